What follows belongs to an exercise in optimizing a design on an open flow for small area, a short achievable clock period and few clock cycles per item; a production flow would make more cautious choices.
Where RTL was checked, it was by simulation tests only, not by an equivalence proof against the original.
Runs are listed by start time; runs that overlapped did not see each other's results, and the first one shown may already differ from the original design.
Some runs may be left out. An edit can pass the tests and still lose a function that they never use.
No functional check of the RTL was part of runs 8, 10, 13, 14 and 17.

**flow/run.sh**
```bash
#!/bin/bash
# synth_recipe.tcl (not shown) runs the flow's synth.tcl, then flattens the netlist and writes it again
# the make line also repeats each setting of config.mk as NAME=value (left out here)
make -C /OpenROAD-flow-scripts/flow DESIGN_CONFIG=/design/flow/config.mk WORK_HOME=/design/flow/orfs CLKGATE_MAP_FILE= SYNTH_SCRIPT=/design/flow/synth_recipe.tcl finish
```
**flow/config.mk**
```make
export PLATFORM = sky130hd
export DESIGN_NAME = fm_frontend_top
export DESIGN_NICKNAME = fm_frontend_top
export VERILOG_FILES = /design/flow/design.v
export SDC_FILE = /design/flow/constraint.sdc
export NUM_CORES = 4
export LEC_CHECK = 0
export CAP_MARGIN = 20
export CORE_MARGIN = 2
export CORE_UTILIZATION = 40
export SLEW_MARGIN = 20
```
**flow/constraint.sdc**
```tcl
create_clock -name core_clock -period 12.0 [get_ports {clock}]
set_input_delay 2.4000 -clock core_clock [delete_from_list [all_inputs] [get_ports {clock}]]
set_output_delay 2.4000 -clock core_clock [all_outputs]
set_load 0.01 [all_outputs]
```
**flow/design.v**
```verilog
`default_nettype none
package fm_sample_pkg;
    typedef logic [7:0] byte_t;
    typedef logic signed [32-1:0] sample_t;
    typedef logic signed [2*32-1:0] acc_t;
    typedef struct packed {
        sample_t i;
        sample_t q;
    } iq_t;
    typedef enum logic [1:0] {
        FIR_IDLE,
        FIR_ACCUMULATE,
        FIR_WRITE
    } fir_state_t;
endpackage
`default_nettype wire
`default_nettype none
package fm_coeff_pkg;
    typedef logic signed [32-1:0] coeff_t;
    localparam logic [20*32-1:0] CHANNEL_COEFFS = {
        32'h00000001,
        32'h00000008,
        32'hfffffff3,
        32'h00000009,
        32'h0000000b,
        32'hffffffd3,
        32'h00000045,
        32'hffffffd3,
        32'hffffff31,
        32'h00000257,
        32'h00000257,
        32'hffffff31,
        32'hffffffd3,
        32'h00000045,
        32'hffffffd3,
        32'h0000000b,
        32'h00000009,
        32'hfffffff3,
        32'h00000008,
        32'h00000001
    };
endpackage
`default_nettype wire
`default_nettype none
module sample_fifo #(
    parameter int unsigned WIDTH = 8,
    parameter int unsigned DEPTH = 16
) (
    input  logic             clock,
    input  logic             i_rst_n,
    input  logic             i_wr_en,
    input  logic [WIDTH-1:0] i_din,
    output logic             o_full,
    input  logic             i_rd_en,
    output logic [WIDTH-1:0] o_dout,
    output logic             o_empty
);
    localparam int unsigned PTR_BITS = (DEPTH > 1) ? $clog2(DEPTH) : 1;
    localparam int unsigned CNT_BITS = $clog2(DEPTH + 1);
    localparam logic [PTR_BITS-1:0] LAST_PTR = PTR_BITS'(DEPTH - 1);
    localparam logic [CNT_BITS-1:0] FULL_CNT = CNT_BITS'(DEPTH);
    logic [WIDTH-1:0]    mem [DEPTH];
    logic [PTR_BITS-1:0] wr_ptr;
    logic [PTR_BITS-1:0] rd_ptr;
    logic [CNT_BITS-1:0] count;
    logic                wr_ok;
    logic                rd_ok;
    assign wr_ok = i_wr_en && !o_full;
    assign rd_ok = i_rd_en && !o_empty;
    assign o_full  = (count == FULL_CNT);
    assign o_empty = (count == '0);
    assign o_dout = mem[rd_ptr];
    always_ff @(posedge clock) begin
        if (wr_ok) begin
            mem[wr_ptr] <= i_din;
        end
    end
    always_ff @(posedge clock) begin
        if (!i_rst_n) begin
            wr_ptr <= '0;
            rd_ptr <= '0;
            count  <= '0;
        end else begin
            if (wr_ok) begin
                wr_ptr <= (wr_ptr == LAST_PTR) ? '0 : wr_ptr + 1'b1;
            end
            if (rd_ok) begin
                rd_ptr <= (rd_ptr == LAST_PTR) ? '0 : rd_ptr + 1'b1;
            end
            case ({wr_ok, rd_ok})
                2'b10:   count <= count + 1'b1;
                2'b01:   count <= count - 1'b1;
                default: count <= count;
            endcase
        end
    end
endmodule
`default_nettype wire
`default_nettype none
module iq_decode (
    input  logic                clock,
    input  logic                i_rst_n,
    input  fm_sample_pkg::byte_t i_byte,
    input  logic                i_byte_empty,
    output logic                o_byte_rd_en,
    input  logic                i_busy,
    output fm_sample_pkg::iq_t  o_sample,
    output logic                o_sample_wr_en
);
    logic [1:0]           byte_cnt;
    logic                 sample_valid;
    fm_sample_pkg::byte_t i_lo;
    fm_sample_pkg::byte_t i_hi;
    fm_sample_pkg::byte_t q_lo;
    function automatic fm_sample_pkg::sample_t quantize(
        input logic [16-1:0] raw
    );
        fm_sample_pkg::sample_t ext;
        ext = {{(32 - 16){raw[16-1]}}, raw};
        quantize = ext <<< 10;
    endfunction
    assign o_byte_rd_en   = !i_byte_empty && !sample_valid;
    assign o_sample_wr_en = sample_valid && !i_busy;
    always_ff @(posedge clock) begin
        if (!i_rst_n) begin
            byte_cnt     <= 2'd0;
            sample_valid <= 1'b0;
        end else begin
            if (o_byte_rd_en) begin
                byte_cnt <= byte_cnt + 2'd1;
            end
            if (o_byte_rd_en && byte_cnt == 2'd3) begin
                sample_valid <= 1'b1;
            end else if (o_sample_wr_en) begin
                sample_valid <= 1'b0;
            end
        end
    end
    always_ff @(posedge clock) begin
        if (o_byte_rd_en) begin
            case (byte_cnt)
                2'd0: i_lo <= i_byte;
                2'd1: i_hi <= i_byte;
                2'd2: q_lo <= i_byte;
                default: begin
                    o_sample.i <= quantize({i_hi, i_lo});
                    o_sample.q <= quantize({i_byte, q_lo});
                end
            endcase
        end
    end
endmodule
`default_nettype wire
`default_nettype none
module channel_fir (
    input  logic               clock,
    input  logic               i_rst_n,
    input  fm_sample_pkg::iq_t i_sample,
    input  logic               i_sample_wr_en,
    output logic               o_busy,
    output fm_sample_pkg::iq_t o_result,
    output logic               o_wr_en,
    input  logic               i_out_full
);
    localparam int unsigned TAP_BITS = $clog2(20);
    localparam logic [TAP_BITS-1:0] LAST_TAP = TAP_BITS'(20 - 1);
    fm_sample_pkg::fir_state_t state;
    logic [2*32-1:0] history [20];
    logic [TAP_BITS-1:0]       tap_cnt;
    fm_sample_pkg::acc_t       acc_i;
    fm_sample_pkg::acc_t       acc_q;
    fm_sample_pkg::acc_t       prod_i;
    fm_sample_pkg::acc_t       prod_q;
    fm_sample_pkg::acc_t       acc_i_shr;
    fm_sample_pkg::acc_t       acc_q_shr;
    fm_coeff_pkg::coeff_t      tap_coeff;
    fm_sample_pkg::iq_t        tap_sample;
    assign o_busy  = (state != fm_sample_pkg::FIR_IDLE);
    assign o_wr_en = (state == fm_sample_pkg::FIR_WRITE) && !i_out_full;
    assign tap_coeff = fm_coeff_pkg::CHANNEL_COEFFS[
                           32*(20-1-int'(tap_cnt)) +: 32];
    assign tap_sample = history[tap_cnt];
    assign prod_i = fm_sample_pkg::acc_t'(tap_sample.i)
                  * fm_sample_pkg::acc_t'(tap_coeff);
    assign prod_q = fm_sample_pkg::acc_t'(tap_sample.q)
                  * fm_sample_pkg::acc_t'(tap_coeff);
    assign acc_i_shr  = acc_i >>> 10;
    assign acc_q_shr  = acc_q >>> 10;
    assign o_result.i = acc_i_shr[32-1:0];
    assign o_result.q = acc_q_shr[32-1:0];
    always_ff @(posedge clock) begin
        if (!i_rst_n) begin
            state   <= fm_sample_pkg::FIR_IDLE;
            tap_cnt <= '0;
            for (int k = 0; k < 20; k++) begin
                history[k] <= '0;
            end
        end else begin
            case (state)
                fm_sample_pkg::FIR_IDLE: begin
                    if (i_sample_wr_en) begin
                        history[0] <= i_sample;
                        for (int k = 1; k < 20; k++) begin
                            history[k] <= history[k-1];
                        end
                        tap_cnt <= '0;
                        state   <= fm_sample_pkg::FIR_ACCUMULATE;
                    end
                end
                fm_sample_pkg::FIR_ACCUMULATE: begin
                    tap_cnt <= tap_cnt + 1'b1;
                    if (tap_cnt == LAST_TAP) begin
                        state <= fm_sample_pkg::FIR_WRITE;
                    end
                end
                fm_sample_pkg::FIR_WRITE: begin
                    if (!i_out_full) begin
                        state <= fm_sample_pkg::FIR_IDLE;
                    end
                end
                default: state <= fm_sample_pkg::FIR_IDLE;
            endcase
        end
    end
    always_ff @(posedge clock) begin
        if (state == fm_sample_pkg::FIR_IDLE && i_sample_wr_en) begin
            acc_i <= '0;
            acc_q <= '0;
        end else if (state == fm_sample_pkg::FIR_ACCUMULATE) begin
            acc_i <= acc_i + prod_i;
            acc_q <= acc_q + prod_q;
        end
    end
endmodule
`default_nettype wire
`default_nettype none
module fm_frontend_top (
    input  logic                 clock,
    input  logic                 i_rst_n,
    input  logic                 i_in_wr_en,
    input  fm_sample_pkg::byte_t i_in_din,
    output logic                 o_in_full,
    input  logic                 i_out_rd_en,
    output fm_sample_pkg::iq_t   o_out_iq,
    output logic                 o_out_empty
);
    fm_sample_pkg::byte_t in_dout;
    logic                 in_empty;
    logic                 in_rd_en;
    fm_sample_pkg::iq_t   dec_sample;
    logic                 dec_wr_en;
    logic                 fir_busy;
    fm_sample_pkg::iq_t   fir_result;
    logic                 fir_wr_en;
    logic                 out_full;
    sample_fifo #(
        .WIDTH($bits(in_dout)),
        .DEPTH(16)
    ) in_fifo_inst (
        .clock(clock),
        .i_rst_n(i_rst_n),
        .i_wr_en(i_in_wr_en),
        .i_din(i_in_din),
        .o_full(o_in_full),
        .i_rd_en(in_rd_en),
        .o_dout(in_dout),
        .o_empty(in_empty)
    );
    iq_decode iq_decode_inst (
        .clock(clock),
        .i_rst_n(i_rst_n),
        .i_byte(in_dout),
        .i_byte_empty(in_empty),
        .o_byte_rd_en(in_rd_en),
        .i_busy(fir_busy),
        .o_sample(dec_sample),
        .o_sample_wr_en(dec_wr_en)
    );
    channel_fir channel_fir_inst (
        .clock(clock),
        .i_rst_n(i_rst_n),
        .i_sample(dec_sample),
        .i_sample_wr_en(dec_wr_en),
        .o_busy(fir_busy),
        .o_result(fir_result),
        .o_wr_en(fir_wr_en),
        .i_out_full(out_full)
    );
    sample_fifo #(
        .WIDTH($bits(fir_result)),
        .DEPTH(16)
    ) out_fifo_inst (
        .clock(clock),
        .i_rst_n(i_rst_n),
        .i_wr_en(fir_wr_en),
        .i_din(fir_result),
        .o_full(out_full),
        .i_rd_en(i_out_rd_en),
        .o_dout(o_out_iq),
        .o_empty(o_out_empty)
    );
endmodule
`default_nettype wire
```
==> results of run 1 <==
[placed cells by master, fill, tap and decap left out, types with 15 or more instances in the layout]
cell type	n
o31ai_1	15
clkbuf_1	47
inv_1	1039
xor2_1	35
a21o_1	42
a21oi_1	89
clkinv_2	43
nand4_1	27
a21boi_0	649
clkinv_1	39
a222oi_1	40
a221oi_1	71
and2_1	32
ha_1	332
fa_1	710
and3_1	20
nor2b_1	29
clkbuf_16	199
clkdlybuf4s50_1	76
mux4_2	360
nand2b_1	38
nor2_1	305
a22o_1	70
buf_4	146
or3_1	18
nand2_1	1409
o21ai_0	99
a22oi_1	87
nand3_1	84
nor3_1	23
o22ai_1	25
dfxtp_1	741
edfxtp_1	1208
xnor2_1	102
[final cells by class]
type | instances | area (um2) | share of cell area, %
multi-input cells | 4905 | 46100 | 40.5
clock buffers | 253 | 5240 | 4.60
repair buffers | 231 | 2030 | 1.78
diodes | 1 | 2.50 | 0.00220
inverters | 1042 | 3910 | 3.43
flip-flops and latches | 1956 | 51300 | 45.0
well taps | 3384 | 4230 | 3.72
clock inverters | 119 | 1140 | 0.997
[metal layers]
layer  vias up  GRT usage, %
met5         -             0
met4         0          4.97
met3       351          2.46
met2      1782          33.1
met1     32500          27.8
li1      28600             -
[worst max-delay path by stage]
stage | from | slack, ps | depth (start not counted) | to
after floorplan | channel_fir_inst.tap_cnt[3]$_SDFFE_PN0P_ | 1560 | 38 | channel_fir_inst.acc_i[41]$_SDFFE_PP0P_
after global placement | channel_fir_inst.tap_cnt[2]$_SDFFE_PN0P_ | 900 | 33 | channel_fir_inst.acc_i[41]$_SDFFE_PP0P_
after detailed placement | channel_fir_inst.tap_cnt[2]$_SDFFE_PN0P_ | 670 | 33 | channel_fir_inst.acc_i[41]$_SDFFE_PP0P_
after CTS | channel_fir_inst.tap_cnt[2]$_SDFFE_PN0P_ | 710 | 33 | channel_fir_inst.acc_i[41]$_SDFFE_PP0P_
after global routing | channel_fir_inst.tap_cnt[2]$_SDFFE_PN0P_ | 160 | 33 | channel_fir_inst.acc_i[41]$_SDFFE_PP0P_
final | channel_fir_inst.tap_cnt[2]$_SDFFE_PN0P_ | 840 | 32 | channel_fir_inst.acc_q[41]$_SDFFE_PP0P_
[cells by family (layout without fill, tap and decap cells)]
family	count (synthesis)	in the layout	synth area share [%]
multiplexers	374	374	8.03
adder cells (fa/ha/maj)	1043	1043	17.9
flip-flops	1956	1956	49.8
buffers and inverters	1508	1645	5.57
other	0	1	0
XOR/XNOR	139	139	1.21
AO/OA/AOI/OAI	1291	1291	9.27
AND/OR/NAND/NOR	2058	2058	8.23
[worst max-delay path, delay by kind of cell, from the launching register on]
family,cells,cell delay (ps)
simple gates,2,690
flops,1,690
fa+ha+maj,10,4970
buf+inv,9,1740
compound gates,5,1600
xor+xnor,6,1390
[metrics by stage]
stage	hold WS, ps	util, %	setup slack (ps)
3_3_place_gp	401	42.0	895
6_report	413	44.5	838
5_1_grt	425	44.5	160
4_1_cts	415	44.5	709
3_5_place_dp	405	42.0	667
2_1_floorplan	400	-	1560
[state kept, by name, indices dropped and copies added (netlist names), 5 cells and up, named ones only]
name                      flops
iq_decode_inst.i_hi           8
iq_decode_inst.q_lo           8
out_fifo_inst.count           5
out_fifo_inst.mem          1024
channel_fir_inst.acc_i       32
iq_decode_inst.i_lo           8
in_fifo_inst.count            5
channel_fir_inst.acc_q       32
channel_fir_inst.tap_cnt      5
in_fifo_inst.mem            128
iq_decode_inst.o_sample      32
channel_fir_inst.history    640
==> flow_summary.rst, run 1 <==
.. list-table::
   :header-rows: 1

   * - Metric
     - Value
   * - Result of the run
     - finished clean
   * - Vias in the first global route
     - 65.0k
   * - Cell with the biggest individual delay on the critical path
     - o31ai_4
   * - Post-synth EDFFs
     - 1208
   * - Setup TNS
     - 0 ps
   * - Hold path start
     - iq_decode_inst.i_lo[3]$_DFFE_PP_
   * - Vias
     - 63.3k
   * - Buffer cell driving the clock tree root
     - clkbuf_16
   * - Flip-flop and latch count after synthesis
     - 1956
   * - Top post-synthesis cells by area
     - edfxtp_1 (35%), dfxtp_1 (15%), fa_1 (14%)
   * - Cell area after synthesis
     - 103000 um2
   * - Avg Synthesized Cell Area
     - 12.3 um2
   * - CTS-repair resized insts
     - 0
   * - Floorplan die width
     - 511 um
   * - Leading register cell type out of synthesis
     - edfxtp_1
   * - Final critical-path required period
     - 11160 ps
   * - Worst-case clock skew
     - 69.4 ps
   * - Final clock period utilization by the worst path
     - 93.0%
   * - Wire length of the first global-routing pass
     - 402000 um
   * - Die outline height
     - 511 um
   * - Clk latency of the worst-skew pair
     - 870 ps
   * - Met2 layer wire length in the routed design
     - 126000 um
   * - TritonCTS buffer count
     - 199
   * - Max capacitance violation total
     - 0
   * - Post-detailed-placement half-perimeter wirelength
     - 175000 um
   * - Number of iterations in the first detailed-routing pass
     - 6
   * - Fraction of layout cells with a size suffix above 1
     - 10.4%
   * - Warnings from Yosys
     - 5
   * - Post-synth top area cell
     - edfxtp_1
   * - Sinks on the clock net
     - 1956
   * - Finished Cell Area
     - 114000 um2
   * - Most common cell on crit path
     - fa_1
   * - Maximum frequency from static timing analysis
     - 89.6 MHz
   * - Commonest cells post-synth
     - nand2_1 (1410), edfxtp_1 (1208), inv_1 (1039), dfxtp_1 (748), fa_1 (710)
   * - Number of placed I/O pins
     - 78
   * - Setup bufs post-CTS
     - 0
   * - Critical-path maximum fanout
     - 17
   * - Antenna violations before repair
     - 4
   * - Launch point of the worst reg-to-reg path
     - channel_fir_inst.tap_cnt[2]$_SDFFE_PN0P_
   * - Die Outline Area
     - 261000 um2
   * - Antenna Nets Post-Route
     - 0
   * - Setup-failing EPs final
     - 0
   * - Worst Hold End
     - iq_decode_inst.o_sample[45]$_DFFE_PP_
   * - Register-to-Register Path Depth
     - 32
   * - Area added between synthesis and finish
     - 10.7%
   * - GPL Wtd Cong
     - 0.940
   * - Leading cell type by number of instances after synthesis
     - nand2_1
   * - Total global routing overflow
     - 0
   * - Placed inst area
     - 108000 um2
   * - Share of the synthesized area in the top cell type
     - 35.3%
   * - Initial Utilization
     - 40.1%
   * - Vias/cell
     - 5.32
   * - RSZ-0062 raised after global routing
     - no
   * - Hold buffer count at cts
     - 0
   * - Placeable core area
     - 256000 um2
   * - Worst min path class
     - reg2reg
   * - Least-Margin Pin Slew
     - 1140 ps
   * - Highest metal layer used by the detailed router
     - met4
   * - Total wire length after detailed routing
     - 261000 um
   * - DRC violation count after routing
     - 0
   * - Critical Path Sink Type
     - flop
   * - Category of the most critical setup path
     - reg2reg
   * - Routed metal-1 wirelength
     - 116000 um
   * - Slew Limit Headroom
     - 23.0%
   * - Number of instances in the synthesized netlist
     - 8369
   * - Cell Rows
     - 186
   * - Final Non-Filler Cells
     - 11.9k
   * - Category of the worst setup path launch point
     - flop
   * - Worst hold path cell count
     - 0
   * - Worst path arrival time
     - 11940 ps
   * - Required time worst endpoint
     - 12780 ps
   * - Combined global-route utilization of all metal layers
     - 20.0%
   * - FILL cells
     - 23.2k
   * - Crit path largest cell delay
     - 700 ps
   * - Clock Path Buffers
     - 3
   * - # H-tree levels
     - 4
   * - Total placed cells including tap cells
     - 11.5k
   * - Total number of nets in the final design
     - 9390
   * - Share of flip-flops with an asynchronous set or reset after synthesis
     - 0%
   * - Clock transition at the registers of the reported paths
     - 70 ps
   * - CTS tree
     - built
   * - Final hold violation count
     - 0
   * - Avg WL per Cell
     - 22.0 um
   * - Largest net degree at the start of global routing
     - 216
   * - Fin. max-slew vios
     - 0
   * - R2r endpoint
     - channel_fir_inst.acc_q[41]$_SDFFE_PP0P_
   * - Sequential cell area fraction in the yosys report
     - 49.8%
   * - Port Buffer Count
     - 77
   * - Drt first-iter violations
     - 5747
   * - Worst-case register-to-register setup slack
     - 840 ps
   * - Number of distinct library cell variants in the gate-level netlist after synthesis
     - 82
   * - Met3 WL
     - 13900 um
Testbench counts, summed over its fixed seeds: cycles 45,104, items 2,048.
Power of run 1 is not shown: the default activity estimate is doubtful for this run.
==> inputs of run 2 (changes only) <==
==> flow/design.v (replaced) <==
`default_nettype none
package fm_sample_pkg;
    typedef logic [7:0] byte_t;
    typedef logic signed [32-1:0] sample_t;
    typedef logic signed [2*32-1:0] acc_t;
    typedef struct packed {
        sample_t i;
        sample_t q;
    } iq_t;
    typedef enum logic [1:0] {
        FIR_IDLE,
        FIR_ACCUMULATE,
        FIR_WRITE
    } fir_state_t;
endpackage
`default_nettype wire
`default_nettype none
package fm_coeff_pkg;
    typedef logic signed [32-1:0] coeff_t;
    localparam logic [20*32-1:0] CHANNEL_COEFFS = {
        32'h00000001,
        32'h00000008,
        32'hfffffff3,
        32'h00000009,
        32'h0000000b,
        32'hffffffd3,
        32'h00000045,
        32'hffffffd3,
        32'hffffff31,
        32'h00000257,
        32'h00000257,
        32'hffffff31,
        32'hffffffd3,
        32'h00000045,
        32'hffffffd3,
        32'h0000000b,
        32'h00000009,
        32'hfffffff3,
        32'h00000008,
        32'h00000001
    };
endpackage
`default_nettype wire
`default_nettype none
module channel_fir (
    input  logic          clock,
    input  logic [7:0]    i_s,       
    input  logic [151:0]  i_taps,    
    input  logic [18:0]   i_mask,    
    input  logic          i_hi,      
    output logic [19:0]   o_sum_a,   
    output logic [19:0]   o_sum_b    
);
    logic [92:0] p1_q;
    logic [19:0] sa_q;
    logic [19:0] sb_q;
    wire t1 = i_s[0];
    wire t2 = i_s[1];
    wire t3 = i_s[2];
    wire t4 = i_s[3];
    wire t5 = i_s[4];
    wire t6 = i_s[5];
    wire t7 = i_s[6];
    wire t8 = (i_s[7] ^ i_hi);
    wire t9 = (i_taps[0] & i_mask[0]);
    wire t10 = (i_taps[1] & i_mask[0]);
    wire t11 = (i_taps[2] & i_mask[0]);
    wire t12 = (i_taps[3] & i_mask[0]);
    wire t13 = (i_taps[4] & i_mask[0]);
    wire t14 = (i_taps[5] & i_mask[0]);
    wire t15 = (i_taps[6] & i_mask[0]);
    wire t16 = ((i_taps[7] & i_mask[0]) ^ i_hi);
    wire t17 = (i_taps[8] & i_mask[1]);
    wire t18 = (i_taps[9] & i_mask[1]);
    wire t19 = (i_taps[10] & i_mask[1]);
    wire t20 = (i_taps[11] & i_mask[1]);
    wire t21 = (i_taps[12] & i_mask[1]);
    wire t22 = (i_taps[13] & i_mask[1]);
    wire t23 = (i_taps[14] & i_mask[1]);
    wire t24 = ((i_taps[15] & i_mask[1]) ^ i_hi);
    wire t25 = (i_taps[16] & i_mask[2]);
    wire t26 = (i_taps[17] & i_mask[2]);
    wire t27 = (i_taps[18] & i_mask[2]);
    wire t28 = (i_taps[19] & i_mask[2]);
    wire t29 = (i_taps[20] & i_mask[2]);
    wire t30 = (i_taps[21] & i_mask[2]);
    wire t31 = (i_taps[22] & i_mask[2]);
    wire t32 = ((i_taps[23] & i_mask[2]) ^ i_hi);
    wire t33 = (i_taps[24] & i_mask[3]);
    wire t34 = (i_taps[25] & i_mask[3]);
    wire t35 = (i_taps[26] & i_mask[3]);
    wire t36 = (i_taps[27] & i_mask[3]);
    wire t37 = (i_taps[28] & i_mask[3]);
    wire t38 = (i_taps[29] & i_mask[3]);
    wire t39 = (i_taps[30] & i_mask[3]);
    wire t40 = ((i_taps[31] & i_mask[3]) ^ i_hi);
    wire t41 = (i_taps[32] & i_mask[4]);
    wire t42 = (i_taps[33] & i_mask[4]);
    wire t43 = (i_taps[34] & i_mask[4]);
    wire t44 = (i_taps[35] & i_mask[4]);
    wire t45 = (i_taps[36] & i_mask[4]);
    wire t46 = (i_taps[37] & i_mask[4]);
    wire t47 = (i_taps[38] & i_mask[4]);
    wire t48 = ((i_taps[39] & i_mask[4]) ^ i_hi);
    wire t49 = (i_taps[40] & i_mask[5]);
    wire t50 = (i_taps[41] & i_mask[5]);
    wire t51 = (i_taps[42] & i_mask[5]);
    wire t52 = (i_taps[43] & i_mask[5]);
    wire t53 = (i_taps[44] & i_mask[5]);
    wire t54 = (i_taps[45] & i_mask[5]);
    wire t55 = (i_taps[46] & i_mask[5]);
    wire t56 = ((i_taps[47] & i_mask[5]) ^ i_hi);
    wire t57 = (i_taps[48] & i_mask[6]);
    wire t58 = (i_taps[49] & i_mask[6]);
    wire t59 = (i_taps[50] & i_mask[6]);
    wire t60 = (i_taps[51] & i_mask[6]);
    wire t61 = (i_taps[52] & i_mask[6]);
    wire t62 = (i_taps[53] & i_mask[6]);
    wire t63 = (i_taps[54] & i_mask[6]);
    wire t64 = ((i_taps[55] & i_mask[6]) ^ i_hi);
    wire t65 = (i_taps[56] & i_mask[7]);
    wire t66 = (i_taps[57] & i_mask[7]);
    wire t67 = (i_taps[58] & i_mask[7]);
    wire t68 = (i_taps[59] & i_mask[7]);
    wire t69 = (i_taps[60] & i_mask[7]);
    wire t70 = (i_taps[61] & i_mask[7]);
    wire t71 = (i_taps[62] & i_mask[7]);
    wire t72 = ((i_taps[63] & i_mask[7]) ^ i_hi);
    wire t73 = (i_taps[64] & i_mask[8]);
    wire t74 = (i_taps[65] & i_mask[8]);
    wire t75 = (i_taps[66] & i_mask[8]);
    wire t76 = (i_taps[67] & i_mask[8]);
    wire t77 = (i_taps[68] & i_mask[8]);
    wire t78 = (i_taps[69] & i_mask[8]);
    wire t79 = (i_taps[70] & i_mask[8]);
    wire t80 = ((i_taps[71] & i_mask[8]) ^ i_hi);
    wire t81 = (i_taps[72] & i_mask[9]);
    wire t82 = (i_taps[73] & i_mask[9]);
    wire t83 = (i_taps[74] & i_mask[9]);
    wire t84 = (i_taps[75] & i_mask[9]);
    wire t85 = (i_taps[76] & i_mask[9]);
    wire t86 = (i_taps[77] & i_mask[9]);
    wire t87 = (i_taps[78] & i_mask[9]);
    wire t88 = ((i_taps[79] & i_mask[9]) ^ i_hi);
    wire t89 = (i_taps[80] & i_mask[10]);
    wire t90 = (i_taps[81] & i_mask[10]);
    wire t91 = (i_taps[82] & i_mask[10]);
    wire t92 = (i_taps[83] & i_mask[10]);
    wire t93 = (i_taps[84] & i_mask[10]);
    wire t94 = (i_taps[85] & i_mask[10]);
    wire t95 = (i_taps[86] & i_mask[10]);
    wire t96 = ((i_taps[87] & i_mask[10]) ^ i_hi);
    wire t97 = (i_taps[88] & i_mask[11]);
    wire t98 = (i_taps[89] & i_mask[11]);
    wire t99 = (i_taps[90] & i_mask[11]);
    wire t100 = (i_taps[91] & i_mask[11]);
    wire t101 = (i_taps[92] & i_mask[11]);
    wire t102 = (i_taps[93] & i_mask[11]);
    wire t103 = (i_taps[94] & i_mask[11]);
    wire t104 = ((i_taps[95] & i_mask[11]) ^ i_hi);
    wire t105 = (i_taps[96] & i_mask[12]);
    wire t106 = (i_taps[97] & i_mask[12]);
    wire t107 = (i_taps[98] & i_mask[12]);
    wire t108 = (i_taps[99] & i_mask[12]);
    wire t109 = (i_taps[100] & i_mask[12]);
    wire t110 = (i_taps[101] & i_mask[12]);
    wire t111 = (i_taps[102] & i_mask[12]);
    wire t112 = ((i_taps[103] & i_mask[12]) ^ i_hi);
    wire t113 = (i_taps[104] & i_mask[13]);
    wire t114 = (i_taps[105] & i_mask[13]);
    wire t115 = (i_taps[106] & i_mask[13]);
    wire t116 = (i_taps[107] & i_mask[13]);
    wire t117 = (i_taps[108] & i_mask[13]);
    wire t118 = (i_taps[109] & i_mask[13]);
    wire t119 = (i_taps[110] & i_mask[13]);
    wire t120 = ((i_taps[111] & i_mask[13]) ^ i_hi);
    wire t121 = (i_taps[112] & i_mask[14]);
    wire t122 = (i_taps[113] & i_mask[14]);
    wire t123 = (i_taps[114] & i_mask[14]);
    wire t124 = (i_taps[115] & i_mask[14]);
    wire t125 = (i_taps[116] & i_mask[14]);
    wire t126 = (i_taps[117] & i_mask[14]);
    wire t127 = (i_taps[118] & i_mask[14]);
    wire t128 = ((i_taps[119] & i_mask[14]) ^ i_hi);
    wire t129 = (i_taps[120] & i_mask[15]);
    wire t130 = (i_taps[121] & i_mask[15]);
    wire t131 = (i_taps[122] & i_mask[15]);
    wire t132 = (i_taps[123] & i_mask[15]);
    wire t133 = (i_taps[124] & i_mask[15]);
    wire t134 = (i_taps[125] & i_mask[15]);
    wire t135 = (i_taps[126] & i_mask[15]);
    wire t136 = ((i_taps[127] & i_mask[15]) ^ i_hi);
    wire t137 = (i_taps[128] & i_mask[16]);
    wire t138 = (i_taps[129] & i_mask[16]);
    wire t139 = (i_taps[130] & i_mask[16]);
    wire t140 = (i_taps[131] & i_mask[16]);
    wire t141 = (i_taps[132] & i_mask[16]);
    wire t142 = (i_taps[133] & i_mask[16]);
    wire t143 = (i_taps[134] & i_mask[16]);
    wire t144 = ((i_taps[135] & i_mask[16]) ^ i_hi);
    wire t145 = (i_taps[136] & i_mask[17]);
    wire t146 = (i_taps[137] & i_mask[17]);
    wire t147 = (i_taps[138] & i_mask[17]);
    wire t148 = (i_taps[139] & i_mask[17]);
    wire t149 = (i_taps[140] & i_mask[17]);
    wire t150 = (i_taps[141] & i_mask[17]);
    wire t151 = (i_taps[142] & i_mask[17]);
    wire t152 = ((i_taps[143] & i_mask[17]) ^ i_hi);
    wire t153 = (i_taps[144] & i_mask[18]);
    wire t154 = (i_taps[145] & i_mask[18]);
    wire t155 = (i_taps[146] & i_mask[18]);
    wire t156 = (i_taps[147] & i_mask[18]);
    wire t157 = (i_taps[148] & i_mask[18]);
    wire t158 = (i_taps[149] & i_mask[18]);
    wire t159 = (i_taps[150] & i_mask[18]);
    wire t160 = ((i_taps[151] & i_mask[18]) ^ i_hi);
    wire s161 = t1 ^ t153;
    wire c162 = t1 & t153;
    wire s163 = t2 ^ t154 ^ c162;
    wire c164 = (t2 & t154) | (c162 & (t2 ^ t154));
    wire s165 = t3 ^ t155 ^ c164;
    wire c166 = (t3 & t155) | (c164 & (t3 ^ t155));
    wire s167 = t4 ^ t156 ^ c166;
    wire c168 = (t4 & t156) | (c166 & (t4 ^ t156));
    wire s169 = t5 ^ t157 ^ c168;
    wire c170 = (t5 & t157) | (c168 & (t5 ^ t157));
    wire s171 = t6 ^ t158 ^ c170;
    wire c172 = (t6 & t158) | (c170 & (t6 ^ t158));
    wire s173 = t7 ^ t159 ^ c172;
    wire c174 = (t7 & t159) | (c172 & (t7 ^ t159));
    wire s175 = t8 ^ t160 ^ c174;
    wire c176 = (t8 & t160) | (c174 & (t8 ^ t160));
    wire s177 = t9 ^ t145;
    wire c178 = t9 & t145;
    wire s179 = t10 ^ t146 ^ c178;
    wire c180 = (t10 & t146) | (c178 & (t10 ^ t146));
    wire s181 = t11 ^ t147 ^ c180;
    wire c182 = (t11 & t147) | (c180 & (t11 ^ t147));
    wire s183 = t12 ^ t148 ^ c182;
    wire c184 = (t12 & t148) | (c182 & (t12 ^ t148));
    wire s185 = t13 ^ t149 ^ c184;
    wire c186 = (t13 & t149) | (c184 & (t13 ^ t149));
    wire s187 = t14 ^ t150 ^ c186;
    wire c188 = (t14 & t150) | (c186 & (t14 ^ t150));
    wire s189 = t15 ^ t151 ^ c188;
    wire c190 = (t15 & t151) | (c188 & (t15 ^ t151));
    wire s191 = t16 ^ t152 ^ c190;
    wire c192 = (t16 & t152) | (c190 & (t16 ^ t152));
    wire s193 = t17 ^ t137;
    wire c194 = t17 & t137;
    wire s195 = t18 ^ t138 ^ c194;
    wire c196 = (t18 & t138) | (c194 & (t18 ^ t138));
    wire s197 = t19 ^ t139 ^ c196;
    wire c198 = (t19 & t139) | (c196 & (t19 ^ t139));
    wire s199 = t20 ^ t140 ^ c198;
    wire c200 = (t20 & t140) | (c198 & (t20 ^ t140));
    wire s201 = t21 ^ t141 ^ c200;
    wire c202 = (t21 & t141) | (c200 & (t21 ^ t141));
    wire s203 = t22 ^ t142 ^ c202;
    wire c204 = (t22 & t142) | (c202 & (t22 ^ t142));
    wire s205 = t23 ^ t143 ^ c204;
    wire c206 = (t23 & t143) | (c204 & (t23 ^ t143));
    wire s207 = t24 ^ t144 ^ c206;
    wire c208 = (t24 & t144) | (c206 & (t24 ^ t144));
    wire s209 = t25 ^ t129;
    wire c210 = t25 & t129;
    wire s211 = t26 ^ t130 ^ c210;
    wire c212 = (t26 & t130) | (c210 & (t26 ^ t130));
    wire s213 = t27 ^ t131 ^ c212;
    wire c214 = (t27 & t131) | (c212 & (t27 ^ t131));
    wire s215 = t28 ^ t132 ^ c214;
    wire c216 = (t28 & t132) | (c214 & (t28 ^ t132));
    wire s217 = t29 ^ t133 ^ c216;
    wire c218 = (t29 & t133) | (c216 & (t29 ^ t133));
    wire s219 = t30 ^ t134 ^ c218;
    wire c220 = (t30 & t134) | (c218 & (t30 ^ t134));
    wire s221 = t31 ^ t135 ^ c220;
    wire c222 = (t31 & t135) | (c220 & (t31 ^ t135));
    wire s223 = t32 ^ t136 ^ c222;
    wire c224 = (t32 & t136) | (c222 & (t32 ^ t136));
    wire s225 = t33 ^ t121;
    wire c226 = t33 & t121;
    wire s227 = t34 ^ t122 ^ c226;
    wire c228 = (t34 & t122) | (c226 & (t34 ^ t122));
    wire s229 = t35 ^ t123 ^ c228;
    wire c230 = (t35 & t123) | (c228 & (t35 ^ t123));
    wire s231 = t36 ^ t124 ^ c230;
    wire c232 = (t36 & t124) | (c230 & (t36 ^ t124));
    wire s233 = t37 ^ t125 ^ c232;
    wire c234 = (t37 & t125) | (c232 & (t37 ^ t125));
    wire s235 = t38 ^ t126 ^ c234;
    wire c236 = (t38 & t126) | (c234 & (t38 ^ t126));
    wire s237 = t39 ^ t127 ^ c236;
    wire c238 = (t39 & t127) | (c236 & (t39 ^ t127));
    wire s239 = t40 ^ t128 ^ c238;
    wire c240 = (t40 & t128) | (c238 & (t40 ^ t128));
    wire s241 = t41 ^ t113;
    wire c242 = t41 & t113;
    wire s243 = t42 ^ t114 ^ c242;
    wire c244 = (t42 & t114) | (c242 & (t42 ^ t114));
    wire s245 = t43 ^ t115 ^ c244;
    wire c246 = (t43 & t115) | (c244 & (t43 ^ t115));
    wire s247 = t44 ^ t116 ^ c246;
    wire c248 = (t44 & t116) | (c246 & (t44 ^ t116));
    wire s249 = t45 ^ t117 ^ c248;
    wire c250 = (t45 & t117) | (c248 & (t45 ^ t117));
    wire s251 = t46 ^ t118 ^ c250;
    wire c252 = (t46 & t118) | (c250 & (t46 ^ t118));
    wire s253 = t47 ^ t119 ^ c252;
    wire c254 = (t47 & t119) | (c252 & (t47 ^ t119));
    wire s255 = t48 ^ t120 ^ c254;
    wire c256 = (t48 & t120) | (c254 & (t48 ^ t120));
    wire s257 = t49 ^ t105;
    wire c258 = t49 & t105;
    wire s259 = t50 ^ t106 ^ c258;
    wire c260 = (t50 & t106) | (c258 & (t50 ^ t106));
    wire s261 = t51 ^ t107 ^ c260;
    wire c262 = (t51 & t107) | (c260 & (t51 ^ t107));
    wire s263 = t52 ^ t108 ^ c262;
    wire c264 = (t52 & t108) | (c262 & (t52 ^ t108));
    wire s265 = t53 ^ t109 ^ c264;
    wire c266 = (t53 & t109) | (c264 & (t53 ^ t109));
    wire s267 = t54 ^ t110 ^ c266;
    wire c268 = (t54 & t110) | (c266 & (t54 ^ t110));
    wire s269 = t55 ^ t111 ^ c268;
    wire c270 = (t55 & t111) | (c268 & (t55 ^ t111));
    wire s271 = t56 ^ t112 ^ c270;
    wire c272 = (t56 & t112) | (c270 & (t56 ^ t112));
    wire s273 = t57 ^ t97;
    wire c274 = t57 & t97;
    wire s275 = t58 ^ t98 ^ c274;
    wire c276 = (t58 & t98) | (c274 & (t58 ^ t98));
    wire s277 = t59 ^ t99 ^ c276;
    wire c278 = (t59 & t99) | (c276 & (t59 ^ t99));
    wire s279 = t60 ^ t100 ^ c278;
    wire c280 = (t60 & t100) | (c278 & (t60 ^ t100));
    wire s281 = t61 ^ t101 ^ c280;
    wire c282 = (t61 & t101) | (c280 & (t61 ^ t101));
    wire s283 = t62 ^ t102 ^ c282;
    wire c284 = (t62 & t102) | (c282 & (t62 ^ t102));
    wire s285 = t63 ^ t103 ^ c284;
    wire c286 = (t63 & t103) | (c284 & (t63 ^ t103));
    wire s287 = t64 ^ t104 ^ c286;
    wire c288 = (t64 & t104) | (c286 & (t64 ^ t104));
    wire s289 = t65 ^ t89;
    wire c290 = t65 & t89;
    wire s291 = t66 ^ t90 ^ c290;
    wire c292 = (t66 & t90) | (c290 & (t66 ^ t90));
    wire s293 = t67 ^ t91 ^ c292;
    wire c294 = (t67 & t91) | (c292 & (t67 ^ t91));
    wire s295 = t68 ^ t92 ^ c294;
    wire c296 = (t68 & t92) | (c294 & (t68 ^ t92));
    wire s297 = t69 ^ t93 ^ c296;
    wire c298 = (t69 & t93) | (c296 & (t69 ^ t93));
    wire s299 = t70 ^ t94 ^ c298;
    wire c300 = (t70 & t94) | (c298 & (t70 ^ t94));
    wire s301 = t71 ^ t95 ^ c300;
    wire c302 = (t71 & t95) | (c300 & (t71 ^ t95));
    wire s303 = t72 ^ t96 ^ c302;
    wire c304 = (t72 & t96) | (c302 & (t72 ^ t96));
    wire s305 = t73 ^ t81;
    wire c306 = t73 & t81;
    wire s307 = t74 ^ t82 ^ c306;
    wire c308 = (t74 & t82) | (c306 & (t74 ^ t82));
    wire s309 = t75 ^ t83 ^ c308;
    wire c310 = (t75 & t83) | (c308 & (t75 ^ t83));
    wire s311 = t76 ^ t84 ^ c310;
    wire c312 = (t76 & t84) | (c310 & (t76 ^ t84));
    wire s313 = t77 ^ t85 ^ c312;
    wire c314 = (t77 & t85) | (c312 & (t77 ^ t85));
    wire s315 = t78 ^ t86 ^ c314;
    wire c316 = (t78 & t86) | (c314 & (t78 ^ t86));
    wire s317 = t79 ^ t87 ^ c316;
    wire c318 = (t79 & t87) | (c316 & (t79 ^ t87));
    wire s319 = t80 ^ t88 ^ c318;
    wire c320 = (t80 & t88) | (c318 & (t80 ^ t88));
    wire s321 = s241 ^ s273;
    wire c322 = s241 & s273;
    wire s323 = s243 ^ s275 ^ c322;
    wire c324 = (s243 & s275) | (c322 & (s243 ^ s275));
    wire s325 = s245 ^ s277 ^ c324;
    wire c326 = (s245 & s277) | (c324 & (s245 ^ s277));
    wire s327 = s247 ^ s279 ^ c326;
    wire c328 = (s247 & s279) | (c326 & (s247 ^ s279));
    wire s329 = s249 ^ s281 ^ c328;
    wire c330 = (s249 & s281) | (c328 & (s249 ^ s281));
    wire s331 = s251 ^ s283 ^ c330;
    wire c332 = (s251 & s283) | (c330 & (s251 ^ s283));
    wire s333 = s253 ^ s285 ^ c332;
    wire c334 = (s253 & s285) | (c332 & (s253 ^ s285));
    wire s335 = s255 ^ s287 ^ c334;
    wire c336 = (s255 & s287) | (c334 & (s255 ^ s287));
    wire s337 = c256 ^ c288 ^ c336;
    wire c338 = (c256 & c288) | (c336 & (c256 ^ c288));
    wire s339 = s161 ^ ~s193 ^ s209;
    wire c340 = (s161 & ~s193) | (s209 & (s161 ^ ~s193));
    wire s341 = ~s225 ^ s257 ^ s289;
    wire c342 = (~s225 & s257) | (s289 & (~s225 ^ s257));
    wire s343 = ~s305 ^ ~s321 ^ s339;
    wire c344 = (~s305 & ~s321) | (s339 & (~s305 ^ ~s321));
    wire s345 = s163 ^ ~s195 ^ s211;
    wire c346 = (s163 & ~s195) | (s211 & (s163 ^ ~s195));
    wire s347 = ~s227 ^ s259 ^ s291;
    wire c348 = (~s227 & s259) | (s291 & (~s227 ^ s259));
    wire s349 = ~s307 ^ c340 ^ c342;
    wire c350 = (~s307 & c340) | (c342 & (~s307 ^ c340));
    wire s351 = ~s323 ^ s345 ^ s347;
    wire c352 = (~s323 & s345) | (s347 & (~s323 ^ s345));
    wire s353 = c344 ^ s349 ^ s351;
    wire c354 = (c344 & s349) | (s351 & (c344 ^ s349));
    wire s355 = s193 ^ ~s225 ^ s257;
    wire c356 = (s193 & ~s225) | (s257 & (s193 ^ ~s225));
    wire s357 = s321 ^ s355 ^ s165;
    wire c358 = (s321 & s355) | (s165 & (s321 ^ s355));
    wire s359 = ~s197 ^ s213 ^ ~s229;
    wire c360 = (~s197 & s213) | (~s229 & (~s197 ^ s213));
    wire s361 = s261 ^ s293 ^ ~s309;
    wire c362 = (s261 & s293) | (~s309 & (s261 ^ s293));
    wire s363 = c346 ^ c348 ^ c350;
    wire c364 = (c346 & c348) | (c350 & (c346 ^ c348));
    wire s365 = ~s325 ^ s357 ^ s359;
    wire c366 = (~s325 & s357) | (s359 & (~s325 ^ s357));
    wire s367 = s361 ^ c352 ^ s363;
    wire c368 = (s361 & c352) | (s363 & (s361 ^ c352));
    wire s369 = c354 ^ s365 ^ s367;
    wire c370 = (c354 & s365) | (s367 & (c354 ^ s365));
    wire s371 = s177 ^ s209 ^ ~s305;
    wire c372 = (s177 & s209) | (~s305 & (s177 ^ s209));
    wire s373 = s195 ^ ~s227 ^ s259;
    wire c374 = (s195 & ~s227) | (s259 & (s195 ^ ~s227));
    wire s375 = c356 ^ s371 ^ s323;
    wire c376 = (c356 & s371) | (s323 & (c356 ^ s371));
    wire s377 = s373 ^ c358 ^ c360;
    wire c378 = (s373 & c358) | (c360 & (s373 ^ c358));
    wire s379 = c362 ^ s167 ^ ~s199;
    wire c380 = (c362 & s167) | (~s199 & (c362 ^ s167));
    wire s381 = s215 ^ ~s231 ^ s263;
    wire c382 = (s215 & ~s231) | (s263 & (s215 ^ ~s231));
    wire s383 = s295 ^ ~s311 ^ c364;
    wire c384 = (s295 & ~s311) | (c364 & (s295 ^ ~s311));
    wire s385 = s375 ^ ~s327 ^ c366;
    wire c386 = (s375 & ~s327) | (c366 & (s375 ^ ~s327));
    wire s387 = s377 ^ s379 ^ s381;
    wire c388 = (s377 & s379) | (s381 & (s377 ^ s379));
    wire s389 = c368 ^ s383 ^ s385;
    wire c390 = (c368 & s383) | (s385 & (c368 ^ s383));
    wire s391 = 1'b1 ^ ~s193 ^ s225;
    wire c392 = (1'b1 & ~s193) | (s225 & (1'b1 ^ ~s193));
    wire s393 = ~s289 ^ s321 ^ s179;
    wire c394 = (~s289 & s321) | (s179 & (~s289 ^ s321));
    wire s395 = s211 ^ ~s307 ^ c372;
    wire c396 = (s211 & ~s307) | (c372 & (s211 ^ ~s307));
    wire s397 = s391 ^ s197 ^ ~s229;
    wire c398 = (s391 & s197) | (~s229 & (s391 ^ s197));
    wire s399 = s261 ^ c374 ^ s393;
    wire c400 = (s261 & c374) | (s393 & (s261 ^ c374));
    wire s401 = s395 ^ s325 ^ s397;
    wire c402 = (s395 & s325) | (s397 & (s395 ^ s325));
    wire s403 = c376 ^ s399 ^ c378;
    wire c404 = (c376 & s399) | (c378 & (c376 ^ s399));
    wire s405 = s169 ^ ~s201 ^ s217;
    wire c406 = (s169 & ~s201) | (s217 & (s169 ^ ~s201));
    wire s407 = ~s233 ^ s265 ^ s297;
    wire c408 = (~s233 & s265) | (s297 & (~s233 ^ s265));
    wire s409 = ~s313 ^ c380 ^ c382;
    wire c410 = (~s313 & c380) | (c382 & (~s313 ^ c380));
    wire s411 = c384 ^ s401 ^ c386;
    wire c412 = (c384 & s401) | (c386 & (c384 ^ s401));
    wire s413 = c388 ^ s403 ^ s405;
    wire c414 = (c388 & s403) | (s405 & (c388 ^ s403));
    wire s415 = s407 ^ ~s329 ^ s409;
    wire c416 = (s407 & ~s329) | (s409 & (s407 ^ ~s329));
    wire s417 = ~s305 ^ ~s195 ^ s227;
    wire c418 = (~s305 & ~s195) | (s227 & (~s305 ^ ~s195));
    wire s419 = ~s291 ^ c392 ^ s181;
    wire c420 = (~s291 & c392) | (s181 & (~s291 ^ c392));
    wire s421 = s213 ^ ~s309 ^ c394;
    wire c422 = (s213 & ~s309) | (c394 & (s213 ^ ~s309));
    wire s423 = s323 ^ s417 ^ c396;
    wire c424 = (s323 & s417) | (c396 & (s323 ^ s417));
    wire s425 = c398 ^ s199 ^ ~s231;
    wire c426 = (c398 & s199) | (~s231 & (c398 ^ s199));
    wire s427 = s263 ^ s419 ^ s421;
    wire c428 = (s263 & s419) | (s421 & (s263 ^ s419));
    wire s429 = c400 ^ s423 ^ s327;
    wire c430 = (c400 & s423) | (s327 & (c400 ^ s423));
    wire s431 = c402 ^ s425 ^ s427;
    wire c432 = (c402 & s425) | (s427 & (c402 ^ s425));
    wire s433 = c404 ^ s171 ^ ~s203;
    wire c434 = (c404 & s171) | (~s203 & (c404 ^ s171));
    wire s435 = s219 ^ ~s235 ^ s267;
    wire c436 = (s219 & ~s235) | (s267 & (s219 ^ ~s235));
    wire s437 = s299 ^ ~s315 ^ c406;
    wire c438 = (s299 & ~s315) | (c406 & (s299 ^ ~s315));
    wire s439 = c408 ^ c410 ^ s429;
    wire c440 = (c408 & c410) | (s429 & (c408 ^ c410));
    wire s441 = s257 ^ s289 ^ ~s321;
    wire c442 = (s257 & s289) | (~s321 & (s257 ^ s289));
    wire s443 = ~s307 ^ ~s197 ^ s229;
    wire c444 = (~s307 & ~s197) | (s229 & (~s307 ^ ~s197));
    wire s445 = ~s293 ^ c418 ^ s441;
    wire c446 = (~s293 & c418) | (s441 & (~s293 ^ c418));
    wire s447 = c420 ^ c422 ^ s183;
    wire c448 = (c420 & c422) | (s183 & (c420 ^ c422));
    wire s449 = s215 ^ ~s311 ^ s325;
    wire c450 = (s215 & ~s311) | (s325 & (s215 ^ ~s311));
    wire s451 = s443 ^ s445 ^ c424;
    wire c452 = (s443 & s445) | (c424 & (s443 ^ s445));
    wire s453 = s201 ^ ~s233 ^ s265;
    wire c454 = (s201 & ~s233) | (s265 & (s201 ^ ~s233));
    wire s455 = c426 ^ c428 ^ s447;
    wire c456 = (c426 & c428) | (s447 & (c426 ^ c428));
    wire s457 = s449 ^ s451 ^ c430;
    wire c458 = (s449 & s451) | (c430 & (s449 ^ s451));
    wire s459 = s453 ^ s329 ^ c432;
    wire c460 = (s453 & s329) | (c432 & (s453 ^ s329));
    wire s461 = 1'b1 ^ s305 ^ s259;
    wire c462 = (1'b1 & s305) | (s259 & (1'b1 ^ s305));
    wire s463 = s291 ^ c442 ^ ~s309;
    wire c464 = (s291 & c442) | (~s309 & (s291 ^ c442));
    wire s465 = ~s323 ^ s461 ^ c444;
    wire c466 = (~s323 & s461) | (c444 & (~s323 ^ s461));
    wire s467 = c446 ^ ~s199 ^ s231;
    wire c468 = (c446 & ~s199) | (s231 & (c446 ^ ~s199));
    wire s469 = ~s295 ^ s463 ^ s185;
    wire c470 = (~s295 & s463) | (s185 & (~s295 ^ s463));
    wire s471 = s217 ^ ~s313 ^ c448;
    wire c472 = (s217 & ~s313) | (c448 & (s217 ^ ~s313));
    wire s473 = s327 ^ c450 ^ c452;
    wire c474 = (s327 & c450) | (c452 & (s327 ^ c450));
    wire s475 = s465 ^ s467 ^ s203;
    wire c476 = (s465 & s467) | (s203 & (s465 ^ s467));
    wire s477 = ~s235 ^ s267 ^ c454;
    wire c478 = (~s235 & s267) | (c454 & (~s235 ^ s267));
    wire s479 = c456 ^ s469 ^ s471;
    wire c480 = (c456 & s469) | (s471 & (c456 ^ s469));
    wire s481 = ~i_hi ^ ~s289 ^ s307;
    wire c482 = (~i_hi & ~s289) | (s307 & (~i_hi ^ ~s289));
    wire s483 = s261 ^ s293 ^ c462;
    wire c484 = (s261 & s293) | (c462 & (s261 ^ s293));
    wire s485 = s481 ^ c464 ^ ~s311;
    wire c486 = (s481 & c464) | (~s311 & (s481 ^ c464));
    wire s487 = ~s325 ^ s483 ^ c466;
    wire c488 = (~s325 & s483) | (c466 & (~s325 ^ s483));
    wire s489 = ~s201 ^ s233 ^ ~s297;
    wire c490 = (~s201 & s233) | (~s297 & (~s201 ^ s233));
    wire s491 = c468 ^ s485 ^ s187;
    wire c492 = (c468 & s485) | (s187 & (c468 ^ s485));
    wire s493 = s219 ^ ~s315 ^ c470;
    wire c494 = (s219 & ~s315) | (c470 & (s219 ^ ~s315));
    wire s495 = c472 ^ c474 ^ s487;
    wire c496 = (c472 & c474) | (s487 & (c472 ^ c474));
    wire s497 = ~i_hi ^ s305 ^ ~s291;
    wire c498 = (~i_hi & s305) | (~s291 & (~i_hi ^ s305));
    wire s499 = s309 ^ c482 ^ s497;
    wire c500 = (s309 & c482) | (s497 & (s309 ^ c482));
    wire s501 = c484 ^ s263 ^ s295;
    wire c502 = (c484 & s263) | (s295 & (c484 ^ s263));
    wire s503 = s499 ^ ~s313 ^ c486;
    wire c504 = (s499 & ~s313) | (c486 & (s499 ^ ~s313));
    wire s505 = ~s327 ^ s501 ^ c488;
    wire c506 = (~s327 & s501) | (c488 & (~s327 ^ s501));
    wire s507 = ~s203 ^ s235 ^ ~s299;
    wire c508 = (~s203 & s235) | (~s299 & (~s203 ^ s235));
    wire s509 = 1'b1 ^ s307 ^ ~s293;
    wire c510 = (1'b1 & s307) | (~s293 & (1'b1 ^ s307));
    wire s511 = c498 ^ s311 ^ s509;
    wire c512 = (c498 & s311) | (s509 & (c498 ^ s311));
    wire s513 = c500 ^ s265 ^ s297;
    wire c514 = (c500 & s265) | (s297 & (c500 ^ s265));
    wire s515 = c502 ^ s511 ^ ~s315;
    wire c516 = (c502 & s511) | (~s315 & (c502 ^ s511));
    wire s517 = c504 ^ s513 ^ ~s329;
    wire c518 = (c504 & s513) | (~s329 & (c504 ^ s513));
    wire s519 = 1'b1 ^ s309 ^ c510;
    wire c520 = (1'b1 & s309) | (c510 & (1'b1 ^ s309));
    wire s521 = ~s295 ^ s313 ^ c512;
    wire c522 = (~s295 & s313) | (c512 & (~s295 ^ s313));
    wire s523 = s519 ^ s267 ^ s299;
    wire c524 = (s519 & s267) | (s299 & (s519 ^ s267));
    wire s525 = 1'b1 ^ s311 ^ c520;
    wire c526 = (1'b1 & s311) | (c520 & (1'b1 ^ s311));
    wire s527 = ~s297 ^ s315 ^ c522;
    wire c528 = (~s297 & s315) | (c522 & (~s297 ^ s315));
    wire s529 = s313 ^ c526 ^ ~s299;
    wire c530 = (s313 & c526) | (~s299 & (s313 ^ c526));
    wire s531 = p1_q[4] ^ p1_q[5] ^ p1_q[6];
    wire c532 = (p1_q[4] & p1_q[5]) | (p1_q[6] & (p1_q[4] ^ p1_q[5]));
    wire s533 = p1_q[7] ^ p1_q[8] ^ p1_q[9];
    wire c534 = (p1_q[7] & p1_q[8]) | (p1_q[9] & (p1_q[7] ^ p1_q[8]));
    wire s535 = p1_q[10] ^ c532 ^ s533;
    wire c536 = (p1_q[10] & c532) | (s533 & (p1_q[10] ^ c532));
    wire s537 = p1_q[11] ^ p1_q[12] ^ p1_q[13];
    wire c538 = (p1_q[11] & p1_q[12]) | (p1_q[13] & (p1_q[11] ^ p1_q[12]));
    wire s539 = ~p1_q[14] ^ p1_q[15] ^ p1_q[16];
    wire c540 = (~p1_q[14] & p1_q[15]) | (p1_q[16] & (~p1_q[14] ^ p1_q[15]));
    wire s541 = p1_q[17] ^ p1_q[18] ^ p1_q[19];
    wire c542 = (p1_q[17] & p1_q[18]) | (p1_q[19] & (p1_q[17] ^ p1_q[18]));
    wire s543 = c534 ^ s537 ^ s539;
    wire c544 = (c534 & s537) | (s539 & (c534 ^ s537));
    wire s545 = s541 ^ c536 ^ s543;
    wire c546 = (s541 & c536) | (s543 & (s541 ^ c536));
    wire s547 = p1_q[20] ^ p1_q[21] ^ ~p1_q[22];
    wire c548 = (p1_q[20] & p1_q[21]) | (~p1_q[22] & (p1_q[20] ^ p1_q[21]));
    wire s549 = p1_q[23] ^ ~p1_q[24] ^ p1_q[25];
    wire c550 = (p1_q[23] & ~p1_q[24]) | (p1_q[25] & (p1_q[23] ^ ~p1_q[24]));
    wire s551 = p1_q[26] ^ ~p1_q[27] ^ p1_q[28];
    wire c552 = (p1_q[26] & ~p1_q[27]) | (p1_q[28] & (p1_q[26] ^ ~p1_q[27]));
    wire s553 = p1_q[29] ^ p1_q[30] ^ p1_q[31];
    wire c554 = (p1_q[29] & p1_q[30]) | (p1_q[31] & (p1_q[29] ^ p1_q[30]));
    wire s555 = p1_q[32] ^ p1_q[33] ^ ~p1_q[34];
    wire c556 = (p1_q[32] & p1_q[33]) | (~p1_q[34] & (p1_q[32] ^ p1_q[33]));
    wire s557 = c538 ^ c540 ^ c542;
    wire c558 = (c538 & c540) | (c542 & (c538 ^ c540));
    wire s559 = s547 ^ s549 ^ s551;
    wire c560 = (s547 & s549) | (s551 & (s547 ^ s549));
    wire s561 = s553 ^ s555 ^ c544;
    wire c562 = (s553 & s555) | (c544 & (s553 ^ s555));
    wire s563 = s557 ^ s559 ^ c546;
    wire c564 = (s557 & s559) | (c546 & (s557 ^ s559));
    wire s565 = p1_q[35] ^ p1_q[36] ^ p1_q[14];
    wire c566 = (p1_q[35] & p1_q[36]) | (p1_q[14] & (p1_q[35] ^ p1_q[36]));
    wire s567 = p1_q[37] ^ p1_q[38] ^ p1_q[39];
    wire c568 = (p1_q[37] & p1_q[38]) | (p1_q[39] & (p1_q[37] ^ p1_q[38]));
    wire s569 = p1_q[40] ^ p1_q[41] ^ ~p1_q[42];
    wire c570 = (p1_q[40] & p1_q[41]) | (~p1_q[42] & (p1_q[40] ^ p1_q[41]));
    wire s571 = p1_q[43] ^ ~p1_q[44] ^ p1_q[45];
    wire c572 = (p1_q[43] & ~p1_q[44]) | (p1_q[45] & (p1_q[43] ^ ~p1_q[44]));
    wire s573 = p1_q[46] ^ ~p1_q[47] ^ ~p1_q[48];
    wire c574 = (p1_q[46] & ~p1_q[47]) | (~p1_q[48] & (p1_q[46] ^ ~p1_q[47]));
    wire s575 = c548 ^ c550 ^ c552;
    wire c576 = (c548 & c550) | (c552 & (c548 ^ c550));
    wire s577 = c554 ^ c556 ^ s565;
    wire c578 = (c554 & c556) | (s565 & (c554 ^ c556));
    wire s579 = s567 ^ s569 ^ s571;
    wire c580 = (s567 & s569) | (s571 & (s567 ^ s569));
    wire s581 = s573 ^ c558 ^ c560;
    wire c582 = (s573 & c558) | (c560 & (s573 ^ c558));
    wire s583 = s575 ^ s577 ^ s579;
    wire c584 = (s575 & s577) | (s579 & (s575 ^ s577));
    wire s585 = c562 ^ s581 ^ s583;
    wire c586 = (c562 & s581) | (s583 & (c562 ^ s581));
    wire s587 = p1_q[49] ^ p1_q[50] ^ p1_q[22];
    wire c588 = (p1_q[49] & p1_q[50]) | (p1_q[22] & (p1_q[49] ^ p1_q[50]));
    wire s589 = ~p1_q[24] ^ p1_q[25] ^ p1_q[51];
    wire c590 = (~p1_q[24] & p1_q[25]) | (p1_q[51] & (~p1_q[24] ^ p1_q[25]));
    wire s591 = p1_q[52] ^ p1_q[53] ^ p1_q[54];
    wire c592 = (p1_q[52] & p1_q[53]) | (p1_q[54] & (p1_q[52] ^ p1_q[53]));
    wire s593 = p1_q[55] ^ p1_q[56] ^ p1_q[57];
    wire c594 = (p1_q[55] & p1_q[56]) | (p1_q[57] & (p1_q[55] ^ p1_q[56]));
    wire s595 = ~p1_q[58] ^ p1_q[59] ^ ~p1_q[60];
    wire c596 = (~p1_q[58] & p1_q[59]) | (~p1_q[60] & (~p1_q[58] ^ p1_q[59]));
    wire s597 = p1_q[61] ^ p1_q[62] ^ ~p1_q[63];
    wire c598 = (p1_q[61] & p1_q[62]) | (~p1_q[63] & (p1_q[61] ^ p1_q[62]));
    wire s599 = p1_q[34] ^ ~p1_q[64] ^ c566;
    wire c600 = (p1_q[34] & ~p1_q[64]) | (c566 & (p1_q[34] ^ ~p1_q[64]));
    wire s601 = c568 ^ c570 ^ c572;
    wire c602 = (c568 & c570) | (c572 & (c568 ^ c570));
    wire s603 = c574 ^ s587 ^ s589;
    wire c604 = (c574 & s587) | (s589 & (c574 ^ s587));
    wire s605 = s591 ^ s593 ^ s595;
    wire c606 = (s591 & s593) | (s595 & (s591 ^ s593));
    wire s607 = s597 ^ c576 ^ c578;
    wire c608 = (s597 & c576) | (c578 & (s597 ^ c576));
    wire s609 = c580 ^ s599 ^ s601;
    wire c610 = (c580 & s599) | (s601 & (c580 ^ s599));
    wire s611 = s603 ^ s605 ^ c582;
    wire c612 = (s603 & s605) | (c582 & (s603 ^ s605));
    wire s613 = c584 ^ s607 ^ s609;
    wire c614 = (c584 & s607) | (s609 & (c584 ^ s607));
    wire s615 = s611 ^ c586 ^ s613;
    wire c616 = (s611 & c586) | (s613 & (s611 ^ c586));
    wire s617 = p1_q[65] ^ p1_q[66] ^ p1_q[67];
    wire c618 = (p1_q[65] & p1_q[66]) | (p1_q[67] & (p1_q[65] ^ p1_q[66]));
    wire s619 = p1_q[23] ^ ~p1_q[27] ^ p1_q[68];
    wire c620 = (p1_q[23] & ~p1_q[27]) | (p1_q[68] & (p1_q[23] ^ ~p1_q[27]));
    wire s621 = p1_q[69] ^ p1_q[70] ^ p1_q[71];
    wire c622 = (p1_q[69] & p1_q[70]) | (p1_q[71] & (p1_q[69] ^ p1_q[70]));
    wire s623 = p1_q[14] ^ p1_q[72] ^ p1_q[42];
    wire c624 = (p1_q[14] & p1_q[72]) | (p1_q[42] & (p1_q[14] ^ p1_q[72]));
    wire s625 = ~p1_q[44] ^ p1_q[45] ^ p1_q[48];
    wire c626 = (~p1_q[44] & p1_q[45]) | (p1_q[48] & (~p1_q[44] ^ p1_q[45]));
    wire s627 = ~p1_q[73] ^ c588 ^ c590;
    wire c628 = (~p1_q[73] & c588) | (c590 & (~p1_q[73] ^ c588));
    wire s629 = c592 ^ c594 ^ c596;
    wire c630 = (c592 & c594) | (c596 & (c592 ^ c594));
    wire s631 = c598 ^ s617 ^ s619;
    wire c632 = (c598 & s617) | (s619 & (c598 ^ s617));
    wire s633 = s621 ^ s623 ^ s625;
    wire c634 = (s621 & s623) | (s625 & (s621 ^ s623));
    wire s635 = c600 ^ c602 ^ c604;
    wire c636 = (c600 & c602) | (c604 & (c600 ^ c602));
    wire s637 = c606 ^ s627 ^ s629;
    wire c638 = (c606 & s627) | (s629 & (c606 ^ s627));
    wire s639 = s631 ^ s633 ^ c608;
    wire c640 = (s631 & s633) | (c608 & (s631 ^ s633));
    wire s641 = c610 ^ s635 ^ s637;
    wire c642 = (c610 & s635) | (s637 & (c610 ^ s635));
    wire s643 = c612 ^ s639 ^ c614;
    wire c644 = (c612 & s639) | (c614 & (c612 ^ s639));
    wire s645 = s641 ^ c616 ^ s643;
    wire c646 = (s641 & c616) | (s643 & (s641 ^ c616));
    wire s647 = p1_q[74] ^ ~p1_q[22] ^ p1_q[24];
    wire c648 = (p1_q[74] & ~p1_q[22]) | (p1_q[24] & (p1_q[74] ^ ~p1_q[22]));
    wire s649 = ~p1_q[26] ^ p1_q[75] ^ p1_q[76];
    wire c650 = (~p1_q[26] & p1_q[75]) | (p1_q[76] & (~p1_q[26] ^ p1_q[75]));
    wire s651 = p1_q[77] ^ p1_q[58] ^ ~p1_q[60];
    wire c652 = (p1_q[77] & p1_q[58]) | (~p1_q[60] & (p1_q[77] ^ p1_q[58]));
    wire s653 = p1_q[61] ^ p1_q[78] ^ p1_q[43];
    wire c654 = (p1_q[61] & p1_q[78]) | (p1_q[43] & (p1_q[61] ^ p1_q[78]));
    wire s655 = ~p1_q[47] ^ p1_q[34] ^ p1_q[64];
    wire c656 = (~p1_q[47] & p1_q[34]) | (p1_q[64] & (~p1_q[47] ^ p1_q[34]));
    wire s657 = c618 ^ c620 ^ c622;
    wire c658 = (c618 & c620) | (c622 & (c618 ^ c620));
    wire s659 = c624 ^ c626 ^ s647;
    wire c660 = (c624 & c626) | (s647 & (c624 ^ c626));
    wire s661 = s649 ^ s651 ^ s653;
    wire c662 = (s649 & s651) | (s653 & (s649 ^ s651));
    wire s663 = s655 ^ c628 ^ c630;
    wire c664 = (s655 & c628) | (c630 & (s655 ^ c628));
    wire s665 = c632 ^ c634 ^ s657;
    wire c666 = (c632 & c634) | (s657 & (c632 ^ c634));
    wire s667 = s659 ^ s661 ^ c636;
    wire c668 = (s659 & s661) | (c636 & (s659 ^ s661));
    wire s669 = c638 ^ s663 ^ s665;
    wire c670 = (c638 & s663) | (s665 & (c638 ^ s663));
    wire s671 = c640 ^ s667 ^ c642;
    wire c672 = (c640 & s667) | (c642 & (c640 ^ s667));
    wire s673 = s669 ^ c644 ^ s671;
    wire c674 = (s669 & c644) | (s671 & (s669 ^ c644));
    wire s675 = p1_q[79] ^ p1_q[80] ^ ~p1_q[27];
    wire c676 = (p1_q[79] & p1_q[80]) | (~p1_q[27] & (p1_q[79] ^ p1_q[80]));
    wire s677 = p1_q[81] ^ ~p1_q[14] ^ p1_q[82];
    wire c678 = (p1_q[81] & ~p1_q[14]) | (p1_q[82] & (p1_q[81] ^ ~p1_q[14]));
    wire s679 = p1_q[83] ^ p1_q[84] ^ p1_q[59];
    wire c680 = (p1_q[83] & p1_q[84]) | (p1_q[59] & (p1_q[83] ^ p1_q[84]));
    wire s681 = ~p1_q[63] ^ ~p1_q[42] ^ p1_q[44];
    wire c682 = (~p1_q[63] & ~p1_q[42]) | (p1_q[44] & (~p1_q[63] ^ ~p1_q[42]));
    wire s683 = ~p1_q[46] ^ p1_q[48] ^ p1_q[73];
    wire c684 = (~p1_q[46] & p1_q[48]) | (p1_q[73] & (~p1_q[46] ^ p1_q[48]));
    wire s685 = c648 ^ c650 ^ c652;
    wire c686 = (c648 & c650) | (c652 & (c648 ^ c650));
    wire s687 = c654 ^ c656 ^ s675;
    wire c688 = (c654 & c656) | (s675 & (c654 ^ c656));
    wire s689 = s677 ^ s679 ^ s681;
    wire c690 = (s677 & s679) | (s681 & (s677 ^ s679));
    wire s691 = s683 ^ c658 ^ c660;
    wire c692 = (s683 & c658) | (c660 & (s683 ^ c658));
    wire s693 = c662 ^ s685 ^ s687;
    wire c694 = (c662 & s685) | (s687 & (c662 ^ s685));
    wire s695 = s689 ^ c664 ^ c666;
    wire c696 = (s689 & c664) | (c666 & (s689 ^ c664));
    wire s697 = s691 ^ s693 ^ c668;
    wire c698 = (s691 & s693) | (c668 & (s691 ^ s693));
    wire s699 = s695 ^ c670 ^ c672;
    wire c700 = (s695 & c670) | (c672 & (s695 ^ c670));
    wire s701 = s697 ^ c674 ^ s699;
    wire c702 = (s697 & c674) | (s699 & (s697 ^ c674));
    wire s703 = p1_q[85] ^ p1_q[25] ^ p1_q[26];
    wire c704 = (p1_q[85] & p1_q[25]) | (p1_q[26] & (p1_q[85] ^ p1_q[25]));
    wire s705 = p1_q[86] ^ p1_q[87] ^ ~p1_q[58];
    wire c706 = (p1_q[86] & p1_q[87]) | (~p1_q[58] & (p1_q[86] ^ p1_q[87]));
    wire s707 = p1_q[60] ^ ~p1_q[62] ^ ~p1_q[47];
    wire c708 = (p1_q[60] & ~p1_q[62]) | (~p1_q[47] & (p1_q[60] ^ ~p1_q[62]));
    wire s709 = ~p1_q[34] ^ p1_q[64] ^ c676;
    wire c710 = (~p1_q[34] & p1_q[64]) | (c676 & (~p1_q[34] ^ p1_q[64]));
    wire s711 = c678 ^ c680 ^ c682;
    wire c712 = (c678 & c680) | (c682 & (c678 ^ c680));
    wire s713 = c684 ^ s703 ^ s705;
    wire c714 = (c684 & s703) | (s705 & (c684 ^ s703));
    wire s715 = s707 ^ c686 ^ c688;
    wire c716 = (s707 & c686) | (c688 & (s707 ^ c686));
    wire s717 = c690 ^ s709 ^ s711;
    wire c718 = (c690 & s709) | (s711 & (c690 ^ s709));
    wire s719 = s713 ^ c692 ^ c694;
    wire c720 = (s713 & c692) | (c694 & (s713 ^ c692));
    wire s721 = s715 ^ s717 ^ c696;
    wire c722 = (s715 & s717) | (c696 & (s715 ^ s717));
    wire s723 = s719 ^ c698 ^ s721;
    wire c724 = (s719 & c698) | (s721 & (s719 ^ c698));
    wire s725 = c700 ^ s723 ^ c702;
    wire c726 = (c700 & s723) | (c702 & (c700 ^ s723));
    wire s727 = p1_q[27] ^ p1_q[88] ^ p1_q[89];
    wire c728 = (p1_q[27] & p1_q[88]) | (p1_q[89] & (p1_q[27] ^ p1_q[88]));
    wire s729 = ~p1_q[63] ^ p1_q[45] ^ p1_q[46];
    wire c730 = (~p1_q[63] & p1_q[45]) | (p1_q[46] & (~p1_q[63] ^ p1_q[45]));
    wire s731 = ~p1_q[48] ^ p1_q[73] ^ c704;
    wire c732 = (~p1_q[48] & p1_q[73]) | (c704 & (~p1_q[48] ^ p1_q[73]));
    wire s733 = c706 ^ c708 ^ s727;
    wire c734 = (c706 & c708) | (s727 & (c706 ^ c708));
    wire s735 = s729 ^ c710 ^ c712;
    wire c736 = (s729 & c710) | (c712 & (s729 ^ c710));
    wire s737 = c714 ^ s731 ^ s733;
    wire c738 = (c714 & s731) | (s733 & (c714 ^ s731));
    wire s739 = c716 ^ c718 ^ s735;
    wire c740 = (c716 & c718) | (s735 & (c716 ^ c718));
    wire s741 = s737 ^ s739 ^ c720;
    wire c742 = (s737 & s739) | (c720 & (s737 ^ s739));
    wire s743 = c722 ^ s741 ^ c724;
    wire c744 = (c722 & s741) | (c724 & (c722 ^ s741));
    wire s745 = 1'b1 ^ p1_q[90] ^ ~p1_q[26];
    wire c746 = (1'b1 & p1_q[90]) | (~p1_q[26] & (1'b1 ^ p1_q[90]));
    wire s747 = p1_q[91] ^ p1_q[61] ^ p1_q[62];
    wire c748 = (p1_q[91] & p1_q[61]) | (p1_q[62] & (p1_q[91] ^ p1_q[61]));
    wire s749 = p1_q[47] ^ ~p1_q[64] ^ c728;
    wire c750 = (p1_q[47] & ~p1_q[64]) | (c728 & (p1_q[47] ^ ~p1_q[64]));
    wire s751 = c730 ^ s745 ^ s747;
    wire c752 = (c730 & s745) | (s747 & (c730 ^ s745));
    wire s753 = c732 ^ c734 ^ s749;
    wire c754 = (c732 & c734) | (s749 & (c732 ^ c734));
    wire s755 = s751 ^ c736 ^ c738;
    wire c756 = (s751 & c736) | (c738 & (s751 ^ c736));
    wire s757 = s753 ^ c740 ^ s755;
    wire c758 = (s753 & c740) | (s755 & (s753 ^ c740));
    wire s759 = c742 ^ s757 ^ c744;
    wire c760 = (c742 & s757) | (c744 & (c742 ^ s757));
    wire s761 = p1_q[92] ^ p1_q[27] ^ p1_q[63];
    wire c762 = (p1_q[92] & p1_q[27]) | (p1_q[63] & (p1_q[92] ^ p1_q[27]));
    wire s763 = ~p1_q[46] ^ ~p1_q[73] ^ c746;
    wire c764 = (~p1_q[46] & ~p1_q[73]) | (c746 & (~p1_q[46] ^ ~p1_q[73]));
    wire s765 = c748 ^ s761 ^ c750;
    wire c766 = (c748 & s761) | (c750 & (c748 ^ s761));
    wire s767 = c752 ^ s763 ^ c754;
    wire c768 = (c752 & s763) | (c754 & (c752 ^ s763));
    wire s769 = s765 ^ s767 ^ c756;
    wire c770 = (s765 & s767) | (c756 & (s765 ^ s767));
    wire s771 = c758 ^ s769 ^ c760;
    wire c772 = (c758 & s769) | (c760 & (c758 ^ s769));
    wire s773 = ~p1_q[62] ^ p1_q[47] ^ c762;
    wire c774 = (~p1_q[62] & p1_q[47]) | (c762 & (~p1_q[62] ^ p1_q[47]));
    wire s775 = c764 ^ s773 ^ c766;
    wire c776 = (c764 & s773) | (c766 & (c764 ^ s773));
    wire s777 = c768 ^ s775 ^ c770;
    wire c778 = (c768 & s775) | (c770 & (c768 ^ s775));
    wire s779 = p1_q[92] ^ p1_q[63] ^ c774;
    wire c780 = (p1_q[92] & p1_q[63]) | (c774 & (p1_q[92] ^ p1_q[63]));
    wire s781 = s779 ^ c776 ^ c778;
    wire c782 = (s779 & c776) | (c778 & (s779 ^ c776));
    wire s783 = ~p1_q[92] ^ c780 ^ c782;
    wire c784 = (~p1_q[92] & c780) | (c782 & (~p1_q[92] ^ c780));
    always_ff @(posedge clock) begin
        p1_q[0] <= s341;
        p1_q[1] <= s343;
        p1_q[2] <= s353;
        p1_q[3] <= s369;
        p1_q[4] <= s387;
        p1_q[5] <= c370;
        p1_q[6] <= s389;
        p1_q[7] <= c390;
        p1_q[8] <= s411;
        p1_q[9] <= s413;
        p1_q[10] <= s415;
        p1_q[11] <= s431;
        p1_q[12] <= c412;
        p1_q[13] <= c414;
        p1_q[14] <= s331;
        p1_q[15] <= c416;
        p1_q[16] <= s433;
        p1_q[17] <= s435;
        p1_q[18] <= s437;
        p1_q[19] <= s439;
        p1_q[20] <= s455;
        p1_q[21] <= s173;
        p1_q[22] <= s205;
        p1_q[23] <= s221;
        p1_q[24] <= s237;
        p1_q[25] <= s269;
        p1_q[26] <= s301;
        p1_q[27] <= s317;
        p1_q[28] <= c434;
        p1_q[29] <= c436;
        p1_q[30] <= c438;
        p1_q[31] <= c440;
        p1_q[32] <= s457;
        p1_q[33] <= s459;
        p1_q[34] <= s333;
        p1_q[35] <= s473;
        p1_q[36] <= c458;
        p1_q[37] <= s475;
        p1_q[38] <= s477;
        p1_q[39] <= c460;
        p1_q[40] <= s479;
        p1_q[41] <= s175;
        p1_q[42] <= s207;
        p1_q[43] <= s223;
        p1_q[44] <= s239;
        p1_q[45] <= s271;
        p1_q[46] <= s303;
        p1_q[47] <= s319;
        p1_q[48] <= s335;
        p1_q[49] <= s489;
        p1_q[50] <= s329;
        p1_q[51] <= c476;
        p1_q[52] <= c478;
        p1_q[53] <= c480;
        p1_q[54] <= s491;
        p1_q[55] <= s493;
        p1_q[56] <= s495;
        p1_q[57] <= c176;
        p1_q[58] <= c208;
        p1_q[59] <= c224;
        p1_q[60] <= c240;
        p1_q[61] <= c272;
        p1_q[62] <= c304;
        p1_q[63] <= c320;
        p1_q[64] <= s337;
        p1_q[65] <= c490;
        p1_q[66] <= s503;
        p1_q[67] <= s189;
        p1_q[68] <= c492;
        p1_q[69] <= c494;
        p1_q[70] <= c496;
        p1_q[71] <= s505;
        p1_q[72] <= s507;
        p1_q[73] <= c338;
        p1_q[74] <= c506;
        p1_q[75] <= c508;
        p1_q[76] <= s515;
        p1_q[77] <= s517;
        p1_q[78] <= s191;
        p1_q[79] <= c514;
        p1_q[80] <= s521;
        p1_q[81] <= c516;
        p1_q[82] <= c518;
        p1_q[83] <= s523;
        p1_q[84] <= c192;
        p1_q[85] <= s525;
        p1_q[86] <= c524;
        p1_q[87] <= s527;
        p1_q[88] <= c528;
        p1_q[89] <= s529;
        p1_q[90] <= s315;
        p1_q[91] <= c530;
        p1_q[92] <= i_hi;
    end
    always_ff @(posedge clock) begin
        sa_q <= {1'b1, s783, s781, s777, s771, s759, s743, s725, s701, c646, s645, s615, c564, s561, s545, s535, s531, p1_q[3], p1_q[2], p1_q[0]};
        sb_q <= {c784, 1'b0, 1'b0, c772, 1'b0, 1'b0, c726, 1'b0, 1'b0, s673, 1'b0, 1'b0, s585, s563, 1'b0, 1'b0, 1'b0, 1'b0, 1'b0, p1_q[1]};
    end
    assign o_sum_a = sa_q;
    assign o_sum_b = sb_q;
endmodule
`default_nettype wire
`default_nettype none
module fm_frontend_top (
    input  logic                 clock,
    input  logic                 i_rst_n,
    input  logic                 i_in_wr_en,
    input  fm_sample_pkg::byte_t i_in_din,
    output logic                 o_in_full,
    input  logic                 i_out_rd_en,
    output fm_sample_pkg::iq_t   o_out_iq,
    output logic                 o_out_empty
);
    localparam int RING = 4 * (20 - 1);
    logic       full_q;          
    logic       fresh_q;         
    logic       sv_q;            
    logic [7:0] s_q;
    logic [1:0] nl_q;            
    logic [1:0] ln_q;            
    logic [6:0] p_q;             
    logic [1:0] u_q;             
    logic [20-1:1] t_q;    
    logic [7:0] ring_q [RING];
    logic       v2_q, v3_q;
    logic [1:0] l2_q, l3_q;
    logic [19:0] sum_a, sum_b;
    logic [151:0] taps;
    logic [19:0] lo_q;           
    logic [27:0] pi_q;           
    logic [27:0] rq_q;           
    logic        rv_q;
    logic [27:0] ori_q, orq_q;
    logic        ov_q;
    logic        accept, pop, acc_last;
    logic [1:0]  u_next;
    logic [19:0] third, top;
    logic [27:0] y;
    logic        land_q;
    assign accept   = i_rst_n && i_in_wr_en && !full_q;
    assign pop      = i_rst_n && i_out_rd_en && ov_q;
    assign acc_last = accept && (nl_q == 2'd3);
    assign u_next   = u_q + {1'b0, acc_last} - {1'b0, pop};
    for (genvar k = 1; k < 20; k++) begin : g_taps
        assign taps[8*(k-1) +: 8] = ring_q[4*k-1];
    end
    channel_fir fir_inst (
        .clock  (clock),
        .i_s    (s_q),
        .i_taps (taps),
        .i_mask (t_q),
        .i_hi   (ln_q[0]),
        .o_sum_a(sum_a),
        .o_sum_b(sum_b)
    );
    assign third  = l3_q[0] ? {{8{lo_q[19]}}, lo_q[19:8]} : 20'd0;
    assign top    = sum_a + sum_b + third;
    assign y      = {top, lo_q[7:0]};
    assign land_q = v3_q && (l3_q == 2'd3);
    always_ff @(posedge clock) begin
        s_q  <= i_in_din;
        ln_q <= nl_q;
        l2_q <= ln_q;
        l3_q <= l2_q;
        ring_q[0] <= sv_q ? s_q : ring_q[RING-1];
        for (int i = 1; i < RING; i++) begin
            ring_q[i] <= ring_q[i-1];
        end
    end
    always_ff @(posedge clock) begin
        if (!i_rst_n) begin
            full_q  <= 1'b0;
            fresh_q <= 1'b1;
            sv_q    <= 1'b0;
            nl_q    <= 2'd0;
            p_q     <= 7'd0;
            u_q     <= 2'd0;
            t_q     <= '0;
            v2_q    <= 1'b0;
            v3_q    <= 1'b0;
            rv_q    <= 1'b0;
            ov_q    <= 1'b0;
        end else begin
            sv_q    <= accept;
            fresh_q <= fresh_q && !accept;
            if (accept) nl_q <= nl_q + 2'd1;
            if (sv_q || accept || p_q == 7'(RING - 1)) p_q <= 7'd0;
            else p_q <= p_q + 7'd1;
            u_q     <= u_next;
            full_q  <= !(accept || fresh_q || (!sv_q && p_q == 7'(RING - 2)))
                       || u_next[1];
            if (sv_q && ln_q == 2'd3) t_q <= {t_q[20-2:1], 1'b1};
            v2_q    <= sv_q;
            v3_q    <= v2_q;
            if (pop) begin
                if (!rv_q && !land_q) ov_q <= 1'b0;
                rv_q <= 1'b0;
            end else if (land_q && ov_q) begin
                rv_q <= 1'b1;
            end else if (land_q) begin
                ov_q <= 1'b1;
            end
        end
    end
    always_ff @(posedge clock) begin
        if (v3_q && !l3_q[0]) lo_q <= top;
        if (v3_q && l3_q == 2'd1) pi_q <= y;
        if (land_q && ov_q && !pop) rq_q <= y;
        if ((pop && (rv_q || land_q)) || (land_q && !ov_q)) begin
            ori_q <= pi_q;
            orq_q <= rv_q ? rq_q : y;
        end
    end
    assign o_in_full   = full_q;
    assign o_out_empty = !ov_q;
    assign o_out_iq    = {{4{ori_q[27]}}, ori_q, {4{orq_q[27]}}, orq_q};
endmodule
`default_nettype wire
==> run 2 against run 1 <==
Non-clock buffer count is 149 lower; clock-buffer cell count is 143 lower; first-iteration DRC count is 89% lower; critical path depth is 22 lower; final area is 69% lower; global-route usage is 5.3 points lower; synthesized cell count is 74% lower; critical path type is now in2reg.
==> flow_summary.rst, run 2 <==
.. list-table::
   :header-rows: 1

   * - Metric
     - Value
   * - Result of the run
     - finished clean
   * - Setup TNS
     - 0 ps (unchanged)
   * - Launch point of the worst reg-to-reg path
     - t_q[5]$_SDFFE_PN0P_
   * - Worst min path class
     - reg2reg
   * - Register-to-Register Path Depth
     - 15 (-53%)
   * - Sequential cell area fraction in the yosys report
     - 63.8% (+14 points)
   * - Fin. max-slew vios
     - 0 (unchanged)
   * - Share of flip-flops with an asynchronous set or reset after synthesis
     - 0% (unchanged)
   * - RSZ-0062 raised after global routing
     - no
   * - Number of distinct library cell variants in the gate-level netlist after synthesis
     - 60 (-27%)
   * - Worst hold slack across all endpoints
     - 302 ps (-111 ps)
   * - Number of iterations in the first detailed-routing pass
     - 4 (-2)
   * - Category of the worst setup path launch point
     - input port
   * - Setup-failing EPs final
     - 0 (unchanged)
   * - Synthesized-area fraction occupied by ao, oa, aoi and oai cells
     - 2.49% (-6.8 points)
   * - Total global routing overflow
     - 0 (unchanged)
   * - Buffer cell driving the clock tree root
     - clkbuf_16
   * - Multiplexer area fraction after synthesis
     - 0.883% (-7.1 points)
   * - Vias
     - 14.4k (-77%)
   * - Total wire length after detailed routing
     - 55500 um (-79%)
   * - Slew Limit Headroom
     - 32.8% (+9.8 points)
   * - Floorplan die width
     - 281 um (-45%)
   * - Register containing the most flip-flops in the final layout
     - ring_q
   * - Antenna Nets Post-Route
     - 0 (unchanged)
   * - Critical Path Sink Type
     - flop
   * - TritonCTS buffer count
     - 87 (-56%)
   * - Worst Setup Slack post-DPL
     - 6760 ps (+6090 ps)
   * - Max capacitance violation total
     - 0 (unchanged)
   * - Vias in the first global route
     - 15.5k (-76%)
   * - Hold path start
     - ring_q[60][7]$_DFF_P_
   * - R2r endpoint
     - fir_inst.p1_q[64]$_DFF_P_
   * - Number of instances in the synthesized netlist
     - 2138 (-74%)
   * - Cell with the biggest individual delay on the critical path
     - inv_1
   * - Wire length of the first global-routing pass
     - 87500 um (-78%)
   * - Share of the synthesized area in the top cell type
     - 50.8% (+16 points)
   * - Commonest cells after routing, fill and taps aside
     - dfxtp_1 (777), inv_1 (343), fa_1 (302), nand2_1 (161), edfxtp_1 (132)
   * - Initial Utilization
     - 40.4% (+0.23 points)
   * - CTS tree
     - built
   * - Worst Hold End
     - ring_q[61][7]$_DFF_P_
   * - Largest family of logic cells by synthesized area
     - adder cells
   * - Flip-flop and latch count after synthesis
     - 909 (-54%)
   * - Final clock period utilization by the worst path
     - 38.2% (-55 points)
   * - Warnings from Yosys
     - 3 (-2)
   * - Area added between synthesis and finish
     - 16.5%
   * - Critical-path maximum fanout
     - 24 (+7)
   * - Worst-case clock skew
     - 45.3 ps (-24.1 ps)
   * - Total number of nets in the final design
     - 2629 (-72%)
   * - Vias/cell
     - 4.35 (-18%)
   * - Maximum frequency from static timing analysis
     - 218 MHz (+140%)
   * - Die Outline Area
     - 78800 um2 (-70%)
   * - Area share of fa/ha/maj cells after synthesis
     - 21.9% (+4.0 points)
   * - Ant diodes
     - 0 (-1)
   * - Cell Rows
     - 101 (-46%)
   * - Placeable core area
     - 75800 um2 (-70%)
   * - Least-Margin Pin Slew
     - 1010 ps (-134 ps)
   * - Commonest cells post-synth
     - dfxtp_1 (777), inv_1 (343), fa_1 (302), nand2_1 (161), edfxtp_1 (132)
   * - Top post-synthesis cells by area
     - dfxtp_1 (51%), fa_1 (20%), edfxtp_1 (13%)
   * - DRC violation count after routing
     - 0 (unchanged)
   * - Hold buffer count at cts
     - 0 (unchanged)
   * - Worst path arrival time
     - 5130 ps (-6810 ps)
   * - FILL cells
     - 6588 (-72%)
   * - Final hold violation count
     - 0 (unchanged)
   * - Final critical-path required period
     - 4580 ps (-6580 ps)
   * - Leading cell type by number of instances after synthesis
     - dfxtp_1
   * - Most common library cell in the layout ignoring fill and taps
     - dfxtp_1
   * - Final setup margin
     - 7420 ps (+6580 ps)
   * - Cell area after synthesis
     - 30600 um2 (-70%)
   * - Die outline height
     - 281 um (-45%)
   * - Port Buffer Count
     - 77 (unchanged)
   * - Category of the most critical setup path
     - in2reg
   * - Fraction of layout cells with a size suffix above 1
     - 8.95% (-1.5 points)
   * - Combined global-route utilization of all metal layers
     - 14.7% (-5.3 points)
   * - Clock transition at the registers of the reported paths
     - 70 ps (about the same)
   * - Sinks on the clock net
     - 909 (-54%)
   * - Xor-xnor portion of the synthesized cell area
     - 1.12% (-0.094 points)
   * - Worst hold path cell count
     - 0 (unchanged)
   * - Antenna violations before repair
     - 1 (-3)
   * - Avg Synthesized Cell Area
     - 14.3 um2 (+16%)
   * - Drt first-iter violations
     - 650 (-89%)
   * - Post-synth EDFFs
     - 132 (-89%)
   * - CTS-repair resized insts
     - 0 (unchanged)
   * - Post-synth top area cell
     - dfxtp_1
   * - Critical path, cell by cell
     - clkdlybuf4s50_1, inv_1, nor2_1, ha_1, inv_1, ha_1, xor2_1, and2_1, nor3_1, a21o_1
   * - Post-layout util
     - 47.0% (+2.6 points)
   * - Avg WL per Cell
     - 16.8 um (-24%)
   * - # H-tree levels
     - 3 (-1)
   * - Required time worst endpoint
     - 12550 ps (-230 ps)
   * - Clock Path Buffers
     - 3 (unchanged)
   * - Worst-case register-to-register setup slack
     - 7530 ps (+6690 ps)
   * - Largest registers
     - ring_q x608, fir_inst.p1_q x92
   * - Max reg flops
     - 608 (-41%)
   * - GPL Wtd Cong
     - 0.856 (-9.0%)
   * - Setup bufs post-CTS
     - 0 (unchanged)
   * - Post-synthesis share of cell area spent on and, or, nand and nor gates
     - 4.93% (-3.3 points)
   * - Post-detailed-placement half-perimeter wirelength
     - 41800 um (-76%)
   * - Number of placed I/O pins
     - 78 (unchanged)
   * - Largest net degree at the start of global routing
     - 57 (-74%)
   * - Leading register cell type out of synthesis
     - dfxtp_1
   * - Crit path largest cell delay
     - 790 ps (+90 ps)
   * - Clk latency of the worst-skew pair
     - 660 ps (-210 ps)
## run 2: cell types whose count changed after synthesis, moves of 75 or more
cell      change
edfxtp_1   -1076
a21boi_0    -649
nor2_1      -289
o21ai_0      -96
ha_1        -280
inv_1       -696
fa_1        -408
nand2_1    -1249
nand3_1      -75
clkbuf_1    -342
mux4_2      -360
a22oi_1      -87
## run 2: final cells by class
cell class / count / area [um2] / area share [%]
tap: 978 / 1220 / 3.43
clock buffer: 110 / 2490 / 6.97
timing repair buffer: 82 / 808 / 2.27
multi-input combinational: 839 / 9610 / 27.0
clock inverter: 52 / 709 / 1.99
inverter: 343 / 1290 / 3.61
sequential: 909 / 19500 / 54.8
## run 2: critical path, delay by kind of cell
family                     cells  cell delay (ps)
buffers and inverters          3             1390
and+or+nand+nor                3              450
xor gates and xnor gates       1              180
adders and majority gates      2              500
AOI/OAI and AO/OA              1              200
## run 2: metal layers
layer	track usage (%)	vias up	part of all wire [%]	wire length [um]
met4	5.32	2	3.0	1680
met3	3.41	120	4.6	2540
met2	24.1	284	47	26200
li1	-	6803	-	-
met1	19.0	7204	45	25100
met5	0	-	0.036	20
## run 2: worst max path at each step
stage                               to     from  slack (ps)
finish               full_q$_SDFF_PN0_  i_rst_n        7420
global placement     full_q$_SDFF_PN0_  i_rst_n        6810
floorplan           ori_q[0]$_DFFE_PP_  i_rst_n        6210
global route         full_q$_SDFF_PN0_  i_rst_n        7280
CTS                  full_q$_SDFF_PN0_  i_rst_n        7450
detailed placement   full_q$_SDFF_PN0_  i_rst_n        6760
## run 2: cells by family (layout without fill, tap and decap cells)
family          count (synthesis)  in the layout
flops                         909            909
fa+ha+maj                     355            355
simple gates                  319            319
xor+xnor                       39             39
buf+inv                       390            587
mux                            24             24
compound gates                102            102
## run 2: stage by stage
stage / cells / instance area [um2]
6_report: 3313 / 35600
5_1_grt: 3313 / 35600
4_1_cts: 3313 / 35600
3_5_place_dp: 3151 / 32500
3_3_place_gp: 3151 / 32400
2_1_floorplan: 2138 / 30600
Testbench counts for the RTL of run 2, summed over its fixed seeds: cycles 8,224, items 2,048.
Power of run 2 is not shown: the default activity estimate is doubtful for this run.
==> inputs of run 3 (changes only) <==
==> flow/design.v (replaced) <==
`default_nettype none
package fm_sample_pkg;
    typedef logic [7:0] byte_t;
    typedef logic signed [32-1:0] sample_t;
    typedef logic signed [2*32-1:0] acc_t;
    typedef struct packed {
        sample_t i;
        sample_t q;
    } iq_t;
    typedef enum logic [1:0] {
        FIR_IDLE,
        FIR_ACCUMULATE,
        FIR_WRITE
    } fir_state_t;
endpackage
`default_nettype wire
`default_nettype none
package fm_coeff_pkg;
    typedef logic signed [32-1:0] coeff_t;
    localparam logic [20*32-1:0] CHANNEL_COEFFS = {
        32'h00000001,
        32'h00000008,
        32'hfffffff3,
        32'h00000009,
        32'h0000000b,
        32'hffffffd3,
        32'h00000045,
        32'hffffffd3,
        32'hffffff31,
        32'h00000257,
        32'h00000257,
        32'hffffff31,
        32'hffffffd3,
        32'h00000045,
        32'hffffffd3,
        32'h0000000b,
        32'h00000009,
        32'hfffffff3,
        32'h00000008,
        32'h00000001
    };
endpackage
`default_nettype wire
`default_nettype none
module channel_fir (
    input  logic          clock,
    input  logic [143:0]  i_pf_taps,
    input  logic [17:0]   i_pf_mask,   
    input  logic          i_pf_hi,     
    input  logic [7:0]    i_s,
    input  logic [7:0]    i_t19,
    input  logic          i_m19,
    input  logic          i_hi,
    output logic [19:0]   o_sum_a,    
    output logic [19:0]   o_sum_b     
);
    logic [94:0] pa_q;
    logic [19:0] sa_q;
    logic [19:0] sb_q;
    wire t1 = (i_pf_taps[0] & i_pf_mask[0]);
    wire t2 = (i_pf_taps[1] & i_pf_mask[0]);
    wire t3 = (i_pf_taps[2] & i_pf_mask[0]);
    wire t4 = (i_pf_taps[3] & i_pf_mask[0]);
    wire t5 = (i_pf_taps[4] & i_pf_mask[0]);
    wire t6 = (i_pf_taps[5] & i_pf_mask[0]);
    wire t7 = (i_pf_taps[6] & i_pf_mask[0]);
    wire t8 = ((i_pf_taps[7] & i_pf_mask[0]) ^ i_pf_hi);
    wire t9 = (i_pf_taps[136] & i_pf_mask[17]);
    wire t10 = (i_pf_taps[137] & i_pf_mask[17]);
    wire t11 = (i_pf_taps[138] & i_pf_mask[17]);
    wire t12 = (i_pf_taps[139] & i_pf_mask[17]);
    wire t13 = (i_pf_taps[140] & i_pf_mask[17]);
    wire t14 = (i_pf_taps[141] & i_pf_mask[17]);
    wire t15 = (i_pf_taps[142] & i_pf_mask[17]);
    wire t16 = ((i_pf_taps[143] & i_pf_mask[17]) ^ i_pf_hi);
    logic s17, c18;
    fm_ha s17_ha (.i_a(t1), .i_b(t9), .o_s(s17), .o_c(c18));
    logic s19, c20;
    fm_fa s19_fa (.i_a(t2), .i_b(t10), .i_c(c18), .o_s(s19), .o_c(c20));
    logic s21, c22;
    fm_fa s21_fa (.i_a(t3), .i_b(t11), .i_c(c20), .o_s(s21), .o_c(c22));
    logic s23, c24;
    fm_fa s23_fa (.i_a(t4), .i_b(t12), .i_c(c22), .o_s(s23), .o_c(c24));
    logic s25, c26;
    fm_fa s25_fa (.i_a(t5), .i_b(t13), .i_c(c24), .o_s(s25), .o_c(c26));
    logic s27, c28;
    fm_fa s27_fa (.i_a(t6), .i_b(t14), .i_c(c26), .o_s(s27), .o_c(c28));
    logic s29, c30;
    fm_fa s29_fa (.i_a(t7), .i_b(t15), .i_c(c28), .o_s(s29), .o_c(c30));
    logic s31, c32;
    fm_fa s31_fa (.i_a(t8), .i_b(t16), .i_c(c30), .o_s(s31), .o_c(c32));
    wire t33 = ~(i_pf_taps[8] & i_pf_mask[1]);
    wire t34 = ~(i_pf_taps[9] & i_pf_mask[1]);
    wire t35 = ~(i_pf_taps[10] & i_pf_mask[1]);
    wire t36 = ~(i_pf_taps[11] & i_pf_mask[1]);
    wire t37 = ~(i_pf_taps[12] & i_pf_mask[1]);
    wire t38 = ~(i_pf_taps[13] & i_pf_mask[1]);
    wire t39 = ~(i_pf_taps[14] & i_pf_mask[1]);
    wire t40 = ~((i_pf_taps[15] & i_pf_mask[1]) ^ i_pf_hi);
    wire t41 = ~(i_pf_taps[128] & i_pf_mask[16]);
    wire t42 = ~(i_pf_taps[129] & i_pf_mask[16]);
    wire t43 = ~(i_pf_taps[130] & i_pf_mask[16]);
    wire t44 = ~(i_pf_taps[131] & i_pf_mask[16]);
    wire t45 = ~(i_pf_taps[132] & i_pf_mask[16]);
    wire t46 = ~(i_pf_taps[133] & i_pf_mask[16]);
    wire t47 = ~(i_pf_taps[134] & i_pf_mask[16]);
    wire t48 = ~((i_pf_taps[135] & i_pf_mask[16]) ^ i_pf_hi);
    logic s49, c50;
    assign s49 = t33 ^ t41 ^ 1'b1;
    assign c50 = (t33 & t41) | (1'b1 & (t33 ^ t41));
    logic s51, c52;
    fm_fa s51_fa (.i_a(t34), .i_b(t42), .i_c(c50), .o_s(s51), .o_c(c52));
    logic s53, c54;
    fm_fa s53_fa (.i_a(t35), .i_b(t43), .i_c(c52), .o_s(s53), .o_c(c54));
    logic s55, c56;
    fm_fa s55_fa (.i_a(t36), .i_b(t44), .i_c(c54), .o_s(s55), .o_c(c56));
    logic s57, c58;
    fm_fa s57_fa (.i_a(t37), .i_b(t45), .i_c(c56), .o_s(s57), .o_c(c58));
    logic s59, c60;
    fm_fa s59_fa (.i_a(t38), .i_b(t46), .i_c(c58), .o_s(s59), .o_c(c60));
    logic s61, c62;
    fm_fa s61_fa (.i_a(t39), .i_b(t47), .i_c(c60), .o_s(s61), .o_c(c62));
    logic s63, c64;
    fm_fa s63_fa (.i_a(t40), .i_b(t48), .i_c(c62), .o_s(s63), .o_c(c64));
    wire t65 = (i_pf_taps[16] & i_pf_mask[2]);
    wire t66 = (i_pf_taps[17] & i_pf_mask[2]);
    wire t67 = (i_pf_taps[18] & i_pf_mask[2]);
    wire t68 = (i_pf_taps[19] & i_pf_mask[2]);
    wire t69 = (i_pf_taps[20] & i_pf_mask[2]);
    wire t70 = (i_pf_taps[21] & i_pf_mask[2]);
    wire t71 = (i_pf_taps[22] & i_pf_mask[2]);
    wire t72 = ((i_pf_taps[23] & i_pf_mask[2]) ^ i_pf_hi);
    wire t73 = (i_pf_taps[120] & i_pf_mask[15]);
    wire t74 = (i_pf_taps[121] & i_pf_mask[15]);
    wire t75 = (i_pf_taps[122] & i_pf_mask[15]);
    wire t76 = (i_pf_taps[123] & i_pf_mask[15]);
    wire t77 = (i_pf_taps[124] & i_pf_mask[15]);
    wire t78 = (i_pf_taps[125] & i_pf_mask[15]);
    wire t79 = (i_pf_taps[126] & i_pf_mask[15]);
    wire t80 = ((i_pf_taps[127] & i_pf_mask[15]) ^ i_pf_hi);
    logic s81, c82;
    fm_ha s81_ha (.i_a(t65), .i_b(t73), .o_s(s81), .o_c(c82));
    logic s83, c84;
    fm_fa s83_fa (.i_a(t66), .i_b(t74), .i_c(c82), .o_s(s83), .o_c(c84));
    logic s85, c86;
    fm_fa s85_fa (.i_a(t67), .i_b(t75), .i_c(c84), .o_s(s85), .o_c(c86));
    logic s87, c88;
    fm_fa s87_fa (.i_a(t68), .i_b(t76), .i_c(c86), .o_s(s87), .o_c(c88));
    logic s89, c90;
    fm_fa s89_fa (.i_a(t69), .i_b(t77), .i_c(c88), .o_s(s89), .o_c(c90));
    logic s91, c92;
    fm_fa s91_fa (.i_a(t70), .i_b(t78), .i_c(c90), .o_s(s91), .o_c(c92));
    logic s93, c94;
    fm_fa s93_fa (.i_a(t71), .i_b(t79), .i_c(c92), .o_s(s93), .o_c(c94));
    logic s95, c96;
    fm_fa s95_fa (.i_a(t72), .i_b(t80), .i_c(c94), .o_s(s95), .o_c(c96));
    wire t97 = (i_pf_taps[24] & i_pf_mask[3]);
    wire t98 = (i_pf_taps[25] & i_pf_mask[3]);
    wire t99 = (i_pf_taps[26] & i_pf_mask[3]);
    wire t100 = (i_pf_taps[27] & i_pf_mask[3]);
    wire t101 = (i_pf_taps[28] & i_pf_mask[3]);
    wire t102 = (i_pf_taps[29] & i_pf_mask[3]);
    wire t103 = (i_pf_taps[30] & i_pf_mask[3]);
    wire t104 = ((i_pf_taps[31] & i_pf_mask[3]) ^ i_pf_hi);
    wire t105 = (i_pf_taps[112] & i_pf_mask[14]);
    wire t106 = (i_pf_taps[113] & i_pf_mask[14]);
    wire t107 = (i_pf_taps[114] & i_pf_mask[14]);
    wire t108 = (i_pf_taps[115] & i_pf_mask[14]);
    wire t109 = (i_pf_taps[116] & i_pf_mask[14]);
    wire t110 = (i_pf_taps[117] & i_pf_mask[14]);
    wire t111 = (i_pf_taps[118] & i_pf_mask[14]);
    wire t112 = ((i_pf_taps[119] & i_pf_mask[14]) ^ i_pf_hi);
    logic s113, c114;
    fm_ha s113_ha (.i_a(t97), .i_b(t105), .o_s(s113), .o_c(c114));
    logic s115, c116;
    fm_fa s115_fa (.i_a(t98), .i_b(t106), .i_c(c114), .o_s(s115), .o_c(c116));
    logic s117, c118;
    fm_fa s117_fa (.i_a(t99), .i_b(t107), .i_c(c116), .o_s(s117), .o_c(c118));
    logic s119, c120;
    fm_fa s119_fa (.i_a(t100), .i_b(t108), .i_c(c118), .o_s(s119), .o_c(c120));
    logic s121, c122;
    fm_fa s121_fa (.i_a(t101), .i_b(t109), .i_c(c120), .o_s(s121), .o_c(c122));
    logic s123, c124;
    fm_fa s123_fa (.i_a(t102), .i_b(t110), .i_c(c122), .o_s(s123), .o_c(c124));
    logic s125, c126;
    fm_fa s125_fa (.i_a(t103), .i_b(t111), .i_c(c124), .o_s(s125), .o_c(c126));
    logic s127, c128;
    fm_fa s127_fa (.i_a(t104), .i_b(t112), .i_c(c126), .o_s(s127), .o_c(c128));
    wire t129 = ~(i_pf_taps[32] & i_pf_mask[4]);
    wire t130 = ~(i_pf_taps[33] & i_pf_mask[4]);
    wire t131 = ~(i_pf_taps[34] & i_pf_mask[4]);
    wire t132 = ~(i_pf_taps[35] & i_pf_mask[4]);
    wire t133 = ~(i_pf_taps[36] & i_pf_mask[4]);
    wire t134 = ~(i_pf_taps[37] & i_pf_mask[4]);
    wire t135 = ~(i_pf_taps[38] & i_pf_mask[4]);
    wire t136 = ~((i_pf_taps[39] & i_pf_mask[4]) ^ i_pf_hi);
    wire t137 = ~(i_pf_taps[104] & i_pf_mask[13]);
    wire t138 = ~(i_pf_taps[105] & i_pf_mask[13]);
    wire t139 = ~(i_pf_taps[106] & i_pf_mask[13]);
    wire t140 = ~(i_pf_taps[107] & i_pf_mask[13]);
    wire t141 = ~(i_pf_taps[108] & i_pf_mask[13]);
    wire t142 = ~(i_pf_taps[109] & i_pf_mask[13]);
    wire t143 = ~(i_pf_taps[110] & i_pf_mask[13]);
    wire t144 = ~((i_pf_taps[111] & i_pf_mask[13]) ^ i_pf_hi);
    logic s145, c146;
    assign s145 = t129 ^ t137 ^ 1'b1;
    assign c146 = (t129 & t137) | (1'b1 & (t129 ^ t137));
    logic s147, c148;
    fm_fa s147_fa (.i_a(t130), .i_b(t138), .i_c(c146), .o_s(s147), .o_c(c148));
    logic s149, c150;
    fm_fa s149_fa (.i_a(t131), .i_b(t139), .i_c(c148), .o_s(s149), .o_c(c150));
    logic s151, c152;
    fm_fa s151_fa (.i_a(t132), .i_b(t140), .i_c(c150), .o_s(s151), .o_c(c152));
    logic s153, c154;
    fm_fa s153_fa (.i_a(t133), .i_b(t141), .i_c(c152), .o_s(s153), .o_c(c154));
    logic s155, c156;
    fm_fa s155_fa (.i_a(t134), .i_b(t142), .i_c(c154), .o_s(s155), .o_c(c156));
    logic s157, c158;
    fm_fa s157_fa (.i_a(t135), .i_b(t143), .i_c(c156), .o_s(s157), .o_c(c158));
    logic s159, c160;
    fm_fa s159_fa (.i_a(t136), .i_b(t144), .i_c(c158), .o_s(s159), .o_c(c160));
    wire t161 = (i_pf_taps[40] & i_pf_mask[5]);
    wire t162 = (i_pf_taps[41] & i_pf_mask[5]);
    wire t163 = (i_pf_taps[42] & i_pf_mask[5]);
    wire t164 = (i_pf_taps[43] & i_pf_mask[5]);
    wire t165 = (i_pf_taps[44] & i_pf_mask[5]);
    wire t166 = (i_pf_taps[45] & i_pf_mask[5]);
    wire t167 = (i_pf_taps[46] & i_pf_mask[5]);
    wire t168 = ((i_pf_taps[47] & i_pf_mask[5]) ^ i_pf_hi);
    wire t169 = (i_pf_taps[96] & i_pf_mask[12]);
    wire t170 = (i_pf_taps[97] & i_pf_mask[12]);
    wire t171 = (i_pf_taps[98] & i_pf_mask[12]);
    wire t172 = (i_pf_taps[99] & i_pf_mask[12]);
    wire t173 = (i_pf_taps[100] & i_pf_mask[12]);
    wire t174 = (i_pf_taps[101] & i_pf_mask[12]);
    wire t175 = (i_pf_taps[102] & i_pf_mask[12]);
    wire t176 = ((i_pf_taps[103] & i_pf_mask[12]) ^ i_pf_hi);
    logic s177, c178;
    fm_ha s177_ha (.i_a(t161), .i_b(t169), .o_s(s177), .o_c(c178));
    logic s179, c180;
    fm_fa s179_fa (.i_a(t162), .i_b(t170), .i_c(c178), .o_s(s179), .o_c(c180));
    logic s181, c182;
    fm_fa s181_fa (.i_a(t163), .i_b(t171), .i_c(c180), .o_s(s181), .o_c(c182));
    logic s183, c184;
    fm_fa s183_fa (.i_a(t164), .i_b(t172), .i_c(c182), .o_s(s183), .o_c(c184));
    logic s185, c186;
    fm_fa s185_fa (.i_a(t165), .i_b(t173), .i_c(c184), .o_s(s185), .o_c(c186));
    logic s187, c188;
    fm_fa s187_fa (.i_a(t166), .i_b(t174), .i_c(c186), .o_s(s187), .o_c(c188));
    logic s189, c190;
    fm_fa s189_fa (.i_a(t167), .i_b(t175), .i_c(c188), .o_s(s189), .o_c(c190));
    logic s191, c192;
    fm_fa s191_fa (.i_a(t168), .i_b(t176), .i_c(c190), .o_s(s191), .o_c(c192));
    wire t193 = ~(i_pf_taps[48] & i_pf_mask[6]);
    wire t194 = ~(i_pf_taps[49] & i_pf_mask[6]);
    wire t195 = ~(i_pf_taps[50] & i_pf_mask[6]);
    wire t196 = ~(i_pf_taps[51] & i_pf_mask[6]);
    wire t197 = ~(i_pf_taps[52] & i_pf_mask[6]);
    wire t198 = ~(i_pf_taps[53] & i_pf_mask[6]);
    wire t199 = ~(i_pf_taps[54] & i_pf_mask[6]);
    wire t200 = ~((i_pf_taps[55] & i_pf_mask[6]) ^ i_pf_hi);
    wire t201 = ~(i_pf_taps[88] & i_pf_mask[11]);
    wire t202 = ~(i_pf_taps[89] & i_pf_mask[11]);
    wire t203 = ~(i_pf_taps[90] & i_pf_mask[11]);
    wire t204 = ~(i_pf_taps[91] & i_pf_mask[11]);
    wire t205 = ~(i_pf_taps[92] & i_pf_mask[11]);
    wire t206 = ~(i_pf_taps[93] & i_pf_mask[11]);
    wire t207 = ~(i_pf_taps[94] & i_pf_mask[11]);
    wire t208 = ~((i_pf_taps[95] & i_pf_mask[11]) ^ i_pf_hi);
    logic s209, c210;
    assign s209 = t193 ^ t201 ^ 1'b1;
    assign c210 = (t193 & t201) | (1'b1 & (t193 ^ t201));
    logic s211, c212;
    fm_fa s211_fa (.i_a(t194), .i_b(t202), .i_c(c210), .o_s(s211), .o_c(c212));
    logic s213, c214;
    fm_fa s213_fa (.i_a(t195), .i_b(t203), .i_c(c212), .o_s(s213), .o_c(c214));
    logic s215, c216;
    fm_fa s215_fa (.i_a(t196), .i_b(t204), .i_c(c214), .o_s(s215), .o_c(c216));
    logic s217, c218;
    fm_fa s217_fa (.i_a(t197), .i_b(t205), .i_c(c216), .o_s(s217), .o_c(c218));
    logic s219, c220;
    fm_fa s219_fa (.i_a(t198), .i_b(t206), .i_c(c218), .o_s(s219), .o_c(c220));
    logic s221, c222;
    fm_fa s221_fa (.i_a(t199), .i_b(t207), .i_c(c220), .o_s(s221), .o_c(c222));
    logic s223, c224;
    fm_fa s223_fa (.i_a(t200), .i_b(t208), .i_c(c222), .o_s(s223), .o_c(c224));
    wire t225 = (i_pf_taps[56] & i_pf_mask[7]);
    wire t226 = (i_pf_taps[57] & i_pf_mask[7]);
    wire t227 = (i_pf_taps[58] & i_pf_mask[7]);
    wire t228 = (i_pf_taps[59] & i_pf_mask[7]);
    wire t229 = (i_pf_taps[60] & i_pf_mask[7]);
    wire t230 = (i_pf_taps[61] & i_pf_mask[7]);
    wire t231 = (i_pf_taps[62] & i_pf_mask[7]);
    wire t232 = ((i_pf_taps[63] & i_pf_mask[7]) ^ i_pf_hi);
    wire t233 = (i_pf_taps[80] & i_pf_mask[10]);
    wire t234 = (i_pf_taps[81] & i_pf_mask[10]);
    wire t235 = (i_pf_taps[82] & i_pf_mask[10]);
    wire t236 = (i_pf_taps[83] & i_pf_mask[10]);
    wire t237 = (i_pf_taps[84] & i_pf_mask[10]);
    wire t238 = (i_pf_taps[85] & i_pf_mask[10]);
    wire t239 = (i_pf_taps[86] & i_pf_mask[10]);
    wire t240 = ((i_pf_taps[87] & i_pf_mask[10]) ^ i_pf_hi);
    logic s241, c242;
    fm_ha s241_ha (.i_a(t225), .i_b(t233), .o_s(s241), .o_c(c242));
    logic s243, c244;
    fm_fa s243_fa (.i_a(t226), .i_b(t234), .i_c(c242), .o_s(s243), .o_c(c244));
    logic s245, c246;
    fm_fa s245_fa (.i_a(t227), .i_b(t235), .i_c(c244), .o_s(s245), .o_c(c246));
    logic s247, c248;
    fm_fa s247_fa (.i_a(t228), .i_b(t236), .i_c(c246), .o_s(s247), .o_c(c248));
    logic s249, c250;
    fm_fa s249_fa (.i_a(t229), .i_b(t237), .i_c(c248), .o_s(s249), .o_c(c250));
    logic s251, c252;
    fm_fa s251_fa (.i_a(t230), .i_b(t238), .i_c(c250), .o_s(s251), .o_c(c252));
    logic s253, c254;
    fm_fa s253_fa (.i_a(t231), .i_b(t239), .i_c(c252), .o_s(s253), .o_c(c254));
    logic s255, c256;
    fm_fa s255_fa (.i_a(t232), .i_b(t240), .i_c(c254), .o_s(s255), .o_c(c256));
    wire i257 = ~s241;
    wire i258 = ~s243;
    wire i259 = ~s245;
    wire i260 = ~s247;
    wire i261 = ~s249;
    wire i262 = ~s251;
    wire i263 = ~s253;
    wire i264 = ~s255;
    wire i265 = ~c256;
    wire t266 = (i_pf_taps[64] & i_pf_mask[8]);
    wire t267 = (i_pf_taps[65] & i_pf_mask[8]);
    wire t268 = (i_pf_taps[66] & i_pf_mask[8]);
    wire t269 = (i_pf_taps[67] & i_pf_mask[8]);
    wire t270 = (i_pf_taps[68] & i_pf_mask[8]);
    wire t271 = (i_pf_taps[69] & i_pf_mask[8]);
    wire t272 = (i_pf_taps[70] & i_pf_mask[8]);
    wire t273 = ((i_pf_taps[71] & i_pf_mask[8]) ^ i_pf_hi);
    wire t274 = (i_pf_taps[72] & i_pf_mask[9]);
    wire t275 = (i_pf_taps[73] & i_pf_mask[9]);
    wire t276 = (i_pf_taps[74] & i_pf_mask[9]);
    wire t277 = (i_pf_taps[75] & i_pf_mask[9]);
    wire t278 = (i_pf_taps[76] & i_pf_mask[9]);
    wire t279 = (i_pf_taps[77] & i_pf_mask[9]);
    wire t280 = (i_pf_taps[78] & i_pf_mask[9]);
    wire t281 = ((i_pf_taps[79] & i_pf_mask[9]) ^ i_pf_hi);
    logic s282, c283;
    fm_ha s282_ha (.i_a(t266), .i_b(t274), .o_s(s282), .o_c(c283));
    logic s284, c285;
    fm_fa s284_fa (.i_a(t267), .i_b(t275), .i_c(c283), .o_s(s284), .o_c(c285));
    logic s286, c287;
    fm_fa s286_fa (.i_a(t268), .i_b(t276), .i_c(c285), .o_s(s286), .o_c(c287));
    logic s288, c289;
    fm_fa s288_fa (.i_a(t269), .i_b(t277), .i_c(c287), .o_s(s288), .o_c(c289));
    logic s290, c291;
    fm_fa s290_fa (.i_a(t270), .i_b(t278), .i_c(c289), .o_s(s290), .o_c(c291));
    logic s292, c293;
    fm_fa s292_fa (.i_a(t271), .i_b(t279), .i_c(c291), .o_s(s292), .o_c(c293));
    logic s294, c295;
    fm_fa s294_fa (.i_a(t272), .i_b(t280), .i_c(c293), .o_s(s294), .o_c(c295));
    logic s296, c297;
    fm_fa s296_fa (.i_a(t273), .i_b(t281), .i_c(c295), .o_s(s296), .o_c(c297));
    wire i298 = ~s282;
    wire i299 = ~s284;
    wire i300 = ~s286;
    wire i301 = ~s288;
    wire i302 = ~s290;
    wire i303 = ~s292;
    wire i304 = ~s294;
    wire i305 = ~s296;
    wire i306 = ~c297;
    logic s307, c308;
    fm_fa s307_fa (.i_a(s81), .i_b(s113), .i_c(s177), .o_s(s307), .o_c(c308));
    logic s309, c310;
    fm_fa s309_fa (.i_a(s241), .i_b(i298), .i_c(s49), .o_s(s309), .o_c(c310));
    logic s311, c312;
    fm_fa s311_fa (.i_a(s145), .i_b(s209), .i_c(s307), .o_s(s311), .o_c(c312));
    logic s313, c314;
    fm_fa s313_fa (.i_a(s113), .i_b(s83), .i_c(s115), .o_s(s313), .o_c(c314));
    logic s315, c316;
    fm_fa s315_fa (.i_a(s179), .i_b(s243), .i_c(i299), .o_s(s315), .o_c(c316));
    logic s317, c318;
    fm_fa s317_fa (.i_a(c308), .i_b(s51), .i_c(s147), .o_s(s317), .o_c(c318));
    logic s319, c320;
    fm_fa s319_fa (.i_a(s211), .i_b(c310), .i_c(s313), .o_s(s319), .o_c(c320));
    logic s321, c322;
    fm_fa s321_fa (.i_a(c312), .i_b(s315), .i_c(s317), .o_s(s321), .o_c(c322));
    logic s323, c324;
    fm_fa s323_fa (.i_a(s177), .i_b(s49), .i_c(s145), .o_s(s323), .o_c(c324));
    logic s325, c326;
    fm_fa s325_fa (.i_a(s209), .i_b(s115), .i_c(s323), .o_s(s325), .o_c(c326));
    logic s327, c328;
    fm_fa s327_fa (.i_a(s85), .i_b(s117), .i_c(s181), .o_s(s327), .o_c(c328));
    logic s329, c330;
    fm_fa s329_fa (.i_a(s245), .i_b(c314), .i_c(i300), .o_s(s329), .o_c(c330));
    logic s331, c332;
    fm_fa s331_fa (.i_a(c316), .i_b(s53), .i_c(s149), .o_s(s331), .o_c(c332));
    logic s333, c334;
    fm_fa s333_fa (.i_a(s213), .i_b(c318), .i_c(s325), .o_s(s333), .o_c(c334));
    logic s335, c336;
    fm_fa s335_fa (.i_a(s327), .i_b(c320), .i_c(s329), .o_s(s335), .o_c(c336));
    logic s337, c338;
    fm_fa s337_fa (.i_a(c322), .i_b(s331), .i_c(s333), .o_s(s337), .o_c(c338));
    logic s339, c340;
    fm_fa s339_fa (.i_a(s17), .i_b(s81), .i_c(s113), .o_s(s339), .o_c(c340));
    logic s341, c342;
    fm_fa s341_fa (.i_a(s282), .i_b(s49), .i_c(s145), .o_s(s341), .o_c(c342));
    logic s343, c344;
    fm_fa s343_fa (.i_a(s209), .i_b(s179), .i_c(s339), .o_s(s343), .o_c(c344));
    logic s345, c346;
    fm_fa s345_fa (.i_a(s51), .i_b(s147), .i_c(s211), .o_s(s345), .o_c(c346));
    logic s347, c348;
    fm_fa s347_fa (.i_a(c324), .i_b(s341), .i_c(s117), .o_s(s347), .o_c(c348));
    logic s349, c350;
    fm_fa s349_fa (.i_a(s343), .i_b(c326), .i_c(s345), .o_s(s349), .o_c(c350));
    logic s351, c352;
    fm_fa s351_fa (.i_a(c328), .i_b(s87), .i_c(s119), .o_s(s351), .o_c(c352));
    logic s353, c354;
    fm_fa s353_fa (.i_a(s183), .i_b(s247), .i_c(s347), .o_s(s353), .o_c(c354));
    logic s355, c356;
    fm_fa s355_fa (.i_a(i301), .i_b(c330), .i_c(s55), .o_s(s355), .o_c(c356));
    logic s357, c358;
    fm_fa s357_fa (.i_a(s151), .i_b(s215), .i_c(c332), .o_s(s357), .o_c(c358));
    logic s359, c360;
    fm_fa s359_fa (.i_a(s349), .i_b(c334), .i_c(s351), .o_s(s359), .o_c(c360));
    logic s361, c362;
    fm_fa s361_fa (.i_a(c336), .i_b(s353), .i_c(s355), .o_s(s361), .o_c(c362));
    logic s363, c364;
    fm_fa s363_fa (.i_a(s357), .i_b(c338), .i_c(s359), .o_s(s363), .o_c(c364));
    logic s365, c366;
    fm_fa s365_fa (.i_a(s241), .i_b(s282), .i_c(s19), .o_s(s365), .o_c(c366));
    logic s367, c368;
    fm_fa s367_fa (.i_a(s83), .i_b(s115), .i_c(s284), .o_s(s367), .o_c(c368));
    logic s369, c370;
    fm_fa s369_fa (.i_a(c340), .i_b(s51), .i_c(s147), .o_s(s369), .o_c(c370));
    logic s371, c372;
    fm_fa s371_fa (.i_a(s211), .i_b(c342), .i_c(s181), .o_s(s371), .o_c(c372));
    logic s373, c374;
    fm_fa s373_fa (.i_a(s365), .i_b(s367), .i_c(c344), .o_s(s373), .o_c(c374));
    logic s375, c376;
    fm_fa s375_fa (.i_a(s53), .i_b(s149), .i_c(s213), .o_s(s375), .o_c(c376));
    logic s377, c378;
    fm_fa s377_fa (.i_a(c346), .i_b(s369), .i_c(c348), .o_s(s377), .o_c(c378));
    logic s379, c380;
    fm_fa s379_fa (.i_a(s119), .i_b(s371), .i_c(s373), .o_s(s379), .o_c(c380));
    logic s381, c382;
    fm_fa s381_fa (.i_a(c350), .i_b(s375), .i_c(s89), .o_s(s381), .o_c(c382));
    logic s383, c384;
    fm_fa s383_fa (.i_a(s121), .i_b(s185), .i_c(s249), .o_s(s383), .o_c(c384));
    logic s385, c386;
    fm_fa s385_fa (.i_a(c352), .i_b(i302), .i_c(c354), .o_s(s385), .o_c(c386));
    logic s387, c388;
    fm_fa s387_fa (.i_a(s377), .i_b(c356), .i_c(c358), .o_s(s387), .o_c(c388));
    logic s389, c390;
    fm_fa s389_fa (.i_a(s379), .i_b(s57), .i_c(s153), .o_s(s389), .o_c(c390));
    logic s391, c392;
    fm_fa s391_fa (.i_a(s217), .i_b(c360), .i_c(s381), .o_s(s391), .o_c(c392));
    logic s393, c394;
    fm_fa s393_fa (.i_a(s383), .i_b(s385), .i_c(c362), .o_s(s393), .o_c(c394));
    logic s395, c396;
    fm_fa s395_fa (.i_a(s387), .i_b(s389), .i_c(c364), .o_s(s395), .o_c(c396));
    logic s397, c398;
    fm_fa s397_fa (.i_a(s241), .i_b(s145), .i_c(s209), .o_s(s397), .o_c(c398));
    logic s399, c400;
    fm_fa s399_fa (.i_a(s243), .i_b(s284), .i_c(s397), .o_s(s399), .o_c(c400));
    logic s401, c402;
    fm_fa s401_fa (.i_a(s21), .i_b(s85), .i_c(s117), .o_s(s401), .o_c(c402));
    logic s403, c404;
    fm_fa s403_fa (.i_a(s286), .i_b(c366), .i_c(c368), .o_s(s403), .o_c(c404));
    logic s405, c406;
    fm_fa s405_fa (.i_a(s53), .i_b(s149), .i_c(s213), .o_s(s405), .o_c(c406));
    logic s407, c408;
    fm_fa s407_fa (.i_a(c370), .i_b(s399), .i_c(c372), .o_s(s407), .o_c(c408));
    logic s409, c410;
    fm_fa s409_fa (.i_a(s183), .i_b(s401), .i_c(s403), .o_s(s409), .o_c(c410));
    logic s411, c412;
    fm_fa s411_fa (.i_a(c374), .i_b(s55), .i_c(s151), .o_s(s411), .o_c(c412));
    logic s413, c414;
    fm_fa s413_fa (.i_a(s215), .i_b(c376), .i_c(s405), .o_s(s413), .o_c(c414));
    logic s415, c416;
    fm_fa s415_fa (.i_a(c378), .i_b(s121), .i_c(s407), .o_s(s415), .o_c(c416));
    logic s417, c418;
    fm_fa s417_fa (.i_a(s409), .i_b(c380), .i_c(s411), .o_s(s417), .o_c(c418));
    logic s419, c420;
    fm_fa s419_fa (.i_a(s413), .i_b(s91), .i_c(s123), .o_s(s419), .o_c(c420));
    logic s421, c422;
    fm_fa s421_fa (.i_a(s187), .i_b(s251), .i_c(c382), .o_s(s421), .o_c(c422));
    logic s423, c424;
    fm_fa s423_fa (.i_a(c384), .i_b(i303), .i_c(c386), .o_s(s423), .o_c(c424));
    logic s425, c426;
    fm_fa s425_fa (.i_a(s415), .i_b(c388), .i_c(s59), .o_s(s425), .o_c(c426));
    logic s427, c428;
    fm_fa s427_fa (.i_a(s155), .i_b(s219), .i_c(c390), .o_s(s427), .o_c(c428));
    logic s429, c430;
    fm_fa s429_fa (.i_a(s417), .i_b(c392), .i_c(s419), .o_s(s429), .o_c(c430));
    logic s431, c432;
    fm_fa s431_fa (.i_a(s421), .i_b(s423), .i_c(c394), .o_s(s431), .o_c(c432));
    logic s433, c434;
    fm_fa s433_fa (.i_a(s177), .i_b(s282), .i_c(s243), .o_s(s433), .o_c(c434));
    logic s435, c436;
    fm_fa s435_fa (.i_a(s147), .i_b(s211), .i_c(c398), .o_s(s435), .o_c(c436));
    logic s437, c438;
    fm_fa s437_fa (.i_a(s245), .i_b(s286), .i_c(s433), .o_s(s437), .o_c(c438));
    logic s439, c440;
    fm_fa s439_fa (.i_a(c400), .i_b(s435), .i_c(c402), .o_s(s439), .o_c(c440));
    logic s441, c442;
    fm_fa s441_fa (.i_a(c404), .i_b(s23), .i_c(s87), .o_s(s441), .o_c(c442));
    logic s443, c444;
    fm_fa s443_fa (.i_a(s119), .i_b(s288), .i_c(s437), .o_s(s443), .o_c(c444));
    logic s445, c446;
    fm_fa s445_fa (.i_a(s55), .i_b(s151), .i_c(s215), .o_s(s445), .o_c(c446));
    logic s447, c448;
    fm_fa s447_fa (.i_a(c406), .i_b(c408), .i_c(s185), .o_s(s447), .o_c(c448));
    logic s449, c450;
    fm_fa s449_fa (.i_a(c410), .i_b(s439), .i_c(s441), .o_s(s449), .o_c(c450));
    logic s451, c452;
    fm_fa s451_fa (.i_a(s443), .i_b(c412), .i_c(s57), .o_s(s451), .o_c(c452));
    logic s453, c454;
    fm_fa s453_fa (.i_a(s153), .i_b(s217), .i_c(c414), .o_s(s453), .o_c(c454));
    logic s455, c456;
    fm_fa s455_fa (.i_a(s445), .i_b(s123), .i_c(c416), .o_s(s455), .o_c(c456));
    logic s457, c458;
    fm_fa s457_fa (.i_a(s447), .i_b(s449), .i_c(c418), .o_s(s457), .o_c(c458));
    logic s459, c460;
    fm_fa s459_fa (.i_a(s451), .i_b(s453), .i_c(s93), .o_s(s459), .o_c(c460));
    logic s461, c462;
    fm_fa s461_fa (.i_a(s125), .i_b(s189), .i_c(s253), .o_s(s461), .o_c(c462));
    logic s463, c464;
    fm_fa s463_fa (.i_a(c420), .i_b(c422), .i_c(i304), .o_s(s463), .o_c(c464));
    logic s465, c466;
    fm_fa s465_fa (.i_a(c424), .i_b(s455), .i_c(s61), .o_s(s465), .o_c(c466));
    logic s467, c468;
    fm_fa s467_fa (.i_a(s157), .i_b(s221), .i_c(c426), .o_s(s467), .o_c(c468));
    logic s469, c470;
    fm_fa s469_fa (.i_a(s179), .i_b(s284), .i_c(s245), .o_s(s469), .o_c(c470));
    logic s471, c472;
    fm_fa s471_fa (.i_a(c434), .i_b(s149), .i_c(s213), .o_s(s471), .o_c(c472));
    logic s473, c474;
    fm_fa s473_fa (.i_a(c436), .i_b(s247), .i_c(s288), .o_s(s473), .o_c(c474));
    logic s475, c476;
    fm_fa s475_fa (.i_a(s469), .i_b(c438), .i_c(s471), .o_s(s475), .o_c(c476));
    logic s477, c478;
    fm_fa s477_fa (.i_a(c440), .i_b(s25), .i_c(s89), .o_s(s477), .o_c(c478));
    logic s479, c480;
    fm_fa s479_fa (.i_a(s121), .i_b(s290), .i_c(c442), .o_s(s479), .o_c(c480));
    logic s481, c482;
    fm_fa s481_fa (.i_a(s473), .i_b(c444), .i_c(c446), .o_s(s481), .o_c(c482));
    logic s483, c484;
    fm_fa s483_fa (.i_a(s57), .i_b(s153), .i_c(s217), .o_s(s483), .o_c(c484));
    logic s485, c486;
    fm_fa s485_fa (.i_a(s475), .i_b(s187), .i_c(c448), .o_s(s485), .o_c(c486));
    logic s487, c488;
    fm_fa s487_fa (.i_a(c450), .i_b(s477), .i_c(s479), .o_s(s487), .o_c(c488));
    logic s489, c490;
    fm_fa s489_fa (.i_a(s59), .i_b(s155), .i_c(s219), .o_s(s489), .o_c(c490));
    logic s491, c492;
    fm_fa s491_fa (.i_a(c452), .i_b(c454), .i_c(s481), .o_s(s491), .o_c(c492));
    logic s493, c494;
    fm_fa s493_fa (.i_a(s483), .i_b(s125), .i_c(c456), .o_s(s493), .o_c(c494));
    logic s495, c496;
    fm_fa s495_fa (.i_a(s485), .i_b(s487), .i_c(c458), .o_s(s495), .o_c(c496));
    logic s497, c498;
    fm_fa s497_fa (.i_a(i257), .i_b(s181), .i_c(s286), .o_s(s497), .o_c(c498));
    logic s499, c500;
    fm_fa s499_fa (.i_a(c470), .i_b(s247), .i_c(s497), .o_s(s499), .o_c(c500));
    logic s501, c502;
    fm_fa s501_fa (.i_a(s151), .i_b(s215), .i_c(c472), .o_s(s501), .o_c(c502));
    logic s503, c504;
    fm_fa s503_fa (.i_a(s249), .i_b(s290), .i_c(c474), .o_s(s503), .o_c(c504));
    logic s505, c506;
    fm_fa s505_fa (.i_a(s499), .i_b(c476), .i_c(s501), .o_s(s505), .o_c(c506));
    logic s507, c508;
    fm_fa s507_fa (.i_a(s27), .i_b(s91), .i_c(s123), .o_s(s507), .o_c(c508));
    logic s509, c510;
    fm_fa s509_fa (.i_a(s292), .i_b(c478), .i_c(c480), .o_s(s509), .o_c(c510));
    logic s511, c512;
    fm_fa s511_fa (.i_a(s503), .i_b(c482), .i_c(s59), .o_s(s511), .o_c(c512));
    logic s513, c514;
    fm_fa s513_fa (.i_a(s155), .i_b(s219), .i_c(c484), .o_s(s513), .o_c(c514));
    logic s515, c516;
    fm_fa s515_fa (.i_a(s505), .i_b(s189), .i_c(c486), .o_s(s515), .o_c(c516));
    logic s517, c518;
    fm_fa s517_fa (.i_a(c488), .i_b(s507), .i_c(s509), .o_s(s517), .o_c(c518));
    logic s519, c520;
    fm_fa s519_fa (.i_a(s61), .i_b(s157), .i_c(s221), .o_s(s519), .o_c(c520));
    logic s521, c522;
    fm_fa s521_fa (.i_a(c490), .i_b(c492), .i_c(s511), .o_s(s521), .o_c(c522));
    logic s523, c524;
    fm_fa s523_fa (.i_a(s513), .i_b(c96), .i_c(c128), .o_s(s523), .o_c(c524));
    logic s525, c526;
    fm_fa s525_fa (.i_a(s282), .i_b(i258), .i_c(c498), .o_s(s525), .o_c(c526));
    logic s527, c528;
    fm_fa s527_fa (.i_a(s183), .i_b(s288), .i_c(s249), .o_s(s527), .o_c(c528));
    logic s529, c530;
    fm_fa s529_fa (.i_a(c500), .i_b(s525), .i_c(c502), .o_s(s529), .o_c(c530));
    logic s531, c532;
    fm_fa s531_fa (.i_a(s153), .i_b(s217), .i_c(s251), .o_s(s531), .o_c(c532));
    logic s533, c534;
    fm_fa s533_fa (.i_a(s292), .i_b(c504), .i_c(s527), .o_s(s533), .o_c(c534));
    logic s535, c536;
    fm_fa s535_fa (.i_a(c506), .i_b(s529), .i_c(s29), .o_s(s535), .o_c(c536));
    logic s537, c538;
    fm_fa s537_fa (.i_a(s93), .i_b(s125), .i_c(s294), .o_s(s537), .o_c(c538));
    logic s539, c540;
    fm_fa s539_fa (.i_a(c508), .i_b(c510), .i_c(s531), .o_s(s539), .o_c(c540));
    logic s541, c542;
    fm_fa s541_fa (.i_a(s533), .i_b(s61), .i_c(s157), .o_s(s541), .o_c(c542));
    logic s543, c544;
    fm_fa s543_fa (.i_a(s221), .i_b(c512), .i_c(c514), .o_s(s543), .o_c(c544));
    logic s545, c546;
    fm_fa s545_fa (.i_a(s284), .i_b(i259), .i_c(c526), .o_s(s545), .o_c(c546));
    logic s547, c548;
    fm_fa s547_fa (.i_a(s185), .i_b(s290), .i_c(s251), .o_s(s547), .o_c(c548));
    logic s549, c550;
    fm_fa s549_fa (.i_a(c528), .i_b(s545), .i_c(c530), .o_s(s549), .o_c(c550));
    logic s551, c552;
    fm_fa s551_fa (.i_a(s155), .i_b(s219), .i_c(s253), .o_s(s551), .o_c(c552));
    logic s553, c554;
    fm_fa s553_fa (.i_a(s294), .i_b(c532), .i_c(c534), .o_s(s553), .o_c(c554));
    logic s555, c556;
    fm_fa s555_fa (.i_a(s547), .i_b(s549), .i_c(c192), .o_s(s555), .o_c(c556));
    logic s557, c558;
    fm_fa s557_fa (.i_a(s286), .i_b(i260), .i_c(c546), .o_s(s557), .o_c(c558));
    logic s559, c560;
    fm_fa s559_fa (.i_a(s187), .i_b(s292), .i_c(s253), .o_s(s559), .o_c(c560));
    logic s561, c562;
    fm_fa s561_fa (.i_a(c548), .i_b(s557), .i_c(c550), .o_s(s561), .o_c(c562));
    logic s563, c564;
    fm_fa s563_fa (.i_a(s157), .i_b(s221), .i_c(c32), .o_s(s563), .o_c(c564));
    logic s565, c566;
    fm_fa s565_fa (.i_a(c96), .i_b(c128), .i_c(c297), .o_s(s565), .o_c(c566));
    logic s567, c568;
    fm_fa s567_fa (.i_a(s288), .i_b(i261), .i_c(c558), .o_s(s567), .o_c(c568));
    logic s569, c570;
    fm_fa s569_fa (.i_a(s189), .i_b(s294), .i_c(c256), .o_s(s569), .o_c(c570));
    logic s571, c572;
    fm_fa s571_fa (.i_a(s290), .i_b(i262), .i_c(c256), .o_s(s571), .o_c(c572));
    logic s573, c574;
    fm_fa s573_fa (.i_a(s292), .i_b(i263), .i_c(c192), .o_s(s573), .o_c(c574));
    wire i575 = ~pa_q[33];
    wire i576 = ~pa_q[44];
    wire i577 = ~pa_q[30];
    wire i578 = ~pa_q[43];
    wire t579 = i_s[0];
    wire t580 = i_s[1];
    wire t581 = i_s[2];
    wire t582 = i_s[3];
    wire t583 = i_s[4];
    wire t584 = i_s[5];
    wire t585 = i_s[6];
    wire t586 = (i_s[7] ^ i_hi);
    wire t587 = (i_t19[0] & i_m19);
    wire t588 = (i_t19[1] & i_m19);
    wire t589 = (i_t19[2] & i_m19);
    wire t590 = (i_t19[3] & i_m19);
    wire t591 = (i_t19[4] & i_m19);
    wire t592 = (i_t19[5] & i_m19);
    wire t593 = (i_t19[6] & i_m19);
    wire t594 = ((i_t19[7] & i_m19) ^ i_hi);
    wire i595 = ~i_hi;
    logic s596, c597;
    fm_fa s596_fa (.i_a(pa_q[0]), .i_b(pa_q[1]), .i_c(t579), .o_s(s596), .o_c(c597));
    logic s598, c599;
    fm_fa s598_fa (.i_a(pa_q[2]), .i_b(pa_q[3]), .i_c(t580), .o_s(s598), .o_c(c599));
    logic s600, c601;
    fm_fa s600_fa (.i_a(t588), .i_b(c597), .i_c(s598), .o_s(s600), .o_c(c601));
    logic s602, c603;
    fm_fa s602_fa (.i_a(pa_q[4]), .i_b(pa_q[5]), .i_c(t581), .o_s(s602), .o_c(c603));
    logic s604, c605;
    fm_fa s604_fa (.i_a(t589), .i_b(c599), .i_c(s602), .o_s(s604), .o_c(c605));
    logic s606, c607;
    fm_fa s606_fa (.i_a(pa_q[6]), .i_b(pa_q[7]), .i_c(t582), .o_s(s606), .o_c(c607));
    logic s608, c609;
    assign s608 = 1'b1 ^ t590 ^ c603;
    assign c609 = (1'b1 & t590) | (c603 & (1'b1 ^ t590));
    logic s610, c611;
    fm_fa s610_fa (.i_a(s606), .i_b(c605), .i_c(s608), .o_s(s610), .o_c(c611));
    logic s612, c613;
    fm_fa s612_fa (.i_a(pa_q[8]), .i_b(pa_q[9]), .i_c(pa_q[10]), .o_s(s612), .o_c(c613));
    logic s614, c615;
    fm_fa s614_fa (.i_a(t583), .i_b(t591), .i_c(c607), .o_s(s614), .o_c(c615));
    logic s616, c617;
    fm_fa s616_fa (.i_a(s612), .i_b(c609), .i_c(s614), .o_s(s616), .o_c(c617));
    logic s618, c619;
    fm_fa s618_fa (.i_a(pa_q[11]), .i_b(pa_q[12]), .i_c(pa_q[13]), .o_s(s618), .o_c(c619));
    logic s620, c621;
    fm_fa s620_fa (.i_a(pa_q[14]), .i_b(pa_q[15]), .i_c(t584), .o_s(s620), .o_c(c621));
    logic s622, c623;
    assign s622 = 1'b1 ^ t592 ^ c613;
    assign c623 = (1'b1 & t592) | (c613 & (1'b1 ^ t592));
    logic s624, c625;
    fm_fa s624_fa (.i_a(s618), .i_b(s620), .i_c(c615), .o_s(s624), .o_c(c625));
    logic s626, c627;
    fm_fa s626_fa (.i_a(s622), .i_b(c617), .i_c(s624), .o_s(s626), .o_c(c627));
    logic s628, c629;
    fm_fa s628_fa (.i_a(pa_q[16]), .i_b(pa_q[17]), .i_c(pa_q[18]), .o_s(s628), .o_c(c629));
    logic s630, c631;
    fm_fa s630_fa (.i_a(pa_q[19]), .i_b(pa_q[20]), .i_c(pa_q[21]), .o_s(s630), .o_c(c631));
    logic s632, c633;
    fm_fa s632_fa (.i_a(pa_q[22]), .i_b(pa_q[23]), .i_c(pa_q[24]), .o_s(s632), .o_c(c633));
    logic s634, c635;
    assign s634 = t585 ^ 1'b1 ^ t593;
    assign c635 = (t585 & 1'b1) | (t593 & (t585 ^ 1'b1));
    logic s636, c637;
    fm_fa s636_fa (.i_a(c619), .i_b(c621), .i_c(s628), .o_s(s636), .o_c(c637));
    logic s638, c639;
    fm_fa s638_fa (.i_a(s630), .i_b(s632), .i_c(s634), .o_s(s638), .o_c(c639));
    logic s640, c641;
    fm_fa s640_fa (.i_a(c623), .i_b(s636), .i_c(s638), .o_s(s640), .o_c(c641));
    logic s642, c643;
    fm_fa s642_fa (.i_a(c625), .i_b(s640), .i_c(c627), .o_s(s642), .o_c(c643));
    logic s644, c645;
    fm_fa s644_fa (.i_a(pa_q[25]), .i_b(pa_q[26]), .i_c(pa_q[27]), .o_s(s644), .o_c(c645));
    logic s646, c647;
    fm_fa s646_fa (.i_a(pa_q[28]), .i_b(pa_q[29]), .i_c(pa_q[30]), .o_s(s646), .o_c(c647));
    logic s648, c649;
    fm_fa s648_fa (.i_a(pa_q[31]), .i_b(pa_q[32]), .i_c(pa_q[34]), .o_s(s648), .o_c(c649));
    logic s650, c651;
    fm_fa s650_fa (.i_a(pa_q[35]), .i_b(pa_q[36]), .i_c(pa_q[37]), .o_s(s650), .o_c(c651));
    logic s652, c653;
    fm_fa s652_fa (.i_a(pa_q[38]), .i_b(pa_q[39]), .i_c(pa_q[40]), .o_s(s652), .o_c(c653));
    logic s654, c655;
    fm_fa s654_fa (.i_a(pa_q[41]), .i_b(i575), .i_c(t586), .o_s(s654), .o_c(c655));
    logic s656, c657;
    fm_fa s656_fa (.i_a(t594), .i_b(c629), .i_c(c631), .o_s(s656), .o_c(c657));
    logic s658, c659;
    fm_fa s658_fa (.i_a(c633), .i_b(s644), .i_c(s646), .o_s(s658), .o_c(c659));
    logic s660, c661;
    fm_fa s660_fa (.i_a(s648), .i_b(s650), .i_c(s652), .o_s(s660), .o_c(c661));
    logic s662, c663;
    fm_fa s662_fa (.i_a(c635), .i_b(s654), .i_c(c637), .o_s(s662), .o_c(c663));
    logic s664, c665;
    fm_fa s664_fa (.i_a(s656), .i_b(s658), .i_c(s660), .o_s(s664), .o_c(c665));
    logic s666, c667;
    fm_fa s666_fa (.i_a(c639), .i_b(s662), .i_c(s664), .o_s(s666), .o_c(c667));
    logic s668, c669;
    fm_fa s668_fa (.i_a(c641), .i_b(s666), .i_c(c643), .o_s(s668), .o_c(c669));
    logic s670, c671;
    fm_fa s670_fa (.i_a(pa_q[42]), .i_b(pa_q[43]), .i_c(pa_q[28]), .o_s(s670), .o_c(c671));
    logic s672, c673;
    fm_fa s672_fa (.i_a(pa_q[45]), .i_b(pa_q[46]), .i_c(pa_q[47]), .o_s(s672), .o_c(c673));
    logic s674, c675;
    fm_fa s674_fa (.i_a(pa_q[48]), .i_b(pa_q[49]), .i_c(pa_q[50]), .o_s(s674), .o_c(c675));
    logic s676, c677;
    fm_fa s676_fa (.i_a(pa_q[51]), .i_b(pa_q[52]), .i_c(pa_q[53]), .o_s(s676), .o_c(c677));
    logic s678, c679;
    fm_fa s678_fa (.i_a(pa_q[54]), .i_b(i576), .i_c(i595), .o_s(s678), .o_c(c679));
    logic s680, c681;
    fm_fa s680_fa (.i_a(c645), .i_b(c647), .i_c(c649), .o_s(s680), .o_c(c681));
    logic s682, c683;
    fm_fa s682_fa (.i_a(c651), .i_b(c653), .i_c(s670), .o_s(s682), .o_c(c683));
    logic s684, c685;
    fm_fa s684_fa (.i_a(s672), .i_b(s674), .i_c(s676), .o_s(s684), .o_c(c685));
    logic s686, c687;
    fm_fa s686_fa (.i_a(s678), .i_b(c655), .i_c(c657), .o_s(s686), .o_c(c687));
    logic s688, c689;
    fm_fa s688_fa (.i_a(c659), .i_b(c661), .i_c(s680), .o_s(s688), .o_c(c689));
    logic s690, c691;
    fm_fa s690_fa (.i_a(s682), .i_b(s684), .i_c(c663), .o_s(s690), .o_c(c691));
    logic s692, c693;
    fm_fa s692_fa (.i_a(s686), .i_b(c665), .i_c(s688), .o_s(s692), .o_c(c693));
    logic s694, c695;
    fm_fa s694_fa (.i_a(s690), .i_b(c667), .i_c(s692), .o_s(s694), .o_c(c695));
    logic s696, c697;
    fm_fa s696_fa (.i_a(pa_q[55]), .i_b(pa_q[29]), .i_c(pa_q[56]), .o_s(s696), .o_c(c697));
    logic s698, c699;
    fm_fa s698_fa (.i_a(pa_q[57]), .i_b(pa_q[58]), .i_c(pa_q[59]), .o_s(s698), .o_c(c699));
    logic s700, c701;
    fm_fa s700_fa (.i_a(pa_q[60]), .i_b(pa_q[36]), .i_c(pa_q[37]), .o_s(s700), .o_c(c701));
    logic s702, c703;
    fm_fa s702_fa (.i_a(pa_q[38]), .i_b(pa_q[61]), .i_c(pa_q[62]), .o_s(s702), .o_c(c703));
    logic s704, c705;
    fm_fa s704_fa (.i_a(pa_q[63]), .i_b(pa_q[64]), .i_c(pa_q[65]), .o_s(s704), .o_c(c705));
    logic s706, c707;
    fm_fa s706_fa (.i_a(i_hi), .i_b(c671), .i_c(c673), .o_s(s706), .o_c(c707));
    logic s708, c709;
    fm_fa s708_fa (.i_a(c675), .i_b(c677), .i_c(c679), .o_s(s708), .o_c(c709));
    logic s710, c711;
    fm_fa s710_fa (.i_a(s696), .i_b(s698), .i_c(s700), .o_s(s710), .o_c(c711));
    logic s712, c713;
    fm_fa s712_fa (.i_a(s702), .i_b(s704), .i_c(c681), .o_s(s712), .o_c(c713));
    logic s714, c715;
    fm_fa s714_fa (.i_a(c683), .i_b(c685), .i_c(s706), .o_s(s714), .o_c(c715));
    logic s716, c717;
    fm_fa s716_fa (.i_a(s708), .i_b(s710), .i_c(c687), .o_s(s716), .o_c(c717));
    logic s718, c719;
    fm_fa s718_fa (.i_a(c689), .i_b(s712), .i_c(s714), .o_s(s718), .o_c(c719));
    logic s720, c721;
    fm_fa s720_fa (.i_a(c691), .i_b(s716), .i_c(c693), .o_s(s720), .o_c(c721));
    logic s722, c723;
    fm_fa s722_fa (.i_a(s718), .i_b(c695), .i_c(s720), .o_s(s722), .o_c(c723));
    logic s724, c725;
    fm_fa s724_fa (.i_a(pa_q[66]), .i_b(pa_q[27]), .i_c(pa_q[28]), .o_s(s724), .o_c(c725));
    logic s726, c727;
    fm_fa s726_fa (.i_a(pa_q[33]), .i_b(pa_q[67]), .i_c(pa_q[68]), .o_s(s726), .o_c(c727));
    logic s728, c729;
    fm_fa s728_fa (.i_a(pa_q[69]), .i_b(pa_q[70]), .i_c(pa_q[71]), .o_s(s728), .o_c(c729));
    logic s730, c731;
    fm_fa s730_fa (.i_a(pa_q[48]), .i_b(pa_q[49]), .i_c(pa_q[50]), .o_s(s730), .o_c(c731));
    logic s732, c733;
    fm_fa s732_fa (.i_a(pa_q[36]), .i_b(pa_q[37]), .i_c(pa_q[38]), .o_s(s732), .o_c(c733));
    logic s734, c735;
    fm_fa s734_fa (.i_a(pa_q[72]), .i_b(pa_q[73]), .i_c(pa_q[74]), .o_s(s734), .o_c(c735));
    logic s736, c737;
    fm_fa s736_fa (.i_a(i_hi), .i_b(c697), .i_c(c699), .o_s(s736), .o_c(c737));
    logic s738, c739;
    fm_fa s738_fa (.i_a(c701), .i_b(c703), .i_c(c705), .o_s(s738), .o_c(c739));
    logic s740, c741;
    fm_fa s740_fa (.i_a(s724), .i_b(s726), .i_c(s728), .o_s(s740), .o_c(c741));
    logic s742, c743;
    fm_fa s742_fa (.i_a(s730), .i_b(s732), .i_c(s734), .o_s(s742), .o_c(c743));
    logic s744, c745;
    fm_fa s744_fa (.i_a(c707), .i_b(c709), .i_c(c711), .o_s(s744), .o_c(c745));
    logic s746, c747;
    fm_fa s746_fa (.i_a(s736), .i_b(s738), .i_c(s740), .o_s(s746), .o_c(c747));
    logic s748, c749;
    fm_fa s748_fa (.i_a(s742), .i_b(c713), .i_c(c715), .o_s(s748), .o_c(c749));
    logic s750, c751;
    fm_fa s750_fa (.i_a(s744), .i_b(s746), .i_c(c717), .o_s(s750), .o_c(c751));
    logic s752, c753;
    fm_fa s752_fa (.i_a(s748), .i_b(c719), .i_c(s750), .o_s(s752), .o_c(c753));
    logic s754, c755;
    fm_fa s754_fa (.i_a(c721), .i_b(s752), .i_c(c723), .o_s(s754), .o_c(c755));
    logic s756, c757;
    fm_fa s756_fa (.i_a(pa_q[30]), .i_b(pa_q[33]), .i_c(pa_q[75]), .o_s(s756), .o_c(c757));
    logic s758, c759;
    fm_fa s758_fa (.i_a(pa_q[76]), .i_b(pa_q[77]), .i_c(pa_q[48]), .o_s(s758), .o_c(c759));
    logic s760, c761;
    fm_fa s760_fa (.i_a(pa_q[49]), .i_b(pa_q[50]), .i_c(pa_q[78]), .o_s(s760), .o_c(c761));
    logic s762, c763;
    fm_fa s762_fa (.i_a(pa_q[79]), .i_b(pa_q[80]), .i_c(pa_q[81]), .o_s(s762), .o_c(c763));
    logic s764, c765;
    fm_fa s764_fa (.i_a(i_hi), .i_b(c725), .i_c(c727), .o_s(s764), .o_c(c765));
    logic s766, c767;
    fm_fa s766_fa (.i_a(c729), .i_b(c731), .i_c(c733), .o_s(s766), .o_c(c767));
    logic s768, c769;
    fm_fa s768_fa (.i_a(c735), .i_b(s756), .i_c(s758), .o_s(s768), .o_c(c769));
    logic s770, c771;
    fm_fa s770_fa (.i_a(s760), .i_b(s762), .i_c(c737), .o_s(s770), .o_c(c771));
    logic s772, c773;
    fm_fa s772_fa (.i_a(c739), .i_b(c741), .i_c(c743), .o_s(s772), .o_c(c773));
    logic s774, c775;
    fm_fa s774_fa (.i_a(s764), .i_b(s766), .i_c(s768), .o_s(s774), .o_c(c775));
    logic s776, c777;
    fm_fa s776_fa (.i_a(c745), .i_b(s770), .i_c(c747), .o_s(s776), .o_c(c777));
    logic s778, c779;
    fm_fa s778_fa (.i_a(s772), .i_b(s774), .i_c(c749), .o_s(s778), .o_c(c779));
    logic s780, c781;
    fm_fa s780_fa (.i_a(s776), .i_b(c751), .i_c(s778), .o_s(s780), .o_c(c781));
    logic s782, c783;
    fm_fa s782_fa (.i_a(c753), .i_b(s780), .i_c(c755), .o_s(s782), .o_c(c783));
    logic s784, c785;
    fm_fa s784_fa (.i_a(pa_q[44]), .i_b(pa_q[30]), .i_c(pa_q[82]), .o_s(s784), .o_c(c785));
    logic s786, c787;
    fm_fa s786_fa (.i_a(pa_q[83]), .i_b(pa_q[84]), .i_c(pa_q[37]), .o_s(s786), .o_c(c787));
    logic s788, c789;
    fm_fa s788_fa (.i_a(pa_q[38]), .i_b(pa_q[85]), .i_c(pa_q[86]), .o_s(s788), .o_c(c789));
    logic s790, c791;
    fm_fa s790_fa (.i_a(pa_q[87]), .i_b(i595), .i_c(c757), .o_s(s790), .o_c(c791));
    logic s792, c793;
    fm_fa s792_fa (.i_a(c759), .i_b(c761), .i_c(c763), .o_s(s792), .o_c(c793));
    logic s794, c795;
    fm_fa s794_fa (.i_a(s784), .i_b(s786), .i_c(s788), .o_s(s794), .o_c(c795));
    logic s796, c797;
    fm_fa s796_fa (.i_a(c765), .i_b(c767), .i_c(c769), .o_s(s796), .o_c(c797));
    logic s798, c799;
    fm_fa s798_fa (.i_a(s790), .i_b(s792), .i_c(s794), .o_s(s798), .o_c(c799));
    logic s800, c801;
    fm_fa s800_fa (.i_a(c771), .i_b(c773), .i_c(c775), .o_s(s800), .o_c(c801));
    logic s802, c803;
    fm_fa s802_fa (.i_a(s796), .i_b(s798), .i_c(c777), .o_s(s802), .o_c(c803));
    logic s804, c805;
    fm_fa s804_fa (.i_a(s800), .i_b(c779), .i_c(s802), .o_s(s804), .o_c(c805));
    logic s806, c807;
    fm_fa s806_fa (.i_a(c781), .i_b(s804), .i_c(c783), .o_s(s806), .o_c(c807));
    logic s808, c809;
    fm_fa s808_fa (.i_a(pa_q[88]), .i_b(pa_q[29]), .i_c(pa_q[33]), .o_s(s808), .o_c(c809));
    logic s810, c811;
    fm_fa s810_fa (.i_a(pa_q[49]), .i_b(pa_q[50]), .i_c(pa_q[89]), .o_s(s810), .o_c(c811));
    logic s812, c813;
    assign s812 = pa_q[90] ^ 1'b1 ^ c785;
    assign c813 = (pa_q[90] & 1'b1) | (c785 & (pa_q[90] ^ 1'b1));
    logic s814, c815;
    fm_fa s814_fa (.i_a(c787), .i_b(c789), .i_c(s808), .o_s(s814), .o_c(c815));
    logic s816, c817;
    fm_fa s816_fa (.i_a(s810), .i_b(c791), .i_c(c793), .o_s(s816), .o_c(c817));
    logic s818, c819;
    fm_fa s818_fa (.i_a(c795), .i_b(s812), .i_c(s814), .o_s(s818), .o_c(c819));
    logic s820, c821;
    fm_fa s820_fa (.i_a(c797), .i_b(s816), .i_c(c799), .o_s(s820), .o_c(c821));
    logic s822, c823;
    fm_fa s822_fa (.i_a(s818), .i_b(c801), .i_c(s820), .o_s(s822), .o_c(c823));
    logic s824, c825;
    fm_fa s824_fa (.i_a(c803), .i_b(s822), .i_c(c805), .o_s(s824), .o_c(c825));
    logic s826, c827;
    fm_fa s826_fa (.i_a(pa_q[44]), .i_b(pa_q[91]), .i_c(pa_q[92]), .o_s(s826), .o_c(c827));
    logic s828, c829;
    fm_fa s828_fa (.i_a(c809), .i_b(c811), .i_c(s826), .o_s(s828), .o_c(c829));
    logic s830, c831;
    fm_fa s830_fa (.i_a(c813), .i_b(c815), .i_c(s828), .o_s(s830), .o_c(c831));
    logic s832, c833;
    fm_fa s832_fa (.i_a(c817), .i_b(c819), .i_c(s830), .o_s(s832), .o_c(c833));
    logic s834, c835;
    fm_fa s834_fa (.i_a(c821), .i_b(s832), .i_c(c823), .o_s(s834), .o_c(c835));
    logic s836, c837;
    fm_fa s836_fa (.i_a(pa_q[93]), .i_b(pa_q[94]), .i_c(i_hi), .o_s(s836), .o_c(c837));
    logic s838, c839;
    fm_fa s838_fa (.i_a(i577), .i_b(c827), .i_c(s836), .o_s(s838), .o_c(c839));
    logic s840, c841;
    fm_fa s840_fa (.i_a(c829), .i_b(s838), .i_c(c831), .o_s(s840), .o_c(c841));
    logic s842, c843;
    fm_fa s842_fa (.i_a(c833), .i_b(s840), .i_c(c835), .o_s(s842), .o_c(c843));
    logic s844, c845;
    assign s844 = pa_q[33] ^ 1'b1 ^ i578;
    assign c845 = (pa_q[33] & 1'b1) | (i578 & (pa_q[33] ^ 1'b1));
    logic s846, c847;
    fm_fa s846_fa (.i_a(c837), .i_b(s844), .i_c(c839), .o_s(s846), .o_c(c847));
    logic s848, c849;
    fm_fa s848_fa (.i_a(s846), .i_b(c841), .i_c(c843), .o_s(s848), .o_c(c849));
    logic s850, c851;
    fm_fa s850_fa (.i_a(pa_q[44]), .i_b(i_hi), .i_c(c845), .o_s(s850), .o_c(c851));
    logic s852, c853;
    fm_fa s852_fa (.i_a(s850), .i_b(c847), .i_c(c849), .o_s(s852), .o_c(c853));
    logic s854, c855;
    fm_fa s854_fa (.i_a(i595), .i_b(c851), .i_c(c853), .o_s(s854), .o_c(c855));
    always_ff @(posedge clock) begin
        pa_q[0] <= s309;
        pa_q[1] <= s311;
        pa_q[2] <= s319;
        pa_q[3] <= s321;
        pa_q[4] <= s335;
        pa_q[5] <= s337;
        pa_q[6] <= s361;
        pa_q[7] <= s363;
        pa_q[8] <= s391;
        pa_q[9] <= s393;
        pa_q[10] <= s395;
        pa_q[11] <= s425;
        pa_q[12] <= s427;
        pa_q[13] <= c396;
        pa_q[14] <= s429;
        pa_q[15] <= s431;
        pa_q[16] <= c428;
        pa_q[17] <= s457;
        pa_q[18] <= c430;
        pa_q[19] <= s459;
        pa_q[20] <= s461;
        pa_q[21] <= s463;
        pa_q[22] <= c432;
        pa_q[23] <= s465;
        pa_q[24] <= s467;
        pa_q[25] <= s489;
        pa_q[26] <= s491;
        pa_q[27] <= s95;
        pa_q[28] <= s127;
        pa_q[29] <= s191;
        pa_q[30] <= s255;
        pa_q[31] <= c460;
        pa_q[32] <= c462;
        pa_q[33] <= s296;
        pa_q[34] <= c464;
        pa_q[35] <= s493;
        pa_q[36] <= s63;
        pa_q[37] <= s159;
        pa_q[38] <= s223;
        pa_q[39] <= c466;
        pa_q[40] <= c468;
        pa_q[41] <= s495;
        pa_q[42] <= c192;
        pa_q[43] <= c256;
        pa_q[44] <= c297;
        pa_q[45] <= c494;
        pa_q[46] <= s515;
        pa_q[47] <= s517;
        pa_q[48] <= c64;
        pa_q[49] <= c160;
        pa_q[50] <= c224;
        pa_q[51] <= c496;
        pa_q[52] <= s519;
        pa_q[53] <= s521;
        pa_q[54] <= s523;
        pa_q[55] <= c128;
        pa_q[56] <= c516;
        pa_q[57] <= c518;
        pa_q[58] <= s535;
        pa_q[59] <= s537;
        pa_q[60] <= s539;
        pa_q[61] <= c520;
        pa_q[62] <= c522;
        pa_q[63] <= s541;
        pa_q[64] <= s543;
        pa_q[65] <= c524;
        pa_q[66] <= s31;
        pa_q[67] <= c536;
        pa_q[68] <= c538;
        pa_q[69] <= c540;
        pa_q[70] <= s551;
        pa_q[71] <= s553;
        pa_q[72] <= c542;
        pa_q[73] <= c544;
        pa_q[74] <= s555;
        pa_q[75] <= c552;
        pa_q[76] <= c554;
        pa_q[77] <= s559;
        pa_q[78] <= s561;
        pa_q[79] <= c556;
        pa_q[80] <= s563;
        pa_q[81] <= s565;
        pa_q[82] <= c560;
        pa_q[83] <= s567;
        pa_q[84] <= c562;
        pa_q[85] <= c564;
        pa_q[86] <= c566;
        pa_q[87] <= s569;
        pa_q[88] <= c568;
        pa_q[89] <= c570;
        pa_q[90] <= s571;
        pa_q[91] <= c572;
        pa_q[92] <= s573;
        pa_q[93] <= s294;
        pa_q[94] <= c574;
        sa_q <= {1'b1, s854, s852, s848, s842, s834, s824, s806, s782, s754, s722, s694, s668, s642, s626, c611, s610, c601, s600, t587};
        sb_q <= {c855, 1'b0, 1'b0, 1'b0, 1'b0, c825, c807, 1'b0, 1'b0, 1'b0, 1'b0, c669, 1'b0, 1'b0, 1'b0, s616, 1'b0, s604, 1'b0, s596};
    end
    assign o_sum_a = sa_q;
    assign o_sum_b = sb_q;
endmodule
module fm_fa (
    input  logic i_a,
    input  logic i_b,
    input  logic i_c,
    output logic o_s,
    output logic o_c
);
    assign {o_c, o_s} = {1'b0, i_a} + {1'b0, i_b} + {1'b0, i_c};
endmodule
module fm_ha (
    input  logic i_a,
    input  logic i_b,
    output logic o_s,
    output logic o_c
);
    assign {o_c, o_s} = {1'b0, i_a} + {1'b0, i_b};
endmodule
`default_nettype wire
`default_nettype none
module fm_frontend_top (
    input  logic                 clock,
    input  logic                 i_rst_n,
    input  logic                 i_in_wr_en,
    input  fm_sample_pkg::byte_t i_in_din,
    output logic                 o_in_full,
    input  logic                 i_out_rd_en,
    output fm_sample_pkg::iq_t   o_out_iq,
    output logic                 o_out_empty
);
    localparam int TAPS = 20;
    localparam int RING = 4 * (TAPS - 1);
    logic       full_q;          
    logic       fresh_q;         
    logic       sv_q;            
    logic [7:0] s_q;
    logic [1:0] nl_q;            
    logic [1:0] ln_q;            
    logic [6:0] p_q;             
    logic       u_q;             
    logic [TAPS-1:1] tn_q;       
    logic       m19_q;           
    logic [7:0] ring_q [RING];
    logic        v2_q;
    logic [1:0]  l2_q;
    logic [19:0] sum_a, sum_b;
    logic [143:0] pf_taps;
    logic [19:0] lo_q;           
    logic [27:0] pi_q;           
    logic [27:0] ori_q, orq_q;
    logic        ov_q;
    logic        accept, pop;
    logic [19:0] third, top;
    logic [27:0] y;
    logic        land;
    logic        f00, f01, f10, f11, ring_ok;
    assign accept = i_in_wr_en && !full_q;
    assign pop    = i_out_rd_en && ov_q;
    for (genvar k = 1; k < TAPS - 1; k++) begin : g_taps
        assign pf_taps[8*(k-1) +: 8] = ring_q[4*k-2];
    end
    channel_fir fir_inst (
        .clock    (clock),
        .i_pf_taps(pf_taps),
        .i_pf_mask(tn_q[TAPS-2:1]),
        .i_pf_hi  (nl_q[0]),
        .i_s      (s_q),
        .i_t19    (ring_q[RING-1]),
        .i_m19    (m19_q),
        .i_hi     (ln_q[0]),
        .o_sum_a  (sum_a),
        .o_sum_b  (sum_b)
    );
    assign third = l2_q[0] ? {{8{lo_q[19]}}, lo_q[19:8]} : 20'd0;
    assign top   = sum_a + sum_b + third;
    assign y     = {top, lo_q[7:0]};
    assign land  = v2_q && (l2_q == 2'd3);
    assign ring_ok = fresh_q || (!sv_q && p_q == 7'(RING - 2));
    assign f00 = !ring_ok || (nl_q == 2'd3 && u_q);
    assign f01 = !ring_ok;
    assign f10 = (nl_q == 2'd2) && u_q;
    assign f11 = 1'b0;
    always_ff @(posedge clock) begin
        s_q  <= i_in_din;
        ln_q <= nl_q;
        l2_q <= ln_q;
        ring_q[0] <= sv_q ? s_q : ring_q[RING-1];
        for (int i = 1; i < RING; i++) begin
            ring_q[i] <= ring_q[i-1];
        end
        if (v2_q && !l2_q[0]) lo_q <= top;
        if (v2_q && l2_q == 2'd1) pi_q <= y;
        if (land) begin
            ori_q <= pi_q;
            orq_q <= y;
        end
    end
    always_ff @(posedge clock) begin
        if (!i_rst_n) begin
            full_q  <= 1'b0;
            fresh_q <= 1'b1;
            sv_q    <= 1'b0;
            nl_q    <= 2'd0;
            p_q     <= 7'd0;
            u_q     <= 1'b0;
            tn_q    <= '0;
            m19_q   <= 1'b0;
            v2_q    <= 1'b0;
            ov_q    <= 1'b0;
        end else begin
            sv_q    <= accept;
            fresh_q <= fresh_q && !accept;
            if (accept) nl_q <= nl_q + 2'd1;
            if (sv_q || accept || p_q == 7'(RING - 1)) p_q <= 7'd0;
            else p_q <= p_q + 7'd1;
            if (accept && nl_q == 2'd3) u_q <= 1'b1;
            else if (pop) u_q <= 1'b0;
            full_q  <= accept ? (pop ? f11 : f10) : (pop ? f01 : f00);
            if (accept && nl_q == 2'd3) tn_q <= {tn_q[TAPS-2:1], 1'b1};
            m19_q   <= tn_q[TAPS-1];
            v2_q    <= sv_q;
            if (land) ov_q <= 1'b1;
            else if (pop) ov_q <= 1'b0;
        end
    end
    assign o_in_full   = full_q;
    assign o_out_empty = !ov_q;
    assign o_out_iq    = {{4{ori_q[27]}}, ori_q, {4{orq_q[27]}}, orq_q};
endmodule
`default_nettype wire
--- a/flow/config.mk
+++ b/flow/config.mk
@@ -11 +11,3 @@
 export SLEW_MARGIN = 20
+export SYNTH_HIERARCHICAL = 1
+export SYNTH_MINIMUM_KEEP_SIZE = 0
==> run 3 against run 2 <==
Register-to-register slack lost 470 ps; flip-flop and latch count shrank 29; sequential share of layout area up 0.96 points; worst setup slack lost 360 ps; clock skew shrank 22 ps; clock-buffer cell count is 7 higher; final cell count decreased by 12%; largest cell class unchanged; highest routed layer is now met4.
==> flow_summary.rst, run 3 <==
.. list-table::
   :header-rows: 1

   * - Metric
     - Value
   * - Largest registers
     - ring_q x608, fir_inst.pa_q x95
   * - CTS-repair resized insts
     - 0 (unchanged)
   * - Sequential cell area fraction in the yosys report
     - 64.8% (+1.0 points)
   * - Category of the most critical setup path
     - reg2reg
   * - Buffer cell driving the clock tree root
     - clkbuf_16
   * - Commonest cells post-synth
     - dfxtp_1 (776), fa_1 (342), nand2_1 (120), and2_1 (110), edfxtp_1 (104)
   * - Least-Margin Pin Slew
     - 962 ps (-43.9 ps)
   * - Combined flip-flop and latch cell area
     - 18700 um2 (-4.4%)
   * - Worst Hold End
     - ring_q[73][7]$_DFF_P_
   * - Max reg flops
     - 608 (unchanged)
   * - Cell area after synthesis
     - 28800 um2 (-5.9%)
   * - Post-synth top area cell
     - dfxtp_1
   * - Sinks on the clock net
     - 880 (-3.2%)
   * - Critical-path maximum fanout
     - 9 (-63%)
   * - Commonest cells after routing, fill and taps aside
     - dfxtp_1 (775), fa_1 (342), nand2_1 (120), and2_1 (110), edfxtp_1 (104)
   * - Hold path start
     - ring_q[72][7]$_DFF_P_
   * - Final critical-path required period
     - 4940 ps (+359 ps)
   * - Total number of nets in the final design
     - 2287 (-13%)
   * - Required time worst endpoint
     - 12500 ps (-50 ps)
   * - Share of the synthesized area in the top cell type
     - 53.9% (+3.1 points)
   * - Category of the worst setup path launch point
     - flop
   * - Worst path arrival time
     - 5440 ps (+310 ps)
   * - Warnings from Yosys
     - 10 (+7)
   * - Number of placed I/O pins
     - 78 (unchanged)
   * - Post-detailed-placement half-perimeter wirelength
     - 40500 um (-3.1%)
   * - Register containing the most flip-flops in the final layout
     - ring_q
   * - Number of iterations in the first detailed-routing pass
     - 4 (unchanged)
   * - Total wire length after detailed routing
     - 52300 um (-5.8%)
   * - Worst min path class
     - reg2reg
   * - Worst hold path cell count
     - 0 (unchanged)
   * - Port Buffer Count
     - 77 (unchanged)
   * - Vias in the first global route
     - 13.8k (-11%)
   * - Clk latency of the worst-skew pair
     - 630 ps (-30 ps)
   * - Worst-case clock skew
     - 23.6 ps (-21.6 ps)
   * - Leading cell type by number of instances after synthesis
     - dfxtp_1
   * - CTS tree
     - built
   * - Most common library cell in the layout ignoring fill and taps
     - dfxtp_1
   * - Antenna Nets Post-Route
     - 0 (unchanged)
   * - TritonCTS buffer count
     - 84 (-3.4%)
   * - Setup bufs post-CTS
     - 0 (unchanged)
   * - Clock Path Buffers
     - 3 (unchanged)
   * - Floorplan die width
     - 272 um (-3.0%)
   * - Slew Limit Headroom
     - 35.9% (+3.0 points)
   * - Number of instances in the synthesized netlist
     - 1754 (-18%)
   * - FILL cells
     - 6174 (-6.3%)
   * - Final hold violation count
     - 0 (unchanged)
   * - Die Outline Area
     - 74200 um2 (-5.8%)
   * - Highest metal layer used by the detailed router
     - met4
   * - Result of the run
     - finished clean
   * - Hold buffer count at cts
     - 0 (unchanged)
   * - # H-tree levels
     - 3 (unchanged)
   * - Placeable core area
     - 71400 um2 (-5.9%)
   * - Avg WL per Cell
     - 17.9 um (+7.0%)
   * - Worst-case register-to-register setup slack
     - 7060 ps (-470 ps)
   * - Met2 layer wire length in the routed design
     - 25300 um (-3.4%)
   * - Top post-synthesis cells by area
     - dfxtp_1 (54%), fa_1 (24%), edfxtp_1 (11%)
   * - R2r endpoint
     - fir_inst.sa_q[18]$_DFF_P_
   * - Max capacitance violation total
     - 0 (unchanged)
   * - Antenna violations before repair
     - 0 (-1)
   * - Area added between synthesis and finish
     - 16.3%
   * - Met3 WL
     - 1880 um (-26%)
   * - Share of flip-flops with an asynchronous set or reset after synthesis
     - 0% (unchanged)
   * - Wire length of the first global-routing pass
     - 81500 um (-6.9%)
   * - Launch point of the worst reg-to-reg path
     - ln_q[0]$_DFF_P_
   * - Fraction of layout cells with a size suffix above 1
     - 7.99% (-0.96 points)
   * - Critical Path Sink Type
     - flop
   * - Flip-flop and latch count after synthesis
     - 880 (-3.2%)
   * - Leading register cell type out of synthesis
     - dfxtp_1
   * - Maximum frequency from static timing analysis
     - 202 MHz (-7.3%)
   * - Post-synth EDFFs
     - 104 (-21%)
   * - Avg Synthesized Cell Area
     - 16.4 um2 (+15%)
   * - Die outline height
     - 272 um (-3.0%)
   * - Area of combinational cells with multiple inputs
     - 9740 um2 (+1.3%)
   * - Total global routing overflow
     - 0 (unchanged)
   * - Drt first-iter violations
     - 701 (+7.8%)
   * - Initial Utilization
     - 40.4% (about the same)
   * - Number of distinct library cell variants in the gate-level netlist after synthesis
     - 51 (-15%)
   * - Setup TNS
     - 0 ps (unchanged)
   * - Vias/cell
     - 4.26 (-2.0%)
   * - Setup-failing EPs final
     - 0 (unchanged)
   * - Combined global-route utilization of all metal layers
     - 14.7% (+0.049 points)
   * - Final clock period utilization by the worst path
     - 41.2% (+3.0 points)
   * - Clock transition at the registers of the reported paths
     - 60 ps (about the same)
   * - Register-to-Register Path Depth
     - 10 (-5)
   * - Vias
     - 12.4k (-14%)
   * - Fin. max-slew vios
     - 0 (unchanged)
   * - Routed metal-1 wirelength
     - 24000 um (-4.3%)
   * - GPL Wtd Cong
     - 0.825 (-3.5%)
   * - RSZ-0062 raised after global routing
     - no
   * - DRC violation count after routing
     - 0 (unchanged)
   * - Cell Rows
     - 98 (-3.0%)
   * - Largest net degree at the start of global routing
     - 58 (+1.8%)
[run 3: kinds of logic after synthesis]
family	count (synthesis)	share of synthesized area (%)
muxes	8	0.313
buffers and inverters	90	1.56
other	2	0.0261
adders and majority gates	378	25.3
xor gates and xnor gates	42	1.33
AOI/OAI and AO/OA	75	1.78
DFF	880	64.8
and+or+nand+nor	279	4.87
[run 3: layout make-up]
class,instances,share of cell area [%]
diodes,1,0.00747
clock buffers,117,7.16
clock inverters,37,1.51
inverters,55,0.616
multi-input cells,796,29.1
flip-flops and latches,880,55.7
well taps,950,3.55
repair buffers,80,2.37
[run 3: per-layer routing]
metal	global-route usage [%]	vias to the layer above
met1	20.0	6309
met2	24.2	210
met4	3.92	0
li1	-	5828
met3	3.01	79
met5	0	-
[run 3: through the flow]
stage	setup WS (ps)	hold WS, ps	instance area, um2	util (%)	instances
final	7060	313	33500	46.9	2916
after global routing	6800	314	33500	46.9	2915
after CTS	7000	312	33500	46.9	2915
after detailed placement	7010	312	30600	42.9	2761
after global placement	7050	310	30600	42.9	2761
after floorplan	7360	310	28800	-	1766
[run 3: worst max path at each step]
stage | startpoint | endpoint | slack (ps) | cells after the start
floorplan | fir_inst.pa_q[44]$_DFF_P_ | fir_inst.sa_q[18]$_DFF_P_ | 7360 | 10
global placement | ln_q[0]$_DFF_P_ | fir_inst.sa_q[18]$_DFF_P_ | 7050 | 10
detailed placement | ln_q[0]$_DFF_P_ | fir_inst.sa_q[18]$_DFF_P_ | 7010 | 10
CTS | ln_q[0]$_DFF_P_ | fir_inst.sa_q[18]$_DFF_P_ | 7000 | 10
global route | ln_q[0]$_DFF_P_ | fir_inst.sa_q[18]$_DFF_P_ | 6800 | 10
finish | ln_q[0]$_DFF_P_ | fir_inst.sa_q[18]$_DFF_P_ | 7060 | 10
[run 3: modules after synthesis (local to each module, per instance)]
module	cell area, um2	cells inside	copies in the design
fm_fa	20.0	1	322
channel_fir	3790	358	1
fm_ha	12.5	1	6
fm_frontend_top	18500	1068	1
[run 3: worst max-delay path, cell delays in order, from the launching register on]
cell     delay [ps]
dfxtp_1         710
inv_1           250
fa_1            470
fa_1            550
fa_1            430
fa_1            390
fa_1            390
fa_1            390
fa_1            410
fa_1            410
fa_1            440
Testbench counts for the RTL of run 3, summed over its fixed seeds: cycles 8,216, items 2,048.
Power of run 3 is not shown: the default activity estimate is doubtful for this run.
==> inputs of run 4 (changes only) <==
--- a/flow/config.mk
+++ b/flow/config.mk
@@ -10,2 +10,4 @@
 export CORE_UTILIZATION = 40
+export CTS_BUF_LIST = sky130_fd_sc_hd__clkbuf_4
+export CTS_CLUSTER_SIZE = 30
 export SLEW_MARGIN = 20
==> run 4 against run 3 <==
Still clean; routed wire length increased by 1.7%; final cell count grew 7.5%; maximum frequency shrank 1.6%; final area shrank 0.55%; flip-flop and latch count did not move; sequential share of layout area up 0.31 points; non-clock buffer count stayed put; die area is the same; critical path depth unchanged.
==> flow_summary.rst, run 4 <==
.. list-table::
   :header-rows: 1

   * - Metric
     - Value
   * - Finished Cell Area
     - 33300 um2 (-0.55%)
   * - Leading register cell type out of synthesis
     - dfxtp_1
   * - Post-synth EDFFs
     - 104 (unchanged)
   * - Flip-flop and latch count after synthesis
     - 880 (unchanged)
   * - Area added between synthesis and finish
     - 15.7%
   * - Clock Path Buffers
     - 3 (unchanged)
   * - Floorplan die width
     - 272 um (unchanged)
   * - Worst path arrival time
     - 5870 ps (+430 ps)
   * - Top post-synthesis cells by area
     - dfxtp_1 (54%), fa_1 (24%), edfxtp_1 (11%)
   * - Final clock period utilization by the worst path
     - 41.9% (+0.69 points)
   * - Die Outline Area
     - 74200 um2 (unchanged)
   * - Largest net degree at the start of global routing
     - 58 (unchanged)
   * - Number of instances in the synthesized netlist
     - 1754 (unchanged)
   * - CTS tree
     - built
   * - Setup TNS
     - 0 ps (unchanged)
   * - Launch point of the worst reg-to-reg path
     - ln_q[0]$_DFF_P_
   * - Worst-case clock skew
     - 62.4 ps (+38.8 ps)
   * - RSZ-0062 raised after global routing
     - no
   * - Combined global-route utilization of all metal layers
     - 15.2% (+0.45 points)
   * - DRC violation count after routing
     - 0 (unchanged)
   * - Total global routing overflow
     - 0 (unchanged)
   * - Hold path start
     - ring_q[45][0]$_DFF_P_
   * - Result of the run
     - finished clean
   * - Critical-path maximum fanout
     - 9 (unchanged)
   * - Total wire length after detailed routing
     - 53200 um (+1.7%)
   * - Commonest cells after routing, fill and taps aside
     - dfxtp_1 (775), fa_1 (342), clkbuf_4 (308), nand2_1 (120), and2_1 (110)
   * - Hold buffer count at cts
     - 0 (unchanged)
   * - Number of iterations in the first detailed-routing pass
     - 4 (unchanged)
   * - Crit. Startpoint
     - ln_q[0]$_DFF_P_
   * - Die outline height
     - 272 um (unchanged)
   * - # H-tree levels
     - 4 (+1)
   * - Final critical-path required period
     - 5020 ps (+82.5 ps)
   * - Worst hold slack across all endpoints
     - 281 ps (-31.6 ps)
   * - Initial Utilization
     - 40.4% (unchanged)
   * - Setup-failing EPs final
     - 0 (unchanged)
   * - Buffer cell driving the clock tree root
     - clkbuf_4
   * - Least-Margin Pin Slew
     - 997 ps (+34.8 ps)
   * - Post-detailed-placement half-perimeter wirelength
     - 40500 um (unchanged)
   * - Category of the most critical setup path
     - reg2reg
   * - Antenna violations before repair
     - 1 (+1)
   * - Antenna Nets Post-Route
     - 0 (unchanged)
   * - Register containing the most flip-flops in the final layout
     - ring_q
   * - Required time worst endpoint
     - 12840 ps (+340 ps)
   * - Avg Synthesized Cell Area
     - 16.4 um2 (unchanged)
   * - Clock transition at the registers of the reported paths
     - 60 ps (about the same)
   * - Cell Rows
     - 98 (unchanged)
   * - Setup bufs post-CTS
     - 0 (unchanged)
   * - Final hold violation count
     - 0 (unchanged)
   * - GPL Wtd Cong
     - 0.825 (unchanged)
   * - Worst min path class
     - reg2reg
   * - CTS-repair resized insts
     - 0 (unchanged)
   * - Placeable core area
     - 71400 um2 (unchanged)
   * - Port Buffer Count
     - 77 (unchanged)
   * - Total number of nets in the final design
     - 2408 (+5.3%)
   * - FILL cells
     - 6265 (+1.5%)
   * - Sequential cell area fraction in the yosys report
     - 64.8% (unchanged)
   * - Share of the synthesized area in the top cell type
     - 53.9% (unchanged)
   * - Slew Limit Headroom
     - 33.5% (-2.3 points)
   * - Max reg flops
     - 608 (unchanged)
   * - Cell area after synthesis
     - 28800 um2 (unchanged)
   * - Vias/cell
     - 4.22 (-0.98%)
   * - Vias
     - 13.2k (+6.5%)
   * - Number of placed I/O pins
     - 78 (unchanged)
   * - Fin. max-slew vios
     - 0 (unchanged)
   * - Wire length of the first global-routing pass
     - 83500 um (+2.4%)
   * - Warnings from Yosys
     - 10 (unchanged)
   * - Avg WL per Cell
     - 17.0 um (-5.4%)
   * - Clk latency of the worst-skew pair
     - 1020 ps (+390 ps)
   * - Drt first-iter violations
     - 512 (-27%)
   * - Largest registers
     - ring_q x608, fir_inst.pa_q x95
   * - Post-layout util
     - 46.7% (-0.26 points)
   * - Number of distinct library cell variants in the gate-level netlist after synthesis
     - 51 (unchanged)
   * - Fraction of layout cells with a size suffix above 1
     - 16.2% (+8.2 points)
   * - Maximum frequency from static timing analysis
     - 199 MHz (-1.6%)
   * - Vias in the first global route
     - 14.8k (+7.6%)
   * - Category of the worst setup path launch point
     - flop
   * - TritonCTS buffer count
     - 205 (+140%)
   * - Critical Path Sink Type
     - flop
   * - Post-synth top area cell
     - dfxtp_1
   * - Leading cell type by number of instances after synthesis
     - dfxtp_1
   * - Most common library cell in the layout ignoring fill and taps
     - dfxtp_1
   * - Placed inst area
     - 30600 um2 (unchanged)
   * - Share of flip-flops with an asynchronous set or reset after synthesis
     - 0% (unchanged)
   * - Commonest cells post-synth
     - dfxtp_1 (776), fa_1 (342), nand2_1 (120), and2_1 (110), edfxtp_1 (104)
   * - Max capacitance violation total
     - 0 (unchanged)
   * - Sinks on the clock net
     - 880 (unchanged)
run 4: cell families (layout without fill, tap and decap cells):
logic type / after synthesis / after routing / synth area share, %
AO/OA/AOI/OAI: 75 / 75 / 1.78
XOR/XNOR: 42 / 42 / 1.33
adder cells (fa/ha/maj): 378 / 378 / 25.3
buffers and inverters: 90 / 509 / 1.56
flip-flops: 880 / 880 / 64.8
multiplexers: 8 / 8 / 0.313
other: 2 / 15 / 0.0261
AND/OR/NAND/NOR: 279 / 279 / 4.87
run 4: cell type report:
cell class / count / area, um2 / area share, %
multi-input cells: 796 / 9740 / 29.2
well taps: 950 / 1190 / 3.57
repair buffers: 80 / 793 / 2.38
clock buffers: 308 / 2310 / 6.94
diodes: 1 / 2.50 / 0.00751
flip-flops and latches: 880 / 18700 / 56.0
inverters: 55 / 206 / 0.620
clock inverters: 66 / 407 / 1.22
run 4: metrics by stage:
stage | cells | setup slack (ps)
6_report | 3136 | 6980
5_1_grt | 3136 | 6710
4_1_cts | 3135 | 6920
3_5_place_dp | 2761 | 7010
3_3_place_gp | 2761 | 7050
2_1_floorplan | 1766 | 7360
run 4: critical path, cell delays in order (launching register included):
cell and delay, ps:
dfxtp_1 710, inv_1 260, fa_1 470, fa_1 550, fa_1 430, fa_1 390
fa_1 390, fa_1 390, fa_1 410, fa_1 410, fa_1 440
run 4: final timing paths:
check	slack [ps]	endpoint	cells after the start
min reg2reg	280	ring_q[46][0]$_DFF_P_	0
max	6980	fir_inst.sa_q[18]$_DFF_P_	10
max reg2reg	6980	fir_inst.sa_q[18]$_DFF_P_	10
min	280	ring_q[46][0]$_DFF_P_	0
run 4: modules after synthesis (local to each module, per instance):
| module | times used | cells |
|---|---|---|
| fm_frontend_top | 1 | 1068 |
| channel_fir | 1 | 358 |
| fm_fa | 322 | 1 |
| fm_ha | 6 | 1 |
run 4: metal layers:
metal  vias to the layer above  global-route usage, %  part of all wire (%)
met5                         -                      0                     0
met4                         0                   5.48                   1.6
met3                        71                   4.36                   4.3
met2                       276                   24.5                    49
met1                      6674                   19.5                    45
li1                       6212                      -                     -
Power of run 4 is not shown: the default activity estimate is doubtful for this run.
==> run 5: too many edits to list; what changed since run 4 <==
flow/design.v: 1153 -> 1225 lines; modules unchanged: 2
  channel_fir: edited, 980 -> 1074 lines, shown in part
  fm_frontend_top: edited, 109 -> 87 lines
==> module channel_fir, changes in run 5, first 44 of 1625 lines <==
@@ -2,31 +2,48 @@
     input  logic          clock,
-    input  logic [143:0]  i_pf_taps,
-    input  logic [17:0]   i_pf_mask,   
-    input  logic          i_pf_hi,     
-    input  logic [7:0]    i_s,
-    input  logic [7:0]    i_t19,
-    input  logic          i_m19,
-    input  logic          i_hi,
-    output logic [19:0]   o_sum_a,    
-    output logic [19:0]   o_sum_b     
+    input  logic          i_rst_n,   
+    input  logic          i_sv,      
+    input  logic [7:0]    i_s,       
+    input  logic          i_hi0,     
+    input  logic          i_hi,      
+    input  logic [11:0]   i_lo_hi,   
+    output logic [19:0]   o_sum      
 );
-    logic [94:0] pa_q;
-    logic [19:0] sa_q;
-    logic [19:0] sb_q;
-    wire t1 = (i_pf_taps[0] & i_pf_mask[0]);
-    wire t2 = (i_pf_taps[1] & i_pf_mask[0]);
-    wire t3 = (i_pf_taps[2] & i_pf_mask[0]);
-    wire t4 = (i_pf_taps[3] & i_pf_mask[0]);
-    wire t5 = (i_pf_taps[4] & i_pf_mask[0]);
-    wire t6 = (i_pf_taps[5] & i_pf_mask[0]);
-    wire t7 = (i_pf_taps[6] & i_pf_mask[0]);
-    wire t8 = ((i_pf_taps[7] & i_pf_mask[0]) ^ i_pf_hi);
-    wire t9 = (i_pf_taps[136] & i_pf_mask[17]);
-    wire t10 = (i_pf_taps[137] & i_pf_mask[17]);
-    wire t11 = (i_pf_taps[138] & i_pf_mask[17]);
-    wire t12 = (i_pf_taps[139] & i_pf_mask[17]);
-    wire t13 = (i_pf_taps[140] & i_pf_mask[17]);
-    wire t14 = (i_pf_taps[141] & i_pf_mask[17]);
-    wire t15 = (i_pf_taps[142] & i_pf_mask[17]);
-    wire t16 = ((i_pf_taps[143] & i_pf_mask[17]) ^ i_pf_hi);
+    localparam logic [75:0] POL = 76'b0101010010100101010010100100101001010101010101001010010010100101010010100101;
+    logic [7:0] ring_q [76];
+    logic [89:0] pa_q;
+    logic [19:0] pb_q;
+    logic [19:0] pc_q;
+    logic clr_q, keep_q;
==> module fm_frontend_top as of run 5 <==
module fm_frontend_top (
    input  logic                 clock,
    input  logic                 i_rst_n,
    input  logic                 i_in_wr_en,
    input  fm_sample_pkg::byte_t i_in_din,
    output logic                 o_in_full,
    input  logic                 i_out_rd_en,
    output fm_sample_pkg::iq_t   o_out_iq,
    output logic                 o_out_empty
);
    localparam int TAPS = 20;
    localparam int RING = 4 * (TAPS - 1);
    logic       full_q;          
    logic       fresh_q;         
    logic       sv_q;            
    logic [7:0] s_q;
    logic [1:0] nl_q;            
    logic [1:0] ln_q;            
    logic [6:0] p_q;             
    logic       u_q;             
    logic       lr_q;            
    logic [19:0] sum;
    logic [19:0] lo_q;           
    logic [27:0] pi_q;           
    logic [27:0] ori_q, orq_q;
    logic        ov_q;
    logic        accept, pop;
    logic [27:0] y;
    logic        land;
    logic        f00, f01, f10, f11, ring_ok;
    assign accept = i_in_wr_en && !full_q;
    assign pop    = i_out_rd_en && ov_q;
    channel_fir fir_inst (
        .clock  (clock),
        .i_rst_n(i_rst_n),
        .i_sv   (sv_q),
        .i_s    (s_q),
        .i_hi0  (!lr_q),
        .i_hi   (ln_q[0]),
        .i_lo_hi(lo_q[19:8]),
        .o_sum  (sum)
    );
    assign y    = {sum, lo_q[7:0]};
    assign land = sv_q && (ln_q == 2'd3);
    assign ring_ok = fresh_q || (!sv_q && p_q == 7'(RING - 2));
    assign f00 = !ring_ok || (nl_q == 2'd3 && u_q);
    assign f01 = !ring_ok;
    assign f10 = (nl_q == 2'd2) && u_q;
    assign f11 = 1'b0;
    always_ff @(posedge clock) begin
        s_q  <= i_in_din;
        ln_q <= nl_q;
        if (sv_q && !ln_q[0]) lo_q <= sum;
        if (sv_q && ln_q == 2'd1) pi_q <= y;
        if (land) begin
            ori_q <= pi_q;
            orq_q <= y;
        end
    end
    always_ff @(posedge clock) begin
        if (!i_rst_n) begin
            full_q  <= 1'b1;
            fresh_q <= 1'b1;
            sv_q    <= 1'b0;
            nl_q    <= 2'd0;
            p_q     <= 7'd0;
            u_q     <= 1'b0;
            lr_q    <= 1'b0;
            ov_q    <= 1'b0;
        end else begin
            sv_q    <= accept;
            fresh_q <= fresh_q && !accept;
            if (accept) nl_q <= nl_q + 2'd1;
            if (sv_q || accept || p_q == 7'(RING - 1)) p_q <= 7'd0;
            else p_q <= p_q + 7'd1;
            if (accept && nl_q == 2'd3) u_q <= 1'b1;
            else if (pop) u_q <= 1'b0;
            full_q  <= accept ? (pop ? f11 : f10) : (pop ? f01 : f00);
            lr_q    <= sv_q ? ln_q[0] : !lr_q;
            if (land) ov_q <= 1'b1;
            else if (pop) ov_q <= 1'b0;
        end
    end
    assign o_in_full   = full_q;
    assign o_out_empty = !ov_q;
    assign o_out_iq    = {{4{ori_q[27]}}, ori_q, {4{orq_q[27]}}, orq_q};
endmodule
--- a/flow/config.mk
+++ b/flow/config.mk
@@ -10,4 +10,2 @@
 export CORE_UTILIZATION = 40
-export CTS_BUF_LIST = sky130_fd_sc_hd__clkbuf_4
-export CTS_CLUSTER_SIZE = 30
 export SLEW_MARGIN = 20
==> run 5 against run 4 <==
Sequential share of layout area shrank 2.9 points; synthesized cell count grew 25%; first-iteration DRC count is 71% higher; largest cell class unchanged.
==> flow_summary.rst, run 5 <==
.. list-table::
   :header-rows: 1

   * - Metric
     - Value
   * - Levels on crit path
     - 1 (-9)
   * - Avg Synthesized Cell Area
     - 13.8 um2 (-16%)
   * - Cell with the biggest individual delay on the critical path
     - clkdlybuf4s50_1
   * - Floorplan die width
     - 279 um (+2.3%)
   * - Result of the run
     - finished clean
   * - Sinks on the clock net
     - 868 (-1.4%)
   * - TritonCTS buffer count
     - 83 (-60%)
   * - Largest registers
     - fir_inst.ring_q x608, fir_inst.pa_q x90
   * - Number of placed I/O pins
     - 78 (unchanged)
   * - Clock transition at the registers of the reported paths
     - 70 ps (about the same)
   * - Initial Utilization
     - 40.4% (+0.066 points)
   * - Sequential cell area fraction in the yosys report
     - 61.1% (-3.7 points)
   * - Vias
     - 14.7k (+11%)
   * - Crit path largest cell delay
     - 580 ps (-130 ps)
   * - Setup TNS
     - 0 ps (unchanged)
   * - Final critical-path required period
     - 4040 ps (-985 ps)
   * - Least-Margin Pin Slew
     - 1080 ps (+87.7 ps)
   * - Max capacitance violation total
     - 0 (unchanged)
   * - Leading cell type by number of instances after synthesis
     - dfxtp_1
   * - Cell Rows
     - 100 (+2.0%)
   * - Share of the synthesized area in the top cell type
     - 50.7% (-3.2 points)
   * - Max reg flops
     - 608 (unchanged)
   * - Category of the most critical setup path
     - reg2out
   * - Register containing the most flip-flops in the final layout
     - fir_inst.ring_q
   * - Buffer cell driving the clock tree root
     - clkbuf_16
   * - CTS-repair resized insts
     - 0 (unchanged)
   * - Vias in the first global route
     - 16.2k (+9.5%)
   * - Worst min path class
     - reg2reg
   * - Most common library cell in the layout ignoring fill and taps
     - dfxtp_1
   * - Post-detailed-placement half-perimeter wirelength
     - 42900 um (+5.9%)
   * - Die outline height
     - 279 um (+2.3%)
   * - Critical path, cell by cell
     - clkdlybuf4s50_1
   * - Fin. max-slew vios
     - 0 (unchanged)
   * - Final clock period utilization by the worst path
     - 33.7% (-8.2 points)
   * - Antenna Nets Post-Route
     - 0 (unchanged)
   * - Final hold violation count
     - 0 (unchanged)
   * - Slew Limit Headroom
     - 27.7% (-5.8 points)
   * - Maximum frequency from static timing analysis
     - 248 MHz (+24%)
   * - Placeable core area
     - 74600 um2 (+4.5%)
   * - Leading register cell type out of synthesis
     - dfxtp_1
   * - Critical-path maximum fanout
     - 5 (-4)
   * - Crit-path leading delay family
     - buffers and inverters
   * - Register-to-Register Path Depth
     - 7 (-3)
   * - Total global routing overflow
     - 0 (unchanged)
   * - Commonest cells post-synth
     - dfxtp_1 (764), fa_1 (323), nand2_1 (273), nor2_1 (272), edfxtp_1 (104)
   * - Total number of nets in the final design
     - 2681 (+11%)
   * - Flip-flop and latch count after synthesis
     - 868 (-1.4%)
   * - Total wire length after detailed routing
     - 59000 um (+11%)
   * - Post-synth top area cell
     - dfxtp_1
   * - Hold buffer count at cts
     - 0 (unchanged)
   * - Critical Path Sink Type
     - output port
   * - Ant diodes
     - 0 (-1)
   * - Combined global-route utilization of all metal layers
     - 15.8% (+0.66 points)
   * - Clk latency of the worst-skew pair
     - 640 ps (-380 ps)
   * - Category of the worst setup path launch point
     - flop
   * - Clock Path Buffers
     - 3 (unchanged)
   * - Avg WL per Cell
     - 17.8 um (+4.9%)
   * - FILL cells
     - 6554 (+4.6%)
   * - Drt first-iter violations
     - 877 (+71%)
   * - Number of instances in the synthesized netlist
     - 2192 (+25%)
   * - Post-synth EDFFs
     - 104 (unchanged)
   * - Number of distinct library cell variants in the gate-level netlist after synthesis
     - 51 (unchanged)
   * - Buf/Inv on CP
     - 1 (unchanged)
   * - Antenna violations before repair
     - 0 (-1)
   * - Setup bufs post-CTS
     - 0 (unchanged)
   * - Die Outline Area
     - 77600 um2 (+4.6%)
   * - # H-tree levels
     - 3 (-1)
   * - Worst path arrival time
     - 1640 ps (-4230 ps)
   * - Vias/cell
     - 4.44 (+5.3%)
   * - Fraction of layout cells with a size suffix above 1
     - 7.03% (-9.1 points)
   * - CTS tree
     - built
   * - Largest net degree at the start of global routing
     - 217 (+270%)
   * - GPL Wtd Cong
     - 0.886 (+7.4%)
   * - Cell area after synthesis
     - 30100 um2 (+4.7%)
   * - Wire length of the first global-routing pass
     - 93700 um (+12%)
   * - Setup-failing EPs final
     - 0 (unchanged)
   * - RSZ-0062 raised after global routing
     - no
   * - DRC violation count after routing
     - 0 (unchanged)
   * - Port Buffer Count
     - 77 (unchanged)
   * - Area added between synthesis and finish
     - 15.1%
   * - Worst hold path cell count
     - 1 (+1)
   * - Required time worst endpoint
     - 9600 ps (-3240 ps)
   * - Warnings from Yosys
     - 9 (-1)
   * - Worst-case clock skew
     - 35.6 ps (-26.8 ps)
   * - Number of iterations in the first detailed-routing pass
     - 4 (unchanged)
   * - Commonest cells after routing, fill and taps aside
     - dfxtp_1 (762), fa_1 (323), nand2_1 (273), nor2_1 (271), edfxtp_1 (104)
   * - Top post-synthesis cells by area
     - dfxtp_1 (51%), fa_1 (21%), edfxtp_1 (10%)
   * - Share of flip-flops with an asynchronous set or reset after synthesis
     - 0% (unchanged)
## run 5: modules after synthesis, one instance, submodules excluded
module | times used | flops+latches | area [um2]
fm_ha | 39 | 0 | 12.5
channel_fir | 1 | 739 | 19200
fm_frontend_top | 1 | 129 | 4040
fm_fa | 322 | 0 | 20.0
## run 5: layout make-up
| cell class | count | area (um2) | share of cell area, % |
|---|---|---|---|
| Timing Repair Buffer | 83 | 841 | 2.42 |
| Clock inverter | 35 | 440 | 1.27 |
| Clock buffer | 119 | 2370 | 6.85 |
| Inverter | 60 | 225 | 0.649 |
| Multi-Input combinational cell | 1182 | 11200 | 32.2 |
| Tap cell | 969 | 1210 | 3.50 |
| Sequential cell | 868 | 18400 | 53.1 |
## run 5: logic make-up after synthesis
| family | Yosys count | share of synthesized area, % |
|---|---|---|
| xor+xnor | 40 | 1.16 |
| buf+inv | 143 | 1.90 |
| mux | 10 | 0.365 |
| flops | 868 | 61.1 |
| fa+ha+maj | 391 | 24.3 |
| simple gates | 678 | 9.55 |
| compound gates | 61 | 1.64 |
| other cells | 1 | 0.0124 |
## run 5: routing by layer
layer | wire (um) | track usage, % | vias up
met2 | 28100 | 26.3 | 256
met5 | 0 | 0 | -
li1 | - | - | 7032
met4 | 1490 | 5.49 | 0
met3 | 2420 | 2.99 | 87
met1 | 27100 | 20.8 | 7356
## run 5: final timing paths
kind / from / to / slack, ps
worst min-delay path: fir_inst.ring_q[4][6]$_SDFF_PP0_ / fir_inst.ring_q[5][6]$_SDFF_PN1_ / 350
worst max-delay path: orq_q[27]$_DFFE_PP_ / o_out_iq[27] / 7960
worst min register to register: fir_inst.ring_q[4][6]$_SDFF_PP0_ / fir_inst.ring_q[5][6]$_SDFF_PN1_ / 350
worst max register to register: fir_inst.pa_q[31]$_DFF_P_ / fir_inst.pb_q[9]$_DFF_P_ / 7960
## run 5: metrics by stage
step | util, % | setup slack, ps | instance area, um2 | hold slack, ps | std cells
floorplan | - | 8270 | 30100 | 331 | 2193
detailed placement | 42.7 | 7940 | 31900 | 342 | 3162
finish | 46.5 | 7960 | 34700 | 348 | 3316
global placement | 42.7 | 7940 | 31900 | 342 | 3162
global route | 46.5 | 7810 | 34700 | 364 | 3316
CTS | 46.5 | 7870 | 34700 | 353 | 3316
Testbench counts for the RTL of run 5, summed over its fixed seeds: cycles 8,216, items 2,048.
Power of run 5 is not shown: the default activity estimate is doubtful for this run.
==> inputs of run 6 (changes only) <==
--- a/flow/config.mk
+++ b/flow/config.mk
@@ -10,2 +10,5 @@
 export CORE_UTILIZATION = 40
+export CTS_BUF_LIST = sky130_fd_sc_hd__clkbuf_16
+export CTS_CLUSTER_DIAMETER = 100
+export CTS_CLUSTER_SIZE = 30
 export SLEW_MARGIN = 20
==> run 6 against run 5 <==
Global-route usage decreased by 0.47 points; hold slack improved by 4.9 ps; worst setup slack worse by 13 ps; clock skew shrank 12 ps; first-iteration DRC count grew 3.2%; flip-flop and latch count did not move; die area unchanged; non-clock buffer count unchanged; sequential share of layout area is 2.8 points higher; final cell count fell by 3.1%; critical endpoint is now fir_inst.pb_q[9]$_DFF_P_; largest cell class unchanged.
==> flow_summary.rst, run 6 <==
.. list-table::
   :header-rows: 1

   * - Metric
     - Value
   * - Result of the run
     - finished clean
   * - Share of flip-flops with an asynchronous set or reset after synthesis
     - 0% (unchanged)
   * - Die outline height
     - 279 um (unchanged)
   * - Commonest cells after routing, fill and taps aside
     - dfxtp_1 (762), fa_1 (323), nand2_1 (273), nor2_1 (271), edfxtp_1 (104)
   * - Worst min path class
     - reg2reg
   * - CTS tree
     - built
   * - Top post-synthesis cells by area
     - dfxtp_1 (51%), fa_1 (21%), edfxtp_1 (10%)
   * - Slew Limit Headroom
     - 29.0% (+1.3 points)
   * - Number of distinct library cell variants in the gate-level netlist after synthesis
     - 51 (unchanged)
   * - Total number of nets in the final design
     - 2635 (-1.7%)
   * - Antenna violations before repair
     - 1 (+1)
   * - TritonCTS buffer count
     - 37 (-55%)
   * - Number of iterations in the first detailed-routing pass
     - 4 (unchanged)
   * - Clk latency of the worst-skew pair
     - 600 ps (-40 ps)
   * - Avg Synthesized Cell Area
     - 13.8 um2 (unchanged)
   * - R2r endpoint
     - fir_inst.pb_q[9]$_DFF_P_
   * - Worst hold path cell count
     - 1 (unchanged)
   * - Number of instances in the synthesized netlist
     - 2192 (unchanged)
   * - Flip-flop and latch count after synthesis
     - 868 (unchanged)
   * - Warnings from Yosys
     - 9 (unchanged)
   * - Fin. max-slew vios
     - 0 (unchanged)
   * - Share of the synthesized area in the top cell type
     - 50.7% (unchanged)
   * - Clock transition at the registers of the reported paths
     - 110 ps (+40 ps)
   * - Setup TNS
     - 0 ps (unchanged)
   * - Hold path start
     - fir_inst.ring_q[44][7]$_SDFF_PP0_
   * - Cell Rows
     - 100 (unchanged)
   * - Register-to-Register Path Depth
     - 7 (unchanged)
   * - Vias in the first global route
     - 15.7k (-3.1%)
   * - Leading cell type by number of instances after synthesis
     - dfxtp_1
   * - Final hold violation count
     - 0 (unchanged)
   * - Clock Path Buffers
     - 3 (unchanged)
   * - Floorplan die width
     - 279 um (unchanged)
   * - Category of the most critical setup path
     - reg2reg
   * - Worst-case register-to-register setup slack
     - 7950 ps (about the same)
   * - Port Buffer Count
     - 77 (unchanged)
   * - Leading register cell type out of synthesis
     - dfxtp_1
   * - Vias/cell
     - 4.47 (+0.60%)
   * - Category of the worst setup path launch point
     - flop
   * - Placeable core area
     - 74600 um2 (unchanged)
   * - Launch point of the worst reg-to-reg path
     - fir_inst.pa_q[31]$_DFF_P_
   * - Setup-failing EPs final
     - 0 (unchanged)
   * - Combined global-route utilization of all metal layers
     - 15.4% (-0.47 points)
   * - # H-tree levels
     - 2 (-1)
   * - Ant diodes
     - 0 (unchanged)
   * - Final clock period utilization by the worst path
     - 33.8% (+0.11 points)
   * - Commonest cells post-synth
     - dfxtp_1 (764), fa_1 (323), nand2_1 (273), nor2_1 (272), edfxtp_1 (104)
   * - Total wire length after detailed routing
     - 57800 um (-2.1%)
   * - Area added between synthesis and finish
     - 9.38%
   * - Max capacitance violation total
     - 0 (unchanged)
   * - Post-synth EDFFs
     - 104 (unchanged)
   * - Post-detailed-placement half-perimeter wirelength
     - 42900 um (unchanged)
   * - Required time worst endpoint
     - 12460 ps (+2860 ps)
   * - Drt first-iter violations
     - 905 (+3.2%)
   * - RSZ-0062 raised after global routing
     - no
   * - Worst Hold End
     - fir_inst.ring_q[45][7]$_SDFF_PN1_
   * - Most common library cell in the layout ignoring fill and taps
     - dfxtp_1
   * - GPL Wtd Cong
     - 0.886 (unchanged)
   * - Largest net degree at the start of global routing
     - 217 (unchanged)
   * - Critical-path maximum fanout
     - 4 (-1)
   * - DRC violation count after routing
     - 0 (unchanged)
   * - Sinks on the clock net
     - 868 (unchanged)
   * - Setup bufs post-CTS
     - 0 (unchanged)
   * - Vias
     - 14.4k (-2.5%)
   * - Number of placed I/O pins
     - 78 (unchanged)
   * - Initial Utilization
     - 40.4% (unchanged)
   * - Buffer cell driving the clock tree root
     - clkbuf_16
   * - Hold buffer count at cts
     - 0 (unchanged)
   * - Cell area after synthesis
     - 30100 um2 (unchanged)
   * - Wire length of the first global-routing pass
     - 91300 um (-2.5%)
   * - Largest registers
     - fir_inst.ring_q x608, fir_inst.pa_q x90
   * - Fraction of layout cells with a size suffix above 1
     - 3.65% (-3.4 points)
   * - Final critical-path required period
     - 4050 ps (+12.9 ps)
   * - Max reg flops
     - 608 (unchanged)
   * - Maximum frequency from static timing analysis
     - 247 MHz (-0.32%)
   * - Least-Margin Pin Slew
     - 1070 ps (-19.1 ps)
   * - Sequential cell area fraction in the yosys report
     - 61.1% (unchanged)
   * - Worst-case clock skew
     - 23.3 ps (-12.3 ps)
   * - CTS-repair resized insts
     - 0 (unchanged)
   * - Register containing the most flip-flops in the final layout
     - fir_inst.ring_q
   * - Critical Path Sink Type
     - flop
   * - Total global routing overflow
     - 0 (unchanged)
   * - Post-synth top area cell
     - dfxtp_1
   * - Die Outline Area
     - 77600 um2 (unchanged)
   * - Worst path arrival time
     - 4520 ps (+2880 ps)
   * - Avg WL per Cell
     - 18.0 um (+1.0%)
   * - Antenna Nets Post-Route
     - 0 (unchanged)
run 6: metal layers:
metal  vias to the layer above  share of wire [%]  track usage (%)
met5                         -                  0                0
met4                         0                1.8             3.28
met3                        53                3.9             2.67
met2                       214                 48             26.2
met1                      7230                 46             20.5
li1                       6866                  -                -
run 6: cells by family (layout without fill, tap and decap cells):
logic type / count (synthesis) / after routing / synth area share, %
xor gates and xnor gates: 40 / 40 / 1.16
AOI/OAI and AO/OA: 61 / 61 / 1.64
DFF: 868 / 868 / 61.1
adders and majority gates: 391 / 391 / 24.3
other: 1 / 2 / 0.0124
buffers and inverters: 143 / 195 / 1.90
muxes: 10 / 10 / 0.365
and+or+nand+nor: 678 / 678 / 9.55
run 6: final cells by class:
cell class,count,area (um2)
fill,6684,41600
inverter,60,225
tap,969,1210
multi-input combinational,1182,11200
timing repair buffer,83,841
clock inverter,15,174
clock buffer,37,926
sequential,868,18400
run 6: worst max-delay path, cell delays in order (launching register included):
cell	delay [ps]
dfxtp_1	550
fa_1	510
fa_1	530
fa_1	490
fa_1	470
fa_1	450
fa_1	510
fa_1	410
run 6: through the flow:
| step | hold WS, ps | cell area [um2] | utilization, % | setup slack [ps] | std cells |
|---|---|---|---|---|---|
| 6_report | 353 | 33000 | 44.2 | 7950 | 3214 |
| 5_1_grt | 367 | 33000 | 44.2 | 7790 | 3214 |
| 4_1_cts | 359 | 33000 | 44.2 | 7890 | 3214 |
| 3_5_place_dp | 342 | 31900 | 42.7 | 7940 | 3162 |
| 3_3_place_gp | 342 | 31900 | 42.7 | 7940 | 3162 |
| 2_1_floorplan | 331 | 30100 | - | 8270 | 2193 |
run 6: worst max-delay path by stage:
stage / start / to / slack (ps) / depth (start not counted)
floorplan: fir_inst.pa_q[51]$_DFF_P_ / fir_inst.pb_q[10]$_DFF_P_ / 8270 / 7
global placement: fir_inst.pa_q[12]$_DFF_P_ / fir_inst.pb_q[9]$_DFF_P_ / 7940 / 7
detailed placement: fir_inst.pa_q[31]$_DFF_P_ / fir_inst.pb_q[9]$_DFF_P_ / 7940 / 7
CTS: fir_inst.pa_q[31]$_DFF_P_ / fir_inst.pb_q[9]$_DFF_P_ / 7890 / 7
global route: fir_inst.pa_q[31]$_DFF_P_ / fir_inst.pb_q[9]$_DFF_P_ / 7790 / 7
finish: fir_inst.pa_q[31]$_DFF_P_ / fir_inst.pb_q[9]$_DFF_P_ / 7950 / 7
run 6: Yosys stat by module, one instance, submodules excluded:
module	cell area, um2	copies in the design	flops+latches
channel_fir	19200	1	739
fm_fa	20.0	322	0
fm_frontend_top	4040	1	129
fm_ha	12.5	39	0
Power of run 6 is not shown: the default activity estimate is doubtful for this run.
==> inputs of run 7 (changes only) <==
==> flow/flow/run.sh (new file) <==
#!/bin/bash
# The standard layout, with the port buffers the standard flow's flow inserts made
# from a plain buffer cell instead of the default pick (a delay buffer).
set -euo pipefail
bash standard.sh BUFFER_PORTS_ARGS="-buffer_cell sky130_fd_sc_hd__buf_2" finish > standard.log 2>&1
==> flow/standard.sh (new file) <==
#!/bin/bash
# synth_recipe.tcl (not shown) runs the flow's synth.tcl, then flattens the netlist and writes it again
# the make line also repeats each setting of config.mk as NAME=value (left out here)
make -C /OpenROAD-flow-scripts/flow DESIGN_CONFIG=/design/flow/config.mk WORK_HOME=/design/flow/orfs CLKGATE_MAP_FILE= SYNTH_SCRIPT=/design/flow/synth_recipe.tcl "${@:-finish}"
removed: flow/run.sh
==> run 7 against run 6 <==
Still clean; core utilization down 0.62 points; synthesized cell count stayed put; area after synthesis stayed put; final area decreased by 1.4%; sequential share of layout area increased by 0.80 points.
==> flow_summary.rst, run 7 <==
.. list-table::
   :header-rows: 1

   * - Metric
     - Value
   * - Result of the run
     - finished clean
   * - Cell with the biggest individual delay on the critical path
     - fa_1
   * - Final Non-Filler Cells
     - 3212 (-0.062%)
   * - Sequential cell area fraction in the yosys report
     - 61.1% (unchanged)
   * - Setup bufs post-CTS
     - 0 (unchanged)
   * - Required time worst endpoint
     - 12470 ps (about the same)
   * - Avg WL per Cell
     - 18.3 um (+1.9%)
   * - Number of distinct library cell variants in the gate-level netlist after synthesis
     - 51 (unchanged)
   * - Port Buffer Count
     - 77 (unchanged)
   * - Top post-synthesis cells by area
     - dfxtp_1 (51%), fa_1 (21%), edfxtp_1 (10%)
   * - Buffer cell driving the clock tree root
     - clkbuf_16
   * - Leading cell type by number of instances after synthesis
     - dfxtp_1
   * - Number of iterations in the first detailed-routing pass
     - 4 (unchanged)
   * - Total wire length after detailed routing
     - 58900 um (+1.9%)
   * - Slew Limit Headroom
     - 24.0% (-5.0 points)
   * - Largest registers
     - fir_inst.ring_q x608, fir_inst.pa_q x90
   * - Category of the most critical setup path
     - reg2reg
   * - Final critical-path required period
     - 4060 ps (+12.1 ps)
   * - Clock transition at the registers of the reported paths
     - 110 ps (about the same)
   * - Clk latency of the worst-skew pair
     - 600 ps (about the same)
   * - Clock Path Buffers
     - 3 (unchanged)
   * - Warnings from Yosys
     - 9 (unchanged)
   * - Share of the synthesized area in the top cell type
     - 50.7% (unchanged)
   * - Worst path arrival time
     - 4540 ps (+20 ps)
   * - Avg Synthesized Cell Area
     - 13.8 um2 (unchanged)
   * - Antenna violations before repair
     - 1 (unchanged)
   * - Multiplexer area fraction after synthesis
     - 0.365% (unchanged)
   * - Vias
     - 14.4k (+0.24%)
   * - Cell Rows
     - 100 (unchanged)
   * - Die Outline Area
     - 77600 um2 (unchanged)
   * - Total placed cells including tap cells
     - 3164 (+0.063%)
   * - Register containing the most flip-flops in the final layout
     - fir_inst.ring_q
   * - Maximum frequency from static timing analysis
     - 246 MHz (-0.30%)
   * - Hold buffer count at cts
     - 0 (unchanged)
   * - Post-synthesis share of cell area spent on and, or, nand and nor gates
     - 9.55% (unchanged)
   * - Setup-failing EPs final
     - 0 (unchanged)
   * - Max capacitance violation total
     - 0 (unchanged)
   * - # H-tree levels
     - 2 (unchanged)
   * - Vias in the first global route
     - 15.5k (-1.7%)
   * - Category of the worst setup path launch point
     - flop
   * - Xor-xnor portion of the synthesized cell area
     - 1.16% (unchanged)
   * - Fin. max-slew vios
     - 0 (unchanged)
   * - CTS-repair resized insts
     - 0 (unchanged)
   * - Max reg flops
     - 608 (unchanged)
   * - Largest net degree at the start of global routing
     - 201 (-7.4%)
   * - Number of instances in the synthesized netlist
     - 2192 (unchanged)
   * - Post-detailed-placement half-perimeter wirelength
     - 44500 um (+3.9%)
   * - Combined global-route utilization of all metal layers
     - 15.6% (+0.29 points)
   * - DRC violation count after routing
     - 0 (unchanged)
   * - Synthesized-area fraction occupied by ao, oa, aoi and oai cells
     - 1.64% (unchanged)
   * - Sinks on the clock net
     - 868 (unchanged)
   * - Commonest cells post-synth
     - dfxtp_1 (764), fa_1 (323), nand2_1 (273), nor2_1 (272), edfxtp_1 (104)
   * - Share of flip-flops with an asynchronous set or reset after synthesis
     - 0% (unchanged)
   * - Setup TNS
     - 0 ps (unchanged)
   * - Total global routing overflow
     - 0 (unchanged)
   * - Largest family of logic cells by synthesized area
     - adder cells
   * - Most common cell on crit path
     - fa_1
   * - Final clock period utilization by the worst path
     - 33.9% (+0.10 points)
   * - Post-synth top area cell
     - dfxtp_1
   * - Total number of nets in the final design
     - 2636 (+0.038%)
   * - Critical path, cell by cell
     - fa_1, fa_1, fa_1, fa_1, fa_1, fa_1, fa_1
   * - Vias/cell
     - 4.48 (+0.31%)
   * - Commonest cells after routing, fill and taps aside
     - dfxtp_1 (762), fa_1 (323), nand2_1 (273), nor2_1 (271), edfxtp_1 (104)
   * - Final hold violation count
     - 0 (unchanged)
   * - Placeable core area
     - 74600 um2 (unchanged)
   * - Leading register cell type out of synthesis
     - dfxtp_1
   * - Die outline height
     - 279 um (unchanged)
   * - Least-Margin Pin Slew
     - 1140 ps (+74.9 ps)
   * - GPL Wtd Cong
     - 0.863 (-2.7%)
   * - Worst min path class
     - reg2reg
   * - Floorplan die width
     - 279 um (unchanged)
   * - Post-synth EDFFs
     - 104 (unchanged)
   * - Antenna Nets Post-Route
     - 0 (unchanged)
   * - Drt first-iter violations
     - 857 (-5.3%)
   * - Crit path largest cell delay
     - 590 ps (+40 ps)
   * - Critical-path maximum fanout
     - 4 (unchanged)
   * - TritonCTS buffer count
     - 36 (-2.7%)
   * - Initial Utilization
     - 40.4% (unchanged)
   * - Number of placed I/O pins
     - 78 (unchanged)
   * - Worst-case clock skew
     - 21.4 ps (-1.88 ps)
   * - Area added between synthesis and finish
     - 7.85%
   * - Critical Path Sink Type
     - flop
   * - Worst hold slack across all endpoints
     - 350 ps (-3.66 ps)
   * - Cell area after synthesis
     - 30100 um2 (unchanged)
   * - RSZ-0062 raised after global routing
     - no
   * - Wire length of the first global-routing pass
     - 91800 um (+0.51%)
   * - Fraction of layout cells with a size suffix above 1
     - 6.95% (+3.3 points)
   * - Area share of fa/ha/maj cells after synthesis
     - 24.3% (unchanged)
   * - Flip-flop and latch count after synthesis
     - 868 (unchanged)
   * - Most common library cell in the layout ignoring fill and taps
     - dfxtp_1
   * - CTS tree
     - built
   * - Ant diodes
     - 0 (unchanged)
[run 7: cell families after synthesis]
family          Yosys count
compound gates           61
xor+xnor                 40
fa+ha+maj               391
buf+inv                 143
flops                   868
mux                      10
other cells               1
simple gates            678
[run 7: layout make-up]
type,count,area (um2)
Fill cell,6752,42100
Sequential cell,868,18400
Multi-Input combinational cell,1182,11200
Tap cell,969,1210
Clock buffer,37,926
Timing Repair Buffer,85,458
Inverter,60,225
Clock inverter,11,92.6
[run 7: per-stage QoR]
step | instance area [um2] | utilization [%] | worst slack [ps]
4_1_cts | 32500 | 43.6 | 7960
2_1_floorplan | 30100 | - | 8270
3_5_place_dp | 31500 | 42.2 | 7970
5_1_grt | 32500 | 43.6 | 7860
6_report | 32500 | 43.6 | 7940
3_3_place_gp | 31500 | 42.2 | 7960
[run 7: final timing paths]
path | endpoint | slack (ps) | cells past startpoint | startpoint
setup / recovery | fir_inst.pb_q[8]$_DFF_P_ | 7940 | 7 | fir_inst.pa_q[33]$_DFF_P_
hold / removal | fir_inst.pa_q[56]$_DFF_P_ | 350 | 0 | fir_inst.ring_q[73][5]$_SDFF_PP0_
setup reg to reg | fir_inst.pb_q[8]$_DFF_P_ | 7940 | 7 | fir_inst.pa_q[33]$_DFF_P_
hold reg to reg | fir_inst.pa_q[56]$_DFF_P_ | 350 | 0 | fir_inst.ring_q[73][5]$_SDFF_PP0_
[run 7: layer usage]
metal  share of wire, %  GRT usage [%]
met2                 49           27.0
met4                1.7           3.29
met5                  0              0
met1                 46           21.0
met3                3.1           2.23
[run 7: modules after synthesis, one instance, submodules excluded]
module / copies in the design / flops+latches
fm_ha: 39 / 0
fm_frontend_top: 1 / 129
channel_fir: 1 / 739
fm_fa: 322 / 0
[run 7: critical path, delay by kind of cell (launching register included)]
kind / cells / cell delay (ps)
flops: 1 / 570
fa+ha+maj: 7 / 3380
Power of run 7 is not shown: the default activity estimate is doubtful for this run.
==> inputs of run 8 (changes only) <==
==> flow/design.v (replaced) <==
`default_nettype none
package fm_sample_pkg;
    typedef logic [7:0] byte_t;
    typedef logic signed [32-1:0] sample_t;
    typedef logic signed [2*32-1:0] acc_t;
    typedef struct packed {
        sample_t i;
        sample_t q;
    } iq_t;
    typedef enum logic [1:0] {
        FIR_IDLE,
        FIR_ACCUMULATE,
        FIR_WRITE
    } fir_state_t;
endpackage
`default_nettype wire
`default_nettype none
package fm_coeff_pkg;
    typedef logic signed [32-1:0] coeff_t;
    localparam logic [20*32-1:0] CHANNEL_COEFFS = {
        32'h00000001,
        32'h00000008,
        32'hfffffff3,
        32'h00000009,
        32'h0000000b,
        32'hffffffd3,
        32'h00000045,
        32'hffffffd3,
        32'hffffff31,
        32'h00000257,
        32'h00000257,
        32'hffffff31,
        32'hffffffd3,
        32'h00000045,
        32'hffffffd3,
        32'h0000000b,
        32'h00000009,
        32'hfffffff3,
        32'h00000008,
        32'h00000001
    };
endpackage
`default_nettype wire
`default_nettype none
module channel_fir (
    input  logic          clock,
    input  logic          i_rst_n,   
    input  logic          i_sv,      
    input  logic [7:0]    i_s,       
    input  logic [7:0]    i_din,     
    input  logic          i_hi0,     
    input  logic          i_hi1,     
    input  logic          i_hi,      
    input  logic [11:0]   i_lo_hi,   
    output logic [19:0]   o_sum      
);
    localparam logic [75:0] POL = 76'b0101010010100101010010100100101001010101010101001010010010100101010010100101;
    logic [7:0] ring_q [76];
    logic [89:0] pa_q;
    logic [19:0] pb_q [2];
    logic clr_q, keep_q;
    always_ff @(posedge clock) begin
        clr_q  <= !i_rst_n;
        keep_q <= i_rst_n;
    end
    always_ff @(posedge clock) begin
        for (int i = 0; i < 76; i++) begin
            if (POL[i] ? !keep_q : clr_q) begin
                ring_q[i] <= {8{POL[i]}};
            end else if (i == 0) begin
                ring_q[0] <= i_sv ? (i_s ^ {8{POL[0]}})
                                  : (ring_q[75] ^ {8{POL[0] ^ POL[75]}});
            end else begin
                ring_q[i] <= ring_q[i-1] ^ {8{POL[i] ^ POL[i-1]}};
            end
        end
    end
    wire t1 = ring_q[1][0];
    wire t2 = ring_q[1][1];
    wire t3 = ring_q[1][2];
    wire t4 = ring_q[1][3];
    wire t5 = ring_q[1][4];
    wire t6 = ring_q[1][5];
    wire t7 = ring_q[1][6];
    wire t8 = (ring_q[1][7] ^ i_hi0);
    wire t9 = ring_q[69][0];
    wire t10 = ring_q[69][1];
    wire t11 = ring_q[69][2];
    wire t12 = ring_q[69][3];
    wire t13 = ring_q[69][4];
    wire t14 = ring_q[69][5];
    wire t15 = ring_q[69][6];
    wire t16 = (ring_q[69][7] ^ i_hi0);
    logic s17, c18;
    fm_ha s17_ha (.i_a(t1), .i_b(t9), .o_s(s17), .o_c(c18));
    logic s19, c20;
    fm_fa s19_fa (.i_a(t2), .i_b(t10), .i_c(c18), .o_s(s19), .o_c(c20));
    logic s21, c22;
    fm_fa s21_fa (.i_a(t3), .i_b(t11), .i_c(c20), .o_s(s21), .o_c(c22));
    logic s23, c24;
    fm_fa s23_fa (.i_a(t4), .i_b(t12), .i_c(c22), .o_s(s23), .o_c(c24));
    logic s25, c26;
    fm_fa s25_fa (.i_a(t5), .i_b(t13), .i_c(c24), .o_s(s25), .o_c(c26));
    logic s27, c28;
    fm_fa s27_fa (.i_a(t6), .i_b(t14), .i_c(c26), .o_s(s27), .o_c(c28));
    logic s29, c30;
    fm_fa s29_fa (.i_a(t7), .i_b(t15), .i_c(c28), .o_s(s29), .o_c(c30));
    logic s31, c32;
    fm_fa s31_fa (.i_a(t8), .i_b(t16), .i_c(c30), .o_s(s31), .o_c(c32));
    wire t33 = ring_q[5][0];
    wire t34 = ring_q[5][1];
    wire t35 = ring_q[5][2];
    wire t36 = ring_q[5][3];
    wire t37 = ring_q[5][4];
    wire t38 = ring_q[5][5];
    wire t39 = ring_q[5][6];
    wire t40 = (ring_q[5][7] ^ i_hi0);
    wire t41 = ring_q[65][0];
    wire t42 = ring_q[65][1];
    wire t43 = ring_q[65][2];
    wire t44 = ring_q[65][3];
    wire t45 = ring_q[65][4];
    wire t46 = ring_q[65][5];
    wire t47 = ring_q[65][6];
    wire t48 = (ring_q[65][7] ^ i_hi0);
    logic s49, c50;
    assign s49 = t33 ^ t41 ^ 1'b1;
    assign c50 = (t33 & t41) | (1'b1 & (t33 ^ t41));
    logic s51, c52;
    fm_fa s51_fa (.i_a(t34), .i_b(t42), .i_c(c50), .o_s(s51), .o_c(c52));
    logic s53, c54;
    fm_fa s53_fa (.i_a(t35), .i_b(t43), .i_c(c52), .o_s(s53), .o_c(c54));
    logic s55, c56;
    fm_fa s55_fa (.i_a(t36), .i_b(t44), .i_c(c54), .o_s(s55), .o_c(c56));
    logic s57, c58;
    fm_fa s57_fa (.i_a(t37), .i_b(t45), .i_c(c56), .o_s(s57), .o_c(c58));
    logic s59, c60;
    fm_fa s59_fa (.i_a(t38), .i_b(t46), .i_c(c58), .o_s(s59), .o_c(c60));
    logic s61, c62;
    fm_fa s61_fa (.i_a(t39), .i_b(t47), .i_c(c60), .o_s(s61), .o_c(c62));
    logic s63, c64;
    fm_fa s63_fa (.i_a(t40), .i_b(t48), .i_c(c62), .o_s(s63), .o_c(c64));
    wire t65 = ring_q[9][0];
    wire t66 = ring_q[9][1];
    wire t67 = ring_q[9][2];
    wire t68 = ring_q[9][3];
    wire t69 = ring_q[9][4];
    wire t70 = ring_q[9][5];
    wire t71 = ring_q[9][6];
    wire t72 = (ring_q[9][7] ^ i_hi0);
    wire t73 = ring_q[61][0];
    wire t74 = ring_q[61][1];
    wire t75 = ring_q[61][2];
    wire t76 = ring_q[61][3];
    wire t77 = ring_q[61][4];
    wire t78 = ring_q[61][5];
    wire t79 = ring_q[61][6];
    wire t80 = (ring_q[61][7] ^ i_hi0);
    logic s81, c82;
    fm_ha s81_ha (.i_a(t65), .i_b(t73), .o_s(s81), .o_c(c82));
    logic s83, c84;
    fm_fa s83_fa (.i_a(t66), .i_b(t74), .i_c(c82), .o_s(s83), .o_c(c84));
    logic s85, c86;
    fm_fa s85_fa (.i_a(t67), .i_b(t75), .i_c(c84), .o_s(s85), .o_c(c86));
    logic s87, c88;
    fm_fa s87_fa (.i_a(t68), .i_b(t76), .i_c(c86), .o_s(s87), .o_c(c88));
    logic s89, c90;
    fm_fa s89_fa (.i_a(t69), .i_b(t77), .i_c(c88), .o_s(s89), .o_c(c90));
    logic s91, c92;
    fm_fa s91_fa (.i_a(t70), .i_b(t78), .i_c(c90), .o_s(s91), .o_c(c92));
    logic s93, c94;
    fm_fa s93_fa (.i_a(t71), .i_b(t79), .i_c(c92), .o_s(s93), .o_c(c94));
    logic s95, c96;
    fm_fa s95_fa (.i_a(t72), .i_b(t80), .i_c(c94), .o_s(s95), .o_c(c96));
    wire t97 = ring_q[13][0];
    wire t98 = ring_q[13][1];
    wire t99 = ring_q[13][2];
    wire t100 = ring_q[13][3];
    wire t101 = ring_q[13][4];
    wire t102 = ring_q[13][5];
    wire t103 = ring_q[13][6];
    wire t104 = (ring_q[13][7] ^ i_hi0);
    wire t105 = ring_q[57][0];
    wire t106 = ring_q[57][1];
    wire t107 = ring_q[57][2];
    wire t108 = ring_q[57][3];
    wire t109 = ring_q[57][4];
    wire t110 = ring_q[57][5];
    wire t111 = ring_q[57][6];
    wire t112 = (ring_q[57][7] ^ i_hi0);
    logic s113, c114;
    fm_ha s113_ha (.i_a(t97), .i_b(t105), .o_s(s113), .o_c(c114));
    logic s115, c116;
    fm_fa s115_fa (.i_a(t98), .i_b(t106), .i_c(c114), .o_s(s115), .o_c(c116));
    logic s117, c118;
    fm_fa s117_fa (.i_a(t99), .i_b(t107), .i_c(c116), .o_s(s117), .o_c(c118));
    logic s119, c120;
    fm_fa s119_fa (.i_a(t100), .i_b(t108), .i_c(c118), .o_s(s119), .o_c(c120));
    logic s121, c122;
    fm_fa s121_fa (.i_a(t101), .i_b(t109), .i_c(c120), .o_s(s121), .o_c(c122));
    logic s123, c124;
    fm_fa s123_fa (.i_a(t102), .i_b(t110), .i_c(c122), .o_s(s123), .o_c(c124));
    logic s125, c126;
    fm_fa s125_fa (.i_a(t103), .i_b(t111), .i_c(c124), .o_s(s125), .o_c(c126));
    logic s127, c128;
    fm_fa s127_fa (.i_a(t104), .i_b(t112), .i_c(c126), .o_s(s127), .o_c(c128));
    wire t129 = ring_q[17][0];
    wire t130 = ring_q[17][1];
    wire t131 = ring_q[17][2];
    wire t132 = ring_q[17][3];
    wire t133 = ring_q[17][4];
    wire t134 = ring_q[17][5];
    wire t135 = ring_q[17][6];
    wire t136 = (ring_q[17][7] ^ i_hi0);
    wire t137 = ring_q[53][0];
    wire t138 = ring_q[53][1];
    wire t139 = ring_q[53][2];
    wire t140 = ring_q[53][3];
    wire t141 = ring_q[53][4];
    wire t142 = ring_q[53][5];
    wire t143 = ring_q[53][6];
    wire t144 = (ring_q[53][7] ^ i_hi0);
    logic s145, c146;
    assign s145 = t129 ^ t137 ^ 1'b1;
    assign c146 = (t129 & t137) | (1'b1 & (t129 ^ t137));
    logic s147, c148;
    fm_fa s147_fa (.i_a(t130), .i_b(t138), .i_c(c146), .o_s(s147), .o_c(c148));
    logic s149, c150;
    fm_fa s149_fa (.i_a(t131), .i_b(t139), .i_c(c148), .o_s(s149), .o_c(c150));
    logic s151, c152;
    fm_fa s151_fa (.i_a(t132), .i_b(t140), .i_c(c150), .o_s(s151), .o_c(c152));
    logic s153, c154;
    fm_fa s153_fa (.i_a(t133), .i_b(t141), .i_c(c152), .o_s(s153), .o_c(c154));
    logic s155, c156;
    fm_fa s155_fa (.i_a(t134), .i_b(t142), .i_c(c154), .o_s(s155), .o_c(c156));
    logic s157, c158;
    fm_fa s157_fa (.i_a(t135), .i_b(t143), .i_c(c156), .o_s(s157), .o_c(c158));
    logic s159, c160;
    fm_fa s159_fa (.i_a(t136), .i_b(t144), .i_c(c158), .o_s(s159), .o_c(c160));
    wire t161 = ring_q[21][0];
    wire t162 = ring_q[21][1];
    wire t163 = ring_q[21][2];
    wire t164 = ring_q[21][3];
    wire t165 = ring_q[21][4];
    wire t166 = ring_q[21][5];
    wire t167 = ring_q[21][6];
    wire t168 = (ring_q[21][7] ^ i_hi0);
    wire t169 = ring_q[49][0];
    wire t170 = ring_q[49][1];
    wire t171 = ring_q[49][2];
    wire t172 = ring_q[49][3];
    wire t173 = ring_q[49][4];
    wire t174 = ring_q[49][5];
    wire t175 = ring_q[49][6];
    wire t176 = (ring_q[49][7] ^ i_hi0);
    logic s177, c178;
    fm_ha s177_ha (.i_a(t161), .i_b(t169), .o_s(s177), .o_c(c178));
    logic s179, c180;
    fm_fa s179_fa (.i_a(t162), .i_b(t170), .i_c(c178), .o_s(s179), .o_c(c180));
    logic s181, c182;
    fm_fa s181_fa (.i_a(t163), .i_b(t171), .i_c(c180), .o_s(s181), .o_c(c182));
    logic s183, c184;
    fm_fa s183_fa (.i_a(t164), .i_b(t172), .i_c(c182), .o_s(s183), .o_c(c184));
    logic s185, c186;
    fm_fa s185_fa (.i_a(t165), .i_b(t173), .i_c(c184), .o_s(s185), .o_c(c186));
    logic s187, c188;
    fm_fa s187_fa (.i_a(t166), .i_b(t174), .i_c(c186), .o_s(s187), .o_c(c188));
    logic s189, c190;
    fm_fa s189_fa (.i_a(t167), .i_b(t175), .i_c(c188), .o_s(s189), .o_c(c190));
    logic s191, c192;
    fm_fa s191_fa (.i_a(t168), .i_b(t176), .i_c(c190), .o_s(s191), .o_c(c192));
    wire t193 = ring_q[25][0];
    wire t194 = ring_q[25][1];
    wire t195 = ring_q[25][2];
    wire t196 = ring_q[25][3];
    wire t197 = ring_q[25][4];
    wire t198 = ring_q[25][5];
    wire t199 = ring_q[25][6];
    wire t200 = (ring_q[25][7] ^ i_hi0);
    wire t201 = ring_q[45][0];
    wire t202 = ring_q[45][1];
    wire t203 = ring_q[45][2];
    wire t204 = ring_q[45][3];
    wire t205 = ring_q[45][4];
    wire t206 = ring_q[45][5];
    wire t207 = ring_q[45][6];
    wire t208 = (ring_q[45][7] ^ i_hi0);
    logic s209, c210;
    assign s209 = t193 ^ t201 ^ 1'b1;
    assign c210 = (t193 & t201) | (1'b1 & (t193 ^ t201));
    logic s211, c212;
    fm_fa s211_fa (.i_a(t194), .i_b(t202), .i_c(c210), .o_s(s211), .o_c(c212));
    logic s213, c214;
    fm_fa s213_fa (.i_a(t195), .i_b(t203), .i_c(c212), .o_s(s213), .o_c(c214));
    logic s215, c216;
    fm_fa s215_fa (.i_a(t196), .i_b(t204), .i_c(c214), .o_s(s215), .o_c(c216));
    logic s217, c218;
    fm_fa s217_fa (.i_a(t197), .i_b(t205), .i_c(c216), .o_s(s217), .o_c(c218));
    logic s219, c220;
    fm_fa s219_fa (.i_a(t198), .i_b(t206), .i_c(c218), .o_s(s219), .o_c(c220));
    logic s221, c222;
    fm_fa s221_fa (.i_a(t199), .i_b(t207), .i_c(c220), .o_s(s221), .o_c(c222));
    logic s223, c224;
    fm_fa s223_fa (.i_a(t200), .i_b(t208), .i_c(c222), .o_s(s223), .o_c(c224));
    wire t225 = ring_q[29][0];
    wire t226 = ring_q[29][1];
    wire t227 = ring_q[29][2];
    wire t228 = ring_q[29][3];
    wire t229 = ring_q[29][4];
    wire t230 = ring_q[29][5];
    wire t231 = ring_q[29][6];
    wire t232 = (ring_q[29][7] ^ i_hi0);
    wire t233 = ring_q[41][0];
    wire t234 = ring_q[41][1];
    wire t235 = ring_q[41][2];
    wire t236 = ring_q[41][3];
    wire t237 = ring_q[41][4];
    wire t238 = ring_q[41][5];
    wire t239 = ring_q[41][6];
    wire t240 = (ring_q[41][7] ^ i_hi0);
    logic s241, c242;
    fm_ha s241_ha (.i_a(t225), .i_b(t233), .o_s(s241), .o_c(c242));
    logic s243, c244;
    fm_fa s243_fa (.i_a(t226), .i_b(t234), .i_c(c242), .o_s(s243), .o_c(c244));
    logic s245, c246;
    fm_fa s245_fa (.i_a(t227), .i_b(t235), .i_c(c244), .o_s(s245), .o_c(c246));
    logic s247, c248;
    fm_fa s247_fa (.i_a(t228), .i_b(t236), .i_c(c246), .o_s(s247), .o_c(c248));
    logic s249, c250;
    fm_fa s249_fa (.i_a(t229), .i_b(t237), .i_c(c248), .o_s(s249), .o_c(c250));
    logic s251, c252;
    fm_fa s251_fa (.i_a(t230), .i_b(t238), .i_c(c250), .o_s(s251), .o_c(c252));
    logic s253, c254;
    fm_fa s253_fa (.i_a(t231), .i_b(t239), .i_c(c252), .o_s(s253), .o_c(c254));
    logic s255, c256;
    fm_fa s255_fa (.i_a(t232), .i_b(t240), .i_c(c254), .o_s(s255), .o_c(c256));
    wire i257 = ~s241;
    wire i258 = ~s243;
    wire i259 = ~s245;
    wire i260 = ~s247;
    wire i261 = ~s249;
    wire i262 = ~s251;
    wire i263 = ~s253;
    wire i264 = ~s255;
    wire i265 = ~c256;
    wire t266 = ring_q[33][0];
    wire t267 = ring_q[33][1];
    wire t268 = ring_q[33][2];
    wire t269 = ring_q[33][3];
    wire t270 = ring_q[33][4];
    wire t271 = ring_q[33][5];
    wire t272 = ring_q[33][6];
    wire t273 = (ring_q[33][7] ^ i_hi0);
    wire t274 = ring_q[37][0];
    wire t275 = ring_q[37][1];
    wire t276 = ring_q[37][2];
    wire t277 = ring_q[37][3];
    wire t278 = ring_q[37][4];
    wire t279 = ring_q[37][5];
    wire t280 = ring_q[37][6];
    wire t281 = (ring_q[37][7] ^ i_hi0);
    logic s282, c283;
    fm_ha s282_ha (.i_a(t266), .i_b(t274), .o_s(s282), .o_c(c283));
    logic s284, c285;
    fm_fa s284_fa (.i_a(t267), .i_b(t275), .i_c(c283), .o_s(s284), .o_c(c285));
    logic s286, c287;
    fm_fa s286_fa (.i_a(t268), .i_b(t276), .i_c(c285), .o_s(s286), .o_c(c287));
    logic s288, c289;
    fm_fa s288_fa (.i_a(t269), .i_b(t277), .i_c(c287), .o_s(s288), .o_c(c289));
    logic s290, c291;
    fm_fa s290_fa (.i_a(t270), .i_b(t278), .i_c(c289), .o_s(s290), .o_c(c291));
    logic s292, c293;
    fm_fa s292_fa (.i_a(t271), .i_b(t279), .i_c(c291), .o_s(s292), .o_c(c293));
    logic s294, c295;
    fm_fa s294_fa (.i_a(t272), .i_b(t280), .i_c(c293), .o_s(s294), .o_c(c295));
    logic s296, c297;
    fm_fa s296_fa (.i_a(t273), .i_b(t281), .i_c(c295), .o_s(s296), .o_c(c297));
    wire i298 = ~s282;
    wire i299 = ~s284;
    wire i300 = ~s286;
    wire i301 = ~s288;
    wire i302 = ~s290;
    wire i303 = ~s292;
    wire i304 = ~s294;
    wire i305 = ~s296;
    wire i306 = ~c297;
    wire t307 = ring_q[73][0];
    wire t308 = ring_q[73][1];
    wire t309 = ring_q[73][2];
    wire t310 = ring_q[73][3];
    wire t311 = ring_q[73][4];
    wire t312 = ring_q[73][5];
    wire t313 = ring_q[73][6];
    wire t314 = (ring_q[73][7] ^ i_hi0);
    wire i315 = ~i_hi0;
    wire i316 = ~pa_q[7];
    wire i317 = ~pa_q[16];
    wire i318 = ~pa_q[25];
    wire i319 = ~pa_q[35];
    wire i320 = ~pa_q[45];
    wire i321 = ~pa_q[55];
    wire i322 = ~pa_q[65];
    wire i323 = ~pa_q[75];
    wire i324 = ~pa_q[6];
    wire i325 = ~pa_q[86];
    wire i326 = ~pa_q[15];
    wire i327 = ~pa_q[24];
    wire i328 = ~pa_q[34];
    wire i329 = ~pa_q[77];
    wire i330 = ~pa_q[44];
    wire i331 = ~pa_q[54];
    wire i332 = ~pa_q[64];
    wire i333 = ~pa_q[74];
    wire i334 = ~pa_q[85];
    wire t335 = ~(i_din[7] & i_hi1);
    logic s336, c337;
    assign s336 = 1'b1 ^ pa_q[57] ^ pa_q[58];
    assign c337 = (1'b1 & pa_q[57]) | (pa_q[58] & (1'b1 ^ pa_q[57]));
    logic s338, c339;
    fm_fa s338_fa (.i_a(pa_q[67]), .i_b(pa_q[68]), .i_c(pa_q[48]), .o_s(s338), .o_c(c339));
    logic s340, c341;
    fm_ha s340_ha (.i_a(pa_q[38]), .i_b(pa_q[69]), .o_s(s340), .o_c(c341));
    logic s342, c343;
    fm_fa s342_fa (.i_a(pa_q[78]), .i_b(pa_q[79]), .i_c(pa_q[58]), .o_s(s342), .o_c(c343));
    logic s344, c345;
    fm_fa s344_fa (.i_a(pa_q[48]), .i_b(pa_q[80]), .i_c(pa_q[49]), .o_s(s344), .o_c(c345));
    logic s346, c347;
    assign s346 = 1'b1 ^ pa_q[27] ^ pa_q[28];
    assign c347 = (1'b1 & pa_q[27]) | (pa_q[28] & (1'b1 ^ pa_q[27]));
    logic s348, c349;
    fm_fa s348_fa (.i_a(pa_q[9]), .i_b(pa_q[0]), .i_c(pa_q[29]), .o_s(s348), .o_c(c349));
    logic s350, c351;
    fm_fa s350_fa (.i_a(pa_q[37]), .i_b(pa_q[38]), .i_c(pa_q[18]), .o_s(s350), .o_c(c351));
    logic s352, c353;
    fm_fa s352_fa (.i_a(pa_q[9]), .i_b(pa_q[39]), .i_c(pa_q[10]), .o_s(s352), .o_c(c353));
    logic s354, c355;
    fm_fa s354_fa (.i_a(pa_q[40]), .i_b(pa_q[30]), .i_c(pa_q[11]), .o_s(s354), .o_c(c355));
    logic s356, c357;
    fm_ha s356_ha (.i_a(pa_q[41]), .i_b(pa_q[21]), .o_s(s356), .o_c(c357));
    logic s358, c359;
    assign s358 = 1'b1 ^ pa_q[47] ^ pa_q[48];
    assign c359 = (1'b1 & pa_q[47]) | (pa_q[48] & (1'b1 ^ pa_q[47]));
    logic s360, c361;
    fm_fa s360_fa (.i_a(pa_q[28]), .i_b(pa_q[18]), .i_c(pa_q[49]), .o_s(s360), .o_c(c361));
    logic s362, c363;
    fm_fa s362_fa (.i_a(pa_q[19]), .i_b(pa_q[50]), .i_c(pa_q[40]), .o_s(s362), .o_c(c363));
    logic s364, c365;
    fm_fa s364_fa (.i_a(pa_q[20]), .i_b(pa_q[51]), .i_c(pa_q[31]), .o_s(s364), .o_c(c365));
    logic s366, c367;
    fm_fa s366_fa (.i_a(pa_q[21]), .i_b(pa_q[3]), .i_c(pa_q[52]), .o_s(s366), .o_c(c367));
    logic s368, c369;
    fm_fa s368_fa (.i_a(pa_q[32]), .i_b(pa_q[53]), .i_c(pa_q[33]), .o_s(s368), .o_c(c369));
    logic s370, c371;
    fm_ha s370_ha (.i_a(pa_q[23]), .i_b(pa_q[5]), .o_s(s370), .o_c(c371));
    logic s372, c373;
    fm_fa s372_fa (.i_a(pa_q[38]), .i_b(pa_q[28]), .i_c(pa_q[59]), .o_s(s372), .o_c(c373));
    logic s374, c375;
    fm_fa s374_fa (.i_a(pa_q[29]), .i_b(pa_q[60]), .i_c(pa_q[50]), .o_s(s374), .o_c(c375));
    logic s376, c377;
    fm_fa s376_fa (.i_a(pa_q[30]), .i_b(pa_q[61]), .i_c(pa_q[41]), .o_s(s376), .o_c(c377));
    logic s378, c379;
    fm_fa s378_fa (.i_a(pa_q[31]), .i_b(pa_q[12]), .i_c(pa_q[62]), .o_s(s378), .o_c(c379));
    logic s380, c381;
    fm_fa s380_fa (.i_a(pa_q[42]), .i_b(pa_q[4]), .i_c(pa_q[63]), .o_s(s380), .o_c(c381));
    logic s382, c383;
    fm_fa s382_fa (.i_a(pa_q[43]), .i_b(pa_q[33]), .i_c(pa_q[14]), .o_s(s382), .o_c(c383));
    logic s384, c385;
    fm_fa s384_fa (.i_a(pa_q[64]), .i_b(pa_q[24]), .i_c(pa_q[15]), .o_s(s384), .o_c(c385));
    logic s386, c387;
    fm_fa s386_fa (.i_a(pa_q[35]), .i_b(pa_q[25]), .i_c(pa_q[7]), .o_s(s386), .o_c(c387));
    logic s388, c389;
    fm_fa s388_fa (.i_a(pa_q[39]), .i_b(pa_q[70]), .i_c(pa_q[60]), .o_s(s388), .o_c(c389));
    logic s390, c391;
    fm_fa s390_fa (.i_a(pa_q[40]), .i_b(pa_q[71]), .i_c(pa_q[51]), .o_s(s390), .o_c(c391));
    logic s392, c393;
    fm_fa s392_fa (.i_a(pa_q[41]), .i_b(pa_q[21]), .i_c(pa_q[72]), .o_s(s392), .o_c(c393));
    logic s394, c395;
    fm_fa s394_fa (.i_a(pa_q[52]), .i_b(pa_q[13]), .i_c(pa_q[73]), .o_s(s394), .o_c(c395));
    logic s396, c397;
    fm_fa s396_fa (.i_a(pa_q[53]), .i_b(pa_q[43]), .i_c(pa_q[23]), .o_s(s396), .o_c(c397));
    logic s398, c399;
    fm_fa s398_fa (.i_a(pa_q[74]), .i_b(pa_q[34]), .i_c(pa_q[24]), .o_s(s398), .o_c(c399));
    logic s400, c401;
    fm_fa s400_fa (.i_a(pa_q[45]), .i_b(pa_q[35]), .i_c(pa_q[16]), .o_s(s400), .o_c(c401));
    logic s402, c403;
    fm_fa s402_fa (.i_a(pa_q[76]), .i_b(pa_q[77]), .i_c(i323), .o_s(s402), .o_c(c403));
    logic s404, c405;
    fm_ha s404_ha (.i_a(s340), .i_b(c337), .o_s(s404), .o_c(c405));
    logic s406, c407;
    fm_fa s406_fa (.i_a(pa_q[81]), .i_b(pa_q[70]), .i_c(pa_q[50]), .o_s(s406), .o_c(c407));
    logic s408, c409;
    fm_fa s408_fa (.i_a(pa_q[82]), .i_b(pa_q[61]), .i_c(pa_q[51]), .o_s(s408), .o_c(c409));
    logic s410, c411;
    fm_fa s410_fa (.i_a(pa_q[31]), .i_b(pa_q[83]), .i_c(pa_q[62]), .o_s(s410), .o_c(c411));
    logic s412, c413;
    fm_fa s412_fa (.i_a(pa_q[22]), .i_b(pa_q[84]), .i_c(pa_q[63]), .o_s(s412), .o_c(c413));
    logic s414, c415;
    fm_fa s414_fa (.i_a(pa_q[53]), .i_b(pa_q[33]), .i_c(pa_q[85]), .o_s(s414), .o_c(c415));
    logic s416, c417;
    fm_fa s416_fa (.i_a(pa_q[44]), .i_b(pa_q[34]), .i_c(pa_q[55]), .o_s(s416), .o_c(c417));
    logic s418, c419;
    fm_fa s418_fa (.i_a(pa_q[45]), .i_b(pa_q[25]), .i_c(pa_q[77]), .o_s(s418), .o_c(c419));
    logic s420, c421;
    fm_fa s420_fa (.i_a(i324), .i_b(i325), .i_c(c341), .o_s(s420), .o_c(c421));
    logic s422, c423;
    fm_fa s422_fa (.i_a(c339), .i_b(s342), .i_c(s344), .o_s(s422), .o_c(c423));
    logic s424, c425;
    fm_fa s424_fa (.i_a(pa_q[87]), .i_b(pa_q[68]), .i_c(pa_q[58]), .o_s(s424), .o_c(c425));
    logic s426, c427;
    fm_fa s426_fa (.i_a(pa_q[59]), .i_b(pa_q[81]), .i_c(pa_q[60]), .o_s(s426), .o_c(c427));
    logic s428, c429;
    fm_fa s428_fa (.i_a(pa_q[71]), .i_b(pa_q[61]), .i_c(pa_q[41]), .o_s(s428), .o_c(c429));
    logic s430, c431;
    fm_fa s430_fa (.i_a(pa_q[72]), .i_b(pa_q[32]), .i_c(pa_q[73]), .o_s(s430), .o_c(c431));
    logic s432, c433;
    fm_fa s432_fa (.i_a(pa_q[63]), .i_b(pa_q[43]), .i_c(pa_q[54]), .o_s(s432), .o_c(c433));
    logic s434, c435;
    fm_fa s434_fa (.i_a(pa_q[44]), .i_b(pa_q[65]), .i_c(pa_q[55]), .o_s(s434), .o_c(c435));
    logic s436, c437;
    fm_ha s436_ha (.i_a(pa_q[35]), .i_b(pa_q[7]), .o_s(s436), .o_c(c437));
    logic s438, c439;
    fm_fa s438_fa (.i_a(pa_q[88]), .i_b(pa_q[79]), .i_c(pa_q[68]), .o_s(s438), .o_c(c439));
    logic s440, c441;
    fm_fa s440_fa (.i_a(pa_q[69]), .i_b(pa_q[70]), .i_c(pa_q[82]), .o_s(s440), .o_c(c441));
    logic s442, c443;
    fm_fa s442_fa (.i_a(pa_q[71]), .i_b(pa_q[51]), .i_c(pa_q[83]), .o_s(s442), .o_c(c443));
    logic s444, c445;
    fm_fa s444_fa (.i_a(pa_q[42]), .i_b(pa_q[84]), .i_c(pa_q[73]), .o_s(s444), .o_c(c445));
    logic s446, c447;
    fm_ha s446_ha (.i_a(pa_q[53]), .i_b(pa_q[64]), .o_s(s446), .o_c(c447));
    logic s448, c449;
    fm_fa s448_fa (.i_a(pa_q[89]), .i_b(pa_q[79]), .i_c(pa_q[80]), .o_s(s448), .o_c(c449));
    logic s450, c451;
    fm_ha s450_ha (.i_a(pa_q[81]), .i_b(pa_q[82]), .o_s(s450), .o_c(c451));
    logic s452, c453;
    fm_fa s452_fa (.i_a(pa_q[18]), .i_b(pa_q[0]), .i_c(pa_q[19]), .o_s(s452), .o_c(c453));
    logic s454, c455;
    fm_fa s454_fa (.i_a(pa_q[1]), .i_b(pa_q[30]), .i_c(pa_q[20]), .o_s(s454), .o_c(c455));
    logic s456, c457;
    fm_fa s456_fa (.i_a(pa_q[2]), .i_b(pa_q[31]), .i_c(pa_q[12]), .o_s(s456), .o_c(c457));
    logic s458, c459;
    fm_fa s458_fa (.i_a(pa_q[3]), .i_b(pa_q[32]), .i_c(pa_q[13]), .o_s(s458), .o_c(c459));
    logic s460, c461;
    fm_ha s460_ha (.i_a(pa_q[33]), .i_b(pa_q[14]), .o_s(s460), .o_c(c461));
    logic s462, c463;
    fm_fa s462_fa (.i_a(pa_q[12]), .i_b(pa_q[42]), .i_c(pa_q[22]), .o_s(s462), .o_c(c463));
    logic s464, c465;
    fm_fa s464_fa (.i_a(pa_q[43]), .i_b(pa_q[23]), .i_c(pa_q[14]), .o_s(s464), .o_c(c465));
    logic s466, c467;
    fm_fa s466_fa (.i_a(pa_q[44]), .i_b(pa_q[6]), .i_c(pa_q[16]), .o_s(s466), .o_c(c467));
    logic s468, c469;
    fm_fa s468_fa (.i_a(pa_q[7]), .i_b(pa_q[46]), .i_c(i320), .o_s(s468), .o_c(c469));
    logic s470, c471;
    fm_fa s470_fa (.i_a(s356), .i_b(c347), .i_c(c349), .o_s(s470), .o_c(c471));
    logic s472, c473;
    fm_fa s472_fa (.i_a(pa_q[54]), .i_b(pa_q[15]), .i_c(pa_q[6]), .o_s(s472), .o_c(c473));
    logic s474, c475;
    fm_fa s474_fa (.i_a(pa_q[25]), .i_b(pa_q[16]), .i_c(pa_q[56]), .o_s(s474), .o_c(c475));
    logic s476, c477;
    fm_fa s476_fa (.i_a(i321), .i_b(c357), .i_c(s370), .o_s(s476), .o_c(c477));
    logic s478, c479;
    fm_fa s478_fa (.i_a(c351), .i_b(c353), .i_c(c355), .o_s(s478), .o_c(c479));
    logic s480, c481;
    fm_fa s480_fa (.i_a(s358), .i_b(s360), .i_c(s362), .o_s(s480), .o_c(c481));
    logic s482, c483;
    fm_ha s482_ha (.i_a(s364), .i_b(s366), .o_s(s482), .o_c(c483));
    logic s484, c485;
    fm_fa s484_fa (.i_a(pa_q[66]), .i_b(i322), .i_c(c371), .o_s(s484), .o_c(c485));
    logic s486, c487;
    fm_fa s486_fa (.i_a(c359), .i_b(c361), .i_c(c363), .o_s(s486), .o_c(c487));
    logic s488, c489;
    fm_fa s488_fa (.i_a(c365), .i_b(c367), .i_c(c369), .o_s(s488), .o_c(c489));
    logic s490, c491;
    fm_fa s490_fa (.i_a(s336), .i_b(s372), .i_c(s374), .o_s(s490), .o_c(c491));
    logic s492, c493;
    fm_fa s492_fa (.i_a(s376), .i_b(s378), .i_c(s380), .o_s(s492), .o_c(c493));
    logic s494, c495;
    fm_fa s494_fa (.i_a(s382), .i_b(s384), .i_c(s386), .o_s(s494), .o_c(c495));
    logic s496, c497;
    fm_fa s496_fa (.i_a(c373), .i_b(c375), .i_c(c377), .o_s(s496), .o_c(c497));
    logic s498, c499;
    fm_fa s498_fa (.i_a(c379), .i_b(c381), .i_c(c383), .o_s(s498), .o_c(c499));
    logic s500, c501;
    fm_fa s500_fa (.i_a(c385), .i_b(c387), .i_c(s338), .o_s(s500), .o_c(c501));
    logic s502, c503;
    fm_fa s502_fa (.i_a(s388), .i_b(s390), .i_c(s392), .o_s(s502), .o_c(c503));
    logic s504, c505;
    fm_fa s504_fa (.i_a(s394), .i_b(s396), .i_c(s398), .o_s(s504), .o_c(c505));
    logic s506, c507;
    fm_fa s506_fa (.i_a(s400), .i_b(s402), .i_c(s404), .o_s(s506), .o_c(c507));
    logic s508, c509;
    fm_fa s508_fa (.i_a(c389), .i_b(c391), .i_c(c393), .o_s(s508), .o_c(c509));
    logic s510, c511;
    fm_fa s510_fa (.i_a(c395), .i_b(c397), .i_c(c399), .o_s(s510), .o_c(c511));
    logic s512, c513;
    fm_fa s512_fa (.i_a(c401), .i_b(s406), .i_c(s408), .o_s(s512), .o_c(c513));
    logic s514, c515;
    fm_fa s514_fa (.i_a(s410), .i_b(s412), .i_c(s414), .o_s(s514), .o_c(c515));
    logic s516, c517;
    fm_fa s516_fa (.i_a(s416), .i_b(s418), .i_c(c403), .o_s(s516), .o_c(c517));
    logic s518, c519;
    fm_fa s518_fa (.i_a(c405), .i_b(s420), .i_c(s422), .o_s(s518), .o_c(c519));
    logic s520, c521;
    fm_fa s520_fa (.i_a(i326), .i_b(s436), .i_c(c343), .o_s(s520), .o_c(c521));
    logic s522, c523;
    fm_fa s522_fa (.i_a(c345), .i_b(c407), .i_c(c409), .o_s(s522), .o_c(c523));
    logic s524, c525;
    fm_fa s524_fa (.i_a(c411), .i_b(c413), .i_c(c415), .o_s(s524), .o_c(c525));
    logic s526, c527;
    fm_fa s526_fa (.i_a(c417), .i_b(c419), .i_c(s424), .o_s(s526), .o_c(c527));
    logic s528, c529;
    fm_fa s528_fa (.i_a(s426), .i_b(s428), .i_c(s430), .o_s(s528), .o_c(c529));
    logic s530, c531;
    fm_fa s530_fa (.i_a(s432), .i_b(s434), .i_c(c421), .o_s(s530), .o_c(c531));
    logic s532, c533;
    fm_fa s532_fa (.i_a(pa_q[54]), .i_b(pa_q[75]), .i_c(pa_q[65]), .o_s(s532), .o_c(c533));
    logic s534, c535;
    fm_fa s534_fa (.i_a(pa_q[45]), .i_b(pa_q[16]), .i_c(pa_q[77]), .o_s(s534), .o_c(c535));
    logic s536, c537;
    fm_fa s536_fa (.i_a(i327), .i_b(c437), .i_c(s446), .o_s(s536), .o_c(c537));
    logic s538, c539;
    fm_fa s538_fa (.i_a(c425), .i_b(c427), .i_c(c429), .o_s(s538), .o_c(c539));
    logic s540, c541;
    fm_fa s540_fa (.i_a(c431), .i_b(c433), .i_c(c435), .o_s(s540), .o_c(c541));
    logic s542, c543;
    fm_fa s542_fa (.i_a(s438), .i_b(s440), .i_c(s442), .o_s(s542), .o_c(c543));
    logic s544, c545;
    fm_fa s544_fa (.i_a(pa_q[61]), .i_b(pa_q[52]), .i_c(pa_q[84]), .o_s(s544), .o_c(c545));
    logic s546, c547;
    fm_fa s546_fa (.i_a(pa_q[63]), .i_b(pa_q[74]), .i_c(pa_q[64]), .o_s(s546), .o_c(c547));
    logic s548, c549;
    fm_fa s548_fa (.i_a(pa_q[86]), .i_b(pa_q[75]), .i_c(pa_q[55]), .o_s(s548), .o_c(c549));
    logic s550, c551;
    fm_fa s550_fa (.i_a(pa_q[25]), .i_b(i328), .i_c(i329), .o_s(s550), .o_c(c551));
    logic s552, c553;
    fm_fa s552_fa (.i_a(c447), .i_b(s450), .i_c(c439), .o_s(s552), .o_c(c553));
    logic s554, c555;
    fm_fa s554_fa (.i_a(c441), .i_b(c443), .i_c(c445), .o_s(s554), .o_c(c555));
    logic s556, c557;
    fm_fa s556_fa (.i_a(pa_q[71]), .i_b(pa_q[62]), .i_c(pa_q[73]), .o_s(s556), .o_c(c557));
    logic s558, c559;
    fm_fa s558_fa (.i_a(pa_q[85]), .i_b(pa_q[74]), .i_c(pa_q[86]), .o_s(s558), .o_c(c559));
    logic s560, c561;
    fm_ha s560_ha (.i_a(pa_q[0]), .i_b(pa_q[1]), .o_s(s560), .o_c(c561));
    logic s562, c563;
    fm_fa s562_fa (.i_a(pa_q[9]), .i_b(pa_q[10]), .i_c(pa_q[11]), .o_s(s562), .o_c(c563));
    logic s564, c565;
    fm_ha s564_ha (.i_a(pa_q[2]), .i_b(pa_q[12]), .o_s(s564), .o_c(c565));
    logic s566, c567;
    fm_fa s566_fa (.i_a(pa_q[20]), .i_b(pa_q[11]), .i_c(pa_q[21]), .o_s(s566), .o_c(c567));
    logic s568, c569;
    fm_fa s568_fa (.i_a(pa_q[3]), .i_b(pa_q[22]), .i_c(pa_q[4]), .o_s(s568), .o_c(c569));
    logic s570, c571;
    fm_fa s570_fa (.i_a(pa_q[23]), .i_b(pa_q[5]), .i_c(pa_q[24]), .o_s(s570), .o_c(c571));
    logic s572, c573;
    fm_fa s572_fa (.i_a(pa_q[5]), .i_b(pa_q[34]), .i_c(pa_q[7]), .o_s(s572), .o_c(c573));
    logic s574, c575;
    fm_fa s574_fa (.i_a(pa_q[36]), .i_b(i319), .i_c(s460), .o_s(s574), .o_c(c575));
    logic s576, c577;
    fm_fa s576_fa (.i_a(c453), .i_b(s346), .i_c(s348), .o_s(s576), .o_c(c577));
    logic s578, c579;
    fm_ha s578_ha (.i_a(s454), .i_b(s456), .o_s(s578), .o_c(c579));
    logic s580, c581;
    fm_fa s580_fa (.i_a(c461), .i_b(c455), .i_c(c457), .o_s(s580), .o_c(c581));
    logic s582, c583;
    fm_fa s582_fa (.i_a(c459), .i_b(s350), .i_c(s352), .o_s(s582), .o_c(c583));
    logic s584, c585;
    fm_fa s584_fa (.i_a(s354), .i_b(s462), .i_c(s464), .o_s(s584), .o_c(c585));
    logic s586, c587;
    fm_fa s586_fa (.i_a(s466), .i_b(s468), .i_c(s470), .o_s(s586), .o_c(c587));
    logic s588, c589;
    fm_fa s588_fa (.i_a(c463), .i_b(c465), .i_c(c467), .o_s(s588), .o_c(c589));
    logic s590, c591;
    fm_fa s590_fa (.i_a(s368), .i_b(s472), .i_c(s474), .o_s(s590), .o_c(c591));
    logic s592, c593;
    fm_fa s592_fa (.i_a(c469), .i_b(s476), .i_c(s482), .o_s(s592), .o_c(c593));
    logic s594, c595;
    fm_fa s594_fa (.i_a(c471), .i_b(s478), .i_c(s480), .o_s(s594), .o_c(c595));
    logic s596, c597;
    fm_fa s596_fa (.i_a(c473), .i_b(c475), .i_c(s484), .o_s(s596), .o_c(c597));
    logic s598, c599;
    fm_fa s598_fa (.i_a(c483), .i_b(c477), .i_c(c479), .o_s(s598), .o_c(c599));
    logic s600, c601;
    fm_fa s600_fa (.i_a(s486), .i_b(s488), .i_c(c481), .o_s(s600), .o_c(c601));
    logic s602, c603;
    fm_fa s602_fa (.i_a(s490), .i_b(s492), .i_c(s494), .o_s(s602), .o_c(c603));
    logic s604, c605;
    fm_fa s604_fa (.i_a(c485), .i_b(c487), .i_c(c489), .o_s(s604), .o_c(c605));
    logic s606, c607;
    fm_fa s606_fa (.i_a(s496), .i_b(s498), .i_c(c491), .o_s(s606), .o_c(c607));
    logic s608, c609;
    fm_fa s608_fa (.i_a(c493), .i_b(c495), .i_c(s500), .o_s(s608), .o_c(c609));
    logic s610, c611;
    fm_fa s610_fa (.i_a(s502), .i_b(s504), .i_c(s506), .o_s(s610), .o_c(c611));
    logic s612, c613;
    fm_fa s612_fa (.i_a(c497), .i_b(c499), .i_c(s508), .o_s(s612), .o_c(c613));
    logic s614, c615;
    fm_fa s614_fa (.i_a(s510), .i_b(c501), .i_c(c503), .o_s(s614), .o_c(c615));
    logic s616, c617;
    fm_fa s616_fa (.i_a(c505), .i_b(s512), .i_c(s514), .o_s(s616), .o_c(c617));
    logic s618, c619;
    fm_fa s618_fa (.i_a(s516), .i_b(c507), .i_c(s518), .o_s(s618), .o_c(c619));
    logic s620, c621;
    fm_fa s620_fa (.i_a(c509), .i_b(c511), .i_c(c423), .o_s(s620), .o_c(c621));
    logic s622, c623;
    fm_fa s622_fa (.i_a(s520), .i_b(s522), .i_c(s524), .o_s(s622), .o_c(c623));
    logic s624, c625;
    fm_fa s624_fa (.i_a(c513), .i_b(c515), .i_c(s526), .o_s(s624), .o_c(c625));
    logic s626, c627;
    fm_fa s626_fa (.i_a(s528), .i_b(c517), .i_c(s530), .o_s(s626), .o_c(c627));
    logic s628, c629;
    fm_fa s628_fa (.i_a(s444), .i_b(s532), .i_c(s534), .o_s(s628), .o_c(c629));
    logic s630, c631;
    fm_fa s630_fa (.i_a(s536), .i_b(c521), .i_c(c523), .o_s(s630), .o_c(c631));
    logic s632, c633;
    fm_fa s632_fa (.i_a(c525), .i_b(s538), .i_c(s540), .o_s(s632), .o_c(c633));
    logic s634, c635;
    fm_fa s634_fa (.i_a(c527), .i_b(c529), .i_c(s542), .o_s(s634), .o_c(c635));
    logic s636, c637;
    fm_fa s636_fa (.i_a(c533), .i_b(c535), .i_c(s448), .o_s(s636), .o_c(c637));
    logic s638, c639;
    fm_fa s638_fa (.i_a(s544), .i_b(s546), .i_c(s548), .o_s(s638), .o_c(c639));
    logic s640, c641;
    fm_fa s640_fa (.i_a(s550), .i_b(c537), .i_c(c539), .o_s(s640), .o_c(c641));
    logic s642, c643;
    fm_fa s642_fa (.i_a(c541), .i_b(s552), .i_c(s554), .o_s(s642), .o_c(c643));
    logic s644, c645;
    fm_fa s644_fa (.i_a(pa_q[65]), .i_b(pa_q[35]), .i_c(i330), .o_s(s644), .o_c(c645));
    logic s646, c647;
    fm_fa s646_fa (.i_a(c451), .i_b(c449), .i_c(c545), .o_s(s646), .o_c(c647));
    logic s648, c649;
    fm_fa s648_fa (.i_a(c547), .i_b(c549), .i_c(s556), .o_s(s648), .o_c(c649));
    logic s650, c651;
    fm_fa s650_fa (.i_a(s558), .i_b(c551), .i_c(c553), .o_s(s650), .o_c(c651));
    logic s652, c653;
    assign s652 = 1'b1 ^ pa_q[82] ^ pa_q[72];
    assign c653 = (1'b1 & pa_q[82]) | (pa_q[72] & (1'b1 ^ pa_q[82]));
    logic s654, c655;
    fm_fa s654_fa (.i_a(pa_q[84]), .i_b(pa_q[85]), .i_c(pa_q[75]), .o_s(s654), .o_c(c655));
    logic s656, c657;
    fm_ha s656_ha (.i_a(pa_q[45]), .i_b(i331), .o_s(s656), .o_c(c657));
    logic s658, c659;
    fm_fa s658_fa (.i_a(pa_q[2]), .i_b(pa_q[3]), .i_c(pa_q[4]), .o_s(s658), .o_c(c659));
    logic s660, c661;
    fm_ha s660_ha (.i_a(pa_q[5]), .i_b(pa_q[6]), .o_s(s660), .o_c(c661));
    logic s662, c663;
    fm_fa s662_fa (.i_a(pa_q[13]), .i_b(pa_q[14]), .i_c(pa_q[15]), .o_s(s662), .o_c(c663));
    logic s664, c665;
    fm_fa s664_fa (.i_a(pa_q[17]), .i_b(i317), .i_c(c561), .o_s(s664), .o_c(c665));
    logic s666, c667;
    fm_ha s666_ha (.i_a(s564), .i_b(s562), .o_s(s666), .o_c(c667));
    logic s668, c669;
    fm_fa s668_fa (.i_a(pa_q[26]), .i_b(i318), .i_c(c565), .o_s(s668), .o_c(c669));
    logic s670, c671;
    fm_fa s670_fa (.i_a(c563), .i_b(s452), .i_c(s566), .o_s(s670), .o_c(c671));
    logic s672, c673;
    fm_fa s672_fa (.i_a(s568), .i_b(s570), .i_c(i_din[2]), .o_s(s672), .o_c(c673));
    logic s674, c675;
    fm_fa s674_fa (.i_a(c567), .i_b(c569), .i_c(c571), .o_s(s674), .o_c(c675));
    logic s676, c677;
    fm_fa s676_fa (.i_a(s458), .i_b(s572), .i_c(s574), .o_s(s676), .o_c(c677));
    logic s678, c679;
    fm_fa s678_fa (.i_a(s578), .i_b(s576), .i_c(i_din[3]), .o_s(s678), .o_c(c679));
    logic s680, c681;
    fm_fa s680_fa (.i_a(c573), .i_b(c579), .i_c(c575), .o_s(s680), .o_c(c681));
    logic s682, c683;
    fm_fa s682_fa (.i_a(s580), .i_b(c577), .i_c(s582), .o_s(s682), .o_c(c683));
    logic s684, c685;
    fm_fa s684_fa (.i_a(s584), .i_b(s586), .i_c(i_din[4]), .o_s(s684), .o_c(c685));
    logic s686, c687;
    fm_fa s686_fa (.i_a(c581), .i_b(s588), .i_c(c583), .o_s(s686), .o_c(c687));
    logic s688, c689;
    fm_fa s688_fa (.i_a(c585), .i_b(s590), .i_c(s592), .o_s(s688), .o_c(c689));
    logic s690, c691;
    fm_fa s690_fa (.i_a(c587), .i_b(s594), .i_c(i_din[5]), .o_s(s690), .o_c(c691));
    logic s692, c693;
    fm_fa s692_fa (.i_a(c589), .i_b(c591), .i_c(s596), .o_s(s692), .o_c(c693));
    logic s694, c695;
    fm_fa s694_fa (.i_a(c593), .i_b(s598), .i_c(s600), .o_s(s694), .o_c(c695));
    logic s696, c697;
    fm_fa s696_fa (.i_a(c595), .i_b(s602), .i_c(i_din[6]), .o_s(s696), .o_c(c697));
    logic s698, c699;
    fm_fa s698_fa (.i_a(c597), .i_b(c599), .i_c(s604), .o_s(s698), .o_c(c699));
    logic s700, c701;
    fm_fa s700_fa (.i_a(c601), .i_b(s606), .i_c(c603), .o_s(s700), .o_c(c701));
    logic s702, c703;
    fm_fa s702_fa (.i_a(s608), .i_b(i_din[7]), .i_c(s610), .o_s(s702), .o_c(c703));
    logic s704, c705;
    fm_fa s704_fa (.i_a(c605), .i_b(c607), .i_c(s612), .o_s(s704), .o_c(c705));
    logic s706, c707;
    fm_fa s706_fa (.i_a(s614), .i_b(c609), .i_c(s616), .o_s(s706), .o_c(c707));
    logic s708, c709;
    fm_fa s708_fa (.i_a(t335), .i_b(c611), .i_c(s618), .o_s(s708), .o_c(c709));
    logic s710, c711;
    fm_fa s710_fa (.i_a(c613), .i_b(c615), .i_c(c519), .o_s(s710), .o_c(c711));
    logic s712, c713;
    fm_fa s712_fa (.i_a(s620), .i_b(s622), .i_c(c617), .o_s(s712), .o_c(c713));
    logic s714, c715;
    fm_fa s714_fa (.i_a(s624), .i_b(s626), .i_c(c619), .o_s(s714), .o_c(c715));
    logic s716, c717;
    fm_fa s716_fa (.i_a(s628), .i_b(c531), .i_c(s630), .o_s(s716), .o_c(c717));
    logic s718, c719;
    fm_fa s718_fa (.i_a(c621), .i_b(c623), .i_c(s632), .o_s(s718), .o_c(c719));
    logic s720, c721;
    fm_fa s720_fa (.i_a(c625), .i_b(s634), .i_c(c627), .o_s(s720), .o_c(c721));
    logic s722, c723;
    fm_fa s722_fa (.i_a(c543), .i_b(c629), .i_c(s636), .o_s(s722), .o_c(c723));
    logic s724, c725;
    fm_fa s724_fa (.i_a(s638), .i_b(c631), .i_c(s640), .o_s(s724), .o_c(c725));
    logic s726, c727;
    fm_fa s726_fa (.i_a(c633), .i_b(s642), .i_c(c635), .o_s(s726), .o_c(c727));
    logic s728, c729;
    fm_fa s728_fa (.i_a(s644), .i_b(c555), .i_c(s646), .o_s(s728), .o_c(c729));
    logic s730, c731;
    fm_fa s730_fa (.i_a(c637), .i_b(c639), .i_c(s648), .o_s(s730), .o_c(c731));
    logic s732, c733;
    fm_fa s732_fa (.i_a(c641), .i_b(s650), .i_c(c643), .o_s(s732), .o_c(c733));
    logic s734, c735;
    fm_fa s734_fa (.i_a(s656), .i_b(c557), .i_c(c559), .o_s(s734), .o_c(c735));
    logic s736, c737;
    fm_fa s736_fa (.i_a(s652), .i_b(s654), .i_c(c645), .o_s(s736), .o_c(c737));
    logic s738, c739;
    fm_fa s738_fa (.i_a(c647), .i_b(c649), .i_c(c651), .o_s(s738), .o_c(c739));
    logic s740, c741;
    fm_fa s740_fa (.i_a(pa_q[83]), .i_b(pa_q[86]), .i_c(pa_q[55]), .o_s(s740), .o_c(c741));
    logic s742, c743;
    fm_fa s742_fa (.i_a(i332), .i_b(c657), .i_c(c653), .o_s(s742), .o_c(c743));
    logic s744, c745;
    fm_fa s744_fa (.i_a(pa_q[8]), .i_b(i316), .i_c(s560), .o_s(s744), .o_c(c745));
    logic s746, c747;
    fm_fa s746_fa (.i_a(c661), .i_b(c659), .i_c(s662), .o_s(s746), .o_c(c747));
    logic s748, c749;
    fm_ha s748_ha (.i_a(s664), .i_b(s666), .o_s(s748), .o_c(c749));
    logic s750, c751;
    fm_fa s750_fa (.i_a(c663), .i_b(c665), .i_c(s668), .o_s(s750), .o_c(c751));
    logic s752, c753;
    fm_fa s752_fa (.i_a(c667), .i_b(s670), .i_c(s672), .o_s(s752), .o_c(c753));
    logic s754, c755;
    fm_fa s754_fa (.i_a(c669), .i_b(s674), .i_c(c671), .o_s(s754), .o_c(c755));
    logic s756, c757;
    fm_fa s756_fa (.i_a(s676), .i_b(c673), .i_c(s678), .o_s(s756), .o_c(c757));
    logic s758, c759;
    fm_fa s758_fa (.i_a(c675), .i_b(s680), .i_c(c677), .o_s(s758), .o_c(c759));
    logic s760, c761;
    fm_fa s760_fa (.i_a(s682), .i_b(c679), .i_c(s684), .o_s(s760), .o_c(c761));
    logic s762, c763;
    fm_fa s762_fa (.i_a(c681), .i_b(s686), .i_c(c683), .o_s(s762), .o_c(c763));
    logic s764, c765;
    fm_fa s764_fa (.i_a(s688), .i_b(c685), .i_c(s690), .o_s(s764), .o_c(c765));
    logic s766, c767;
    fm_fa s766_fa (.i_a(c687), .i_b(s692), .i_c(c689), .o_s(s766), .o_c(c767));
    logic s768, c769;
    fm_fa s768_fa (.i_a(s694), .i_b(c691), .i_c(s696), .o_s(s768), .o_c(c769));
    logic s770, c771;
    fm_fa s770_fa (.i_a(c693), .i_b(s698), .i_c(c695), .o_s(s770), .o_c(c771));
    logic s772, c773;
    fm_fa s772_fa (.i_a(s700), .i_b(c697), .i_c(s702), .o_s(s772), .o_c(c773));
    logic s774, c775;
    fm_fa s774_fa (.i_a(c699), .i_b(c701), .i_c(s704), .o_s(s774), .o_c(c775));
    logic s776, c777;
    fm_fa s776_fa (.i_a(s706), .i_b(c703), .i_c(s708), .o_s(s776), .o_c(c777));
    logic s778, c779;
    fm_fa s778_fa (.i_a(c705), .i_b(c707), .i_c(s710), .o_s(s778), .o_c(c779));
    logic s780, c781;
    fm_fa s780_fa (.i_a(s712), .i_b(s714), .i_c(c709), .o_s(s780), .o_c(c781));
    logic s782, c783;
    fm_fa s782_fa (.i_a(s716), .i_b(c711), .i_c(c713), .o_s(s782), .o_c(c783));
    logic s784, c785;
    fm_fa s784_fa (.i_a(s718), .i_b(s720), .i_c(c715), .o_s(s784), .o_c(c785));
    logic s786, c787;
    fm_fa s786_fa (.i_a(s722), .i_b(c717), .i_c(s724), .o_s(s786), .o_c(c787));
    logic s788, c789;
    fm_fa s788_fa (.i_a(c719), .i_b(s726), .i_c(c721), .o_s(s788), .o_c(c789));
    logic s790, c791;
    fm_fa s790_fa (.i_a(s728), .i_b(c723), .i_c(s730), .o_s(s790), .o_c(c791));
    logic s792, c793;
    fm_fa s792_fa (.i_a(c725), .i_b(s732), .i_c(c727), .o_s(s792), .o_c(c793));
    logic s794, c795;
    fm_fa s794_fa (.i_a(s734), .i_b(s736), .i_c(c729), .o_s(s794), .o_c(c795));
    logic s796, c797;
    fm_fa s796_fa (.i_a(c731), .i_b(s738), .i_c(c733), .o_s(s796), .o_c(c797));
    logic s798, c799;
    fm_fa s798_fa (.i_a(c655), .i_b(s740), .i_c(c735), .o_s(s798), .o_c(c799));
    logic s800, c801;
    fm_fa s800_fa (.i_a(s742), .i_b(c737), .i_c(c739), .o_s(s800), .o_c(c801));
    logic s802, c803;
    fm_fa s802_fa (.i_a(pa_q[65]), .i_b(pa_q[77]), .i_c(i333), .o_s(s802), .o_c(c803));
    logic s804, c805;
    fm_ha s804_ha (.i_a(c741), .i_b(c743), .o_s(s804), .o_c(c805));
    logic s806, c807;
    fm_ha s806_ha (.i_a(1'b1), .i_b(pa_q[75]), .o_s(s806), .o_c(c807));
    logic s808, c809;
    fm_ha s808_ha (.i_a(s660), .i_b(s658), .o_s(s808), .o_c(c809));
    logic s810, c811;
    fm_fa s810_fa (.i_a(c745), .i_b(s746), .i_c(s748), .o_s(s810), .o_c(c811));
    logic s812, c813;
    fm_fa s812_fa (.i_a(c747), .i_b(c749), .i_c(s750), .o_s(s812), .o_c(c813));
    logic s814, c815;
    fm_fa s814_fa (.i_a(c751), .i_b(s754), .i_c(c753), .o_s(s814), .o_c(c815));
    logic s816, c817;
    fm_fa s816_fa (.i_a(c755), .i_b(s758), .i_c(c757), .o_s(s816), .o_c(c817));
    logic s818, c819;
    fm_fa s818_fa (.i_a(c759), .i_b(s762), .i_c(c761), .o_s(s818), .o_c(c819));
    logic s820, c821;
    fm_fa s820_fa (.i_a(c763), .i_b(s766), .i_c(c765), .o_s(s820), .o_c(c821));
    logic s822, c823;
    fm_fa s822_fa (.i_a(c767), .i_b(s770), .i_c(c769), .o_s(s822), .o_c(c823));
    logic s824, c825;
    fm_fa s824_fa (.i_a(c771), .i_b(s774), .i_c(c773), .o_s(s824), .o_c(c825));
    logic s826, c827;
    fm_fa s826_fa (.i_a(c775), .i_b(s778), .i_c(s780), .o_s(s826), .o_c(c827));
    logic s828, c829;
    fm_fa s828_fa (.i_a(s782), .i_b(c779), .i_c(s784), .o_s(s828), .o_c(c829));
    logic s830, c831;
    fm_fa s830_fa (.i_a(c783), .i_b(s786), .i_c(s788), .o_s(s830), .o_c(c831));
    logic s832, c833;
    fm_fa s832_fa (.i_a(s790), .i_b(c787), .i_c(s792), .o_s(s832), .o_c(c833));
    logic s834, c835;
    fm_fa s834_fa (.i_a(s794), .i_b(c791), .i_c(s796), .o_s(s834), .o_c(c835));
    logic s836, c837;
    fm_fa s836_fa (.i_a(s798), .i_b(c795), .i_c(s800), .o_s(s836), .o_c(c837));
    logic s838, c839;
    fm_fa s838_fa (.i_a(s802), .i_b(s804), .i_c(c799), .o_s(s838), .o_c(c839));
    logic s840, c841;
    fm_fa s840_fa (.i_a(i334), .i_b(s806), .i_c(c803), .o_s(s840), .o_c(c841));
    logic s842, c843;
    fm_ha s842_ha (.i_a(pa_q[86]), .i_b(pa_q[77]), .o_s(s842), .o_c(c843));
    logic s844, c845;
    fm_ha s844_ha (.i_a(s744), .i_b(s808), .o_s(s844), .o_c(c845));
    logic s846, c847;
    fm_fa s846_fa (.i_a(c809), .i_b(i_din[1]), .i_c(s810), .o_s(s846), .o_c(c847));
    logic s848, c849;
    fm_fa s848_fa (.i_a(c811), .i_b(s812), .i_c(s752), .o_s(s848), .o_c(c849));
    logic s850, c851;
    fm_fa s850_fa (.i_a(c813), .i_b(s756), .i_c(s814), .o_s(s850), .o_c(c851));
    logic s852, c853;
    fm_fa s852_fa (.i_a(s760), .i_b(c815), .i_c(s816), .o_s(s852), .o_c(c853));
    logic s854, c855;
    fm_fa s854_fa (.i_a(s764), .i_b(c817), .i_c(s818), .o_s(s854), .o_c(c855));
    logic s856, c857;
    fm_fa s856_fa (.i_a(s768), .i_b(c819), .i_c(s820), .o_s(s856), .o_c(c857));
    logic s858, c859;
    fm_fa s858_fa (.i_a(s772), .i_b(c821), .i_c(s822), .o_s(s858), .o_c(c859));
    logic s860, c861;
    fm_fa s860_fa (.i_a(c823), .i_b(s776), .i_c(s824), .o_s(s860), .o_c(c861));
    logic s862, c863;
    fm_fa s862_fa (.i_a(c777), .i_b(c825), .i_c(s826), .o_s(s862), .o_c(c863));
    logic s864, c865;
    fm_fa s864_fa (.i_a(c781), .i_b(s828), .i_c(c827), .o_s(s864), .o_c(c865));
    logic s866, c867;
    fm_fa s866_fa (.i_a(c785), .i_b(s830), .i_c(c829), .o_s(s866), .o_c(c867));
    logic s868, c869;
    fm_fa s868_fa (.i_a(c789), .i_b(s832), .i_c(c831), .o_s(s868), .o_c(c869));
    logic s870, c871;
    fm_fa s870_fa (.i_a(c793), .i_b(s834), .i_c(c833), .o_s(s870), .o_c(c871));
    logic s872, c873;
    fm_fa s872_fa (.i_a(c797), .i_b(s836), .i_c(c835), .o_s(s872), .o_c(c873));
    logic s874, c875;
    fm_fa s874_fa (.i_a(s838), .i_b(c801), .i_c(c837), .o_s(s874), .o_c(c875));
    logic s876, c877;
    fm_fa s876_fa (.i_a(s840), .i_b(c805), .i_c(c839), .o_s(s876), .o_c(c877));
    logic s878, c879;
    fm_fa s878_fa (.i_a(c807), .i_b(s842), .i_c(c841), .o_s(s878), .o_c(c879));
    logic s880, c881;
    fm_ha s880_ha (.i_a(i329), .i_b(c843), .o_s(s880), .o_c(c881));
    wire t882 = (i_lo_hi[0] & i_hi);
    wire t883 = (i_lo_hi[1] & i_hi);
    wire t884 = (i_lo_hi[2] & i_hi);
    wire t885 = (i_lo_hi[3] & i_hi);
    wire t886 = (i_lo_hi[4] & i_hi);
    wire t887 = (i_lo_hi[5] & i_hi);
    wire t888 = (i_lo_hi[6] & i_hi);
    wire t889 = (i_lo_hi[7] & i_hi);
    wire t890 = (i_lo_hi[8] & i_hi);
    wire t891 = (i_lo_hi[9] & i_hi);
    wire t892 = (i_lo_hi[10] & i_hi);
    wire t893 = ~(i_lo_hi[11] & i_hi);
    logic s894, c895;
    fm_ha s894_ha (.i_a(pb_q[0][0]), .i_b(pb_q[1][0]), .o_s(s894), .o_c(c895));
    logic s896, c897;
    fm_fa s896_fa (.i_a(pb_q[0][1]), .i_b(pb_q[1][1]), .i_c(t883), .o_s(s896), .o_c(c897));
    logic s898, c899;
    fm_fa s898_fa (.i_a(pb_q[0][2]), .i_b(pb_q[1][2]), .i_c(t884), .o_s(s898), .o_c(c899));
    logic s900, c901;
    fm_fa s900_fa (.i_a(pb_q[0][3]), .i_b(pb_q[1][3]), .i_c(t885), .o_s(s900), .o_c(c901));
    logic s902, c903;
    fm_fa s902_fa (.i_a(pb_q[0][4]), .i_b(pb_q[1][4]), .i_c(t886), .o_s(s902), .o_c(c903));
    logic s904, c905;
    fm_fa s904_fa (.i_a(pb_q[0][5]), .i_b(pb_q[1][5]), .i_c(t887), .o_s(s904), .o_c(c905));
    logic s906, c907;
    fm_fa s906_fa (.i_a(pb_q[0][6]), .i_b(pb_q[1][6]), .i_c(t888), .o_s(s906), .o_c(c907));
    logic s908, c909;
    fm_fa s908_fa (.i_a(pb_q[0][7]), .i_b(pb_q[1][7]), .i_c(t889), .o_s(s908), .o_c(c909));
    logic s910, c911;
    fm_fa s910_fa (.i_a(pb_q[0][8]), .i_b(pb_q[1][8]), .i_c(t890), .o_s(s910), .o_c(c911));
    logic s912, c913;
    fm_fa s912_fa (.i_a(pb_q[0][9]), .i_b(pb_q[1][9]), .i_c(t891), .o_s(s912), .o_c(c913));
    logic s914, c915;
    fm_fa s914_fa (.i_a(pb_q[0][10]), .i_b(pb_q[1][10]), .i_c(t892), .o_s(s914), .o_c(c915));
    logic s916, c917;
    fm_fa s916_fa (.i_a(pb_q[0][11]), .i_b(pb_q[1][11]), .i_c(t893), .o_s(s916), .o_c(c917));
    logic s918, c919;
    fm_ha s918_ha (.i_a(pb_q[0][12]), .i_b(pb_q[1][12]), .o_s(s918), .o_c(c919));
    logic s920, c921;
    fm_ha s920_ha (.i_a(pb_q[0][13]), .i_b(pb_q[1][13]), .o_s(s920), .o_c(c921));
    logic s922, c923;
    fm_ha s922_ha (.i_a(pb_q[0][14]), .i_b(pb_q[1][14]), .o_s(s922), .o_c(c923));
    logic s924, c925;
    fm_ha s924_ha (.i_a(pb_q[0][15]), .i_b(pb_q[1][15]), .o_s(s924), .o_c(c925));
    logic s926, c927;
    fm_ha s926_ha (.i_a(pb_q[0][16]), .i_b(pb_q[1][16]), .o_s(s926), .o_c(c927));
    logic s928, c929;
    fm_ha s928_ha (.i_a(pb_q[0][17]), .i_b(pb_q[1][17]), .o_s(s928), .o_c(c929));
    logic s930, c931;
    fm_ha s930_ha (.i_a(pb_q[0][18]), .i_b(pb_q[1][18]), .o_s(s930), .o_c(c931));
    logic s932, c933;
    fm_ha s932_ha (.i_a(1'b1), .i_b(pb_q[0][19]), .o_s(s932), .o_c(c933));
    always_ff @(posedge clock) begin
        pa_q[0] <= s49;
        pa_q[1] <= s81;
        pa_q[2] <= s113;
        pa_q[3] <= s145;
        pa_q[4] <= s177;
        pa_q[5] <= s209;
        pa_q[6] <= s241;
        pa_q[7] <= s282;
        pa_q[8] <= t307;
        pa_q[9] <= s51;
        pa_q[10] <= s83;
        pa_q[11] <= s115;
        pa_q[12] <= s147;
        pa_q[13] <= s179;
        pa_q[14] <= s211;
        pa_q[15] <= s243;
        pa_q[16] <= s284;
        pa_q[17] <= t308;
        pa_q[18] <= s53;
        pa_q[19] <= s85;
        pa_q[20] <= s117;
        pa_q[21] <= s149;
        pa_q[22] <= s181;
        pa_q[23] <= s213;
        pa_q[24] <= s245;
        pa_q[25] <= s286;
        pa_q[26] <= t309;
        pa_q[27] <= s17;
        pa_q[28] <= s55;
        pa_q[29] <= s87;
        pa_q[30] <= s119;
        pa_q[31] <= s151;
        pa_q[32] <= s183;
        pa_q[33] <= s215;
        pa_q[34] <= s247;
        pa_q[35] <= s288;
        pa_q[36] <= t310;
        pa_q[37] <= s19;
        pa_q[38] <= s57;
        pa_q[39] <= s89;
        pa_q[40] <= s121;
        pa_q[41] <= s153;
        pa_q[42] <= s185;
        pa_q[43] <= s217;
        pa_q[44] <= s249;
        pa_q[45] <= s290;
        pa_q[46] <= t311;
        pa_q[47] <= s21;
        pa_q[48] <= s59;
        pa_q[49] <= s91;
        pa_q[50] <= s123;
        pa_q[51] <= s155;
        pa_q[52] <= s187;
        pa_q[53] <= s219;
        pa_q[54] <= s251;
        pa_q[55] <= s292;
        pa_q[56] <= t312;
        pa_q[57] <= s23;
        pa_q[58] <= s61;
        pa_q[59] <= s93;
        pa_q[60] <= s125;
        pa_q[61] <= s157;
        pa_q[62] <= s189;
        pa_q[63] <= s221;
        pa_q[64] <= s253;
        pa_q[65] <= s294;
        pa_q[66] <= t313;
        pa_q[67] <= s25;
        pa_q[68] <= s63;
        pa_q[69] <= s95;
        pa_q[70] <= s127;
        pa_q[71] <= s159;
        pa_q[72] <= s191;
        pa_q[73] <= s223;
        pa_q[74] <= s255;
        pa_q[75] <= s296;
        pa_q[76] <= t314;
        pa_q[77] <= i_hi0;
        pa_q[78] <= s27;
        pa_q[79] <= c64;
        pa_q[80] <= c96;
        pa_q[81] <= c128;
        pa_q[82] <= c160;
        pa_q[83] <= c192;
        pa_q[84] <= c224;
        pa_q[85] <= c256;
        pa_q[86] <= c297;
        pa_q[87] <= s29;
        pa_q[88] <= s31;
        pa_q[89] <= c32;
        pb_q[0] <= {c881, s880, s878, s876, s874, s872, s870, s868, s866, s864, s862, s860, s858, s856, s854, s852, s850, s848, s846, i_din[0]};
        pb_q[1] <= {1'b0, c879, c877, c875, c873, c871, c869, c867, c865, c863, c861, c859, c857, c855, c853, c851, c849, c847, c845, s844};
    end
    assign o_sum = {s932, s930, s928, s926, s924, s922, s920, s918, s916, s914, s912, s910, s908, s906, s904, s902, s900, s898, s896, t882} + {c931, c929, c927, c925, c923, c921, c919, c917, c915, c913, c911, c909, c907, c905, c903, c901, c899, c897, c895, s894};
endmodule
module fm_fa (
    input  logic i_a,
    input  logic i_b,
    input  logic i_c,
    output logic o_s,
    output logic o_c
);
    assign {o_c, o_s} = {1'b0, i_a} + {1'b0, i_b} + {1'b0, i_c};
endmodule
module fm_ha (
    input  logic i_a,
    input  logic i_b,
    output logic o_s,
    output logic o_c
);
    assign {o_c, o_s} = {1'b0, i_a} + {1'b0, i_b};
endmodule
`default_nettype wire
`default_nettype none
module fm_frontend_top (
    input  logic                 clock,
    input  logic                 i_rst_n,
    input  logic                 i_in_wr_en,
    input  fm_sample_pkg::byte_t i_in_din,
    output logic                 o_in_full,
    input  logic                 i_out_rd_en,
    output fm_sample_pkg::iq_t   o_out_iq,
    output logic                 o_out_empty
);
    localparam int TAPS = 20;
    localparam int RING = 4 * (TAPS - 1);
    logic       full_q;          
    logic       fresh_q;         
    logic       sv_q;            
    logic [7:0] s_q;
    logic [1:0] nl_q;            
    logic [1:0] ln_q;            
    logic [6:0] p_q;             
    logic       u_q;             
    logic       lr_q;            
    logic       hi_q;            
    logic [19:0] sum;
    logic [19:0] lo_q;           
    logic [27:0] pi_q;           
    logic [27:0] ori_q, orq_q;
    logic        ov_q;
    logic        accept, pop;
    logic [27:0] y;
    logic        land;
    logic        f00, f01, f10, f11, ring_ok;
    assign accept = i_in_wr_en && !full_q;
    assign pop    = i_out_rd_en && ov_q;
    channel_fir fir_inst (
        .clock  (clock),
        .i_rst_n(i_rst_n),
        .i_sv   (sv_q),
        .i_s    (s_q),
        .i_din  (i_in_din),
        .i_hi0  (!lr_q),
        .i_hi1  (nl_q[0]),
        .i_hi   (hi_q),
        .i_lo_hi(lo_q[19:8]),
        .o_sum  (sum)
    );
    assign y    = {sum, lo_q[7:0]};
    assign land = sv_q && (ln_q == 2'd3);
    assign ring_ok = fresh_q || (!sv_q && p_q == 7'(RING - 2));
    assign f00 = !ring_ok || (nl_q == 2'd3 && u_q);
    assign f01 = !ring_ok;
    assign f10 = (nl_q == 2'd2) && u_q;
    assign f11 = 1'b0;
    always_ff @(posedge clock) begin
        s_q  <= i_in_din;
        ln_q <= nl_q;
        hi_q <= nl_q[0];
        if (sv_q && !ln_q[0]) lo_q <= sum;
        if (sv_q && ln_q == 2'd1) pi_q <= y;
        if (land) begin
            ori_q <= pi_q;
            orq_q <= y;
        end
    end
    always_ff @(posedge clock) begin
        if (!i_rst_n) begin
            full_q  <= 1'b1;
            fresh_q <= 1'b1;
            sv_q    <= 1'b0;
            nl_q    <= 2'd0;
            p_q     <= 7'd0;
            u_q     <= 1'b0;
            lr_q    <= 1'b0;
            ov_q    <= 1'b0;
        end else begin
            sv_q    <= accept;
            fresh_q <= fresh_q && !accept;
            if (accept) nl_q <= nl_q + 2'd1;
            if (sv_q || accept || p_q == 7'(RING - 1)) p_q <= 7'd0;
            else p_q <= p_q + 7'd1;
            if (accept && nl_q == 2'd3) u_q <= 1'b1;
            else if (pop) u_q <= 1'b0;
            full_q  <= accept ? (pop ? f11 : f10) : (pop ? f01 : f00);
            lr_q    <= sv_q ? ln_q[0] : !lr_q;
            if (land) ov_q <= 1'b1;
            else if (pop) ov_q <= 1'b0;
        end
    end
    assign o_in_full   = full_q;
    assign o_out_empty = !ov_q;
    assign o_out_iq    = {{4{ori_q[27]}}, ori_q, {4{orq_q[27]}}, orq_q};
endmodule
`default_nettype wire
==> run 8 against run 7 <==
Still clean; non-clock buffer count unchanged; area after synthesis about the same; sequential share of layout area down 0.13 points; register-to-register slack worse by 370 ps; die area about the same; critical endpoint is now fir_inst.pb_q[0][9]$_DFF_P_; largest cell class unchanged.
==> flow_summary.rst, run 8 <==
.. list-table::
   :header-rows: 1

   * - Metric
     - Value
   * - Result of the run
     - finished clean
   * - Largest registers
     - fir_inst.ring_q x608, fir_inst.pa_q x90, fir_inst.pb_q x39
   * - Post-synth EDFFs
     - 104 (unchanged)
   * - Flip-flop and latch count after synthesis
     - 868 (unchanged)
   * - Critical Path Sink Type
     - flop
   * - Max capacitance violation total
     - 0 (unchanged)
   * - Vias/cell
     - 4.49 (+0.19%)
   * - Crit-path leading delay family
     - adder cells
   * - Hold buffer count at cts
     - 0 (unchanged)
   * - Placeable core area
     - 74600 um2 (unchanged)
   * - Register-to-Register Path Depth
     - 8 (+1)
   * - Port Buffer Count
     - 77 (unchanged)
   * - Worst path arrival time
     - 4900 ps (+360 ps)
   * - Commonest cells post-synth
     - dfxtp_1 (764), fa_1 (322), nor2_1 (279), nand2_1 (273), edfxtp_1 (104)
   * - Required time worst endpoint
     - 12460 ps (about the same)
   * - Critical path, cell by cell
     - fa_1, fa_1, fa_1, fa_1, fa_1, fa_1, fa_1, fa_1
   * - Total wire length after detailed routing
     - 56400 um (-4.3%)
   * - Largest net degree at the start of global routing
     - 199 (-1.0%)
   * - Buf/Inv on CP
     - 0 (unchanged)
   * - Number of iterations in the first detailed-routing pass
     - 4 (unchanged)
   * - Sequential cell area fraction in the yosys report
     - 61.1% (about the same)
   * - Buffer cell driving the clock tree root
     - clkbuf_16
   * - Antenna violations before repair
     - 1 (unchanged)
   * - # H-tree levels
     - 2 (unchanged)
   * - Wire length of the first global-routing pass
     - 89400 um (-2.6%)
   * - Sinks on the clock net
     - 868 (unchanged)
   * - Hold path start
     - fir_inst.ring_q[73][0]$_SDFF_PP0_
   * - Cell area after synthesis
     - 30200 um2 (about the same)
   * - Avg WL per Cell
     - 17.5 um (-4.7%)
   * - Slew Limit Headroom
     - 30.5% (+6.6 points)
   * - R2r endpoint
     - fir_inst.pb_q[0][9]$_DFF_P_
   * - Total global routing overflow
     - 0 (unchanged)
   * - Ant diodes
     - 0 (unchanged)
   * - Fraction of layout cells with a size suffix above 1
     - 6.86% (-0.090 points)
   * - Share of flip-flops with an asynchronous set or reset after synthesis
     - 0% (unchanged)
   * - Worst-case register-to-register setup slack
     - 7560 ps (-370 ps)
   * - Leading register cell type out of synthesis
     - dfxtp_1
   * - Final critical-path required period
     - 4440 ps (+373 ps)
   * - Share of the synthesized area in the top cell type
     - 50.7% (about the same)
   * - Launch point of the worst reg-to-reg path
     - fir_inst.pa_q[79]$_DFF_P_
   * - Vias
     - 14.5k (+0.65%)
   * - Leading cell type by number of instances after synthesis
     - dfxtp_1
   * - Avg Synthesized Cell Area
     - 13.7 um2 (-0.54%)
   * - Warnings from Yosys
     - 12 (+3)
   * - Number of distinct library cell variants in the gate-level netlist after synthesis
     - 52 (+2.0%)
   * - Levels on crit path
     - 8 (+1)
   * - Worst min path class
     - reg2reg
   * - Maximum frequency from static timing analysis
     - 225 MHz (-8.4%)
   * - Critical-path maximum fanout
     - 3 (-1)
   * - Top post-synthesis cells by area
     - dfxtp_1 (51%), fa_1 (21%), edfxtp_1 (10%)
   * - DRC violation count after routing
     - 0 (unchanged)
   * - Cell Rows
     - 100 (unchanged)
   * - TritonCTS buffer count
     - 36 (unchanged)
   * - Worst-case clock skew
     - 45.2 ps (+23.7 ps)
   * - CTS-repair resized insts
     - 0 (unchanged)
   * - Category of the most critical setup path
     - reg2reg
   * - Die outline height
     - 279 um (about the same)
   * - CTS tree
     - built
   * - Die Outline Area
     - 77600 um2 (about the same)
   * - Number of instances in the synthesized netlist
     - 2205 (+0.59%)
   * - Most common cell on crit path
     - fa_1
   * - Post-detailed-placement half-perimeter wirelength
     - 41900 um (-5.8%)
   * - Fin. max-slew vios
     - 0 (unchanged)
   * - Cell with the biggest individual delay on the critical path
     - fa_1
   * - Area added between synthesis and finish
     - 8.05%
   * - Combined global-route utilization of all metal layers
     - 14.9% (-0.70 points)
   * - Clk latency of the worst-skew pair
     - 600 ps (about the same)
   * - Commonest cells after routing, fill and taps aside
     - dfxtp_1 (762), fa_1 (322), nor2_1 (278), nand2_1 (273), edfxtp_1 (104)
   * - Max reg flops
     - 608 (unchanged)
   * - GPL Wtd Cong
     - 0.863 (about the same)
   * - RSZ-0062 raised after global routing
     - no
   * - Clock transition at the registers of the reported paths
     - 110 ps (about the same)
   * - Crit path largest cell delay
     - 600 ps (about the same)
   * - Post-synth top area cell
     - dfxtp_1
   * - Total number of nets in the final design
     - 2647 (+0.42%)
   * - Final clock period utilization by the worst path
     - 37.0% (+3.1 points)
   * - Critical Path End
     - fir_inst.pb_q[0][9]$_DFF_P_
   * - Crit. Startpoint
     - fir_inst.pa_q[79]$_DFF_P_
   * - Setup-failing EPs final
     - 0 (unchanged)
   * - Final hold violation count
     - 0 (unchanged)
   * - Most common library cell in the layout ignoring fill and taps
     - dfxtp_1
   * - Drt first-iter violations
     - 910 (+6.2%)
   * - Initial Utilization
     - 40.4% (about the same)
   * - Antenna Nets Post-Route
     - 0 (unchanged)
   * - Number of placed I/O pins
     - 78 (unchanged)
   * - Least-Margin Pin Slew
     - 1040 ps (-98.5 ps)
   * - Category of the worst setup path launch point
     - flop
   * - Vias in the first global route
     - 15.7k (+1.7%)
   * - Setup bufs post-CTS
     - 0 (unchanged)
   * - Clock Path Buffers
     - 3 (unchanged)
   * - Floorplan die width
     - 279 um (about the same)
   * - Setup TNS
     - 0 ps (unchanged)
   * - Register containing the most flip-flops in the final layout
     - fir_inst.ring_q
## run 8: cell types whose count changed after synthesis, sizes merged, moves of 2 or more
cell / change
xnor2: +3
nor3: +3
o211ai: -2
nor2: +7
xor2: -3
o21ai: +6
a21o: +2
nand3: -3
inv: +3
a311oi: -3
o21a: -2
a211o: -2
a21oi: -2
## run 8: routing by layer
metal,share of wire [%],global-route usage [%],vias up
met3,2.9,2.17,69
li1,-,-,6886
met5,0,0,-
met2,48,25.3,199
met1,47,20.2,7338
met4,2.3,3.86,0
## run 8: kinds of logic (layout without fill, tap and decap cells)
logic type	count (synthesis)	after routing	share of synthesized area [%]
fa+ha+maj	389	389	24.2
compound gates	63	63	1.54
simple gates	688	688	9.73
mux	10	10	0.365
buf+inv	146	198	1.96
other cells	1	2	0.0124
xor+xnor	40	40	1.16
flops	868	868	61.1
## run 8: per-module statistics from Yosys (local to each module, per instance)
module | flops+latches | times used | cell area [um2]
channel_fir | 739 | 1 | 19200
fm_frontend_top | 129 | 1 | 4050
fm_fa | 0 | 321 | 20.0
fm_ha | 0 | 37 | 12.5
## run 8: worst min path at each step
stage	end	slack, ps	cells past startpoint
after floorplan	fir_inst.pa_q[17]$_DFF_P_	330	0
after global placement	fir_inst.pa_q[46]$_DFF_P_	340	0
after detailed placement	fir_inst.pa_q[46]$_DFF_P_	340	0
after CTS	fir_inst.pa_q[8]$_DFF_P_	360	0
after global routing	fir_inst.pa_q[8]$_DFF_P_	360	0
final	fir_inst.pa_q[8]$_DFF_P_	350	0
## run 8: per-stage QoR
step           instances  worst slack (ps)  util [%]  hold slack, ps  instance area (um2)
2_1_floorplan       2206              7640         -             331                30200
3_3_place_gp        3177              7420      42.2             337                31500
3_5_place_dp        3177              7390      42.2             336                31500
6_report            3227              7560      43.7             353                32600
4_1_cts             3227              7540      43.7             355                32600
5_1_grt             3227              7430      43.7             363                32600
## run 8: layout make-up
type	count	area, um2
fillers	6751	42000
flip-flops and latches	868	18400
multi-input cells	1192	11200
well taps	969	1210
clock buffers	38	951
repair buffers	85	458
inverters	63	236
clock inverters	12	144
## run 8: worst register-to-register path: stages, from the launching register on
cell,delay [ps]
dfxtp_1,460
fa_1,490
fa_1,600
fa_1,470
fa_1,400
fa_1,530
fa_1,450
fa_1,510
fa_1,410
Power of run 8 is not shown: the default activity estimate is doubtful for this run.
==> inputs of run 9 (changes only) <==
--- a/flow/design.v
+++ b/flow/design.v
@@ -59,3 +59,3 @@
     logic [89:0] pa_q;
-    logic [19:0] pb_q [2];
+    logic [19:0] pb_q [3];
     logic clr_q, keep_q;
@@ -927,92 +927,88 @@
     fm_ha s842_ha (.i_a(pa_q[86]), .i_b(pa_q[77]), .o_s(s842), .o_c(c843));
-    logic s844, c845;
-    fm_ha s844_ha (.i_a(s744), .i_b(s808), .o_s(s844), .o_c(c845));
-    logic s846, c847;
-    fm_fa s846_fa (.i_a(c809), .i_b(i_din[1]), .i_c(s810), .o_s(s846), .o_c(c847));
-    logic s848, c849;
-    fm_fa s848_fa (.i_a(c811), .i_b(s812), .i_c(s752), .o_s(s848), .o_c(c849));
-    logic s850, c851;
-    fm_fa s850_fa (.i_a(c813), .i_b(s756), .i_c(s814), .o_s(s850), .o_c(c851));
-    logic s852, c853;
-    fm_fa s852_fa (.i_a(s760), .i_b(c815), .i_c(s816), .o_s(s852), .o_c(c853));
-    logic s854, c855;
-    fm_fa s854_fa (.i_a(s764), .i_b(c817), .i_c(s818), .o_s(s854), .o_c(c855));
+    wire t844 = (i_lo_hi[0] & i_hi);
+    wire t845 = (i_lo_hi[1] & i_hi);
+    wire t846 = (i_lo_hi[2] & i_hi);
+    wire t847 = (i_lo_hi[3] & i_hi);
+    wire t848 = (i_lo_hi[4] & i_hi);
+    wire t849 = (i_lo_hi[5] & i_hi);
+    wire t850 = (i_lo_hi[6] & i_hi);
+    wire t851 = (i_lo_hi[7] & i_hi);
+    wire t852 = (i_lo_hi[8] & i_hi);
+    wire t853 = (i_lo_hi[9] & i_hi);
+    wire t854 = (i_lo_hi[10] & i_hi);
+    wire t855 = ~(i_lo_hi[11] & i_hi);
     logic s856, c857;
-    fm_fa s856_fa (.i_a(s768), .i_b(c819), .i_c(s820), .o_s(s856), .o_c(c857));
+    fm_ha s856_ha (.i_a(pb_q[0][0]), .i_b(pb_q[1][0]), .o_s(s856), .o_c(c857));
     logic s858, c859;
-    fm_fa s858_fa (.i_a(s772), .i_b(c821), .i_c(s822), .o_s(s858), .o_c(c859));
+    fm_fa s858_fa (.i_a(pb_q[0][1]), .i_b(pb_q[1][1]), .i_c(pb_q[2][1]), .o_s(s858), .o_c(c859));
     logic s860, c861;
-    fm_fa s860_fa (.i_a(c823), .i_b(s776), .i_c(s824), .o_s(s860), .o_c(c861));
+    fm_fa s860_fa (.i_a(pb_q[0][2]), .i_b(pb_q[1][2]), .i_c(pb_q[2][2]), .o_s(s860), .o_c(c861));
     logic s862, c863;
-    fm_fa s862_fa (.i_a(c777), .i_b(c825), .i_c(s826), .o_s(s862), .o_c(c863));
+    fm_fa s862_fa (.i_a(pb_q[0][3]), .i_b(pb_q[1][3]), .i_c(pb_q[2][3]), .o_s(s862), .o_c(c863));
     logic s864, c865;
-    fm_fa s864_fa (.i_a(c781), .i_b(s828), .i_c(c827), .o_s(s864), .o_c(c865));
+    fm_fa s864_fa (.i_a(pb_q[0][4]), .i_b(pb_q[1][4]), .i_c(pb_q[2][4]), .o_s(s864), .o_c(c865));
     logic s866, c867;
-    fm_fa s866_fa (.i_a(c785), .i_b(s830), .i_c(c829), .o_s(s866), .o_c(c867));
+    fm_fa s866_fa (.i_a(pb_q[0][5]), .i_b(pb_q[1][5]), .i_c(pb_q[2][5]), .o_s(s866), .o_c(c867));
     logic s868, c869;
-    fm_fa s868_fa (.i_a(c789), .i_b(s832), .i_c(c831), .o_s(s868), .o_c(c869));
+    fm_fa s868_fa (.i_a(pb_q[0][6]), .i_b(pb_q[1][6]), .i_c(pb_q[2][6]), .o_s(s868), .o_c(c869));
     logic s870, c871;
-    fm_fa s870_fa (.i_a(c793), .i_b(s834), .i_c(c833), .o_s(s870), .o_c(c871));
+    fm_fa s870_fa (.i_a(pb_q[0][7]), .i_b(pb_q[1][7]), .i_c(pb_q[2][7]), .o_s(s870), .o_c(c871));
     logic s872, c873;
-    fm_fa s872_fa (.i_a(c797), .i_b(s836), .i_c(c835), .o_s(s872), .o_c(c873));
+    fm_fa s872_fa (.i_a(pb_q[0][8]), .i_b(pb_q[1][8]), .i_c(pb_q[2][8]), .o_s(s872), .o_c(c873));
     logic s874, c875;
-    fm_fa s874_fa (.i_a(s838), .i_b(c801), .i_c(c837), .o_s(s874), .o_c(c875));
+    fm_fa s874_fa (.i_a(pb_q[0][9]), .i_b(pb_q[1][9]), .i_c(pb_q[2][9]), .o_s(s874), .o_c(c875));
     logic s876, c877;
-    fm_fa s876_fa (.i_a(s840), .i_b(c805), .i_c(c839), .o_s(s876), .o_c(c877));
+    fm_fa s876_fa (.i_a(pb_q[0][10]), .i_b(pb_q[1][10]), .i_c(pb_q[2][10]), .o_s(s876), .o_c(c877));
     logic s878, c879;
-    fm_fa s878_fa (.i_a(c807), .i_b(s842), .i_c(c841), .o_s(s878), .o_c(c879));
+    fm_fa s878_fa (.i_a(pb_q[0][11]), .i_b(pb_q[1][11]), .i_c(pb_q[2][11]), .o_s(s878), .o_c(c879));
     logic s880, c881;
-    fm_ha s880_ha (.i_a(i329), .i_b(c843), .o_s(s880), .o_c(c881));
-    wire t882 = (i_lo_hi[0] & i_hi);
-    wire t883 = (i_lo_hi[1] & i_hi);
-    wire t884 = (i_lo_hi[2] & i_hi);
-    wire t885 = (i_lo_hi[3] & i_hi);
-    wire t886 = (i_lo_hi[4] & i_hi);
-    wire t887 = (i_lo_hi[5] & i_hi);
-    wire t888 = (i_lo_hi[6] & i_hi);
-    wire t889 = (i_lo_hi[7] & i_hi);
-    wire t890 = (i_lo_hi[8] & i_hi);
-    wire t891 = (i_lo_hi[9] & i_hi);
-    wire t892 = (i_lo_hi[10] & i_hi);
-    wire t893 = ~(i_lo_hi[11] & i_hi);
+    fm_ha s880_ha (.i_a(pb_q[0][12]), .i_b(pb_q[1][12]), .o_s(s880), .o_c(c881));
+    logic s882, c883;
+    fm_ha s882_ha (.i_a(pb_q[0][13]), .i_b(pb_q[1][13]), .o_s(s882), .o_c(c883));
+    logic s884, c885;
+    fm_ha s884_ha (.i_a(pb_q[0][14]), .i_b(pb_q[1][14]), .o_s(s884), .o_c(c885));
+    logic s886, c887;
+    fm_ha s886_ha (.i_a(pb_q[0][15]), .i_b(pb_q[1][15]), .o_s(s886), .o_c(c887));
+    logic s888, c889;
+    fm_ha s888_ha (.i_a(pb_q[0][16]), .i_b(pb_q[1][16]), .o_s(s888), .o_c(c889));
+    logic s890, c891;
+    fm_ha s890_ha (.i_a(pb_q[0][17]), .i_b(pb_q[1][17]), .o_s(s890), .o_c(c891));
+    logic s892, c893;
+    fm_ha s892_ha (.i_a(pb_q[2][0]), .i_b(t844), .o_s(s892), .o_c(c893));
     logic s894, c895;
-    fm_ha s894_ha (.i_a(pb_q[0][0]), .i_b(pb_q[1][0]), .o_s(s894), .o_c(c895));
+    fm_fa s894_fa (.i_a(t845), .i_b(c857), .i_c(s858), .o_s(s894), .o_c(c895));
     logic s896, c897;
-    fm_fa s896_fa (.i_a(pb_q[0][1]), .i_b(pb_q[1][1]), .i_c(t883), .o_s(s896), .o_c(c897));
+    fm_fa s896_fa (.i_a(t846), .i_b(c859), .i_c(s860), .o_s(s896), .o_c(c897));
     logic s898, c899;
-    fm_fa s898_fa (.i_a(pb_q[0][2]), .i_b(pb_q[1][2]), .i_c(t884), .o_s(s898), .o_c(c899));
+    fm_fa s898_fa (.i_a(t847), .i_b(c861), .i_c(s862), .o_s(s898), .o_c(c899));
     logic s900, c901;
-    fm_fa s900_fa (.i_a(pb_q[0][3]), .i_b(pb_q[1][3]), .i_c(t885), .o_s(s900), .o_c(c901));
+    fm_fa s900_fa (.i_a(t848), .i_b(c863), .i_c(s864), .o_s(s900), .o_c(c901));
     logic s902, c903;
-    fm_fa s902_fa (.i_a(pb_q[0][4]), .i_b(pb_q[1][4]), .i_c(t886), .o_s(s902), .o_c(c903));
+    fm_fa s902_fa (.i_a(t849), .i_b(c865), .i_c(s866), .o_s(s902), .o_c(c903));
     logic s904, c905;
-    fm_fa s904_fa (.i_a(pb_q[0][5]), .i_b(pb_q[1][5]), .i_c(t887), .o_s(s904), .o_c(c905));
+    fm_fa s904_fa (.i_a(t850), .i_b(c867), .i_c(s868), .o_s(s904), .o_c(c905));
     logic s906, c907;
-    fm_fa s906_fa (.i_a(pb_q[0][6]), .i_b(pb_q[1][6]), .i_c(t888), .o_s(s906), .o_c(c907));
+    fm_fa s906_fa (.i_a(t851), .i_b(c869), .i_c(s870), .o_s(s906), .o_c(c907));
     logic s908, c909;
-    fm_fa s908_fa (.i_a(pb_q[0][7]), .i_b(pb_q[1][7]), .i_c(t889), .o_s(s908), .o_c(c909));
+    fm_fa s908_fa (.i_a(t852), .i_b(c871), .i_c(s872), .o_s(s908), .o_c(c909));
     logic s910, c911;
-    fm_fa s910_fa (.i_a(pb_q[0][8]), .i_b(pb_q[1][8]), .i_c(t890), .o_s(s910), .o_c(c911));
+    fm_fa s910_fa (.i_a(t853), .i_b(c873), .i_c(s874), .o_s(s910), .o_c(c911));
     logic s912, c913;
-    fm_fa s912_fa (.i_a(pb_q[0][9]), .i_b(pb_q[1][9]), .i_c(t891), .o_s(s912), .o_c(c913));
+    fm_fa s912_fa (.i_a(t854), .i_b(c875), .i_c(s876), .o_s(s912), .o_c(c913));
     logic s914, c915;
-    fm_fa s914_fa (.i_a(pb_q[0][10]), .i_b(pb_q[1][10]), .i_c(t892), .o_s(s914), .o_c(c915));
+    fm_fa s914_fa (.i_a(t855), .i_b(c877), .i_c(s878), .o_s(s914), .o_c(c915));
     logic s916, c917;
-    fm_fa s916_fa (.i_a(pb_q[0][11]), .i_b(pb_q[1][11]), .i_c(t893), .o_s(s916), .o_c(c917));
+    fm_fa s916_fa (.i_a(pb_q[2][12]), .i_b(s880), .i_c(c879), .o_s(s916), .o_c(c917));
     logic s918, c919;
-    fm_ha s918_ha (.i_a(pb_q[0][12]), .i_b(pb_q[1][12]), .o_s(s918), .o_c(c919));
+    fm_fa s918_fa (.i_a(pb_q[2][13]), .i_b(c881), .i_c(s882), .o_s(s918), .o_c(c919));
     logic s920, c921;
-    fm_ha s920_ha (.i_a(pb_q[0][13]), .i_b(pb_q[1][13]), .o_s(s920), .o_c(c921));
+    fm_fa s920_fa (.i_a(pb_q[2][14]), .i_b(c883), .i_c(s884), .o_s(s920), .o_c(c921));
     logic s922, c923;
-    fm_ha s922_ha (.i_a(pb_q[0][14]), .i_b(pb_q[1][14]), .o_s(s922), .o_c(c923));
+    fm_fa s922_fa (.i_a(pb_q[2][15]), .i_b(c885), .i_c(s886), .o_s(s922), .o_c(c923));
     logic s924, c925;
-    fm_ha s924_ha (.i_a(pb_q[0][15]), .i_b(pb_q[1][15]), .o_s(s924), .o_c(c925));
+    fm_fa s924_fa (.i_a(pb_q[2][16]), .i_b(c887), .i_c(s888), .o_s(s924), .o_c(c925));
     logic s926, c927;
-    fm_ha s926_ha (.i_a(pb_q[0][16]), .i_b(pb_q[1][16]), .o_s(s926), .o_c(c927));
+    fm_fa s926_fa (.i_a(pb_q[2][17]), .i_b(c889), .i_c(s890), .o_s(s926), .o_c(c927));
     logic s928, c929;
-    fm_ha s928_ha (.i_a(pb_q[0][17]), .i_b(pb_q[1][17]), .o_s(s928), .o_c(c929));
-    logic s930, c931;
-    fm_ha s930_ha (.i_a(pb_q[0][18]), .i_b(pb_q[1][18]), .o_s(s930), .o_c(c931));
-    logic s932, c933;
-    fm_ha s932_ha (.i_a(1'b1), .i_b(pb_q[0][19]), .o_s(s932), .o_c(c933));
+    fm_fa s928_fa (.i_a(pb_q[0][18]), .i_b(pb_q[1][18]), .i_c(c891), .o_s(s928), .o_c(c929));
     always_ff @(posedge clock) begin
@@ -1108,6 +1104,7 @@
         pa_q[89] <= c32;
-        pb_q[0] <= {c881, s880, s878, s876, s874, s872, s870, s868, s866, s864, s862, s860, s858, s856, s854, s852, s850, s848, s846, i_din[0]};
-        pb_q[1] <= {1'b0, c879, c877, c875, c873, c871, c869, c867, c865, c863, c861, c859, c857, c855, c853, c851, c849, c847, c845, s844};
+        pb_q[0] <= {1'b0, i329, c807, c805, c801, c797, c793, c789, c785, c781, c777, s776, s772, s768, s764, s760, s756, s752, i_din[1], s744};
+        pb_q[1] <= {1'b0, c843, s842, s840, s838, s836, s834, s832, s830, s828, s826, s824, s822, s820, s818, s816, s814, s812, s810, i_din[0]};
+        pb_q[2] <= {1'b0, 1'b0, c841, c839, c837, c835, c833, c831, c829, c827, c825, c823, c821, c819, c817, c815, c813, c811, c809, s808};
     end
-    assign o_sum = {s932, s930, s928, s926, s924, s922, s920, s918, s916, s914, s912, s910, s908, s906, s904, s902, s900, s898, s896, t882} + {c931, c929, c927, c925, c923, c921, c919, c917, c915, c913, c911, c909, c907, c905, c903, c901, c899, c897, c895, s894};
+    assign o_sum = {1'b1, s928, s926, s924, s922, s920, s918, s916, s914, s912, s910, s908, s906, s904, s902, s900, s898, s896, s894, s856} + {c929, c927, c925, c923, c921, c919, c917, c915, c913, c911, c909, c907, c905, c903, c901, c899, c897, c895, c893, s892};
 endmodule
==> run 9 against run 8 <==
First-iteration DRC count decreased by 10%; final cell count increased by 0.40%; via count about the same; final area increased by 0.77%; sequential share of layout area increased by 0.60 points; maximum frequency increased by 13%; non-clock buffer count unchanged; clock-buffer cell count unchanged; hold slack improved by 4.0 ps; worst setup slack improved by 510 ps; flip-flop and latch count increased by 17; synthesized cell count about the same; critical path type unchanged; critical endpoint is now fir_inst.pb_q[1][9]$_DFF_P_.
==> flow_summary.rst, run 9 <==
.. list-table::
   :header-rows: 1

   * - Metric
     - Value
   * - CTS tree
     - built
   * - Critical-path maximum fanout
     - 3 (unchanged)
   * - RSZ-0062 raised after global routing
     - no
   * - Least-Margin Pin Slew
     - 946 ps (-96.0 ps)
   * - Buffer cell driving the clock tree root
     - clkbuf_16
   * - Clk latency of the worst-skew pair
     - 590 ps (about the same)
   * - # H-tree levels
     - 2 (unchanged)
   * - Max capacitance violation total
     - 0 (unchanged)
   * - Drt first-iter violations
     - 818 (-10%)
   * - Category of the worst setup path launch point
     - flop
   * - Avg WL per Cell
     - 17.0 um (-2.4%)
   * - Clock Path Buffers
     - 3 (unchanged)
   * - Slew Limit Headroom
     - 36.9% (+6.4 points)
   * - Setup bufs post-CTS
     - 0 (unchanged)
   * - Vias
     - 14.5k (-0.021%)
   * - Area of combinational cells with multiple inputs
     - 11100 um2 (-0.76%)
   * - Warnings from Yosys
     - 12 (unchanged)
   * - Leading register cell type out of synthesis
     - dfxtp_1
   * - Number of iterations in the first detailed-routing pass
     - 5 (+1)
   * - Crit. Startpoint
     - fir_inst.pa_q[79]$_DFF_P_
   * - Worst Hold End
     - fir_inst.pa_q[8]$_DFF_P_
   * - Total number of nets in the final design
     - 2648 (+0.038%)
   * - Cell area after synthesis
     - 30400 um2 (+0.79%)
   * - Hold path start
     - fir_inst.ring_q[73][0]$_SDFF_PP0_
   * - Critical Path Sink Type
     - flop
   * - Flip-flop and latch count after synthesis
     - 885 (+2.0%)
   * - Floorplan die width
     - 280 um (+0.39%)
   * - Worst-case clock skew
     - 45.7 ps (+0.511 ps)
   * - Worst min path class
     - reg2reg
   * - Worst hold path cell count
     - 0 (unchanged)
   * - Placeable core area
     - 75600 um2 (+1.3%)
   * - DRC violation count after routing
     - 0 (unchanged)
   * - FILL cells
     - 6862 (+1.6%)
   * - Post-synth top area cell
     - dfxtp_1
   * - Fraction of layout cells with a size suffix above 1
     - 6.99% (+0.12 points)
   * - Cell Rows
     - 101 (+1.0%)
   * - Fin. max-slew vios
     - 0 (unchanged)
   * - Leading cell type by number of instances after synthesis
     - dfxtp_1
   * - CTS-repair resized insts
     - 0 (unchanged)
   * - Number of instances in the synthesized netlist
     - 2207 (+0.091%)
   * - Wire length of the first global-routing pass
     - 87500 um (-2.2%)
   * - Register containing the most flip-flops in the final layout
     - fir_inst.ring_q
   * - Antenna Nets Post-Route
     - 0 (unchanged)
   * - Launch point of the worst reg-to-reg path
     - fir_inst.pa_q[79]$_DFF_P_
   * - Category of the most critical setup path
     - reg2reg
   * - Share of flip-flops with an asynchronous set or reset after synthesis
     - 0% (unchanged)
   * - Worst path arrival time
     - 4390 ps (-510 ps)
   * - Vias/cell
     - 4.47 (-0.42%)
   * - Combined global-route utilization of all metal layers
     - 14.5% (-0.45 points)
   * - Port Buffer Count
     - 77 (unchanged)
   * - Die outline height
     - 280 um (+0.39%)
   * - Worst-case register-to-register setup slack
     - 8070 ps (+510 ps)
   * - Setup-failing EPs final
     - 0 (unchanged)
   * - Antenna violations before repair
     - 1 (unchanged)
   * - Number of distinct library cell variants in the gate-level netlist after synthesis
     - 53 (+1.9%)
   * - Total wire length after detailed routing
     - 55200 um (-2.0%)
   * - Post-detailed-placement half-perimeter wirelength
     - 40800 um (-2.6%)
   * - Die Outline Area
     - 78200 um2 (+0.78%)
   * - Sequential cell area fraction in the yosys report
     - 61.7% (+0.64 points)
   * - Largest registers
     - fir_inst.ring_q x608, fir_inst.pa_q x90, fir_inst.pb_q x56
   * - Final critical-path required period
     - 3930 ps (-508 ps)
   * - Avg Synthesized Cell Area
     - 13.8 um2 (+0.70%)
   * - Combined flip-flop and latch cell area
     - 18800 um2 (+1.8%)
   * - Area added between synthesis and finish
     - 8.03% (about the same)
   * - Number of placed I/O pins
     - 78 (unchanged)
   * - Share of the synthesized area in the top cell type
     - 51.4% (+0.72 points)
   * - Required time worst endpoint
     - 12460 ps (about the same)
   * - Largest net degree at the start of global routing
     - 186 (-6.5%)
   * - Final hold violation count
     - 0 (unchanged)
   * - Max reg flops
     - 608 (unchanged)
   * - Register-to-Register Path Depth
     - 7 (-1)
   * - Result of the run
     - finished clean
   * - Final clock period utilization by the worst path
     - 32.7% (-4.2 points)
   * - Vias in the first global route
     - 15.4k (-2.2%)
   * - R2r endpoint
     - fir_inst.pb_q[1][9]$_DFF_P_
   * - Clock transition at the registers of the reported paths
     - 110 ps (about the same)
   * - Commonest cells after routing, fill and taps aside
     - dfxtp_1 (779), fa_1 (323), nand2_1 (273), nor2_1 (272), edfxtp_1 (104)
   * - Commonest cells post-synth
     - dfxtp_1 (781), fa_1 (323), nand2_1 (273), nor2_1 (273), edfxtp_1 (104)
   * - Hold buffer count at cts
     - 0 (unchanged)
   * - Post-synth EDFFs
     - 104 (unchanged)
   * - GPL Wtd Cong
     - 0.868 (+0.58%)
   * - Top post-synthesis cells by area
     - dfxtp_1 (51%), fa_1 (21%), edfxtp_1 (10%)
   * - Sinks on the clock net
     - 885 (+2.0%)
   * - Most common library cell in the layout ignoring fill and taps
     - dfxtp_1
   * - Initial Utilization
     - 40.2% (-0.22 points)
   * - Maximum frequency from static timing analysis
     - 254 MHz (+13%)
   * - TritonCTS buffer count
     - 37 (+2.8%)
   * - Setup TNS
     - 0 ps (unchanged)
   * - Total global routing overflow
     - 0 (unchanged)
==> run 9: worst max path at each step <==
stage	cells past startpoint	endpoint
2_1_floorplan	4	fir_inst.pb_q[1][9]$_DFF_P_
3_3_place_gp	5	fir_inst.pb_q[1][9]$_DFF_P_
3_5_place_dp	5	fir_inst.pb_q[1][9]$_DFF_P_
4_1_cts	7	fir_inst.pb_q[1][9]$_DFF_P_
5_1_grt	7	fir_inst.pb_q[1][9]$_DFF_P_
6_report	7	fir_inst.pb_q[1][9]$_DFF_P_
==> run 9: cell families after synthesis <==
group | share of synthesized area, %
flops | 61.7
simple gates | 9.57
fa+ha+maj | 23.9
buf+inv | 1.88
compound gates | 1.50
xor+xnor | 1.09
mux | 0.329
other cells | 0.0123
==> run 9: metal layers <==
layer	up-vias	share of wire, %	global-route usage (%)
met5	-	0	0
met4	0	2.0	3.57
met3	67	3.0	2.18
met2	212	47	24.5
met1	7307	47	19.7
li1	6903	-	-
==> run 9: cell type report <==
cell class | instances | area share, %
Sequential cell | 885 | 57.1
Multi-Input combinational cell | 1179 | 33.7
Tap cell | 978 | 3.73
Clock buffer | 38 | 2.90
Timing Repair Buffer | 85 | 1.41
Inverter | 61 | 0.697
Clock inverter | 13 | 0.396
Antenna cell | 1 | 0.00762
==> run 9: worst max-delay path, cell delays in order (launching register included) <==
cell and delay [ps]:
dfxtp_1 440, fa_1 470, fa_1 590, fa_1 470
fa_1 400, fa_1 470, fa_1 540, fa_1 420
==> run 9: Yosys stat by module, one instance, submodules excluded <==
module	cells inside	cell area (um2)	flops+latches
fm_fa	1	20.0	0
channel_fir	1657	19500	756
fm_ha	1	12.5	0
fm_frontend_top	194	4050	129
==> run 9: per-stage QoR <==
stage	cell area (um2)	setup slack (ps)	util [%]	hold WS (ps)	std cells
after global placement	31700	7840	42.0	339	3187
final	32800	8070	43.5	357	3240
after floorplan	30400	8090	-	331	2207
after global routing	32800	7910	43.4	363	3239
after detailed placement	31800	7840	42.0	338	3188
after CTS	32800	8080	43.4	357	3239
Testbench counts for the RTL of run 9, summed over its fixed seeds: cycles 8,216, items 2,048.
Power of run 9 is not shown: the default activity estimate is doubtful for this run.
## Run 10: large edit since run 9, in outline
flow/design.v: 1221 -> 1228 lines; modules unchanged: 2
  channel_fir: edited, 1066 -> 1059 lines, shown in part
  fm_frontend_top: edited, 91 -> 105 lines
==> module channel_fir, changes in run 10, first 52 of 1783 lines <==
@@ -2,3 +2,2 @@
     input  logic          clock,
-    input  logic          i_rst_n,   
     input  logic          i_sv,      
@@ -6,2 +5,3 @@
     input  logic [7:0]    i_din,     
+    input  logic [18:0]   i_mask,    
     input  logic          i_hi0,     
@@ -12,39 +12,27 @@
 );
-    localparam logic [75:0] POL = 76'b0101010010100101010010100100101001010101010101001010010010100101010010100101;
     logic [7:0] ring_q [76];
-    logic [89:0] pa_q;
+    logic [97:0] pa_q;
     logic [19:0] pb_q [3];
-    logic clr_q, keep_q;
     always_ff @(posedge clock) begin
-        clr_q  <= !i_rst_n;
-        keep_q <= i_rst_n;
-    end
-    always_ff @(posedge clock) begin
-        for (int i = 0; i < 76; i++) begin
-            if (POL[i] ? !keep_q : clr_q) begin
-                ring_q[i] <= {8{POL[i]}};
-            end else if (i == 0) begin
-                ring_q[0] <= i_sv ? (i_s ^ {8{POL[0]}})
-                                  : (ring_q[75] ^ {8{POL[0] ^ POL[75]}});
-            end else begin
-                ring_q[i] <= ring_q[i-1] ^ {8{POL[i] ^ POL[i-1]}};
-            end
+        ring_q[0] <= i_sv ? i_s : ring_q[75];
+        for (int i = 1; i < 76; i++) begin
+            ring_q[i] <= ring_q[i-1];
         end
     end
-    wire t1 = ring_q[1][0];
-    wire t2 = ring_q[1][1];
-    wire t3 = ring_q[1][2];
-    wire t4 = ring_q[1][3];
-    wire t5 = ring_q[1][4];
-    wire t6 = ring_q[1][5];
-    wire t7 = ring_q[1][6];
-    wire t8 = (ring_q[1][7] ^ i_hi0);
-    wire t9 = ring_q[69][0];
-    wire t10 = ring_q[69][1];
-    wire t11 = ring_q[69][2];
-    wire t12 = ring_q[69][3];
-    wire t13 = ring_q[69][4];
-    wire t14 = ring_q[69][5];
-    wire t15 = ring_q[69][6];
-    wire t16 = (ring_q[69][7] ^ i_hi0);
+    wire t1 = (ring_q[1][0] & i_mask[0]);
==> module fm_frontend_top, changes in run 10 <==
@@ -22,9 +22,13 @@
     logic       hi_q;            
+    logic [TAPS-2:0] nt_q;
+    logic [1:0]      nr_q;
+    logic [TAPS-2:0] mask;
+    logic            mc;
     logic [19:0] sum;
     logic [19:0] lo_q;           
-    logic [27:0] pi_q;           
-    logic [27:0] ori_q, orq_q;
+    logic [26:0] pi_q;           
+    logic [26:0] ori_q, orq_q;
     logic        ov_q;
     logic        accept, pop;
-    logic [27:0] y;
+    logic [26:0] y;
     logic        land;
@@ -33,5 +37,8 @@
     assign pop    = i_out_rd_en && ov_q;
+    assign mc = (p_q == 7'(RING - 1)) ? (nr_q == 2'd3)
+              : (p_q == 7'(RING - 2)) ? 1'b0
+              : nr_q[1];
+    assign mask = nt_q | ({nt_q[TAPS-3:0], 1'b1} & {(TAPS-1){mc}});
     channel_fir fir_inst (
         .clock  (clock),
-        .i_rst_n(i_rst_n),
         .i_sv   (sv_q),
@@ -39,2 +46,3 @@
         .i_din  (i_in_din),
+        .i_mask (mask),
         .i_hi0  (!lr_q),
@@ -45,3 +53,3 @@
     );
-    assign y    = {sum, lo_q[7:0]};
+    assign y    = {sum[18:0], lo_q[7:0]};
     assign land = sv_q && (ln_q == 2'd3);
@@ -65,3 +73,3 @@
         if (!i_rst_n) begin
-            full_q  <= 1'b1;
+            full_q  <= 1'b0;
             fresh_q <= 1'b1;
@@ -72,2 +80,4 @@
             lr_q    <= 1'b0;
+            nt_q    <= '0;
+            nr_q    <= 2'd0;
             ov_q    <= 1'b0;
@@ -83,2 +93,6 @@
             lr_q    <= sv_q ? ln_q[0] : !lr_q;
+            if (sv_q) begin
+                nr_q <= nr_q + 2'd1;
+                if (nr_q == 2'd3) nt_q <= {nt_q[TAPS-3:0], 1'b1};
+            end
             if (land) ov_q <= 1'b1;
@@ -89,3 +103,3 @@
     assign o_out_empty = !ov_q;
-    assign o_out_iq    = {{4{ori_q[27]}}, ori_q, {4{orq_q[27]}}, orq_q};
+    assign o_out_iq    = {{5{ori_q[26]}}, ori_q, {5{orq_q[26]}}, orq_q};
 endmodule
==> run 10 against run 9 <==
First-iteration DRC count shrank 20%; register-to-register slack lost 1700 ps; non-clock buffer count shrank 1; global-route usage grew 0.50 points; sequential share of layout area grew 2.5 points; routed wire length grew 2.8%; clock-buffer cell count is the same; final cell count shrank 11%; via count shrank 10%; clock skew shrank 28 ps; final area shrank 1.9%; die area shrank 2.3%.
==> flow_summary.rst, run 10 <==
.. list-table::
   :header-rows: 1

   * - Metric
     - Value
   * - Result of the run
     - finished clean
   * - Clk latency of the worst-skew pair
     - 590 ps (about the same)
   * - Antenna Nets Post-Route
     - 0 (unchanged)
   * - Total global routing overflow
     - 0 (unchanged)
   * - Floorplan die width
     - 276 um (-1.1%)
   * - Vias/cell
     - 4.50 (+0.71%)
   * - Initial Utilization
     - 40.6% (+0.34 points)
   * - Commonest cells after routing, fill and taps aside
     - dfxtp_1 (808), fa_1 (323), and2_1 (112), nand2_1 (110), edfxtp_1 (101)
   * - Drt first-iter violations
     - 658 (-20%)
   * - Worst hold path cell count
     - 0 (unchanged)
   * - Leading cell type by number of instances after synthesis
     - dfxtp_1
   * - Warnings from Yosys
     - 12 (unchanged)
   * - Hold path start
     - fir_inst.ring_q[64][2]$_DFF_P_
   * - Max capacitance violation total
     - 0 (unchanged)
   * - Number of iterations in the first detailed-routing pass
     - 5 (unchanged)
   * - Leading register cell type out of synthesis
     - dfxtp_1
   * - Avg WL per Cell
     - 19.7 um (+15%)
   * - Maximum frequency from static timing analysis
     - 177 MHz (-31%)
   * - Total number of nets in the final design
     - 2314 (-13%)
   * - Final hold violation count
     - 0 (unchanged)
   * - Cell Rows
     - 99 (-2.0%)
   * - Most common library cell in the layout ignoring fill and taps
     - dfxtp_1
   * - # H-tree levels
     - 2 (unchanged)
   * - Required time worst endpoint
     - 12480 ps (+20 ps)
   * - Sequential cell area fraction in the yosys report
     - 64.7% (+3.0 points)
   * - Critical path, cell by cell
     - ha_1, nor2_1, o31a_1, a221o_1, and2_1, ha_1, fa_1, fa_1, fa_1, fa_1, fa_1, fa_1, fa_1
   * - CTS-repair resized insts
     - 0 (unchanged)
   * - Worst Hold End
     - fir_inst.ring_q[65][2]$_DFF_P_
   * - Most common cell on crit path
     - fa_1
   * - Commonest cells post-synth
     - dfxtp_1 (808), fa_1 (323), and2_1 (112), nand2_1 (110), edfxtp_1 (101)
   * - Crit. Startpoint
     - p_q[0]$_SDFF_PP0_
   * - Share of the synthesized area in the top cell type
     - 54.5% (+3.0 points)
   * - Critical Path Sink Type
     - flop
   * - Clock transition at the registers of the reported paths
     - 110 ps (about the same)
   * - Placeable core area
     - 73200 um2 (-3.1%)
   * - Category of the worst setup path launch point
     - flop
   * - Sinks on the clock net
     - 909 (+2.7%)
   * - Setup-failing EPs final
     - 0 (unchanged)
   * - Avg Synthesized Cell Area
     - 16.3 um2 (+18%)
   * - CTS tree
     - built
   * - R2r endpoint
     - fir_inst.pa_q[96]$_DFF_P_
   * - Number of placed I/O pins
     - 78 (unchanged)
   * - Hold buffer count at cts
     - 0 (unchanged)
   * - Largest net degree at the start of global routing
     - 43 (-77%)
   * - RSZ-0062 raised after global routing
     - no
   * - Ant diodes
     - 0 (-1)
   * - DRC violation count after routing
     - 0 (unchanged)
   * - Number of instances in the synthesized netlist
     - 1824 (-17%)
   * - Share of flip-flops with an asynchronous set or reset after synthesis
     - 0% (unchanged)
   * - Launch point of the worst reg-to-reg path
     - p_q[0]$_SDFF_PP0_
   * - Number of distinct library cell variants in the gate-level netlist after synthesis
     - 62 (+17%)
   * - Die Outline Area
     - 76400 um2 (-2.3%)
   * - Register containing the most flip-flops in the final layout
     - fir_inst.ring_q
   * - Port Buffer Count
     - 77 (unchanged)
   * - Post-synth top area cell
     - dfxtp_1
   * - Fraction of layout cells with a size suffix above 1
     - 7.53% (+0.54 points)
   * - Fin. max-slew vios
     - 0 (unchanged)
   * - Setup TNS
     - 0 ps (unchanged)
   * - Flip-flop and latch count after synthesis
     - 909 (+2.7%)
   * - Worst min path class
     - reg2reg
   * - Clock Path Buffers
     - 3 (unchanged)
   * - Post-detailed-placement half-perimeter wirelength
     - 45200 um (+11%)
   * - Worst path arrival time
     - 6140 ps (+1750 ps)
   * - GPL Wtd Cong
     - 0.863 (-0.52%)
   * - Critical-path maximum fanout
     - 23 (+20)
   * - Worst-case clock skew
     - 17.6 ps (-28.1 ps)
   * - Worst-case register-to-register setup slack
     - 6340 ps (-1730 ps)
   * - Cell with the biggest individual delay on the critical path
     - ha_1
   * - Vias
     - 13.0k (-10%)
   * - Buffer cell driving the clock tree root
     - clkbuf_16
   * - Die outline height
     - 276 um (-1.1%)
   * - Combined global-route utilization of all metal layers
     - 15.0% (+0.50 points)
   * - Total wire length after detailed routing
     - 56800 um (+2.8%)
   * - Final clock period utilization by the worst path
     - 47.1% (+14 points)
   * - Top post-synthesis cells by area
     - dfxtp_1 (54%), fa_1 (22%), edfxtp_1 (10%)
   * - Slew Limit Headroom
     - 39.4% (+2.5 points)
   * - Setup bufs post-CTS
     - 0 (unchanged)
   * - Post-synth EDFFs
     - 101 (-2.9%)
   * - Register-to-Register Path Depth
     - 13 (+6)
   * - Cell area after synthesis
     - 29700 um2 (-2.3%)
   * - Area added between synthesis and finish
     - 8.46%
   * - Max reg flops
     - 608 (unchanged)
   * - Category of the most critical setup path
     - reg2reg
   * - Vias in the first global route
     - 14.1k (-8.3%)
   * - Antenna violations before repair
     - 5 (+4)
   * - Crit path largest cell delay
     - 760 ps (+170 ps)
   * - Largest registers
     - fir_inst.ring_q x608, fir_inst.pa_q x98, fir_inst.pb_q x56
   * - Wire length of the first global-routing pass
     - 85400 um (-2.3%)
   * - Final critical-path required period
     - 5660 ps (+1730 ps)
   * - Least-Margin Pin Slew
     - 907 ps (-39.1 ps)
   * - TritonCTS buffer count
     - 37 (unchanged)
## run 10: cell types whose count changed after synthesis, sizes merged, moves of 18 or more
cell / before / now
nor2: 273 / 12
nand2: 273 / 110
and2: 13 / 112
nor2b: 100 / 6
clkbuf: 70 / 15
dfxtp: 781 / 808
and3: 2 / 24
a221o: 1 / 19
## run 10: worst max-delay path by stage
stage	end	slack, ps	cells past startpoint
2_1_floorplan	fir_inst.pa_q[68]$_DFF_P_	7350	14
3_3_place_gp	fir_inst.pa_q[72]$_DFF_P_	6550	13
4_1_cts	fir_inst.pa_q[96]$_DFF_P_	6370	13
6_report	fir_inst.pa_q[96]$_DFF_P_	6340	13
3_5_place_dp	fir_inst.pa_q[68]$_DFF_P_	6370	13
5_1_grt	fir_inst.pa_q[96]$_DFF_P_	6160	13
## run 10: layout make-up
| class | count | area (um2) |
|---|---|---|
| clock buffer | 38 | 951 |
| clock inverter | 11 | 95.1 |
| fill | 6416 | 41000 |
| inverter | 47 | 176 |
| multi-input combinational | 836 | 10100 |
| sequential | 909 | 19200 |
| tap | 959 | 1200 |
| timing repair buffer | 84 | 438 |
## run 10: critical path, delay by kind of cell (launching register included)
kind / cells / cell delay (ps)
DFF: 1 / 390
and+or+nand+nor: 2 / 300
adders and majority gates: 9 / 3710
AOI/OAI and AO/OA: 2 / 1150
## run 10: cell families (layout without fill, tap and decap cells)
kind of cell / Yosys count / count (layout) / share of synthesized area [%]
adder cells (fa/ha/maj): 387 / 387 / 24.5
AO/OA/AOI/OAI: 107 / 107 / 2.90
XOR/XNOR: 38 / 38 / 1.12
multiplexers: 10 / 10 / 0.371
flip-flops: 909 / 909 / 64.7
AND/OR/NAND/NOR: 293 / 293 / 5.24
other: 1 / 1 / 0.0126
buffers and inverters: 79 / 180 / 1.19
## run 10: metrics by stage
step	utilization (%)	setup WS [ps]	cell area, um2	instances	hold WS [ps]
2_1_floorplan	-	7350	29700	1824	310
3_3_place_gp	42.6	6550	31200	2835	310
3_5_place_dp	42.6	6370	31200	2835	312
4_1_cts	44.0	6370	32200	2884	321
5_1_grt	44.0	6160	32200	2884	327
6_report	44.0	6340	32200	2884	321
## run 10: modules after synthesis (local to each module, per instance)
| module | cell area [um2] | times used | flops+latches |
|---|---|---|---|
| fm_ha | 12.5 | 33 | 0 |
| fm_frontend_top | 5130 | 1 | 147 |
| channel_fir | 17700 | 1 | 762 |
| fm_fa | 20.0 | 322 | 0 |
## run 10: layer usage
metal / GRT usage, % / wire, um
met2: 24.7 / 26900
met4: 5.27 / 1990
met5: 0 / 11
met3: 2.70 / 2280
met1: 19.9 / 25600
Power of run 10 is not shown: the default activity estimate is doubtful for this run.
==> inputs of run 11 (changes only) <==
--- a/flow/design.v
+++ b/flow/design.v
@@ -1146,4 +1146,7 @@
     logic [1:0]      nr_q;
-    logic [TAPS-2:0] mask;
-    logic            mc;
+    logic [TAPS-2:0] mask_q;
+    logic [6:0]      p_n;
+    logic [TAPS-2:0] nt_n;
+    logic [1:0]      nr_n;
+    logic            mc_n;
     logic [19:0] sum;
@@ -1159,6 +1162,8 @@
     assign pop    = i_out_rd_en && ov_q;
-    assign mc = (p_q == 7'(RING - 1)) ? (nr_q == 2'd3)
-              : (p_q == 7'(RING - 2)) ? 1'b0
-              : nr_q[1];
-    assign mask = nt_q | ({nt_q[TAPS-3:0], 1'b1} & {(TAPS-1){mc}});
+    assign p_n  = (sv_q || accept || p_q == 7'(RING - 1)) ? 7'd0 : p_q + 7'd1;
+    assign nr_n = nr_q + {1'b0, sv_q};
+    assign nt_n = (sv_q && nr_q == 2'd3) ? {nt_q[TAPS-3:0], 1'b1} : nt_q;
+    assign mc_n = (p_n == 7'(RING - 1)) ? (nr_n == 2'd3)
+                : (p_n == 7'(RING - 2)) ? 1'b0
+                : nr_n[1];
     channel_fir fir_inst (
@@ -1168,3 +1173,3 @@
         .i_din  (i_in_din),
-        .i_mask (mask),
+        .i_mask (mask_q),
         .i_hi0  (!lr_q),
@@ -1204,2 +1209,3 @@
             nr_q    <= 2'd0;
+            mask_q  <= '0;
             ov_q    <= 1'b0;
@@ -1209,4 +1215,3 @@
             if (accept) nl_q <= nl_q + 2'd1;
-            if (sv_q || accept || p_q == 7'(RING - 1)) p_q <= 7'd0;
-            else p_q <= p_q + 7'd1;
+            p_q     <= p_n;
             if (accept && nl_q == 2'd3) u_q <= 1'b1;
@@ -1215,6 +1220,5 @@
             lr_q    <= sv_q ? ln_q[0] : !lr_q;
-            if (sv_q) begin
-                nr_q <= nr_q + 2'd1;
-                if (nr_q == 2'd3) nt_q <= {nt_q[TAPS-3:0], 1'b1};
-            end
+            nr_q    <= nr_n;
+            nt_q    <= nt_n;
+            mask_q  <= nt_n | ({nt_n[TAPS-3:0], 1'b1} & {(TAPS-1){mc_n}});
             if (land) ov_q <= 1'b1;
==> run 11 against run 10 <==
Still clean; register-to-register slack better by 1800 ps; die area is 1.2% higher; clock-buffer cell count stayed put; final area is 1.2% higher; flip-flop and latch count is 19 higher; sequential share of layout area is 0.44 points higher; critical endpoint is now fir_inst.pa_q[75]$_DFF_P_; highest routed layer unchanged.
==> flow_summary.rst, run 11 <==
.. list-table::
   :header-rows: 1

   * - Metric
     - Value
   * - Placeable core area
     - 74400 um2 (+1.7%)
   * - Fraction of layout cells with a size suffix above 1
     - 8.52% (+0.99 points)
   * - # H-tree levels
     - 2 (unchanged)
   * - Post-synthesis share of cell area spent on and, or, nand and nor gates
     - 4.76% (-0.48 points)
   * - Post-synth EDFFs
     - 101 (unchanged)
   * - Area share of fa/ha/maj cells after synthesis
     - 24.2% (-0.30 points)
   * - Flip-flop and latch count after synthesis
     - 928 (+2.1%)
   * - Slew Limit Headroom
     - 28.8% (-11 points)
   * - Warnings from Yosys
     - 12 (unchanged)
   * - Critical Path End
     - fir_inst.pa_q[75]$_DFF_P_
   * - TritonCTS buffer count
     - 38 (+2.7%)
   * - Number of placed I/O pins
     - 78 (unchanged)
   * - Top post-synthesis cells by area
     - dfxtp_1 (55%), fa_1 (22%), edfxtp_1 (10%)
   * - Number of iterations in the first detailed-routing pass
     - 4 (-1)
   * - Total wire length after detailed routing
     - 55200 um (-2.8%)
   * - Cell area after synthesis
     - 30100 um2 (+1.3%)
   * - Avg WL per Cell
     - 19.0 um (-3.5%)
   * - Die Outline Area
     - 77400 um2 (+1.2%)
   * - Antenna Nets Post-Route
     - 0 (unchanged)
   * - Register containing the most flip-flops in the final layout
     - fir_inst.ring_q
   * - Combined global-route utilization of all metal layers
     - 14.6% (-0.37 points)
   * - Final clock period utilization by the worst path
     - 31.8% (-15 points)
   * - Post-detailed-placement half-perimeter wirelength
     - 43600 um (-3.5%)
   * - Result of the run
     - finished clean
   * - Drt first-iter violations
     - 596 (-9.4%)
   * - Required time worst endpoint
     - 12490 ps (about the same)
   * - Most common cell on crit path
     - fa_1
   * - Crit. Startpoint
     - mask_q[6]$_SDFF_PN0_
   * - Setup-failing EPs final
     - 0 (unchanged)
   * - Worst-case register-to-register setup slack
     - 8180 ps (+1830 ps)
   * - Clk latency of the worst-skew pair
     - 610 ps (+20 ps)
   * - RSZ-0062 raised after global routing
     - no
   * - DRC violation count after routing
     - 0 (unchanged)
   * - Category of the most critical setup path
     - reg2reg
   * - Leading cell type by number of instances after synthesis
     - dfxtp_1
   * - Setup bufs post-CTS
     - 0 (unchanged)
   * - Commonest cells post-synth
     - dfxtp_1 (827), fa_1 (323), and2_1 (110), edfxtp_1 (101), nand2_1 (73)
   * - Sequential cell area fraction in the yosys report
     - 65.2% (+0.47 points)
   * - Die outline height
     - 278 um (+0.61%)
   * - Total global routing overflow
     - 0 (unchanged)
   * - Critical-path maximum fanout
     - 8 (-65%)
   * - Share of the synthesized area in the top cell type
     - 55.1% (+0.59 points)
   * - Critical Path Sink Type
     - flop
   * - Final hold violation count
     - 0 (unchanged)
   * - Category of the worst setup path launch point
     - flop
   * - Buffer cell driving the clock tree root
     - clkbuf_16
   * - Max reg flops
     - 608 (unchanged)
   * - Least-Margin Pin Slew
     - 1070 ps (+161 ps)
   * - Share of flip-flops with an asynchronous set or reset after synthesis
     - 0% (unchanged)
   * - Register-to-Register Path Depth
     - 10 (-3)
   * - Fin. max-slew vios
     - 0 (unchanged)
   * - Xor-xnor portion of the synthesized cell area
     - 1.19% (+0.074 points)
   * - Wire length of the first global-routing pass
     - 84100 um (-1.6%)
   * - Post-synth top area cell
     - dfxtp_1
   * - Port Buffer Count
     - 77 (unchanged)
   * - Worst-case clock skew
     - 41.6 ps (+24.0 ps)
   * - Largest family of logic cells by synthesized area
     - adder cells
   * - Area added between synthesis and finish
     - 8.44% (about the same)
   * - Floorplan die width
     - 278 um (+0.61%)
   * - Clock Path Buffers
     - 3 (unchanged)
   * - Sinks on the clock net
     - 928 (+2.1%)
   * - Largest registers
     - fir_inst.ring_q x608, fir_inst.pa_q x98, fir_inst.pb_q x56
   * - Initial Utilization
     - 40.4% (-0.18 points)
   * - Antenna violations before repair
     - 6 (+1)
   * - Worst min path class
     - reg2reg
   * - Critical path, cell by cell
     - and2_1, ha_1, inv_1, fa_1, fa_1, fa_1, fa_1, fa_1, fa_1, fa_1
   * - Final critical-path required period
     - 3820 ps (-1830 ps)
   * - Total number of nets in the final design
     - 2326 (+0.52%)
   * - Launch point of the worst reg-to-reg path
     - mask_q[6]$_SDFF_PN0_
   * - R2r endpoint
     - fir_inst.pa_q[75]$_DFF_P_
   * - Largest net degree at the start of global routing
     - 32 (-26%)
   * - Setup TNS
     - 0 ps (unchanged)
   * - Vias
     - 12.7k (-1.9%)
   * - Crit path largest cell delay
     - 510 ps (-250 ps)
   * - Vias in the first global route
     - 13.9k (-1.8%)
   * - Number of instances in the synthesized netlist
     - 1831 (+0.38%)
   * - Most common library cell in the layout ignoring fill and taps
     - dfxtp_1
   * - CTS-repair resized insts
     - 0 (unchanged)
   * - Leading register cell type out of synthesis
     - dfxtp_1
   * - Clock transition at the registers of the reported paths
     - 110 ps (about the same)
   * - Cell with the biggest individual delay on the critical path
     - dfxtp_1
   * - Worst path arrival time
     - 4310 ps (-1830 ps)
   * - Number of distinct library cell variants in the gate-level netlist after synthesis
     - 64 (+3.2%)
   * - Commonest cells after routing, fill and taps aside
     - dfxtp_1 (827), fa_1 (323), and2_1 (110), edfxtp_1 (101), buf_2 (77)
   * - Hold buffer count at cts
     - 0 (unchanged)
   * - CTS tree
     - built
   * - Cell Rows
     - 100 (+1.0%)
   * - Maximum frequency from static timing analysis
     - 262 MHz (+48%)
   * - Avg Synthesized Cell Area
     - 16.4 um2 (+0.86%)
   * - FILL cells
     - 6548 (+2.1%)
   * - Synthesized-area fraction occupied by ao, oa, aoi and oai cells
     - 2.23% (-0.66 points)
   * - Max capacitance violation total
     - 0 (unchanged)
   * - GPL Wtd Cong
     - 0.850 (-1.5%)
   * - Vias/cell
     - 4.39 (-2.6%)
   * - Multiplexer area fraction after synthesis
     - 0.978% (+0.61 points)
==> run 11: changes by cell type after synthesis, sizes merged, moves of 19 or more <==
cell / previous run / this run
a221o: 19 / 0
nand2: 110 / 74
dfxtp: 808 / 827
inv: 47 / 69
nor2: 12 / 31
==> run 11: layout make-up <==
class | count | area, um2 | area share, %
clock inverter | 11 | 105 | 0.322
antenna | 1 | 2.50 | 0.00768
sequential | 928 | 19600 | 60.1
multi-input combinational | 805 | 10000 | 30.8
timing repair buffer | 84 | 438 | 1.34
clock buffer | 38 | 951 | 2.92
inverter | 70 | 263 | 0.806
tap | 969 | 1210 | 3.72
==> run 11: worst min-delay path by stage <==
| stage | startpoint | cells past startpoint | slack [ps] | end |
|---|---|---|---|---|
| 4_1_cts | fir_inst.ring_q[74][4]$_DFF_P_ | 0 | 330 | fir_inst.ring_q[75][4]$_DFF_P_ |
| 3_3_place_gp | fir_inst.ring_q[74][7]$_DFF_P_ | 0 | 310 | fir_inst.ring_q[75][7]$_DFF_P_ |
| 5_1_grt | fir_inst.ring_q[74][4]$_DFF_P_ | 0 | 330 | fir_inst.ring_q[75][4]$_DFF_P_ |
| 3_5_place_dp | fir_inst.ring_q[14][4]$_DFF_P_ | 0 | 310 | fir_inst.ring_q[15][4]$_DFF_P_ |
| 6_report | fir_inst.ring_q[35][4]$_DFF_P_ | 0 | 330 | fir_inst.ring_q[36][4]$_DFF_P_ |
| 2_1_floorplan | fir_inst.ring_q[10][0]$_DFF_P_ | 0 | 310 | fir_inst.ring_q[11][0]$_DFF_P_ |
==> run 11: metrics by stage <==
stage,instance area (um2),worst slack (ps),std cells,utilization [%],hold WS [ps]
6_report,32600,8180,2906,43.8,326
2_1_floorplan,30100,8160,1831,-,310
4_1_cts,32600,8140,2905,43.8,325
3_3_place_gp,31500,7740,2856,42.4,310
5_1_grt,32600,8010,2905,43.8,329
3_5_place_dp,31500,7680,2856,42.4,312
==> run 11: metal layers <==
layer  GRT usage, %  vias up  wire length [um]
li1               -     6001                 -
met1           20.4     6487             25800
met2           23.6      184             25700
met3           2.45       71              2460
met4           4.06        2              1270
met5              0        -                11
==> run 11: worst max-delay path: cells and delay by family (launching register included) <==
kind | cells | cell delay (ps)
flip-flops | 1 | 510
buffers and inverters | 1 | 40
AND/OR/NAND/NOR | 1 | 180
adder cells (fa/ha/maj) | 8 | 2980
==> run 11: cell families after synthesis <==
family,count (synthesis)
AO/OA/AOI/OAI,84
AND/OR/NAND/NOR,264
XOR/XNOR,41
multiplexers,28
buffers and inverters,98
adder cells (fa/ha/maj),387
other,1
flip-flops,928
==> run 11: Yosys stat by module, one instance, submodules excluded <==
module	flip-flops and latches	area [um2]	cells inside
fm_fa	0	20.0	1
channel_fir	762	17700	1142
fm_ha	0	12.5	1
fm_frontend_top	166	5530	334
Testbench counts for the RTL of run 11, summed over its fixed seeds: cycles 8,208, items 2,048.
Power of run 11 is not shown: the default activity estimate is doubtful for this run.
==> inputs of run 12 (changes only) <==
==> flow/flow/run.sh (replaced) <==
#!/bin/bash
# The standard layout, with the port buffers the standard flow's flow inserts made
# from a plain buffer cell instead of the default pick (a delay buffer),
# and the timing repair steps aiming at a setup slack of 8.4 ns.
set -euo pipefail
bash standard.sh BUFFER_PORTS_ARGS="-buffer_cell sky130_fd_sc_hd__buf_2" SETUP_SLACK_MARGIN=8.4 finish > standard.log 2>&1
==> run 12 against run 11 <==
Clock-buffer cell count unchanged; final area is 1.0% higher; critical path depth fell by 9; flip-flop and latch count unchanged; maximum frequency is 5.5% higher; area after synthesis stayed put; first-iteration DRC count grew 6.2%; worst setup slack better by 200 ps; clock skew shrank 16 ps; routed wire length is 1.2% higher; final cell count rose by 0.21%; sequential share of layout area decreased by 0.22 points; highest routed layer unchanged.
==> flow_summary.rst, run 12 <==
.. list-table::
   :header-rows: 1

   * - Metric
     - Value
   * - GPL Wtd Cong
     - 0.877 (+3.1%)
   * - Register-to-Register Path Depth
     - 6 (-4)
   * - Antenna Nets Post-Route
     - 0 (unchanged)
   * - Worst hold slack across all endpoints
     - 319 ps (-6.28 ps)
   * - Worst path arrival time
     - 1220 ps (-3090 ps)
   * - Avg Synthesized Cell Area
     - 16.4 um2 (unchanged)
   * - Port Buffer Count
     - 77 (unchanged)
   * - Routed metal-1 wirelength
     - 26000 um (+0.81%)
   * - Number of iterations in the first detailed-routing pass
     - 4 (unchanged)
   * - Least-Margin Pin Slew
     - 853 ps (-215 ps)
   * - Worst Hold End
     - fir_inst.ring_q[75][6]$_DFF_P_
   * - Largest registers
     - fir_inst.ring_q x608, fir_inst.pa_q x98, fir_inst.pb_q x56
   * - Post-detailed-placement half-perimeter wirelength
     - 43900 um (+0.55%)
   * - Die Outline Area
     - 77400 um2 (unchanged)
   * - Total number of nets in the final design
     - 2335 (+0.39%)
   * - Met2 layer wire length in the routed design
     - 26500 um (+3.1%)
   * - Max capacitance violation total
     - 0 (unchanged)
   * - R2r endpoint
     - fir_inst.pb_q[1][9]$_DFF_P_
   * - Clk latency of the worst-skew pair
     - 600 ps (about the same)
   * - Total wire length after detailed routing
     - 55800 um (+1.2%)
   * - Share of the synthesized area in the top cell type
     - 55.1% (unchanged)
   * - Hold buffer count at cts
     - 0 (unchanged)
   * - Worst-case register-to-register setup slack
     - 8450 ps (+270 ps)
   * - Launch point of the worst reg-to-reg path
     - fir_inst.pa_q[87]$_DFF_P_
   * - Warnings from Yosys
     - 12 (unchanged)
   * - Final clock period utilization by the worst path
     - 30.2% (-1.7 points)
   * - Required time worst endpoint
     - 9600 ps (-2890 ps)
   * - Category of the worst setup path launch point
     - flop
   * - Post-synth top area cell
     - dfxtp_1
   * - RSZ-0062 raised after global routing
     - yes
   * - Largest net degree at the start of global routing
     - 32 (unchanged)
   * - Slew Limit Headroom
     - 42.4% (+14 points)
   * - Register containing the most flip-flops in the final layout
     - fir_inst.ring_q
   * - Commonest cells post-synth
     - dfxtp_1 (827), fa_1 (323), and2_1 (110), edfxtp_1 (101), nand2_1 (73)
   * - Final Non-Filler Cells
     - 2912 (+0.21%)
   * - Crit path largest cell delay
     - 460 ps (-50 ps)
   * - Setup TNS
     - 0 ps (unchanged)
   * - Post-layout util
     - 44.2% (+0.44 points)
   * - Vias/cell
     - 4.44 (+1.1%)
   * - Top post-synthesis cells by area
     - dfxtp_1 (55%), fa_1 (22%), edfxtp_1 (10%)
   * - Number of instances in the synthesized netlist
     - 1831 (unchanged)
   * - Avg WL per Cell
     - 19.2 um (+0.97%)
   * - Clock transition at the registers of the reported paths
     - 120 ps (about the same)
   * - Setup-failing EPs final
     - 0 (unchanged)
   * - Buf/Inv on CP
     - 1 (unchanged)
   * - Most common library cell in the layout ignoring fill and taps
     - dfxtp_1
   * - Worst min path class
     - reg2reg
   * - Crit-path leading delay family
     - flip-flops
   * - Worst hold path cell count
     - 0 (unchanged)
   * - Critical path, cell by cell
     - buf_2
   * - Cell Rows
     - 100 (unchanged)
   * - Area added between synthesis and finish
     - 9.52%
   * - Drt first-iter violations
     - 633 (+6.2%)
   * - Wire length of the first global-routing pass
     - 85100 um (+1.2%)
   * - Clock Path Buffers
     - 3 (unchanged)
   * - Vias in the first global route
     - 14.1k (+1.7%)
   * - Sequential cell area fraction in the yosys report
     - 65.2% (unchanged)
   * - Hold path start
     - fir_inst.ring_q[74][6]$_DFF_P_
   * - Final hold violation count
     - 0 (unchanged)
   * - # H-tree levels
     - 2 (unchanged)
   * - Combined global-route utilization of all metal layers
     - 14.7% (+0.10 points)
   * - Max reg flops
     - 608 (unchanged)
   * - Total placed cells including tap cells
     - 2856 (unchanged)
   * - FILL cells
     - 6542 (-0.092%)
   * - Flip-flop and latch count after synthesis
     - 928 (unchanged)
   * - Fraction of layout cells with a size suffix above 1
     - 14.6% (+6.1 points)
   * - Sinks on the clock net
     - 928 (unchanged)
   * - Ant diodes
     - 0 (-1)
   * - Share of flip-flops with an asynchronous set or reset after synthesis
     - 0% (unchanged)
   * - Leading register cell type out of synthesis
     - dfxtp_1
   * - Die outline height
     - 278 um (unchanged)
   * - Commonest cells after routing, fill and taps aside
     - dfxtp_1 (765), fa_1 (276), and2_1 (110), edfxtp_1 (101), buf_2 (77)
   * - Number of placed I/O pins
     - 78 (unchanged)
   * - Final critical-path required period
     - 3620 ps (-200 ps)
   * - Initial Utilization
     - 40.4% (unchanged)
   * - Met3 WL
     - 2120 um (-14%)
   * - Result of the run
     - finished clean
   * - Fin. max-slew vios
     - 0 (unchanged)
   * - Post-synth EDFFs
     - 101 (unchanged)
   * - Highest metal layer used by the detailed router
     - met5
   * - Buffer cell driving the clock tree root
     - clkbuf_16
   * - DRC violation count after routing
     - 0 (unchanged)
   * - Placeable core area
     - 74400 um2 (unchanged)
   * - Critical Path Sink Type
     - output port
   * - Vias
     - 12.9k (+1.3%)
   * - Cell with the biggest individual delay on the critical path
     - edfxtp_1
   * - Critical-path maximum fanout
     - 6 (-2)
   * - Total global routing overflow
     - 0 (unchanged)
   * - Floorplan die width
     - 278 um (unchanged)
   * - Worst-case clock skew
     - 25.6 ps (-16.0 ps)
   * - CTS tree
     - built
   * - Maximum frequency from static timing analysis
     - 276 MHz (+5.5%)
   * - Cell area after synthesis
     - 30100 um2 (unchanged)
   * - Leading cell type by number of instances after synthesis
     - dfxtp_1
   * - Number of distinct library cell variants in the gate-level netlist after synthesis
     - 64 (unchanged)
   * - Antenna violations before repair
     - 6 (unchanged)
   * - Category of the most critical setup path
     - reg2out
   * - TritonCTS buffer count
     - 37 (-2.6%)
run 12: cell counts after synthesis:
Identical to the previous run, type by type.
run 12: kinds of logic (layout without fill, tap and decap cells):
family	after synthesis	count (layout)	synth area share, %
other cells	1	1	0.0125
buf+inv	98	210	1.49
simple gates	264	264	4.76
fa+ha+maj	387	387	24.2
compound gates	84	84	2.23
mux	28	28	0.978
xor+xnor	41	41	1.19
flops	928	928	65.2
run 12: cell type report:
cell class | count | area, um2 | share of cell area [%]
Clock buffer | 38 | 951 | 2.89
Tap cell | 969 | 1210 | 3.68
Sequential cell | 928 | 19700 | 59.9
Timing Repair Buffer | 94 | 513 | 1.56
Inverter | 70 | 267 | 0.809
Clock inverter | 8 | 93.8 | 0.285
Multi-Input combinational cell | 805 | 10200 | 30.9
run 12: metal layers:
| metal | vias to the layer above | GRT usage (%) |
|---|---|---|
| met3 | 78 | 2.27 |
| met5 | - | 0 |
| li1 | 6021 | - |
| met4 | 2 | 3.96 |
| met1 | 6621 | 20.4 |
| met2 | 194 | 24.2 |
run 12: worst max path at each step:
stage,start,end,slack (ps),cells past startpoint
final,orq_q[26]$_DFFE_PP_,o_out_iq[26],8380,1
after global routing,orq_q[26]$_DFFE_PP_,o_out_iq[29],8300,1
after CTS,orq_q[26]$_DFFE_PP_,o_out_iq[26],8330,1
after detailed placement,i_in_wr_en,mask_q[18]$_SDFF_PN0_,7700,5
after global placement,i_in_wr_en,mask_q[18]$_SDFF_PN0_,7760,5
after floorplan,i_in_din[7],fir_inst.pb_q[1][9]$_DFF_P_,8200,4
run 12: modules after synthesis, one instance, submodules excluded:
module	flip-flops and latches	times used
fm_ha	0	33
channel_fir	762	1
fm_fa	0	322
fm_frontend_top	166	1
run 12: stage by stage:
step	worst slack (ps)	instance area, um2
2_1_floorplan	8200	30100
3_3_place_gp	7760	31600
3_5_place_dp	7700	31600
4_1_cts	8330	32800
5_1_grt	8300	32900
6_report	8380	32900
run 12: repair_timing:
item | 4_1_cts | 5_1_grt
pin swaps | 2 | 1
setup buffers | 9 | 1
endpoints found under the setup margin | 40 | 53
gates resized for setup | 81 | 37
Power of run 12 is not shown: the default activity estimate is doubtful for this run.
==> inputs of run 13 (changes only) <==
--- a/flow/design.v
+++ b/flow/design.v
@@ -1143,4 +1143,3 @@
     logic       lr_q;            
-    logic       hi_q;            
-    logic [TAPS-2:0] nt_q;
+    logic [4:0]      nm_q;
     logic [1:0]      nr_q;
@@ -1148,3 +1147,4 @@
     logic [6:0]      p_n;
-    logic [TAPS-2:0] nt_n;
+    logic [4:0]      nm_n;
+    logic [TAPS-2:0] nt_n;           
     logic [1:0]      nr_n;
@@ -1153,7 +1153,7 @@
     logic [19:0] lo_q;           
-    logic [26:0] pi_q;           
-    logic [26:0] ori_q, orq_q;
+    logic [27:0] pi_q;           
+    logic [27:0] ori_q, orq_q;
     logic        ov_q;
     logic        accept, pop;
-    logic [26:0] y;
+    logic [27:0] y;
     logic        land;
@@ -1164,3 +1164,6 @@
     assign nr_n = nr_q + {1'b0, sv_q};
-    assign nt_n = (sv_q && nr_q == 2'd3) ? {nt_q[TAPS-3:0], 1'b1} : nt_q;
+    assign nm_n = (sv_q && nr_q == 2'd3 && nm_q != 5'(TAPS - 1)) ? nm_q + 5'd1 : nm_q;
+    for (genvar j = 0; j < TAPS - 1; j++) begin : g_nt
+        assign nt_n[j] = (nm_n > 5'(j));
+    end
     assign mc_n = (p_n == 7'(RING - 1)) ? (nr_n == 2'd3)
@@ -1176,3 +1179,3 @@
         .i_hi1  (nl_q[0]),
-        .i_hi   (hi_q),
+        .i_hi   (ln_q[0]),
         .i_lo_hi(lo_q[19:8]),
@@ -1180,3 +1183,3 @@
     );
-    assign y    = {sum[18:0], lo_q[7:0]};
+    assign y    = {sum, lo_q[7:0]};
     assign land = sv_q && (ln_q == 2'd3);
@@ -1190,3 +1193,2 @@
         ln_q <= nl_q;
-        hi_q <= nl_q[0];
         if (sv_q && !ln_q[0]) lo_q <= sum;
@@ -1207,3 +1209,3 @@
             lr_q    <= 1'b0;
-            nt_q    <= '0;
+            nm_q    <= 5'd0;
             nr_q    <= 2'd0;
@@ -1221,3 +1223,3 @@
             nr_q    <= nr_n;
-            nt_q    <= nt_n;
+            nm_q    <= nm_n;
             mask_q  <= nt_n | ({nt_n[TAPS-3:0], 1'b1} & {(TAPS-1){mc_n}});
@@ -1229,3 +1231,4 @@
     assign o_out_empty = !ov_q;
-    assign o_out_iq    = {{5{ori_q[26]}}, ori_q, {5{orq_q[26]}}, orq_q};
+    assign o_out_iq    = {{3{ori_q[27]}}, {3{ori_q[26]}}, ori_q[25:0],
+                          {3{orq_q[27]}}, {3{orq_q[26]}}, orq_q[25:0]};
 endmodule
==> flow/flow/run.sh (replaced) <==
#!/bin/bash
# The standard layout, with the port buffers the standard flow's flow inserts made
# from a plain buffer cell instead of the default pick (a delay buffer),
# and the timing repair steps aiming at a setup slack of 8.55 ns.
set -euo pipefail
bash standard.sh BUFFER_PORTS_ARGS="-buffer_cell sky130_fd_sc_hd__buf_2" SETUP_SLACK_MARGIN=8.55 finish > standard.log 2>&1
==> run 13 against run 12 <==
Final area is 1.3% higher; maximum frequency is 0.94% higher; critical endpoint is now o_out_iq[60]; non-clock buffer count grew 18; die area decreased by 0.62%; final cell count grew 1.1%; largest cell class unchanged; area after synthesis fell by 0.63%; first-iteration DRC count increased by 9.0%; flip-flop and latch count decreased by 11; routed wire length is 3.2% higher.
==> flow_summary.rst, run 13 <==
.. list-table::
   :header-rows: 1

   * - Metric
     - Value
   * - Worst hold path cell count
     - 0 (unchanged)
   * - Avg Synthesized Cell Area
     - 16.3 um2 (-0.63%)
   * - Number of iterations in the first detailed-routing pass
     - 7 (+3)
   * - Die outline height
     - 277 um (-0.31%)
   * - Post-synth top area cell
     - dfxtp_1
   * - Worst hold slack across all endpoints
     - 315 ps (-3.84 ps)
   * - Synthesized-area fraction occupied by ao, oa, aoi and oai cells
     - 2.61% (+0.38 points)
   * - Setup-failing EPs final
     - 0 (unchanged)
   * - Clock transition at the registers of the reported paths
     - 110 ps (about the same)
   * - FILL cells
     - 6472 (-1.1%)
   * - Commonest cells after routing, fill and taps aside
     - dfxtp_1 (738), fa_1 (219), and2_1 (110), fa_2 (104), edfxtp_1 (104)
   * - Avg WL per Cell
     - 19.6 um (+2.1%)
   * - Antenna Nets Post-Route
     - 0 (unchanged)
   * - Buffer cell driving the clock tree root
     - clkbuf_16
   * - Worst path arrival time
     - 1190 ps (-30 ps)
   * - Number of distinct library cell variants in the gate-level netlist after synthesis
     - 75 (+17%)
   * - Category of the worst setup path launch point
     - flop
   * - Post-synth EDFFs
     - 104 (+3.0%)
   * - Fin. max-slew vios
     - 0 (unchanged)
   * - Share of flip-flops with an asynchronous set or reset after synthesis
     - 0% (unchanged)
   * - Most common library cell in the layout ignoring fill and taps
     - dfxtp_1
   * - Vias in the first global route
     - 14.5k (+2.6%)
   * - Area of combinational cells with multiple inputs
     - 10500 um2 (+2.9%)
   * - Critical-path maximum fanout
     - 3 (-3)
   * - Least-Margin Pin Slew
     - 841 ps (-12.1 ps)
   * - Sequential cell area fraction in the yosys report
     - 64.9% (-0.22 points)
   * - Clk latency of the worst-skew pair
     - 600 ps (about the same)
   * - Register-to-Register Path Depth
     - 6 (unchanged)
   * - Cell Rows
     - 100 (unchanged)
   * - Hold path start
     - fir_inst.ring_q[34][1]$_DFF_P_
   * - Cell with the biggest individual delay on the critical path
     - edfxtp_1
   * - Share of the synthesized area in the top cell type
     - 54.5% (-0.59 points)
   * - Floorplan die width
     - 277 um (-0.31%)
   * - Largest family of logic cells by synthesized area
     - adder cells
   * - Top post-synthesis cells by area
     - dfxtp_1 (54%), fa_1 (22%), edfxtp_1 (10%)
   * - RSZ-0062 raised after global routing
     - yes
   * - Total number of nets in the final design
     - 2360 (+1.1%)
   * - Flip-flop and latch count after synthesis
     - 917 (-1.2%)
   * - Largest net degree at the start of global routing
     - 58 (+81%)
   * - Total global routing overflow
     - 0 (unchanged)
   * - Crit path largest cell delay
     - 420 ps (-40 ps)
   * - Final hold violation count
     - 0 (unchanged)
   * - Area added between synthesis and finish
     - 11.6%
   * - Worst-case clock skew
     - 22.9 ps (-2.70 ps)
   * - Cell area after synthesis
     - 29900 um2 (-0.63%)
   * - Max reg flops
     - 608 (unchanged)
   * - Multiplexer area fraction after synthesis
     - 0.402% (-0.58 points)
   * - Commonest cells post-synth
     - dfxtp_1 (813), fa_1 (323), and2_1 (114), edfxtp_1 (104), nand2_1 (80)
   * - Sinks on the clock net
     - 917 (-1.2%)
   * - Setup TNS
     - 0 ps (unchanged)
   * - # H-tree levels
     - 2 (unchanged)
   * - Critical Path Sink Type
     - output port
   * - Slew Limit Headroom
     - 43.8% (+1.4 points)
   * - Worst Hold End
     - fir_inst.ring_q[35][1]$_DFF_P_
   * - Category of the most critical setup path
     - reg2out
   * - Combined flip-flop and latch cell area
     - 19600 um2 (-0.53%)
   * - Placeable core area
     - 74200 um2 (-0.34%)
   * - Xor-xnor portion of the synthesized cell area
     - 1.31% (+0.12 points)
   * - Final critical-path required period
     - 3590 ps (-33.8 ps)
   * - Area share of fa/ha/maj cells after synthesis
     - 24.4% (+0.20 points)
   * - Max capacitance violation total
     - 0 (unchanged)
   * - DRC violation count after routing
     - 0 (unchanged)
   * - Result of the run
     - finished clean
   * - Drt first-iter violations
     - 690 (+9.0%)
   * - GPL Wtd Cong
     - 0.881 (+0.48%)
   * - Post-synthesis share of cell area spent on and, or, nand and nor gates
     - 5.19% (+0.43 points)
   * - Leading register cell type out of synthesis
     - dfxtp_1
   * - Maximum frequency from static timing analysis
     - 279 MHz (+0.94%)
   * - CTS tree
     - built
   * - TritonCTS buffer count
     - 39 (+5.4%)
   * - Required time worst endpoint
     - 9600 ps (about the same)
   * - Die Outline Area
     - 76900 um2 (-0.62%)
   * - Vias
     - 13.2k (+2.0%)
   * - R2r endpoint
     - fir_inst.pb_q[1][9]$_DFF_P_
   * - Register containing the most flip-flops in the final layout
     - fir_inst.ring_q
   * - Port Buffer Count
     - 77 (unchanged)
   * - Warnings from Yosys
     - 12 (unchanged)
   * - Clock Path Buffers
     - 3 (unchanged)
   * - Vias/cell
     - 4.48 (+0.95%)
   * - Wire length of the first global-routing pass
     - 87600 um (+3.0%)
   * - Launch point of the worst reg-to-reg path
     - fir_inst.pa_q[33]$_DFF_P_
   * - Hold buffer count at cts
     - 0 (unchanged)
   * - Crit-path leading delay family
     - flip-flops
   * - Total wire length after detailed routing
     - 57600 um (+3.2%)
   * - Critical path, cell by cell
     - buf_2
   * - Antenna violations before repair
     - 0 (-6)
   * - Largest registers
     - fir_inst.ring_q x608, fir_inst.pa_q x98, fir_inst.pb_q x56
   * - Worst min path class
     - reg2reg
   * - Post-detailed-placement half-perimeter wirelength
     - 44600 um (+1.8%)
   * - Ant diodes
     - 0 (unchanged)
   * - Leading cell type by number of instances after synthesis
     - dfxtp_1
   * - Combined global-route utilization of all metal layers
     - 15.3% (+0.55 points)
   * - Worst-case register-to-register setup slack
     - 8490 ps (+40 ps)
   * - Buf/Inv on CP
     - 1 (unchanged)
   * - Number of instances in the synthesized netlist
     - 1831 (unchanged)
   * - Fraction of layout cells with a size suffix above 1
     - 19.8% (+5.2 points)
   * - Initial Utilization
     - 40.3% (-0.12 points)
   * - Number of placed I/O pins
     - 78 (unchanged)
   * - Final clock period utilization by the worst path
     - 29.9% (-0.28 points)
[run 13: changes by cell type after synthesis, sizes merged, moves of 7 or more]
cell    change
nand2b     -14
inv        -13
mux2i      -14
nand3       +7
dfxtp      -14
o31ai      -14
nand2       +7
nor3        +7
[run 13: layer usage]
layer	wire length, um	vias up	global-route usage [%]
met5	0	-	0
met4	1210	0	3.62
met3	1700	69	1.86
met2	29000	208	27.0
met1	25700	6767	20.0
li1	-	6134	-
[run 13: cell type report]
cell class                      instances  share of cell area (%)
Tap cell                              969                    3.64
Clock buffer                           40                    3.00
Clock inverter                         15                   0.503
Inverter                               56                   0.630
Multi-Input combinational cell        834                    31.4
Sequential cell                       917                    58.8
Timing Repair Buffer                  112                    2.02
[run 13: cell families after synthesis]
logic type,count (synthesis)
flip-flops,917
adder cells (fa/ha/maj),388
AND/OR/NAND/NOR,291
AO/OA/AOI/OAI,100
buffers and inverters,80
XOR/XNOR,43
multiplexers,11
other,1
[run 13: worst max-delay path by stage]
| stage | cells past startpoint | end | start |
|---|---|---|---|
| floorplan | 4 | fir_inst.pb_q[1][9]$_DFF_P_ | i_in_din[7] |
| global placement | 6 | mask_q[2]$_SDFF_PN0_ | i_in_wr_en |
| detailed placement | 6 | mask_q[2]$_SDFF_PN0_ | i_in_wr_en |
| CTS | 1 | o_out_iq[60] | ori_q[26]$_DFFE_PP_ |
| global route | 1 | o_out_iq[60] | ori_q[26]$_DFFE_PP_ |
| finish | 1 | o_out_iq[60] | ori_q[26]$_DFFE_PP_ |
[run 13: timing repair]
item | in CTS | in global routing
endpoints found under the setup margin | 129 | 100
pin swaps | 10 | 24
setup buffers | 18 | 13
gates resized for setup | 133 | 79
[run 13: metrics by stage]
step | cell area, um2 | util, % | cells | worst slack [ps]
after floorplan | 30000 | - | 1831 | 8220
after global placement | 31500 | 42.4 | 2857 | 7750
after detailed placement | 31500 | 42.4 | 2857 | 7710
after CTS | 33000 | 44.5 | 2930 | 8360
after global routing | 33300 | 44.9 | 2943 | 8340
final | 33300 | 44.9 | 2943 | 8410
[run 13: modules after synthesis (local to each module, per instance)]
module,area [um2],cells,flops+latches
fm_ha,12.5,1,0
fm_frontend_top,5300,335,155
fm_fa,20.0,1,0
channel_fir,17700,1141,762
Power of run 13 is not shown: the default activity estimate is doubtful for this run.
==> inputs of run 14 (changes only) <==
==> flow/flow/run.sh (replaced) <==
#!/bin/bash
# The standard layout, with the port buffers the standard flow's flow inserts made
# from a plain buffer cell instead of the default pick (a delay buffer),
# and the timing repair steps aiming at a setup slack of 8.4 ns.
set -euo pipefail
bash standard.sh BUFFER_PORTS_ARGS="-buffer_cell sky130_fd_sc_hd__buf_2" SETUP_SLACK_MARGIN=8.4 finish > standard.log 2>&1
==> run 14 against run 13 <==
Sequential share of layout area rose by 0.36 points; clock skew is 16 ps higher; final area decreased by 1.0%; non-clock buffer count fell by 16; die area unchanged; area after synthesis did not move; flip-flop and latch count stayed put; critical path type unchanged; largest cell class unchanged.
==> flow_summary.rst, run 14 <==
.. list-table::
   :header-rows: 1

   * - Metric
     - Value
   * - Placeable core area
     - 74200 um2 (unchanged)
   * - Post-synth top area cell
     - dfxtp_1
   * - Floorplan die width
     - 277 um (unchanged)
   * - FILL cells
     - 6447 (-0.39%)
   * - Avg Synthesized Cell Area
     - 16.3 um2 (unchanged)
   * - Fraction of layout cells with a size suffix above 1
     - 15.3% (-4.5 points)
   * - Area share of fa/ha/maj cells after synthesis
     - 24.4% (unchanged)
   * - Share of the synthesized area in the top cell type
     - 54.5% (unchanged)
   * - Ant diodes
     - 0 (unchanged)
   * - Critical path, cell by cell
     - buf_2
   * - Crit-path leading delay family
     - flip-flops
   * - Combined global-route utilization of all metal layers
     - 14.9% (-0.33 points)
   * - Total number of nets in the final design
     - 2345 (-0.64%)
   * - RSZ-0062 raised after global routing
     - yes
   * - Multiplexer area fraction after synthesis
     - 0.402% (unchanged)
   * - Slew Limit Headroom
     - 51.1% (+7.3 points)
   * - Synthesized-area fraction occupied by ao, oa, aoi and oai cells
     - 2.61% (unchanged)
   * - Leading cell type by number of instances after synthesis
     - dfxtp_1
   * - Cell area after synthesis
     - 29900 um2 (unchanged)
   * - Least-Margin Pin Slew
     - 728 ps (-113 ps)
   * - R2r endpoint
     - fir_inst.pa_q[75]$_DFF_P_
   * - Antenna violations before repair
     - 3 (+3)
   * - Number of placed I/O pins
     - 78 (unchanged)
   * - Worst path arrival time
     - 1200 ps (about the same)
   * - Avg WL per Cell
     - 19.2 um (-1.7%)
   * - Commonest cells after routing, fill and taps aside
     - dfxtp_1 (750), fa_1 (273), and2_1 (114), edfxtp_1 (104), nand2_1 (80)
   * - Vias
     - 13.2k (-0.053%)
   * - Clock Path Buffers
     - 3 (unchanged)
   * - Max reg flops
     - 608 (unchanged)
   * - Fin. max-slew vios
     - 0 (unchanged)
   * - Worst Hold End
     - fir_inst.ring_q[40][7]$_DFF_P_
   * - Post-detailed-placement half-perimeter wirelength
     - 44100 um (-1.2%)
   * - Flip-flop and latch count after synthesis
     - 917 (unchanged)
   * - Wire length of the first global-routing pass
     - 85500 um (-2.4%)
   * - Port Buffer Count
     - 77 (unchanged)
   * - Post-synthesis share of cell area spent on and, or, nand and nor gates
     - 5.19% (unchanged)
   * - Leading register cell type out of synthesis
     - dfxtp_1
   * - Area added between synthesis and finish
     - 10.5%
   * - Required time worst endpoint
     - 9600 ps (about the same)
   * - Crit path largest cell delay
     - 430 ps (about the same)
   * - Commonest cells post-synth
     - dfxtp_1 (813), fa_1 (323), and2_1 (114), edfxtp_1 (104), nand2_1 (80)
   * - Number of iterations in the first detailed-routing pass
     - 6 (-1)
   * - GPL Wtd Cong
     - 0.876 (-0.65%)
   * - Die outline height
     - 277 um (unchanged)
   * - Worst min path class
     - reg2reg
   * - Final critical-path required period
     - 3600 ps (+15.9 ps)
   * - Largest registers
     - fir_inst.ring_q x608, fir_inst.pa_q x98, fir_inst.pb_q x56
   * - Critical-path maximum fanout
     - 3 (unchanged)
   * - Total wire length after detailed routing
     - 56300 um (-2.3%)
   * - Buf/Inv on CP
     - 1 (unchanged)
   * - # H-tree levels
     - 2 (unchanged)
   * - Die Outline Area
     - 76900 um2 (unchanged)
   * - Category of the worst setup path launch point
     - flop
   * - CTS tree
     - built
   * - Cell Rows
     - 100 (unchanged)
   * - Critical Path Sink Type
     - output port
   * - Worst-case clock skew
     - 38.7 ps (+15.7 ps)
   * - Register-to-Register Path Depth
     - 10 (+4)
   * - Largest net degree at the start of global routing
     - 58 (unchanged)
   * - Category of the most critical setup path
     - reg2out
   * - Worst-case register-to-register setup slack
     - 8430 ps (-60 ps)
   * - Final hold violation count
     - 0 (unchanged)
   * - Xor-xnor portion of the synthesized cell area
     - 1.31% (unchanged)
   * - Register containing the most flip-flops in the final layout
     - fir_inst.ring_q
   * - Post-synth EDFFs
     - 104 (unchanged)
   * - Number of distinct library cell variants in the gate-level netlist after synthesis
     - 75 (unchanged)
   * - Final clock period utilization by the worst path
     - 30.0% (+0.13 points)
   * - TritonCTS buffer count
     - 40 (+2.6%)
   * - Share of flip-flops with an asynchronous set or reset after synthesis
     - 0% (unchanged)
   * - Setup-failing EPs final
     - 0 (unchanged)
   * - Vias in the first global route
     - 14.3k (-1.1%)
   * - Vias/cell
     - 4.50 (+0.49%)
   * - Clk latency of the worst-skew pair
     - 620 ps (+20 ps)
   * - Hold buffer count at cts
     - 0 (unchanged)
   * - Largest family of logic cells by synthesized area
     - adder cells
   * - Sinks on the clock net
     - 917 (unchanged)
   * - Buffer cell driving the clock tree root
     - clkbuf_16
   * - Number of instances in the synthesized netlist
     - 1831 (unchanged)
   * - Maximum frequency from static timing analysis
     - 278 MHz (-0.44%)
   * - Worst hold slack across all endpoints
     - 325 ps (+9.39 ps)
   * - Combined flip-flop and latch cell area
     - 19500 um2 (-0.41%)
   * - Warnings from Yosys
     - 12 (unchanged)
   * - Antenna Nets Post-Route
     - 0 (unchanged)
   * - Top post-synthesis cells by area
     - dfxtp_1 (54%), fa_1 (22%), edfxtp_1 (10%)
   * - Worst hold path cell count
     - 0 (unchanged)
   * - Initial Utilization
     - 40.3% (unchanged)
   * - Max capacitance violation total
     - 0 (unchanged)
   * - Setup TNS
     - 0 ps (unchanged)
   * - Cell with the biggest individual delay on the critical path
     - edfxtp_1
   * - Launch point of the worst reg-to-reg path
     - mask_q[11]$_SDFF_PN0_
   * - Result of the run
     - finished clean
   * - Hold path start
     - fir_inst.ring_q[39][7]$_DFF_P_
   * - DRC violation count after routing
     - 0 (unchanged)
   * - Most common library cell in the layout ignoring fill and taps
     - dfxtp_1
   * - Total global routing overflow
     - 0 (unchanged)
   * - Sequential cell area fraction in the yosys report
     - 64.9% (unchanged)
   * - Clock transition at the registers of the reported paths
     - 110 ps (about the same)
   * - Area of combinational cells with multiple inputs
     - 10300 um2 (-1.9%)
   * - Drt first-iter violations
     - 797 (+16%)
## run 14: layout make-up
class,count,share of cell area (%)
multi-input cells,834,31.1
inverters,56,0.637
repair buffers,96,1.66
flip-flops and latches,917,59.2
clock inverters,15,0.732
clock buffers,40,3.03
well taps,969,3.67
## run 14: metrics by stage
| step | setup slack (ps) | utilization (%) | std cells | cell area (um2) |
|---|---|---|---|---|
| 6_report | 8400 | 44.5 | 2927 | 33000 |
| 2_1_floorplan | 8200 | - | 1831 | 29900 |
| 3_3_place_gp | 7690 | 42.3 | 2858 | 31400 |
| 3_5_place_dp | 7700 | 42.3 | 2858 | 31400 |
| 5_1_grt | 8310 | 44.5 | 2927 | 33000 |
| 4_1_cts | 8360 | 44.3 | 2923 | 32900 |
## run 14: metal layers
| metal | vias to the layer above | GRT usage (%) | share of wire [%] |
|---|---|---|---|
| li1 | 6087 | - | - |
| met1 | 6746 | 19.9 | 45 |
| met2 | 244 | 24.7 | 48 |
| met3 | 94 | 2.32 | 3.8 |
| met4 | 0 | 5.56 | 3.5 |
| met5 | - | 0 | 0 |
## run 14: worst max path at each step
stage / slack, ps / endpoint / cells after the start / start
final: 8400 / o_out_iq[59] / 1 / ori_q[26]$_DFFE_PP_
after detailed placement: 7700 / mask_q[2]$_SDFF_PN0_ / 6 / i_in_wr_en
after CTS: 8360 / o_out_iq[59] / 1 / ori_q[26]$_DFFE_PP_
after floorplan: 8200 / fir_inst.pb_q[1][9]$_DFF_P_ / 4 / i_in_din[7]
after global routing: 8310 / fir_inst.pa_q[75]$_DFF_P_ / 10 / mask_q[11]$_SDFF_PN0_
after global placement: 7690 / mask_q[2]$_SDFF_PN0_ / 6 / i_in_wr_en
## run 14: cells by family after synthesis
group / Yosys count
compound gates: 100
simple gates: 291
mux: 11
other cells: 1
flops: 917
buf+inv: 80
fa+ha+maj: 388
xor+xnor: 43
## run 14: what timing repair did
action,4_1_cts,5_1_grt
resized for setup,80,41
hold endpoints to repair,0,0
gates cloned,0,0
endpoints found under the setup margin,48,45
setup buffers,10,4
pin swaps,1,1
## run 14: Yosys stat by module, one instance, submodules excluded
module,cells,copies in the design,flip-flops and latches
fm_frontend_top,335,1,155
fm_fa,1,322,0
channel_fir,1141,1,762
fm_ha,1,33,0
Power of run 14 is not shown: the default activity estimate is doubtful for this run.
==> inputs of run 15 (changes only) <==
--- a/flow/design.v
+++ b/flow/design.v
@@ -1143,2 +1143,3 @@
     logic       lr_q;            
+    logic       hi_q;            
     logic [4:0]      nm_q;
@@ -1153,7 +1154,7 @@
     logic [19:0] lo_q;           
-    logic [27:0] pi_q;           
-    logic [27:0] ori_q, orq_q;
+    logic [26:0] pi_q;           
+    logic [26:0] ori_q, orq_q;
     logic        ov_q;
     logic        accept, pop;
-    logic [27:0] y;
+    logic [26:0] y;
     logic        land;
@@ -1179,3 +1180,3 @@
         .i_hi1  (nl_q[0]),
-        .i_hi   (ln_q[0]),
+        .i_hi   (hi_q),
         .i_lo_hi(lo_q[19:8]),
@@ -1183,3 +1184,3 @@
     );
-    assign y    = {sum, lo_q[7:0]};
+    assign y    = {sum[18:0], lo_q[7:0]};
     assign land = sv_q && (ln_q == 2'd3);
@@ -1193,2 +1194,3 @@
         ln_q <= nl_q;
+        hi_q <= nl_q[0];
         if (sv_q && !ln_q[0]) lo_q <= sum;
@@ -1231,4 +1233,3 @@
     assign o_out_empty = !ov_q;
-    assign o_out_iq    = {{3{ori_q[27]}}, {3{ori_q[26]}}, ori_q[25:0],
-                          {3{orq_q[27]}}, {3{orq_q[26]}}, orq_q[25:0]};
+    assign o_out_iq    = {{5{ori_q[26]}}, ori_q, {5{orq_q[26]}}, orq_q};
 endmodule
==> run 15 against run 14 <==
Still clean on timing, DRC and antenna; global-route usage shrank 0.089 points; sequential share of layout area grew 0.20 points; clock skew shrank 1.8 ps; non-clock buffer count shrank 2; final cell count shrank 0.61%; via count shrank 1.9%; synthesized cell count shrank 0.44%; maximum frequency shrank 0.45%; flip-flop and latch count shrank 3; first-iteration DRC count shrank 9.0%; hold slack lost 1.9 ps; register-to-register slack gained 40 ps; critical path type unchanged; critical endpoint unchanged; largest cell class unchanged.
==> flow_summary.rst, run 15 <==
.. list-table::
   :header-rows: 1

   * - Metric
     - Value
   * - Result of the run
     - finished clean
   * - Vias in the first global route
     - 14.0k (-2.1%)
   * - Number of placed I/O pins
     - 78 (unchanged)
   * - Initial Utilization
     - 40.2% (-0.049 points)
   * - Post-synth EDFFs
     - 101 (-2.9%)
   * - RSZ-0062 raised after global routing
     - yes
   * - Clock Path Buffers
     - 3 (unchanged)
   * - Flip-flop and latch count after synthesis
     - 914 (-0.33%)
   * - Largest net degree at the start of global routing
     - 56 (-3.4%)
   * - Antenna Nets Post-Route
     - 0 (unchanged)
   * - Total placed cells including tap cells
     - 2848 (-0.35%)
   * - Max capacitance violation total
     - 0 (unchanged)
   * - Total wire length after detailed routing
     - 56100 um (-0.29%)
   * - # H-tree levels
     - 2 (unchanged)
   * - TritonCTS buffer count
     - 38 (-5.0%)
   * - Crit path largest cell delay
     - 450 ps (+20 ps)
   * - Critical Path Sink Type
     - output port
   * - Most common library cell in the layout ignoring fill and taps
     - dfxtp_1
   * - Post-detailed-placement half-perimeter wirelength
     - 44300 um (+0.49%)
   * - Avg WL per Cell
     - 19.3 um (+0.33%)
   * - Register-to-Register Path Depth
     - 9 (-1)
   * - Category of the most critical setup path
     - reg2out
   * - Number of distinct library cell variants in the gate-level netlist after synthesis
     - 75 (unchanged)
   * - Port Buffer Count
     - 77 (unchanged)
   * - Hold buffer count at cts
     - 0 (unchanged)
   * - Number of iterations in the first detailed-routing pass
     - 5 (-1)
   * - Max reg flops
     - 608 (unchanged)
   * - Setup-failing EPs final
     - 0 (unchanged)
   * - Cell area after synthesis
     - 29800 um2 (-0.29%)
   * - Placeable core area
     - 74100 um2 (-0.17%)
   * - CTS tree
     - built
   * - Largest registers
     - fir_inst.ring_q x608, fir_inst.pa_q x98, fir_inst.pb_q x56
   * - Worst min path class
     - reg2reg
   * - Leading cell type by number of instances after synthesis
     - dfxtp_1
   * - Die outline height
     - 277 um (-0.14%)
   * - Worst Hold End
     - fir_inst.ring_q[3][0]$_DFF_P_
   * - DRC violation count after routing
     - 0 (unchanged)
   * - Clk latency of the worst-skew pair
     - 600 ps (-20 ps)
   * - Area added between synthesis and finish
     - 9.83%
   * - Buf/Inv on CP
     - 1 (unchanged)
   * - Clock transition at the registers of the reported paths
     - 110 ps (about the same)
   * - Maximum frequency from static timing analysis
     - 276 MHz (-0.45%)
   * - Leading register cell type out of synthesis
     - dfxtp_1
   * - Worst hold path cell count
     - 0 (unchanged)
   * - Setup TNS
     - 0 ps (unchanged)
   * - Cell Rows
     - 100 (unchanged)
   * - Wire length of the first global-routing pass
     - 84800 um (-0.83%)
   * - Avg Synthesized Cell Area
     - 16.3 um2 (+0.15%)
   * - Buffer cell driving the clock tree root
     - clkbuf_16
   * - Worst-case clock skew
     - 36.9 ps (-1.78 ps)
   * - Final clock period utilization by the worst path
     - 30.2% (+0.14 points)
   * - Top post-synthesis cells by area
     - dfxtp_1 (55%), fa_1 (22%), edfxtp_1 (10%)
   * - Die Outline Area
     - 76700 um2 (-0.28%)
   * - Category of the worst setup path launch point
     - flop
   * - Final critical-path required period
     - 3620 ps (+16.3 ps)
   * - Critical path, cell by cell
     - buf_2
   * - Commonest cells after routing, fill and taps aside
     - dfxtp_1 (752), fa_1 (279), and2_1 (113), edfxtp_1 (101), nand2_1 (78)
   * - Total number of nets in the final design
     - 2331 (-0.60%)
   * - Launch point of the worst reg-to-reg path
     - mask_q[12]$_SDFF_PN0_
   * - Worst path arrival time
     - 1220 ps (+20 ps)
   * - Levels on crit path
     - 1 (unchanged)
   * - Combined flip-flop and latch cell area
     - 19400 um2 (-0.55%)
   * - Fraction of layout cells with a size suffix above 1
     - 14.7% (-0.52 points)
   * - Final setup margin
     - 8380 ps (-16.3 ps)
   * - Required time worst endpoint
     - 9600 ps (about the same)
   * - Post-synth top area cell
     - dfxtp_1
   * - Number of instances in the synthesized netlist
     - 1823 (-0.44%)
   * - Least-Margin Pin Slew
     - 1080 ps (+356 ps)
   * - Area of combinational cells with multiple inputs
     - 10300 um2 (-0.13%)
   * - R2r endpoint
     - fir_inst.pa_q[70]$_DFF_P_
   * - Combined global-route utilization of all metal layers
     - 14.8% (-0.089 points)
   * - Sequential cell area fraction in the yosys report
     - 64.8% (-0.11 points)
   * - Warnings from Yosys
     - 12 (unchanged)
   * - Slew Limit Headroom
     - 27.1% (-24 points)
   * - Cell with the biggest individual delay on the critical path
     - edfxtp_1
   * - Floorplan die width
     - 277 um (-0.14%)
   * - Worst-case register-to-register setup slack
     - 8470 ps (+40 ps)
   * - Fin. max-slew vios
     - 0 (unchanged)
   * - FILL cells
     - 6550 (+1.6%)
   * - Commonest cells post-synth
     - dfxtp_1 (813), fa_1 (323), and2_1 (113), edfxtp_1 (101), nand2_1 (78)
   * - Critical-path maximum fanout
     - 6 (+3)
   * - Antenna violations before repair
     - 7 (+4)
   * - Hold path start
     - fir_inst.ring_q[2][0]$_DFF_P_
   * - Drt first-iter violations
     - 725 (-9.0%)
   * - Register containing the most flip-flops in the final layout
     - fir_inst.ring_q
   * - Vias/cell
     - 4.44 (-1.3%)
   * - Total global routing overflow
     - 0 (unchanged)
   * - Final hold violation count
     - 0 (unchanged)
   * - Vias
     - 12.9k (-1.9%)
   * - Crit-path leading delay family
     - flip-flops
   * - GPL Wtd Cong
     - 0.885 (+1.1%)
   * - Sinks on the clock net
     - 914 (-0.33%)
   * - Worst Setup Slack post-DPL
     - 7620 ps (-72.9 ps)
   * - Final Non-Filler Cells
     - 2909 (-0.61%)
   * - Share of the synthesized area in the top cell type
     - 54.6% (+0.16 points)
   * - Share of flip-flops with an asynchronous set or reset after synthesis
     - 0% (unchanged)
[run 15: cell count changes in the layout (fill, tap and decap cells not counted), sizes merged, moves of 3 or more]
cell / previous run / this run
a22oi: 3 / 0
nor3: 11 / 6
inv: 62 / 59
edfxtp: 104 / 101
xor2: 15 / 18
nand2b: 2 / 5
nor2b: 4 / 7
clkinv: 8 / 5
a21oi: 22 / 26
nand3: 13 / 8
[run 15: kinds of logic after synthesis]
family          Yosys count  share of synthesized area, %
compound gates          103                          2.57
xor+xnor                 44                          1.34
fa+ha+maj               388                          24.4
buf+inv                  81                          1.26
flops                   914                          64.8
mux                      12                         0.441
other cells               1                        0.0126
simple gates            280                          5.12
[run 15: how the worst max path moves through the flow]
stage / startpoint / to / slack, ps
after floorplan: i_in_din[7] / fir_inst.pb_q[1][9]$_DFF_P_ / 8200
after global placement: i_in_wr_en / mask_q[2]$_SDFF_PN0_ / 7710
after CTS: ori_q[26]$_DFFE_PP_ / o_out_iq[58] / 8340
after global routing: ori_q[26]$_DFFE_PP_ / o_out_iq[58] / 8300
final: ori_q[26]$_DFFE_PP_ / o_out_iq[59] / 8380
after detailed placement: i_in_wr_en / mask_q[2]$_SDFF_PN0_ / 7620
[run 15: metrics by stage]
step / utilization, % / hold WS (ps) / area [um2]
6_report: 44.2 / 323 / 32700
5_1_grt: 44.2 / 332 / 32700
4_1_cts: 44.0 / 328 / 32600
3_5_place_dp: 42.3 / 312 / 31300
3_3_place_gp: 42.3 / 310 / 31300
2_1_floorplan: - / 310 / 29800
[run 15: Yosys stat by module, one instance, submodules excluded]
module	times used	cells	flip-flops and latches	cell area [um2]
fm_frontend_top	1	327	152	5210
channel_fir	1	1141	762	17700
fm_ha	33	1	0	12.5
fm_fa	322	1	0	20.0
[run 15: area by class of cell]
class / instances / area share, %
clock buffer: 39 / 2.98
inverter: 55 / 0.631
tap: 969 / 3.71
sequential: 914 / 59.4
multi-input combinational: 828 / 31.3
antenna: 1 / 0.00765
clock inverter: 9 / 0.356
timing repair buffer: 94 / 1.61
[run 15: repair_timing]
item | in CTS | in global routing
pin swaps | 1 | 1
setup buffers | 8 | 4
gates resized for setup | 68 | 40
endpoints found under the setup margin | 43 | 42
[run 15: metal layers]
layer,routed length [um],GRT usage (%),up-vias
met5,0,0,-
met1,25200,19.7,6552
met4,1590,4.74,0
met3,2170,2.51,88
met2,27200,24.9,244
li1,-,-,6041
[run 15: worst reg2reg max path: stages (launching register included)]
cell and delay, ps:
dfxtp_2 390, and2_1 160, ha_1 190, fa_1 380, fa_2 350, fa_1 390, fa_2 360, fa_2 350
fa_2 370, fa_2 520
Testbench counts for the RTL of run 15, summed over its fixed seeds: cycles 8,208, items 2,048.
Power of run 15 is not shown: the default activity estimate is doubtful for this run.
==> inputs of run 16 (changes only) <==
--- a/flow/config.mk
+++ b/flow/config.mk
@@ -9,3 +9,3 @@
 export CORE_MARGIN = 2
-export CORE_UTILIZATION = 40
+export CORE_UTILIZATION = 65
 export CTS_BUF_LIST = sky130_fd_sc_hd__clkbuf_16
@@ -13,2 +13,3 @@
 export CTS_CLUSTER_SIZE = 30
+export PLACE_DENSITY = 0.8
 export SLEW_MARGIN = 20
==> run 16 against run 15 <==
Register-to-register slack barely moved; routed wire length shrank 2.3%; hold slack better by 2.7 ps; via count up 2.2%; area after synthesis unchanged; final cell count decreased by 13%; non-clock buffer count is 4 higher; sequential share of layout area rose by 1.0 points; flip-flop and latch count unchanged; core utilization up 27 points; maximum frequency up 0.19%; synthesized cell count unchanged.
==> flow_summary.rst, run 16 <==
.. list-table::
   :header-rows: 1

   * - Metric
     - Value
   * - Buffer cell driving the clock tree root
     - clkbuf_16
   * - Post-detailed-placement half-perimeter wirelength
     - 42000 um (-5.3%)
   * - Total wire length after detailed routing
     - 54900 um (-2.3%)
   * - Required time worst endpoint
     - 9600 ps (about the same)
   * - Number of iterations in the first detailed-routing pass
     - 5 (unchanged)
   * - Worst path arrival time
     - 1210 ps (about the same)
   * - Warnings from Yosys
     - 12 (unchanged)
   * - Commonest cells post-synth
     - dfxtp_1 (813), fa_1 (323), and2_1 (113), edfxtp_1 (101), nand2_1 (78)
   * - Vias
     - 13.2k (+2.2%)
   * - Max reg flops
     - 608 (unchanged)
   * - Antenna violations before repair
     - 1 (-6)
   * - Worst-case clock skew
     - 18.4 ps (-18.5 ps)
   * - Vias in the first global route
     - 14.4k (+2.8%)
   * - Cell with the biggest individual delay on the critical path
     - edfxtp_1
   * - Drt first-iter violations
     - 892 (+23%)
   * - Buf/Inv on CP
     - 1 (unchanged)
   * - Leading register cell type out of synthesis
     - dfxtp_1
   * - Critical Path Sink Type
     - output port
   * - Crit-path leading delay family
     - flip-flops
   * - Fraction of layout cells with a size suffix above 1
     - 14.4% (-0.31 points)
   * - Top post-synthesis cells by area
     - dfxtp_1 (55%), fa_1 (22%), edfxtp_1 (10%)
   * - Sequential cell area fraction in the yosys report
     - 64.8% (unchanged)
   * - Area added between synthesis and finish
     - 7.97%
   * - Setup-failing EPs final
     - 0 (unchanged)
   * - RSZ-0062 raised after global routing
     - yes
   * - Max capacitance violation total
     - 0 (unchanged)
   * - Largest net degree at the start of global routing
     - 56 (unchanged)
   * - Register containing the most flip-flops in the final layout
     - fir_inst.ring_q
   * - Final critical-path required period
     - 3610 ps (-6.89 ps)
   * - Final hold violation count
     - 0 (unchanged)
   * - Die outline height
     - 218 um (-21%)
   * - Avg Synthesized Cell Area
     - 16.3 um2 (unchanged)
   * - Placeable core area
     - 45300 um2 (-39%)
   * - Crit path largest cell delay
     - 450 ps (about the same)
   * - Least-Margin Pin Slew
     - 1120 ps (+36.6 ps)
   * - Clock transition at the registers of the reported paths
     - 110 ps (about the same)
   * - Total number of nets in the final design
     - 2333 (+0.086%)
   * - # H-tree levels
     - 2 (unchanged)
   * - Die Outline Area
     - 47600 um2 (-38%)
   * - Met2 layer usage reported by global route
     - 40.4% (+16 points)
   * - Combined global-route utilization of all metal layers
     - 24.3% (+9.5 points)
   * - Post-synth top area cell
     - dfxtp_1
   * - Share of flip-flops with an asynchronous set or reset after synthesis
     - 0% (unchanged)
   * - Port Buffer Count
     - 77 (unchanged)
   * - Flip-flop and latch count after synthesis
     - 914 (unchanged)
   * - Post-synth EDFFs
     - 101 (unchanged)
   * - Number of instances in the synthesized netlist
     - 1823 (unchanged)
   * - Result of the run
     - finished clean
   * - Antenna Nets Post-Route
     - 0 (unchanged)
   * - Sinks on the clock net
     - 914 (unchanged)
   * - TritonCTS buffer count
     - 36 (-5.3%)
   * - Most common library cell in the layout ignoring fill and taps
     - dfxtp_1
   * - GR Util met3
     - 3.64% (+1.1 points)
   * - Cell area after synthesis
     - 29800 um2 (unchanged)
   * - Final clock period utilization by the worst path
     - 30.1% (-0.057 points)
   * - GRT Max-Usage Layer
     - met2
   * - Largest registers
     - fir_inst.ring_q x608, fir_inst.pa_q x98, fir_inst.pb_q x56
   * - Floorplan die width
     - 218 um (-21%)
   * - Category of the most critical setup path
     - reg2out
   * - Number of placed I/O pins
     - 78 (unchanged)
   * - Critical-path maximum fanout
     - 6 (unchanged)
   * - Commonest cells after routing, fill and taps aside
     - dfxtp_1 (754), fa_1 (281), and2_1 (113), edfxtp_1 (101), nand2_1 (78)
   * - Slew Limit Headroom
     - 24.8% (-2.4 points)
   * - Cell Rows
     - 78 (-22%)
   * - Setup TNS
     - 0 ps (unchanged)
   * - Share of the synthesized area in the top cell type
     - 54.6% (unchanged)
   * - Number of distinct library cell variants in the gate-level netlist after synthesis
     - 75 (unchanged)
   * - Total global routing overflow
     - 0 (unchanged)
   * - Clock Path Buffers
     - 3 (unchanged)
   * - GPL Wtd Cong
     - 0.932 (+5.3%)
   * - CTS tree
     - built
   * - Fin. max-slew vios
     - 0 (unchanged)
   * - Worst min path class
     - reg2reg
   * - DRC violation count after routing
     - 0 (unchanged)
   * - Wire length of the first global-routing pass
     - 84000 um (-0.86%)
   * - Avg WL per Cell
     - 21.6 um (+12%)
   * - Met1 usage
     - 32.9% (+13 points)
   * - Clk latency of the worst-skew pair
     - 590 ps (about the same)
   * - Initial Utilization
     - 65.8% (+26 points)
   * - Vias/cell
     - 5.20 (+17%)
   * - Category of the worst setup path launch point
     - flop
   * - Maximum frequency from static timing analysis
     - 277 MHz (+0.19%)
   * - Leading cell type by number of instances after synthesis
     - dfxtp_1
   * - Critical path, cell by cell
     - buf_2
-- run 16: changes by cell type in the layout (fill, tap and decap cells not counted), sizes merged --
cell,previous run,this run
buf,94,98
clkbuf,39,38
clkinv,5,2
-- run 16: stage by stage --
stage               area (um2)  hold WS (ps)  util (%)  std cells  worst slack [ps]
floorplan                29800           310         -       1823              8200
global placement         30800           310      68.1       2479              7770
detailed placement       30800           312      68.1       2479              7660
CTS                      32000           329      70.7       2532              8340
global route             32200           334      71.0       2539              8320
finish                   32200           326      71.0       2540              8390
-- run 16: worst paths after layout --
| check | from | cells past startpoint | slack [ps] | endpoint |
|---|---|---|---|---|
| max reg2reg | fir_inst.ring_q[13][0]$_DFF_P_ | 9 | 8470 | fir_inst.pa_q[69]$_DFF_P_ |
| min | fir_inst.ring_q[67][7]$_DFF_P_ | 0 | 330 | fir_inst.ring_q[68][7]$_DFF_P_ |
| max | orq_q[26]$_DFFE_PP_ | 1 | 8390 | o_out_iq[26] |
| min reg2reg | fir_inst.ring_q[67][7]$_DFF_P_ | 0 | 330 | fir_inst.ring_q[68][7]$_DFF_P_ |
-- run 16: final cells by class --
class	count	area [um2]
sequential	914	19400
fill	2816	13100
multi-input combinational	828	10200
clock buffer	38	951
tap	600	751
timing repair buffer	98	543
inverter	55	206
clock inverter	6	47.5
antenna	1	2.50
-- run 16: cells by family (layout without fill, tap and decap cells) --
logic type | count (synthesis) | in the layout | share of synthesized area, %
AO/OA/AOI/OAI | 103 | 103 | 2.57
AND/OR/NAND/NOR | 280 | 280 | 5.12
multiplexers | 12 | 12 | 0.441
buffers and inverters | 81 | 197 | 1.26
flip-flops | 914 | 914 | 64.8
adder cells (fa/ha/maj) | 388 | 388 | 24.4
XOR/XNOR | 44 | 44 | 1.34
other | 1 | 2 | 0.0126
-- run 16: metal layers --
layer	vias up	part of all wire [%]
li1	6036	-
met3	102	4.4
met4	0	3.5
met1	6751	43
met5	-	0
met2	321	49
-- run 16: Yosys stat by module (local to each module, per instance) --
module | area, um2 | cells
fm_frontend_top | 5210 | 327
channel_fir | 17700 | 1141
fm_ha | 12.5 | 1
fm_fa | 20.0 | 1
-- run 16: timing repair --
action	in CTS	in global routing
setup buffers	9	7
endpoints found under the setup margin	36	33
gates resized for setup	57	47
hold buffers	0	0
pin swaps	0	4
Power of run 16 is not shown: the default activity estimate is doubtful for this run.
==> inputs of run 17 (changes only) <==
--- a/flow/design.v
+++ b/flow/design.v
@@ -46,4 +46,3 @@
     input  logic          clock,
-    input  logic          i_sv,      
-    input  logic [7:0]    i_s,       
+    input  logic          i_take,    
     input  logic [7:0]    i_din,     
@@ -60,3 +59,3 @@
     always_ff @(posedge clock) begin
-        ring_q[0] <= i_sv ? i_s : ring_q[75];
+        ring_q[0] <= i_take ? i_din : ring_q[75];
         for (int i = 1; i < 76; i++) begin
@@ -65,18 +64,18 @@
     end
-    wire t1 = (ring_q[1][0] & i_mask[0]);
-    wire t2 = (ring_q[1][1] & i_mask[0]);
-    wire t3 = (ring_q[1][2] & i_mask[0]);
-    wire t4 = (ring_q[1][3] & i_mask[0]);
-    wire t5 = (ring_q[1][4] & i_mask[0]);
-    wire t6 = (ring_q[1][5] & i_mask[0]);
-    wire t7 = (ring_q[1][6] & i_mask[0]);
-    wire t8 = ((ring_q[1][7] & i_mask[0]) ^ i_hi0);
-    wire t9 = (ring_q[69][0] & i_mask[17]);
-    wire t10 = (ring_q[69][1] & i_mask[17]);
-    wire t11 = (ring_q[69][2] & i_mask[17]);
-    wire t12 = (ring_q[69][3] & i_mask[17]);
-    wire t13 = (ring_q[69][4] & i_mask[17]);
-    wire t14 = (ring_q[69][5] & i_mask[17]);
-    wire t15 = (ring_q[69][6] & i_mask[17]);
-    wire t16 = ((ring_q[69][7] & i_mask[17]) ^ i_hi0);
+    wire t1 = (ring_q[2][0] & i_mask[0]);
+    wire t2 = (ring_q[2][1] & i_mask[0]);
+    wire t3 = (ring_q[2][2] & i_mask[0]);
+    wire t4 = (ring_q[2][3] & i_mask[0]);
+    wire t5 = (ring_q[2][4] & i_mask[0]);
+    wire t6 = (ring_q[2][5] & i_mask[0]);
+    wire t7 = (ring_q[2][6] & i_mask[0]);
+    wire t8 = ((ring_q[2][7] & i_mask[0]) ^ i_hi0);
+    wire t9 = (ring_q[70][0] & i_mask[17]);
+    wire t10 = (ring_q[70][1] & i_mask[17]);
+    wire t11 = (ring_q[70][2] & i_mask[17]);
+    wire t12 = (ring_q[70][3] & i_mask[17]);
+    wire t13 = (ring_q[70][4] & i_mask[17]);
+    wire t14 = (ring_q[70][5] & i_mask[17]);
+    wire t15 = (ring_q[70][6] & i_mask[17]);
+    wire t16 = ((ring_q[70][7] & i_mask[17]) ^ i_hi0);
     logic s17, c18;
@@ -97,18 +96,18 @@
     fm_fa s31_fa (.i_a(t8), .i_b(t16), .i_c(c30), .o_s(s31), .o_c(c32));
-    wire t33 = ~(ring_q[5][0] & i_mask[1]);
-    wire t34 = ~(ring_q[5][1] & i_mask[1]);
-    wire t35 = ~(ring_q[5][2] & i_mask[1]);
-    wire t36 = ~(ring_q[5][3] & i_mask[1]);
-    wire t37 = ~(ring_q[5][4] & i_mask[1]);
-    wire t38 = ~(ring_q[5][5] & i_mask[1]);
-    wire t39 = ~(ring_q[5][6] & i_mask[1]);
-    wire t40 = ~((ring_q[5][7] & i_mask[1]) ^ i_hi0);
-    wire t41 = ~(ring_q[65][0] & i_mask[16]);
-    wire t42 = ~(ring_q[65][1] & i_mask[16]);
-    wire t43 = ~(ring_q[65][2] & i_mask[16]);
-    wire t44 = ~(ring_q[65][3] & i_mask[16]);
-    wire t45 = ~(ring_q[65][4] & i_mask[16]);
-    wire t46 = ~(ring_q[65][5] & i_mask[16]);
-    wire t47 = ~(ring_q[65][6] & i_mask[16]);
-    wire t48 = ~((ring_q[65][7] & i_mask[16]) ^ i_hi0);
+    wire t33 = ~(ring_q[6][0] & i_mask[1]);
+    wire t34 = ~(ring_q[6][1] & i_mask[1]);
+    wire t35 = ~(ring_q[6][2] & i_mask[1]);
+    wire t36 = ~(ring_q[6][3] & i_mask[1]);
+    wire t37 = ~(ring_q[6][4] & i_mask[1]);
+    wire t38 = ~(ring_q[6][5] & i_mask[1]);
+    wire t39 = ~(ring_q[6][6] & i_mask[1]);
+    wire t40 = ~((ring_q[6][7] & i_mask[1]) ^ i_hi0);
+    wire t41 = ~(ring_q[66][0] & i_mask[16]);
+    wire t42 = ~(ring_q[66][1] & i_mask[16]);
+    wire t43 = ~(ring_q[66][2] & i_mask[16]);
+    wire t44 = ~(ring_q[66][3] & i_mask[16]);
+    wire t45 = ~(ring_q[66][4] & i_mask[16]);
+    wire t46 = ~(ring_q[66][5] & i_mask[16]);
+    wire t47 = ~(ring_q[66][6] & i_mask[16]);
+    wire t48 = ~((ring_q[66][7] & i_mask[16]) ^ i_hi0);
     logic s49, c50;
@@ -130,18 +129,18 @@
     fm_fa s63_fa (.i_a(t40), .i_b(t48), .i_c(c62), .o_s(s63), .o_c(c64));
-    wire t65 = (ring_q[9][0] & i_mask[2]);
-    wire t66 = (ring_q[9][1] & i_mask[2]);
-    wire t67 = (ring_q[9][2] & i_mask[2]);
-    wire t68 = (ring_q[9][3] & i_mask[2]);
-    wire t69 = (ring_q[9][4] & i_mask[2]);
-    wire t70 = (ring_q[9][5] & i_mask[2]);
-    wire t71 = (ring_q[9][6] & i_mask[2]);
-    wire t72 = ((ring_q[9][7] & i_mask[2]) ^ i_hi0);
-    wire t73 = (ring_q[61][0] & i_mask[15]);
-    wire t74 = (ring_q[61][1] & i_mask[15]);
-    wire t75 = (ring_q[61][2] & i_mask[15]);
-    wire t76 = (ring_q[61][3] & i_mask[15]);
-    wire t77 = (ring_q[61][4] & i_mask[15]);
-    wire t78 = (ring_q[61][5] & i_mask[15]);
-    wire t79 = (ring_q[61][6] & i_mask[15]);
-    wire t80 = ((ring_q[61][7] & i_mask[15]) ^ i_hi0);
+    wire t65 = (ring_q[10][0] & i_mask[2]);
+    wire t66 = (ring_q[10][1] & i_mask[2]);
+    wire t67 = (ring_q[10][2] & i_mask[2]);
+    wire t68 = (ring_q[10][3] & i_mask[2]);
+    wire t69 = (ring_q[10][4] & i_mask[2]);
+    wire t70 = (ring_q[10][5] & i_mask[2]);
+    wire t71 = (ring_q[10][6] & i_mask[2]);
+    wire t72 = ((ring_q[10][7] & i_mask[2]) ^ i_hi0);
+    wire t73 = (ring_q[62][0] & i_mask[15]);
+    wire t74 = (ring_q[62][1] & i_mask[15]);
+    wire t75 = (ring_q[62][2] & i_mask[15]);
+    wire t76 = (ring_q[62][3] & i_mask[15]);
+    wire t77 = (ring_q[62][4] & i_mask[15]);
+    wire t78 = (ring_q[62][5] & i_mask[15]);
+    wire t79 = (ring_q[62][6] & i_mask[15]);
+    wire t80 = ((ring_q[62][7] & i_mask[15]) ^ i_hi0);
     logic s81, c82;
@@ -162,18 +161,18 @@
     fm_fa s95_fa (.i_a(t72), .i_b(t80), .i_c(c94), .o_s(s95), .o_c(c96));
-    wire t97 = (ring_q[13][0] & i_mask[3]);
-    wire t98 = (ring_q[13][1] & i_mask[3]);
-    wire t99 = (ring_q[13][2] & i_mask[3]);
-    wire t100 = (ring_q[13][3] & i_mask[3]);
-    wire t101 = (ring_q[13][4] & i_mask[3]);
-    wire t102 = (ring_q[13][5] & i_mask[3]);
-    wire t103 = (ring_q[13][6] & i_mask[3]);
-    wire t104 = ((ring_q[13][7] & i_mask[3]) ^ i_hi0);
-    wire t105 = (ring_q[57][0] & i_mask[14]);
-    wire t106 = (ring_q[57][1] & i_mask[14]);
-    wire t107 = (ring_q[57][2] & i_mask[14]);
-    wire t108 = (ring_q[57][3] & i_mask[14]);
-    wire t109 = (ring_q[57][4] & i_mask[14]);
-    wire t110 = (ring_q[57][5] & i_mask[14]);
-    wire t111 = (ring_q[57][6] & i_mask[14]);
-    wire t112 = ((ring_q[57][7] & i_mask[14]) ^ i_hi0);
+    wire t97 = (ring_q[14][0] & i_mask[3]);
+    wire t98 = (ring_q[14][1] & i_mask[3]);
+    wire t99 = (ring_q[14][2] & i_mask[3]);
+    wire t100 = (ring_q[14][3] & i_mask[3]);
+    wire t101 = (ring_q[14][4] & i_mask[3]);
+    wire t102 = (ring_q[14][5] & i_mask[3]);
+    wire t103 = (ring_q[14][6] & i_mask[3]);
+    wire t104 = ((ring_q[14][7] & i_mask[3]) ^ i_hi0);
+    wire t105 = (ring_q[58][0] & i_mask[14]);
+    wire t106 = (ring_q[58][1] & i_mask[14]);
+    wire t107 = (ring_q[58][2] & i_mask[14]);
+    wire t108 = (ring_q[58][3] & i_mask[14]);
+    wire t109 = (ring_q[58][4] & i_mask[14]);
+    wire t110 = (ring_q[58][5] & i_mask[14]);
+    wire t111 = (ring_q[58][6] & i_mask[14]);
+    wire t112 = ((ring_q[58][7] & i_mask[14]) ^ i_hi0);
     logic s113, c114;
@@ -194,18 +193,18 @@
     fm_fa s127_fa (.i_a(t104), .i_b(t112), .i_c(c126), .o_s(s127), .o_c(c128));
-    wire t129 = ~(ring_q[17][0] & i_mask[4]);
-    wire t130 = ~(ring_q[17][1] & i_mask[4]);
-    wire t131 = ~(ring_q[17][2] & i_mask[4]);
-    wire t132 = ~(ring_q[17][3] & i_mask[4]);
-    wire t133 = ~(ring_q[17][4] & i_mask[4]);
-    wire t134 = ~(ring_q[17][5] & i_mask[4]);
-    wire t135 = ~(ring_q[17][6] & i_mask[4]);
-    wire t136 = ~((ring_q[17][7] & i_mask[4]) ^ i_hi0);
-    wire t137 = ~(ring_q[53][0] & i_mask[13]);
-    wire t138 = ~(ring_q[53][1] & i_mask[13]);
-    wire t139 = ~(ring_q[53][2] & i_mask[13]);
-    wire t140 = ~(ring_q[53][3] & i_mask[13]);
-    wire t141 = ~(ring_q[53][4] & i_mask[13]);
-    wire t142 = ~(ring_q[53][5] & i_mask[13]);
-    wire t143 = ~(ring_q[53][6] & i_mask[13]);
-    wire t144 = ~((ring_q[53][7] & i_mask[13]) ^ i_hi0);
+    wire t129 = ~(ring_q[18][0] & i_mask[4]);
+    wire t130 = ~(ring_q[18][1] & i_mask[4]);
+    wire t131 = ~(ring_q[18][2] & i_mask[4]);
+    wire t132 = ~(ring_q[18][3] & i_mask[4]);
+    wire t133 = ~(ring_q[18][4] & i_mask[4]);
+    wire t134 = ~(ring_q[18][5] & i_mask[4]);
+    wire t135 = ~(ring_q[18][6] & i_mask[4]);
+    wire t136 = ~((ring_q[18][7] & i_mask[4]) ^ i_hi0);
+    wire t137 = ~(ring_q[54][0] & i_mask[13]);
+    wire t138 = ~(ring_q[54][1] & i_mask[13]);
+    wire t139 = ~(ring_q[54][2] & i_mask[13]);
+    wire t140 = ~(ring_q[54][3] & i_mask[13]);
+    wire t141 = ~(ring_q[54][4] & i_mask[13]);
+    wire t142 = ~(ring_q[54][5] & i_mask[13]);
+    wire t143 = ~(ring_q[54][6] & i_mask[13]);
+    wire t144 = ~((ring_q[54][7] & i_mask[13]) ^ i_hi0);
     logic s145, c146;
@@ -227,18 +226,18 @@
     fm_fa s159_fa (.i_a(t136), .i_b(t144), .i_c(c158), .o_s(s159), .o_c(c160));
-    wire t161 = (ring_q[21][0] & i_mask[5]);
-    wire t162 = (ring_q[21][1] & i_mask[5]);
-    wire t163 = (ring_q[21][2] & i_mask[5]);
-    wire t164 = (ring_q[21][3] & i_mask[5]);
-    wire t165 = (ring_q[21][4] & i_mask[5]);
-    wire t166 = (ring_q[21][5] & i_mask[5]);
-    wire t167 = (ring_q[21][6] & i_mask[5]);
-    wire t168 = ((ring_q[21][7] & i_mask[5]) ^ i_hi0);
-    wire t169 = (ring_q[49][0] & i_mask[12]);
-    wire t170 = (ring_q[49][1] & i_mask[12]);
-    wire t171 = (ring_q[49][2] & i_mask[12]);
-    wire t172 = (ring_q[49][3] & i_mask[12]);
-    wire t173 = (ring_q[49][4] & i_mask[12]);
-    wire t174 = (ring_q[49][5] & i_mask[12]);
-    wire t175 = (ring_q[49][6] & i_mask[12]);
-    wire t176 = ((ring_q[49][7] & i_mask[12]) ^ i_hi0);
+    wire t161 = (ring_q[22][0] & i_mask[5]);
+    wire t162 = (ring_q[22][1] & i_mask[5]);
+    wire t163 = (ring_q[22][2] & i_mask[5]);
+    wire t164 = (ring_q[22][3] & i_mask[5]);
+    wire t165 = (ring_q[22][4] & i_mask[5]);
+    wire t166 = (ring_q[22][5] & i_mask[5]);
+    wire t167 = (ring_q[22][6] & i_mask[5]);
+    wire t168 = ((ring_q[22][7] & i_mask[5]) ^ i_hi0);
+    wire t169 = (ring_q[50][0] & i_mask[12]);
+    wire t170 = (ring_q[50][1] & i_mask[12]);
+    wire t171 = (ring_q[50][2] & i_mask[12]);
+    wire t172 = (ring_q[50][3] & i_mask[12]);
+    wire t173 = (ring_q[50][4] & i_mask[12]);
+    wire t174 = (ring_q[50][5] & i_mask[12]);
+    wire t175 = (ring_q[50][6] & i_mask[12]);
+    wire t176 = ((ring_q[50][7] & i_mask[12]) ^ i_hi0);
     logic s177, c178;
@@ -259,18 +258,18 @@
     fm_fa s191_fa (.i_a(t168), .i_b(t176), .i_c(c190), .o_s(s191), .o_c(c192));
-    wire t193 = ~(ring_q[25][0] & i_mask[6]);
-    wire t194 = ~(ring_q[25][1] & i_mask[6]);
-    wire t195 = ~(ring_q[25][2] & i_mask[6]);
-    wire t196 = ~(ring_q[25][3] & i_mask[6]);
-    wire t197 = ~(ring_q[25][4] & i_mask[6]);
-    wire t198 = ~(ring_q[25][5] & i_mask[6]);
-    wire t199 = ~(ring_q[25][6] & i_mask[6]);
-    wire t200 = ~((ring_q[25][7] & i_mask[6]) ^ i_hi0);
-    wire t201 = ~(ring_q[45][0] & i_mask[11]);
-    wire t202 = ~(ring_q[45][1] & i_mask[11]);
-    wire t203 = ~(ring_q[45][2] & i_mask[11]);
-    wire t204 = ~(ring_q[45][3] & i_mask[11]);
-    wire t205 = ~(ring_q[45][4] & i_mask[11]);
-    wire t206 = ~(ring_q[45][5] & i_mask[11]);
-    wire t207 = ~(ring_q[45][6] & i_mask[11]);
-    wire t208 = ~((ring_q[45][7] & i_mask[11]) ^ i_hi0);
+    wire t193 = ~(ring_q[26][0] & i_mask[6]);
+    wire t194 = ~(ring_q[26][1] & i_mask[6]);
+    wire t195 = ~(ring_q[26][2] & i_mask[6]);
+    wire t196 = ~(ring_q[26][3] & i_mask[6]);
+    wire t197 = ~(ring_q[26][4] & i_mask[6]);
+    wire t198 = ~(ring_q[26][5] & i_mask[6]);
+    wire t199 = ~(ring_q[26][6] & i_mask[6]);
+    wire t200 = ~((ring_q[26][7] & i_mask[6]) ^ i_hi0);
+    wire t201 = ~(ring_q[46][0] & i_mask[11]);
+    wire t202 = ~(ring_q[46][1] & i_mask[11]);
+    wire t203 = ~(ring_q[46][2] & i_mask[11]);
+    wire t204 = ~(ring_q[46][3] & i_mask[11]);
+    wire t205 = ~(ring_q[46][4] & i_mask[11]);
+    wire t206 = ~(ring_q[46][5] & i_mask[11]);
+    wire t207 = ~(ring_q[46][6] & i_mask[11]);
+    wire t208 = ~((ring_q[46][7] & i_mask[11]) ^ i_hi0);
     logic s209, c210;
@@ -292,18 +291,18 @@
     fm_fa s223_fa (.i_a(t200), .i_b(t208), .i_c(c222), .o_s(s223), .o_c(c224));
-    wire t225 = (ring_q[29][0] & i_mask[7]);
-    wire t226 = (ring_q[29][1] & i_mask[7]);
-    wire t227 = (ring_q[29][2] & i_mask[7]);
-    wire t228 = (ring_q[29][3] & i_mask[7]);
-    wire t229 = (ring_q[29][4] & i_mask[7]);
-    wire t230 = (ring_q[29][5] & i_mask[7]);
-    wire t231 = (ring_q[29][6] & i_mask[7]);
-    wire t232 = ((ring_q[29][7] & i_mask[7]) ^ i_hi0);
-    wire t233 = (ring_q[41][0] & i_mask[10]);
-    wire t234 = (ring_q[41][1] & i_mask[10]);
-    wire t235 = (ring_q[41][2] & i_mask[10]);
-    wire t236 = (ring_q[41][3] & i_mask[10]);
-    wire t237 = (ring_q[41][4] & i_mask[10]);
-    wire t238 = (ring_q[41][5] & i_mask[10]);
-    wire t239 = (ring_q[41][6] & i_mask[10]);
-    wire t240 = ((ring_q[41][7] & i_mask[10]) ^ i_hi0);
+    wire t225 = (ring_q[30][0] & i_mask[7]);
+    wire t226 = (ring_q[30][1] & i_mask[7]);
+    wire t227 = (ring_q[30][2] & i_mask[7]);
+    wire t228 = (ring_q[30][3] & i_mask[7]);
+    wire t229 = (ring_q[30][4] & i_mask[7]);
+    wire t230 = (ring_q[30][5] & i_mask[7]);
+    wire t231 = (ring_q[30][6] & i_mask[7]);
+    wire t232 = ((ring_q[30][7] & i_mask[7]) ^ i_hi0);
+    wire t233 = (ring_q[42][0] & i_mask[10]);
+    wire t234 = (ring_q[42][1] & i_mask[10]);
+    wire t235 = (ring_q[42][2] & i_mask[10]);
+    wire t236 = (ring_q[42][3] & i_mask[10]);
+    wire t237 = (ring_q[42][4] & i_mask[10]);
+    wire t238 = (ring_q[42][5] & i_mask[10]);
+    wire t239 = (ring_q[42][6] & i_mask[10]);
+    wire t240 = ((ring_q[42][7] & i_mask[10]) ^ i_hi0);
     logic s241, c242;
@@ -333,18 +332,18 @@
     wire i265 = ~c256;
-    wire t266 = (ring_q[33][0] & i_mask[8]);
-    wire t267 = (ring_q[33][1] & i_mask[8]);
-    wire t268 = (ring_q[33][2] & i_mask[8]);
-    wire t269 = (ring_q[33][3] & i_mask[8]);
-    wire t270 = (ring_q[33][4] & i_mask[8]);
-    wire t271 = (ring_q[33][5] & i_mask[8]);
-    wire t272 = (ring_q[33][6] & i_mask[8]);
-    wire t273 = ((ring_q[33][7] & i_mask[8]) ^ i_hi0);
-    wire t274 = (ring_q[37][0] & i_mask[9]);
-    wire t275 = (ring_q[37][1] & i_mask[9]);
-    wire t276 = (ring_q[37][2] & i_mask[9]);
-    wire t277 = (ring_q[37][3] & i_mask[9]);
-    wire t278 = (ring_q[37][4] & i_mask[9]);
-    wire t279 = (ring_q[37][5] & i_mask[9]);
-    wire t280 = (ring_q[37][6] & i_mask[9]);
-    wire t281 = ((ring_q[37][7] & i_mask[9]) ^ i_hi0);
+    wire t266 = (ring_q[34][0] & i_mask[8]);
+    wire t267 = (ring_q[34][1] & i_mask[8]);
+    wire t268 = (ring_q[34][2] & i_mask[8]);
+    wire t269 = (ring_q[34][3] & i_mask[8]);
+    wire t270 = (ring_q[34][4] & i_mask[8]);
+    wire t271 = (ring_q[34][5] & i_mask[8]);
+    wire t272 = (ring_q[34][6] & i_mask[8]);
+    wire t273 = ((ring_q[34][7] & i_mask[8]) ^ i_hi0);
+    wire t274 = (ring_q[38][0] & i_mask[9]);
+    wire t275 = (ring_q[38][1] & i_mask[9]);
+    wire t276 = (ring_q[38][2] & i_mask[9]);
+    wire t277 = (ring_q[38][3] & i_mask[9]);
+    wire t278 = (ring_q[38][4] & i_mask[9]);
+    wire t279 = (ring_q[38][5] & i_mask[9]);
+    wire t280 = (ring_q[38][6] & i_mask[9]);
+    wire t281 = ((ring_q[38][7] & i_mask[9]) ^ i_hi0);
     logic s282, c283;
@@ -374,10 +373,10 @@
     wire i306 = ~c297;
-    wire t307 = (ring_q[73][0] & i_mask[18]);
-    wire t308 = (ring_q[73][1] & i_mask[18]);
-    wire t309 = (ring_q[73][2] & i_mask[18]);
-    wire t310 = (ring_q[73][3] & i_mask[18]);
-    wire t311 = (ring_q[73][4] & i_mask[18]);
-    wire t312 = (ring_q[73][5] & i_mask[18]);
-    wire t313 = (ring_q[73][6] & i_mask[18]);
-    wire t314 = ((ring_q[73][7] & i_mask[18]) ^ i_hi0);
+    wire t307 = (ring_q[74][0] & i_mask[18]);
+    wire t308 = (ring_q[74][1] & i_mask[18]);
+    wire t309 = (ring_q[74][2] & i_mask[18]);
+    wire t310 = (ring_q[74][3] & i_mask[18]);
+    wire t311 = (ring_q[74][4] & i_mask[18]);
+    wire t312 = (ring_q[74][5] & i_mask[18]);
+    wire t313 = (ring_q[74][6] & i_mask[18]);
+    wire t314 = ((ring_q[74][7] & i_mask[18]) ^ i_hi0);
     wire i315 = ~i_hi0;
@@ -1137,3 +1136,2 @@
     logic       sv_q;            
-    logic [7:0] s_q;
     logic [1:0] nl_q;            
@@ -1143,3 +1141,2 @@
     logic       lr_q;            
-    logic       hi_q;            
     logic [4:0]      nm_q;
@@ -1163,5 +1160,5 @@
     assign pop    = i_out_rd_en && ov_q;
-    assign p_n  = (sv_q || accept || p_q == 7'(RING - 1)) ? 7'd0 : p_q + 7'd1;
-    assign nr_n = nr_q + {1'b0, sv_q};
-    assign nm_n = (sv_q && nr_q == 2'd3 && nm_q != 5'(TAPS - 1)) ? nm_q + 5'd1 : nm_q;
+    assign p_n  = (accept || p_q == 7'(RING - 1)) ? 7'd0 : p_q + 7'd1;
+    assign nr_n = nr_q + {1'b0, accept};
+    assign nm_n = (accept && nr_q == 2'd3 && nm_q != 5'(TAPS - 1)) ? nm_q + 5'd1 : nm_q;
     for (genvar j = 0; j < TAPS - 1; j++) begin : g_nt
@@ -1169,14 +1166,11 @@
     end
-    assign mc_n = (p_n == 7'(RING - 1)) ? (nr_n == 2'd3)
-                : (p_n == 7'(RING - 2)) ? 1'b0
-                : nr_n[1];
+    assign mc_n = (p_n != 7'(RING - 1)) && (nr_n == 2'd3);
     channel_fir fir_inst (
         .clock  (clock),
-        .i_sv   (sv_q),
-        .i_s    (s_q),
+        .i_take (accept),
         .i_din  (i_in_din),
         .i_mask (mask_q),
-        .i_hi0  (!lr_q),
+        .i_hi0  (lr_q),
         .i_hi1  (nl_q[0]),
-        .i_hi   (hi_q),
+        .i_hi   (ln_q[0]),
         .i_lo_hi(lo_q[19:8]),
@@ -1186,3 +1180,3 @@
     assign land = sv_q && (ln_q == 2'd3);
-    assign ring_ok = fresh_q || (!sv_q && p_q == 7'(RING - 2));
+    assign ring_ok = fresh_q || (p_q == 7'(RING - 1));
     assign f00 = !ring_ok || (nl_q == 2'd3 && u_q);
@@ -1192,5 +1186,3 @@
     always_ff @(posedge clock) begin
-        s_q  <= i_in_din;
         ln_q <= nl_q;
-        hi_q <= nl_q[0];
         if (sv_q && !ln_q[0]) lo_q <= sum;
@@ -1223,3 +1215,3 @@
             full_q  <= accept ? (pop ? f11 : f10) : (pop ? f01 : f00);
-            lr_q    <= sv_q ? ln_q[0] : !lr_q;
+            lr_q    <= accept ? nl_q[0] : !lr_q;
             nr_q    <= nr_n;
==> run 17 against run 16 <==
Via count is 0.44% higher; clock skew is 14 ps higher; routed wire length is 2.4% higher; area after synthesis is 0.71% lower; critical endpoint unchanged; largest cell class unchanged.
==> flow_summary.rst, run 17 <==
.. list-table::
   :header-rows: 1

   * - Metric
     - Value
   * - Commonest cells after routing, fill and taps aside
     - dfxtp_1 (744), fa_1 (270), and2_1 (112), edfxtp_1 (101), nand2_1 (78)
   * - Worst-case clock skew
     - 32.4 ps (+14.0 ps)
   * - Avg Synthesized Cell Area
     - 16.3 um2 (-0.43%)
   * - Crit path largest cell delay
     - 480 ps (+30 ps)
   * - DRC violation count after routing
     - 0 (unchanged)
   * - Final critical-path required period
     - 3650 ps (+42.9 ps)
   * - Final hold violation count
     - 0 (unchanged)
   * - Share of the synthesized area in the top cell type
     - 54.5% (-0.15 points)
   * - Number of instances in the synthesized netlist
     - 1818 (-0.27%)
   * - Buf/Inv on CP
     - 1 (unchanged)
   * - Register-to-Register Path Depth
     - 6 (-3)
   * - Share of flip-flops with an asynchronous set or reset after synthesis
     - 0% (unchanged)
   * - Fraction of layout cells with a size suffix above 1
     - 15.0% (+0.53 points)
   * - Setup TNS
     - 0 ps (unchanged)
   * - Flip-flop and latch count after synthesis
     - 906 (-0.88%)
   * - Result of the run
     - finished clean
   * - Post-synth top area cell
     - dfxtp_1
   * - CTS tree
     - built
   * - Area added between synthesis and finish
     - 8.27%
   * - Register containing the most flip-flops in the final layout
     - fir_inst.ring_q
   * - Die outline height
     - 217 um (-0.35%)
   * - Number of distinct library cell variants in the gate-level netlist after synthesis
     - 74 (-1.3%)
   * - Number of placed I/O pins
     - 78 (unchanged)
   * - Setup-failing EPs final
     - 0 (unchanged)
   * - Crit-path leading delay family
     - flip-flops
   * - Clock Path Buffers
     - 3 (unchanged)
   * - Cell with the biggest individual delay on the critical path
     - edfxtp_1
   * - Max reg flops
     - 608 (unchanged)
   * - RSZ-0062 raised after global routing
     - yes
   * - Final clock period utilization by the worst path
     - 30.5% (+0.36 points)
   * - Leading cell type by number of instances after synthesis
     - dfxtp_1
   * - Number of iterations in the first detailed-routing pass
     - 5 (unchanged)
   * - Buffer cell driving the clock tree root
     - clkbuf_16
   * - Largest registers
     - fir_inst.ring_q x608, fir_inst.pa_q x98, fir_inst.pb_q x56
   * - Top post-synthesis cells by area
     - dfxtp_1 (54%), fa_1 (22%), edfxtp_1 (10%)
   * - Least-Margin Pin Slew
     - 721 ps (-399 ps)
   * - Die Outline Area
     - 47200 um2 (-0.69%)
   * - GPL Wtd Cong
     - 0.891 (-4.4%)
   * - Wire length of the first global-routing pass
     - 85900 um (+2.2%)
   * - Post-synth EDFFs
     - 101 (unchanged)
   * - Category of the worst setup path launch point
     - flop
   * - Avg WL per Cell
     - 22.1 um (+2.5%)
   * - Placeable core area
     - 45200 um2 (-0.22%)
   * - Levels on crit path
     - 1 (unchanged)
   * - Vias/cell
     - 5.23 (+0.52%)
   * - Fin. max-slew vios
     - 0 (unchanged)
   * - Maximum frequency from static timing analysis
     - 274 MHz (-1.2%)
   * - Clock transition at the registers of the reported paths
     - 120 ps (about the same)
   * - Worst path arrival time
     - 1250 ps (+40 ps)
   * - Crit. Startpoint
     - orq_q[26]$_DFFE_PP_
   * - Sequential cell area fraction in the yosys report
     - 64.7% (-0.081 points)
   * - Leading register cell type out of synthesis
     - dfxtp_1
   * - Cell Rows
     - 78 (unchanged)
   * - Critical-path maximum fanout
     - 6 (unchanged)
   * - Hold path start
     - fir_inst.ring_q[73][4]$_DFF_P_
   * - Combined global-route utilization of all metal layers
     - 24.9% (+0.60 points)
   * - Warnings from Yosys
     - 12 (unchanged)
   * - Critical Path Sink Type
     - output port
   * - TritonCTS buffer count
     - 36 (unchanged)
   * - Clk latency of the worst-skew pair
     - 600 ps (about the same)
   * - Largest net degree at the start of global routing
     - 55 (-1.8%)
   * - Drt first-iter violations
     - 949 (+6.4%)
   * - Total global routing overflow
     - 0 (unchanged)
   * - Vias
     - 13.3k (+0.44%)
   * - Sinks on the clock net
     - 906 (-0.88%)
   * - Antenna Nets Post-Route
     - 0 (unchanged)
   * - Worst min path class
     - reg2reg
   * - Category of the most critical setup path
     - reg2out
   * - Most common library cell in the layout ignoring fill and taps
     - dfxtp_1
   * - Commonest cells post-synth
     - dfxtp_1 (805), fa_1 (323), and2_1 (113), edfxtp_1 (101), nand2_1 (79)
   * - Max capacitance violation total
     - 0 (unchanged)
   * - # H-tree levels
     - 2 (unchanged)
   * - Post-detailed-placement half-perimeter wirelength
     - 42700 um (+1.7%)
   * - Slew Limit Headroom
     - 51.9% (+27 points)
   * - Total wire length after detailed routing
     - 56200 um (+2.4%)
   * - Vias in the first global route
     - 14.5k (+0.77%)
   * - Total number of nets in the final design
     - 2329 (-0.17%)
   * - Worst hold path cell count
     - 0 (unchanged)
   * - Cell area after synthesis
     - 29600 um2 (-0.71%)
   * - Critical path, cell by cell
     - buf_2
   * - Launch point of the worst reg-to-reg path
     - fir_inst.pa_q[73]$_DFF_P_
   * - Antenna violations before repair
     - 1 (unchanged)
   * - Port Buffer Count
     - 77 (unchanged)
   * - Initial Utilization
     - 65.5% (-0.32 points)
   * - Floorplan die width
     - 217 um (-0.35%)
   * - Required time worst endpoint
     - 9600 ps (about the same)
[run 17: cell count changes in the layout (fill, tap and decap cells not counted), sizes merged, moves of 4 or more]
cell | before | now
nand3 | 8 | 18
dfxtp | 813 | 805
nor2b | 7 | 3
nor2 | 34 | 30
inv | 59 | 64
[run 17: stage by stage]
stage | setup slack [ps] | hold WS (ps) | cell area, um2 | utilization, % | instances
3_3_place_gp | 7650 | 310 | 30700 | 67.9 | 2475
2_1_floorplan | 8220 | 310 | 29600 | - | 1818
6_report | 8350 | 323 | 32000 | 70.9 | 2538
4_1_cts | 8310 | 331 | 31900 | 70.7 | 2535
5_1_grt | 8290 | 332 | 32000 | 70.9 | 2537
3_5_place_dp | 7550 | 312 | 30700 | 67.9 | 2475
[run 17: cell families after synthesis]
kind of cell | synth area share [%]
muxes | 0.440
and+or+nand+nor | 5.13
AOI/OAI and AO/OA | 2.63
xor gates and xnor gates | 1.30
other | 0.0127
adders and majority gates | 24.6
DFF | 64.7
buffers and inverters | 1.18
[run 17: path summary, 6_finish.rpt]
path,slack [ps],endpoint
max,8350,o_out_iq[26]
min,320,fir_inst.ring_q[74][4]$_DFF_P_
max reg2reg,8440,fir_inst.pb_q[1][9]$_DFF_P_
min reg2reg,320,fir_inst.ring_q[74][4]$_DFF_P_
[run 17: repair_timing]
| action | in CTS | in global routing |
|---|---|---|
| setup buffers | 15 | 2 |
| pin swaps | 5 | 5 |
| hold buffers | 0 | 0 |
| resized for setup | 80 | 42 |
| hold endpoints to repair | 0 | 0 |
| endpoints found under the setup margin | 58 | 45 |
[run 17: area by class of cell]
| type | instances | area [um2] |
|---|---|---|
| Tap cell | 600 | 751 |
| Antenna cell | 1 | 2.50 |
| Fill cell | 2771 | 13200 |
| Sequential cell | 906 | 19300 |
| Inverter | 56 | 210 |
| Multi-Input combinational cell | 832 | 10300 |
| Clock inverter | 8 | 63.8 |
| Timing Repair Buffer | 98 | 543 |
| Clock buffer | 37 | 926 |
[run 17: layer usage]
metal	routed length (um)	part of all wire, %	global-route usage [%]	vias to the layer above
met4	1280	2.3	6.37	0
met5	0	0	0	-
li1	-	-	-	6054
met3	1850	3.3	3.17	79
met2	28600	51	43.2	278
met1	24400	43	33.7	6857
[run 17: worst reg2reg max path, stage by stage (launching register included)]
cell and delay, ps:
dfxtp_1 550, fa_1 520, fa_1 450, fa_1 410, fa_1 530, fa_1 570, fa_1 400
[run 17: modules after synthesis (local to each module, per instance)]
module,cells inside,flip-flops and latches,times used
fm_fa,1,0,322
channel_fir,1142,762,1
fm_frontend_top,321,144,1
fm_ha,1,0,33
Power of run 17 is not shown: the default activity estimate is doubtful for this run.
==> inputs of run 18 (changes only) <==
--- a/flow/design.v
+++ b/flow/design.v
@@ -1151,7 +1151,7 @@
     logic [19:0] lo_q;           
-    logic [26:0] pi_q;           
-    logic [26:0] ori_q, orq_q;
+    logic [27:0] pi_q;           
+    logic [27:0] ori_q, orq_q;
     logic        ov_q;
     logic        accept, pop;
-    logic [26:0] y;
+    logic [27:0] y;
     logic        land;
@@ -1178,3 +1178,3 @@
     );
-    assign y    = {sum[18:0], lo_q[7:0]};
+    assign y    = {sum, lo_q[7:0]};
     assign land = sv_q && (ln_q == 2'd3);
@@ -1225,3 +1225,4 @@
     assign o_out_empty = !ov_q;
-    assign o_out_iq    = {{5{ori_q[26]}}, ori_q, {5{orq_q[26]}}, orq_q};
+    assign o_out_iq    = {{3{ori_q[27]}}, {3{ori_q[26]}}, ori_q[25:0],
+                          {3{orq_q[27]}}, {3{orq_q[26]}}, orq_q[25:0]};
 endmodule
==> flow/flow/run.sh (replaced) <==
#!/bin/bash
# The standard layout, with the port buffers the standard flow's flow inserts made
# from a plain buffer cell instead of the default pick (a delay buffer),
# and the timing repair steps aiming at a setup slack of 8.5 ns.
set -euo pipefail
bash standard.sh BUFFER_PORTS_ARGS="-buffer_cell sky130_fd_sc_hd__buf_2" SETUP_SLACK_MARGIN=8.5 finish > standard.log 2>&1
==> run 18 against run 17 <==
Highest routed layer unchanged; synthesized cell count hardly changed; maximum frequency is 1.9% higher; register-to-register slack better by 50 ps; clock skew is 8.3 ps lower; core utilization is 0.98 points higher; still clean.
==> flow_summary.rst, run 18 <==
.. list-table::
   :header-rows: 1

   * - Metric
     - Value
   * - CTS tree
     - built
   * - Register containing the most flip-flops in the final layout
     - fir_inst.ring_q
   * - Worst min path class
     - reg2reg
   * - Top post-synthesis cells by area
     - dfxtp_1 (54%), fa_1 (22%), edfxtp_1 (11%)
   * - Avg WL per Cell
     - 22.2 um (+0.45%)
   * - Initial Utilization
     - 65.5% (about the same)
   * - Cell area after synthesis
     - 29600 um2 (about the same)
   * - Antenna violations before repair
     - 1 (unchanged)
   * - Commonest cells post-synth
     - dfxtp_1 (805), fa_1 (323), and2_1 (113), edfxtp_1 (104), nand2_1 (80)
   * - # H-tree levels
     - 2 (unchanged)
   * - Fraction of layout cells with a size suffix above 1
     - 18.3% (+3.4 points)
   * - DRC violation count after routing
     - 0 (unchanged)
   * - Post-synth top area cell
     - dfxtp_1
   * - Worst-case clock skew
     - 24.0 ps (-8.33 ps)
   * - Category of the worst setup path launch point
     - flop
   * - Worst path arrival time
     - 1190 ps (-60 ps)
   * - Wire length of the first global-routing pass
     - 87100 um (+1.4%)
   * - Fin. max-slew vios
     - 0 (unchanged)
   * - Result of the run
     - finished clean
   * - GPL Wtd Cong
     - 0.920 (+3.3%)
   * - Number of distinct library cell variants in the gate-level netlist after synthesis
     - 68 (-8.1%)
   * - Post-synth EDFFs
     - 104 (+3.0%)
   * - Setup-failing EPs final
     - 0 (unchanged)
   * - Clock transition at the registers of the reported paths
     - 110 ps (about the same)
   * - Final critical-path required period
     - 3590 ps (-67.1 ps)
   * - Share of flip-flops with an asynchronous set or reset after synthesis
     - 0% (unchanged)
   * - Largest net degree at the start of global routing
     - 34 (-38%)
   * - Flip-flop and latch count after synthesis
     - 909 (+0.33%)
   * - Cell Rows
     - 78 (unchanged)
   * - Hold buffer count at cts
     - 0 (unchanged)
   * - Buffer cell driving the clock tree root
     - clkbuf_16
   * - Slew Limit Headroom
     - 51.4% (-0.48 points)
   * - Ant diodes
     - 0 (-1)
   * - Least-Margin Pin Slew
     - 728 ps (+6.37 ps)
   * - Sequential cell area fraction in the yosys report
     - 65.0% (+0.27 points)
   * - Post-detailed-placement half-perimeter wirelength
     - 43800 um (+2.6%)
   * - Clk latency of the worst-skew pair
     - 610 ps (about the same)
   * - Maximum frequency from static timing analysis
     - 279 MHz (+1.9%)
   * - Final clock period utilization by the worst path
     - 29.9% (-0.56 points)
   * - Largest registers
     - fir_inst.ring_q x608, fir_inst.pa_q x98, fir_inst.pb_q x56
   * - Final hold violation count
     - 0 (unchanged)
   * - Crit path largest cell delay
     - 420 ps (-60 ps)
   * - Max reg flops
     - 608 (unchanged)
   * - Port Buffer Count
     - 77 (unchanged)
   * - RSZ-0062 raised after global routing
     - yes
   * - Antenna Nets Post-Route
     - 0 (unchanged)
   * - Critical path, cell by cell
     - buf_2
   * - Die outline height
     - 217 um (about the same)
   * - Drt first-iter violations
     - 884 (-6.8%)
   * - Leading cell type by number of instances after synthesis
     - dfxtp_1
   * - Number of iterations in the first detailed-routing pass
     - 6 (+1)
   * - Total number of nets in the final design
     - 2350 (+0.90%)
   * - Total wire length after detailed routing
     - 56900 um (+1.3%)
   * - Vias in the first global route
     - 14.6k (+0.41%)
   * - FILL cells
     - 2752 (-0.69%)
   * - Critical Path Sink Type
     - output port
   * - Setup TNS
     - 0 ps (unchanged)
   * - Vias
     - 13.4k (+0.96%)
   * - Most common library cell in the layout ignoring fill and taps
     - dfxtp_1
   * - Combined global-route utilization of all metal layers
     - 25.3% (+0.38 points)
   * - Total global routing overflow
     - 0 (unchanged)
   * - TritonCTS buffer count
     - 36 (unchanged)
   * - Die Outline Area
     - 47200 um2 (about the same)
   * - Leading register cell type out of synthesis
     - dfxtp_1
   * - Number of instances in the synthesized netlist
     - 1817 (-0.055%)
   * - Vias/cell
     - 5.23 (+0.14%)
   * - Placeable core area
     - 45200 um2 (unchanged)
   * - Crit-path leading delay family
     - flip-flops
   * - Buf/Inv on CP
     - 1 (unchanged)
   * - Share of the synthesized area in the top cell type
     - 54.5% (about the same)
   * - Warnings from Yosys
     - 12 (unchanged)
   * - Commonest cells after routing, fill and taps aside
     - dfxtp_1 (728), fa_1 (245), and2_1 (111), edfxtp_1 (104), fa_2 (78)
   * - Floorplan die width
     - 217 um (about the same)
   * - Required time worst endpoint
     - 9600 ps (about the same)
   * - Category of the most critical setup path
     - reg2out
   * - Max capacitance violation total
     - 0 (unchanged)
   * - Area added between synthesis and finish
     - 9.72%
   * - Cell with the biggest individual delay on the critical path
     - edfxtp_1
   * - Sinks on the clock net
     - 909 (+0.33%)
   * - Number of placed I/O pins
     - 78 (unchanged)
   * - Clock Path Buffers
     - 3 (unchanged)
   * - Critical-path maximum fanout
     - 1 (-5)
   * - Avg Synthesized Cell Area
     - 16.3 um2 (+0.10%)
-- run 18: cell count changes in the layout (fill, tap and decap cells not counted), moves of 4 or more --
cell and delta:
inv_1 -5, dfxtp_4 +19, dfxtp_1 -16, buf_4 +18, fa_1 -25, fa_2 +25
o21ai_0 -4, xor2_1 -4, a21oi_1 +4
-- run 18: final cells by class --
class	count	area, um2	share of cell area (%)
clock buffers	37	926	2.85
clock inverters	9	80.1	0.247
inverters	54	208	0.640
multi-input cells	834	10400	32.0
flip-flops and latches	909	19400	59.8
well taps	600	751	2.31
repair buffers	116	684	2.11
-- run 18: path summary, 6_finish.rpt --
check / startpoint / endpoint / slack, ps / cells after the start
max: ori_q[25]$_DFFE_PP_ / o_out_iq[57] / 8410 / 1
min: fir_inst.ring_q[25][0]$_DFF_P_ / fir_inst.ring_q[26][0]$_DFF_P_ / 330 / 0
max reg2reg: mask_q[1]$_SDFF_PN0_ / fir_inst.pa_q[73]$_DFF_P_ / 8490 / 10
min reg2reg: fir_inst.ring_q[25][0]$_DFF_P_ / fir_inst.ring_q[26][0]$_DFF_P_ / 330 / 0
-- run 18: logic make-up (layout without fill, tap and decap cells) --
logic type      count (synthesis)  in the layout  share of synthesized area (%)
simple gates                  282            282                           5.09
mux                            14             14                          0.516
flops                         909            909                           65.0
fa+ha+maj                     387            387                           24.6
other cells                     1              1                         0.0127
xor+xnor                       42             42                           1.29
compound gates                108            108                           2.46
buf+inv                        74            216                           1.05
-- run 18: routing by layer --
layer,wire (um),vias to the layer above,GRT usage (%)
met5,0,-,0
met3,2190,99,3.68
li1,-,6088,-
met1,23900,6903,33.7
met4,1790,0,7.95
met2,29000,306,43.4
-- run 18: repair_timing --
item / in CTS / in global routing
setup buffers: 17 / 19
pin swaps: 8 / 17
setup endpoints to repair: 100 / 111
endpoints found under the hold margin: 0 / 0
resized for setup: 116 / 63
-- run 18: per-stage QoR --
step                      setup WS, ps  cells  util (%)  hold WS (ps)  cell area (um2)
after CTS                         8380   2540      71.2           328            32200
after detailed placement          7940   2477      68.2           312            30800
final                             8410   2559      71.9           330            32500
after global routing              8350   2559      71.9           333            32500
after global placement            7960   2477      68.2           310            30800
after floorplan                   8220   1817         -           310            29800
-- run 18: Yosys stat by module, one instance, submodules excluded --
module           copies in the design  cells  flops+latches  cell area (um2)
channel_fir                         1   1142            762            17600
fm_frontend_top                     1    320            147             5080
fm_fa                             322      1              0             20.0
fm_ha                              33      1              0             12.5
Testbench counts for the RTL of run 18, summed over its fixed seeds: cycles 8,208, items 2,048.
Power of run 18 is not shown: the default activity estimate is doubtful for this run.
==> inputs of run 19 (changes only) <==
==> flow/flow/run.sh (replaced) <==
#!/bin/bash
# The standard layout, with the port buffers the standard flow's flow inserts made
# from a plain buffer cell instead of the default pick (a delay buffer),
# and the timing repair steps aiming at a setup slack of 8.4 ns.
set -euo pipefail
bash standard.sh BUFFER_PORTS_ARGS="-buffer_cell sky130_fd_sc_hd__buf_2" SETUP_SLACK_MARGIN=8.4 finish > standard.log 2>&1
==> run 19 against run 18 <==
Clock skew decreased by 9.1 ps; still clean; routed wire length increased by 0.32%; synthesized cell count unchanged; via count grew 0.22%; first-iteration DRC count is 6.9% lower; critical path depth stayed put; maximum frequency shrank 1.0%; clock-buffer cell count increased by 1; global-route usage down 0.16 points.
==> flow_summary.rst, run 19 <==
.. list-table::
   :header-rows: 1

   * - Metric
     - Value
   * - Final hold violation count
     - 0 (unchanged)
   * - Clk latency of the worst-skew pair
     - 590 ps (-20 ps)
   * - Combined global-route utilization of all metal layers
     - 25.1% (-0.16 points)
   * - DRC violation count after routing
     - 0 (unchanged)
   * - Area of combinational cells with multiple inputs
     - 10200 um2 (-1.4%)
   * - Post-detailed-placement half-perimeter wirelength
     - 43200 um (-1.2%)
   * - Finished Cell Area
     - 32100 um2 (-1.1%)
   * - Largest net degree at the start of global routing
     - 58 (+71%)
   * - Register containing the most flip-flops in the final layout
     - fir_inst.ring_q
   * - Final critical-path required period
     - 3620 ps (+36.1 ps)
   * - Port Buffer Count
     - 77 (unchanged)
   * - Critical path, cell by cell
     - buf_2
   * - Placed inst area
     - 30700 um2 (-0.30%)
   * - Critical Path Sink Type
     - output port
   * - Die Outline Area
     - 47200 um2 (unchanged)
   * - Critical-path maximum fanout
     - 3 (+2)
   * - Category of the worst setup path launch point
     - flop
   * - Post-synth EDFFs
     - 104 (unchanged)
   * - Drt first-iter violations
     - 823 (-6.9%)
   * - Number of instances in the synthesized netlist
     - 1817 (unchanged)
   * - Die outline height
     - 217 um (unchanged)
   * - Wire length of the first global-routing pass
     - 86500 um (-0.74%)
   * - Avg Synthesized Cell Area
     - 16.3 um2 (unchanged)
   * - Post-layout util
     - 71.1% (-0.79 points)
   * - Antenna violations before repair
     - 0 (-1)
   * - Post-synthesis share of cell area spent on and, or, nand and nor gates
     - 5.09% (unchanged)
   * - Leading cell type by number of instances after synthesis
     - dfxtp_1
   * - Worst-case clock skew
     - 14.9 ps (-9.10 ps)
   * - Multiplexer area fraction after synthesis
     - 0.516% (unchanged)
   * - Total placed cells including tap cells
     - 2477 (unchanged)
   * - Ant diodes
     - 0 (unchanged)
   * - Initial Utilization
     - 65.5% (unchanged)
   * - Slew Limit Headroom
     - 29.4% (-22 points)
   * - Clock Path Buffers
     - 3 (unchanged)
   * - Vias in the first global route
     - 14.8k (+1.3%)
   * - Setup TNS
     - 0 ps (unchanged)
   * - Hold buffer count at cts
     - 0 (unchanged)
   * - Required time worst endpoint
     - 9600 ps (about the same)
   * - Cell Rows
     - 78 (unchanged)
   * - Avg WL per Cell
     - 22.5 um (+1.1%)
   * - Max reg flops
     - 608 (unchanged)
   * - Total number of nets in the final design
     - 2330 (-0.85%)
   * - Number of distinct library cell variants in the gate-level netlist after synthesis
     - 68 (unchanged)
   * - Share of the synthesized area in the top cell type
     - 54.5% (unchanged)
   * - # H-tree levels
     - 2 (unchanged)
   * - Synthesized-area fraction occupied by ao, oa, aoi and oai cells
     - 2.46% (unchanged)
   * - Xor-xnor portion of the synthesized cell area
     - 1.29% (unchanged)
   * - Result of the run
     - finished clean
   * - TritonCTS buffer count
     - 36 (unchanged)
   * - Warnings from Yosys
     - 12 (unchanged)
   * - Maximum frequency from static timing analysis
     - 276 MHz (-1.0%)
   * - Worst min path class
     - reg2reg
   * - Category of the most critical setup path
     - reg2out
   * - Area added between synthesis and finish
     - 8.51%
   * - Commonest cells post-synth
     - dfxtp_1 (805), fa_1 (323), and2_1 (113), edfxtp_1 (104), nand2_1 (80)
   * - Sequential cell area fraction in the yosys report
     - 65.0% (unchanged)
   * - Cell with the biggest individual delay on the critical path
     - edfxtp_1
   * - Largest registers
     - fir_inst.ring_q x608, fir_inst.pa_q x98, fir_inst.pb_q x56
   * - Fraction of layout cells with a size suffix above 1
     - 14.3% (-4.0 points)
   * - Buffer cell driving the clock tree root
     - clkbuf_16
   * - Cell area after synthesis
     - 29600 um2 (unchanged)
   * - Number of iterations in the first detailed-routing pass
     - 5 (-1)
   * - FILL cells
     - 2799 (+1.7%)
   * - Area share of fa/ha/maj cells after synthesis
     - 24.6% (unchanged)
   * - Antenna Nets Post-Route
     - 0 (unchanged)
   * - Clock transition at the registers of the reported paths
     - 100 ps (about the same)
   * - Floorplan die width
     - 217 um (unchanged)
   * - RSZ-0062 raised after global routing
     - yes
   * - Setup-failing EPs final
     - 0 (unchanged)
   * - Sinks on the clock net
     - 909 (unchanged)
   * - Total global routing overflow
     - 0 (unchanged)
   * - Vias
     - 13.4k (+0.22%)
   * - Fin. max-slew vios
     - 0 (unchanged)
   * - Final Non-Filler Cells
     - 2539 (-0.78%)
   * - Worst path arrival time
     - 1220 ps (+30 ps)
   * - Total wire length after detailed routing
     - 57100 um (+0.32%)
   * - Crit-path leading delay family
     - flip-flops
   * - Vias/cell
     - 5.29 (+1.0%)
   * - Commonest cells after routing, fill and taps aside
     - dfxtp_1 (750), fa_1 (273), and2_1 (110), edfxtp_1 (104), nand2_1 (79)
   * - Final clock period utilization by the worst path
     - 30.2% (+0.30 points)
   * - Combined flip-flop and latch cell area
     - 19400 um2 (-0.36%)
   * - Crit path largest cell delay
     - 470 ps (+50 ps)
   * - Largest family of logic cells by synthesized area
     - adder cells
   * - Placeable core area
     - 45200 um2 (unchanged)
   * - Max capacitance violation total
     - 0 (unchanged)
   * - Share of flip-flops with an asynchronous set or reset after synthesis
     - 0% (unchanged)
   * - Buf/Inv on CP
     - 1 (unchanged)
   * - Post-synth top area cell
     - dfxtp_1
   * - Leading register cell type out of synthesis
     - dfxtp_1
   * - Top post-synthesis cells by area
     - dfxtp_1 (54%), fa_1 (22%), edfxtp_1 (11%)
   * - Least-Margin Pin Slew
     - 1050 ps (+326 ps)
   * - Most common library cell in the layout ignoring fill and taps
     - dfxtp_1
   * - GPL Wtd Cong
     - 0.962 (+4.5%)
   * - Number of placed I/O pins
     - 78 (unchanged)
   * - Flip-flop and latch count after synthesis
     - 909 (unchanged)
   * - CTS tree
     - built
run 19: cells by family (layout without fill, tap and decap cells):
group                    count (synthesis)  in the layout
flip-flops                             909            909
AO/OA/AOI/OAI                          108            108
multiplexers                            14             14
adder cells (fa/ha/maj)                387            387
other                                    1              1
XOR/XNOR                                42             42
buffers and inverters                   74            196
AND/OR/NAND/NOR                        282            282
run 19: path summary, 6_finish.rpt:
kind / startpoint / end / slack (ps) / depth (start not counted)
worst min-delay path: fir_inst.ring_q[24][3]$_DFF_P_ / fir_inst.ring_q[25][3]$_DFF_P_ / 330 / 0
worst max register to register: mask_q[1]$_SDFF_PN0_ / fir_inst.pa_q[73]$_DFF_P_ / 8440 / 10
worst min register to register: fir_inst.ring_q[24][3]$_DFF_P_ / fir_inst.ring_q[25][3]$_DFF_P_ / 330 / 0
worst max-delay path: ori_q[26]$_DFFE_PP_ / o_out_iq[58] / 8380 / 1
run 19: per-module statistics from Yosys, one instance, submodules excluded:
module / flops+latches / copies in the design / area (um2)
fm_ha: 0 / 33 / 12.5
fm_fa: 0 / 322 / 20.0
channel_fir: 762 / 1 / 17600
fm_frontend_top: 147 / 1 / 5080
run 19: cell type report:
cell class / instances / area share (%)
Clock buffer: 38 / 2.96
Clock inverter: 8 / 0.175
Inverter: 54 / 0.655
Multi-Input combinational cell: 834 / 31.9
Sequential cell: 909 / 60.3
Tap cell: 600 / 2.34
Timing Repair Buffer: 96 / 1.68
run 19: timing repair:
action | 4_1_cts | 5_1_grt
setup buffers | 13 | 3
setup endpoints to repair | 33 | 54
resized for setup | 71 | 48
pin swaps | 3 | 3
run 19: metal layers:
layer	up-vias	track usage, %	share of wire, %
li1	6052	-	-
met1	6912	32.5	41
met2	359	44.0	51
met3	103	3.56	4.5
met4	0	8.45	3.3
met5	-	0	0
run 19: stage by stage:
stage,worst slack (ps),hold WS (ps)
floorplan,8220,310
global placement,7730,310
detailed placement,7720,312
CTS,8320,332
global route,8330,336
finish,8380,330
Power of run 19 is not shown: the default activity estimate is doubtful for this run.
==> inputs of run 20 (changes only) <==
--- a/flow/config.mk
+++ b/flow/config.mk
@@ -7,2 +7,3 @@
 export LEC_CHECK = 0
+export ABC_AREA = 1
 export CAP_MARGIN = 20
==> run 20 against run 19 <==
Clock skew increased by 14 ps; register-to-register slack about the same; hold slack lost 4.0 ps; critical endpoint is now o_out_iq[31]; die area up 1.8%; routed wire length grew 3.2%; flip-flop and latch count unchanged; highest routed layer is now met5; core utilization is 0.42 points higher; still clean; via count is 6.1% higher; area after synthesis is 1.8% higher; final cell count increased by 10%.
==> flow_summary.rst, run 20 <==
.. list-table::
   :header-rows: 1

   * - Metric
     - Value
   * - TritonCTS buffer count
     - 37 (+2.8%)
   * - Clk latency of the worst-skew pair
     - 610 ps (+20 ps)
   * - R2r endpoint
     - fir_inst.pa_q[68]$_DFF_P_
   * - Sequential cell area fraction in the yosys report
     - 63.9% (-1.1 points)
   * - # H-tree levels
     - 2 (unchanged)
   * - Setup TNS
     - 0 ps (unchanged)
   * - Antenna Nets Post-Route
     - 0 (unchanged)
   * - Wire length of the first global-routing pass
     - 89700 um (+3.8%)
   * - Leading register cell type out of synthesis
     - dfxtp_1
   * - Number of distinct library cell variants in the gate-level netlist after synthesis
     - 40 (-41%)
   * - Clock Path Buffers
     - 3 (unchanged)
   * - Largest registers
     - fir_inst.ring_q x608, fir_inst.pa_q x98, fir_inst.pb_q x56
   * - Number of instances in the synthesized netlist
     - 2089 (+15%)
   * - Maximum frequency from static timing analysis
     - 274 MHz (-0.69%)
   * - Total number of nets in the final design
     - 2593 (+11%)
   * - Worst-case clock skew
     - 29.3 ps (+14.4 ps)
   * - Flip-flop and latch count after synthesis
     - 909 (unchanged)
   * - Number of placed I/O pins
     - 78 (unchanged)
   * - Crit path largest cell delay
     - 460 ps (about the same)
   * - Register containing the most flip-flops in the final layout
     - fir_inst.ring_q
   * - Die Outline Area
     - 48100 um2 (+1.8%)
   * - Least-Margin Pin Slew
     - 1040 ps (-12.6 ps)
   * - Cell Rows
     - 78 (unchanged)
   * - Buf/Inv on CP
     - 1 (unchanged)
   * - Commonest cells after routing, fill and taps aside
     - dfxtp_1 (758), nand2_1 (319), fa_1 (275), inv_1 (210), edfxtp_1 (104)
   * - Critical Path Sink Type
     - output port
   * - RSZ-0062 raised after global routing
     - yes
   * - Antenna violations before repair
     - 2 (+2)
   * - Final critical-path required period
     - 3650 ps (+25.1 ps)
   * - Worst-case register-to-register setup slack
     - 8430 ps (about the same)
   * - Final clock period utilization by the worst path
     - 30.4% (+0.21 points)
   * - Commonest cells post-synth
     - dfxtp_1 (805), fa_1 (323), nand2_1 (319), inv_1 (208), edfxtp_1 (104)
   * - Critical Path End
     - o_out_iq[31]
   * - Total wire length after detailed routing
     - 58900 um (+3.2%)
   * - Post-synth top area cell
     - dfxtp_1
   * - Max reg flops
     - 608 (unchanged)
   * - Critical path, cell by cell
     - buf_2
   * - Crit-path leading delay family
     - flip-flops
   * - Register-to-Register Path Depth
     - 10 (unchanged)
   * - Buffer cell driving the clock tree root
     - clkbuf_16
   * - Category of the most critical setup path
     - reg2out
   * - GPL Wtd Cong
     - 0.898 (-6.6%)
   * - Number of iterations in the first detailed-routing pass
     - 8 (+3)
   * - Most common library cell in the layout ignoring fill and taps
     - dfxtp_1
   * - CTS tree
     - built
   * - Worst min path class
     - reg2reg
   * - Post-synth EDFFs
     - 104 (unchanged)
   * - Warnings from Yosys
     - 12 (unchanged)
   * - Sinks on the clock net
     - 909 (unchanged)
   * - Cell area after synthesis
     - 30100 um2 (+1.8%)
   * - Worst path arrival time
     - 1250 ps (+30 ps)
   * - Top post-synthesis cells by area
     - dfxtp_1 (54%), fa_1 (21%), edfxtp_1 (10%)
   * - Share of flip-flops with an asynchronous set or reset after synthesis
     - 0% (unchanged)
   * - Crit. Startpoint
     - orq_q[27]$_DFFE_PP_
   * - Slew Limit Headroom
     - 30.5% (+1.1 points)
   * - Total global routing overflow
     - 0 (unchanged)
   * - Vias in the first global route
     - 15.4k (+4.3%)
   * - Port Buffer Count
     - 77 (unchanged)
   * - Fin. max-slew vios
     - 0 (unchanged)
   * - Levels on crit path
     - 1 (unchanged)
   * - DRC violation count after routing
     - 0 (unchanged)
   * - Cell with the biggest individual delay on the critical path
     - edfxtp_1
   * - Avg Synthesized Cell Area
     - 14.4 um2 (-11%)
   * - Result of the run
     - finished clean
   * - Combined global-route utilization of all metal layers
     - 25.6% (+0.50 points)
   * - Fraction of layout cells with a size suffix above 1
     - 13.8% (-0.54 points)
   * - Initial Utilization
     - 66.1% (+0.61 points)
   * - Leading cell type by number of instances after synthesis
     - dfxtp_1
   * - Final hold violation count
     - 0 (unchanged)
   * - Floorplan die width
     - 219 um (+0.88%)
   * - Drt first-iter violations
     - 773 (-6.1%)
   * - Share of the synthesized area in the top cell type
     - 53.5% (-0.96 points)
   * - Avg WL per Cell
     - 21.0 um (-6.6%)
   * - Category of the worst setup path launch point
     - flop
   * - Largest net degree at the start of global routing
     - 57 (-1.7%)
   * - Required time worst endpoint
     - 9600 ps (about the same)
   * - Die outline height
     - 219 um (+0.88%)
   * - Vias
     - 14.3k (+6.1%)
   * - Area added between synthesis and finish
     - 8.15%
   * - Placeable core area
     - 45600 um2 (+0.86%)
   * - Vias/cell
     - 5.08 (-3.9%)
   * - Max capacitance violation total
     - 0 (unchanged)
   * - Post-detailed-placement half-perimeter wirelength
     - 45300 um (+4.8%)
   * - Launch point of the worst reg-to-reg path
     - mask_q[15]$_SDFF_PN0_
   * - Clock transition at the registers of the reported paths
     - 110 ps (about the same)
   * - Setup-failing EPs final
     - 0 (unchanged)
   * - Critical-path maximum fanout
     - 3 (unchanged)
## run 20: final cells by class
cell class | instances | area [um2]
Sequential cell | 909 | 19300
Fill cell | 2852 | 13000
Multi-Input combinational cell | 932 | 10000
Clock buffer | 37 | 926
Inverter | 210 | 793
Tap cell | 600 | 751
Timing Repair Buffer | 104 | 588
Clock inverter | 12 | 145
Antenna cell | 1 | 2.50
## run 20: how the worst min path moves through the flow
stage | to | slack (ps) | start | cells past startpoint
2_1_floorplan | fir_inst.ring_q[10][0]$_DFF_P_ | 310 | fir_inst.ring_q[9][0]$_DFF_P_ | 0
3_3_place_gp | fir_inst.ring_q[68][2]$_DFF_P_ | 310 | fir_inst.ring_q[67][2]$_DFF_P_ | 0
3_5_place_dp | fir_inst.ring_q[20][0]$_DFF_P_ | 310 | fir_inst.ring_q[19][0]$_DFF_P_ | 0
4_1_cts | fir_inst.ring_q[74][4]$_DFF_P_ | 320 | fir_inst.ring_q[73][4]$_DFF_P_ | 0
5_1_grt | fir_inst.ring_q[20][3]$_DFF_P_ | 330 | fir_inst.ring_q[19][3]$_DFF_P_ | 0
6_report | fir_inst.ring_q[21][5]$_DFF_P_ | 330 | fir_inst.ring_q[20][5]$_DFF_P_ | 0
## run 20: stage by stage
stage                     std cells  worst slack [ps]  util, %  area [um2]  hold slack (ps)
after global routing           2804              8310     71.5       32600              330
after detailed placement       2730              7730     68.3       31100              312
after global placement         2730              7800     68.3       31100              310
after floorplan                2089              8200        -       30200              310
final                          2805              8350     71.5       32600              326
after CTS                      2798              8330     71.2       32500              322
## run 20: Yosys stat by module, one instance, submodules excluded
| module | copies in the design | cells inside |
|---|---|---|
| fm_fa | 322 | 1 |
| fm_frontend_top | 1 | 379 |
| channel_fir | 1 | 1355 |
| fm_ha | 33 | 1 |
## run 20: worst register-to-register path, cell delays in order (launching register included)
cell	delay [ps]
dfxtp_4	410
nand2_1	90
inv_1	50
ha_1	190
fa_1	380
fa_2	370
fa_2	380
fa_1	400
fa_1	400
fa_2	360
fa_1	430
## run 20: logic make-up after synthesis
kind of cell	count (synthesis)	synth area share, %
AOI/OAI and AO/OA	47	1.00
buffers and inverters	248	3.28
other	1	0.0124
xor gates and xnor gates	31	0.901
adders and majority gates	387	24.1
and+or+nand+nor	458	6.51
muxes	8	0.299
DFF	909	63.9
## run 20: routing by layer
| layer | GRT usage (%) | share of wire [%] |
|---|---|---|
| met5 | 0 | 0.015 |
| met4 | 6.89 | 2.6 |
| met3 | 3.15 | 3.8 |
| met2 | 45.2 | 51 |
| met1 | 33.8 | 42 |
## run 20: timing repair
| item | 4_1_cts | 5_1_grt |
|---|---|---|
| resized for setup | 69 | 34 |
| hold buffers | 0 | 0 |
| setup buffers | 19 | 6 |
| setup endpoints to repair | 44 | 46 |
| pin swaps | 1 | 1 |
Power of run 20 is not shown: the default activity estimate is doubtful for this run.

==> static timing again, ports no longer ideal <==
The results above use ideal ports. As a check the final layouts listed here were re-extracted and re-timed, cells and wires unchanged. Step 1 assumes that a clkbuf_16 drives the clock port and a buf_2 every other input. Step 2 also shifts input and output timing later by t, the mid clock arrival at the registers, as if the neighbouring blocks saw the same clock. Three values: ideal, step 1, step 2; two values: the first two.
run	t (ns)	setup WS [ns]	hold WS [ns]	worst setup path after step 2	cell pins on the clock port's net
run 1	0.928	0.838 / 0.838 / 0.838	0.413 / 0.413 / 0.413	register to register	1
run 2	0.698	7.416 / 7.455 / 6.757	0.302 / 0.302 / 0.302	input to register	1
run 3	0.675	7.058 / 7.058 / 7.058	0.313 / 0.313 / 0.313	register to register	1
run 4	1.042	6.975 / 6.975 / 6.975	0.281 / 0.281 / 0.281	register to register	1
run 5	0.686	7.960 / 7.895 / 7.961	0.348 / 0.348 / 0.348	register to register	1
run 6	0.649	7.947 / 7.918 / 7.947	0.353 / 0.353 / 0.353	register to register	1
run 7	0.646	7.935 / 7.935 / 7.935	0.350 / 0.350 / 0.350	register to register	1
run 8	0.637	7.563 / 7.563 / 7.343	0.353 / 0.353 / 0.353	input to register	1
run 9	0.632	8.071 / 8.071 / 7.815	0.357 / 0.357 / 0.357	input to register	1
run 10	0.641	6.345 / 6.345 / 6.345	0.321 / 0.321 / 0.321	register to register	1
run 11	0.648	8.179 / 8.179 / 7.757	0.326 / 0.326 / 0.326	input to register	1
run 12	0.645	8.380 / 8.320 / 7.901	0.319 / 0.319 / 0.319	input to register	1
run 13	0.650	8.414 / 8.354 / 7.949	0.315 / 0.315 / 0.315	input to register	1
run 14	0.657	8.398 / 8.337 / 7.980	0.325 / 0.325 / 0.325	input to register	1
run 15	0.635	8.381 / 8.322 / 7.972	0.323 / 0.323 / 0.323	input to register	1
run 16	0.632	8.388 / 8.336 / 7.952	0.326 / 0.326 / 0.326	input to register	1
run 17	0.645	8.345 / 8.289 / 7.927	0.323 / 0.323 / 0.323	input to register	1
run 18	0.649	8.413 / 8.358 / 7.994	0.330 / 0.330 / 0.330	input to register	1
run 19	0.635	8.376 / 8.320 / 7.905	0.330 / 0.330 / 0.330	input to register	1
run 20	0.655	8.351 / 8.296 / 7.987	0.326 / 0.326 / 0.326	input to register	1
After both steps setup and hold are still met in every run listed. The setup slack of run 2, which loses most, moves by +0.039 ns with the drivers and by -0.659 ns with both steps.
